From an optimization exercise on the open Yosys and OpenROAD flow, aimed at small area, a short achievable clock period and few clock cycles per item; shortcuts taken in it are not production practice. Where RTL was checked, it was by simulation tests only, not by an equivalence proof against the original. Runs are listed by start time; runs that overlapped did not see each other's results, and the first one shown may already differ from the original design. Some runs may be left out. An edit can pass the tests and still lose a function that they never use. Only the layout flow was run in runs 2 to 5, 8 to 11, 13, 15 to 19, 21 to 24, 26 and 27; the RTL was not checked for function there.

$ cat flow/design.v
`timescale 1ns / 1ps
package urr_pkg;
  localparam int STATE_W = 48;
  localparam int DATA_W  = 32;
  localparam int DRAW_W  = 31;
  localparam int DRAW_LSB = STATE_W - DRAW_W;
  localparam int MULT_W = 35;
  localparam logic [MULT_W-1:0]  LCG_MULT = 35'h5DEECE66D;
  localparam logic [STATE_W-1:0] LCG_INC  = 48'hB;
  localparam int CHUNK_W    = 16;
  localparam int NUM_CHUNKS = STATE_W / CHUNK_W;
  localparam int CHUNK_IDX_W = $clog2(NUM_CHUNKS);
  localparam int PROD_W     = CHUNK_W + MULT_W;
  localparam int DIV_CNT_W = $clog2(DATA_W);
endpackage
`timescale 1ns / 1ps
module uniform_range_random_unit (
  input  logic                          clk,
  input  logic                          rst,
  input  logic                          seed_write,
  input  logic [urr_pkg::STATE_W-1:0]   seed_data,
  input  logic                          in_valid,
  output logic                          in_stall,
  input  logic [urr_pkg::DATA_W-1:0]    range_low,
  input  logic [urr_pkg::DATA_W-1:0]    range_high,
  output logic                          out_valid,
  input  logic                          out_stall,
  output logic [urr_pkg::DATA_W-1:0]    value,
  output logic                          range_error
);
  typedef enum logic [2:0] {
    S_IDLE,     
    S_THRESH,   
    S_DRAW,     
    S_CHECK,    
    S_MOD,      
    S_DONE      
  } state_t;
  localparam logic [urr_pkg::DIV_CNT_W-1:0]   DIV_LAST = urr_pkg::DIV_CNT_W'(urr_pkg::DATA_W - 1);
  localparam logic [urr_pkg::CHUNK_IDX_W-1:0] MUL_LAST =
    urr_pkg::CHUNK_IDX_W'(urr_pkg::NUM_CHUNKS - 1);
  state_t                            state;
  logic [urr_pkg::STATE_W-1:0]       lcg_state;
  logic [urr_pkg::STATE_W-1:0]       acc;
  logic [urr_pkg::CHUNK_IDX_W-1:0]   mul_idx;
  logic [urr_pkg::DATA_W-1:0]        lo;
  logic [urr_pkg::DATA_W-1:0]        span;
  logic [urr_pkg::DATA_W-1:0]        thresh;
  logic [urr_pkg::DRAW_W-1:0]        draw;
  logic [urr_pkg::DATA_W-1:0]        div_shift;
  logic [urr_pkg::DATA_W-1:0]        div_rem;
  logic [urr_pkg::DIV_CNT_W-1:0]     div_cnt;
  logic [urr_pkg::DATA_W-1:0]        res_value;
  logic                              res_error;
  logic [urr_pkg::DATA_W-1:0]        span_in;
  logic [urr_pkg::DATA_W:0]          trial;
  logic [urr_pkg::DATA_W-1:0]        div_rem_next;
  logic [urr_pkg::CHUNK_W-1:0]       chunk;
  logic [urr_pkg::PROD_W-1:0]        partial;
  logic [urr_pkg::STATE_W-1:0]       acc_next;
  assign span_in = range_high - range_low + urr_pkg::DATA_W'(1);
  assign in_stall = (state != S_IDLE);
  assign trial = {div_rem, div_shift[urr_pkg::DATA_W-1]};
  always_comb begin
    if (trial >= {1'b0, span}) begin
      div_rem_next = urr_pkg::DATA_W'(trial - {1'b0, span});
    end else begin
      div_rem_next = trial[urr_pkg::DATA_W-1:0];
    end
  end
  assign chunk    = lcg_state[urr_pkg::CHUNK_W*mul_idx +: urr_pkg::CHUNK_W];
  assign partial  = {{urr_pkg::MULT_W{1'b0}}, chunk} *
                    {{urr_pkg::CHUNK_W{1'b0}}, urr_pkg::LCG_MULT};
  assign acc_next = acc + (urr_pkg::STATE_W'(partial) << (urr_pkg::CHUNK_W * mul_idx));
  always_ff @(posedge clk) begin
    if (rst) begin
      state       <= S_IDLE;
      lcg_state   <= '0;
      out_valid   <= 1'b0;
    end else begin
      if ((state == S_DONE) && (!out_valid || !out_stall)) begin
        out_valid <= 1'b1;
      end else if (out_valid && !out_stall) begin
        out_valid <= 1'b0;
      end
      case (state)
        S_IDLE: begin
          if (seed_write) begin
            lcg_state <= seed_data;
          end
          if (in_valid) begin
            lo        <= range_low;
            span      <= span_in;
            if (range_low > range_high) begin
              res_value <= '0;
              res_error <= 1'b1;
              state     <= S_DONE;
            end else begin
              res_error <= 1'b0;
              div_shift <= urr_pkg::DATA_W'(0) - span_in;
              div_rem   <= '0;
              div_cnt   <= '0;
              acc       <= urr_pkg::LCG_INC;
              mul_idx   <= '0;
              state     <= (span_in == '0) ? S_DRAW : S_THRESH;
            end
          end
        end
        S_THRESH: begin
          div_rem   <= div_rem_next;
          div_shift <= div_shift << 1;
          div_cnt   <= div_cnt + 1'b1;
          if (div_cnt == DIV_LAST) begin
            thresh <= div_rem_next;
            state  <= S_DRAW;
          end
        end
        S_DRAW: begin
          acc     <= acc_next;
          mul_idx <= mul_idx + 1'b1;
          if (mul_idx == MUL_LAST) begin
            mul_idx   <= '0;
            lcg_state <= acc_next;
            draw      <= acc_next[urr_pkg::STATE_W-1:urr_pkg::DRAW_LSB];
            state     <= S_CHECK;
          end
        end
        S_CHECK: begin
          if (span == '0) begin
            res_value <= lo + {1'b0, draw};
            state     <= S_DONE;
          end else if ({1'b0, draw} < thresh) begin
            acc     <= urr_pkg::LCG_INC;
            mul_idx <= '0;
            state   <= S_DRAW;
          end else begin
            div_shift <= {1'b0, draw};
            div_rem   <= '0;
            div_cnt   <= '0;
            state     <= S_MOD;
          end
        end
        S_MOD: begin
          div_rem   <= div_rem_next;
          div_shift <= div_shift << 1;
          div_cnt   <= div_cnt + 1'b1;
          if (div_cnt == DIV_LAST) begin
            res_value <= lo + div_rem_next;
            state     <= S_DONE;
          end
        end
        S_DONE: begin
          if (!out_valid || !out_stall) begin
            value       <= res_value;
            range_error <= res_error;
            state       <= S_IDLE;
          end
        end
        default: begin
          state <= S_IDLE;
        end
      endcase
    end
  end
endmodule
$ cat flow/run.sh
#!/bin/bash
# synth_recipe.tcl (not shown) runs the flow's synth.tcl, then flattens the netlist and writes it again
# the make line also repeats each setting of config.mk as NAME=value (left out here)
make -C /OpenROAD-flow-scripts/flow DESIGN_CONFIG=/design/flow/config.mk WORK_HOME=/design/flow/orfs CLKGATE_MAP_FILE= SYNTH_SCRIPT=/design/flow/synth_recipe.tcl finish
$ cat flow/config.mk
export PLATFORM = sky130hd
export DESIGN_NAME = uniform_range_random_unit
export DESIGN_NICKNAME = uniform_range_random_unit
export VERILOG_FILES = /design/flow/design.v
export SDC_FILE = /design/flow/constraint.sdc
export NUM_CORES = 4
export LEC_CHECK = 0
export CAP_MARGIN = 20
export CORE_MARGIN = 2
export CORE_UTILIZATION = 40
export SLEW_MARGIN = 20
$ cat flow/constraint.sdc
create_clock -name core_clock -period 11.0 [get_ports {clk}]
set_input_delay 2.2000 -clock core_clock [delete_from_list [all_inputs] [get_ports {clk}]]
set_output_delay 2.2000 -clock core_clock [all_outputs]
set_load 0.01 [all_outputs]
==> flow_summary.json, run 1 <==
{
  "path_clk_slew_ps": 60,
  "clock_path_buffers": 3,
  "portBuffers": 151,
  "drt_iter0_drc": 2089,
  "postSynthAreaPerCell_um2": 9.40,
  "layout-drive-gt1-share_pct": 5.11,
  "fp.dieArea_um2": 89100,
  "routed_wl_um": 104000,
  "h-tree-depth": 2,
  "synthDistinctLibCells": 87,
  "critPathSlowestCell": "fa_1",
  "syn-num-nets": 4437,
  "rsz0062_at_grt": "false",
  "synth_area_um2": 34700,
  "worstPathArrival_ps": 10590,
  "synth_most_common_cell": "inv_1",
  "clock.fmax_mhz": 97.1,
  "tightestPinTransition_ps": 985,
  "grt_pass1_wl_um": 159000,
  "syn_inst": 3690,
  "post-dp-hpwl_um": 85100,
  "dr.pass1.iters": 6,
  "maxSlewHeadroom_pct": 34.3,
  "clock-sinks": 364,
  "setup_violations": 0,
  "cp.required_ps": 11300,
  "async_flop_share_pct": 0,
  "maxCapViolCount": 0,
  "antenna_found_initial": 0,
  "cpPeakStageDelay_ps": 580,
  "track_usage_pct": 23.0,
  "wl_per_cell_um": 20.8,
  "cp-end-kind": "flip-flop",
  "min_period_over_period_pct": 93.6,
  "cts_root_buf": "clkbuf_16",
  "grt_max_degree": 68,
  "crit_type": "reg2reg",
  "ys_seq_elements": 364,
  "initial_core_util_pct": 40.5,
  "vias_per_cell": 5.41,
  "synth_warnings": 1,
  "cts_hold_buf": 0,
  "yosysTopAreaCell": "edfxtp_1",
  "finalHoldViolations": 0,
  "start_kind": "flip-flop",
  "hold_depth": 0,
  "synth_edf_count": 312,
  "vias": 27115,
  "nets": 4584,
  "min_path_type": "reg2reg",
  "area_delta_synth_final_pct": 12.7,
  "coreArea_um2": 85500,
  "fin_crit_ps": 10290,
  "tritoncts": "done",
  "die_x_um": 298,
  "ys_seq_area_share_pct": 30.0,
  "drtAntennaViolNets": 0,
  "overflow": 0,
  "critPathMaxFanout": 9,
  "route.detailed.drc": 0,
  "synth_area_leaders": "edfxtp_1 27%, ha_1 14%, fa_1 13%",
  "maxSlewViolCount": 0,
  "diodes": 0,
  "fin_skew_ps": 33.4,
  "grt_pass1_vias": 26639,
  "netlist_top_cells_count": "597 x inv_1, 397 x ha_1, 312 x edfxtp_1",
  "die_y_um": 298,
  "fp-row-count": 107,
  "io_pins": 152,
  "tns_ps": 0,
  "place_congestion": 0.989,
  "yosysTopAreaCellShare_pct": 27.0,
  "synth_ff_type": "edfxtp_1",
  "reg2reg_depth": 35,
  "numCtsBuffers": 42,
  "status": "finished clean",
  "clk_latency_ps": 590
}
-- metrics by stage --
stage / util [%] / std cells / hold slack [ps] / instance area, um2 / worst slack [ps]
finish: 45.7 / 5015 / 416 / 39100 / 706
floorplan: - / 3690 / 400 / 34700 / 1230
global route: 45.7 / 5015 / 423 / 39100 / 165
detailed placement: 44.0 / 4931 / 405 / 37700 / 405
global placement: 44.0 / 4931 / 402 / 37700 / 490
CTS: 45.6 / 5009 / 418 / 39000 / 360
-- sequential cells by signal (all words and copies together) (netlist names), 31 cells and up --
name       flops
lo            32
acc           48
res_value     32
div_shift     32
thresh        32
span          32
value         32
lcg_state     48
div_rem       32
draw          31
-- placed cells by master, fill, tap and decap left out, types with 25 or more instances in the layout --
| cell | instances |
|---|---|
| a211oi_1 | 39 |
| buf_4 | 55 |
| o21bai_1 | 25 |
| o21a_1 | 35 |
| ha_1 | 397 |
| fa_1 | 233 |
| a31oi_1 | 27 |
| dfxtp_1 | 52 |
| xnor2_1 | 117 |
| nor2b_1 | 44 |
| clkbuf_16 | 42 |
| o21ai_0 | 222 |
| nand4_1 | 38 |
| edfxtp_1 | 312 |
| mux2i_1 | 33 |
| inv_1 | 597 |
| o221a_2 | 31 |
| a21oi_1 | 226 |
| a22oi_1 | 29 |
| clkdlybuf4s50_1 | 151 |
| and2_1 | 47 |
| a21o_1 | 103 |
| nor3_1 | 43 |
| nand3_1 | 38 |
| nor2_1 | 257 |
| xor2_1 | 74 |
| nand2_1 | 282 |
-- worst paths after layout --
path / startpoint / endpoint / slack (ps)
max: mul_idx[0]$_SDFFCE_PN0P_ / acc[46]$_SDFFCE_PN0P_ / 710
min: res_value[22]$_SDFFCE_PN0P_ / value[22]$_DFFE_PP_ / 420
max reg2reg: mul_idx[0]$_SDFFCE_PN0P_ / acc[46]$_SDFFCE_PN0P_ / 710
min reg2reg: res_value[22]$_SDFFCE_PN0P_ / value[22]$_DFFE_PP_ / 420
-- cell families (layout without fill, tap and decap cells) --
| kind of cell | Yosys count | in the layout | share of synthesized area (%) |
|---|---|---|---|
| xor gates and xnor gates | 192 | 192 | 4.89 |
| AOI/OAI and AO/OA | 879 | 879 | 16.6 |
| adders and majority gates | 630 | 630 | 27.8 |
| muxes | 34 | 34 | 0.985 |
| DFF | 364 | 364 | 30.0 |
| and+or+nand+nor | 889 | 889 | 12.2 |
| buffers and inverters | 702 | 883 | 7.60 |
-- area by class of cell --
cell class	count	area, um2
clock buffers	57	1160
clock inverters	21	209
fillers	8302	46500
inverters	598	2240
multi-input cells	2624	21700
flip-flops and latches	364	10400
well taps	1144	1430
repair buffers	207	1940
-- timing repair --
item	in CTS	in global routing
endpoints found under the hold margin	0	0
setup buffers	0	5
gates resized for setup	0	2
setup endpoints to repair	0	15
-- worst max-delay path, delay by kind of cell (launching register included) --
family	cells	cell delay, ps
AO/OA/AOI/OAI	12	3160
AND/OR/NAND/NOR	5	810
adder cells (fa/ha/maj)	8	3880
XOR/XNOR	2	520
multiplexers	1	290
flip-flops	1	490
buffers and inverters	7	860
-- metal layers --
| layer | vias to the layer above | wire length, um | track usage (%) |
|---|---|---|---|
| met5 | - | 0 | 0 |
| met4 | 0 | 1570 | 3.66 |
| met3 | 88 | 5700 | 3.11 |
| met2 | 783 | 50400 | 39.7 |
| met1 | 13179 | 46500 | 31.3 |
| li1 | 13065 | - | - |
Testbench counts, summed over its fixed seeds: cycles 201,112, items 3,200.
Power of run 1 is left out: the tool's default activity adds up to more than one toggle a clock period on the data nets, which glitch-free logic cannot reach.
==> run 2, diff against run 1 <==
==> flow/design.v (replaced) <==
`timescale 1ns / 1ps
package urr_pkg;
  localparam int STATE_W = 48;
  localparam int DATA_W  = 32;
  localparam int DRAW_W  = 31;
  localparam int DRAW_LSB = STATE_W - DRAW_W;
  localparam int MULT_W = 35;
  localparam logic [MULT_W-1:0]  LCG_MULT = 35'h5DEECE66D;
  localparam logic [STATE_W-1:0] LCG_INC  = 48'hB;
  localparam int DIG_W    = 4;                  
  localparam int DIGS     = 2;                  
  localparam int STEP_W   = DIG_W * DIGS;       
  localparam int STEPS    = STATE_W / STEP_W;   
  localparam int STEP_CNT_W = $clog2(STEPS);
  localparam int ACC_W    = MULT_W;             
  localparam int SHIFT_W  = $clog2(DATA_W);
endpackage
`timescale 1ns / 1ps
module uniform_range_random_unit (
  input  logic                          clk,
  input  logic                          rst,
  input  logic                          seed_write,
  input  logic [urr_pkg::STATE_W-1:0]   seed_data,
  input  logic                          in_valid,
  output logic                          in_stall,
  input  logic [urr_pkg::DATA_W-1:0]    range_low,
  input  logic [urr_pkg::DATA_W-1:0]    range_high,
  output logic                          out_valid,
  input  logic                          out_stall,
  output logic [urr_pkg::DATA_W-1:0]    value,
  output logic                          range_error
);
  typedef enum logic [2:0] {
    S_IDLE,    
    S_PREP,    
    S_CHECK,   
    S_TDIV,    
    S_DIV,     
    S_DONE     
  } state_t;
  state_t                 state;
  logic [urr_pkg::DATA_W-1:0]      lo;
  logic [urr_pkg::DATA_W-1:0]      sp;        
  logic                   err;
  logic [urr_pkg::DATA_W-1:0]      r;         
  logic [urr_pkg::SHIFT_W-1:0]     k;         
  logic                   tval;      
  logic [urr_pkg::STATE_W-1:0]     x;         
  logic [urr_pkg::ACC_W-1:0]       acc;
  logic [urr_pkg::STEP_CNT_W-1:0]  lcnt;
  logic                   xrdy;
  function automatic logic [urr_pkg::MULT_W+urr_pkg::DIG_W-1:0] mul_dig(input logic [urr_pkg::DIG_W-1:0] dg);
    mul_dig = (urr_pkg::MULT_W+urr_pkg::DIG_W)'(dg) * (urr_pkg::MULT_W+urr_pkg::DIG_W)'(urr_pkg::LCG_MULT);
  endfunction
  logic [urr_pkg::ACC_W+urr_pkg::STEP_W-1:0] lsum;
  always_comb begin
    lsum = (urr_pkg::ACC_W+urr_pkg::STEP_W)'(acc);
    for (int i = 0; i < urr_pkg::DIGS; i++) begin
      lsum = lsum + ((urr_pkg::ACC_W+urr_pkg::STEP_W)'(mul_dig(x[i*urr_pkg::DIG_W +: urr_pkg::DIG_W])) << (i*urr_pkg::DIG_W));
    end
  end
  logic [urr_pkg::DRAW_W-1:0] d;
  assign d = x[urr_pkg::STATE_W-1:urr_pkg::DRAW_LSB];
  logic              pow2;
  logic [urr_pkg::DATA_W-1:0] mask;      
  logic [urr_pkg::SHIFT_W-1:0] lz;
  logic              ge;        
  always_comb begin
    mask = sp - 1'b1;
    pow2 = ((sp & mask) == '0);
    lz   = '0;
    for (int i = 0; i < urr_pkg::DATA_W; i++) begin
      if (sp[i]) lz = urr_pkg::SHIFT_W'(urr_pkg::DATA_W - 1 - i);
    end
    ge = ({1'b0, d} >= sp);
  end
  logic [urr_pkg::DATA_W-1:0] dv;
  logic [urr_pkg::DATA_W:0]   diff;
  assign dv   = sp << k;
  assign diff = {1'b0, r} - {1'b0, dv};
  assign in_stall = !((state == S_IDLE) || ((state == S_DONE) && !out_valid));
  always_ff @(posedge clk) begin
    if (!in_stall) begin
      lo <= range_low;
    end
    if (rst) begin
      state     <= S_IDLE;
      x         <= urr_pkg::LCG_INC;    
      xrdy      <= 1'b1;
      out_valid <= 1'b0;
    end else begin
      if (out_valid && !out_stall) begin
        out_valid <= 1'b0;
      end
      if (!xrdy) begin
        x    <= {lsum[urr_pkg::STEP_W-1:0], x[urr_pkg::STATE_W-1:urr_pkg::STEP_W]};
        acc  <= urr_pkg::ACC_W'(lsum >> urr_pkg::STEP_W);
        lcnt <= lcnt + 1'b1;
        if (lcnt == urr_pkg::STEP_CNT_W'(urr_pkg::STEPS-1)) xrdy <= 1'b1;
      end
      case (state)
        S_PREP: begin
          sp   <= sp - lo + 1'b1;
          err  <= (lo > sp);
          tval <= 1'b0;
          r    <= '0;
          state <= (lo > sp) ? S_DONE : S_CHECK;
        end
        S_CHECK: begin
          if (xrdy) begin
            if (pow2) begin
              r     <= {1'b0, d} & mask;
              state <= S_DONE;
            end else if (ge) begin
              r     <= {1'b0, d};
              k     <= lz - 1'b1;
              state <= S_DIV;
            end else if (tval) begin
              if ({1'b0, d} >= r) begin
                r     <= {1'b0, d};
                state <= S_DONE;
              end
            end else begin
              r     <= '0 - sp;
              k     <= lz;
              state <= S_TDIV;
            end
            if (pow2 || ge || tval) begin
              xrdy <= 1'b0;
              acc  <= urr_pkg::ACC_W'(urr_pkg::LCG_INC);
              lcnt <= '0;
            end
          end
        end
        S_TDIV, S_DIV: begin
          if (!diff[urr_pkg::DATA_W]) r <= diff[urr_pkg::DATA_W-1:0];
          k <= k - 1'b1;
          if (k == '0) begin
            if (state == S_TDIV) begin
              tval  <= 1'b1;
              state <= S_CHECK;
            end else begin
              state <= S_DONE;
            end
          end
        end
        default: ;
      endcase
      if ((state == S_DONE) && !out_valid) begin
        value       <= err ? '0 : lo + r;
        range_error <= err;
        out_valid   <= 1'b1;
        state       <= S_IDLE;
      end
      if (!in_stall) begin
        if (seed_write) begin
          x    <= seed_data;
          xrdy <= 1'b0;
          acc  <= urr_pkg::ACC_W'(urr_pkg::LCG_INC);
          lcnt <= '0;
        end
        if (in_valid) begin
          sp    <= range_high;
          state <= S_PREP;
        end
      end
    end
  end
endmodule
==> run 2 against run 1 <==
  * Still clean on timing, DRC and antenna
  * Global-route usage up 3.8 points
  * Sequential cell count is 137 lower
  * Synthesized area is 25% lower
  * Routed wire length down 12%
  * Final cell count decreased by 21%
  * Worst hold slack better by 140 ps
  * Critical endpoint is now acc[34]$_DFFE_PN_
  * Largest cell class unchanged
==> flow_summary.json, run 2 <==
{
  "initial_core_util_pct": 40.5,
  "largest_reg_flops": 48,
  "h-tree-depth": 1,
  "numCtsBuffers": 31,
  "dr.pass1.iters": 5,
  "tns_ps": 0,
  "maxSlewHeadroom_pct": 26.7,
  "yosysTopAreaCell": "edfxtp_1",
  "crit_family": "compound AO/OA/AOI/OAI gates",
  "fp.dieArea_um2": 67400,
  "cpPeakStageDelay_ps": 630,
  "nFillCells": 6251,
  "synth_warnings": 1,
  "wl_per_cell_um": 23.1,
  "clock_path_buffers": 3,
  "critPathSlowestCell": "fa_1",
  "synth_ff_type": "edfxtp_1",
  "status": "finished clean",
  "postSynthAreaPerCell_um2": 8.72,
  "coreArea_um2": 64600,
  "grt_pass1_wl_um": 138000,
  "crit_type": "reg2reg",
  "nets": 3677,
  "clock.fmax_mhz": 116,
  "regArea_um2": 6290,
  "maxCapViolCount": 0,
  "multi_input_area_um2": 18300,
  "rsz0062_at_grt": "false",
  "placed_area_um2": 28600,
  "synth_edf_count": 174,
  "post_cts_buffers": 0,
  "die_x_um": 260,
  "layout-drive-gt1-share_pct": 5.31,
  "path_clk_slew_ps": 60,
  "track_usage_pct": 26.9,
  "routed_wl_um": 91700,
  "fp-row-count": 93,
  "clock-sinks": 227,
  "route.detailed.drc": 0,
  "drt_iter0_drc": 1894,
  "cp-end-kind": "flip-flop",
  "synth_area_um2": 26100,
  "cts_resized": 0,
  "final_cell_mix": "370 x ha_1, 306 x inv_1, 291 x nor2_1",
  "vias_per_cell": 5.79,
  "area_delta_synth_final_pct": 13.5,
  "min_path_type": "reg2reg",
  "portBuffers": 151,
  "tritoncts": "done",
  "vias": 23043,
  "finalHoldViolations": 0,
  "regMostFlops": "x",
  "ys_seq_elements": 227,
  "async_flop_share_pct": 0,
  "tightestPinTransition_ps": 1090,
  "cts_root_buf": "clkbuf_16",
  "synth_most_common_cell": "ha_1",
  "antenna_found_initial": 2,
  "setup_violations": 0,
  "syn_inst": 2998,
  "final_common_cell": "ha_1",
  "syn-num-nets": 3575,
  "final_cell_area_um2": 29700,
  "clk_latency_ps": 630,
  "die_y_um": 260,
  "grt_max_degree": 98,
  "cp.buffers_inverters": 4,
  "cts_hold_buf": 0,
  "fin_skew_ps": 22.9,
  "yosysTopAreaCellShare_pct": 20.0,
  "synth_area_leaders": "edfxtp_1 20%, ha_1 18%, fa_1 6.9%",
  "fin_crit_ps": 8590,
  "netlist_top_cells_count": "370 x ha_1, 307 x inv_1, 293 x nor2_1",
  "drtAntennaViolNets": 0,
  "critPathMaxFanout": 8,
  "start_kind": "flip-flop",
  "maxSlewViolCount": 0,
  "cp.required_ps": 11380,
  "worstPathArrival_ps": 8960,
  "post-dp-hpwl_um": 73900,
  "ys_seq_area_share_pct": 24.0,
  "synthDistinctLibCells": 88,
  "reg_top3": "x x48, acc x35",
  "min_period_over_period_pct": 78.1,
  "grt_pass1_vias": 22434,
  "overflow": 0,
  "place_congestion": 1.01,
  "io_pins": 152,
  "diodes": 0
}
## run 2: cell types whose count changed in the layout (fill, tap and decap cells not counted), sizes merged, moves of 52 or more
| cell | previous run | this run |
|---|---|---|
| inv | 601 | 309 |
| fa | 233 | 90 |
| edfxtp | 312 | 174 |
| o21ai | 228 | 154 |
| nand2 | 283 | 228 |
| mux2i | 33 | 85 |
## run 2: path summary, 6_finish.rpt
check / from / to / slack, ps / cells after the start
setup / recovery: x[6]$_SDFF_PP0_ / acc[34]$_DFFE_PN_ / 2410 / 32
hold / removal: x[16]$_SDFF_PP0_ / x[8]$_SDFF_PP0_ / 550 / 2
setup reg to reg: x[6]$_SDFF_PP0_ / acc[34]$_DFFE_PN_ / 2410 / 32
hold reg to reg: x[16]$_SDFF_PP0_ / x[8]$_SDFF_PP0_ / 550 / 2
## run 2: stage by stage
step           setup slack [ps]  instances  hold WS, ps  util (%)
6_report                   2410       3979          552      46.0
5_1_grt                    1860       3979          580      46.0
4_1_cts                    2440       3978          556      45.9
3_5_place_dp               2470       3921          547      44.2
3_3_place_gp               2570       3921          543      44.2
2_1_floorplan              3630       2998          505         -
## run 2: worst reg2reg max path: cells and delay by family (launching register included)
family | cells | cell delay (ps)
AOI/OAI and AO/OA | 13 | 3270
xor gates and xnor gates | 2 | 240
adders and majority gates | 7 | 3030
buffers and inverters | 4 | 370
DFF | 1 | 530
and+or+nand+nor | 6 | 890
## run 2: routing by layer
layer / part of all wire, % / global-route usage (%)
met5: 0 / 0
met4: 3.9 / 8.99
met2: 43 / 41.0
met1: 47 / 38.7
met3: 6.7 / 4.02
## run 2: area by class of cell
type / instances / area share (%)
Sequential cell: 227 / 21.2
Tap cell: 855 / 3.60
Clock inverter: 12 / 0.434
Timing Repair Buffer: 190 / 6.11
Inverter: 308 / 3.90
Multi-Input combinational cell: 2342 / 61.5
Clock buffer: 45 / 3.25
## run 2: kinds of logic after synthesis
| logic type | share of synthesized area, % |
|---|---|
| multiplexers | 5.28 |
| AND/OR/NAND/NOR | 14.4 |
| XOR/XNOR | 5.73 |
| adder cells (fa/ha/maj) | 24.6 |
| flip-flops | 24.0 |
| buffers and inverters | 6.25 |
| AO/OA/AOI/OAI | 19.7 |
Power of run 2 is left out for the same reason.
==> run 3, diff against run 2 <==
==> flow/design.v (replaced) <==
`timescale 1ns / 1ps
package urr_pkg;
  localparam int STATE_W = 48;
  localparam int DATA_W  = 32;
  localparam int DRAW_W  = 31;
  localparam int DRAW_LSB = STATE_W - DRAW_W;
  localparam int MULT_W = 35;
  localparam logic [MULT_W-1:0]  LCG_MULT = 35'h5DEECE66D;
  localparam logic [STATE_W-1:0] LCG_INC  = 48'hB;
  localparam int DIG_W    = 4;                  
  localparam int DIGS     = 2;                  
  localparam int STEP_W   = DIG_W * DIGS;       
  localparam int STEPS    = STATE_W / STEP_W;   
  localparam int STEP_CNT_W = $clog2(STEPS);
  localparam int ACC_W    = MULT_W;             
  localparam int SHIFT_W  = $clog2(DATA_W);
endpackage
`timescale 1ns / 1ps
module uniform_range_random_unit (
  input  logic                          clk,
  input  logic                          rst,
  input  logic                          seed_write,
  input  logic [urr_pkg::STATE_W-1:0]   seed_data,
  input  logic                          in_valid,
  output logic                          in_stall,
  input  logic [urr_pkg::DATA_W-1:0]    range_low,
  input  logic [urr_pkg::DATA_W-1:0]    range_high,
  output logic                          out_valid,
  input  logic                          out_stall,
  output logic [urr_pkg::DATA_W-1:0]    value,
  output logic                          range_error
);
  typedef enum logic [2:0] {
    S_IDLE,    
    S_PREP,    
    S_CHECK,   
    S_DIV,     
    S_TDIV,    
    S_TCMP,    
    S_DONE     
  } state_t;
  state_t                              state;
  logic [urr_pkg::DATA_W-1:0]          lo;
  logic [urr_pkg::DATA_W-1:0]          m;       
  logic                                err;
  logic [urr_pkg::DATA_W-1:0]          r;       
  logic [urr_pkg::DATA_W-1:0]          nb;      
  logic [urr_pkg::SHIFT_W-1:0]         k;       
  logic                                tval;    
  logic [urr_pkg::STATE_W-1:0]         x;       
  logic [urr_pkg::ACC_W-1:0]           acc;
  logic [urr_pkg::STEP_CNT_W-1:0]      lcnt;
  logic                                xrdy;
  function automatic logic [urr_pkg::MULT_W+urr_pkg::DIG_W-1:0] mul_dig(
      input logic [urr_pkg::DIG_W-1:0] dg);
    mul_dig = (urr_pkg::MULT_W+urr_pkg::DIG_W)'(dg) *
              (urr_pkg::MULT_W+urr_pkg::DIG_W)'(urr_pkg::LCG_MULT);
  endfunction
  logic [urr_pkg::ACC_W+urr_pkg::STEP_W-1:0] lsum;
  always_comb begin
    lsum = (urr_pkg::ACC_W+urr_pkg::STEP_W)'(acc);
    for (int i = 0; i < urr_pkg::DIGS; i++) begin
      lsum = lsum + ((urr_pkg::ACC_W+urr_pkg::STEP_W)'(mul_dig(x[i*urr_pkg::DIG_W +: urr_pkg::DIG_W]))
                     << (i*urr_pkg::DIG_W));
    end
  end
  logic [urr_pkg::DRAW_W-1:0] d;
  assign d = x[urr_pkg::STATE_W-1:urr_pkg::DRAW_LSB];
  logic                       pow2;
  logic [urr_pkg::SHIFT_W-1:0] lz;
  logic                       ge;        
  logic [urr_pkg::DATA_W-1:0] bt;        
  always_comb begin
    pow2 = (((m >> 1) & ~m) == '0);
    lz   = '0;
    for (int i = 0; i < urr_pkg::DATA_W; i++) begin
      if (m[i]) lz = urr_pkg::SHIFT_W'(urr_pkg::DATA_W - 1 - i);
    end
    ge = ({1'b0, d} > m);
    bt = (~m) << lz;
  end
  logic                       cin;
  logic [urr_pkg::DATA_W:0]   sum;
  logic                       cout;
  assign cin  = (state == S_PREP);
  assign sum  = {1'b0, r} + {1'b0, nb} + (urr_pkg::DATA_W+1)'(cin);
  assign cout = sum[urr_pkg::DATA_W];
  assign in_stall = !((state == S_IDLE) || ((state == S_DONE) && !out_valid));
  always_ff @(posedge clk) begin
    if (!in_stall) begin
      lo <= range_low;
    end
    if (rst) begin
      state     <= S_IDLE;
      x         <= urr_pkg::LCG_INC;    
      xrdy      <= 1'b1;
      out_valid <= 1'b0;
    end else begin
      if (out_valid && !out_stall) begin
        out_valid <= 1'b0;
      end
      if (!xrdy) begin
        x    <= {lsum[urr_pkg::STEP_W-1:0], x[urr_pkg::STATE_W-1:urr_pkg::STEP_W]};
        acc  <= urr_pkg::ACC_W'(lsum >> urr_pkg::STEP_W);
        lcnt <= lcnt + 1'b1;
        if (lcnt == urr_pkg::STEP_CNT_W'(urr_pkg::STEPS-1)) xrdy <= 1'b1;
      end
      case (state)
        S_PREP: begin
          m     <= sum[urr_pkg::DATA_W-1:0];
          err   <= !cout;
          tval  <= 1'b0;
          state <= cout ? S_CHECK : S_DONE;
        end
        S_CHECK: begin
          if (xrdy) begin
            if (pow2) begin
              r     <= {1'b0, d} & m;
              nb    <= lo;
              state <= S_DONE;
            end else if (ge) begin
              r     <= {1'b0, d};
              nb    <= {1'b1, bt[urr_pkg::DATA_W-1:1]};
              k     <= lz - 1'b1;
              state <= S_DIV;
            end else if (tval) begin
              nb    <= ~{1'b0, d};
              state <= S_TCMP;
            end else begin
              r     <= ~m;
              nb    <= bt;
              k     <= lz;
              state <= S_TDIV;
            end
            if (pow2 || ge) begin
              xrdy <= 1'b0;
              acc  <= urr_pkg::ACC_W'(urr_pkg::LCG_INC);
              lcnt <= '0;
            end
          end
        end
        S_TDIV, S_DIV: begin
          if (cout) r <= sum[urr_pkg::DATA_W-1:0];
          nb <= {1'b1, nb[urr_pkg::DATA_W-1:1]};
          k  <= k - 1'b1;
          if (k == '0) begin
            if (state == S_TDIV) begin
              nb    <= ~{1'b0, d};
              tval  <= 1'b1;
              state <= S_TCMP;
            end else begin
              nb    <= lo;
              state <= S_DONE;
            end
          end
        end
        S_TCMP: begin
          if (!cout) begin
            r     <= {1'b0, d};
            nb    <= lo;
            state <= S_DONE;
          end else begin
            state <= S_CHECK;
          end
          xrdy <= 1'b0;
          acc  <= urr_pkg::ACC_W'(urr_pkg::LCG_INC);
          lcnt <= '0;
        end
        default: ;
      endcase
      if ((state == S_DONE) && !out_valid) begin
        value       <= err ? '0 : sum[urr_pkg::DATA_W-1:0];
        range_error <= err;
        out_valid   <= 1'b1;
        state       <= S_IDLE;
      end
      if (!in_stall) begin
        r  <= range_high;
        nb <= ~range_low;
        if (seed_write) begin
          x    <= seed_data;
          xrdy <= 1'b0;
          acc  <= urr_pkg::ACC_W'(urr_pkg::LCG_INC);
          lcnt <= '0;
        end
        if (in_valid) begin
          state <= S_PREP;
        end
      end
    end
  end
endmodule
==> run 3 against run 2 <==
  * Still clean on timing, DRC and antenna
  * Die area down 5.3%
  * Final cell count down 7.2%
  * Setup slack better by 440 ps
  * Global-route usage up 4.8 points
  * Critical path type unchanged
==> flow_summary.json, run 3 <==
{
  "postSynthAreaPerCell_um2": 8.77,
  "synth_area_um2": 24700,
  "cp.buffers_inverters": 4,
  "final_cell_mix": "244 x nor2_1, 232 x inv_1, 217 x nand2_1",
  "rsz0062_at_grt": "false",
  "area_delta_synth_final_pct": 13.4,
  "vias": 23307,
  "route.detailed.drc": 0,
  "status": "finished clean",
  "layoutNonFillerInstCount": 3691,
  "grt_pass1_wl_um": 151000,
  "min_period_over_period_pct": 74.1,
  "synth_comb_area_leader": "compound AO/OA/AOI/OAI gates",
  "final_common_cell": "nor2_1",
  "fp.dieArea_um2": 63800,
  "drt_iter0_drc": 2296,
  "muxShareOfSynthArea_pct": 4.03,
  "whs_ps": 563,
  "critPathSlowestCell": "fa_1",
  "vias_per_cell": 6.31,
  "synth_compound_area_share_pct": 24.3,
  "cts_root_buf": "clkbuf_16",
  "synth_fa_ha_area_share_pct": 17.8,
  "tritoncts": "done",
  "drtAntennaViolNets": 0,
  "regMostFlops": "x",
  "min_path_type": "reg2reg",
  "clk_latency_ps": 590,
  "post-dp-hpwl_um": 77500,
  "io_pins": 152,
  "cp-end-kind": "flip-flop",
  "finalHoldViolations": 0,
  "initial_core_util_pct": 40.3,
  "fin_skew_ps": 43.5,
  "maxSlewHeadroom_pct": 25.7,
  "async_flop_share_pct": 0,
  "clock-sinks": 259,
  "routed_wl_um": 103000,
  "maxCapViolCount": 0,
  "clock_path_buffers": 3,
  "overflow": 0,
  "fp-row-count": 91,
  "cpPeakStageDelay_ps": 660,
  "tns_ps": 0,
  "ys_seq_area_share_pct": 29.3,
  "worstPathArrival_ps": 8430,
  "numCtsBuffers": 35,
  "yosysTopAreaCellShare_pct": 25.0,
  "reg_top3": "x x48, acc x35",
  "grt_max_degree": 97,
  "post_synth_and_or_nand_nor_area_fraction_pct": 15.1,
  "synth_edf_count": 206,
  "h-tree-depth": 2,
  "synthDistinctLibCells": 90,
  "layout-drive-gt1-share_pct": 6.07,
  "synthXorXnorAreaFrac_pct": 2.94,
  "tightestPinTransition_ps": 1110,
  "dp.cells": 3627,
  "synth_area_leaders": "edfxtp_1 25%, ha_1 11%, fa_1 7.2%",
  "cp.required_ps": 11290,
  "fin_crit_ps": 8150,
  "setup_ws_ps": 2850,
  "path_clk_slew_ps": 60,
  "antenna_found_initial": 3,
  "portBuffers": 151,
  "reg2reg_from": "x[6]$_SDFF_PP0_",
  "post_cts_buffers": 0,
  "critPathMaxFanout": 8,
  "die_x_um": 253,
  "setup_violations": 0,
  "wl_per_cell_um": 27.8,
  "crit_family": "adder cells",
  "dr.pass1.iters": 5,
  "ys_seq_elements": 259,
  "clock.fmax_mhz": 123,
  "coreArea_um2": 61400,
  "syn-num-nets": 3235,
  "synth_ff_type": "edfxtp_1",
  "pre_cts_ws_ps": 2940,
  "crit_type": "reg2reg",
  "diodes": 0,
  "synth_most_common_cell": "nor2_1",
  "maxSlewViolCount": 0,
  "track_usage_pct": 31.7,
  "nets": 3291,
  "cts_resized": 0,
  "start_kind": "flip-flop",
  "cts_hold_buf": 0,
  "yosysTopAreaCell": "edfxtp_1",
  "grt_pass1_vias": 23095,
  "netlist_top_cells_count": "246 x nor2_1, 234 x inv_1, 218 x nand2_1",
  "cp-startpoint": "x[6]$_SDFF_PP0_",
  "place_congestion": 0.997,
  "die_y_um": 253,
  "largest_reg_flops": 48,
  "syn_inst": 2819,
  "synth_warnings": 1,
  "min-delay-start": "x[13]$_SDFF_PP0_"
}
==> run 3: layout make-up <==
cell class / instances / area (um2)
Timing Repair Buffer: 193 / 1830
Sequential cell: 259 / 7250
Clock inverter: 19 / 213
Multi-Input combinational cell: 2151 / 15900
Clock buffer: 44 / 961
Fill cell: 5931 / 33300
Tap cell: 790 / 988
Inverter: 235 / 882
==> run 3: cell families (layout without fill, tap and decap cells) <==
group | Yosys count | in the layout
simple gates | 791 | 791
buf+inv | 409 | 491
compound gates | 880 | 880
xor+xnor | 83 | 83
mux | 98 | 98
fa+ha+maj | 299 | 299
flops | 259 | 259
==> run 3: metrics by stage <==
stage               instance area [um2]  utilization (%)
CTS                               28000             45.7
detailed placement                26900             43.8
global route                      28000             45.7
floorplan                         24700                -
global placement                  26900             43.8
finish                            28000             45.7
==> run 3: path summary, 6_finish.rpt <==
| check | end | slack [ps] | depth (start not counted) |
|---|---|---|---|
| max | acc[32]$_DFFE_PN_ | 2850 | 27 |
| min | x[5]$_SDFF_PP0_ | 560 | 2 |
| min reg2reg | x[5]$_SDFF_PP0_ | 560 | 2 |
| max reg2reg | acc[32]$_DFFE_PN_ | 2850 | 27 |
==> run 3: layer usage <==
layer	vias to the layer above	share of wire, %	GRT usage (%)
met5	-	0.036	0
met4	6	7.4	19.8
met3	278	7.4	5.31
met2	1161	47	53.0
met1	11370	38	38.0
li1	10492	-	-
==> run 3: worst reg2reg max path, stage by stage, from the launching register on <==
cell       delay [ps]
dfxtp_1           520
inv_1              80
ha_1              340
fa_1              660
inv_1              70
ha_1              350
a211oi_1          380
o21a_1            200
nor4b_1            70
or3_1             410
a41o_1            300
xnor2_1           190
fa_1              460
fa_1              510
inv_1              70
fa_1              580
inv_1              60
ha_1              380
a21o_1            210
a21oi_1           180
o21ai_0           100
a31o_2            250
o41ai_1           430
a21oi_1           150
a221oi_1          420
o21ai_0           200
xor2_1            170
o2bb2ai_1         140
Power of run 3 is left out for the same reason.
==> run 4, diff against run 3 <==
--- a/flow/design.v
+++ b/flow/design.v
@@ -13,6 +13,8 @@
   localparam int STEPS    = STATE_W / STEP_W;   
   localparam int STEP_CNT_W = $clog2(STEPS);
   localparam int ACC_W    = MULT_W;             
+  localparam int DIGP_W   = MULT_W + DIG_W;     
+  localparam int SUM_W    = ACC_W + STEP_W;     
   localparam int SHIFT_W  = $clog2(DATA_W);
 endpackage
 `timescale 1ns / 1ps
@@ -51,19 +53,29 @@
   logic [urr_pkg::ACC_W-1:0]           acc;
   logic [urr_pkg::STEP_CNT_W-1:0]      lcnt;
   logic                                xrdy;
-  function automatic logic [urr_pkg::MULT_W+urr_pkg::DIG_W-1:0] mul_dig(
-      input logic [urr_pkg::DIG_W-1:0] dg);
-    mul_dig = (urr_pkg::MULT_W+urr_pkg::DIG_W)'(dg) *
-              (urr_pkg::MULT_W+urr_pkg::DIG_W)'(urr_pkg::LCG_MULT);
+  function automatic logic [urr_pkg::DIGP_W-1:0] mul_dig(input logic [urr_pkg::DIG_W-1:0] dg);
+    mul_dig = '0;
+    for (int i = 1; i < (1 << urr_pkg::DIG_W); i++) begin
+      mul_dig = mul_dig | ({urr_pkg::DIGP_W{dg == urr_pkg::DIG_W'(i)}} &
+                           (urr_pkg::DIGP_W'(urr_pkg::LCG_MULT) * urr_pkg::DIGP_W'(i)));
+    end
   endfunction
-  logic [urr_pkg::ACC_W+urr_pkg::STEP_W-1:0] lsum;
-  always_comb begin
-    lsum = (urr_pkg::ACC_W+urr_pkg::STEP_W)'(acc);
-    for (int i = 0; i < urr_pkg::DIGS; i++) begin
-      lsum = lsum + ((urr_pkg::ACC_W+urr_pkg::STEP_W)'(mul_dig(x[i*urr_pkg::DIG_W +: urr_pkg::DIG_W]))
-                     << (i*urr_pkg::DIG_W));
-    end
+  logic [urr_pkg::ACC_W-1:0]  acc_c;
+  logic                       lci;
+  logic [urr_pkg::SUM_W-1:0]  pp [urr_pkg::DIGS];          
+  logic [urr_pkg::SUM_W-1:0]  cs_s [urr_pkg::DIGS+1];       
+  logic [urr_pkg::SUM_W-1:0]  cs_c [urr_pkg::DIGS+1];
+  logic [urr_pkg::STEP_W:0]   lres;                         
+  assign cs_s[0] = urr_pkg::SUM_W'(acc);
+  assign cs_c[0] = urr_pkg::SUM_W'(acc_c);
+  for (genvar i = 0; i < urr_pkg::DIGS; i++) begin : g_csa
+    assign pp[i]     = urr_pkg::SUM_W'(mul_dig(x[i*urr_pkg::DIG_W +: urr_pkg::DIG_W])) << (i*urr_pkg::DIG_W);
+    assign cs_s[i+1] = cs_s[i] ^ cs_c[i] ^ pp[i];
+    assign cs_c[i+1] = ((cs_s[i] & cs_c[i]) | (cs_s[i] & pp[i]) | (cs_c[i] & pp[i])) << 1;
   end
+  assign lres = (urr_pkg::STEP_W+1)'(cs_s[urr_pkg::DIGS][urr_pkg::STEP_W-1:0]) +
+                (urr_pkg::STEP_W+1)'(cs_c[urr_pkg::DIGS][urr_pkg::STEP_W-1:0]) +
+                (urr_pkg::STEP_W+1)'(lci);
   logic [urr_pkg::DRAW_W-1:0] d;
   assign d = x[urr_pkg::STATE_W-1:urr_pkg::DRAW_LSB];
   logic                       pow2;
@@ -100,8 +112,10 @@
         out_valid <= 1'b0;
       end
       if (!xrdy) begin
-        x    <= {lsum[urr_pkg::STEP_W-1:0], x[urr_pkg::STATE_W-1:urr_pkg::STEP_W]};
-        acc  <= urr_pkg::ACC_W'(lsum >> urr_pkg::STEP_W);
+        x     <= {lres[urr_pkg::STEP_W-1:0], x[urr_pkg::STATE_W-1:urr_pkg::STEP_W]};
+        acc   <= urr_pkg::ACC_W'(cs_s[urr_pkg::DIGS] >> urr_pkg::STEP_W);
+        acc_c <= urr_pkg::ACC_W'(cs_c[urr_pkg::DIGS] >> urr_pkg::STEP_W);
+        lci   <= lres[urr_pkg::STEP_W];
         lcnt <= lcnt + 1'b1;
         if (lcnt == urr_pkg::STEP_CNT_W'(urr_pkg::STEPS-1)) xrdy <= 1'b1;
       end
@@ -135,6 +149,8 @@
             if (pow2 || ge) begin
               xrdy <= 1'b0;
               acc  <= urr_pkg::ACC_W'(urr_pkg::LCG_INC);
+              acc_c <= '0;
+              lci  <= 1'b0;
               lcnt <= '0;
             end
           end
@@ -164,6 +180,8 @@
           end
           xrdy <= 1'b0;
           acc  <= urr_pkg::ACC_W'(urr_pkg::LCG_INC);
+              acc_c <= '0;
+              lci  <= 1'b0;
           lcnt <= '0;
         end
         default: ;
@@ -181,6 +199,8 @@
           x    <= seed_data;
           xrdy <= 1'b0;
           acc  <= urr_pkg::ACC_W'(urr_pkg::LCG_INC);
+              acc_c <= '0;
+              lci  <= 1'b0;
           lcnt <= '0;
         end
         if (in_valid) begin
==> run 4 against run 3 <==
  * First-iteration DRC count rose by 16%
  * Sequential share of layout area rose by 5.8 points
  * Global-route usage decreased by 0.72 points
  * Critical endpoint is now nb[24]$_DFFE_PP_
  * Count of clock-buffer cells in the layout grew 8
  * Die area fell by 7.1%
  * Still clean
  * Highest routed layer unchanged
  * Via count is 8.9% lower
  * Critical path type unchanged
==> flow_summary.json, run 4 <==
{
  "synth_edf_count": 242,
  "ys_seq_area_share_pct": 36.3,
  "die_x_um": 244,
  "wl_per_cell_um": 27.4,
  "antenna_found_initial": 6,
  "clock-sinks": 295,
  "yosysTopAreaCell": "edfxtp_1",
  "min_period_over_period_pct": 49.2,
  "tightestPinTransition_ps": 1080,
  "path_clk_slew_ps": 60,
  "layout-drive-gt1-share_pct": 7.56,
  "path_cells": "inv_1 > ha_1 > and4_1 > a221o_1 > a211o_1 > a211o_1 > nand2_2 > buf_4 > nand2_1 > o31a_1 > o21ai_0 > a21oi_1 > o21ai_1",
  "final_common_cell": "nor2_1",
  "dr.pass1.iters": 6,
  "grt_pass1_wl_um": 139000,
  "grt_pass1_vias": 21028,
  "synthDistinctLibCells": 101,
  "tritoncts": "done",
  "maxSlewHeadroom_pct": 28.0,
  "rsz0062_at_grt": "false",
  "critPathMostFrequentCell": "a211o_1",
  "coreArea_um2": 56600,
  "yosysTopAreaCellShare_pct": 31.7,
  "clock_path_buffers": 3,
  "route.detailed.drc": 0,
  "worstPathArrival_ps": 5820,
  "status": "finished clean",
  "cpPeakStageDelay_ps": 700,
  "die_y_um": 244,
  "initial_core_util_pct": 40.5,
  "grt_max_degree": 96,
  "cp.required_ps": 11410,
  "clk_latency_ps": 580,
  "largest_reg_flops": 48,
  "netlist_top_cells_count": "332 x nor2_1, 242 x edfxtp_1, 206 x nand2_1",
  "async_flop_share_pct": 0,
  "syn_inst": 2549,
  "reg_top3": "x x48, acc x35, acc_c x35",
  "cp-end-kind": "flip-flop",
  "drtAntennaViolNets": 0,
  "overflow": 0,
  "critPathMaxFanout": 55,
  "setup_violations": 0,
  "ys_seq_elements": 295,
  "min_path_type": "reg2reg",
  "fin_crit_ps": 5410,
  "synth_most_common_cell": "nor2_1",
  "portBuffers": 151,
  "synth_area_leaders": "edfxtp_1 32%, ha_1 6.1%, fa_1 6.0%",
  "routed_wl_um": 93100,
  "clock.fmax_mhz": 185,
  "tns_ps": 0,
  "finalHoldViolations": 0,
  "post-dp-hpwl_um": 69200,
  "nFillCells": 5446,
  "cts_root_buf": "clkbuf_16",
  "cts_hold_buf": 0,
  "final_cell_mix": "331 x nor2_1, 242 x edfxtp_1, 204 x nand2_1",
  "synth_warnings": 4,
  "io_pins": 152,
  "nets": 2899,
  "fp.dieArea_um2": 59300,
  "area_delta_synth_final_pct": 14.6,
  "drt_iter0_drc": 2667,
  "fin_skew_ps": 19.8,
  "regMostFlops": "x",
  "cts_resized": 0,
  "crit_type": "reg2reg",
  "post_cts_buffers": 0,
  "postSynthAreaPerCell_um2": 9.00,
  "cp.buffers_inverters": 2,
  "vias_per_cell": 6.26,
  "maxSlewViolCount": 0,
  "place_congestion": 1.04,
  "vias": 21227,
  "track_usage_pct": 31.0,
  "start_kind": "flip-flop",
  "fp-row-count": 87,
  "critPathSlowestCell": "edfxtp_1",
  "synth_ff_type": "edfxtp_1",
  "h-tree-depth": 2,
  "synth_area_um2": 22900,
  "numCtsBuffers": 39,
  "maxCapViolCount": 0,
  "syn-num-nets": 2846,
  "crit_family": "compound AO/OA/AOI/OAI gates"
}
-- run 4: changes by cell type after synthesis, sizes merged, moves of 20 or more --
cell	before	now
o211ai	69	48
inv	235	134
xnor2	46	25
xor2	37	17
edfxtp	206	242
mux2i	85	111
o21a	32	11
o21ai	139	178
nand3	60	34
fa	89	69
a21o	59	19
a221oi	28	56
nor2	251	337
ha	210	111
-- run 4: path summary, 6_finish.rpt --
| path | from | endpoint | slack (ps) | cells past startpoint |
|---|---|---|---|---|
| setup reg to reg | m[10]$_DFFE_PP_ | nb[24]$_DFFE_PP_ | 5590 | 13 |
| hold / removal | x[14]$_SDFF_PP0_ | x[6]$_SDFF_PP0_ | 550 | 2 |
| setup / recovery | m[10]$_DFFE_PP_ | nb[24]$_DFFE_PP_ | 5590 | 13 |
| hold reg to reg | x[14]$_SDFF_PP0_ | x[6]$_SDFF_PP0_ | 550 | 2 |
-- run 4: final cells by class --
type	count	area [um2]	area share, %
Clock buffer	52	1060	4.03
Inverter	137	517	1.97
Multi-Input combinational cell	1920	13300	50.7
Tap cell	756	946	3.60
Timing Repair Buffer	209	1950	7.40
Sequential cell	295	8330	31.7
Antenna cell	4	10.0	0.0381
Clock inverter	18	158	0.600
-- run 4: cell families (layout without fill, tap and decap cells) --
family / Yosys count / after routing / synth area share (%)
AO/OA/AOI/OAI: 790 / 790 / 23.1
AND/OR/NAND/NOR: 787 / 787 / 15.4
buffers and inverters: 334 / 416 / 5.94
flip-flops: 295 / 295 / 36.3
adder cells (fa/ha/maj): 180 / 180 / 12.1
multiplexers: 121 / 121 / 5.52
XOR/XNOR: 42 / 42 / 1.60
other: 0 / 4 / 0
-- run 4: worst reg2reg max path: cells and delay by family (launching register included) --
kind / cells / cell delay (ps)
AOI/OAI and AO/OA: 7 / 1880
adders and majority gates: 1 / 390
buffers and inverters: 2 / 910
DFF: 1 / 700
and+or+nand+nor: 3 / 1370
-- run 4: per-layer routing --
layer	global-route usage, %	up-vias	part of all wire, %
met5	0	-	0.028
li1	-	9499	-
met3	6.51	270	9.2
met4	16.3	4	5.7
met2	49.4	1208	45
met1	39.6	10246	40
-- run 4: through the flow --
step	utilization, %	hold WS (ps)	instance area, um2	std cells	worst slack, ps
5_1_grt	46.4	585	26300	3387	5290
6_report	46.4	554	26300	3391	5590
3_5_place_dp	44.3	545	25100	3317	5680
2_1_floorplan	-	509	22900	2549	4770
4_1_cts	46.4	558	26300	3387	5660
3_3_place_gp	44.3	534	25100	3317	5730
Power of run 4 is not shown: the default activity estimate is doubtful for this run.
==> run 5, diff against run 4 <==
--- a/flow/design.v
+++ b/flow/design.v
@@ -16,6 +16,7 @@
   localparam int DIGP_W   = MULT_W + DIG_W;     
   localparam int SUM_W    = ACC_W + STEP_W;     
   localparam int SHIFT_W  = $clog2(DATA_W);
+  localparam int NARROW_W = 9;
 endpackage
 `timescale 1ns / 1ps
 module uniform_range_random_unit (
@@ -32,11 +33,13 @@
   output logic [urr_pkg::DATA_W-1:0]    value,
   output logic                          range_error
 );
-  typedef enum logic [2:0] {
+  typedef enum logic [3:0] {
     S_IDLE,    
     S_PREP,    
     S_CHECK,   
+    S_NORM,    
     S_DIV,     
+    S_NDIV,    
     S_TDIV,    
     S_TCMP,    
     S_DONE     
@@ -49,6 +52,9 @@
   logic [urr_pkg::DATA_W-1:0]          nb;      
   logic [urr_pkg::SHIFT_W-1:0]         k;       
   logic                                tval;    
+  logic                                tmode;   
+  logic                                cin;     
+  logic                                lclr;    
   logic [urr_pkg::STATE_W-1:0]         x;       
   logic [urr_pkg::ACC_W-1:0]           acc;
   logic [urr_pkg::STEP_CNT_W-1:0]      lcnt;
@@ -81,7 +87,7 @@
   logic                       pow2;
   logic [urr_pkg::SHIFT_W-1:0] lz;
   logic                       ge;        
-  logic [urr_pkg::DATA_W-1:0] bt;        
+  logic [urr_pkg::DATA_W-1:0] bk;        
   always_comb begin
     pow2 = (((m >> 1) & ~m) == '0);
     lz   = '0;
@@ -89,12 +95,30 @@
       if (m[i]) lz = urr_pkg::SHIFT_W'(urr_pkg::DATA_W - 1 - i);
     end
     ge = ({1'b0, d} > m);
-    bt = (~m) << lz;
-  end
-  logic                       cin;
+    bk = (~m) << k;
+  end
+  localparam int NW2 = urr_pkg::NARROW_W + 2;
+  logic                           narrow;
+  logic [urr_pkg::NARROW_W+1:0]   m3;        
+  logic [urr_pkg::NARROW_W-1:0]   nrem [3];
+  assign narrow = (m[urr_pkg::DATA_W-1:urr_pkg::NARROW_W] == '0);
+  assign nrem[0] = nb[urr_pkg::NARROW_W-1:0];
+  for (genvar j = 0; j < 2; j++) begin : g_nstep
+    logic [urr_pkg::NARROW_W+1:0] t;
+    logic [urr_pkg::NARROW_W+2:0] d1, d2, d3;
+    assign t  = {nrem[j], r[urr_pkg::DATA_W-1-2*j -: 2]};
+    assign d1 = {1'b0, t} + {1'b0, ~m[NW2-1:0]};
+    assign d2 = {1'b0, t} + {1'b0, ~{m[urr_pkg::NARROW_W:0], 1'b1}};
+    assign d3 = {1'b0, t} + {1'b0, ~m3};
+    always_comb begin
+      if (d3[urr_pkg::NARROW_W+2])      nrem[j+1] = d3[urr_pkg::NARROW_W-1:0];
+      else if (d2[urr_pkg::NARROW_W+2]) nrem[j+1] = d2[urr_pkg::NARROW_W-1:0];
+      else if (d1[urr_pkg::NARROW_W+2]) nrem[j+1] = d1[urr_pkg::NARROW_W-1:0];
+      else                              nrem[j+1] = t[urr_pkg::NARROW_W-1:0];
+    end
+  end
   logic [urr_pkg::DATA_W:0]   sum;
   logic                       cout;
-  assign cin  = (state == S_PREP);
   assign sum  = {1'b0, r} + {1'b0, nb} + (urr_pkg::DATA_W+1)'(cin);
   assign cout = sum[urr_pkg::DATA_W];
   assign in_stall = !((state == S_IDLE) || ((state == S_DONE) && !out_valid));
@@ -106,19 +130,34 @@
       state     <= S_IDLE;
       x         <= urr_pkg::LCG_INC;    
       xrdy      <= 1'b1;
+      lclr      <= 1'b1;
+      cin       <= 1'b0;
       out_valid <= 1'b0;
     end else begin
       if (out_valid && !out_stall) begin
         out_valid <= 1'b0;
       end
-      if (!xrdy) begin
+      if (lclr) begin
+        acc   <= urr_pkg::ACC_W'(urr_pkg::LCG_INC);
+        acc_c <= '0;
+        lci   <= 1'b0;
+        lcnt  <= '0;
+        lclr  <= 1'b0;
+      end else if (!xrdy) begin
         x     <= {lres[urr_pkg::STEP_W-1:0], x[urr_pkg::STATE_W-1:urr_pkg::STEP_W]};
         acc   <= urr_pkg::ACC_W'(cs_s[urr_pkg::DIGS] >> urr_pkg::STEP_W);
         acc_c <= urr_pkg::ACC_W'(cs_c[urr_pkg::DIGS] >> urr_pkg::STEP_W);
         lci   <= lres[urr_pkg::STEP_W];
-        lcnt <= lcnt + 1'b1;
-        if (lcnt == urr_pkg::STEP_CNT_W'(urr_pkg::STEPS-1)) xrdy <= 1'b1;
-      end
+        lcnt  <= lcnt + 1'b1;
+        if (lcnt == urr_pkg::STEP_CNT_W'(urr_pkg::STEPS-1)) begin
+          xrdy  <= 1'b1;
+          acc   <= urr_pkg::ACC_W'(urr_pkg::LCG_INC);
+          acc_c <= '0;
+          lci   <= 1'b0;
+          lcnt  <= '0;
+        end
+      end
+      cin <= 1'b0;
       case (state)
         S_PREP: begin
           m     <= sum[urr_pkg::DATA_W-1:0];
@@ -127,33 +166,39 @@
           state <= cout ? S_CHECK : S_DONE;
         end
         S_CHECK: begin
+          m3 <= NW2'(m) + NW2'({m, 1'b0}) + NW2'(2);
           if (xrdy) begin
             if (pow2) begin
               r     <= {1'b0, d} & m;
               nb    <= lo;
+              xrdy  <= 1'b0;
               state <= S_DONE;
+            end else if (ge && narrow) begin
+              r     <= {1'b0, d};
+              nb    <= '0;
+              k     <= urr_pkg::SHIFT_W'(urr_pkg::DATA_W/4 - 1);
+              xrdy  <= 1'b0;
+              state <= S_NDIV;
             end else if (ge) begin
               r     <= {1'b0, d};
-              nb    <= {1'b1, bt[urr_pkg::DATA_W-1:1]};
               k     <= lz - 1'b1;
-              state <= S_DIV;
+              tmode <= 1'b0;
+              xrdy  <= 1'b0;
+              state <= S_NORM;
             end else if (tval) begin
               nb    <= ~{1'b0, d};
               state <= S_TCMP;
             end else begin
               r     <= ~m;
-              nb    <= bt;
               k     <= lz;
-              state <= S_TDIV;
+              tmode <= 1'b1;
+              state <= S_NORM;
             end
-            if (pow2 || ge) begin
-              xrdy <= 1'b0;
-              acc  <= urr_pkg::ACC_W'(urr_pkg::LCG_INC);
-              acc_c <= '0;
-              lci  <= 1'b0;
-              lcnt <= '0;
-            end
-          end
+          end
+        end
+        S_NORM: begin
+          nb    <= bk;
+          state <= tmode ? S_TDIV : S_DIV;
         end
         S_TDIV, S_DIV: begin
           if (cout) r <= sum[urr_pkg::DATA_W-1:0];
@@ -170,6 +215,16 @@
             end
           end
         end
+        S_NDIV: begin
+          r  <= r << 4;
+          nb <= urr_pkg::DATA_W'(nrem[2]);
+          k  <= k - 1'b1;
+          if (k == '0) begin
+            r     <= urr_pkg::DATA_W'(nrem[2]);
+            nb    <= lo;
+            state <= S_DONE;
+          end
+        end
         S_TCMP: begin
           if (!cout) begin
             r     <= {1'b0, d};
@@ -179,10 +234,6 @@
             state <= S_CHECK;
           end
           xrdy <= 1'b0;
-          acc  <= urr_pkg::ACC_W'(urr_pkg::LCG_INC);
-              acc_c <= '0;
-              lci  <= 1'b0;
-          lcnt <= '0;
         end
         default: ;
       endcase
@@ -198,12 +249,10 @@
         if (seed_write) begin
           x    <= seed_data;
           xrdy <= 1'b0;
-          acc  <= urr_pkg::ACC_W'(urr_pkg::LCG_INC);
-              acc_c <= '0;
-              lci  <= 1'b0;
-          lcnt <= '0;
+          lclr <= 1'b1;
         end
         if (in_valid) begin
+          cin   <= 1'b1;
           state <= S_PREP;
         end
       end
==> run 5 against run 4 <==
  * Final cell count up 13%
  * Non-clock buffer count down 5
  * Synthesized cell count up 13%
  * Critical path depth up 5
  * Die area up 11%
  * Register-to-register slack worse by 1400 ps
  * Maximum frequency down 20%
  * Worst hold slack worse by 72 ps
  * Count of clock-buffer cells in the layout unchanged
  * Synthesized area up 12%
  * Global-route usage about the same
  * First-iteration DRC count up 17%
==> flow_summary.json, run 5 <==
{
  "status": "finished clean",
  "ys_seq_elements": 307,
  "reg2reg_from": "m[1]$_DFFE_PP_",
  "syn_inst": 2890,
  "setup_violations": 0,
  "netlist_top_cells_count": "304 x nor2_1, 274 x nand2_1, 251 x edfxtp_1",
  "numCtsBuffers": 38,
  "tritoncts": "done",
  "synth_edf_count": 251,
  "cp-startpoint": "m[1]$_DFFE_PP_",
  "reg_top3": "x x48, acc x35",
  "regMostFlops": "x",
  "endpoint": "nb[8]$_DFFE_PP_",
  "die_x_um": 257,
  "maxSlewHeadroom_pct": 30.1,
  "synth_ff_type": "edfxtp_1",
  "initial_core_util_pct": 40.5,
  "antenna_found_initial": 0,
  "tightestPinTransition_ps": 1050,
  "grt_max_degree": 98,
  "dr.pass1.iters": 8,
  "reg2reg_depth": 18,
  "maxCapViolCount": 0,
  "fp-row-count": 92,
  "area_delta_synth_final_pct": 13.9,
  "syn-num-nets": 3278,
  "h-tree-depth": 2,
  "clk_latency_ps": 580,
  "synth_most_common_cell": "nor2_1",
  "worstPathArrival_ps": 7180,
  "async_flop_share_pct": 0,
  "crit_type": "reg2reg",
  "grt_pass1_vias": 23022,
  "largest_reg_flops": 48,
  "rsz0062_at_grt": "false",
  "nets": 3337,
  "cp.required_ps": 11410,
  "synth_area_leaders": "edfxtp_1 29%, ha_1 9.7%, fa_1 5.7%",
  "portBuffers": 151,
  "min_period_over_period_pct": 61.6,
  "cts_root_buf": "clkbuf_16",
  "final_cell_mix": "303 x nor2_1, 273 x nand2_1, 251 x edfxtp_1",
  "clock_path_buffers": 3,
  "r2r-end": "nb[8]$_DFFE_PP_",
  "finalHoldViolations": 0,
  "yosysTopAreaCellShare_pct": 29.4,
  "fin_crit_ps": 6770,
  "drtAntennaViolNets": 0,
  "ff2ff_setup_slack_ps": 4230,
  "io_pins": 152,
  "min_path_type": "reg2reg",
  "cp-end-kind": "flip-flop",
  "final_common_cell": "nor2_1",
  "route.detailed.drc": 0,
  "post_cts_buffers": 0,
  "nFillCells": 6042,
  "postSynthAreaPerCell_um2": 8.87,
  "overflow": 0,
  "coreArea_um2": 63200,
  "routed_wl_um": 105000,
  "start_kind": "flip-flop",
  "place_congestion": 0.983,
  "cts_hold_buf": 0,
  "path_clk_slew_ps": 60,
  "layout-drive-gt1-share_pct": 6.58,
  "synth_warnings": 5,
  "track_usage_pct": 31.0,
  "yosysTopAreaCell": "edfxtp_1",
  "cts_resized": 0,
  "post-dp-hpwl_um": 78600,
  "synthDistinctLibCells": 94,
  "fp.dieArea_um2": 66100,
  "vias_per_cell": 6.29,
  "multi_input_area_um2": 15700,
  "grt_pass1_wl_um": 154000,
  "vias": 24055,
  "synth_area_um2": 25600,
  "ys_seq_area_share_pct": 33.8,
  "wl_per_cell_um": 27.4,
  "tns_ps": 0,
  "die_y_um": 257,
  "maxSlewViolCount": 0,
  "fin_skew_ps": 32.2,
  "clock.fmax_mhz": 148,
  "regArea_um2": 8660,
  "critPathMaxFanout": 11,
  "clock-sinks": 307,
  "drt_iter0_drc": 3122
}
## run 5: cell types whose count changed after synthesis, sizes merged, moves of 20 or more
cell / change
ha: +87
o21ai: +74
mux2i: -72
nand2: +65
a311oi: +45
and2: +44
a21oi: +40
nor2: -33
a211oi: -29
inv: +21
buf: -20
## run 5: cell families (layout without fill, tap and decap cells)
kind of cell | after synthesis | after routing | synth area share (%)
AOI/OAI and AO/OA | 930 | 930 | 23.7
and+or+nand+nor | 896 | 896 | 15.9
buffers and inverters | 346 | 434 | 5.27
DFF | 307 | 307 | 33.8
adders and majority gates | 271 | 271 | 15.4
xor gates and xnor gates | 73 | 73 | 2.50
muxes | 67 | 67 | 3.41
other | 0 | 2 | 0
## run 5: worst min path at each step
stage | from | end | slack, ps | cells after the start
after floorplan | x[10]$_SDFF_PP0_ | x[2]$_SDFF_PP0_ | 460 | 2
after global placement | x[13]$_SDFF_PP0_ | x[5]$_SDFF_PP0_ | 460 | 2
after detailed placement | x[14]$_SDFF_PP0_ | x[14]$_SDFF_PP0_ | 470 | 2
after CTS | x[9]$_SDFF_PP0_ | x[9]$_SDFF_PP0_ | 480 | 2
after global routing | x[16]$_SDFF_PP0_ | x[8]$_SDFF_PP0_ | 500 | 2
final | x[9]$_SDFF_PP0_ | x[9]$_SDFF_PP0_ | 480 | 2
## run 5: critical path: stages (launching register included)
cell      delay, ps
edfxtp_1        840
inv_1           550
ha_1            450
a211oi_1        340
o21a_1          200
o21ai_0         140
nor2_1          260
o21ai_0         230
a31oi_1         700
ha_1            380
o21ai_1         130
o21ai_1         180
nand2_1         120
o31ai_2         870
nor2_1          150
a22oi_1         220
o22ai_1         140
or4_1           540
a31oi_1         170
## run 5: metal layers
metal | up-vias | GRT usage [%] | wire (um)
met4 | 0 | 10.9 | 4010
met5 | - | 0 | 0
met1 | 11770 | 43.3 | 44900
met3 | 203 | 5.03 | 9470
met2 | 1313 | 48.6 | 46300
li1 | 10769 | - | -
## run 5: cell type report
class / instances / area share, %
antenna: 2 / 0.0172
clock buffer: 52 / 3.77
clock inverter: 17 / 0.455
inverter: 161 / 2.07
multi-input combinational: 2237 / 53.8
sequential: 307 / 29.7
tap: 846 / 3.63
timing repair buffer: 204 / 6.55
## run 5: through the flow
stage               hold WS [ps]  instances  worst slack, ps  area (um2)  utilization, %
floorplan                    455       2890             2860       25600               -
global placement             462       3754             4420       27900            44.2
detailed placement           470       3754             4380       27900            44.2
CTS                          482       3823             4330       29200            46.1
global route                 505       3824             3820       29200            46.2
finish                       482       3826             4230       29200            46.2
Power of run 5 is not shown: the default activity estimate is doubtful for this run.
==> run 6, diff against run 5 <==
--- a/flow/design.v
+++ b/flow/design.v
@@ -37,7 +37,6 @@
     S_IDLE,    
     S_PREP,    
     S_CHECK,   
-    S_NORM,    
     S_DIV,     
     S_NDIV,    
     S_TDIV,    
@@ -52,9 +51,6 @@
   logic [urr_pkg::DATA_W-1:0]          nb;      
   logic [urr_pkg::SHIFT_W-1:0]         k;       
   logic                                tval;    
-  logic                                tmode;   
-  logic                                cin;     
-  logic                                lclr;    
   logic [urr_pkg::STATE_W-1:0]         x;       
   logic [urr_pkg::ACC_W-1:0]           acc;
   logic [urr_pkg::STEP_CNT_W-1:0]      lcnt;
@@ -87,7 +83,7 @@
   logic                       pow2;
   logic [urr_pkg::SHIFT_W-1:0] lz;
   logic                       ge;        
-  logic [urr_pkg::DATA_W-1:0] bk;        
+  logic [urr_pkg::DATA_W-1:0] bt;        
   always_comb begin
     pow2 = (((m >> 1) & ~m) == '0);
     lz   = '0;
@@ -95,7 +91,7 @@
       if (m[i]) lz = urr_pkg::SHIFT_W'(urr_pkg::DATA_W - 1 - i);
     end
     ge = ({1'b0, d} > m);
-    bk = (~m) << k;
+    bt = (~m) << lz;
   end
   localparam int NW2 = urr_pkg::NARROW_W + 2;
   logic                           narrow;
@@ -117,8 +113,10 @@
       else                              nrem[j+1] = t[urr_pkg::NARROW_W-1:0];
     end
   end
+  logic                       cin;
   logic [urr_pkg::DATA_W:0]   sum;
   logic                       cout;
+  assign cin  = (state == S_PREP);
   assign sum  = {1'b0, r} + {1'b0, nb} + (urr_pkg::DATA_W+1)'(cin);
   assign cout = sum[urr_pkg::DATA_W];
   assign in_stall = !((state == S_IDLE) || ((state == S_DONE) && !out_valid));
@@ -130,34 +128,19 @@
       state     <= S_IDLE;
       x         <= urr_pkg::LCG_INC;    
       xrdy      <= 1'b1;
-      lclr      <= 1'b1;
-      cin       <= 1'b0;
       out_valid <= 1'b0;
     end else begin
       if (out_valid && !out_stall) begin
         out_valid <= 1'b0;
       end
-      if (lclr) begin
-        acc   <= urr_pkg::ACC_W'(urr_pkg::LCG_INC);
-        acc_c <= '0;
-        lci   <= 1'b0;
-        lcnt  <= '0;
-        lclr  <= 1'b0;
-      end else if (!xrdy) begin
+      if (!xrdy) begin
         x     <= {lres[urr_pkg::STEP_W-1:0], x[urr_pkg::STATE_W-1:urr_pkg::STEP_W]};
         acc   <= urr_pkg::ACC_W'(cs_s[urr_pkg::DIGS] >> urr_pkg::STEP_W);
         acc_c <= urr_pkg::ACC_W'(cs_c[urr_pkg::DIGS] >> urr_pkg::STEP_W);
         lci   <= lres[urr_pkg::STEP_W];
-        lcnt  <= lcnt + 1'b1;
-        if (lcnt == urr_pkg::STEP_CNT_W'(urr_pkg::STEPS-1)) begin
-          xrdy  <= 1'b1;
-          acc   <= urr_pkg::ACC_W'(urr_pkg::LCG_INC);
-          acc_c <= '0;
-          lci   <= 1'b0;
-          lcnt  <= '0;
-        end
-      end
-      cin <= 1'b0;
+        lcnt <= lcnt + 1'b1;
+        if (lcnt == urr_pkg::STEP_CNT_W'(urr_pkg::STEPS-1)) xrdy <= 1'b1;
+      end
       case (state)
         S_PREP: begin
           m     <= sum[urr_pkg::DATA_W-1:0];
@@ -171,34 +154,34 @@
             if (pow2) begin
               r     <= {1'b0, d} & m;
               nb    <= lo;
-              xrdy  <= 1'b0;
               state <= S_DONE;
             end else if (ge && narrow) begin
               r     <= {1'b0, d};
               nb    <= '0;
               k     <= urr_pkg::SHIFT_W'(urr_pkg::DATA_W/4 - 1);
-              xrdy  <= 1'b0;
               state <= S_NDIV;
             end else if (ge) begin
               r     <= {1'b0, d};
+              nb    <= {1'b1, bt[urr_pkg::DATA_W-1:1]};
               k     <= lz - 1'b1;
-              tmode <= 1'b0;
-              xrdy  <= 1'b0;
-              state <= S_NORM;
+              state <= S_DIV;
             end else if (tval) begin
               nb    <= ~{1'b0, d};
               state <= S_TCMP;
             end else begin
               r     <= ~m;
+              nb    <= bt;
               k     <= lz;
-              tmode <= 1'b1;
-              state <= S_NORM;
+              state <= S_TDIV;
             end
-          end
-        end
-        S_NORM: begin
-          nb    <= bk;
-          state <= tmode ? S_TDIV : S_DIV;
+            if (pow2 || ge) begin
+              xrdy <= 1'b0;
+              acc  <= urr_pkg::ACC_W'(urr_pkg::LCG_INC);
+              acc_c <= '0;
+              lci  <= 1'b0;
+              lcnt <= '0;
+            end
+          end
         end
         S_TDIV, S_DIV: begin
           if (cout) r <= sum[urr_pkg::DATA_W-1:0];
@@ -234,6 +217,10 @@
             state <= S_CHECK;
           end
           xrdy <= 1'b0;
+          acc  <= urr_pkg::ACC_W'(urr_pkg::LCG_INC);
+              acc_c <= '0;
+              lci  <= 1'b0;
+          lcnt <= '0;
         end
         default: ;
       endcase
@@ -249,10 +236,12 @@
         if (seed_write) begin
           x    <= seed_data;
           xrdy <= 1'b0;
-          lclr <= 1'b1;
+          acc  <= urr_pkg::ACC_W'(urr_pkg::LCG_INC);
+              acc_c <= '0;
+              lci  <= 1'b0;
+          lcnt <= '0;
         end
         if (in_valid) begin
-          cin   <= 1'b1;
           state <= S_PREP;
         end
       end
==> run 6 against run 5 <==
  * Worst hold slack improved by 77 ps
  * Register-to-register slack worse by 110 ps
  * Via count increased by 9.9%
  * Maximum frequency shrank 1.6%
  * Clock skew increased by 3.3 ps
  * Synthesized cell count increased by 8.9%
  * Design area up 6.8%
  * Sequential share of layout area decreased by 1.8 points
  * Global-route usage is 1.5 points higher
  * First-iteration DRC count rose by 7.8%
  * Synthesized area is 7.6% higher
  * Critical path type unchanged
  * Largest cell class unchanged
==> flow_summary.json, run 6 <==
{
  "synth_warnings": 5,
  "fin_skew_ps": 35.5,
  "ys_seq_elements": 307,
  "endpoint": "r[0]$_DFFE_PP_",
  "cp-startpoint": "m[1]$_DFFE_PP_",
  "h-tree-depth": 2,
  "worstPathArrival_ps": 7200,
  "final_cell_mix": "361 x nor2_1, 266 x a21oi_1, 253 x edfxtp_1",
  "maxSlewHeadroom_pct": 24.3,
  "min-delay-start": "x[15]$_SDFF_PP0_",
  "post-dp-hpwl_um": 88300,
  "critPathMaxFanout": 13,
  "clk_latency_ps": 590,
  "synth_area_um2": 27600,
  "tritoncts": "done",
  "io_pins": 152,
  "cts_resized": 0,
  "overflow": 0,
  "place_congestion": 1.07,
  "post_cts_buffers": 0,
  "netlist_top_cells_count": "367 x nor2_1, 266 x a21oi_1, 253 x edfxtp_1",
  "die_y_um": 266,
  "initial_core_util_pct": 40.3,
  "synth_area_leaders": "edfxtp_1 28%, ha_1 8.9%, fa_1 5.5%",
  "maxCapViolCount": 0,
  "reg2reg_depth": 20,
  "reg_top3": "x x48, acc x35, acc_c x35",
  "nets": 3568,
  "synth_most_common_cell": "nor2_1",
  "tns_ps": 0,
  "crit_type": "reg2reg",
  "yosysTopAreaCellShare_pct": 27.6,
  "tightestPinTransition_ps": 1130,
  "clock_path_buffers": 3,
  "dr.pass1.iters": 8,
  "reg2reg_from": "m[1]$_DFFE_PP_",
  "rsz0062_at_grt": "false",
  "finalHoldViolations": 0,
  "async_flop_share_pct": 0,
  "syn-num-nets": 3536,
  "route.detailed.drc": 0,
  "die_x_um": 266,
  "cp-end-kind": "flip-flop",
  "ys_seq_area_share_pct": 31.5,
  "routed_wl_um": 118000,
  "r2r-end": "r[0]$_DFFE_PP_",
  "antenna_found_initial": 6,
  "cts_root_buf": "clkbuf_16",
  "diodes": 0,
  "cp.required_ps": 11320,
  "numCtsBuffers": 39,
  "fin_crit_ps": 6880,
  "maxSlewViolCount": 0,
  "clock-sinks": 307,
  "postSynthAreaPerCell_um2": 8.75,
  "regMostFlops": "x",
  "grt_max_degree": 78,
  "largest_reg_flops": 48,
  "layout-drive-gt1-share_pct": 7.26,
  "vias": 26435,
  "start_kind": "flip-flop",
  "track_usage_pct": 32.5,
  "cts_hold_buf": 0,
  "setup_violations": 0,
  "min_path_type": "reg2reg",
  "fp-row-count": 96,
  "clock.fmax_mhz": 145,
  "drt_iter0_drc": 3365,
  "grt_pass1_wl_um": 172000,
  "coreArea_um2": 68300,
  "vias_per_cell": 6.46,
  "fp.dieArea_um2": 71000,
  "nFillCells": 6548,
  "portBuffers": 151,
  "area_delta_synth_final_pct": 13.1,
  "final_common_cell": "nor2_1",
  "synth_ff_type": "edfxtp_1",
  "wl_per_cell_um": 28.7,
  "status": "finished clean",
  "synth_edf_count": 253,
  "yosysTopAreaCell": "edfxtp_1",
  "ff2ff_setup_slack_ps": 4120,
  "drtAntennaViolNets": 0,
  "min_period_over_period_pct": 62.6,
  "grt_pass1_vias": 25439,
  "synthDistinctLibCells": 102,
  "path_clk_slew_ps": 60,
  "syn_inst": 3148
}
==> run 6: cell count changes after synthesis, sizes merged, moves of 25 or more <==
cell    before  now
a221oi      49   74
a311oi      49    6
mux2i       39  116
nor2       304  370
and2        58   14
o21ai      252  209
o211ai      29   55
a211oi      50  120
nand2      274  233
clkbuf     139  178
==> run 6: critical path: stages (launching register included) <==
cell	delay (ps)
edfxtp_1	700
inv_1	450
ha_1	430
a211oi_1	380
o21ai_0	220
a2111oi_0	550
nor2_1	200
nor2_1	160
o31ai_1	110
a21oi_1	520
ha_1	300
nand3_1	120
o2111ai_1	260
a31oi_1	160
o21ai_1	640
nor2b_1	460
mux2i_1	230
o21ai_0	130
a222oi_1	340
o211ai_1	150
o21a_1	140
==> run 6: layout make-up <==
cell class | instances | area [um2] | area share (%)
multi-input combinational | 2447 | 17400 | 55.9
sequential | 307 | 8680 | 27.8
timing repair buffer | 224 | 2070 | 6.63
clock buffer | 52 | 1110 | 3.56
tap | 882 | 1100 | 3.54
inverter | 161 | 606 | 1.94
clock inverter | 20 | 190 | 0.610
==> run 6: kinds of logic after synthesis <==
| kind of cell | count (synthesis) | synth area share (%) |
|---|---|---|
| AO/OA/AOI/OAI | 1051 | 25.9 |
| XOR/XNOR | 77 | 2.45 |
| adder cells (fa/ha/maj) | 271 | 14.4 |
| buffers and inverters | 394 | 5.63 |
| flip-flops | 307 | 31.5 |
| multiplexers | 130 | 4.88 |
| AND/OR/NAND/NOR | 918 | 15.2 |
==> run 6: metal layers <==
metal,share of wire [%],wire length [um],global-route usage (%),vias to the layer above
met5,0.030,35,0,-
met4,4.2,4910,12.1,6
met1,42,49200,45.0,12837
met3,11,13100,7.88,227
met2,43,50300,49.1,1582
li1,-,-,-,11783
==> run 6: worst min path at each step <==
stage	end	slack [ps]	cells past startpoint
after floorplan	out_valid$_SDFFE_PP0P_	510	2
after global placement	x[4]$_SDFF_PP0_	540	2
after detailed placement	x[7]$_SDFF_PP0_	540	2
after CTS	x[7]$_SDFF_PP0_	560	2
after global routing	x[5]$_SDFF_PP0_	580	2
final	x[7]$_SDFF_PP0_	560	2
==> run 6: stage by stage <==
stage	utilization (%)	instance area [um2]	setup WS, ps	hold WS [ps]	instances
2_1_floorplan	-	27600	1150	512	3148
4_1_cts	45.6	31100	4170	559	4092
3_5_place_dp	43.7	29800	4220	544	4020
5_1_grt	45.6	31200	3560	576	4093
3_3_place_gp	43.7	29800	4400	537	4020
6_report	45.6	31200	4120	559	4093
Testbench counts for the RTL of run 6, summed over its fixed seeds: cycles 34,078, items 3,200.
Power of run 6 is not shown: the default activity estimate is doubtful for this run.
==> run 7, diff against run 6 <==
--- a/flow/design.v
+++ b/flow/design.v
@@ -17,6 +17,7 @@
   localparam int SUM_W    = ACC_W + STEP_W;     
   localparam int SHIFT_W  = $clog2(DATA_W);
   localparam int NARROW_W = 9;
+  localparam int NSTEPS   = 1;    
 endpackage
 `timescale 1ns / 1ps
 module uniform_range_random_unit (
@@ -37,6 +38,7 @@
     S_IDLE,    
     S_PREP,    
     S_CHECK,   
+    S_NORM,    
     S_DIV,     
     S_NDIV,    
     S_TDIV,    
@@ -51,7 +53,13 @@
   logic [urr_pkg::DATA_W-1:0]          nb;      
   logic [urr_pkg::SHIFT_W-1:0]         k;       
   logic                                tval;    
+  logic                                tmode;   
+  logic                                cin;     
+  logic                                lclr;    
+  state_t                              state_d;
   logic [urr_pkg::STATE_W-1:0]         x;       
+  logic [urr_pkg::STATE_W-1:0]         y;       
+  logic                                yrdy;
   logic [urr_pkg::ACC_W-1:0]           acc;
   logic [urr_pkg::STEP_CNT_W-1:0]      lcnt;
   logic                                xrdy;
@@ -68,10 +76,12 @@
   logic [urr_pkg::SUM_W-1:0]  cs_s [urr_pkg::DIGS+1];       
   logic [urr_pkg::SUM_W-1:0]  cs_c [urr_pkg::DIGS+1];
   logic [urr_pkg::STEP_W:0]   lres;                         
+  logic [urr_pkg::STEP_W-1:0] xdig;                         
+  assign xdig = x[lcnt*urr_pkg::STEP_W +: urr_pkg::STEP_W];
   assign cs_s[0] = urr_pkg::SUM_W'(acc);
   assign cs_c[0] = urr_pkg::SUM_W'(acc_c);
   for (genvar i = 0; i < urr_pkg::DIGS; i++) begin : g_csa
-    assign pp[i]     = urr_pkg::SUM_W'(mul_dig(x[i*urr_pkg::DIG_W +: urr_pkg::DIG_W])) << (i*urr_pkg::DIG_W);
+    assign pp[i]     = urr_pkg::SUM_W'(mul_dig(xdig[i*urr_pkg::DIG_W +: urr_pkg::DIG_W])) << (i*urr_pkg::DIG_W);
     assign cs_s[i+1] = cs_s[i] ^ cs_c[i] ^ pp[i];
     assign cs_c[i+1] = ((cs_s[i] & cs_c[i]) | (cs_s[i] & pp[i]) | (cs_c[i] & pp[i])) << 1;
   end
@@ -83,7 +93,7 @@
   logic                       pow2;
   logic [urr_pkg::SHIFT_W-1:0] lz;
   logic                       ge;        
-  logic [urr_pkg::DATA_W-1:0] bt;        
+  logic [urr_pkg::DATA_W-1:0] bk;        
   always_comb begin
     pow2 = (((m >> 1) & ~m) == '0);
     lz   = '0;
@@ -91,15 +101,15 @@
       if (m[i]) lz = urr_pkg::SHIFT_W'(urr_pkg::DATA_W - 1 - i);
     end
     ge = ({1'b0, d} > m);
-    bt = (~m) << lz;
+    bk = (~m) << k;
   end
   localparam int NW2 = urr_pkg::NARROW_W + 2;
   logic                           narrow;
   logic [urr_pkg::NARROW_W+1:0]   m3;        
-  logic [urr_pkg::NARROW_W-1:0]   nrem [3];
+  logic [urr_pkg::NARROW_W-1:0]   nrem [urr_pkg::NSTEPS+1];
   assign narrow = (m[urr_pkg::DATA_W-1:urr_pkg::NARROW_W] == '0);
   assign nrem[0] = nb[urr_pkg::NARROW_W-1:0];
-  for (genvar j = 0; j < 2; j++) begin : g_nstep
+  for (genvar j = 0; j < urr_pkg::NSTEPS; j++) begin : g_nstep
     logic [urr_pkg::NARROW_W+1:0] t;
     logic [urr_pkg::NARROW_W+2:0] d1, d2, d3;
     assign t  = {nrem[j], r[urr_pkg::DATA_W-1-2*j -: 2]};
@@ -113,40 +123,90 @@
       else                              nrem[j+1] = t[urr_pkg::NARROW_W-1:0];
     end
   end
-  logic                       cin;
   logic [urr_pkg::DATA_W:0]   sum;
   logic                       cout;
-  assign cin  = (state == S_PREP);
   assign sum  = {1'b0, r} + {1'b0, nb} + (urr_pkg::DATA_W+1)'(cin);
   assign cout = sum[urr_pkg::DATA_W];
-  assign in_stall = !((state == S_IDLE) || ((state == S_DONE) && !out_valid));
+  logic consume;
+  assign consume = ((state == S_CHECK) && xrdy && (pow2 || ge)) || (state == S_TCMP);
+  logic ov_d;
+  always_comb begin
+    state_d = state;
+    case (state)
+      S_PREP:  state_d = cout ? S_CHECK : S_DONE;
+      S_CHECK: begin
+        if (xrdy) begin
+          if (pow2)                 state_d = S_DONE;
+          else if (ge && narrow)    state_d = S_NDIV;
+          else if (ge || !tval)     state_d = S_NORM;
+          else                      state_d = S_TCMP;
+        end
+      end
+      S_NORM:  state_d = tmode ? S_TDIV : S_DIV;
+      S_TDIV:  if (k == '0) state_d = S_TCMP;
+      S_DIV:   if (k == '0) state_d = S_DONE;
+      S_NDIV:  if (k == '0) state_d = S_DONE;
+      S_TCMP:  state_d = cout ? S_CHECK : S_DONE;
+      S_DONE:  if (!out_valid) state_d = S_IDLE;
+      default: state_d = S_IDLE;
+    endcase
+    if (!in_stall && in_valid) state_d = S_PREP;
+    if (rst) state_d = S_IDLE;
+    ov_d = out_valid;
+    if (out_valid && !out_stall) ov_d = 1'b0;
+    if ((state == S_DONE) && !out_valid) ov_d = 1'b1;
+    if (rst) ov_d = 1'b0;
+  end
   always_ff @(posedge clk) begin
+    state    <= state_d;
+    in_stall <= !((state_d == S_IDLE) || ((state_d == S_DONE) && !ov_d));
     if (!in_stall) begin
       lo <= range_low;
     end
     if (rst) begin
-      state     <= S_IDLE;
       x         <= urr_pkg::LCG_INC;    
       xrdy      <= 1'b1;
+      yrdy      <= 1'b0;
+      lclr      <= 1'b1;
+      cin       <= 1'b0;
       out_valid <= 1'b0;
     end else begin
       if (out_valid && !out_stall) begin
         out_valid <= 1'b0;
       end
-      if (!xrdy) begin
-        x     <= {lres[urr_pkg::STEP_W-1:0], x[urr_pkg::STATE_W-1:urr_pkg::STEP_W]};
+      if (lclr) begin
+        acc   <= urr_pkg::ACC_W'(urr_pkg::LCG_INC);
+        acc_c <= '0;
+        lci   <= 1'b0;
+        lcnt  <= '0;
+        lclr  <= 1'b0;
+      end else if (!yrdy) begin
+        y     <= {lres[urr_pkg::STEP_W-1:0], y[urr_pkg::STATE_W-1:urr_pkg::STEP_W]};
         acc   <= urr_pkg::ACC_W'(cs_s[urr_pkg::DIGS] >> urr_pkg::STEP_W);
         acc_c <= urr_pkg::ACC_W'(cs_c[urr_pkg::DIGS] >> urr_pkg::STEP_W);
         lci   <= lres[urr_pkg::STEP_W];
-        lcnt <= lcnt + 1'b1;
-        if (lcnt == urr_pkg::STEP_CNT_W'(urr_pkg::STEPS-1)) xrdy <= 1'b1;
-      end
+        lcnt  <= lcnt + 1'b1;
+        if (lcnt == urr_pkg::STEP_CNT_W'(urr_pkg::STEPS-1)) begin
+          yrdy  <= 1'b1;
+          acc   <= urr_pkg::ACC_W'(urr_pkg::LCG_INC);
+          acc_c <= '0;
+          lci   <= 1'b0;
+          lcnt  <= '0;
+        end
+      end
+      if (yrdy && (!xrdy || consume)) begin
+        x    <= y;
+        xrdy <= 1'b1;
+        yrdy <= 1'b0;
+      end else if (consume) begin
+        xrdy <= 1'b0;
+      end
+      cin <= 1'b0;
       case (state)
         S_PREP: begin
           m     <= sum[urr_pkg::DATA_W-1:0];
           err   <= !cout;
           tval  <= 1'b0;
-          state <= cout ? S_CHECK : S_DONE;
         end
         S_CHECK: begin
           m3 <= NW2'(m) + NW2'({m, 1'b0}) + NW2'(2);
@@ -154,34 +214,25 @@
             if (pow2) begin
               r     <= {1'b0, d} & m;
               nb    <= lo;
-              state <= S_DONE;
             end else if (ge && narrow) begin
               r     <= {1'b0, d};
               nb    <= '0;
-              k     <= urr_pkg::SHIFT_W'(urr_pkg::DATA_W/4 - 1);
-              state <= S_NDIV;
+              k     <= urr_pkg::SHIFT_W'(urr_pkg::DATA_W/(2*urr_pkg::NSTEPS) - 1);
             end else if (ge) begin
               r     <= {1'b0, d};
-              nb    <= {1'b1, bt[urr_pkg::DATA_W-1:1]};
               k     <= lz - 1'b1;
-              state <= S_DIV;
+              tmode <= 1'b0;
             end else if (tval) begin
               nb    <= ~{1'b0, d};
-              state <= S_TCMP;
             end else begin
               r     <= ~m;
-              nb    <= bt;
               k     <= lz;
-              state <= S_TDIV;
+              tmode <= 1'b1;
             end
-            if (pow2 || ge) begin
-              xrdy <= 1'b0;
-              acc  <= urr_pkg::ACC_W'(urr_pkg::LCG_INC);
-              acc_c <= '0;
-              lci  <= 1'b0;
-              lcnt <= '0;
-            end
-          end
+          end
+        end
+        S_NORM: begin
+          nb    <= bk;
         end
         S_TDIV, S_DIV: begin
           if (cout) r <= sum[urr_pkg::DATA_W-1:0];
@@ -191,36 +242,26 @@
             if (state == S_TDIV) begin
               nb    <= ~{1'b0, d};
               tval  <= 1'b1;
-              state <= S_TCMP;
             end else begin
               nb    <= lo;
-              state <= S_DONE;
             end
           end
         end
         S_NDIV: begin
-          r  <= r << 4;
-          nb <= urr_pkg::DATA_W'(nrem[2]);
+          r  <= r << (2*urr_pkg::NSTEPS);
+          nb <= urr_pkg::DATA_W'(nrem[urr_pkg::NSTEPS]);
           k  <= k - 1'b1;
           if (k == '0) begin
-            r     <= urr_pkg::DATA_W'(nrem[2]);
+            r     <= urr_pkg::DATA_W'(nrem[urr_pkg::NSTEPS]);
             nb    <= lo;
-            state <= S_DONE;
           end
         end
         S_TCMP: begin
           if (!cout) begin
             r     <= {1'b0, d};
             nb    <= lo;
-            state <= S_DONE;
           end else begin
-            state <= S_CHECK;
-          end
-          xrdy <= 1'b0;
-          acc  <= urr_pkg::ACC_W'(urr_pkg::LCG_INC);
-              acc_c <= '0;
-              lci  <= 1'b0;
-          lcnt <= '0;
+          end
         end
         default: ;
       endcase
@@ -228,7 +269,6 @@
         value       <= err ? '0 : sum[urr_pkg::DATA_W-1:0];
         range_error <= err;
         out_valid   <= 1'b1;
-        state       <= S_IDLE;
       end
       if (!in_stall) begin
         r  <= range_high;
@@ -236,13 +276,11 @@
         if (seed_write) begin
           x    <= seed_data;
           xrdy <= 1'b0;
-          acc  <= urr_pkg::ACC_W'(urr_pkg::LCG_INC);
-              acc_c <= '0;
-              lci  <= 1'b0;
-          lcnt <= '0;
+          yrdy <= 1'b0;
+          lclr <= 1'b1;
         end
         if (in_valid) begin
-          state <= S_PREP;
+          cin   <= 1'b1;
         end
       end
     end
--- a/flow/config.mk
+++ b/flow/config.mk
@@ -7,5 +7,6 @@
 export LEC_CHECK = 0
 export CAP_MARGIN = 20
 export CORE_MARGIN = 2
-export CORE_UTILIZATION = 40
+export CORE_UTILIZATION = 55
+export PLACE_DENSITY = 0.75
 export SLEW_MARGIN = 20
==> run 7 against run 6 <==
  * First-iteration DRC count shrank 4.4%
  * Setup slack gained 1600 ps
  * Die area shrank 32%
  * Maximum frequency grew 30%
  * Worst hold slack lost 120 ps
  * Count of clock-buffer cells in the layout shrank 5
  * Final cell count shrank 17%
  * Clock skew shrank 6.6 ps
==> flow_summary.json, run 7 <==
{
  "status": "finished clean",
  "drt_iter0_drc": 3216,
  "reg_top3": "x x48, y x48, acc x35",
  "start_kind": "flip-flop",
  "die_x_um": 220,
  "async_flop_share_pct": 0,
  "post_cts_buffers": 0,
  "critPathMaxFanout": 19,
  "tritoncts": "done",
  "syn-num-nets": 3002,
  "cp.buffers_inverters": 1,
  "tightestPinTransition_ps": 1220,
  "maxCapViolCount": 0,
  "maxSlewHeadroom_pct": 18.2,
  "crit_type": "reg2reg",
  "synth_comb_area_leader": "compound AO/OA/AOI/OAI gates",
  "synth_area_um2": 25700,
  "finalHoldViolations": 0,
  "critPathSlowestCell": "edfxtp_1",
  "postSynthAreaPerCell_um2": 9.71,
  "synth_most_common_cell": "edfxtp_1",
  "rsz0062_at_grt": "false",
  "synth_edf_count": 299,
  "io_pins": 152,
  "synth_fa_ha_area_share_pct": 13.5,
  "clock-sinks": 357,
  "clock_path_buffers": 3,
  "final_common_cell": "edfxtp_1",
  "grt_pass1_vias": 21931,
  "netlist_top_cells_count": "299 x edfxtp_1, 270 x a21oi_1, 247 x nor2_1",
  "place_congestion": 1.06,
  "yosysTopAreaCell": "edfxtp_1",
  "synth_area_leaders": "edfxtp_1 35%, ha_1 8.1%, fa_1 5.4%",
  "min_path_type": "reg2reg",
  "cts_resized": 0,
  "grt_pass1_wl_um": 138000,
  "cts_hold_buf": 0,
  "vias": 22800,
  "cts_root_buf": "clkbuf_16",
  "vias_per_cell": 6.74,
  "cpPeakStageDelay_ps": 1020,
  "fin_crit_ps": 5290,
  "min_period_over_period_pct": 48.1,
  "path_clk_slew_ps": 70,
  "cp-end-kind": "flip-flop",
  "antenna_found_initial": 7,
  "muxShareOfSynthArea_pct": 6.98,
  "dr.pass1.iters": 8,
  "coreArea_um2": 46400,
  "tns_ps": 0,
  "fp.dieArea_um2": 48500,
  "nets": 3096,
  "numCtsBuffers": 41,
  "routed_wl_um": 94000,
  "crit_family": "compound AO/OA/AOI/OAI gates",
  "clock.fmax_mhz": 189,
  "path_depth": 13,
  "ys_seq_area_share_pct": 39.4,
  "fp-row-count": 79,
  "clk_latency_ps": 600,
  "yosysTopAreaCellShare_pct": 34.9,
  "layout-drive-gt1-share_pct": 7.42,
  "fin_skew_ps": 28.9,
  "hold_depth": 0,
  "final_cell_area_um2": 29400,
  "maxSlewViolCount": 0,
  "ys_seq_elements": 357,
  "portBuffers": 151,
  "synth_ff_type": "edfxtp_1",
  "wl_per_cell_um": 27.8,
  "worstPathArrival_ps": 5590,
  "final_cell_mix": "299 x edfxtp_1, 265 x a21oi_1, 243 x nor2_1",
  "syn_inst": 2649,
  "synth_compound_area_share_pct": 21.1,
  "grt_max_degree": 94,
  "path_cells": "mux4_2 > a21o_1 > inv_1 > o21ai_0 > nand2_1 > a221oi_1 > fa_1 > fa_1 > ha_1 > a21oi_1 > nor2b_1 > o21ai_0 > a21oi_1",
  "post_synth_and_or_nand_nor_area_fraction_pct": 12.2,
  "cp.required_ps": 11300,
  "initial_core_util_pct": 55.5,
  "die_y_um": 220,
  "synthDistinctLibCells": 73,
  "overflow": 0,
  "synth_warnings": 5,
  "post-dp-hpwl_um": 69700,
  "drtAntennaViolNets": 0,
  "placed_area_um2": 27900,
  "route.detailed.drc": 0,
  "reg2reg_depth": 13,
  "track_usage_pct": 38.6,
  "h-tree-depth": 2,
  "area_delta_synth_final_pct": 14.2,
  "synthXorXnorAreaFrac_pct": 2.15,
  "setup_violations": 0
}
-- run 7: cell types whose count changed after synthesis, sizes merged, moves of 39 or more --
cell and delta:
and2 +46, nand2 -48, edfxtp +46, nor2 -123, a211oi -50, clkbuf -39
-- run 7: path summary, 6_finish.rpt --
path	start	to	slack (ps)
setup / recovery	lcnt[0]$_SDFFCE_PP0P_	lci$_SDFFCE_PP0P_	5710
hold / removal	y[29]$_DFFE_PP_	y[21]$_DFFE_PP_	440
setup reg to reg	lcnt[0]$_SDFFCE_PP0P_	lci$_SDFFCE_PP0P_	5710
hold reg to reg	y[29]$_DFFE_PP_	y[21]$_DFFE_PP_	440
-- run 7: cells by family (layout without fill, tap and decap cells) --
logic type	after synthesis	after routing
compound gates	856	856
mux	146	146
buf+inv	310	437
xor+xnor	63	63
fa+ha+maj	236	236
flops	357	357
simple gates	681	681
other cells	0	2
-- run 7: cell type report --
cell class	count	area [um2]
fill	3884	17000
multi-input combinational	1982	14500
sequential	357	10100
timing repair buffer	216	2010
clock buffer	47	1050
tap	607	759
inverter	145	546
clock inverter	29	377
antenna	2	5.00
-- run 7: worst register-to-register path: stages (launching register included) --
cell and delay [ps]:
edfxtp_1 1020, mux4_2 380, a21o_1 450, inv_1 360
o21ai_0 270, nand2_1 120, a221oi_1 550, fa_1 550
fa_1 450, ha_1 340, a21oi_1 210, nor2b_1 80
o21ai_0 150, a21oi_1 80
-- run 7: per-stage QoR --
step / cells / worst slack (ps) / hold slack [ps] / utilization [%]
after floorplan: 2649 / 4230 / 426 / -
after global placement: 3306 / 5870 / 437 / 60.2
after detailed placement: 3306 / 5800 / 437 / 60.2
after CTS: 3382 / 5800 / 446 / 63.3
after global routing: 3383 / 5360 / 464 / 63.3
final: 3385 / 5710 / 444 / 63.3
-- run 7: routing by layer --
layer	up-vias	wire, um	global-route usage, %
met5	-	89	0
met2	1452	42100	60.1
li1	10012	-	-
met4	12	5390	20.6
met1	11033	36100	50.1
met3	291	10300	9.03
Testbench counts for the RTL of run 7, summed over its fixed seeds: cycles 40,439, items 3,200.
Power of run 7 is not shown: the default activity estimate is doubtful for this run.
==> run 8, diff against run 7 <==
==> flow/design.v (replaced) <==
`timescale 1ns / 1ps
package urr_pkg;
  localparam int STATE_W = 48;
  localparam int DATA_W  = 32;
  localparam int DRAW_W  = 31;
  localparam int DRAW_LSB = STATE_W - DRAW_W;
  localparam int MULT_W = 35;
  localparam logic [MULT_W-1:0]  LCG_MULT = 35'h5DEECE66D;
  localparam logic [STATE_W-1:0] LCG_INC  = 48'hB;
  localparam int DIG_W    = 4;                  
  localparam int DIGS     = 2;                  
  localparam int STEP_W   = DIG_W * DIGS;       
  localparam int STEPS    = STATE_W / STEP_W;   
  localparam int STEP_CNT_W = $clog2(STEPS);
  localparam int ACC_W    = MULT_W;             
  localparam int DIGP_W   = MULT_W + DIG_W;     
  localparam int SUM_W    = ACC_W + STEP_W;     
  localparam int SHIFT_W  = $clog2(DATA_W);
  localparam int NARROW_W = 9;
  localparam int NSTEPS   = 1;    
endpackage
`timescale 1ns / 1ps
module uniform_range_random_unit (
  input  logic                          clk,
  input  logic                          rst,
  input  logic                          seed_write,
  input  logic [urr_pkg::STATE_W-1:0]   seed_data,
  input  logic                          in_valid,
  output logic                          in_stall,
  input  logic [urr_pkg::DATA_W-1:0]    range_low,
  input  logic [urr_pkg::DATA_W-1:0]    range_high,
  output logic                          out_valid,
  input  logic                          out_stall,
  output logic [urr_pkg::DATA_W-1:0]    value,
  output logic                          range_error
);
  localparam int DW  = urr_pkg::DATA_W;
  localparam int NW  = urr_pkg::NARROW_W;
  localparam int NW2 = urr_pkg::NARROW_W + 2;
  localparam int SW  = urr_pkg::SHIFT_W;
  typedef enum logic [3:0] {
    S_IDLE,    
    S_PREP,    
    S_CHECK,   
    S_NORM,    
    S_DIV,     
    S_NDIV,    
    S_TDIV,    
    S_TCMP,    
    S_REJ,     
    S_DONE     
  } state_t;
  state_t                          state, state_d;
  logic [DW-1:0]                   lo;
  logic [DW-1:0]                   m;       
  logic                            err;
  logic [DW-1:0]                   r;       
  logic [DW-1:0]                   nb;      
  logic [SW-1:0]                   k;       
  logic                            tval;    
  logic                            tmode;   
  logic                            dlt;     
  logic                            qnz;     
  logic                            cin;     
  logic [NW2-1:0]                  c1, c2, c3;   
  logic [urr_pkg::STATE_W-1:0]     x;       
  logic [urr_pkg::STATE_W-1:0]     y;       
  logic                            xrdy, yrdy;
  logic [urr_pkg::STEP_W-1:0]      xd;      
  logic [urr_pkg::ACC_W-1:0]       acc, acc_c;
  logic                            lci;
  logic [urr_pkg::STEP_CNT_W-1:0]  lcnt;
  logic                            lclr;    
  function automatic logic [urr_pkg::DIGP_W-1:0] mul_dig(input logic [urr_pkg::DIG_W-1:0] dg);
    mul_dig = '0;
    for (int i = 1; i < (1 << urr_pkg::DIG_W); i++) begin
      mul_dig = mul_dig | ({urr_pkg::DIGP_W{dg == urr_pkg::DIG_W'(i)}} &
                           (urr_pkg::DIGP_W'(urr_pkg::LCG_MULT) * urr_pkg::DIGP_W'(i)));
    end
  endfunction
  logic [urr_pkg::SUM_W-1:0]  pp [urr_pkg::DIGS];
  logic [urr_pkg::SUM_W-1:0]  cs_s [urr_pkg::DIGS+1];
  logic [urr_pkg::SUM_W-1:0]  cs_c [urr_pkg::DIGS+1];
  logic [urr_pkg::STEP_W:0]   lres;                        
  assign cs_s[0] = urr_pkg::SUM_W'(acc);
  assign cs_c[0] = urr_pkg::SUM_W'(acc_c);
  for (genvar i = 0; i < urr_pkg::DIGS; i++) begin : g_csa
    assign pp[i]     = urr_pkg::SUM_W'(mul_dig(xd[i*urr_pkg::DIG_W +: urr_pkg::DIG_W])) << (i*urr_pkg::DIG_W);
    assign cs_s[i+1] = cs_s[i] ^ cs_c[i] ^ pp[i];
    assign cs_c[i+1] = ((cs_s[i] & cs_c[i]) | (cs_s[i] & pp[i]) | (cs_c[i] & pp[i])) << 1;
  end
  assign lres = (urr_pkg::STEP_W+1)'(cs_s[urr_pkg::DIGS][urr_pkg::STEP_W-1:0]) +
                (urr_pkg::STEP_W+1)'(cs_c[urr_pkg::DIGS][urr_pkg::STEP_W-1:0]) +
                (urr_pkg::STEP_W+1)'(lci);
  logic [urr_pkg::STEP_W-1:0] xd_next;                     
  assign xd_next = x[(lcnt + 1'b1)*urr_pkg::STEP_W +: urr_pkg::STEP_W];
  logic [DW-1:0] dz;                                       
  assign dz = {1'b0, x[urr_pkg::STATE_W-1:urr_pkg::DRAW_LSB]};
  logic          pow2;
  logic          narrow;
  logic [SW-1:0] lz;
  logic [DW-1:0] bk;          
  always_comb begin
    pow2   = (((m >> 1) & ~m) == '0);
    narrow = (m[DW-1:NW] == '0);
    lz     = '0;
    for (int i = 0; i < DW; i++) begin
      if (m[i]) lz = SW'(DW - 1 - i);
    end
    bk = (~m) << k;
  end
  logic [2:0]    nskip;       
  logic [NW-1:0] nrem0;
  assign nskip = 3'((5'd31 - lz) >> 1);
  always_comb begin
    case (nskip)
      3'd1:    nrem0 = NW'(dz[31:30]);
      3'd2:    nrem0 = NW'(dz[31:28]);
      3'd3:    nrem0 = NW'(dz[31:26]);
      3'd4:    nrem0 = NW'(dz[31:24]);
      default: nrem0 = '0;
    endcase
  end
  logic [NW2-1:0] nt;
  logic [NW2:0]   e1, e2, e3;
  logic           nq;         
  logic [NW-1:0]  nrem;
  assign nt = {nb[NW-1:0], r[2*k +: 2]};
  assign e1 = {1'b0, nt} + {1'b0, c1};
  assign e2 = {1'b0, nt} + {1'b0, c2};
  assign e3 = {1'b0, nt} + {1'b0, c3};
  assign nq = e1[NW2];
  always_comb begin
    if (e3[NW2])      nrem = e3[NW-1:0];
    else if (e2[NW2]) nrem = e2[NW-1:0];
    else if (e1[NW2]) nrem = e1[NW-1:0];
    else              nrem = nt[NW-1:0];
  end
  logic [DW:0] sum;
  logic        cout;
  assign sum  = {1'b0, r} + {1'b0, nb} + (DW+1)'(cin);
  assign cout = sum[DW];
  logic last;           
  logic div_ok;         
  logic ndiv_ok;
  logic tcmp_ok;        
  logic tcmp_known;     
  logic consume;        
  logic ov_d;
  assign last       = (k == '0);
  assign div_ok     = qnz | cout | tval;
  assign ndiv_ok    = qnz | nq | tval;
  assign tcmp_ok    = !cout;
  assign tcmp_known = dlt | (lz == '0);
  assign consume    = ((state == S_DONE) && !out_valid && !err) || (state == S_REJ);
  always_comb begin
    state_d = state;
    case (state)
      S_PREP:  state_d = cout ? S_CHECK : S_DONE;
      S_CHECK: begin
        if (xrdy) begin
          if (pow2)             state_d = S_DONE;
          else if (tval)        state_d = S_TCMP;
          else if (narrow)      state_d = S_NDIV;
          else                  state_d = S_NORM;
        end
      end
      S_NORM:  state_d = tmode ? S_TDIV : S_DIV;
      S_DIV:   if (last) state_d = div_ok ? S_DONE : S_NORM;
      S_NDIV:  if (last) state_d = ndiv_ok ? S_DONE : S_NORM;
      S_TDIV:  if (last) state_d = S_TCMP;
      S_TCMP: begin
        if (!tcmp_ok)         state_d = S_REJ;
        else if (tcmp_known)  state_d = S_DONE;
        else if (narrow)      state_d = S_NDIV;
        else                  state_d = S_NORM;
      end
      S_REJ:   state_d = S_CHECK;
      S_DONE:  if (!out_valid) state_d = S_IDLE;
      default: state_d = S_IDLE;
    endcase
    if (!in_stall && in_valid) state_d = S_PREP;
    if (rst) state_d = S_IDLE;
    ov_d = out_valid;
    if (out_valid && !out_stall) ov_d = 1'b0;
    if ((state == S_DONE) && !out_valid) ov_d = 1'b1;
    if (rst) ov_d = 1'b0;
  end
  always_ff @(posedge clk) begin
    state     <= state_d;
    out_valid <= ov_d;
    in_stall  <= !((state_d == S_IDLE) || ((state_d == S_DONE) && !ov_d));
    cin       <= !in_stall && in_valid;
    if (lclr) begin
      acc   <= urr_pkg::ACC_W'(urr_pkg::LCG_INC);
      acc_c <= '0;
      lci   <= 1'b0;
      lcnt  <= '0;
      lclr  <= 1'b0;
    end else if (!yrdy) begin
      y     <= {lres[urr_pkg::STEP_W-1:0], y[urr_pkg::STATE_W-1:urr_pkg::STEP_W]};
      xd    <= xd_next;
      acc   <= urr_pkg::ACC_W'(cs_s[urr_pkg::DIGS] >> urr_pkg::STEP_W);
      acc_c <= urr_pkg::ACC_W'(cs_c[urr_pkg::DIGS] >> urr_pkg::STEP_W);
      lci   <= lres[urr_pkg::STEP_W];
      lcnt  <= lcnt + 1'b1;
      if (lcnt == urr_pkg::STEP_CNT_W'(urr_pkg::STEPS-1)) begin
        yrdy  <= 1'b1;
        acc   <= urr_pkg::ACC_W'(urr_pkg::LCG_INC);
        acc_c <= '0;
        lci   <= 1'b0;
        lcnt  <= '0;
      end
    end
    if (yrdy && (!xrdy || consume)) begin
      x    <= y;
      xd   <= y[urr_pkg::STEP_W-1:0];
      xrdy <= 1'b1;
      yrdy <= 1'b0;
    end else if (consume) begin
      xrdy <= 1'b0;
    end
    case (state)
      S_PREP: begin
        m    <= sum[DW-1:0];
        err  <= !cout;
        tval <= 1'b0;
        dlt  <= 1'b0;
      end
      S_CHECK: begin
        c1 <= ~m[NW2-1:0];
        c2 <= ~{m[NW2-2:0], 1'b1};
        c3 <= ~(m[NW2-1:0] + {m[NW2-2:0], 1'b0} + NW2'(2));
        qnz <= 1'b0;
        if (pow2) begin
          r  <= dz & m;
          nb <= lo;
        end else if (tval) begin
          nb <= ~dz;
        end else if (narrow) begin
          r  <= dz;
          nb <= DW'(nrem0);
          k  <= SW'(DW/2 - 1) - SW'(nskip);
        end else if (lz == '0) begin
          r     <= ~m;
          k     <= '0;
          tmode <= 1'b1;
        end else begin
          r     <= dz;
          k     <= lz - 1'b1;
          tmode <= 1'b0;
        end
      end
      S_NORM: begin
        nb <= bk;
      end
      S_DIV, S_TDIV: begin
        if (cout) r <= sum[DW-1:0];
        qnz <= qnz | cout;
        nb  <= {1'b1, nb[DW-1:1]};
        k   <= k - 1'b1;
        if (last) begin
          if (state == S_TDIV) begin
            nb   <= ~dz;
            tval <= 1'b1;
          end else if (div_ok) begin
            nb <= lo;
          end else begin
            r     <= ~m;
            k     <= lz;
            tmode <= 1'b1;
            dlt   <= 1'b1;
          end
        end
      end
      S_NDIV: begin
        nb[NW-1:0] <= nrem;
        qnz <= qnz | nq;
        k   <= k - 1'b1;
        if (last) begin
          if (ndiv_ok) begin
            r  <= DW'(nrem);
            nb <= lo;
          end else begin
            r     <= ~m;
            k     <= lz;
            tmode <= 1'b1;
            dlt   <= 1'b1;
          end
        end
      end
      S_TCMP: begin
        if (tcmp_ok) begin
          r  <= dz;
          nb <= lo;
          if (!tcmp_known) begin
            nb    <= DW'(nrem0);
            k     <= narrow ? (SW'(DW/2 - 1) - SW'(nskip)) : (lz - 1'b1);
            tmode <= 1'b0;
          end
        end
      end
      S_REJ: begin
        dlt <= 1'b0;
      end
      default: ;
    endcase
    if ((state == S_DONE) && !out_valid) begin
      value       <= err ? '0 : sum[DW-1:0];
      range_error <= err;
    end
    if (!in_stall) begin
      lo <= range_low;
      r  <= range_high;
      nb <= ~range_low;
      if (seed_write) begin
        x    <= seed_data;
        xd   <= seed_data[urr_pkg::STEP_W-1:0];
        xrdy <= 1'b0;
        yrdy <= 1'b0;
        lclr <= 1'b1;
      end
    end
    if (rst) begin
      x    <= urr_pkg::LCG_INC;    
      xd   <= urr_pkg::LCG_INC[urr_pkg::STEP_W-1:0];
      xrdy <= 1'b1;
      yrdy <= 1'b0;
      lclr <= 1'b1;
    end
  end
endmodule
--- a/flow/config.mk
+++ b/flow/config.mk
@@ -7,6 +7,5 @@
 export LEC_CHECK = 0
 export CAP_MARGIN = 20
 export CORE_MARGIN = 2
-export CORE_UTILIZATION = 55
-export PLACE_DENSITY = 0.75
+export CORE_UTILIZATION = 40
 export SLEW_MARGIN = 20
==> run 8 against run 7 <==
  * Setup slack worse by 290 ps
  * Routed wire length up 15%
  * Critical path depth up 2
  * Utilization down 17 points
  * Register-to-register slack worse by 290 ps
  * Clock skew up 5.3 ps
  * First-iteration DRC count down 5.2%
  * Non-clock buffer count down 17
  * Highest routed layer unchanged
  * Critical endpoint is now nb[5]$_DFFE_PP_
  * Count of clock-buffer cells in the layout up 7
==> flow_summary.json, run 8 <==
{
  "crit_type": "reg2reg",
  "synth_edf_count": 240,
  "overflow": 0,
  "die_x_um": 263,
  "tns_ps": 0,
  "grt_pass1_wl_um": 159000,
  "min_path_type": "reg2reg",
  "maxSlewHeadroom_pct": 25.8,
  "maxCapViolCount": 0,
  "r2r-end": "nb[5]$_DFFE_PP_",
  "min_period_over_period_pct": 50.7,
  "antenna_found_initial": 9,
  "route.detailed.drc": 0,
  "hold_depth": 0,
  "nFillCells": 6282,
  "synth_area_leaders": "edfxtp_1 27%, dfxtp_1 9.6%, a21oi_1 5.2%",
  "fp.dieArea_um2": 69000,
  "coreArea_um2": 66000,
  "finalHoldViolations": 0,
  "cp.buffers_inverters": 2,
  "cp-end-kind": "flip-flop",
  "synth_most_common_cell": "nor2_1",
  "vias": 24819,
  "async_flop_share_pct": 0,
  "largest_reg_flops": 48,
  "wl_per_cell_um": 27.8,
  "ys_seq_elements": 369,
  "worstPathArrival_ps": 5920,
  "reg2reg_depth": 15,
  "synth_area_um2": 26800,
  "start_kind": "flip-flop",
  "grt_pass1_vias": 24138,
  "portBuffers": 151,
  "clock.fmax_mhz": 179,
  "critPathMaxFanout": 41,
  "holdPathEnd": "y[36]$_DFFE_PP_",
  "critPathSlowestCell": "mux4_2",
  "fin_skew_ps": 34.2,
  "ys_seq_area_share_pct": 36.6,
  "reg_top3": "y x48, x x40, acc x35",
  "tritoncts": "done",
  "cpPeakStageDelay_ps": 600,
  "final_common_cell": "nor2_1",
  "path_clk_slew_ps": 60,
  "numCtsBuffers": 46,
  "yosysTopAreaCell": "edfxtp_1",
  "synthDistinctLibCells": 91,
  "grt_max_degree": 77,
  "synth_warnings": 4,
  "track_usage_pct": 30.5,
  "postSynthAreaPerCell_um2": 9.02,
  "setup_violations": 0,
  "cts_hold_buf": 0,
  "yosysTopAreaCellShare_pct": 26.9,
  "clock-sinks": 369,
  "post_cts_buffers": 0,
  "cts_root_buf": "clkbuf_16",
  "fp-row-count": 94,
  "layout-drive-gt1-share_pct": 7.78,
  "regMostFlops": "y",
  "synth_ff_type": "edfxtp_1",
  "netlist_top_cells_count": "367 x nor2_1, 280 x a21oi_1, 266 x nand2_1",
  "rsz0062_at_grt": "false",
  "reg2reg_from": "k[0]$_DFFE_PP_",
  "tightestPinTransition_ps": 1110,
  "die_y_um": 263,
  "io_pins": 152,
  "cts_resized": 0,
  "clk_latency_ps": 620,
  "maxSlewViolCount": 0,
  "nets": 3274,
  "dr.pass1.iters": 6,
  "drt_iter0_drc": 3048,
  "syn_inst": 2966,
  "cp.required_ps": 11340,
  "fin_crit_ps": 5580,
  "path_cells": "buf_4 > mux4_2 > mux4_2 > nand2_1 > inv_1 > ha_1 > fa_1 > a211oi_1 > o21ai_0 > nand3_1 > nand2_1 > nor4b_1 > a211oi_1 > a21oi_1 > o32a_1",
  "min-delay-start": "y[44]$_DFFE_PP_",
  "status": "finished clean",
  "vias_per_cell": 6.38,
  "crit_family": "compound AO/OA/AOI/OAI gates",
  "drtAntennaViolNets": 0,
  "h-tree-depth": 2,
  "syn-num-nets": 3256,
  "place_congestion": 0.986,
  "final_cell_mix": "363 x nor2_1, 278 x a21oi_1, 265 x nand2_1",
  "post-dp-hpwl_um": 80100,
  "clock_path_buffers": 3,
  "routed_wl_um": 108000,
  "ff2ff_setup_slack_ps": 5420,
  "initial_core_util_pct": 40.6,
  "area_delta_synth_final_pct": 13.9
}
==> run 8: cell count changes in the layout (fill, tap and decap cells not counted), moves of 21 or more <==
cell	change
nor2_1	+120
nand2_1	+81
dfxtp_1	+69
ha_1	-63
edfxtp_1	-59
and2_1	-46
o21ai_0	-44
a311oi_1	+35
a221o_1	+30
nor3_1	+29
o221ai_1	+24
a211o_1	-21
o22ai_1	+21
==> run 8: area by class of cell <==
cell class	count	area, um2	area share (%)
clock inverters	32	372	1.22
multi-input cells	2207	15500	50.9
clock buffers	54	1210	3.97
flip-flops and latches	369	9790	32.1
inverters	161	604	1.98
well taps	864	1080	3.54
repair buffers	199	1900	6.23
diodes	3	7.51	0.0246
==> run 8: per-layer routing <==
metal	share of wire, %	up-vias	global-route usage (%)
met2	47	1300	49.8
met4	4.7	16	12.8
met1	39	12179	39.0
li1	-	11055	-
met5	0.11	-	0
met3	9.3	269	6.72
==> run 8: kinds of logic after synthesis <==
group | Yosys count | share of synthesized area, %
compound gates | 941 | 24.0
xor+xnor | 59 | 1.93
fa+ha+maj | 173 | 10.1
buf+inv | 390 | 5.74
flops | 369 | 36.6
mux | 139 | 6.91
simple gates | 895 | 14.8
==> run 8: metrics by stage <==
stage | cell area [um2] | setup slack [ps] | instances | utilization, % | hold WS, ps
2_1_floorplan | 26800 | 4960 | 2966 | - | 426
3_3_place_gp | 28900 | 5590 | 3797 | 43.7 | 431
6_report | 30500 | 5420 | 3889 | 46.2 | 446
3_5_place_dp | 28900 | 5480 | 3798 | 43.8 | 434
5_1_grt | 30500 | 5060 | 3886 | 46.2 | 457
4_1_cts | 30500 | 5450 | 3884 | 46.2 | 449
==> run 8: worst max-delay path by stage <==
stage | from | end | slack, ps | depth (start not counted)
final | k[0]$_DFFE_PP_ | nb[5]$_DFFE_PP_ | 5420 | 15
after detailed placement | k[0]$_DFFE_PP_ | nb[5]$_DFFE_PP_ | 5480 | 15
after CTS | k[0]$_DFFE_PP_ | nb[5]$_DFFE_PP_ | 5450 | 15
after global routing | k[3]$_DFFE_PP_ | nb[5]$_DFFE_PP_ | 5060 | 14
after floorplan | state[1]$_DFF_P_ | r[0]$_DFFE_PP_ | 4960 | 4
after global placement | k[0]$_DFFE_PP_ | nb[5]$_DFFE_PP_ | 5590 | 15
Power of run 8 is not shown: the default activity estimate is doubtful for this run.
==> run 9, diff against run 8 <==
==> flow/design.v (replaced) <==
`timescale 1ns / 1ps
package urr_pkg;
  localparam int STATE_W = 48;
  localparam int DATA_W  = 32;
  localparam int DRAW_W  = 31;
  localparam int DRAW_LSB = STATE_W - DRAW_W;
  localparam int MULT_W = 35;
  localparam logic [MULT_W-1:0]  LCG_MULT = 35'h5DEECE66D;
  localparam logic [STATE_W-1:0] LCG_INC  = 48'hB;
  localparam int DIG_W    = 4;                  
  localparam int DIGS     = 2;                  
  localparam int STEP_W   = DIG_W * DIGS;       
  localparam int STEPS    = STATE_W / STEP_W;   
  localparam int STEP_CNT_W = $clog2(STEPS);
  localparam int ACC_W    = MULT_W;             
  localparam int DIGP_W   = MULT_W + DIG_W;     
  localparam int SUM_W    = ACC_W + STEP_W;     
  localparam int SHIFT_W  = $clog2(DATA_W);
  localparam int NARROW_W = 9;
  localparam int NSTEPS   = 1;    
endpackage
`timescale 1ns / 1ps
module uniform_range_random_unit (
  input  logic                          clk,
  input  logic                          rst,
  input  logic                          seed_write,
  input  logic [urr_pkg::STATE_W-1:0]   seed_data,
  input  logic                          in_valid,
  output logic                          in_stall,
  input  logic [urr_pkg::DATA_W-1:0]    range_low,
  input  logic [urr_pkg::DATA_W-1:0]    range_high,
  output logic                          out_valid,
  input  logic                          out_stall,
  output logic [urr_pkg::DATA_W-1:0]    value,
  output logic                          range_error
);
  typedef enum logic [3:0] {
    S_IDLE,    
    S_PREP,    
    S_CHECK,   
    S_NORM,    
    S_DIV,     
    S_NDIV,    
    S_TDIV,    
    S_TCMP,    
    S_DONE     
  } state_t;
  state_t                              state;
  logic [urr_pkg::DATA_W-1:0]          lo;
  logic [urr_pkg::DATA_W-1:0]          m;       
  logic                                err;
  logic [urr_pkg::DATA_W-1:0]          r;       
  logic [urr_pkg::DATA_W-1:0]          nb;      
  logic [urr_pkg::SHIFT_W-1:0]         k;       
  logic                                tval;    
  logic                                tmode;   
  logic                                cin;     
  logic                                lclr;    
  state_t                              state_d;
  logic [urr_pkg::STATE_W-1:0]         x;       
  logic [urr_pkg::STATE_W-1:0]         y;       
  logic                                yrdy;
  logic [urr_pkg::ACC_W-1:0]           acc;
  logic [urr_pkg::STEP_CNT_W-1:0]      lcnt;
  logic                                xrdy;
  function automatic logic [urr_pkg::DIGP_W-1:0] mul_dig(input logic [urr_pkg::DIG_W-1:0] dg);
    mul_dig = '0;
    for (int i = 1; i < (1 << urr_pkg::DIG_W); i++) begin
      mul_dig = mul_dig | ({urr_pkg::DIGP_W{dg == urr_pkg::DIG_W'(i)}} &
                           (urr_pkg::DIGP_W'(urr_pkg::LCG_MULT) * urr_pkg::DIGP_W'(i)));
    end
  endfunction
  logic [urr_pkg::ACC_W-1:0]  acc_c;
  logic                       lci;
  logic [urr_pkg::SUM_W-1:0]  pp [urr_pkg::DIGS];          
  logic [urr_pkg::SUM_W-1:0]  cs_s [urr_pkg::DIGS+1];       
  logic [urr_pkg::SUM_W-1:0]  cs_c [urr_pkg::DIGS+1];
  logic [urr_pkg::STEP_W:0]   lres;                         
  logic [urr_pkg::STEP_W-1:0] xdig;                         
  assign xdig = x[lcnt*urr_pkg::STEP_W +: urr_pkg::STEP_W];
  assign cs_s[0] = urr_pkg::SUM_W'(acc);
  assign cs_c[0] = urr_pkg::SUM_W'(acc_c);
  for (genvar i = 0; i < urr_pkg::DIGS; i++) begin : g_csa
    assign pp[i]     = urr_pkg::SUM_W'(mul_dig(xdig[i*urr_pkg::DIG_W +: urr_pkg::DIG_W])) << (i*urr_pkg::DIG_W);
    assign cs_s[i+1] = cs_s[i] ^ cs_c[i] ^ pp[i];
    assign cs_c[i+1] = ((cs_s[i] & cs_c[i]) | (cs_s[i] & pp[i]) | (cs_c[i] & pp[i])) << 1;
  end
  assign lres = (urr_pkg::STEP_W+1)'(cs_s[urr_pkg::DIGS][urr_pkg::STEP_W-1:0]) +
                (urr_pkg::STEP_W+1)'(cs_c[urr_pkg::DIGS][urr_pkg::STEP_W-1:0]) +
                (urr_pkg::STEP_W+1)'(lci);
  logic [urr_pkg::DRAW_W-1:0] d;
  assign d = x[urr_pkg::STATE_W-1:urr_pkg::DRAW_LSB];
  logic                       pow2;
  logic [urr_pkg::SHIFT_W-1:0] lz;
  logic                       ge;        
  logic [urr_pkg::DATA_W-1:0] bk;        
  always_comb begin
    pow2 = (((m >> 1) & ~m) == '0);
    lz   = '0;
    for (int i = 0; i < urr_pkg::DATA_W; i++) begin
      if (m[i]) lz = urr_pkg::SHIFT_W'(urr_pkg::DATA_W - 1 - i);
    end
    ge = ({1'b0, d} > m);
    bk = (~m) << k;
  end
  localparam int NW2 = urr_pkg::NARROW_W + 2;
  logic                           narrow;
  logic [urr_pkg::NARROW_W+1:0]   m3;        
  logic [urr_pkg::NARROW_W-1:0]   nrem [urr_pkg::NSTEPS+1];
  assign narrow = (m[urr_pkg::DATA_W-1:urr_pkg::NARROW_W] == '0);
  assign nrem[0] = nb[urr_pkg::NARROW_W-1:0];
  logic [2:0]                     nskip;     
  logic [urr_pkg::NARROW_W-1:0]   nrem0;
  logic [urr_pkg::DATA_W-1:0]     dz;
  assign dz    = {1'b0, d};
  assign nskip = 3'((5'd31 - lz) >> 1);
  always_comb begin
    case (nskip)
      3'd1:    nrem0 = urr_pkg::NARROW_W'(dz[31:30]);
      3'd2:    nrem0 = urr_pkg::NARROW_W'(dz[31:28]);
      3'd3:    nrem0 = urr_pkg::NARROW_W'(dz[31:26]);
      3'd4:    nrem0 = urr_pkg::NARROW_W'(dz[31:24]);
      default: nrem0 = '0;
    endcase
  end
  for (genvar j = 0; j < urr_pkg::NSTEPS; j++) begin : g_nstep
    logic [urr_pkg::NARROW_W+1:0] t;
    logic [urr_pkg::NARROW_W+2:0] d1, d2, d3;
    assign t  = {nrem[j], r[2*(k*urr_pkg::NSTEPS + urr_pkg::NSTEPS-1-j) +: 2]};
    assign d1 = {1'b0, t} + {1'b0, ~m[NW2-1:0]};
    assign d2 = {1'b0, t} + {1'b0, ~{m[urr_pkg::NARROW_W:0], 1'b1}};
    assign d3 = {1'b0, t} + {1'b0, ~m3};
    always_comb begin
      if (d3[urr_pkg::NARROW_W+2])      nrem[j+1] = d3[urr_pkg::NARROW_W-1:0];
      else if (d2[urr_pkg::NARROW_W+2]) nrem[j+1] = d2[urr_pkg::NARROW_W-1:0];
      else if (d1[urr_pkg::NARROW_W+2]) nrem[j+1] = d1[urr_pkg::NARROW_W-1:0];
      else                              nrem[j+1] = t[urr_pkg::NARROW_W-1:0];
    end
  end
  logic [urr_pkg::DATA_W:0]   sum;
  logic                       cout;
  assign sum  = {1'b0, r} + {1'b0, nb} + (urr_pkg::DATA_W+1)'(cin);
  assign cout = sum[urr_pkg::DATA_W];
  logic consume;
  assign consume = ((state == S_CHECK) && xrdy && (pow2 || ge)) || (state == S_TCMP);
  logic ov_d;
  always_comb begin
    state_d = state;
    case (state)
      S_PREP:  state_d = cout ? S_CHECK : S_DONE;
      S_CHECK: begin
        if (xrdy) begin
          if (pow2)                 state_d = S_DONE;
          else if (ge && narrow)    state_d = S_NDIV;
          else if (ge || !tval)     state_d = S_NORM;
          else                      state_d = S_TCMP;
        end
      end
      S_NORM:  state_d = tmode ? S_TDIV : S_DIV;
      S_TDIV:  if (k == '0) state_d = S_TCMP;
      S_DIV:   if (k == '0) state_d = S_DONE;
      S_NDIV:  if (k == '0) state_d = S_DONE;
      S_TCMP:  state_d = cout ? S_CHECK : S_DONE;
      S_DONE:  if (!out_valid) state_d = S_IDLE;
      default: state_d = S_IDLE;
    endcase
    if (!in_stall && in_valid) state_d = S_PREP;
    if (rst) state_d = S_IDLE;
    ov_d = out_valid;
    if (out_valid && !out_stall) ov_d = 1'b0;
    if ((state == S_DONE) && !out_valid) ov_d = 1'b1;
    if (rst) ov_d = 1'b0;
  end
  always_ff @(posedge clk) begin
    state    <= state_d;
    in_stall <= !((state_d == S_IDLE) || ((state_d == S_DONE) && !ov_d));
    if (!in_stall) begin
      lo <= range_low;
    end
    if (rst) begin
      x         <= urr_pkg::LCG_INC;    
      xrdy      <= 1'b1;
      yrdy      <= 1'b0;
      lclr      <= 1'b1;
      cin       <= 1'b0;
      out_valid <= 1'b0;
    end else begin
      if (out_valid && !out_stall) begin
        out_valid <= 1'b0;
      end
      if (lclr) begin
        acc   <= urr_pkg::ACC_W'(urr_pkg::LCG_INC);
        acc_c <= '0;
        lci   <= 1'b0;
        lcnt  <= '0;
        lclr  <= 1'b0;
      end else if (!yrdy) begin
        y     <= {lres[urr_pkg::STEP_W-1:0], y[urr_pkg::STATE_W-1:urr_pkg::STEP_W]};
        acc   <= urr_pkg::ACC_W'(cs_s[urr_pkg::DIGS] >> urr_pkg::STEP_W);
        acc_c <= urr_pkg::ACC_W'(cs_c[urr_pkg::DIGS] >> urr_pkg::STEP_W);
        lci   <= lres[urr_pkg::STEP_W];
        lcnt  <= lcnt + 1'b1;
        if (lcnt == urr_pkg::STEP_CNT_W'(urr_pkg::STEPS-1)) begin
          yrdy  <= 1'b1;
          acc   <= urr_pkg::ACC_W'(urr_pkg::LCG_INC);
          acc_c <= '0;
          lci   <= 1'b0;
          lcnt  <= '0;
        end
      end
      if (yrdy && (!xrdy || consume)) begin
        x    <= y;
        xrdy <= 1'b1;
        yrdy <= 1'b0;
      end else if (consume) begin
        xrdy <= 1'b0;
      end
      cin <= 1'b0;
      case (state)
        S_PREP: begin
          m     <= sum[urr_pkg::DATA_W-1:0];
          err   <= !cout;
          tval  <= 1'b0;
        end
        S_CHECK: begin
          m3 <= NW2'(m) + NW2'({m, 1'b0}) + NW2'(2);
          if (xrdy) begin
            if (pow2) begin
              r     <= {1'b0, d} & m;
              nb    <= lo;
            end else if (ge && narrow) begin
              r     <= {1'b0, d};
              nb    <= urr_pkg::DATA_W'(nrem0);
              k     <= urr_pkg::SHIFT_W'(urr_pkg::DATA_W/(2*urr_pkg::NSTEPS) - 1) - urr_pkg::SHIFT_W'(nskip);
            end else if (ge) begin
              r     <= {1'b0, d};
              k     <= lz - 1'b1;
              tmode <= 1'b0;
            end else if (tval) begin
              nb    <= ~{1'b0, d};
            end else begin
              r     <= ~m;
              k     <= lz;
              tmode <= 1'b1;
            end
          end
        end
        S_NORM: begin
          nb    <= bk;
        end
        S_TDIV, S_DIV: begin
          if (cout) r <= sum[urr_pkg::DATA_W-1:0];
          nb <= {1'b1, nb[urr_pkg::DATA_W-1:1]};
          k  <= k - 1'b1;
          if (k == '0) begin
            if (state == S_TDIV) begin
              nb    <= ~{1'b0, d};
              tval  <= 1'b1;
            end else begin
              nb    <= lo;
            end
          end
        end
        S_NDIV: begin
          nb <= urr_pkg::DATA_W'(nrem[urr_pkg::NSTEPS]);
          k  <= k - 1'b1;
          if (k == '0) begin
            r     <= urr_pkg::DATA_W'(nrem[urr_pkg::NSTEPS]);
            nb    <= lo;
          end
        end
        S_TCMP: begin
          if (!cout) begin
            r     <= {1'b0, d};
            nb    <= lo;
          end else begin
          end
        end
        default: ;
      endcase
      if ((state == S_DONE) && !out_valid) begin
        value       <= err ? '0 : sum[urr_pkg::DATA_W-1:0];
        range_error <= err;
        out_valid   <= 1'b1;
      end
      if (!in_stall) begin
        r  <= range_high;
        nb <= ~range_low;
        if (seed_write) begin
          x    <= seed_data;
          xrdy <= 1'b0;
          yrdy <= 1'b0;
          lclr <= 1'b1;
        end
        if (in_valid) begin
          cin   <= 1'b1;
        end
      end
    end
  end
endmodule
==> run 9 against run 8 <==
  * Still clean on timing, DRC and antenna
  * Synthesized cell count is 11% lower
  * Synthesized area is 1.5% lower
  * Utilization is 0.12 points lower
  * Global-route usage is 1.5 points lower
  * Critical endpoint is now nb[0]$_DFFE_PP_
  * Largest cell class unchanged
==> flow_summary.json, run 9 <==
{
  "status": "finished clean",
  "maxSlewViolCount": 0,
  "vias": 22809,
  "clock-sinks": 357,
  "min_path_type": "reg2reg",
  "synth_ff_type": "edfxtp_1",
  "vias_per_cell": 6.25,
  "cp.required_ps": 11430,
  "start_kind": "flip-flop",
  "fp-row-count": 94,
  "synth_warnings": 5,
  "route.detailed.drc": 0,
  "ys_seq_area_share_pct": 38.5,
  "postSynthAreaPerCell_um2": 9.93,
  "synth_fa_ha_area_share_pct": 13.2,
  "worstPathArrival_ps": 6100,
  "final_common_cell": "edfxtp_1",
  "wl_per_cell_um": 27.3,
  "r2r-end": "nb[0]$_DFFE_PP_",
  "critPathMaxFanout": 28,
  "clk_latency_ps": 610,
  "yosysTopAreaCell": "edfxtp_1",
  "cp.buffers_inverters": 2,
  "antenna_found_initial": 3,
  "fp.dieArea_um2": 67900,
  "synth_compound_area_share_pct": 20.0,
  "wl_met2_um": 45000,
  "synth_area_um2": 26300,
  "cts_resized": 0,
  "syn-num-nets": 3006,
  "nFillCells": 6157,
  "maxCapViolCount": 0,
  "post_cts_buffers": 0,
  "h-tree-depth": 2,
  "rsz0062_at_grt": "false",
  "nets": 3099,
  "reg2reg_from": "k[3]$_DFFE_PP_",
  "die_x_um": 261,
  "tns_ps": 0,
  "ys_seq_elements": 357,
  "drt_iter0_drc": 2617,
  "syn_inst": 2654,
  "hold_depth": 0,
  "synth_edf_count": 299,
  "io_pins": 152,
  "final_cell_area_um2": 30200,
  "numCtsBuffers": 43,
  "cts_hold_buf": 0,
  "overflow": 0,
  "maxSlewHeadroom_pct": 26.4,
  "netlist_top_cells_count": "299 x edfxtp_1, 286 x nor2_1, 208 x a21oi_1",
  "dr.pass1.iters": 8,
  "cpPeakStageDelay_ps": 1000,
  "cts_root_buf": "clkbuf_16",
  "crit_type": "reg2reg",
  "pre_cts_ws_ps": 5360,
  "synthXorXnorAreaFrac_pct": 2.06,
  "muxShareOfSynthArea_pct": 8.02,
  "routed_wl_um": 99400,
  "async_flop_share_pct": 0,
  "coreArea_um2": 65500,
  "synth_most_common_cell": "edfxtp_1",
  "clock_path_buffers": 3,
  "synthDistinctLibCells": 96,
  "highest_layer": "met5",
  "fin_skew_ps": 24.8,
  "ff2ff_setup_slack_ps": 5330,
  "path_clk_slew_ps": 70,
  "holdPathEnd": "y[8]$_DFFE_PP_",
  "wl_met1_um": 41400,
  "grt_pass1_wl_um": 146000,
  "post-dp-hpwl_um": 74500,
  "path_cells": "inv_1 > a2111oi_0 > nor3_1 > buf_4 > ha_1 > a211oi_1 > o21ai_0 > a31o_2 > a31oi_2 > nor2_1 > mux2i_1 > o21ai_0 > a221oi_1 > a221oi_2",
  "clock.fmax_mhz": 176,
  "tritoncts": "done",
  "crit_family": "compound AO/OA/AOI/OAI gates",
  "min-delay-start": "y[16]$_DFFE_PP_",
  "synth_comb_area_leader": "compound AO/OA/AOI/OAI gates",
  "post_synth_and_or_nand_nor_area_fraction_pct": 13.6,
  "grt_pass1_vias": 22244,
  "critPathSlowestCell": "edfxtp_1",
  "cp-end-kind": "flip-flop",
  "layout-drive-gt1-share_pct": 9.53,
  "reg_top3": "x x48, y x48, acc x35",
  "area_delta_synth_final_pct": 14.6,
  "setup_violations": 0,
  "wl_met3_um": 9340,
  "final_cell_mix": "299 x edfxtp_1, 283 x nor2_1, 205 x a21oi_1",
  "track_usage_pct": 29.0,
  "grt_max_degree": 95,
  "place_congestion": 0.967,
  "tightestPinTransition_ps": 1100,
  "synth_area_leaders": "edfxtp_1 34%, ha_1 7.8%, fa_1 5.3%",
  "drtAntennaViolNets": 0,
  "setup_ws_ps": 5330,
  "yosysTopAreaCellShare_pct": 34.1,
  "fin_crit_ps": 5670,
  "min_period_over_period_pct": 51.6,
  "portBuffers": 151,
  "reg2reg_depth": 14,
  "critPathMostFrequentCell": "o21ai_0",
  "placed_area_um2": 28800,
  "die_y_um": 261,
  "initial_core_util_pct": 40.2,
  "finalHoldViolations": 0
}
## run 9: changes by cell type in the layout (fill, tap and decap cells not counted), moves of 29 or more
cell	change
nand2_1	-64
dfxtp_1	-69
ha_1	+62
a311oi_1	-41
nor2_1	-80
and2_1	+43
a21oi_1	-73
a221o_1	-29
edfxtp_1	+59
## run 9: logic make-up after synthesis
family                   count (synthesis)
XOR/XNOR                                62
multiplexers                           158
adder cells (fa/ha/maj)                235
AND/OR/NAND/NOR                        771
flip-flops                             357
AO/OA/AOI/OAI                          771
buffers and inverters                  300
## run 9: worst reg2reg max path, stage by stage (launching register included)
cell and delay [ps]:
edfxtp_1 1000, inv_1 710, a2111oi_0 670, nor3_1 110, buf_4 210, ha_1 300, a211oi_1 330, o21ai_0 150
a31o_2 270, a31oi_2 530, nor2_1 150, mux2i_1 150, o21ai_0 520, a221oi_1 180, a221oi_2 210
## run 9: final cells by class
type | count | area (um2) | area share [%]
Sequential cell | 357 | 10100 | 33.6
Clock inverter | 21 | 240 | 0.795
Multi-Input combinational cell | 1997 | 15100 | 49.9
Clock buffer | 59 | 1180 | 3.89
Timing Repair Buffer | 214 | 1980 | 6.55
Inverter | 134 | 503 | 1.67
Tap cell | 864 | 1080 | 3.58
Antenna cell | 1 | 2.50 | 0.00829
## run 9: layer usage
layer	GRT usage (%)	vias to the layer above
met5	0	-
met4	10.1	6
met3	4.69	203
met2	45.7	1276
met1	40.5	11247
li1	-	10077
## run 9: through the flow
| step | instances | hold WS, ps | utilization, % |
|---|---|---|---|
| 3_3_place_gp | 3566 | 431 | 43.9 |
| 4_1_cts | 3646 | 448 | 46.1 |
| 5_1_grt | 3646 | 457 | 46.1 |
| 6_report | 3647 | 447 | 46.1 |
| 2_1_floorplan | 2654 | 426 | - |
| 3_5_place_dp | 3566 | 431 | 43.9 |
## run 9: worst max-delay path by stage
stage,start,endpoint,slack [ps],cells after the start
2_1_floorplan,rst,acc[0]$_SDFFCE_PP1P_,4440,3
3_3_place_gp,k[3]$_DFFE_PP_,nb[0]$_DFFE_PP_,5510,16
3_5_place_dp,k[3]$_DFFE_PP_,nb[0]$_DFFE_PP_,5360,16
4_1_cts,k[3]$_DFFE_PP_,nb[0]$_DFFE_PP_,5320,16
5_1_grt,k[3]$_DFFE_PP_,r[5]$_DFFE_PP_,4980,14
6_report,k[3]$_DFFE_PP_,nb[0]$_DFFE_PP_,5330,14
Power of run 9 is not shown: the default activity estimate is doubtful for this run.
==> run 10, diff against run 9 <==
==> flow/design.v (replaced) <==
`timescale 1ns / 1ps
package urr_pkg;
  localparam int STATE_W = 48;
  localparam int DATA_W  = 32;
  localparam int DRAW_W  = 31;
  localparam int DRAW_LSB = STATE_W - DRAW_W;
  localparam int MULT_W = 35;
  localparam logic [MULT_W-1:0]  LCG_MULT = 35'h5DEECE66D;
  localparam logic [STATE_W-1:0] LCG_INC  = 48'hB;
  localparam int DIG_W    = 4;                  
  localparam int DIGS     = 2;                  
  localparam int STEP_W   = DIG_W * DIGS;       
  localparam int STEPS    = STATE_W / STEP_W;   
  localparam int STEP_CNT_W = $clog2(STEPS);
  localparam int ACC_W    = MULT_W;             
  localparam int DIGP_W   = MULT_W + DIG_W;     
  localparam int SUM_W    = ACC_W + STEP_W;     
  localparam int SHIFT_W  = $clog2(DATA_W);
  localparam int NARROW_W = 9;
  localparam int NSTEPS   = 1;    
endpackage
`timescale 1ns / 1ps
module uniform_range_random_unit (
  input  logic                          clk,
  input  logic                          rst,
  input  logic                          seed_write,
  input  logic [urr_pkg::STATE_W-1:0]   seed_data,
  input  logic                          in_valid,
  output logic                          in_stall,
  input  logic [urr_pkg::DATA_W-1:0]    range_low,
  input  logic [urr_pkg::DATA_W-1:0]    range_high,
  output logic                          out_valid,
  input  logic                          out_stall,
  output logic [urr_pkg::DATA_W-1:0]    value,
  output logic                          range_error
);
  localparam int DW  = urr_pkg::DATA_W;
  localparam int NW  = urr_pkg::NARROW_W;
  localparam int NW2 = urr_pkg::NARROW_W + 2;
  localparam int SW  = urr_pkg::SHIFT_W;
  typedef enum logic [3:0] {
    S_IDLE,    
    S_CHECK,   
    S_NORM,    
    S_DIV,     
    S_NDIV,    
    S_TDIV,    
    S_TCMP,    
    S_REJ,     
    S_DONE     
  } state_t;
  state_t                          state, state_d;
  logic [DW-1:0]                   lo;
  logic [DW-1:0]                   m;       
  logic                            err;
  logic [DW-1:0]                   r;       
  logic [DW-1:0]                   nb;      
  logic [SW-1:0]                   k;       
  logic                            tval;    
  logic                            tmode;   
  logic                            dlt;     
  logic                            ge;      
  logic [1:0]                      np;      
  logic [NW2-1:0]                  c1, c2, c3;   
  logic [urr_pkg::STATE_W-1:0]     x;       
  logic [urr_pkg::STATE_W-1:0]     y;       
  logic                            xrdy, yrdy;
  logic [urr_pkg::STEP_W-1:0]      xd;      
  logic [urr_pkg::ACC_W-1:0]       acc, acc_c;
  logic                            lci;
  logic [urr_pkg::STEP_CNT_W-1:0]  lcnt;
  logic                            lclr;    
  function automatic logic [urr_pkg::DIGP_W-1:0] mul_dig(input logic [urr_pkg::DIG_W-1:0] dg);
    mul_dig = '0;
    for (int i = 1; i < (1 << urr_pkg::DIG_W); i++) begin
      mul_dig = mul_dig | ({urr_pkg::DIGP_W{dg == urr_pkg::DIG_W'(i)}} &
                           (urr_pkg::DIGP_W'(urr_pkg::LCG_MULT) * urr_pkg::DIGP_W'(i)));
    end
  endfunction
  logic [urr_pkg::SUM_W-1:0]  pp [urr_pkg::DIGS];
  logic [urr_pkg::SUM_W-1:0]  cs_s [urr_pkg::DIGS+1];
  logic [urr_pkg::SUM_W-1:0]  cs_c [urr_pkg::DIGS+1];
  logic [urr_pkg::STEP_W:0]   lres;                        
  assign cs_s[0] = urr_pkg::SUM_W'(acc);
  assign cs_c[0] = urr_pkg::SUM_W'(acc_c);
  for (genvar i = 0; i < urr_pkg::DIGS; i++) begin : g_csa
    assign pp[i]     = urr_pkg::SUM_W'(mul_dig(xd[i*urr_pkg::DIG_W +: urr_pkg::DIG_W])) << (i*urr_pkg::DIG_W);
    assign cs_s[i+1] = cs_s[i] ^ cs_c[i] ^ pp[i];
    assign cs_c[i+1] = ((cs_s[i] & cs_c[i]) | (cs_s[i] & pp[i]) | (cs_c[i] & pp[i])) << 1;
  end
  assign lres = (urr_pkg::STEP_W+1)'(cs_s[urr_pkg::DIGS][urr_pkg::STEP_W-1:0]) +
                (urr_pkg::STEP_W+1)'(cs_c[urr_pkg::DIGS][urr_pkg::STEP_W-1:0]) +
                (urr_pkg::STEP_W+1)'(lci);
  logic [urr_pkg::STEP_W-1:0] xd_next;                     
  assign xd_next = x[(lcnt + 1'b1)*urr_pkg::STEP_W +: urr_pkg::STEP_W];
  logic [DW-1:0] dz;                                       
  assign dz = {1'b0, x[urr_pkg::STATE_W-1:urr_pkg::DRAW_LSB]};
  logic          pow2;
  logic          narrow;
  logic [SW-1:0] lz;
  logic [DW-1:0] bk;          
  always_comb begin
    pow2   = (((m >> 1) & ~m) == '0);
    narrow = (m[DW-1:NW] == '0);
    lz     = '0;
    for (int i = 0; i < DW; i++) begin
      if (m[i]) lz = SW'(DW - 1 - i);
    end
    bk = (~m) << k;
  end
  logic [2:0]    nskip;       
  logic [NW-1:0] nrem0;
  logic [1:0]    np0;         
  assign nskip = 3'((5'd31 - lz) >> 1);
  always_comb begin
    case (nskip)
      3'd1:    begin nrem0 = NW'(dz[31:30]); np0 = dz[29:28]; end
      3'd2:    begin nrem0 = NW'(dz[31:28]); np0 = dz[27:26]; end
      3'd3:    begin nrem0 = NW'(dz[31:26]); np0 = dz[25:24]; end
      3'd4:    begin nrem0 = NW'(dz[31:24]); np0 = dz[23:22]; end
      default: begin nrem0 = '0;             np0 = dz[31:30]; end
    endcase
  end
  logic [NW2-1:0] nt;
  logic [NW2:0]   e1, e2, e3;
  logic [NW-1:0]  nrem;
  assign nt = {nb[NW-1:0], np};
  assign e1 = {1'b0, nt} + {1'b0, c1};
  assign e2 = {1'b0, nt} + {1'b0, c2};
  assign e3 = {1'b0, nt} + {1'b0, c3};
  always_comb begin
    if (e3[NW2])      nrem = e3[NW-1:0];
    else if (e2[NW2]) nrem = e2[NW-1:0];
    else if (e1[NW2]) nrem = e1[NW-1:0];
    else              nrem = nt[NW-1:0];
  end
  logic [DW:0] mdiff;         
  assign mdiff = {1'b0, range_high} - {1'b0, range_low};
  logic [DW:0] sum;
  logic        cout;
  assign sum  = {1'b0, r} + {1'b0, nb};
  assign cout = sum[DW];
  logic last;           
  logic div_ok;         
  logic ndiv_ok;
  logic tcmp_ok;        
  logic tcmp_known;     
  logic consume;        
  logic ov_d;
  assign last       = (k == '0);
  assign div_ok     = ge | tval;
  assign ndiv_ok    = ge | tval;
  assign tcmp_ok    = !cout;
  assign tcmp_known = dlt | (lz == '0);
  assign consume    = ((state == S_DONE) && !out_valid && !err) || (state == S_REJ);
  always_comb begin
    state_d = state;
    case (state)
      S_CHECK: begin
        if (err)                state_d = S_DONE;
        else if (xrdy) begin
          if (pow2)             state_d = S_DONE;
          else if (tval)        state_d = S_TCMP;
          else if (narrow)      state_d = S_NDIV;
          else                  state_d = S_NORM;
        end
      end
      S_NORM:  state_d = tmode ? S_TDIV : S_DIV;
      S_DIV:   if (last) state_d = div_ok ? S_DONE : S_NORM;
      S_NDIV:  if (last) state_d = ndiv_ok ? S_DONE : S_NORM;
      S_TDIV:  if (last) state_d = S_TCMP;
      S_TCMP: begin
        if (!tcmp_ok)         state_d = S_REJ;
        else if (tcmp_known)  state_d = S_DONE;
        else if (narrow)      state_d = S_NDIV;
        else                  state_d = S_NORM;
      end
      S_REJ:   state_d = S_CHECK;
      S_DONE:  if (!out_valid) state_d = S_IDLE;
      default: state_d = S_IDLE;
    endcase
    if (!in_stall && in_valid) state_d = S_CHECK;
    if (rst) state_d = S_IDLE;
    ov_d = out_valid;
    if (out_valid && !out_stall) ov_d = 1'b0;
    if ((state == S_DONE) && !out_valid) ov_d = 1'b1;
    if (rst) ov_d = 1'b0;
  end
  always_ff @(posedge clk) begin
    state     <= state_d;
    out_valid <= ov_d;
    in_stall  <= !((state_d == S_IDLE) ||
                   ((state_d == S_DONE) && !ov_d && (state != S_TCMP)));
    ge        <= (dz > m);
    if (lclr) begin
      acc   <= urr_pkg::ACC_W'(urr_pkg::LCG_INC);
      acc_c <= '0;
      lci   <= 1'b0;
      lcnt  <= '0;
      lclr  <= 1'b0;
    end else if (!yrdy) begin
      y     <= {lres[urr_pkg::STEP_W-1:0], y[urr_pkg::STATE_W-1:urr_pkg::STEP_W]};
      xd    <= xd_next;
      acc   <= urr_pkg::ACC_W'(cs_s[urr_pkg::DIGS] >> urr_pkg::STEP_W);
      acc_c <= urr_pkg::ACC_W'(cs_c[urr_pkg::DIGS] >> urr_pkg::STEP_W);
      lci   <= lres[urr_pkg::STEP_W];
      lcnt  <= lcnt + 1'b1;
      if (lcnt == urr_pkg::STEP_CNT_W'(urr_pkg::STEPS-1)) begin
        yrdy  <= 1'b1;
        acc   <= urr_pkg::ACC_W'(urr_pkg::LCG_INC);
        acc_c <= '0;
        lci   <= 1'b0;
        lcnt  <= '0;
      end
    end
    if (yrdy && (!xrdy || consume)) begin
      x    <= y;
      xd   <= y[urr_pkg::STEP_W-1:0];
      xrdy <= 1'b1;
      yrdy <= 1'b0;
    end else if (consume) begin
      xrdy <= 1'b0;
    end
    case (state)
      S_CHECK: begin
        c1 <= ~m[NW2-1:0];
        c2 <= ~{m[NW2-2:0], 1'b1};
        c3 <= ~(m[NW2-1:0] + {m[NW2-2:0], 1'b0} + NW2'(2));
        if (pow2) begin
          r  <= dz & m;
          nb <= lo;
        end else if (tval) begin
          nb <= ~dz;
        end else if (narrow) begin
          r  <= dz;
          nb <= DW'(nrem0);
          np <= np0;
          k  <= SW'(DW/2 - 1) - SW'(nskip);
        end else if (lz == '0) begin
          r     <= ~m;
          k     <= '0;
          tmode <= 1'b1;
        end else begin
          r     <= dz;
          k     <= lz - 1'b1;
          tmode <= 1'b0;
        end
      end
      S_NORM: begin
        nb <= bk;
      end
      S_DIV, S_TDIV: begin
        if (cout) r <= sum[DW-1:0];
        nb  <= {1'b1, nb[DW-1:1]};
        k   <= k - 1'b1;
        if (last) begin
          if (state == S_TDIV) begin
            nb   <= ~dz;
            tval <= 1'b1;
          end else if (div_ok) begin
            nb <= lo;
          end else begin
            r     <= ~m;
            k     <= lz;
            tmode <= 1'b1;
            dlt   <= 1'b1;
          end
        end
      end
      S_NDIV: begin
        nb[NW-1:0] <= nrem;
        np  <= r[2*(k-1'b1) +: 2];
        k   <= k - 1'b1;
        if (last) begin
          if (ndiv_ok) begin
            r  <= DW'(nrem);
            nb <= lo;
          end else begin
            r     <= ~m;
            k     <= lz;
            tmode <= 1'b1;
            dlt   <= 1'b1;
          end
        end
      end
      S_TCMP: begin
        if (tcmp_ok) begin
          r  <= dz;
          nb <= lo;
          if (!tcmp_known) begin
            nb    <= DW'(nrem0);
            np    <= np0;
            k     <= narrow ? (SW'(DW/2 - 1) - SW'(nskip)) : (lz - 1'b1);
            tmode <= 1'b0;
          end
        end
      end
      S_REJ: begin
        dlt <= 1'b0;
      end
      default: ;
    endcase
    if ((state == S_DONE) && !out_valid) begin
      value       <= err ? '0 : sum[DW-1:0];
      range_error <= err;
    end
    if (!in_stall) begin
      lo   <= range_low;
      m    <= mdiff[DW-1:0];
      err  <= mdiff[DW];
      tval <= 1'b0;
      dlt  <= 1'b0;
      if (seed_write) begin
        x    <= seed_data;
        xd   <= seed_data[urr_pkg::STEP_W-1:0];
        xrdy <= 1'b0;
        yrdy <= 1'b0;
        lclr <= 1'b1;
      end
    end
    if (rst) begin
      x    <= urr_pkg::LCG_INC;    
      xd   <= urr_pkg::LCG_INC[urr_pkg::STEP_W-1:0];
      xrdy <= 1'b1;
      yrdy <= 1'b0;
      lclr <= 1'b1;
    end
  end
endmodule
==> run 10 against run 9 <==
  * Still clean on timing, DRC and antenna
  * Count of clock-buffer cells in the layout is 6 higher
  * Critical path depth stayed put
  * Setup slack worse by 140 ps
  * Global-route usage fell by 0.63 points
  * Critical endpoint is now err$_DFFE_PN_
==> flow_summary.json, run 10 <==
{
  "start_kind": "input pin",
  "yosysTopAreaCellShare_pct": 24.9,
  "fin_skew_ps": 35.3,
  "met1_usage_pct": 38.3,
  "layout-drive-gt1-share_pct": 6.42,
  "maxSlewViolCount": 0,
  "synth_comb_area_leader": "compound AO/OA/AOI/OAI gates",
  "clock_path_buffers": 3,
  "crit_type": "in2reg",
  "netlist_top_cells_count": "425 x nor2_1, 413 x nand2_1, 340 x a21oi_1",
  "clk_latency_ps": 620,
  "final_common_cell": "nor2_1",
  "min_period_over_period_pct": 52.9,
  "maxSlewHeadroom_pct": 26.0,
  "initial_core_util_pct": 40.4,
  "final_cell_mix": "419 x nor2_1, 412 x nand2_1, 338 x a21oi_1",
  "async_flop_share_pct": 0,
  "nets": 3805,
  "grt_pass1_vias": 24837,
  "routed_wl_um": 107000,
  "tritoncts": "done",
  "antenna_found_initial": 4,
  "cts_root_buf": "clkbuf_16",
  "reg_top3": "y x48, x x40, acc x35",
  "drtAntennaViolNets": 0,
  "syn-num-nets": 3781,
  "io_pins": 152,
  "synth_ff_type": "edfxtp_1",
  "synth_most_common_cell": "nor2_1",
  "finalHoldViolations": 0,
  "vias_per_cell": 6.01,
  "ys_seq_area_share_pct": 33.9,
  "maxCapViolCount": 0,
  "cts_hold_buf": 0,
  "cts_resized": 0,
  "ys_seq_elements": 370,
  "die_x_um": 273,
  "path_clk_slew_ps": 60,
  "track_usage_pct": 28.4,
  "synth_warnings": 4,
  "fp.dieArea_um2": 74300,
  "cp.required_ps": 11350,
  "h-tree-depth": 2,
  "portBuffers": 151,
  "use_met2_pct": 44.4,
  "area_delta_synth_final_pct": 13.2,
  "use_met3_pct": 5.79,
  "nFillCells": 7061,
  "synthDistinctLibCells": 88,
  "grt_pass1_wl_um": 160000,
  "synth_compound_area_share_pct": 23.0,
  "fin_crit_ps": 5820,
  "globalRoute.busiestLayer": "met2",
  "tightestPinTransition_ps": 1100,
  "muxShareOfSynthArea_pct": 4.15,
  "post-dp-hpwl_um": 78900,
  "synthXorXnorAreaFrac_pct": 2.67,
  "coreArea_um2": 71500,
  "clock.fmax_mhz": 172,
  "synth_edf_count": 239,
  "critPathMaxFanout": 3,
  "status": "finished clean",
  "pre_cts_ws_ps": 4640,
  "synth_area_um2": 28900,
  "overflow": 0,
  "clock-sinks": 370,
  "setup_ws_ps": 5180,
  "synth_area_leaders": "edfxtp_1 25%, dfxtp_1 9.1%, ha_1 8.5%",
  "largest_reg_flops": 48,
  "yosysTopAreaCell": "edfxtp_1",
  "route.detailed.drc": 0,
  "drt_iter0_drc": 3271,
  "dr.pass1.iters": 9,
  "postSynthAreaPerCell_um2": 8.50,
  "die_y_um": 273,
  "post_cts_buffers": 0,
  "min_path_type": "reg2reg",
  "fp-row-count": 98,
  "vias": 26504,
  "rsz0062_at_grt": "false",
  "wl_per_cell_um": 24.3,
  "post_synth_and_or_nand_nor_area_fraction_pct": 16.8,
  "synth_fa_ha_area_share_pct": 13.3,
  "place_congestion": 0.999,
  "regMostFlops": "y",
  "cp-end-kind": "flip-flop",
  "numCtsBuffers": 46,
  "diodes": 0,
  "syn_inst": 3398,
  "setup_violations": 0,
  "worstPathArrival_ps": 6170,
  "grt_max_degree": 89,
  "tns_ps": 0
}
## run 10: cell families after synthesis
| kind of cell | count (synthesis) |
|---|---|
| compound gates | 1024 |
| xor+xnor | 88 |
| fa+ha+maj | 266 |
| buf+inv | 455 |
| flops | 370 |
| mux | 80 |
| simple gates | 1115 |
## run 10: final timing paths
path                            depth (start not counted)               to       startpoint  slack (ps)
worst max-delay path                                   14    err$_DFFE_PN_    range_high[0]        5180
worst min-delay path                                    0  y[24]$_DFFE_PP_  y[32]$_DFFE_PP_         450
worst min register to register                          0  y[24]$_DFFE_PP_  y[32]$_DFFE_PP_         450
worst max register to register                         18  r[20]$_DFFE_PP_   m[1]$_DFFE_PN_        5850
## run 10: stage by stage
stage          instance area (um2)  hold WS (ps)  util (%)  instances
2_1_floorplan                28900           424         -       3398
3_3_place_gp                 31200           431      43.6       4324
3_5_place_dp                 31200           432      43.6       4324
4_1_cts                      32700           448      45.7       4409
5_1_grt                      32700           455      45.7       4409
6_report                     32700           448      45.7       4409
## run 10: layout make-up
type                            instances  area (um2)  area share, %
Timing Repair Buffer                  208        1930           5.92
Inverter                              223         837           2.56
Multi-Input combinational cell       2573       17400           53.2
Clock buffer                           65        1270           3.89
Sequential cell                       370        9800           30.0
Tap cell                              950        1190           3.64
Clock inverter                         20         253          0.773
## run 10: critical path, cell delays in order
cell             delay (ps)
clkdlybuf4s50_1         460
inv_1                    40
ha_1                    200
fa_1                    390
nand2b_1                180
a21oi_1                 250
o41ai_1                 190
a211oi_1                920
a21oi_1                 260
o21ai_0                 420
and4_1                  270
o31a_1                  170
o21ai_0                  80
o2bb2ai_1               130
## run 10: routing by layer
layer	vias up	part of all wire (%)
met4	2	4.5
li1	12303	-
met1	12660	41
met3	258	9.6
met2	1281	45
met5	-	0.011
Power of run 10 is not shown: the default activity estimate is doubtful for this run.
==> run 11, diff against run 10 <==
--- a/flow/design.v
+++ b/flow/design.v
@@ -8,7 +8,7 @@
   localparam logic [MULT_W-1:0]  LCG_MULT = 35'h5DEECE66D;
   localparam logic [STATE_W-1:0] LCG_INC  = 48'hB;
   localparam int DIG_W    = 4;                  
-  localparam int DIGS     = 2;                  
+  localparam int DIGS     = 3;                  
   localparam int STEP_W   = DIG_W * DIGS;       
   localparam int STEPS    = STATE_W / STEP_W;   
   localparam int STEP_CNT_W = $clog2(STEPS);
==> run 11 against run 10 <==
  * Worst hold slack worse by 1.4 ps
  * Critical path type is now reg2reg
  * Sequential cell count down 1
  * Synthesized cell count grew 2.2%
  * Highest routed layer is now met4
  * Critical endpoint is now lci$_SDFFE_PP0N_
==> flow_summary.json, run 11 <==
{
  "status": "finished clean",
  "clock-sinks": 369,
  "finalHoldViolations": 0,
  "clk_latency_ps": 620,
  "start_kind": "flip-flop",
  "initial_core_util_pct": 40.3,
  "layoutNonFillerInstCount": 4511,
  "fp-row-count": 101,
  "post_synth_and_or_nand_nor_area_fraction_pct": 15.6,
  "synth_warnings": 4,
  "synth_comb_area_leader": "compound AO/OA/AOI/OAI gates",
  "die_y_um": 280,
  "regMostFlops": "y",
  "antenna_found_initial": 1,
  "largest_reg_flops": 48,
  "synthXorXnorAreaFrac_pct": 2.70,
  "portBuffers": 151,
  "die_x_um": 280,
  "reg_top3": "y x48, x x36, acc x35",
  "clock.fmax_mhz": 179,
  "whs_ps": 447,
  "min_path_type": "reg2reg",
  "yosysTopAreaCell": "edfxtp_1",
  "maxSlewHeadroom_pct": 29.1,
  "coreArea_um2": 75700,
  "dr.pass1.iters": 8,
  "postSynthAreaPerCell_um2": 8.78,
  "post_cts_buffers": 0,
  "grt_pass1_wl_um": 166000,
  "ys_seq_elements": 369,
  "overflow": 0,
  "area_delta_synth_final_pct": 12.5,
  "dp.cells": 4426,
  "synth_fa_ha_area_share_pct": 15.3,
  "clock_path_buffers": 3,
  "cp-end-kind": "flip-flop",
  "critPathMaxFanout": 20,
  "route.detailed.drc": 0,
  "worstPathArrival_ps": 6060,
  "final_cell_mix": "403 x nor2_1, 349 x nand2_1, 289 x a21oi_1",
  "drtAntennaViolNets": 0,
  "place_congestion": 1.01,
  "maxCapViolCount": 0,
  "layout-drive-gt1-share_pct": 7.22,
  "syn_inst": 3474,
  "synth_ff_type": "edfxtp_1",
  "cts_resized": 0,
  "fin_skew_ps": 46.7,
  "nets": 3926,
  "wl_per_cell_um": 24.6,
  "muxShareOfSynthArea_pct": 5.53,
  "numCtsBuffers": 46,
  "track_usage_pct": 27.8,
  "fp.dieArea_um2": 78500,
  "path_clk_slew_ps": 60,
  "vias_per_cell": 6.11,
  "fin_crit_ps": 5590,
  "cts_root_buf": "clkbuf_16",
  "crit_type": "reg2reg",
  "maxSlewViolCount": 0,
  "rsz0062_at_grt": "false",
  "ys_seq_area_share_pct": 32.1,
  "yosysTopAreaCellShare_pct": 23.5,
  "synth_area_leaders": "edfxtp_1 24%, ha_1 8.6%, dfxtp_1 8.5%",
  "grt_max_degree": 99,
  "synth_most_common_cell": "nor2_1",
  "setup_violations": 0,
  "syn-num-nets": 3902,
  "post-dp-hpwl_um": 83500,
  "h-tree-depth": 2,
  "tritoncts": "done",
  "synth_area_um2": 30500,
  "routed_wl_um": 111000,
  "grt_pass1_vias": 26061,
  "synth_compound_area_share_pct": 22.7,
  "async_flop_share_pct": 0,
  "drt_iter0_drc": 3217,
  "io_pins": 152,
  "final_common_cell": "nor2_1",
  "netlist_top_cells_count": "408 x nor2_1, 350 x nand2_1, 290 x a21oi_1",
  "cts_hold_buf": 0,
  "tns_ps": 0,
  "vias": 27566,
  "synth_edf_count": 239,
  "tightestPinTransition_ps": 1060,
  "synthDistinctLibCells": 106,
  "cp.required_ps": 11460,
  "min_period_over_period_pct": 50.8
}
## run 11: cell count changes in the layout (fill, tap and decap cells not counted), sizes merged, moves of 19 or more
cell and change:
mux2 +19, a211oi +30, o21ai -20, nand2 -64, nor3 +29, mux2i +23
o22ai +19, a21oi -50, fa +32
## run 11: final timing paths
check / startpoint / slack, ps / to / depth (start not counted)
max: xd[1]$_SDFF_PP1_ / 5410 / lci$_SDFFE_PP0N_ / 17
min: y[12]$_DFFE_PP_ / 450 / y[0]$_DFFE_PP_ / 0
max reg2reg: xd[1]$_SDFF_PP1_ / 5410 / lci$_SDFFE_PP0N_ / 17
min reg2reg: y[12]$_DFFE_PP_ / 450 / y[0]$_DFFE_PP_ / 0
## run 11: cells by family after synthesis
kind of cell / Yosys count
adder cells (fa/ha/maj): 311
XOR/XNOR: 94
AO/OA/AOI/OAI: 1035
AND/OR/NAND/NOR: 1067
multiplexers: 124
flip-flops: 369
buffers and inverters: 474
## run 11: final cells by class
cell class / count / area [um2]
Fill cell: 7371 / 41400
Multi-Input combinational cell: 2631 / 18900
Sequential cell: 369 / 9780
Timing Repair Buffer: 212 / 1980
Clock buffer: 68 / 1350
Tap cell: 978 / 1220
Inverter: 238 / 893
Clock inverter: 14 / 141
Antenna cell: 1 / 2.50
## run 11: worst max-delay path, stage by stage, from the launching register on
cell and delay [ps]:
dfxtp_1 830, inv_1 450, nand2_1 360, o21ai_0 160
nand2_1 100, o21ai_0 290, fa_1 640, fa_1 420
ha_1 280, ha_1 330, nor2b_1 140, o21a_1 190
o21a_1 190, o21a_1 190, o41ai_1 450, o21ai_0 170
nand3b_1 110, o21ai_0 100
## run 11: stage by stage
step                util (%)  area, um2  worst slack (ps)
finish                  45.3      34300              5410
global placement        43.3      32800              5080
global route            45.3      34300              5150
floorplan                  -      30500              6160
detailed placement      43.3      32800              5050
CTS                     45.3      34300              5550
## run 11: routing by layer
| layer | wire [um] | GRT usage [%] | vias to the layer above |
|---|---|---|---|
| li1 | - | - | 12653 |
| met4 | 5190 | 11.5 | 0 |
| met1 | 45800 | 36.6 | 13313 |
| met5 | 0 | 0 | - |
| met3 | 8970 | 4.46 | 277 |
| met2 | 51000 | 45.5 | 1323 |
Power of run 11 is not shown: the default activity estimate is doubtful for this run.
==> run 12, diff against run 11 <==
==> flow/design.v: back to that of run 7 <==
==> run 12 against run 11 <==
  * Register-to-register slack better by 280 ps
  * Count of clock-buffer cells in the layout is 14 lower
  * Die area decreased by 15%
  * First-iteration DRC count down 15%
  * Critical path type unchanged
==> flow_summary.json, run 12 <==
{
  "path_cells": "inv_1 > nand2_1 > nor2_1 > a21oi_1 > nand2_1 > nor2_1 > a21oi_1 > nand2_1 > o31a_1 > fa_1 > fa_1 > ha_1 > inv_1 > o21bai_1 > a21oi_1 > nor2b_1 > o21ai_0 > a21oi_1",
  "tightestPinTransition_ps": 1090,
  "cp.required_ps": 11290,
  "final_cell_mix": "299 x edfxtp_1, 265 x a21oi_1, 245 x nor2_1",
  "cts_resized": 0,
  "grt_pass1_vias": 21699,
  "netlist_top_cells_count": "299 x edfxtp_1, 270 x a21oi_1, 247 x nor2_1",
  "ys_seq_elements": 357,
  "overflow": 0,
  "postSynthAreaPerCell_um2": 9.71,
  "antenna_found_initial": 1,
  "track_usage_pct": 29.0,
  "place_congestion": 1.02,
  "ys_seq_area_share_pct": 39.4,
  "min_path_type": "reg2reg",
  "route.detailed.drc": 0,
  "fin_crit_ps": 5320,
  "path_clk_slew_ps": 60,
  "tritoncts": "done",
  "maxSlewViolCount": 0,
  "synth_warnings": 5,
  "async_flop_share_pct": 0,
  "holdPathEnd": "y[9]$_DFFE_PP_",
  "fp.dieArea_um2": 66300,
  "clock.fmax_mhz": 188,
  "wl_per_cell_um": 27.0,
  "io_pins": 152,
  "crit_type": "reg2reg",
  "layout-drive-gt1-share_pct": 7.37,
  "synth_area_um2": 25700,
  "post_cts_buffers": 0,
  "maxSlewHeadroom_pct": 25.4,
  "syn-num-nets": 3002,
  "synth_edf_count": 299,
  "hold_depth": 0,
  "synthDistinctLibCells": 73,
  "die_x_um": 258,
  "die_y_um": 258,
  "post-dp-hpwl_um": 74400,
  "area_delta_synth_final_pct": 15.1,
  "clock_path_buffers": 3,
  "yosysTopAreaCell": "edfxtp_1",
  "setup_violations": 0,
  "syn_inst": 2649,
  "cpPeakStageDelay_ps": 760,
  "drtAntennaViolNets": 0,
  "h-tree-depth": 2,
  "synth_area_leaders": "edfxtp_1 35%, ha_1 8.1%, fa_1 5.4%",
  "maxCapViolCount": 0,
  "status": "finished clean",
  "nFillCells": 5995,
  "fp-row-count": 92,
  "nets": 3087,
  "numCtsBuffers": 43,
  "reg2reg_depth": 18,
  "ff2ff_setup_slack_ps": 5680,
  "critPathMaxFanout": 13,
  "vias": 22443,
  "clock-sinks": 357,
  "critPathSlowestCell": "a21oi_1",
  "tns_ps": 0,
  "cts_hold_buf": 0,
  "dr.pass1.iters": 6,
  "diodes": 0,
  "min_period_over_period_pct": 48.3,
  "synth_ff_type": "edfxtp_1",
  "drt_iter0_drc": 2749,
  "rsz0062_at_grt": "false",
  "vias_per_cell": 6.21,
  "reg2reg_from": "lcnt[1]$_SDFFCE_PP0P_",
  "grt_pass1_wl_um": 144000,
  "finalHoldViolations": 0,
  "yosysTopAreaCellShare_pct": 34.9,
  "clk_latency_ps": 580,
  "fin_skew_ps": 25.9,
  "r2r-end": "lci$_SDFFCE_PP0P_",
  "min-delay-start": "y[17]$_DFFE_PP_",
  "routed_wl_um": 97500,
  "portBuffers": 151,
  "synth_most_common_cell": "edfxtp_1",
  "cts_root_buf": "clkbuf_16",
  "cp-end-kind": "flip-flop",
  "final_common_cell": "edfxtp_1",
  "critPathMostFrequentCell": "a21oi_1",
  "worstPathArrival_ps": 5600,
  "reg_top3": "x x48, y x48, acc x35",
  "coreArea_um2": 63300,
  "start_kind": "flip-flop",
  "grt_max_degree": 94,
  "initial_core_util_pct": 40.6
}
[run 12: cell type report]
cell class	count	area, um2	area share, %
Multi-Input combinational cell	1982	14500	48.9
Sequential cell	357	10100	34.2
Timing Repair Buffer	205	1910	6.46
Clock buffer	54	1230	4.17
Tap cell	846	1060	3.57
Inverter	145	546	1.84
Clock inverter	25	248	0.837
[run 12: through the flow]
step	cell area (um2)	cells	setup slack, ps	util (%)	hold WS, ps
floorplan	25700	2649	4230	-	426
global placement	28100	3535	5910	44.4	432
detailed placement	28100	3535	5800	44.4	436
CTS	29600	3614	5770	46.8	452
global route	29600	3614	5440	46.8	453
finish	29600	3614	5680	46.8	450
[run 12: critical path: cells and delay by family (launching register included)]
kind            cells  cell delay (ps)
simple gates        6             1250
fa+ha+maj           3             1290
flops               1              630
buf+inv             2              190
compound gates      7             1680
[run 12: metal layers]
metal / up-vias / GRT usage, % / wire length (um)
met3: 163 / 4.22 / 8440
li1: 10014 / - / -
met1: 11020 / 42.4 / 42900
met2: 1246 / 44.2 / 42800
met4: 0 / 9.68 / 3360
met5: - / 0 / 0
[run 12: cell families after synthesis]
kind of cell               synth area share (%)
adders and majority gates                  13.5
xor gates and xnor gates                   2.15
muxes                                      6.98
DFF                                        39.4
buffers and inverters                      4.65
AOI/OAI and AO/OA                          21.1
and+or+nand+nor                            12.2
[run 12: how the worst max path moves through the flow]
stage	end	from	cells after the start	slack, ps
final	lci$_SDFFCE_PP0P_	lcnt[1]$_SDFFCE_PP0P_	18	5680
after global routing	lci$_SDFFCE_PP0P_	lcnt[1]$_SDFFCE_PP0P_	18	5440
after CTS	r[2]$_DFFE_PP_	m[1]$_DFFE_PP_	14	5770
after detailed placement	r[5]$_DFFE_PP_	m[1]$_DFFE_PP_	14	5800
after global placement	r[5]$_DFFE_PP_	m[1]$_DFFE_PP_	14	5910
after floorplan	acc[0]$_SDFFCE_PP1P_	rst	4	4230
Testbench counts for the RTL of run 12, summed over its fixed seeds: cycles 40,439, items 3,200.
Power of run 12 is not shown: the default activity estimate is doubtful for this run.
==> run 13, diff against run 12 <==
==> flow/design.v (replaced) <==
`timescale 1ns / 1ps
package urr_pkg;
  localparam int STATE_W = 48;
  localparam int DATA_W  = 32;
  localparam int DRAW_W  = 31;
  localparam int DRAW_LSB = STATE_W - DRAW_W;
  localparam int MULT_W = 35;
  localparam logic [MULT_W-1:0]  LCG_MULT = 35'h5DEECE66D;
  localparam logic [STATE_W-1:0] LCG_INC  = 48'hB;
  localparam int DIG_W    = 4;                  
  localparam int DIGS     = 3;                  
  localparam int STEP_W   = DIG_W * DIGS;       
  localparam int STEPS    = STATE_W / STEP_W;   
  localparam int STEP_CNT_W = $clog2(STEPS);
  localparam int ACC_W    = MULT_W;             
  localparam int DIGP_W   = MULT_W + DIG_W;     
  localparam int SUM_W    = ACC_W + STEP_W;     
  localparam int SHIFT_W  = $clog2(DATA_W);
  localparam int NARROW_W = 9;
  localparam int NSTEPS   = 1;    
endpackage
`timescale 1ns / 1ps
module uniform_range_random_unit (
  input  logic                          clk,
  input  logic                          rst,
  input  logic                          seed_write,
  input  logic [urr_pkg::STATE_W-1:0]   seed_data,
  input  logic                          in_valid,
  output logic                          in_stall,
  input  logic [urr_pkg::DATA_W-1:0]    range_low,
  input  logic [urr_pkg::DATA_W-1:0]    range_high,
  output logic                          out_valid,
  input  logic                          out_stall,
  output logic [urr_pkg::DATA_W-1:0]    value,
  output logic                          range_error
);
  localparam int DW  = urr_pkg::DATA_W;
  localparam int NW  = urr_pkg::NARROW_W;
  localparam int NW2 = urr_pkg::NARROW_W + 2;
  localparam int SW  = urr_pkg::SHIFT_W;
  typedef enum logic [3:0] {
    S_IDLE,    
    S_PREP,    
    S_CHECK,   
    S_NORM,    
    S_DIV,     
    S_NDIV,    
    S_TDIV,    
    S_TCMP,    
    S_REJ,     
    S_DONE     
  } state_t;
  state_t                          state, state_d;
  logic [DW-1:0]                   lo;
  logic [DW-1:0]                   m;       
  logic                            err;
  logic [DW-1:0]                   r;       
  logic [DW-1:0]                   nb;      
  logic [SW-1:0]                   k;       
  logic                            tval;    
  logic                            tmode;   
  logic                            dlt;     
  logic                            ge;      
  logic [1:0]                      np;      
  logic                            cin;     
  logic [NW2-1:0]                  c1, c2, c3;   
  logic [urr_pkg::STATE_W-1:0]     x;       
  logic [urr_pkg::STATE_W-1:0]     y;       
  logic                            xrdy, yrdy;
  logic [urr_pkg::STEP_W-1:0]      xd;      
  logic [urr_pkg::ACC_W-1:0]       acc, acc_c;
  logic                            lci;
  logic [urr_pkg::STEP_CNT_W-1:0]  lcnt;
  logic                            lclr;    
  function automatic logic [urr_pkg::DIGP_W-1:0] mul_dig(input logic [urr_pkg::DIG_W-1:0] dg);
    mul_dig = '0;
    for (int i = 1; i < (1 << urr_pkg::DIG_W); i++) begin
      mul_dig = mul_dig | ({urr_pkg::DIGP_W{dg == urr_pkg::DIG_W'(i)}} &
                           (urr_pkg::DIGP_W'(urr_pkg::LCG_MULT) * urr_pkg::DIGP_W'(i)));
    end
  endfunction
  logic [urr_pkg::SUM_W-1:0]  pp [urr_pkg::DIGS];
  logic [urr_pkg::SUM_W-1:0]  cs_s [urr_pkg::DIGS+1];
  logic [urr_pkg::SUM_W-1:0]  cs_c [urr_pkg::DIGS+1];
  logic [urr_pkg::STEP_W:0]   lres;                        
  assign cs_s[0] = urr_pkg::SUM_W'(acc);
  assign cs_c[0] = urr_pkg::SUM_W'(acc_c);
  for (genvar i = 0; i < urr_pkg::DIGS; i++) begin : g_csa
    assign pp[i]     = urr_pkg::SUM_W'(mul_dig(xd[i*urr_pkg::DIG_W +: urr_pkg::DIG_W])) << (i*urr_pkg::DIG_W);
    assign cs_s[i+1] = cs_s[i] ^ cs_c[i] ^ pp[i];
    assign cs_c[i+1] = ((cs_s[i] & cs_c[i]) | (cs_s[i] & pp[i]) | (cs_c[i] & pp[i])) << 1;
  end
  assign lres = (urr_pkg::STEP_W+1)'(cs_s[urr_pkg::DIGS][urr_pkg::STEP_W-1:0]) +
                (urr_pkg::STEP_W+1)'(cs_c[urr_pkg::DIGS][urr_pkg::STEP_W-1:0]) +
                (urr_pkg::STEP_W+1)'(lci);
  logic [urr_pkg::STEP_W-1:0] xd_next;                     
  assign xd_next = x[(lcnt + 1'b1)*urr_pkg::STEP_W +: urr_pkg::STEP_W];
  logic [DW-1:0] dz;                                       
  assign dz = {1'b0, x[urr_pkg::STATE_W-1:urr_pkg::DRAW_LSB]};
  logic          pow2;
  logic          narrow;
  logic [SW-1:0] lz;
  logic [DW-1:0] bk;          
  always_comb begin
    pow2   = (((m >> 1) & ~m) == '0);
    narrow = (m[DW-1:NW] == '0);
    lz     = '0;
    for (int i = 0; i < DW; i++) begin
      if (m[i]) lz = SW'(DW - 1 - i);
    end
    bk = (~m) << k;
  end
  logic [2:0]    nskip;       
  logic [NW-1:0] nrem0;
  logic [1:0]    np0;         
  assign nskip = m[8]            ? 3'd4 :
                 (m[7] | m[6])   ? 3'd3 :
                 (m[5] | m[4])   ? 3'd2 :
                 (m[3] | m[2])   ? 3'd1 : 3'd0;
  always_comb begin
    case (nskip)
      3'd1:    begin nrem0 = NW'(dz[31:30]); np0 = dz[29:28]; end
      3'd2:    begin nrem0 = NW'(dz[31:28]); np0 = dz[27:26]; end
      3'd3:    begin nrem0 = NW'(dz[31:26]); np0 = dz[25:24]; end
      3'd4:    begin nrem0 = NW'(dz[31:24]); np0 = dz[23:22]; end
      default: begin nrem0 = '0;             np0 = dz[31:30]; end
    endcase
  end
  logic [NW2-1:0] nt;
  logic [NW2:0]   e1, e2, e3;
  logic [NW-1:0]  nrem;
  assign nt = {nb[NW-1:0], np};
  assign e1 = {1'b0, nt} + {1'b0, c1};
  assign e2 = {1'b0, nt} + {1'b0, c2};
  assign e3 = {1'b0, nt} + {1'b0, c3};
  always_comb begin
    if (e3[NW2])      nrem = e3[NW-1:0];
    else if (e2[NW2]) nrem = e2[NW-1:0];
    else if (e1[NW2]) nrem = e1[NW-1:0];
    else              nrem = nt[NW-1:0];
  end
  logic [DW:0] sum;
  logic        cout;
  assign sum  = {1'b0, r} + {1'b0, nb} + (DW+1)'(cin);
  assign cout = sum[DW];
  logic last;           
  logic div_ok;         
  logic ndiv_ok;
  logic tcmp_ok;        
  logic tcmp_known;     
  logic consume;        
  logic ov_d;
  assign last       = (k == '0);
  assign div_ok     = ge | tval;
  assign ndiv_ok    = ge | tval;
  assign tcmp_ok    = !cout;
  assign tcmp_known = dlt | m[DW-1];
  assign consume    = ((state == S_DONE) && !out_valid && !err) || (state == S_REJ);
  always_comb begin
    state_d = state;
    case (state)
      S_PREP:  state_d = cout ? S_CHECK : S_DONE;
      S_CHECK: begin
        if (xrdy) begin
          if (pow2)             state_d = S_DONE;
          else if (tval)        state_d = S_TCMP;
          else if (narrow)      state_d = S_NDIV;
          else                  state_d = S_NORM;
        end
      end
      S_NORM:  state_d = tmode ? S_TDIV : S_DIV;
      S_DIV:   if (last) state_d = div_ok ? S_DONE : S_NORM;
      S_NDIV:  if (last) state_d = ndiv_ok ? S_DONE : S_NORM;
      S_TDIV:  if (last) state_d = S_TCMP;
      S_TCMP: begin
        if (!tcmp_ok)         state_d = S_REJ;
        else if (tcmp_known)  state_d = S_DONE;
        else if (narrow)      state_d = S_NDIV;
        else                  state_d = S_NORM;
      end
      S_REJ:   state_d = S_CHECK;
      S_DONE:  if (!out_valid) state_d = S_IDLE;
      default: state_d = S_IDLE;
    endcase
    if (!in_stall && in_valid) state_d = S_PREP;
    if (rst) state_d = S_IDLE;
    ov_d = out_valid;
    if (out_valid && !out_stall) ov_d = 1'b0;
    if ((state == S_DONE) && !out_valid) ov_d = 1'b1;
    if (rst) ov_d = 1'b0;
  end
  always_ff @(posedge clk) begin
    state     <= state_d;
    out_valid <= ov_d;
    in_stall  <= !((state_d == S_IDLE) ||
                   ((state_d == S_DONE) && !ov_d && (state != S_TCMP)));
    ge        <= (dz > m);
    cin       <= !in_stall && in_valid;
    if (lclr) begin
      acc   <= urr_pkg::ACC_W'(urr_pkg::LCG_INC);
      acc_c <= '0;
      lci   <= 1'b0;
      lcnt  <= '0;
      lclr  <= 1'b0;
    end else if (!yrdy) begin
      y     <= {lres[urr_pkg::STEP_W-1:0], y[urr_pkg::STATE_W-1:urr_pkg::STEP_W]};
      xd    <= xd_next;
      acc   <= urr_pkg::ACC_W'(cs_s[urr_pkg::DIGS] >> urr_pkg::STEP_W);
      acc_c <= urr_pkg::ACC_W'(cs_c[urr_pkg::DIGS] >> urr_pkg::STEP_W);
      lci   <= lres[urr_pkg::STEP_W];
      lcnt  <= lcnt + 1'b1;
      if (lcnt == urr_pkg::STEP_CNT_W'(urr_pkg::STEPS-1)) begin
        yrdy  <= 1'b1;
        acc   <= urr_pkg::ACC_W'(urr_pkg::LCG_INC);
        acc_c <= '0;
        lci   <= 1'b0;
        lcnt  <= '0;
      end
    end
    if (yrdy && (!xrdy || consume)) begin
      x    <= y;
      xd   <= y[urr_pkg::STEP_W-1:0];
      xrdy <= 1'b1;
      yrdy <= 1'b0;
    end else if (consume) begin
      xrdy <= 1'b0;
    end
    case (state)
      S_PREP: begin
        m    <= sum[DW-1:0];
        err  <= !cout;
        tval <= 1'b0;
        dlt  <= 1'b0;
      end
      S_CHECK: begin
        c1 <= ~m[NW2-1:0];
        c2 <= ~{m[NW2-2:0], 1'b1};
        c3 <= ~(m[NW2-1:0] + {m[NW2-2:0], 1'b0} + NW2'(2));
        if (pow2) begin
          r  <= dz & m;
          nb <= lo;
        end else if (tval) begin
          nb <= ~dz;
        end else if (narrow) begin
          r  <= dz;
          nb <= DW'(nrem0);
          np <= np0;
          k  <= SW'(DW/2 - 1) - SW'(nskip);
        end else if (m[DW-1]) begin
          r     <= ~m;
          k     <= '0;
          tmode <= 1'b1;
        end else begin
          r     <= dz;
          k     <= lz - 1'b1;
          tmode <= 1'b0;
        end
      end
      S_NORM: begin
        nb <= bk;
      end
      S_DIV, S_TDIV: begin
        if (cout) r <= sum[DW-1:0];
        nb  <= {1'b1, nb[DW-1:1]};
        k   <= k - 1'b1;
        if (last) begin
          if (state == S_TDIV) begin
            nb   <= ~dz;
            tval <= 1'b1;
          end else if (div_ok) begin
            nb <= lo;
          end else begin
            r     <= ~m;
            k     <= lz;
            tmode <= 1'b1;
            dlt   <= 1'b1;
          end
        end
      end
      S_NDIV: begin
        nb[NW-1:0] <= nrem;
        np  <= r[2*(k-1'b1) +: 2];
        k   <= k - 1'b1;
        if (last) begin
          if (ndiv_ok) begin
            r  <= DW'(nrem);
            nb <= lo;
          end else begin
            r     <= ~m;
            k     <= lz;
            tmode <= 1'b1;
            dlt   <= 1'b1;
          end
        end
      end
      S_TCMP: begin
        if (tcmp_ok) begin
          r  <= dz;
          nb <= lo;
          if (!tcmp_known) begin
            nb    <= DW'(nrem0);
            np    <= np0;
            k     <= narrow ? (SW'(DW/2 - 1) - SW'(nskip)) : (lz - 1'b1);
            tmode <= 1'b0;
          end
        end
      end
      S_REJ: begin
        dlt <= 1'b0;
      end
      default: ;
    endcase
    if ((state == S_DONE) && !out_valid) begin
      value       <= err ? '0 : sum[DW-1:0];
      range_error <= err;
    end
    if (!in_stall) begin
      lo <= range_low;
      r  <= range_high;
      nb <= ~range_low;
      if (seed_write) begin
        x    <= seed_data;
        xd   <= seed_data[urr_pkg::STEP_W-1:0];
        xrdy <= 1'b0;
        yrdy <= 1'b0;
        lclr <= 1'b1;
      end
    end
    if (rst) begin
      x    <= urr_pkg::LCG_INC;    
      xd   <= urr_pkg::LCG_INC[urr_pkg::STEP_W-1:0];
      xrdy <= 1'b1;
      yrdy <= 1'b0;
      lclr <= 1'b1;
    end
  end
endmodule
==> run 13 against run 12 <==
  * Worst hold slack gained 2.1 ps
  * Setup slack gained 54 ps
  * Maximum frequency grew 1.0%
  * Critical path depth shrank 1
  * Design area grew 12%
==> flow_summary.json, run 13 <==
{
  "syn-num-nets": 3744,
  "h-tree-depth": 2,
  "largest_reg_flops": 48,
  "rsz0062_at_grt": "false",
  "die_y_um": 275,
  "cts_hold_buf": 0,
  "maxSlewViolCount": 0,
  "r2r-end": "y[47]$_DFFE_PP_",
  "critPathMaxFanout": 22,
  "synth_most_common_cell": "nor2_1",
  "dr.pass1.iters": 6,
  "fp-row-count": 99,
  "drtAntennaViolNets": 0,
  "initial_core_util_pct": 40.3,
  "reg2reg_from": "xd[2]$_SDFF_PP0_",
  "regMostFlops": "y",
  "ys_seq_elements": 370,
  "vias": 26384,
  "nFillCells": 7083,
  "drt_iter0_drc": 3606,
  "cp-end-kind": "flip-flop",
  "status": "finished clean",
  "crit_type": "reg2reg",
  "route.detailed.drc": 0,
  "maxSlewHeadroom_pct": 21.0,
  "netlist_top_cells_count": "416 x nor2_1, 331 x nand2_1, 301 x a21oi_1",
  "synth_area_um2": 29300,
  "postSynthAreaPerCell_um2": 8.76,
  "nets": 3755,
  "reg_top3": "y x48, x x36, acc x35",
  "io_pins": 152,
  "grt_max_degree": 99,
  "grt_pass1_vias": 24382,
  "worstPathArrival_ps": 5640,
  "vias_per_cell": 6.06,
  "min_period_over_period_pct": 47.8,
  "synth_ff_type": "edfxtp_1",
  "start_kind": "flip-flop",
  "die_x_um": 275,
  "cp.required_ps": 11380,
  "grt_pass1_wl_um": 162000,
  "holdPathEnd": "y[19]$_DFFE_PP_",
  "fin_crit_ps": 5260,
  "tritoncts": "done",
  "regArea_um2": 9830,
  "synthDistinctLibCells": 84,
  "min-delay-start": "y[31]$_DFFE_PP_",
  "tightestPinTransition_ps": 1180,
  "layout-drive-gt1-share_pct": 6.81,
  "portBuffers": 151,
  "async_flop_share_pct": 0,
  "min_path_type": "reg2reg",
  "place_congestion": 0.987,
  "yosysTopAreaCellShare_pct": 24.7,
  "fp.dieArea_um2": 75500,
  "syn_inst": 3346,
  "setup_violations": 0,
  "synth_edf_count": 241,
  "clk_latency_ps": 640,
  "track_usage_pct": 28.7,
  "wl_per_cell_um": 25.3,
  "coreArea_um2": 72700,
  "ys_seq_area_share_pct": 33.5,
  "diodes": 0,
  "cts_root_buf": "clkbuf_16",
  "tns_ps": 0,
  "fin_skew_ps": 67.4,
  "area_delta_synth_final_pct": 13.2,
  "antenna_found_initial": 1,
  "post_cts_buffers": 0,
  "maxCapViolCount": 0,
  "final_common_cell": "nor2_1",
  "post-dp-hpwl_um": 82000,
  "clock-sinks": 370,
  "clock.fmax_mhz": 190,
  "hold_depth": 0,
  "final_cell_mix": "414 x nor2_1, 330 x nand2_1, 301 x a21oi_1",
  "routed_wl_um": 110000,
  "synth_area_leaders": "edfxtp_1 25%, dfxtp_1 8.8%, ha_1 7.6%",
  "ff2ff_setup_slack_ps": 5740,
  "yosysTopAreaCell": "edfxtp_1",
  "synth_warnings": 4,
  "path_clk_slew_ps": 60,
  "overflow": 0,
  "multi_input_area_um2": 17800,
  "cts_resized": 0,
  "finalHoldViolations": 0,
  "numCtsBuffers": 46,
  "reg2reg_depth": 17,
  "clock_path_buffers": 3
}
[run 13: cell count changes in the layout (fill, tap and decap cells not counted), sizes merged, moves of 29 or more]
cell	change
inv	+57
o211ai	+29
nand2	+146
dfxtp	+71
o221ai	+32
a21oi	+31
a311oi	+42
fa	+32
nor2	+170
edfxtp	-58
and2	-43
[run 13: final cells by class]
cell class / count / area share (%)
clock inverter: 23 / 1.00
timing repair buffer: 219 / 6.08
sequential: 370 / 29.6
multi-input combinational: 2520 / 53.6
inverter: 200 / 2.27
tap: 959 / 3.62
clock buffer: 62 / 3.83
[run 13: worst max path at each step]
stage / from / endpoint / slack, ps / cells past startpoint
5_1_grt: xd[0]$_SDFF_PP1_ / y[47]$_DFFE_PP_ / 5420 / 16
4_1_cts: xd[2]$_SDFF_PP0_ / y[47]$_DFFE_PP_ / 5840 / 17
6_report: xd[2]$_SDFF_PP0_ / y[47]$_DFFE_PP_ / 5740 / 17
3_3_place_gp: xd[0]$_SDFF_PP1_ / y[47]$_DFFE_PP_ / 5930 / 16
3_5_place_dp: xd[2]$_SDFF_PP0_ / y[47]$_DFFE_PP_ / 5830 / 17
2_1_floorplan: nb[0]$_DFFE_PP_ / nb[10]$_DFFE_PP_ / 6220 / 13
[run 13: logic make-up (layout without fill, tap and decap cells)]
group / count (synthesis) / in the layout / synth area share, %
AO/OA/AOI/OAI: 993 / 993 / 22.1
XOR/XNOR: 67 / 67 / 2.00
adder cells (fa/ha/maj): 281 / 281 / 14.6
buffers and inverters: 456 / 504 / 6.03
flip-flops: 370 / 370 / 33.5
multiplexers: 140 / 140 / 6.06
AND/OR/NAND/NOR: 1039 / 1039 / 15.7
[run 13: through the flow]
step | hold slack [ps] | setup WS, ps | util, % | std cells | area, um2
2_1_floorplan | 426 | 6220 | - | 3346 | 29300
3_5_place_dp | 437 | 5830 | 43.4 | 4268 | 31600
5_1_grt | 459 | 5420 | 45.6 | 4353 | 33200
4_1_cts | 452 | 5840 | 45.6 | 4353 | 33200
3_3_place_gp | 433 | 5930 | 43.4 | 4268 | 31600
6_report | 452 | 5740 | 45.6 | 4353 | 33200
[run 13: metal layers]
| metal | vias up | global-route usage (%) | part of all wire, % |
|---|---|---|---|
| met5 | - | 0 | 0.012 |
| met4 | 2 | 9.53 | 3.5 |
| met3 | 190 | 4.80 | 10 |
| met2 | 1440 | 44.8 | 45 |
| met1 | 12621 | 40.2 | 42 |
| li1 | 12131 | - | - |
[run 13: critical path, cell delays in order, from the launching register on]
cell	delay [ps]
dfxtp_1	800
inv_1	240
nor2_1	320
nand2_1	190
o21ai_0	190
nand2_1	80
o21ai_0	240
fa_1	520
fa_1	450
ha_1	280
ha_1	330
a21oi_1	230
nor2b_1	80
o21a_1	180
o21a_1	180
o21a_1	200
o41ai_1	380
xnor2_1	120
Power of run 13 is not shown: the default activity estimate is doubtful for this run.
==> run 14, diff against run 13 <==
--- a/flow/design.v
+++ b/flow/design.v
@@ -8,7 +8,7 @@
   localparam logic [MULT_W-1:0]  LCG_MULT = 35'h5DEECE66D;
   localparam logic [STATE_W-1:0] LCG_INC  = 48'hB;
   localparam int DIG_W    = 4;                  
-  localparam int DIGS     = 3;                  
+  localparam int DIGS     = 2;                  
   localparam int STEP_W   = DIG_W * DIGS;       
   localparam int STEPS    = STATE_W / STEP_W;   
   localparam int STEP_CNT_W = $clog2(STEPS);
==> run 14 against run 13 <==
  * Utilization rose by 0.15 points
  * Non-clock buffer count rose by 7
  * Worst hold slack better by 1.8 ps
  * Highest routed layer is now met4
  * Maximum frequency up 7.3%
  * Design area decreased by 5.7%
==> flow_summary.json, run 14 <==
{
  "status": "finished clean",
  "path_clk_slew_ps": 60,
  "clock-sinks": 371,
  "regMostFlops": "y",
  "min_period_over_period_pct": 44.6,
  "fin_crit_ps": 4900,
  "maxCapViolCount": 0,
  "start_kind": "flip-flop",
  "syn_inst": 3091,
  "synth_warnings": 4,
  "syn-num-nets": 3444,
  "dr.pass1.iters": 6,
  "yosysTopAreaCell": "edfxtp_1",
  "tns_ps": 0,
  "setup_violations": 0,
  "nets": 3495,
  "synth_ff_type": "edfxtp_1",
  "antenna_found_initial": 4,
  "io_pins": 152,
  "finalHoldViolations": 0,
  "area_delta_synth_final_pct": 13.8,
  "critPathSlowestCell": "edfxtp_1",
  "clk_latency_ps": 610,
  "post_cts_buffers": 0,
  "cts_root_buf": "clkbuf_16",
  "maxSlewHeadroom_pct": 32.2,
  "grt_pass1_wl_um": 160000,
  "drtAntennaViolNets": 0,
  "worstPathArrival_ps": 5150,
  "cp-end-kind": "flip-flop",
  "largest_reg_flops": 48,
  "vias": 25457,
  "route.detailed.drc": 0,
  "cts_resized": 0,
  "vias_per_cell": 6.27,
  "fp-row-count": 96,
  "rsz0062_at_grt": "false",
  "track_usage_pct": 30.2,
  "cpPeakStageDelay_ps": 580,
  "min_path_type": "reg2reg",
  "clock_path_buffers": 3,
  "grt_max_degree": 93,
  "ys_seq_elements": 371,
  "die_y_um": 266,
  "synthDistinctLibCells": 79,
  "final_cell_area_um2": 31300,
  "placed_area_um2": 29900,
  "cp.required_ps": 11250,
  "numCtsBuffers": 46,
  "drt_iter0_drc": 3383,
  "layout-drive-gt1-share_pct": 8.66,
  "async_flop_share_pct": 0,
  "wl_per_cell_um": 26.9,
  "synth_area_leaders": "edfxtp_1 26%, dfxtp_1 9.5%, ha_1 7.6%",
  "reg_top3": "y x48, x x40, acc x35",
  "overflow": 0,
  "cts_hold_buf": 0,
  "post-dp-hpwl_um": 80100,
  "critPathMaxFanout": 23,
  "place_congestion": 1.02,
  "synth_most_common_cell": "nor2_1",
  "routed_wl_um": 109000,
  "synth_edf_count": 241,
  "tritoncts": "done",
  "ys_seq_area_share_pct": 35.8,
  "coreArea_um2": 68300,
  "clock.fmax_mhz": 204,
  "postSynthAreaPerCell_um2": 8.89,
  "maxSlewViolCount": 0,
  "grt_pass1_vias": 24222,
  "fp.dieArea_um2": 70800,
  "tightestPinTransition_ps": 1020,
  "h-tree-depth": 2,
  "die_x_um": 266,
  "crit_type": "reg2reg",
  "initial_core_util_pct": 40.2,
  "yosysTopAreaCellShare_pct": 26.3,
  "synth_area_um2": 27500,
  "path_cells": "fa_1 > inv_1 > fa_1 > nor2b_4 > o31a_1 > o221a_1 > o211a_1 > o21ai_2 > nand2_1 > o21a_1 > clkinv_2 > nor2_1 > o41ai_2 > buf_4 > a21boi_2 > buf_4",
  "final_cell_mix": "389 x nor2_1, 323 x a21oi_1, 295 x nand2_1",
  "netlist_top_cells_count": "392 x nor2_1, 324 x a21oi_1, 296 x nand2_1",
  "fin_skew_ps": 29.4,
  "final_common_cell": "nor2_1",
  "portBuffers": 151
}
-- run 14: changes by cell type after synthesis, sizes merged, moves of 18 or more --
cell	before	now
a221oi	33	12
buf	59	39
o22ai	24	42
o21ai	196	155
o211ai	60	26
nor2	417	392
nand3	48	25
mux2	19	60
a21oi	302	325
nand2	331	296
nor3b	26	4
a211oi	70	39
fa	102	70
mux2i	93	52
-- run 14: cell families after synthesis --
family | after synthesis | share of synthesized area, %
buffers and inverters | 410 | 5.73
XOR/XNOR | 63 | 2.01
flip-flops | 371 | 35.8
multiplexers | 146 | 7.14
AND/OR/NAND/NOR | 936 | 14.8
AO/OA/AOI/OAI | 929 | 21.9
adder cells (fa/ha/maj) | 236 | 12.7
-- run 14: through the flow --
step / utilization (%) / setup WS (ps) / std cells / hold WS (ps)
2_1_floorplan: - / 5170 / 3091 / 426
5_1_grt: 45.8 / 5870 / 4057 / 460
6_report: 45.8 / 6100 / 4060 / 453
3_3_place_gp: 43.7 / 6240 / 3976 / 435
4_1_cts: 45.8 / 6160 / 4057 / 453
3_5_place_dp: 43.7 / 6190 / 3976 / 441
-- run 14: critical path: cells and delay by family, from the launching register on --
family / cells / cell delay [ps]
flip-flops: 1 / 580
AO/OA/AOI/OAI: 7 / 1850
adder cells (fa/ha/maj): 2 / 750
AND/OR/NAND/NOR: 3 / 320
buffers and inverters: 4 / 990
-- run 14: cell type report --
| class | count | area (um2) |
|---|---|---|
| Fill cell | 6513 | 37000 |
| Tap cell | 882 | 1100 |
| Clock inverter | 18 | 138 |
| Sequential cell | 371 | 9840 |
| Clock buffer | 63 | 1300 |
| Multi-Input combinational cell | 2310 | 16100 |
| Timing Repair Buffer | 226 | 2070 |
| Inverter | 187 | 703 |
| Antenna cell | 3 | 7.51 |
-- run 14: worst paths after layout --
kind / from / endpoint / depth (start not counted) / slack (ps)
hold / removal: y[24]$_DFFE_PP_ / y[16]$_DFFE_PP_ / 0 / 450
setup / recovery: nb[0]$_DFFE_PP_ / nb[27]$_DFFE_PP_ / 16 / 6100
setup reg to reg: nb[0]$_DFFE_PP_ / nb[27]$_DFFE_PP_ / 16 / 6100
hold reg to reg: y[24]$_DFFE_PP_ / y[16]$_DFFE_PP_ / 0 / 450
-- run 14: metal layers --
metal,GRT usage (%),vias up,wire length [um]
met2,47.7,1421,49100
met1,42.1,12484,46500
met4,10.2,0,3570
met5,0,-,0
li1,-,11338,-
met3,5.01,214,10000
Testbench counts for the RTL of run 14, summed over its fixed seeds: cycles 39,370, items 3,200.
Power of run 14 is not shown: the default activity estimate is doubtful for this run.
==> run 15, diff against run 14 <==
--- a/flow/design.v
+++ b/flow/design.v
@@ -47,6 +47,7 @@
     S_NDIV,    
     S_TDIV,    
     S_TCMP,    
+    S_TACC,    
     S_REJ,     
     S_DONE     
   } state_t;
@@ -63,11 +64,13 @@
   logic                            ge;      
   logic [1:0]                      np;      
   logic                            cin;     
+  logic                            open_q;  
   logic [NW2-1:0]                  c1, c2, c3;   
-  logic [urr_pkg::STATE_W-1:0]     x;       
-  logic [urr_pkg::STATE_W-1:0]     y;       
-  logic                            xrdy, yrdy;
-  logic [urr_pkg::STEP_W-1:0]      xd;      
+  logic [urr_pkg::STATE_W-1:0]     s;       
+  logic                            sbusy;   
+  logic                            srdy;    
+  logic [urr_pkg::DRAW_W-1:0]      dc;      
+  logic                            xrdy;    
   logic [urr_pkg::ACC_W-1:0]       acc, acc_c;
   logic                            lci;
   logic [urr_pkg::STEP_CNT_W-1:0]  lcnt;
@@ -86,17 +89,15 @@
   assign cs_s[0] = urr_pkg::SUM_W'(acc);
   assign cs_c[0] = urr_pkg::SUM_W'(acc_c);
   for (genvar i = 0; i < urr_pkg::DIGS; i++) begin : g_csa
-    assign pp[i]     = urr_pkg::SUM_W'(mul_dig(xd[i*urr_pkg::DIG_W +: urr_pkg::DIG_W])) << (i*urr_pkg::DIG_W);
+    assign pp[i]     = urr_pkg::SUM_W'(mul_dig(s[i*urr_pkg::DIG_W +: urr_pkg::DIG_W])) << (i*urr_pkg::DIG_W);
     assign cs_s[i+1] = cs_s[i] ^ cs_c[i] ^ pp[i];
     assign cs_c[i+1] = ((cs_s[i] & cs_c[i]) | (cs_s[i] & pp[i]) | (cs_c[i] & pp[i])) << 1;
   end
   assign lres = (urr_pkg::STEP_W+1)'(cs_s[urr_pkg::DIGS][urr_pkg::STEP_W-1:0]) +
                 (urr_pkg::STEP_W+1)'(cs_c[urr_pkg::DIGS][urr_pkg::STEP_W-1:0]) +
                 (urr_pkg::STEP_W+1)'(lci);
-  logic [urr_pkg::STEP_W-1:0] xd_next;                     
-  assign xd_next = x[(lcnt + 1'b1)*urr_pkg::STEP_W +: urr_pkg::STEP_W];
   logic [DW-1:0] dz;                                       
-  assign dz = {1'b0, x[urr_pkg::STATE_W-1:urr_pkg::DRAW_LSB]};
+  assign dz = {1'b0, dc};
   logic          pow2;
   logic          narrow;
   logic [SW-1:0] lz;
@@ -172,9 +173,9 @@
       S_DIV:   if (last) state_d = div_ok ? S_DONE : S_NORM;
       S_NDIV:  if (last) state_d = ndiv_ok ? S_DONE : S_NORM;
       S_TDIV:  if (last) state_d = S_TCMP;
-      S_TCMP: begin
-        if (!tcmp_ok)         state_d = S_REJ;
-        else if (tcmp_known)  state_d = S_DONE;
+      S_TCMP:  state_d = tcmp_ok ? S_TACC : S_REJ;
+      S_TACC: begin
+        if (tcmp_known)       state_d = S_DONE;
         else if (narrow)      state_d = S_NDIV;
         else                  state_d = S_NORM;
       end
@@ -182,7 +183,7 @@
       S_DONE:  if (!out_valid) state_d = S_IDLE;
       default: state_d = S_IDLE;
     endcase
-    if (!in_stall && in_valid) state_d = S_PREP;
+    if (open_q && in_valid) state_d = S_PREP;
     if (rst) state_d = S_IDLE;
     ov_d = out_valid;
     if (out_valid && !out_stall) ov_d = 1'b0;
@@ -192,36 +193,36 @@
   always_ff @(posedge clk) begin
     state     <= state_d;
     out_valid <= ov_d;
-    in_stall  <= !((state_d == S_IDLE) ||
-                   ((state_d == S_DONE) && !ov_d && (state != S_TCMP)));
+    in_stall  <= !((state_d == S_IDLE) || ((state_d == S_DONE) && !ov_d));
+    open_q    <= (state_d == S_IDLE) || ((state_d == S_DONE) && !ov_d);
     ge        <= (dz > m);
-    cin       <= !in_stall && in_valid;
+    cin       <= open_q && in_valid;
     if (lclr) begin
       acc   <= urr_pkg::ACC_W'(urr_pkg::LCG_INC);
       acc_c <= '0;
       lci   <= 1'b0;
       lcnt  <= '0;
       lclr  <= 1'b0;
-    end else if (!yrdy) begin
-      y     <= {lres[urr_pkg::STEP_W-1:0], y[urr_pkg::STATE_W-1:urr_pkg::STEP_W]};
-      xd    <= xd_next;
+    end else if (sbusy) begin
+      s     <= {lres[urr_pkg::STEP_W-1:0], s[urr_pkg::STATE_W-1:urr_pkg::STEP_W]};
       acc   <= urr_pkg::ACC_W'(cs_s[urr_pkg::DIGS] >> urr_pkg::STEP_W);
       acc_c <= urr_pkg::ACC_W'(cs_c[urr_pkg::DIGS] >> urr_pkg::STEP_W);
       lci   <= lres[urr_pkg::STEP_W];
       lcnt  <= lcnt + 1'b1;
       if (lcnt == urr_pkg::STEP_CNT_W'(urr_pkg::STEPS-1)) begin
-        yrdy  <= 1'b1;
+        sbusy <= 1'b0;
+        srdy  <= 1'b1;
         acc   <= urr_pkg::ACC_W'(urr_pkg::LCG_INC);
         acc_c <= '0;
         lci   <= 1'b0;
         lcnt  <= '0;
       end
     end
-    if (yrdy && (!xrdy || consume)) begin
-      x    <= y;
-      xd   <= y[urr_pkg::STEP_W-1:0];
-      xrdy <= 1'b1;
-      yrdy <= 1'b0;
+    if (srdy && (!xrdy || consume)) begin
+      dc    <= s[urr_pkg::STATE_W-1:urr_pkg::DRAW_LSB];
+      xrdy  <= 1'b1;
+      srdy  <= 1'b0;
+      sbusy <= 1'b1;
     end else if (consume) begin
       xrdy <= 1'b0;
     end
@@ -293,8 +294,8 @@
           end
         end
       end
-      S_TCMP: begin
-        if (tcmp_ok) begin
+      S_TACC: begin
+        begin
           r  <= dz;
           nb <= lo;
           if (!tcmp_known) begin
@@ -314,24 +315,24 @@
       value       <= err ? '0 : sum[DW-1:0];
       range_error <= err;
     end
-    if (!in_stall) begin
+    if (open_q) begin
       lo <= range_low;
       r  <= range_high;
       nb <= ~range_low;
       if (seed_write) begin
-        x    <= seed_data;
-        xd   <= seed_data[urr_pkg::STEP_W-1:0];
-        xrdy <= 1'b0;
-        yrdy <= 1'b0;
-        lclr <= 1'b1;
+        s     <= seed_data;
+        sbusy <= 1'b1;
+        srdy  <= 1'b0;
+        xrdy  <= 1'b0;
+        lclr  <= 1'b1;
       end
     end
     if (rst) begin
-      x    <= urr_pkg::LCG_INC;    
-      xd   <= urr_pkg::LCG_INC[urr_pkg::STEP_W-1:0];
-      xrdy <= 1'b1;
-      yrdy <= 1'b0;
-      lclr <= 1'b1;
+      s     <= urr_pkg::LCG_INC;    
+      sbusy <= 1'b0;
+      srdy  <= 1'b1;
+      xrdy  <= 1'b0;
+      lclr  <= 1'b1;
     end
   end
 endmodule
==> run 15 against run 14 <==
  * Synthesized cell count grew 0.29%
  * Via count shrank 2.4%
  * Setup slack lost 100 ps
  * Final cell count shrank 0.96%
  * Clock skew shrank 3.8 ps
  * Synthesized area shrank 0.89%
  * Utilization grew 0.20 points
  * Sequential cell count shrank 15
  * Still clean on timing, DRC and antenna
  * Count of clock-buffer cells in the layout shrank 4
==> flow_summary.json, run 15 <==
{
  "synth_area_um2": 27200,
  "initial_core_util_pct": 40.5,
  "route.detailed.drc": 0,
  "synth_most_common_cell": "nor2_1",
  "tightestPinTransition_ps": 1080,
  "routed_wl_um": 101000,
  "synth_area_leaders": "edfxtp_1 25%, dfxtp_1 9.7%, ha_1 7.6%",
  "netlist_top_cells_count": "335 x nor2_1, 288 x a21oi_1, 281 x nand2_1",
  "status": "finished clean",
  "wl_met3_um": 9050,
  "vias": 24842,
  "yosysTopAreaCellShare_pct": 24.7,
  "async_flop_share_pct": 0,
  "fp.dieArea_um2": 70200,
  "synthDistinctLibCells": 82,
  "clock.fmax_mhz": 200,
  "cp-end-kind": "flip-flop",
  "final_cell_mix": "332 x nor2_1, 287 x a21oi_1, 280 x nand2_1",
  "ys_seq_area_share_pct": 34.4,
  "dr.pass1.iters": 6,
  "die_x_um": 265,
  "cts_hold_buf": 0,
  "clock_path_buffers": 3,
  "worstPathArrival_ps": 5330,
  "min-delay-start": "s[45]$_SDFF_PP0_",
  "wl_met1_um": 40800,
  "postSynthAreaPerCell_um2": 8.79,
  "track_usage_pct": 28.3,
  "placed_area_um2": 29400,
  "fin_skew_ps": 25.7,
  "wl_per_cell_um": 25.1,
  "dp.cells": 3940,
  "coreArea_um2": 67300,
  "final_cell_area_um2": 30900,
  "cpPeakStageDelay_ps": 1070,
  "cts_resized": 0,
  "final_common_cell": "nor2_1",
  "numCtsBuffers": 44,
  "fin_crit_ps": 5010,
  "maxSlewViolCount": 0,
  "regMostFlops": "s",
  "fp-row-count": 95,
  "syn-num-nets": 3453,
  "syn_inst": 3100,
  "cp.buffers_inverters": 3,
  "synth_edf_count": 224,
  "yosysTopAreaCell": "edfxtp_1",
  "tritoncts": "done",
  "synth_ff_type": "edfxtp_1",
  "crit_family": "buffers and inverters",
  "cp-startpoint": "k[1]$_DFFE_PP_",
  "hold_depth": 0,
  "ff2ff_setup_slack_ps": 5990,
  "reg_top3": "s x48, acc x35",
  "diodes": 0,
  "grt_pass1_vias": 24314,
  "h-tree-depth": 2,
  "critPathSlowestCell": "edfxtp_1",
  "maxCapViolCount": 0,
  "place_congestion": 0.940,
  "clock-sinks": 356,
  "layoutNonFillerInstCount": 4021,
  "overflow": 0,
  "post-dp-hpwl_um": 75400,
  "area_delta_synth_final_pct": 13.6,
  "maxSlewHeadroom_pct": 27.7,
  "wl_met2_um": 47300,
  "antenna_found_initial": 0,
  "cts_root_buf": "clkbuf_16",
  "min_period_over_period_pct": 45.5,
  "critPathMaxFanout": 38,
  "clk_latency_ps": 600,
  "tns_ps": 0,
  "portBuffers": 151,
  "path_cells": "inv_1 > ha_1 > nand2b_1 > or3_1 > buf_4 > nor3_1 > buf_4 > a21boi_1 > or3_1 > o221ai_1 > a31oi_1 > o21ai_0",
  "layout-drive-gt1-share_pct": 6.54,
  "drt_iter0_drc": 2517,
  "setup_violations": 0,
  "drtAntennaViolNets": 0,
  "crit_type": "reg2reg",
  "holdPathEnd": "dc[28]$_DFFE_PP_",
  "io_pins": 152,
  "start_kind": "flip-flop",
  "reg2reg_from": "k[1]$_DFFE_PP_",
  "highest_layer": "met4",
  "final_util_pct": 46.0,
  "ys_seq_elements": 356,
  "post_cts_buffers": 0,
  "nets": 3466,
  "synth_warnings": 4,
  "reg2reg_depth": 12,
  "min_path_type": "reg2reg",
  "largest_reg_flops": 48,
  "grt_pass1_wl_um": 152000,
  "finalHoldViolations": 0,
  "path_clk_slew_ps": 70,
  "vias_per_cell": 6.18,
  "grt_max_degree": 99,
  "rsz0062_at_grt": "false",
  "r2r-end": "r[24]$_DFFE_PP_",
  "die_y_um": 265,
  "cp.required_ps": 11320
}
## run 15: changes by cell type after synthesis, sizes merged, moves of 15 or more
| cell | delta |
|---|---|
| a21oi | -36 |
| edfxtp | -17 |
| mux2 | -35 |
| mux2i | +79 |
| nand2 | -15 |
| nand2b | +27 |
| nand3 | +16 |
| nor2 | -57 |
| o21ai | +41 |
## run 15: layout make-up
type / instances / area, um2
clock buffer: 59 / 1310
multi-input combinational: 2340 / 16400
timing repair buffer: 196 / 1840
clock inverter: 22 / 258
sequential: 356 / 9380
fill: 6429 / 36300
inverter: 175 / 657
tap: 873 / 1090
## run 15: worst max path at each step
stage                                  end  slack (ps)  cells past startpoint
after global routing       r[18]$_DFFE_PP_        5650                     12
after floorplan           in_stall$_DFF_P_        7150                      6
after detailed placement   r[24]$_DFFE_PP_        6100                     12
after CTS                  r[24]$_DFFE_PP_        6080                     12
final                      r[24]$_DFFE_PP_        5990                     12
after global placement     r[18]$_DFFE_PP_        6250                     12
## run 15: cell families (layout without fill, tap and decap cells)
logic type | Yosys count | in the layout | share of synthesized area, %
muxes | 178 | 178 | 7.66
AOI/OAI and AO/OA | 913 | 913 | 21.6
and+or+nand+nor | 945 | 945 | 15.7
xor gates and xnor gates | 68 | 68 | 2.19
DFF | 356 | 356 | 34.4
adders and majority gates | 236 | 236 | 12.8
buffers and inverters | 404 | 452 | 5.66
## run 15: routing by layer
metal | vias up | global-route usage [%]
met2 | 1228 | 46.4
met4 | 0 | 11.2
met3 | 205 | 5.30
met1 | 12123 | 36.9
met5 | - | 0
li1 | 11286 | -
## run 15: through the flow
step / hold slack [ps] / setup WS (ps)
floorplan: 430 / 7150
global placement: 438 / 6250
detailed placement: 445 / 6100
CTS: 453 / 6080
global route: 467 / 5650
finish: 460 / 5990
Power of run 15 is not shown: the default activity estimate is doubtful for this run.
==> run 16, diff against run 15 <==
--- a/flow/design.v
+++ b/flow/design.v
@@ -58,6 +58,7 @@
   logic [DW-1:0]                   r;       
   logic [DW-1:0]                   nb;      
   logic [SW-1:0]                   k;       
+  logic [SW-1:0]                   ks;      
   logic                            tval;    
   logic                            tmode;   
   logic                            dlt;     
@@ -71,6 +72,8 @@
   logic                            srdy;    
   logic [urr_pkg::DRAW_W-1:0]      dc;      
   logic                            xrdy;    
+  logic [urr_pkg::DRAW_W-1:0]      dq;      
+  logic                            qrdy;    
   logic [urr_pkg::ACC_W-1:0]       acc, acc_c;
   logic                            lci;
   logic [urr_pkg::STEP_CNT_W-1:0]  lcnt;
@@ -109,7 +112,7 @@
     for (int i = 0; i < DW; i++) begin
       if (m[i]) lz = SW'(DW - 1 - i);
     end
-    bk = (~m) << k;
+    bk = (~m) << ks;
   end
   logic [2:0]    nskip;       
   logic [NW-1:0] nrem0;
@@ -152,6 +155,8 @@
   logic consume;        
   logic ov_d;
   assign last       = (k == '0);
+  logic redir;
+  assign redir      = !tmode && !ge && !tval;
   assign div_ok     = ge | tval;
   assign ndiv_ok    = ge | tval;
   assign tcmp_ok    = !cout;
@@ -163,13 +168,13 @@
       S_PREP:  state_d = cout ? S_CHECK : S_DONE;
       S_CHECK: begin
         if (xrdy) begin
-          if (pow2)             state_d = S_DONE;
-          else if (tval)        state_d = S_TCMP;
-          else if (narrow)      state_d = S_NDIV;
-          else                  state_d = S_NORM;
+          if (pow2)                  state_d = S_DONE;
+          else if (tval || m[DW-1])  state_d = S_TCMP;
+          else if (narrow)           state_d = S_NDIV;
+          else                       state_d = S_NORM;
         end
       end
-      S_NORM:  state_d = tmode ? S_TDIV : S_DIV;
+      S_NORM:  state_d = redir ? S_NORM : (tmode ? S_TDIV : S_DIV);
       S_DIV:   if (last) state_d = div_ok ? S_DONE : S_NORM;
       S_NDIV:  if (last) state_d = ndiv_ok ? S_DONE : S_NORM;
       S_TDIV:  if (last) state_d = S_TCMP;
@@ -218,13 +223,33 @@
         lcnt  <= '0;
       end
     end
-    if (srdy && (!xrdy || consume)) begin
+    if (consume) begin
+      if (qrdy) begin
+        dc <= dq;
+        if (srdy) begin
+          dq    <= s[urr_pkg::STATE_W-1:urr_pkg::DRAW_LSB];
+          srdy  <= 1'b0;
+          sbusy <= 1'b1;
+        end else begin
+          qrdy <= 1'b0;
+        end
+      end else if (srdy) begin
+        dc    <= s[urr_pkg::STATE_W-1:urr_pkg::DRAW_LSB];
+        srdy  <= 1'b0;
+        sbusy <= 1'b1;
+      end else begin
+        xrdy <= 1'b0;
+      end
+    end else if (srdy && !xrdy) begin
       dc    <= s[urr_pkg::STATE_W-1:urr_pkg::DRAW_LSB];
       xrdy  <= 1'b1;
       srdy  <= 1'b0;
       sbusy <= 1'b1;
-    end else if (consume) begin
-      xrdy <= 1'b0;
+    end else if (srdy && !qrdy) begin
+      dq    <= s[urr_pkg::STATE_W-1:urr_pkg::DRAW_LSB];
+      qrdy  <= 1'b1;
+      srdy  <= 1'b0;
+      sbusy <= 1'b1;
     end
     case (state)
       S_PREP: begin
@@ -249,16 +274,24 @@
           k  <= SW'(DW/2 - 1) - SW'(nskip);
         end else if (m[DW-1]) begin
           r     <= ~m;
-          k     <= '0;
-          tmode <= 1'b1;
+          nb    <= ~dz;
+          tval  <= 1'b1;
         end else begin
           r     <= dz;
           k     <= lz - 1'b1;
+          ks    <= lz - 1'b1;
           tmode <= 1'b0;
         end
       end
       S_NORM: begin
         nb <= bk;
+        if (redir) begin
+          r     <= ~m;
+          k     <= lz;
+          ks    <= lz;
+          tmode <= 1'b1;
+          dlt   <= 1'b1;
+        end
       end
       S_DIV, S_TDIV: begin
         if (cout) r <= sum[DW-1:0];
@@ -273,6 +306,8 @@
           end else begin
             r     <= ~m;
             k     <= lz;
+            ks    <= lz;
+          ks    <= lz;
             tmode <= 1'b1;
             dlt   <= 1'b1;
           end
@@ -289,6 +324,8 @@
           end else begin
             r     <= ~m;
             k     <= lz;
+            ks    <= lz;
+          ks    <= lz;
             tmode <= 1'b1;
             dlt   <= 1'b1;
           end
@@ -302,6 +339,7 @@
             nb    <= DW'(nrem0);
             np    <= np0;
             k     <= narrow ? (SW'(DW/2 - 1) - SW'(nskip)) : (lz - 1'b1);
+            ks    <= lz - 1'b1;
             tmode <= 1'b0;
           end
         end
@@ -324,6 +362,7 @@
         sbusy <= 1'b1;
         srdy  <= 1'b0;
         xrdy  <= 1'b0;
+        qrdy  <= 1'b0;
         lclr  <= 1'b1;
       end
     end
@@ -332,6 +371,7 @@
       sbusy <= 1'b0;
       srdy  <= 1'b1;
       xrdy  <= 1'b0;
+      qrdy  <= 1'b0;
       lclr  <= 1'b1;
     end
   end
==> run 16 against run 15 <==
  * First-iteration DRC count up 22%
  * Utilization down 0.35 points
  * Routed wire length up 5.0%
  * Sequential share of layout area is 1.2 points higher
  * Design area increased by 7.6%
  * Critical path type unchanged
  * Still clean
  * Clock skew up 0.54 ps
  * Sequential cell count is 37 higher
  * Setup slack improved by 580 ps
  * Synthesized area up 8.3%
  * Synthesized cell count grew 4.8%
  * Critical endpoint is now nb[16]$_DFFE_PP_
  * Count of clock-buffer cells in the layout fell by 7
==> flow_summary.json, run 16 <==
{
  "regMostFlops": "s",
  "dr.pass1.iters": 6,
  "overflow": 0,
  "maxSlewHeadroom_pct": 23.7,
  "synth_warnings": 4,
  "syn-num-nets": 3601,
  "fin_crit_ps": 4420,
  "drtAntennaViolNets": 0,
  "cts_root_buf": "clkbuf_16",
  "cts_resized": 0,
  "numCtsBuffers": 47,
  "async_flop_share_pct": 0,
  "ys_seq_elements": 393,
  "grt_max_degree": 100,
  "final_util_pct": 45.6,
  "io_pins": 152,
  "final_cell_area_um2": 33300,
  "fin_skew_ps": 26.2,
  "h-tree-depth": 2,
  "netlist_top_cells_count": "359 x nor2_1, 349 x nand2_1, 266 x a21oi_1",
  "hold_depth": 2,
  "initial_core_util_pct": 40.4,
  "cp-end-kind": "flip-flop",
  "diodes": 0,
  "routed_wl_um": 106000,
  "placed_area_um2": 31700,
  "tns_ps": 0,
  "maxCapViolCount": 0,
  "cp.required_ps": 11340,
  "finalHoldViolations": 0,
  "yosysTopAreaCell": "edfxtp_1",
  "rsz0062_at_grt": "false",
  "min_period_over_period_pct": 40.2,
  "setup_violations": 0,
  "synth_area_leaders": "edfxtp_1 26%, dfxtp_1 9.0%, ha_1 7.0%",
  "clock-sinks": 393,
  "area_delta_synth_final_pct": 12.9,
  "route.detailed.drc": 0,
  "track_usage_pct": 27.7,
  "vias_per_cell": 6.04,
  "die_x_um": 276,
  "start_kind": "flip-flop",
  "largest_reg_flops": 48,
  "critPathMaxFanout": 38,
  "synth_area_um2": 29500,
  "min_path_type": "reg2reg",
  "syn_inst": 3248,
  "clock.fmax_mhz": 226,
  "crit_type": "reg2reg",
  "postSynthAreaPerCell_um2": 9.08,
  "clk_latency_ps": 620,
  "tritoncts": "done",
  "layout-drive-gt1-share_pct": 8.57,
  "portBuffers": 151,
  "fp.dieArea_um2": 75900,
  "cts_hold_buf": 0,
  "vias": 25796,
  "nets": 3627,
  "grt_pass1_wl_um": 158000,
  "post-dp-hpwl_um": 78600,
  "worstPathArrival_ps": 4770,
  "clock_path_buffers": 3,
  "drt_iter0_drc": 3077,
  "die_y_um": 276,
  "synth_most_common_cell": "nor2_1",
  "synthDistinctLibCells": 110,
  "coreArea_um2": 73000,
  "final_common_cell": "nor2_1",
  "ys_seq_area_share_pct": 35.5,
  "place_congestion": 0.974,
  "yosysTopAreaCellShare_pct": 26.5,
  "wl_per_cell_um": 24.9,
  "synth_edf_count": 260,
  "antenna_found_initial": 5,
  "fp-row-count": 99,
  "reg2reg_depth": 10,
  "maxSlewViolCount": 0,
  "path_clk_slew_ps": 60,
  "status": "finished clean",
  "final_cell_mix": "357 x nor2_1, 347 x nand2_1, 265 x a21oi_1",
  "reg_top3": "s x48, acc x35",
  "nFillCells": 7095,
  "synth_ff_type": "edfxtp_1",
  "post_cts_buffers": 0,
  "grt_pass1_vias": 24378,
  "tightestPinTransition_ps": 1140
}
-- run 16: changes by cell type after synthesis, moves of 17 or more --
cell,previous run,this run
a21oi_1,288,266
a22oi_1,24,7
buf_2,18,37
clkbuf_1,189,152
edfxtp_1,224,260
nand2_1,281,349
nand2b_1,55,32
nand3_1,41,59
nor2_1,335,359
nor3_1,74,51
o211ai_1,18,40
o21ai_0,195,171
-- run 16: metrics by stage --
step	hold slack (ps)	setup slack, ps	std cells
floorplan	446	6720	3248
global placement	455	6710	4184
detailed placement	460	6590	4184
CTS	470	6600	4272
global route	496	6330	4272
finish	466	6580	4272
-- run 16: cell families (layout without fill, tap and decap cells) --
logic type               after synthesis  count (layout)  share of synthesized area, %
flip-flops                           393             393                          35.5
AO/OA/AOI/OAI                        887             887                          19.9
AND/OR/NAND/NOR                     1060            1060                          16.7
buffers and inverters                408             473                          5.69
multiplexers                         203             203                          8.69
adder cells (fa/ha/maj)              236             236                          11.8
XOR/XNOR                              61              61                          1.81
-- run 16: layer usage --
metal	global-route usage, %	wire [um]
met2	44.0	48600
met5	0	46
met3	4.61	9270
met1	37.9	44400
met4	10.2	3890
-- run 16: worst max-delay path, cell delays in order, from the launching register on --
cell       delay [ps]
edfxtp_1          560
or2_2             380
a221oi_1          360
nand4_2           270
nor2_4            170
buf_4             510
buf_4             610
or2_2             580
o21ai_0           150
a2111oi_0         470
a21oi_1            70
-- run 16: path summary, 6_finish.rpt --
path                        start              endpoint  slack [ps]
max               m[16]$_DFFE_PP_      nb[16]$_DFFE_PP_        6580
min          acc[25]$_SDFFE_PP0P_  acc[25]$_SDFFE_PP0P_         470
max reg2reg       m[16]$_DFFE_PP_      nb[16]$_DFFE_PP_        6580
min reg2reg  acc[25]$_SDFFE_PP0P_  acc[25]$_SDFFE_PP0P_         470
-- run 16: layout make-up --
cell class | count | area [um2] | share of cell area, %
Tap cell | 959 | 1200 | 3.60
Clock inverter | 36 | 427 | 1.28
Timing Repair Buffer | 200 | 1870 | 5.63
Sequential cell | 393 | 10500 | 31.5
Multi-Input combinational cell | 2447 | 17400 | 52.3
Inverter | 185 | 697 | 2.09
Clock buffer | 52 | 1210 | 3.65
Power of run 16 is not shown: the default activity estimate is doubtful for this run.
==> run 17, diff against run 16 <==
--- a/flow/design.v
+++ b/flow/design.v
@@ -198,8 +198,8 @@
   always_ff @(posedge clk) begin
     state     <= state_d;
     out_valid <= ov_d;
-    in_stall  <= !((state_d == S_IDLE) || ((state_d == S_DONE) && !ov_d));
-    open_q    <= (state_d == S_IDLE) || ((state_d == S_DONE) && !ov_d);
+    in_stall  <= !((state_d == S_IDLE) || ((state_d == S_DONE) && !ov_d && (state != S_PREP)));
+    open_q    <= (state_d == S_IDLE) || ((state_d == S_DONE) && !ov_d && (state != S_PREP));
     ge        <= (dz > m);
     cin       <= open_q && in_valid;
     if (lclr) begin
@@ -307,7 +307,6 @@
             r     <= ~m;
             k     <= lz;
             ks    <= lz;
-          ks    <= lz;
             tmode <= 1'b1;
             dlt   <= 1'b1;
           end
@@ -325,7 +324,6 @@
             r     <= ~m;
             k     <= lz;
             ks    <= lz;
-          ks    <= lz;
             tmode <= 1'b1;
             dlt   <= 1'b1;
           end
==> run 17 against run 16 <==
  * Still clean
  * Maximum frequency grew 5.1%
  * Setup slack improved by 210 ps
  * Design area down 0.49%
  * Worst hold slack better by 4.0 ps
  * First-iteration DRC count down 3.1%
  * Count of clock-buffer cells in the layout grew 3
  * Critical path type unchanged
  * Highest routed layer unchanged
==> flow_summary.json, run 17 <==
{
  "critPathMaxFanout": 24,
  "crit_type": "reg2reg",
  "nFillCells": 7088,
  "antenna_found_initial": 3,
  "ys_seq_elements": 393,
  "cts_hold_buf": 0,
  "synth_warnings": 4,
  "yosysTopAreaCellShare_pct": 26.7,
  "postSynthAreaPerCell_um2": 8.99,
  "diodes": 0,
  "maxCapViolCount": 0,
  "drt_iter0_drc": 2982,
  "vias_per_cell": 6.08,
  "synth_area_um2": 29300,
  "synthDistinctLibCells": 89,
  "final_util_pct": 45.6,
  "hold_depth": 2,
  "ys_seq_area_share_pct": 35.8,
  "area_delta_synth_final_pct": 13.2,
  "die_y_um": 274,
  "path_clk_slew_ps": 60,
  "cp-end-kind": "flip-flop",
  "worstPathArrival_ps": 4750,
  "clock-sinks": 393,
  "netlist_top_cells_count": "380 x nor2_1, 337 x nand2_1, 260 x edfxtp_1",
  "initial_core_util_pct": 40.2,
  "route.detailed.drc": 0,
  "grt_pass1_vias": 24045,
  "min_period_over_period_pct": 38.3,
  "maxSlewHeadroom_pct": 30.0,
  "cp.required_ps": 11540,
  "async_flop_share_pct": 0,
  "maxSlewViolCount": 0,
  "io_pins": 152,
  "layout-drive-gt1-share_pct": 8.42,
  "largest_reg_flops": 48,
  "portBuffers": 151,
  "min_path_type": "reg2reg",
  "grt_pass1_wl_um": 156000,
  "fp-row-count": 99,
  "die_x_um": 274,
  "synth_edf_count": 260,
  "reg_top3": "s x48, acc x35",
  "syn_inst": 3253,
  "wl_per_cell_um": 24.6,
  "synth_ff_type": "edfxtp_1",
  "syn-num-nets": 3606,
  "coreArea_um2": 72700,
  "tritoncts": "done",
  "nets": 3626,
  "numCtsBuffers": 48,
  "post-dp-hpwl_um": 76200,
  "clk_latency_ps": 630,
  "final_common_cell": "nor2_1",
  "regMostFlops": "s",
  "synth_area_leaders": "edfxtp_1 27%, dfxtp_1 9.1%, ha_1 7.1%",
  "overflow": 0,
  "fin_skew_ps": 33.3,
  "fp.dieArea_um2": 75300,
  "routed_wl_um": 105000,
  "clock_path_buffers": 3,
  "vias": 25985,
  "grt_max_degree": 99,
  "h-tree-depth": 2,
  "yosysTopAreaCell": "edfxtp_1",
  "rsz0062_at_grt": "false",
  "fin_crit_ps": 4210,
  "tightestPinTransition_ps": 1040,
  "setup_violations": 0,
  "tns_ps": 0,
  "track_usage_pct": 27.3,
  "cts_resized": 0,
  "cts_root_buf": "clkbuf_16",
  "dr.pass1.iters": 6,
  "clock.fmax_mhz": 238,
  "status": "finished clean",
  "final_cell_mix": "378 x nor2_1, 335 x nand2_1, 260 x edfxtp_1",
  "synth_most_common_cell": "nor2_1",
  "post_cts_buffers": 0,
  "finalHoldViolations": 0,
  "drtAntennaViolNets": 0,
  "reg2reg_depth": 14,
  "place_congestion": 0.994,
  "start_kind": "flip-flop"
}
==> run 17: changes by cell type in the layout (fill, tap and decap cells not counted), moves of 18 or more <==
cell      previous run  this run
o22ai_1             27        59
nand3_1             59        86
nor2_1             357       378
o311ai_0             1        22
a21oi_1            265       245
o21ai_0            171       189
==> run 17: critical path, stage by stage, from the launching register on <==
cell      delay, ps
dfxtp_1         790
inv_1           400
nor2_1          400
or2_2           200
fa_1            410
ha_1            280
ha_1            340
a31oi_1         260
o21bai_1        100
a21oi_1         220
o21bai_1         90
a21oi_1         170
xnor2_1         140
nand2_1          70
a311oi_1        250
==> run 17: stage by stage <==
step / instances / setup WS, ps / instance area, um2 / hold slack, ps
after floorplan: 3253 / 6820 / 29300 / 446
after global placement: 4182 / 6730 / 31500 / 455
after detailed placement: 4182 / 6820 / 31500 / 459
after CTS: 4271 / 6790 / 33100 / 470
after global routing: 4271 / 6240 / 33100 / 490
final: 4271 / 6790 / 33100 / 470
==> run 17: path summary, 6_finish.rpt <==
check                   startpoint               endpoint  slack [ps]
min          acc_c[1]$_SDFFE_PP0P_  acc_c[1]$_SDFFE_PP0P_         470
max reg2reg        s[0]$_SDFF_PP1_       s[47]$_SDFF_PP0_        6790
max                s[0]$_SDFF_PP1_       s[47]$_SDFF_PP0_        6790
min reg2reg  acc_c[1]$_SDFFE_PP0P_  acc_c[1]$_SDFFE_PP0P_         470
==> run 17: final cells by class <==
class / count / area [um2] / area share [%]
repair buffers: 206 / 1920 / 5.79
clock buffers: 55 / 1260 / 3.80
well taps: 959 / 1200 / 3.62
inverters: 175 / 657 / 1.98
multi-input cells: 2449 / 17200 / 52.0
clock inverters: 34 / 375 / 1.13
flip-flops and latches: 393 / 10500 / 31.6
==> run 17: cell families (layout without fill, tap and decap cells) <==
logic type / after synthesis / count (layout) / share of synthesized area (%)
compound gates: 883 / 883 / 19.6
xor+xnor: 65 / 65 / 1.95
fa+ha+maj: 236 / 236 / 11.9
buf+inv: 411 / 470 / 5.53
flops: 393 / 393 / 35.8
mux: 216 / 216 / 9.16
simple gates: 1049 / 1049 / 16.1
==> run 17: routing by layer <==
layer  GRT usage (%)  part of all wire (%)  up-vias
met5               0                 0.012        -
met4            12.6                   4.9        2
met3            3.74                   7.6      226
met2            43.2                    46     1244
met1            36.9                    42    12597
li1                -                     -    11916
Power of run 17 is not shown: the default activity estimate is doubtful for this run.
==> run 18, diff against run 17 <==
--- a/flow/design.v
+++ b/flow/design.v
@@ -63,7 +63,7 @@
   logic                            tmode;   
   logic                            dlt;     
   logic                            ge;      
-  logic [1:0]                      np;      
+  logic [2:0]                      np;      
   logic                            cin;     
   logic                            open_q;  
   logic [NW2-1:0]                  c1, c2, c3;   
@@ -114,35 +114,38 @@
     end
     bk = (~m) << ks;
   end
-  logic [2:0]    nskip;       
+  logic [1:0]    nskip;       
   logic [NW-1:0] nrem0;
-  logic [1:0]    np0;         
-  assign nskip = m[8]            ? 3'd4 :
-                 (m[7] | m[6])   ? 3'd3 :
-                 (m[5] | m[4])   ? 3'd2 :
-                 (m[3] | m[2])   ? 3'd1 : 3'd0;
+  logic [2:0]    np0;         
+  logic [SW-1:0] nk0;         
+  assign nskip = (m[8] | m[7])        ? 2'd2 :
+                 (m[6] | m[5] | m[4]) ? 2'd1 : 2'd0;
   always_comb begin
     case (nskip)
-      3'd1:    begin nrem0 = NW'(dz[31:30]); np0 = dz[29:28]; end
-      3'd2:    begin nrem0 = NW'(dz[31:28]); np0 = dz[27:26]; end
-      3'd3:    begin nrem0 = NW'(dz[31:26]); np0 = dz[25:24]; end
-      3'd4:    begin nrem0 = NW'(dz[31:24]); np0 = dz[23:22]; end
-      default: begin nrem0 = '0;             np0 = dz[31:30]; end
+      2'd2:    begin nrem0 = NW'(dz[31:24]); np0 = dz[23:21]; nk0 = SW'(7); end
+      2'd1:    begin nrem0 = NW'(dz[31:27]); np0 = dz[26:24]; nk0 = SW'(8); end
+      default: begin nrem0 = NW'(dz[31:30]); np0 = dz[29:27]; nk0 = SW'(9); end
     endcase
   end
   logic [NW2-1:0] nt;
   logic [NW2:0]   e1, e2, e3;
   logic [NW-1:0]  nrem;
-  assign nt = {nb[NW-1:0], np};
+  assign nt = {nb[NW-1:0], np[2:1]};
   assign e1 = {1'b0, nt} + {1'b0, c1};
   assign e2 = {1'b0, nt} + {1'b0, c2};
   assign e3 = {1'b0, nt} + {1'b0, c3};
+  logic [NW-1:0]  nrem4;      
+  logic [NW:0]    nt2;
+  logic [NW2:0]   e4;
   always_comb begin
-    if (e3[NW2])      nrem = e3[NW-1:0];
-    else if (e2[NW2]) nrem = e2[NW-1:0];
-    else if (e1[NW2]) nrem = e1[NW-1:0];
-    else              nrem = nt[NW-1:0];
+    if (e3[NW2])      nrem4 = e3[NW-1:0];
+    else if (e2[NW2]) nrem4 = e2[NW-1:0];
+    else if (e1[NW2]) nrem4 = e1[NW-1:0];
+    else              nrem4 = nt[NW-1:0];
   end
+  assign nt2  = {nrem4, np[0]};
+  assign e4   = {2'b0, nt2} + {1'b0, c1};
+  assign nrem = e4[NW2] ? e4[NW-1:0] : nt2[NW-1:0];
   logic [DW:0] sum;
   logic        cout;
   assign sum  = {1'b0, r} + {1'b0, nb} + (DW+1)'(cin);
@@ -271,7 +274,7 @@
           r  <= dz;
           nb <= DW'(nrem0);
           np <= np0;
-          k  <= SW'(DW/2 - 1) - SW'(nskip);
+          k  <= nk0;
         end else if (m[DW-1]) begin
           r     <= ~m;
           nb    <= ~dz;
@@ -314,7 +317,7 @@
       end
       S_NDIV: begin
         nb[NW-1:0] <= nrem;
-        np  <= r[2*(k-1'b1) +: 2];
+        np  <= r[3*(k-1'b1) +: 3];
         k   <= k - 1'b1;
         if (last) begin
           if (ndiv_ok) begin
@@ -336,7 +339,7 @@
           if (!tcmp_known) begin
             nb    <= DW'(nrem0);
             np    <= np0;
-            k     <= narrow ? (SW'(DW/2 - 1) - SW'(nskip)) : (lz - 1'b1);
+            k     <= narrow ? nk0 : (lz - 1'b1);
             ks    <= lz - 1'b1;
             tmode <= 1'b0;
           end
==> run 18 against run 17 <==
  * Still clean
  * Critical path type unchanged
  * Global-route usage decreased by 0.18 points
  * Die area is 2.9% higher
  * Synthesized cell count increased by 3.0%
  * Critical path depth up 6
  * Utilization up 0.065 points
==> flow_summary.json, run 18 <==
{
  "grt_pass1_vias": 25176,
  "clock.fmax_mhz": 191,
  "drtAntennaViolNets": 0,
  "dr.pass1.iters": 6,
  "place_congestion": 1.00,
  "min_period_over_period_pct": 47.5,
  "numCtsBuffers": 48,
  "path_cells": "ha_1 > inv_1 > fa_1 > nand2b_1 > a21oi_1 > o21ai_0 > a21oi_1 > o21ai_0 > mux2i_1 > inv_1 > ha_1 > a21oi_1 > o211ai_1 > a31oi_1 > o21ai_0 > nand2_1 > nor2_1 > nor3_1 > o221ai_1 > o221a_2",
  "diodes": 0,
  "synth_most_common_cell": "nor2_1",
  "tightestPinTransition_ps": 1090,
  "tns_ps": 0,
  "final_common_cell": "nor2_1",
  "start_kind": "flip-flop",
  "cp.required_ps": 11370,
  "vias_per_cell": 6.11,
  "coreArea_um2": 74400,
  "largest_reg_flops": 48,
  "crit_type": "reg2reg",
  "syn_inst": 3351,
  "critPathSlowestCell": "edfxtp_1",
  "io_pins": 152,
  "postSynthAreaPerCell_um2": 8.99,
  "crit_family": "compound AO/OA/AOI/OAI gates",
  "ys_seq_elements": 394,
  "layout-drive-gt1-share_pct": 8.64,
  "wl_per_cell_um": 24.3,
  "synth_ff_type": "edfxtp_1",
  "grt_pass1_wl_um": 160000,
  "setup_violations": 0,
  "status": "finished clean",
  "cts_resized": 0,
  "path_clk_slew_ps": 60,
  "async_flop_share_pct": 0,
  "synthDistinctLibCells": 80,
  "initial_core_util_pct": 40.5,
  "cp-end-kind": "flip-flop",
  "syn-num-nets": 3724,
  "die_x_um": 278,
  "critPathMaxFanout": 8,
  "portBuffers": 151,
  "route.detailed.drc": 0,
  "post_cts_buffers": 0,
  "post-dp-hpwl_um": 77100,
  "reg_top3": "s x48, acc x35",
  "ys_seq_area_share_pct": 34.9,
  "routed_wl_um": 107000,
  "worstPathArrival_ps": 5600,
  "maxSlewHeadroom_pct": 26.6,
  "regMostFlops": "s",
  "vias": 26776,
  "fin_crit_ps": 5230,
  "clock-sinks": 394,
  "netlist_top_cells_count": "419 x nor2_1, 342 x nand2_1, 281 x a21oi_1",
  "clock_path_buffers": 3,
  "cts_root_buf": "clkbuf_16",
  "grt_max_degree": 88,
  "antenna_found_initial": 4,
  "yosysTopAreaCellShare_pct": 26.0,
  "synth_area_leaders": "edfxtp_1 26%, dfxtp_1 8.8%, ha_1 7.6%",
  "rsz0062_at_grt": "false",
  "maxSlewViolCount": 0,
  "yosysTopAreaCell": "edfxtp_1",
  "area_delta_synth_final_pct": 12.8,
  "overflow": 0,
  "synth_area_um2": 30100,
  "drt_iter0_drc": 3402,
  "maxCapViolCount": 0,
  "finalHoldViolations": 0,
  "track_usage_pct": 27.1,
  "fp.dieArea_um2": 77500,
  "synth_edf_count": 261,
  "h-tree-depth": 2,
  "synth_warnings": 4,
  "cpPeakStageDelay_ps": 520,
  "clk_latency_ps": 620,
  "final_cell_mix": "416 x nor2_1, 340 x nand2_1, 279 x a21oi_1",
  "die_y_um": 278,
  "cts_hold_buf": 0,
  "min_path_type": "reg2reg",
  "nets": 3747,
  "fin_skew_ps": 43.0,
  "tritoncts": "done",
  "cp.buffers_inverters": 2,
  "fp-row-count": 100
}
## run 18: cell count changes in the layout (fill, tap and decap cells not counted), sizes merged, moves of 11 or more
| cell | delta |
|---|---|
| a21oi | +32 |
| o21ai | -32 |
| xor2 | +12 |
| nor2 | +37 |
| o211ai | +18 |
| nand2b | +11 |
| o311ai | -13 |
| ha | +18 |
| mux2 | +14 |
| nand3 | -43 |
| o31ai | +12 |
| inv | +14 |
| o22ai | -13 |
## run 18: logic make-up (layout without fill, tap and decap cells)
kind of cell | after synthesis | in the layout | synth area share, %
mux | 238 | 238 | 10.1
buf+inv | 419 | 481 | 5.37
xor+xnor | 75 | 75 | 2.18
simple gates | 1066 | 1066 | 15.6
compound gates | 903 | 903 | 19.4
fa+ha+maj | 256 | 256 | 12.4
flops | 394 | 394 | 34.9
## run 18: tightest hold or removal path, delay by kind of cell, from the launching register on
family,cells,cell delay [ps]
AO/OA/AOI/OAI,1,50
flip-flops,1,310
AND/OR/NAND/NOR,1,60
## run 18: layout make-up
cell class / count / area [um2]
Sequential cell: 394 / 10500
Inverter: 187 / 702
Tap cell: 969 / 1210
Multi-Input combinational cell: 2538 / 18100
Clock buffer: 60 / 1270
Timing Repair Buffer: 205 / 1930
Fill cell: 7111 / 40500
Clock inverter: 29 / 259
## run 18: final timing paths
check                       startpoint              endpoint  slack [ps]  cells past startpoint
setup / recovery       np[2]$_DFFE_PP_        r[4]$_DFFE_PP_        5770                     20
hold / removal    acc[28]$_SDFFE_PP0P_  acc[28]$_SDFFE_PP0P_         470                      2
setup reg to reg       np[2]$_DFFE_PP_        r[4]$_DFFE_PP_        5770                     20
hold reg to reg   acc[28]$_SDFFE_PP0P_  acc[28]$_SDFFE_PP0P_         470                      2
## run 18: layer usage
layer  wire length [um]  GRT usage [%]
met2              43100           38.0
met3              13300           8.66
met1              46700           39.2
met5                 29          0.563
met4               3360           8.34
## run 18: stage by stage
| step | instance area, um2 | setup WS, ps | utilization, % | hold slack [ps] | std cells |
|---|---|---|---|---|---|
| 3_3_place_gp | 32400 | 5950 | 43.5 | 457 | 4292 |
| 6_report | 34000 | 5770 | 45.6 | 466 | 4382 |
| 5_1_grt | 34000 | 5430 | 45.6 | 488 | 4382 |
| 3_5_place_dp | 32400 | 5800 | 43.5 | 460 | 4292 |
| 2_1_floorplan | 30100 | 6360 | - | 446 | 3351 |
| 4_1_cts | 33900 | 5820 | 45.6 | 470 | 4381 |
Power of run 18 is not shown: the default activity estimate is doubtful for this run.
==> run 19, diff against run 18 <==
--- a/flow/design.v
+++ b/flow/design.v
@@ -106,8 +106,6 @@
   logic [SW-1:0] lz;
   logic [DW-1:0] bk;          
   always_comb begin
-    pow2   = (((m >> 1) & ~m) == '0);
-    narrow = (m[DW-1:NW] == '0);
     lz     = '0;
     for (int i = 0; i < DW; i++) begin
       if (m[i]) lz = SW'(DW - 1 - i);
@@ -150,6 +148,11 @@
   logic        cout;
   assign sum  = {1'b0, r} + {1'b0, nb} + (DW+1)'(cin);
   assign cout = sum[DW];
+  logic [DW-1:0] mn;
+  logic          pow2_n, narrow_n;
+  assign mn       = sum[DW-1:0];
+  assign pow2_n   = (((mn >> 1) & ~mn) == '0);
+  assign narrow_n = (mn[DW-1:NW] == '0);
   logic last;           
   logic div_ok;         
   logic ndiv_ok;
@@ -256,7 +259,9 @@
     end
     case (state)
       S_PREP: begin
-        m    <= sum[DW-1:0];
+        m      <= sum[DW-1:0];
+        pow2   <= pow2_n;
+        narrow <= narrow_n;
         err  <= !cout;
         tval <= 1'b0;
         dlt  <= 1'b0;
==> run 19 against run 18 <==
  * Setup slack got worse by 530 ps
  * Count of clock-buffer cells in the layout decreased by 3
  * Synthesized area increased by 0.34%
==> flow_summary.json, run 19 <==
{
  "syn_inst": 3355,
  "tns_ps": 0,
  "post-dp-hpwl_um": 77400,
  "synth_warnings": 4,
  "overflow": 0,
  "track_usage_pct": 26.9,
  "io_pins": 152,
  "initial_core_util_pct": 40.5,
  "holdPathEnd": "acc[29]$_SDFFE_PP0P_",
  "cts_resized": 0,
  "die_y_um": 279,
  "fp-row-count": 100,
  "route.detailed.drc": 0,
  "regMostFlops": "s",
  "setup_violations": 0,
  "place_congestion": 0.972,
  "routed_wl_um": 106000,
  "synth_ff_type": "edfxtp_1",
  "die_x_um": 279,
  "min-delay-start": "acc[29]$_SDFFE_PP0P_",
  "reg2reg_from": "nb[0]$_DFFE_PP_",
  "final_util_pct": 45.9,
  "antenna_found_initial": 2,
  "largest_reg_flops": 48,
  "fin_skew_ps": 28.3,
  "cp-end-kind": "flip-flop",
  "clk_latency_ps": 620,
  "maxSlewViolCount": 0,
  "reg2reg_depth": 19,
  "cts_hold_buf": 0,
  "crit_type": "reg2reg",
  "ys_seq_area_share_pct": 34.9,
  "area_delta_synth_final_pct": 13.3,
  "netlist_top_cells_count": "416 x nor2_1, 375 x a21oi_1, 286 x nand2_1",
  "tightestPinTransition_ps": 1130,
  "maxSlewHeadroom_pct": 24.7,
  "ys_seq_elements": 396,
  "hold_depth": 2,
  "vias": 26724,
  "tritoncts": "done",
  "nets": 3748,
  "yosysTopAreaCellShare_pct": 26.1,
  "status": "finished clean",
  "worstPathArrival_ps": 6100,
  "drtAntennaViolNets": 0,
  "post_cts_buffers": 0,
  "coreArea_um2": 74600,
  "clock-sinks": 396,
  "cpPeakStageDelay_ps": 600,
  "synthDistinctLibCells": 84,
  "rsz0062_at_grt": "false",
  "fin_crit_ps": 5760,
  "path_clk_slew_ps": 60,
  "critPathMaxFanout": 12,
  "final_common_cell": "nor2_1",
  "clock.fmax_mhz": 174,
  "critPathSlowestCell": "o21ai_1",
  "crit_family": "compound AO/OA/AOI/OAI gates",
  "portBuffers": 151,
  "cts_root_buf": "clkbuf_16",
  "drt_iter0_drc": 3577,
  "h-tree-depth": 2,
  "finalHoldViolations": 0,
  "final_cell_mix": "411 x nor2_1, 374 x a21oi_1, 284 x nand2_1",
  "grt_pass1_wl_um": 160000,
  "cp.buffers_inverters": 3,
  "ff2ff_setup_slack_ps": 5240,
  "synth_edf_count": 263,
  "grt_pass1_vias": 25252,
  "grt_max_degree": 99,
  "cp.required_ps": 11340,
  "synth_area_um2": 30200,
  "async_flop_share_pct": 0,
  "postSynthAreaPerCell_um2": 9.01,
  "syn-num-nets": 3727,
  "clock_path_buffers": 3,
  "maxCapViolCount": 0,
  "synth_area_leaders": "edfxtp_1 26%, dfxtp_1 8.8%, ha_1 7.6%",
  "synth_most_common_cell": "nor2_1",
  "min_period_over_period_pct": 52.4,
  "start_kind": "flip-flop",
  "numCtsBuffers": 48,
  "layout-drive-gt1-share_pct": 8.73,
  "nFillCells": 7184,
  "fp.dieArea_um2": 77800,
  "path_cells": "ha_1 > inv_1 > o21ai_1 > a2111oi_0 > or3_1 > o21ai_1 > a21o_1 > mux2_2 > ha_1 > a21o_1 > a211oi_1 > o21ai_0 > a31oi_1 > buf_4 > inv_1 > a221oi_1 > nor2_1 > a2111oi_0 > a22oi_1",
  "dr.pass1.iters": 6,
  "r2r-end": "r[5]$_DFFE_PP_",
  "min_path_type": "reg2reg",
  "reg_top3": "s x48, acc x35",
  "yosysTopAreaCell": "edfxtp_1",
  "wl_per_cell_um": 24.3,
  "vias_per_cell": 6.09
}
## run 19: changes by cell type in the layout (fill, tap and decap cells not counted), sizes merged, moves of 15 or more
cell    before  now
nand2      342  286
o21ai      161  189
o221ai      36    8
a21oi      281  375
o21ba        1   16
o211ai      48   26
## run 19: final cells by class
cell class,instances,area (um2),share of cell area [%]
well taps,969,1210,3.54
inverters,199,747,2.18
diodes,1,2.50,0.00731
multi-input cells,2530,18200,53.0
clock inverters,32,402,1.17
clock buffers,57,1280,3.73
repair buffers,201,1880,5.49
flip-flops and latches,396,10600,30.9
## run 19: worst min-delay path, delay by kind of cell, from the launching register on
family           cells  cell delay [ps]
AO/OA/AOI/OAI        1               50
AND/OR/NAND/NOR      1               60
flip-flops           1              310
## run 19: worst max path at each step
| stage | cells after the start | startpoint | slack [ps] | end |
|---|---|---|---|---|
| finish | 19 | nb[0]$_DFFE_PP_ | 5240 | r[5]$_DFFE_PP_ |
| global route | 19 | nb[0]$_DFFE_PP_ | 4650 | r[5]$_DFFE_PP_ |
| CTS | 19 | nb[0]$_DFFE_PP_ | 5220 | r[5]$_DFFE_PP_ |
| detailed placement | 19 | nb[0]$_DFFE_PP_ | 5250 | r[5]$_DFFE_PP_ |
| global placement | 19 | nb[0]$_DFFE_PP_ | 5360 | r[5]$_DFFE_PP_ |
| floorplan | 6 | state[2]$_DFF_P_ | 6180 | r[0]$_DFFE_PP_ |
## run 19: stage by stage
step                      hold slack, ps  instance area, um2  worst slack [ps]  instances
after floorplan                      446               30200              6180       3355
after global placement               457               32600              5360       4295
after detailed placement             463               32600              5250       4295
after CTS                            471               34200              5220       4384
after global routing                 498               34200              4650       4384
final                                468               34200              5240       4385
## run 19: logic make-up (layout without fill, tap and decap cells)
group	after synthesis	after routing	share of synthesized area, %
AND/OR/NAND/NOR	989	989	14.4
AO/OA/AOI/OAI	970	970	20.0
buffers and inverters	429	489	5.34
flip-flops	396	396	34.9
adder cells (fa/ha/maj)	255	255	12.3
multiplexers	239	239	10.6
XOR/XNOR	77	77	2.29
other	0	1	0
## run 19: routing by layer
layer  vias up  part of all wire [%]  global-route usage [%]
met3       177                    12                    7.42
li1      12228                     -                       -
met4         0                   2.6                    6.74
met1     12850                    43                    39.0
met5         -                     0                       0
met2      1469                    42                    39.6
Power of run 19 is not shown: the default activity estimate is doubtful for this run.
==> run 20, diff against run 19 <==
--- a/flow/design.v
+++ b/flow/design.v
@@ -63,7 +63,7 @@
   logic                            tmode;   
   logic                            dlt;     
   logic                            ge;      
-  logic [2:0]                      np;      
+  logic [1:0]                      np;      
   logic                            cin;     
   logic                            open_q;  
   logic [NW2-1:0]                  c1, c2, c3;   
@@ -106,53 +106,47 @@
   logic [SW-1:0] lz;
   logic [DW-1:0] bk;          
   always_comb begin
+    pow2   = (((m >> 1) & ~m) == '0);
+    narrow = (m[DW-1:NW] == '0);
     lz     = '0;
     for (int i = 0; i < DW; i++) begin
       if (m[i]) lz = SW'(DW - 1 - i);
     end
     bk = (~m) << ks;
   end
-  logic [1:0]    nskip;       
+  logic [2:0]    nskip;       
   logic [NW-1:0] nrem0;
-  logic [2:0]    np0;         
-  logic [SW-1:0] nk0;         
-  assign nskip = (m[8] | m[7])        ? 2'd2 :
-                 (m[6] | m[5] | m[4]) ? 2'd1 : 2'd0;
+  logic [1:0]    np0;         
+  assign nskip = (m[8] | m[7])   ? 3'd4 :
+                 (m[6] | m[5])   ? 3'd3 :
+                 (m[4] | m[3])   ? 3'd2 :
+                 (m[2] | m[1])   ? 3'd1 : 3'd0;
   always_comb begin
     case (nskip)
-      2'd2:    begin nrem0 = NW'(dz[31:24]); np0 = dz[23:21]; nk0 = SW'(7); end
-      2'd1:    begin nrem0 = NW'(dz[31:27]); np0 = dz[26:24]; nk0 = SW'(8); end
-      default: begin nrem0 = NW'(dz[31:30]); np0 = dz[29:27]; nk0 = SW'(9); end
+      3'd1:    begin nrem0 = NW'(dz[31:30]); np0 = dz[29:28]; end
+      3'd2:    begin nrem0 = NW'(dz[31:28]); np0 = dz[27:26]; end
+      3'd3:    begin nrem0 = NW'(dz[31:26]); np0 = dz[25:24]; end
+      3'd4:    begin nrem0 = NW'(dz[31:24]); np0 = dz[23:22]; end
+      default: begin nrem0 = '0;             np0 = dz[31:30]; end
     endcase
   end
   logic [NW2-1:0] nt;
   logic [NW2:0]   e1, e2, e3;
   logic [NW-1:0]  nrem;
-  assign nt = {nb[NW-1:0], np[2:1]};
+  assign nt = {nb[NW-1:0], np};
   assign e1 = {1'b0, nt} + {1'b0, c1};
   assign e2 = {1'b0, nt} + {1'b0, c2};
   assign e3 = {1'b0, nt} + {1'b0, c3};
-  logic [NW-1:0]  nrem4;      
-  logic [NW:0]    nt2;
-  logic [NW2:0]   e4;
   always_comb begin
-    if (e3[NW2])      nrem4 = e3[NW-1:0];
-    else if (e2[NW2]) nrem4 = e2[NW-1:0];
-    else if (e1[NW2]) nrem4 = e1[NW-1:0];
-    else              nrem4 = nt[NW-1:0];
+    if (e3[NW2])      nrem = e3[NW-1:0];
+    else if (e2[NW2]) nrem = e2[NW-1:0];
+    else if (e1[NW2]) nrem = e1[NW-1:0];
+    else              nrem = nt[NW-1:0];
   end
-  assign nt2  = {nrem4, np[0]};
-  assign e4   = {2'b0, nt2} + {1'b0, c1};
-  assign nrem = e4[NW2] ? e4[NW-1:0] : nt2[NW-1:0];
   logic [DW:0] sum;
   logic        cout;
   assign sum  = {1'b0, r} + {1'b0, nb} + (DW+1)'(cin);
   assign cout = sum[DW];
-  logic [DW-1:0] mn;
-  logic          pow2_n, narrow_n;
-  assign mn       = sum[DW-1:0];
-  assign pow2_n   = (((mn >> 1) & ~mn) == '0);
-  assign narrow_n = (mn[DW-1:NW] == '0);
   logic last;           
   logic div_ok;         
   logic ndiv_ok;
@@ -259,9 +253,7 @@
     end
     case (state)
       S_PREP: begin
-        m      <= sum[DW-1:0];
-        pow2   <= pow2_n;
-        narrow <= narrow_n;
+        m    <= sum[DW-1:0];
         err  <= !cout;
         tval <= 1'b0;
         dlt  <= 1'b0;
@@ -279,7 +271,7 @@
           r  <= dz;
           nb <= DW'(nrem0);
           np <= np0;
-          k  <= nk0;
+          k  <= SW'(DW/2 - 1) - SW'(nskip);
         end else if (m[DW-1]) begin
           r     <= ~m;
           nb    <= ~dz;
@@ -322,7 +314,7 @@
       end
       S_NDIV: begin
         nb[NW-1:0] <= nrem;
-        np  <= r[3*(k-1'b1) +: 3];
+        np  <= r[2*(k-1'b1) +: 2];
         k   <= k - 1'b1;
         if (last) begin
           if (ndiv_ok) begin
@@ -344,7 +336,7 @@
           if (!tcmp_known) begin
             nb    <= DW'(nrem0);
             np    <= np0;
-            k     <= narrow ? nk0 : (lz - 1'b1);
+            k     <= narrow ? (SW'(DW/2 - 1) - SW'(nskip)) : (lz - 1'b1);
             ks    <= lz - 1'b1;
             tmode <= 1'b0;
           end
==> run 20 against run 19 <==
  * Still clean
  * Via count is 4.3% lower
  * Utilization shrank 0.31 points
  * Worst hold slack improved by 0.95 ps
  * Non-clock buffer count fell by 3
  * Design area down 3.3%
  * Clock skew fell by 4.2 ps
  * Synthesized area is 3.4% lower
  * Count of clock-buffer cells in the layout rose by 9
  * First-iteration DRC count is 18% lower
  * Synthesized cell count shrank 3.0%
  * Critical path type unchanged
==> flow_summary.json, run 20 <==
{
  "nets": 3626,
  "initial_core_util_pct": 40.2,
  "fp-row-count": 99,
  "synth_warnings": 4,
  "clk_latency_ps": 620,
  "synth_area_um2": 29200,
  "regArea_um2": 10500,
  "reg_top3": "s x48, acc x35",
  "antenna_found_initial": 8,
  "cpPeakStageDelay_ps": 650,
  "rsz0062_at_grt": "false",
  "start_kind": "flip-flop",
  "synth_fa_ha_area_share_pct": 11.9,
  "place_congestion": 0.998,
  "final_cell_mix": "380 x nor2_1, 315 x nand2_1, 262 x a21oi_1",
  "post_synth_and_or_nand_nor_area_fraction_pct": 14.9,
  "r2r-end": "r[17]$_DFFE_PP_",
  "syn-num-nets": 3607,
  "coreArea_um2": 72600,
  "h-tree-depth": 2,
  "synth_comb_area_leader": "compound AO/OA/AOI/OAI gates",
  "cts_root_buf": "clkbuf_16",
  "clock_path_buffers": 3,
  "grt_max_degree": 98,
  "clock.fmax_mhz": 224,
  "tns_ps": 0,
  "hold_depth": 2,
  "cp.buffers_inverters": 2,
  "synth_most_common_cell": "nor2_1",
  "cts_hold_buf": 0,
  "status": "finished clean",
  "crit_type": "reg2reg",
  "ys_seq_area_share_pct": 35.8,
  "synth_area_leaders": "edfxtp_1 27%, dfxtp_1 9.1%, ha_1 7.2%",
  "synth_edf_count": 260,
  "yosysTopAreaCellShare_pct": 26.7,
  "dp.cells": 4181,
  "min-delay-start": "acc[28]$_SDFFE_PP0P_",
  "grt_pass1_vias": 24070,
  "clock-sinks": 393,
  "final_cell_area_um2": 33100,
  "synthDistinctLibCells": 89,
  "fin_skew_ps": 24.0,
  "finalHoldViolations": 0,
  "overflow": 0,
  "post-dp-hpwl_um": 77100,
  "tightestPinTransition_ps": 1090,
  "maxSlewViolCount": 0,
  "crit_family": "compound AO/OA/AOI/OAI gates",
  "critPathSlowestCell": "nand2_2",
  "syn_inst": 3253,
  "reg2reg_from": "nb[0]$_DFFE_PP_",
  "netlist_top_cells_count": "380 x nor2_1, 317 x nand2_1, 265 x a21oi_1",
  "path_clk_slew_ps": 60,
  "postSynthAreaPerCell_um2": 8.98,
  "layoutNonFillerInstCount": 4273,
  "track_usage_pct": 27.3,
  "path_cells": "fa_1 > inv_1 > fa_1 > nor2b_1 > o31a_1 > o211ai_1 > buf_4 > a21oi_2 > o311ai_4 > nand2_2 > mux2_2 > a311oi_1 > a221oi_1",
  "drtAntennaViolNets": 0,
  "yosysTopAreaCell": "edfxtp_1",
  "dr.pass1.iters": 6,
  "min_period_over_period_pct": 40.6,
  "async_flop_share_pct": 0,
  "cp.required_ps": 11300,
  "placed_area_um2": 31500,
  "cts_resized": 0,
  "setup_violations": 0,
  "maxCapViolCount": 0,
  "layout-drive-gt1-share_pct": 8.03,
  "ys_seq_elements": 393,
  "portBuffers": 151,
  "routed_wl_um": 104000,
  "regMostFlops": "s",
  "critPathMostFrequentCell": "fa_1",
  "synth_ff_type": "edfxtp_1",
  "holdPathEnd": "acc[28]$_SDFFE_PP0P_",
  "maxSlewHeadroom_pct": 26.7,
  "nFillCells": 7157,
  "multi_input_area_um2": 17300,
  "ff2ff_setup_slack_ps": 6530,
  "final_common_cell": "nor2_1",
  "vias": 25583,
  "route.detailed.drc": 0,
  "area_delta_synth_final_pct": 13.3,
  "grt_pass1_wl_um": 155000,
  "cp-end-kind": "flip-flop",
  "post_cts_buffers": 0,
  "synthXorXnorAreaFrac_pct": 1.89,
  "min_path_type": "reg2reg",
  "drt_iter0_drc": 2917,
  "io_pins": 152,
  "fin_crit_ps": 4470,
  "worstPathArrival_ps": 4760,
  "fp.dieArea_um2": 75200,
  "die_x_um": 274,
  "muxShareOfSynthArea_pct": 9.47,
  "synth_compound_area_share_pct": 20.7,
  "reg2reg_depth": 13,
  "wl_per_cell_um": 24.4,
  "largest_reg_flops": 48,
  "numCtsBuffers": 48,
  "vias_per_cell": 5.99,
  "whs_ps": 469,
  "tritoncts": "done",
  "die_y_um": 274,
  "critPathMaxFanout": 31
}
[run 20: worst reg2reg max path, delay by kind of cell (launching register included)]
family | cells | cell delay (ps)
adder cells (fa/ha/maj) | 2 | 750
multiplexers | 1 | 540
buffers and inverters | 2 | 300
AO/OA/AOI/OAI | 6 | 1280
flip-flops | 1 | 550
AND/OR/NAND/NOR | 2 | 720
[run 20: cells by family after synthesis]
group	after synthesis
XOR/XNOR	63
multiplexers	234
adder cells (fa/ha/maj)	237
AO/OA/AOI/OAI	943
buffers and inverters	399
flip-flops	393
AND/OR/NAND/NOR	984
[run 20: through the flow]
stage	worst slack [ps]	util, %
floorplan	6760	-
global placement	6690	43.3
detailed placement	6620	43.4
CTS	6590	45.6
global route	6260	45.6
finish	6530	45.6
[run 20: layer usage]
metal	up-vias	share of wire (%)	global-route usage, %	wire length (um)
met1	12322	43	37.3	44400
met4	18	4.3	10.7	4460
met2	1126	45	43.1	47000
met5	-	0.13	0	139
li1	11892	-	-	-
met3	225	8.1	4.84	8440
[run 20: final cells by class]
class | count | area share, %
diodes | 2 | 0.0151
flip-flops and latches | 393 | 31.7
clock buffers | 66 | 4.10
multi-input cells | 2461 | 52.2
clock inverters | 24 | 0.820
inverters | 170 | 1.93
well taps | 959 | 3.62
repair buffers | 198 | 5.68
[run 20: worst max path at each step]
stage | from | to | slack, ps | cells after the start
final | nb[0]$_DFFE_PP_ | r[17]$_DFFE_PP_ | 6530 | 13
after floorplan | state[0]$_DFF_P_ | dc[0]$_DFFE_PP_ | 6760 | 7
after global routing | nb[0]$_DFFE_PP_ | r[26]$_DFFE_PP_ | 6260 | 14
after global placement | nb[0]$_DFFE_PP_ | r[1]$_DFFE_PP_ | 6690 | 14
after detailed placement | nb[0]$_DFFE_PP_ | r[1]$_DFFE_PP_ | 6620 | 14
after CTS | nb[0]$_DFFE_PP_ | r[1]$_DFFE_PP_ | 6590 | 14
Testbench counts for the RTL of run 20, summed over its fixed seeds: cycles 36,143, items 3,200.
Power of run 20 is not shown: the default activity estimate is doubtful for this run.
==> run 21, diff against run 20 <==
--- a/flow/design.v
+++ b/flow/design.v
@@ -106,8 +106,6 @@
   logic [SW-1:0] lz;
   logic [DW-1:0] bk;          
   always_comb begin
-    pow2   = (((m >> 1) & ~m) == '0);
-    narrow = (m[DW-1:NW] == '0);
     lz     = '0;
     for (int i = 0; i < DW; i++) begin
       if (m[i]) lz = SW'(DW - 1 - i);
@@ -147,6 +145,11 @@
   logic        cout;
   assign sum  = {1'b0, r} + {1'b0, nb} + (DW+1)'(cin);
   assign cout = sum[DW];
+  logic [DW-1:0] mn;
+  logic          pow2_n, narrow_n;
+  assign mn       = sum[DW-1:0];
+  assign pow2_n   = (((mn >> 1) & ~mn) == '0);
+  assign narrow_n = (mn[DW-1:NW] == '0);
   logic last;           
   logic div_ok;         
   logic ndiv_ok;
@@ -253,7 +256,9 @@
     end
     case (state)
       S_PREP: begin
-        m    <= sum[DW-1:0];
+        m      <= sum[DW-1:0];
+        pow2   <= pow2_n;
+        narrow <= narrow_n;
         err  <= !cout;
         tval <= 1'b0;
         dlt  <= 1'b0;
==> run 21 against run 20 <==
  * Critical endpoint is now r[7]$_DFFE_PP_
  * Count of clock-buffer cells in the layout shrank 13
  * Critical path type unchanged
  * Worst hold slack lost 1.1 ps
  * Setup slack lost 20 ps
  * First-iteration DRC count grew 5.2%
  * Register-to-register slack lost 20 ps
  * Sequential share of layout area grew 0.21 points
  * Largest cell class unchanged
  * Non-clock buffer count grew 5
  * Global-route usage shrank 0.64 points
  * Synthesized area is essentially flat
  * Maximum frequency shrank 0.44%
  * Routed wire length shrank 2.2%
  * Critical path depth grew 2
==> flow_summary.json, run 21 <==
{
  "synth_most_common_cell": "nor2_1",
  "start_kind": "flip-flop",
  "portBuffers": 151,
  "yosysTopAreaCell": "edfxtp_1",
  "h-tree-depth": 2,
  "tns_ps": 0,
  "final_cell_mix": "373 x nor2_1, 362 x nand2_1, 273 x a21oi_1",
  "cp.required_ps": 11450,
  "numCtsBuffers": 45,
  "ys_seq_elements": 395,
  "fp-row-count": 99,
  "clock_path_buffers": 3,
  "min_path_type": "reg2reg",
  "maxCapViolCount": 0,
  "die_x_um": 274,
  "cp-end-kind": "flip-flop",
  "post_cts_buffers": 0,
  "maxSlewViolCount": 0,
  "grt_pass1_vias": 23892,
  "grt_max_degree": 99,
  "final_common_cell": "nor2_1",
  "vias": 25926,
  "setup_violations": 0,
  "synth_area_leaders": "edfxtp_1 27%, dfxtp_1 9.1%, ha_1 7.1%",
  "synth_ff_type": "edfxtp_1",
  "status": "finished clean",
  "synth_area_um2": 29200,
  "path_clk_slew_ps": 70,
  "maxSlewHeadroom_pct": 21.6,
  "critPathMaxFanout": 29,
  "cts_resized": 0,
  "netlist_top_cells_count": "377 x nor2_1, 363 x nand2_1, 275 x a21oi_1",
  "wl_per_cell_um": 23.7,
  "regMostFlops": "s",
  "synth_warnings": 4,
  "largest_reg_flops": 48,
  "clk_latency_ps": 630,
  "die_y_um": 274,
  "cts_root_buf": "clkbuf_16",
  "track_usage_pct": 26.7,
  "place_congestion": 1.01,
  "layout-drive-gt1-share_pct": 7.63,
  "crit_type": "reg2reg",
  "dr.pass1.iters": 6,
  "tritoncts": "done",
  "postSynthAreaPerCell_um2": 8.85,
  "cts_hold_buf": 0,
  "yosysTopAreaCellShare_pct": 27.0,
  "fin_crit_ps": 4490,
  "reg_top3": "s x48, acc x35",
  "grt_pass1_wl_um": 153000,
  "coreArea_um2": 72600,
  "synthDistinctLibCells": 93,
  "ys_seq_area_share_pct": 36.1,
  "rsz0062_at_grt": "false",
  "route.detailed.drc": 0,
  "min_period_over_period_pct": 40.8,
  "routed_wl_um": 102000,
  "antenna_found_initial": 2,
  "worstPathArrival_ps": 4940,
  "post-dp-hpwl_um": 75000,
  "overflow": 0,
  "nets": 3669,
  "drt_iter0_drc": 3069,
  "vias_per_cell": 6.01,
  "fp.dieArea_um2": 75200,
  "io_pins": 152,
  "clock-sinks": 395,
  "drtAntennaViolNets": 0,
  "fin_skew_ps": 48.0,
  "synth_edf_count": 262,
  "clock.fmax_mhz": 223,
  "async_flop_share_pct": 0,
  "ff2ff_setup_slack_ps": 6510,
  "syn-num-nets": 3653,
  "initial_core_util_pct": 40.2,
  "finalHoldViolations": 0,
  "tightestPinTransition_ps": 1170,
  "area_delta_synth_final_pct": 13.3,
  "syn_inst": 3300
}
[run 21: cell types whose count changed after synthesis, moves of 14 or more]
cell      delta
mux2_2      -31
o22ai_1     -18
mux2_1      -15
nand2_1     +46
o21ai_0     +24
nor3_1      +23
mux2i_1     -19
a31oi_1     +14
clkbuf_1    +20
[run 21: routing by layer]
layer | share of wire, % | GRT usage, %
met1 | 44 | 39.5
met2 | 42 | 38.6
met3 | 11 | 5.96
met4 | 2.8 | 7.78
met5 | 0 | 0
[run 21: path summary, 6_finish.rpt]
| check | endpoint | depth (start not counted) | start |
|---|---|---|---|
| max | r[7]$_DFFE_PP_ | 15 | nb[0]$_DFFE_PP_ |
| min | acc[29]$_SDFFE_PP0P_ | 2 | acc[29]$_SDFFE_PP0P_ |
| max reg2reg | r[7]$_DFFE_PP_ | 15 | nb[0]$_DFFE_PP_ |
| min reg2reg | acc[29]$_SDFFE_PP0P_ | 2 | acc[29]$_SDFFE_PP0P_ |
[run 21: per-stage QoR]
step	setup WS (ps)	std cells	hold WS (ps)	area (um2)	util, %
after CTS	6580	4311	472	33000	45.5
after global routing	6240	4312	495	33100	45.6
after floorplan	6760	3300	446	29200	-
final	6510	4313	468	33100	45.6
after global placement	6700	4227	458	31400	43.3
after detailed placement	6610	4227	463	31400	43.3
[run 21: cell type report]
class	instances	area, um2
well taps	959	1200
diodes	1	2.50
clock inverters	31	437
clock buffers	53	1170
inverters	185	694
fillers	7113	39500
flip-flops and latches	395	10500
multi-input cells	2486	17100
repair buffers	203	1920
[run 21: cells by family after synthesis]
family | after synthesis | synth area share, %
AO/OA/AOI/OAI | 971 | 21.4
adder cells (fa/ha/maj) | 236 | 11.9
XOR/XNOR | 69 | 2.07
multiplexers | 175 | 7.54
buffers and inverters | 419 | 5.46
flip-flops | 395 | 36.1
AND/OR/NAND/NOR | 1035 | 15.6
[run 21: critical path, stage by stage (launching register included)]
cell	delay, ps
edfxtp_1	530
fa_1	510
inv_1	100
fa_1	210
nor2b_1	70
o31a_1	320
o21ai_2	280
o211ai_2	200
a21oi_2	300
o21ai_4	90
buf_4	260
inv_2	530
nor3_1	110
a2111oi_0	460
o22ai_1	180
o21ai_1	160
Power of run 21 is not shown: the default activity estimate is doubtful for this run.
==> run 22, diff against run 21 <==
--- a/flow/design.v
+++ b/flow/design.v
@@ -11,7 +11,7 @@
   localparam int DIGS     = 2;                  
   localparam int STEP_W   = DIG_W * DIGS;       
   localparam int STEPS    = STATE_W / STEP_W;   
-  localparam int STEP_CNT_W = $clog2(STEPS);
+  localparam int STEP_CNT_W = $clog2(STEPS + 1);   
   localparam int ACC_W    = MULT_W;             
   localparam int DIGP_W   = MULT_W + DIG_W;     
   localparam int SUM_W    = ACC_W + STEP_W;     
@@ -76,6 +76,7 @@
   logic                            qrdy;    
   logic [urr_pkg::ACC_W-1:0]       acc, acc_c;
   logic                            lci;
+  logic [urr_pkg::STEP_W-1:0]      ls, lc;  
   logic [urr_pkg::STEP_CNT_W-1:0]  lcnt;
   logic                            lclr;    
   function automatic logic [urr_pkg::DIGP_W-1:0] mul_dig(input logic [urr_pkg::DIG_W-1:0] dg);
@@ -96,8 +97,7 @@
     assign cs_s[i+1] = cs_s[i] ^ cs_c[i] ^ pp[i];
     assign cs_c[i+1] = ((cs_s[i] & cs_c[i]) | (cs_s[i] & pp[i]) | (cs_c[i] & pp[i])) << 1;
   end
-  assign lres = (urr_pkg::STEP_W+1)'(cs_s[urr_pkg::DIGS][urr_pkg::STEP_W-1:0]) +
-                (urr_pkg::STEP_W+1)'(cs_c[urr_pkg::DIGS][urr_pkg::STEP_W-1:0]) +
+  assign lres = (urr_pkg::STEP_W+1)'(ls) + (urr_pkg::STEP_W+1)'(lc) +
                 (urr_pkg::STEP_W+1)'(lci);
   logic [DW-1:0] dz;                                       
   assign dz = {1'b0, dc};
@@ -209,6 +209,8 @@
       acc   <= urr_pkg::ACC_W'(urr_pkg::LCG_INC);
       acc_c <= '0;
       lci   <= 1'b0;
+      ls    <= '0;
+      lc    <= '0;
       lcnt  <= '0;
       lclr  <= 1'b0;
     end else if (sbusy) begin
@@ -216,13 +218,17 @@
       acc   <= urr_pkg::ACC_W'(cs_s[urr_pkg::DIGS] >> urr_pkg::STEP_W);
       acc_c <= urr_pkg::ACC_W'(cs_c[urr_pkg::DIGS] >> urr_pkg::STEP_W);
       lci   <= lres[urr_pkg::STEP_W];
+      ls    <= cs_s[urr_pkg::DIGS][urr_pkg::STEP_W-1:0];
+      lc    <= cs_c[urr_pkg::DIGS][urr_pkg::STEP_W-1:0];
       lcnt  <= lcnt + 1'b1;
-      if (lcnt == urr_pkg::STEP_CNT_W'(urr_pkg::STEPS-1)) begin
+      if (lcnt == urr_pkg::STEP_CNT_W'(urr_pkg::STEPS)) begin
         sbusy <= 1'b0;
         srdy  <= 1'b1;
         acc   <= urr_pkg::ACC_W'(urr_pkg::LCG_INC);
         acc_c <= '0;
         lci   <= 1'b0;
+        ls    <= '0;
+        lc    <= '0;
         lcnt  <= '0;
       end
     end
@@ -319,7 +325,7 @@
       end
       S_NDIV: begin
         nb[NW-1:0] <= nrem;
-        np  <= r[2*(k-1'b1) +: 2];
+        np  <= r[2*4'(k - 1'b1) +: 2];
         k   <= k - 1'b1;
         if (last) begin
           if (ndiv_ok) begin
==> run 22 against run 21 <==
  * Still clean
  * Design area is 3.3% higher
  * Sequential cell count rose by 14
  * Routed wire length rose by 4.5%
  * Final cell count increased by 1.5%
  * Sequential share of layout area decreased by 0.19 points
==> flow_summary.json, run 22 <==
{
  "routed_wl_um": 107000,
  "fp.dieArea_um2": 77400,
  "setup_violations": 0,
  "cp-end-kind": "flip-flop",
  "path_clk_slew_ps": 60,
  "min_path_type": "reg2reg",
  "grt_pass1_wl_um": 159000,
  "io_pins": 152,
  "rsz0062_at_grt": "false",
  "nets": 3720,
  "finalHoldViolations": 0,
  "track_usage_pct": 26.8,
  "status": "finished clean",
  "coreArea_um2": 74400,
  "maxSlewHeadroom_pct": 27.5,
  "overflow": 0,
  "clock.fmax_mhz": 226,
  "cts_root_buf": "clkbuf_16",
  "ys_seq_elements": 409,
  "async_flop_share_pct": 0,
  "netlist_top_cells_count": "370 x nor2_1, 312 x nand2_1, 288 x a21oi_1",
  "regArea_um2": 10800,
  "cts_resized": 0,
  "critPathMaxFanout": 33,
  "numCtsBuffers": 50,
  "initial_core_util_pct": 40.4,
  "post-dp-hpwl_um": 77600,
  "dr.pass1.iters": 6,
  "maxSlewViolCount": 0,
  "layout-drive-gt1-share_pct": 8.80,
  "portBuffers": 151,
  "yosysTopAreaCell": "edfxtp_1",
  "clock-sinks": 409,
  "path_cells": "and2_1 > xnor2_1 > or2_0 > buf_4 > inv_1 > nor2_2 > buf_4 > a21boi_0 > o221ai_1 > a211oi_1 > a21oi_1",
  "start_kind": "flip-flop",
  "fp-row-count": 100,
  "drt_iter0_drc": 3104,
  "cpPeakStageDelay_ps": 760,
  "worstPathArrival_ps": 4730,
  "die_y_um": 278,
  "synthDistinctLibCells": 92,
  "vias": 26628,
  "drtAntennaViolNets": 0,
  "final_cell_area_um2": 34200,
  "syn_inst": 3355,
  "cp.required_ps": 11310,
  "synth_area_um2": 30100,
  "final_util_pct": 45.9,
  "synth_most_common_cell": "nor2_1",
  "syn-num-nets": 3708,
  "tns_ps": 0,
  "final_common_cell": "nor2_1",
  "route.detailed.drc": 0,
  "clk_latency_ps": 640,
  "antenna_found_initial": 2,
  "synth_warnings": 4,
  "critPathMostFrequentCell": "buf_4",
  "h-tree-depth": 2,
  "grt_pass1_vias": 24640,
  "tritoncts": "done",
  "synth_edf_count": 262,
  "grt_max_degree": 99,
  "nFillCells": 7131,
  "yosysTopAreaCellShare_pct": 26.2,
  "synth_ff_type": "edfxtp_1",
  "vias_per_cell": 6.08,
  "postSynthAreaPerCell_um2": 8.96,
  "multi_input_area_um2": 17700,
  "ys_seq_area_share_pct": 36.0,
  "largest_reg_flops": 48,
  "reg_top3": "s x48, acc x35",
  "placed_area_um2": 32300,
  "min_period_over_period_pct": 40.2,
  "place_congestion": 0.990,
  "critPathSlowestCell": "dfxtp_1",
  "die_x_um": 278,
  "area_delta_synth_final_pct": 13.6,
  "cts_hold_buf": 0,
  "clock_path_buffers": 3,
  "maxCapViolCount": 0,
  "tightestPinTransition_ps": 1080,
  "final_cell_mix": "367 x nor2_1, 311 x nand2_1, 287 x a21oi_1",
  "crit_type": "reg2reg",
  "wl_per_cell_um": 24.4,
  "ff2ff_setup_slack_ps": 6580,
  "synth_area_leaders": "edfxtp_1 26%, dfxtp_1 9.8%, ha_1 6.9%",
  "post_cts_buffers": 0,
  "fin_skew_ps": 47.0,
  "regMostFlops": "s",
  "fin_crit_ps": 4420
}
[run 22: cell count changes after synthesis, moves of 10 or more]
cell and delta:
o21ai_0 -25, nand2_1 -51, a211oi_1 -12, mux2_2 +30
a21oi_1 +13, nand3_1 +24, or3_1 +18, nor3_1 +18
mux4_2 +10, mux2i_1 -11, o211ai_1 +15, dfxtp_1 +14
o221ai_1 +11
[run 22: worst max-delay path: cells and delay by family (launching register included)]
| kind | cells | cell delay (ps) |
|---|---|---|
| AOI/OAI and AO/OA | 4 | 1300 |
| DFF | 1 | 760 |
| buffers and inverters | 3 | 1110 |
| and+or+nand+nor | 3 | 830 |
| xor gates and xnor gates | 1 | 70 |
[run 22: final timing paths]
path                             start                    to  cells past startpoint
setup / recovery      state[0]$_DFF_P_      nb[12]$_DFFE_PP_                     11
hold / removal    acc[29]$_SDFFE_PP0P_  acc[29]$_SDFFE_PP0P_                      2
setup reg to reg      state[0]$_DFF_P_      nb[12]$_DFFE_PP_                     11
hold reg to reg   acc[29]$_SDFFE_PP0P_  acc[29]$_SDFFE_PP0P_                      2
[run 22: routing by layer]
metal | share of wire [%] | up-vias | track usage [%]
li1 | - | 12288 | -
met1 | 41 | 12766 | 35.5
met2 | 45 | 1297 | 42.1
met3 | 9.0 | 275 | 5.15
met4 | 5.4 | 2 | 12.5
met5 | 0.014 | - | 0
[run 22: area by class of cell]
class | count | area share (%)
Inverter | 191 | 2.10
Antenna cell | 1 | 0.00733
Timing Repair Buffer | 204 | 5.61
Multi-Input combinational cell | 2511 | 51.8
Clock inverter | 36 | 1.51
Clock buffer | 57 | 3.80
Tap cell | 969 | 3.55
Sequential cell | 409 | 31.7
[run 22: cell families (layout without fill, tap and decap cells)]
| kind of cell | Yosys count | after routing | share of synthesized area, % |
|---|---|---|---|
| adders and majority gates | 236 | 236 | 11.6 |
| AOI/OAI and AO/OA | 942 | 942 | 20.2 |
| muxes | 204 | 204 | 8.83 |
| and+or+nand+nor | 1065 | 1065 | 16.1 |
| DFF | 409 | 409 | 36.0 |
| buffers and inverters | 435 | 488 | 5.49 |
| xor gates and xnor gates | 64 | 64 | 1.86 |
| other | 0 | 1 | 0 |
[run 22: metrics by stage]
stage,worst slack (ps),hold WS (ps),cells
after floorplan,6050,446,3355
after global placement,6770,456,4283
after detailed placement,6730,459,4283
after CTS,6710,469,4376
after global routing,6300,477,4377
final,6580,468,4378
Power of run 22 is not shown: the default activity estimate is doubtful for this run.
==> run 23, diff against run 22 <==
--- a/flow/design.v
+++ b/flow/design.v
@@ -11,7 +11,7 @@
   localparam int DIGS     = 2;                  
   localparam int STEP_W   = DIG_W * DIGS;       
   localparam int STEPS    = STATE_W / STEP_W;   
-  localparam int STEP_CNT_W = $clog2(STEPS + 1);   
+  localparam int STEP_CNT_W = $clog2(STEPS);
   localparam int ACC_W    = MULT_W;             
   localparam int DIGP_W   = MULT_W + DIG_W;     
   localparam int SUM_W    = ACC_W + STEP_W;     
@@ -76,7 +76,6 @@
   logic                            qrdy;    
   logic [urr_pkg::ACC_W-1:0]       acc, acc_c;
   logic                            lci;
-  logic [urr_pkg::STEP_W-1:0]      ls, lc;  
   logic [urr_pkg::STEP_CNT_W-1:0]  lcnt;
   logic                            lclr;    
   function automatic logic [urr_pkg::DIGP_W-1:0] mul_dig(input logic [urr_pkg::DIG_W-1:0] dg);
@@ -97,7 +96,8 @@
     assign cs_s[i+1] = cs_s[i] ^ cs_c[i] ^ pp[i];
     assign cs_c[i+1] = ((cs_s[i] & cs_c[i]) | (cs_s[i] & pp[i]) | (cs_c[i] & pp[i])) << 1;
   end
-  assign lres = (urr_pkg::STEP_W+1)'(ls) + (urr_pkg::STEP_W+1)'(lc) +
+  assign lres = (urr_pkg::STEP_W+1)'(cs_s[urr_pkg::DIGS][urr_pkg::STEP_W-1:0]) +
+                (urr_pkg::STEP_W+1)'(cs_c[urr_pkg::DIGS][urr_pkg::STEP_W-1:0]) +
                 (urr_pkg::STEP_W+1)'(lci);
   logic [DW-1:0] dz;                                       
   assign dz = {1'b0, dc};
@@ -112,22 +112,28 @@
     end
     bk = (~m) << ks;
   end
-  logic [2:0]    nskip;       
-  logic [NW-1:0] nrem0;
-  logic [1:0]    np0;         
-  assign nskip = (m[8] | m[7])   ? 3'd4 :
-                 (m[6] | m[5])   ? 3'd3 :
-                 (m[4] | m[3])   ? 3'd2 :
-                 (m[2] | m[1])   ? 3'd1 : 3'd0;
-  always_comb begin
-    case (nskip)
-      3'd1:    begin nrem0 = NW'(dz[31:30]); np0 = dz[29:28]; end
-      3'd2:    begin nrem0 = NW'(dz[31:28]); np0 = dz[27:26]; end
-      3'd3:    begin nrem0 = NW'(dz[31:26]); np0 = dz[25:24]; end
-      3'd4:    begin nrem0 = NW'(dz[31:24]); np0 = dz[23:22]; end
-      default: begin nrem0 = '0;             np0 = dz[31:30]; end
+  function automatic logic [NW+2+SW-1:0] nstart(input logic [DW-1:0] mv, input logic [DW-1:0] dv);
+    logic [2:0] sk;           
+    sk = (mv[8] | mv[7]) ? 3'd4 :
+         (mv[6] | mv[5]) ? 3'd3 :
+         (mv[4] | mv[3]) ? 3'd2 :
+         (mv[2] | mv[1]) ? 3'd1 : 3'd0;
+    case (sk)
+      3'd1:    nstart = {NW'(dv[31:30]), dv[29:28], SW'(14)};
+      3'd2:    nstart = {NW'(dv[31:28]), dv[27:26], SW'(13)};
+      3'd3:    nstart = {NW'(dv[31:26]), dv[25:24], SW'(12)};
+      3'd4:    nstart = {NW'(dv[31:24]), dv[23:22], SW'(11)};
+      default: nstart = {NW'(0),         dv[31:30], SW'(15)};
     endcase
-  end
+  endfunction
+  logic [NW-1:0] nrem0;       
+  logic [1:0]    np0;
+  logic [SW-1:0] nk0;
+  logic [NW-1:0] nrem0p;      
+  logic [1:0]    np0p;
+  logic [SW-1:0] nk0p;
+  assign {nrem0, np0, nk0}    = nstart(m, dz);
+  assign {nrem0p, np0p, nk0p} = nstart(sum[DW-1:0], dz);
   logic [NW2-1:0] nt;
   logic [NW2:0]   e1, e2, e3;
   logic [NW-1:0]  nrem;
@@ -145,6 +151,8 @@
   logic        cout;
   assign sum  = {1'b0, r} + {1'b0, nb} + (DW+1)'(cin);
   assign cout = sum[DW];
+  logic [NW2-1:0] m3p;
+  assign m3p = NW2'(3) * (r[NW2-1:0] + nb[NW2-1:0] + NW2'(1)) + NW2'(2);
   logic [DW-1:0] mn;
   logic          pow2_n, narrow_n;
   assign mn       = sum[DW-1:0];
@@ -168,7 +176,7 @@
   always_comb begin
     state_d = state;
     case (state)
-      S_PREP:  state_d = cout ? S_CHECK : S_DONE;
+      S_PREP:  state_d = !cout ? S_DONE : ((xrdy && narrow_n && !pow2_n) ? S_NDIV : S_CHECK);
       S_CHECK: begin
         if (xrdy) begin
           if (pow2)                  state_d = S_DONE;
@@ -209,8 +217,6 @@
       acc   <= urr_pkg::ACC_W'(urr_pkg::LCG_INC);
       acc_c <= '0;
       lci   <= 1'b0;
-      ls    <= '0;
-      lc    <= '0;
       lcnt  <= '0;
       lclr  <= 1'b0;
     end else if (sbusy) begin
@@ -218,17 +224,13 @@
       acc   <= urr_pkg::ACC_W'(cs_s[urr_pkg::DIGS] >> urr_pkg::STEP_W);
       acc_c <= urr_pkg::ACC_W'(cs_c[urr_pkg::DIGS] >> urr_pkg::STEP_W);
       lci   <= lres[urr_pkg::STEP_W];
-      ls    <= cs_s[urr_pkg::DIGS][urr_pkg::STEP_W-1:0];
-      lc    <= cs_c[urr_pkg::DIGS][urr_pkg::STEP_W-1:0];
       lcnt  <= lcnt + 1'b1;
-      if (lcnt == urr_pkg::STEP_CNT_W'(urr_pkg::STEPS)) begin
+      if (lcnt == urr_pkg::STEP_CNT_W'(urr_pkg::STEPS-1)) begin
         sbusy <= 1'b0;
         srdy  <= 1'b1;
         acc   <= urr_pkg::ACC_W'(urr_pkg::LCG_INC);
         acc_c <= '0;
         lci   <= 1'b0;
-        ls    <= '0;
-        lc    <= '0;
         lcnt  <= '0;
       end
     end
@@ -262,6 +264,13 @@
     end
     case (state)
       S_PREP: begin
+        c1     <= ~sum[NW2-1:0];
+        c2     <= ~{sum[NW2-2:0], 1'b1};
+        c3     <= ~(m3p[NW2-1:0]);
+        r      <= dz;
+        nb     <= DW'(nrem0p);
+        np     <= np0p;
+        k      <= nk0p;
         m      <= sum[DW-1:0];
         pow2   <= pow2_n;
         narrow <= narrow_n;
@@ -270,9 +279,6 @@
         dlt  <= 1'b0;
       end
       S_CHECK: begin
-        c1 <= ~m[NW2-1:0];
-        c2 <= ~{m[NW2-2:0], 1'b1};
-        c3 <= ~(m[NW2-1:0] + {m[NW2-2:0], 1'b0} + NW2'(2));
         if (pow2) begin
           r  <= dz & m;
           nb <= lo;
@@ -282,7 +288,7 @@
           r  <= dz;
           nb <= DW'(nrem0);
           np <= np0;
-          k  <= SW'(DW/2 - 1) - SW'(nskip);
+          k  <= nk0;
         end else if (m[DW-1]) begin
           r     <= ~m;
           nb    <= ~dz;
@@ -347,7 +353,7 @@
           if (!tcmp_known) begin
             nb    <= DW'(nrem0);
             np    <= np0;
-            k     <= narrow ? (SW'(DW/2 - 1) - SW'(nskip)) : (lz - 1'b1);
+            k     <= narrow ? nk0 : (lz - 1'b1);
             ks    <= lz - 1'b1;
             tmode <= 1'b0;
           end
==> run 23 against run 22 <==
  * Synthesized cell count shrank 0.72%
  * Sequential cell count is 13 lower
  * Critical endpoint is now state[0]$_DFF_P_
  * Utilization down 0.45 points
  * Largest cell class unchanged
  * Design area decreased by 1.5%
  * Worst hold slack worse by 2.0 ps
  * Still clean
  * Highest routed layer unchanged
==> flow_summary.json, run 23 <==
{
  "status": "finished clean",
  "diodes": 0,
  "synth_warnings": 4,
  "drt_iter0_drc": 3310,
  "cp.required_ps": 11450,
  "synth_compound_area_share_pct": 22.0,
  "ff2ff_setup_slack_ps": 6370,
  "nets": 3694,
  "routed_wl_um": 107000,
  "cts_resized": 0,
  "clock_path_buffers": 3,
  "maxSlewHeadroom_pct": 24.2,
  "maxCapViolCount": 0,
  "maxSlewViolCount": 0,
  "crit_type": "reg2reg",
  "synthXorXnorAreaFrac_pct": 2.24,
  "fin_crit_ps": 4630,
  "cts_root_buf": "clkbuf_16",
  "grt_pass1_vias": 24818,
  "die_y_um": 277,
  "numCtsBuffers": 47,
  "route.detailed.drc": 0,
  "critPathMaxFanout": 7,
  "reg2reg_from": "nb[0]$_DFFE_PP_",
  "min-delay-start": "acc[30]$_SDFFE_PP0P_",
  "drtAntennaViolNets": 0,
  "start_kind": "flip-flop",
  "syn-num-nets": 3680,
  "synthDistinctLibCells": 92,
  "min_period_over_period_pct": 42.1,
  "tritoncts": "done",
  "vias_per_cell": 6.14,
  "reg_top3": "s x48, acc x35",
  "post-dp-hpwl_um": 79000,
  "postSynthAreaPerCell_um2": 8.94,
  "post_cts_buffers": 0,
  "synth_most_common_cell": "nor2_1",
  "largest_reg_flops": 48,
  "synth_fa_ha_area_share_pct": 11.5,
  "rsz0062_at_grt": "false",
  "yosysTopAreaCellShare_pct": 26.5,
  "cts_hold_buf": 0,
  "coreArea_um2": 74100,
  "final_common_cell": "nor2_1",
  "clock.fmax_mhz": 216,
  "holdPathEnd": "acc[30]$_SDFFE_PP0P_",
  "finalHoldViolations": 0,
  "antenna_found_initial": 2,
  "ys_seq_elements": 396,
  "area_delta_synth_final_pct": 13.1,
  "vias": 26746,
  "tns_ps": 0,
  "grt_pass1_wl_um": 160000,
  "initial_core_util_pct": 40.2,
  "dr.pass1.iters": 7,
  "place_congestion": 1.00,
  "io_pins": 152,
  "cp-end-kind": "flip-flop",
  "portBuffers": 151,
  "r2r-end": "state[0]$_DFF_P_",
  "worstPathArrival_ps": 5080,
  "fp.dieArea_um2": 76600,
  "reg2reg_depth": 13,
  "hold_depth": 2,
  "synth_edf_count": 263,
  "muxShareOfSynthArea_pct": 8.00,
  "tightestPinTransition_ps": 1140,
  "regMostFlops": "s",
  "fp-row-count": 100,
  "wl_per_cell_um": 24.6,
  "min_path_type": "reg2reg",
  "die_x_um": 277,
  "final_cell_mix": "408 x nor2_1, 328 x nand2_1, 304 x a21oi_1",
  "post_synth_and_or_nand_nor_area_fraction_pct": 15.3,
  "grt_max_degree": 99,
  "track_usage_pct": 27.2,
  "ys_seq_area_share_pct": 35.5,
  "yosysTopAreaCell": "edfxtp_1",
  "synth_area_leaders": "edfxtp_1 27%, dfxtp_1 8.9%, ha_1 6.8%",
  "netlist_top_cells_count": "412 x nor2_1, 329 x nand2_1, 305 x a21oi_1",
  "synth_area_um2": 29800,
  "path_clk_slew_ps": 60,
  "syn_inst": 3331,
  "overflow": 0,
  "setup_violations": 0,
  "clock-sinks": 396,
  "clk_latency_ps": 620,
  "synth_ff_type": "edfxtp_1",
  "async_flop_share_pct": 0,
  "layout-drive-gt1-share_pct": 8.33,
  "fin_skew_ps": 35.6,
  "synth_comb_area_leader": "compound AO/OA/AOI/OAI gates",
  "h-tree-depth": 2,
  "cp-startpoint": "nb[0]$_DFFE_PP_"
}
==> run 23: metrics by stage <==
stage               util (%)  cell area, um2  cells  hold WS (ps)  setup slack (ps)
CTS                     45.4           33600   4352           470              6440
finish                  45.4           33700   4353           466              6370
global placement        43.2           32000   4264           456              6500
detailed placement      43.2           32000   4264           460              6480
global route            45.4           33700   4353           489              6120
floorplan                  -           29800   3331           446              6760
==> run 23: routing by layer <==
layer / vias to the layer above / wire, um / track usage [%]
met2: 1448 / 46200 / 40.8
met5: - / 13 / 0
met1: 12896 / 47200 / 39.7
met4: 2 / 3120 / 7.54
met3: 194 / 10700 / 5.15
li1: 12206 / - / -
==> run 23: worst max-delay path, stage by stage, from the launching register on <==
cell	delay (ps)
edfxtp_1	550
fa_1	510
fa_1	470
nand3_1	220
a211oi_1	160
a211oi_2	390
o21ai_1	190
xnor2_1	340
inv_1	170
a2111o_1	440
nor4_2	130
nand4_1	180
nor4_4	580
o211ai_1	170
==> run 23: worst max-delay path by stage <==
stage                        to  slack [ps]  depth (start not counted)
3_3_place_gp   state[1]$_DFF_P_        6500                         11
3_5_place_dp   state[1]$_DFF_P_        6480                         11
2_1_floorplan   dc[0]$_DFFE_PP_        6760                          7
4_1_cts        state[0]$_DFF_P_        6440                         13
6_report       state[0]$_DFF_P_        6370                         13
5_1_grt        state[1]$_DFF_P_        6120                         11
==> run 23: layout make-up <==
| type | instances | area [um2] |
|---|---|---|
| Sequential cell | 396 | 10600 |
| Clock inverter | 32 | 343 |
| Multi-Input combinational cell | 2507 | 17600 |
| Tap cell | 969 | 1210 |
| Timing Repair Buffer | 205 | 1930 |
| Clock buffer | 56 | 1250 |
| Inverter | 188 | 706 |
| Fill cell | 7188 | 40400 |
==> run 23: logic make-up after synthesis <==
group	count (synthesis)
multiplexers	185
flip-flops	396
AO/OA/AOI/OAI	991
AND/OR/NAND/NOR	1023
XOR/XNOR	76
buffers and inverters	428
adder cells (fa/ha/maj)	232
Power of run 23 is not shown: the default activity estimate is doubtful for this run.
==> run 24, diff against run 23 <==
--- a/flow/design.v
+++ b/flow/design.v
@@ -37,6 +37,7 @@
   localparam int DW  = urr_pkg::DATA_W;
   localparam int NW  = urr_pkg::NARROW_W;
   localparam int NW2 = urr_pkg::NARROW_W + 2;
+  localparam int NW3 = urr_pkg::NARROW_W + 3;
   localparam int SW  = urr_pkg::SHIFT_W;
   typedef enum logic [3:0] {
     S_IDLE,    
@@ -63,10 +64,10 @@
   logic                            tmode;   
   logic                            dlt;     
   logic                            ge;      
-  logic [1:0]                      np;      
+  logic [2:0]                      np;      
   logic                            cin;     
   logic                            open_q;  
-  logic [NW2-1:0]                  c1, c2, c3;   
+  logic [NW3-1:0]                  c1, c3, c5, c7;   
   logic [urr_pkg::STATE_W-1:0]     s;       
   logic                            sbusy;   
   logic                            srdy;    
@@ -112,47 +113,69 @@
     end
     bk = (~m) << ks;
   end
-  function automatic logic [NW+2+SW-1:0] nstart(input logic [DW-1:0] mv, input logic [DW-1:0] dv);
-    logic [2:0] sk;           
-    sk = (mv[8] | mv[7]) ? 3'd4 :
-         (mv[6] | mv[5]) ? 3'd3 :
-         (mv[4] | mv[3]) ? 3'd2 :
-         (mv[2] | mv[1]) ? 3'd1 : 3'd0;
-    case (sk)
-      3'd1:    nstart = {NW'(dv[31:30]), dv[29:28], SW'(14)};
-      3'd2:    nstart = {NW'(dv[31:28]), dv[27:26], SW'(13)};
-      3'd3:    nstart = {NW'(dv[31:26]), dv[25:24], SW'(12)};
-      3'd4:    nstart = {NW'(dv[31:24]), dv[23:22], SW'(11)};
-      default: nstart = {NW'(0),         dv[31:30], SW'(15)};
-    endcase
+  function automatic logic [NW+3+SW-1:0] nstart(input logic [DW-1:0] mv, input logic [DW-1:0] dv);
+    if (mv[8] | mv[7])
+      nstart = {NW'(dv[31:24]), dv[23:21], SW'(7)};
+    else if (mv[6] | mv[5] | mv[4])
+      nstart = {NW'(dv[31:27]), dv[26:24], SW'(8)};
+    else
+      nstart = {NW'(dv[31:30]), dv[29:27], SW'(9)};
   endfunction
   logic [NW-1:0] nrem0;       
-  logic [1:0]    np0;
+  logic [2:0]    np0;
   logic [SW-1:0] nk0;
   logic [NW-1:0] nrem0p;      
-  logic [1:0]    np0p;
+  logic [2:0]    np0p;
   logic [SW-1:0] nk0p;
   assign {nrem0, np0, nk0}    = nstart(m, dz);
   assign {nrem0p, np0p, nk0p} = nstart(sum[DW-1:0], dz);
-  logic [NW2-1:0] nt;
-  logic [NW2:0]   e1, e2, e3;
+  logic [2:0] np_next;
+  always_comb begin
+    case (k)
+      5'd1:    np_next = r[2:0];
+      5'd2:    np_next = r[5:3];
+      5'd3:    np_next = r[8:6];
+      5'd4:    np_next = r[11:9];
+      5'd5:    np_next = r[14:12];
+      5'd6:    np_next = r[17:15];
+      5'd7:    np_next = r[20:18];
+      5'd8:    np_next = r[23:21];
+      5'd9:    np_next = r[26:24];
+      default: np_next = '0;
+    endcase
+  end
+  logic [NW3-1:0] nt;
+  logic [NW3-1:0] kq [8];     
+  logic [NW3:0]   eq [8];
   logic [NW-1:0]  nrem;
-  assign nt = {nb[NW-1:0], np};
-  assign e1 = {1'b0, nt} + {1'b0, c1};
-  assign e2 = {1'b0, nt} + {1'b0, c2};
-  assign e3 = {1'b0, nt} + {1'b0, c3};
+  assign nt    = {nb[NW-1:0], np};
+  assign kq[1] = c1;
+  assign kq[2] = {c1[NW3-2:0], 1'b0};
+  assign kq[3] = c3;
+  assign kq[4] = {c1[NW3-3:0], 2'b0};
+  assign kq[5] = c5;
+  assign kq[6] = {c3[NW3-2:0], 1'b0};
+  assign kq[7] = c7;
+  assign kq[0] = '0;
+  assign eq[0] = '0;
+  for (genvar q = 1; q < 8; q++) begin : g_nq
+    assign eq[q] = {1'b0, nt} + {1'b0, kq[q]};
+  end
   always_comb begin
-    if (e3[NW2])      nrem = e3[NW-1:0];
-    else if (e2[NW2]) nrem = e2[NW-1:0];
-    else if (e1[NW2]) nrem = e1[NW-1:0];
-    else              nrem = nt[NW-1:0];
+    nrem = nt[NW-1:0];
+    for (int q = 1; q < 8; q++) begin
+      if (eq[q][NW3]) nrem = eq[q][NW-1:0];
+    end
   end
   logic [DW:0] sum;
   logic        cout;
   assign sum  = {1'b0, r} + {1'b0, nb} + (DW+1)'(cin);
   assign cout = sum[DW];
-  logic [NW2-1:0] m3p;
-  assign m3p = NW2'(3) * (r[NW2-1:0] + nb[NW2-1:0] + NW2'(1)) + NW2'(2);
+  logic [NW3-1:0] mlow, m3p, m5p, m7p;
+  assign mlow = r[NW3-1:0] + nb[NW3-1:0] + NW3'(1);
+  assign m3p  = NW3'(3) * mlow + NW3'(2);
+  assign m5p  = NW3'(5) * mlow + NW3'(4);
+  assign m7p  = NW3'(7) * mlow + NW3'(6);
   logic [DW-1:0] mn;
   logic          pow2_n, narrow_n;
   assign mn       = sum[DW-1:0];
@@ -264,9 +287,10 @@
     end
     case (state)
       S_PREP: begin
-        c1     <= ~sum[NW2-1:0];
-        c2     <= ~{sum[NW2-2:0], 1'b1};
-        c3     <= ~(m3p[NW2-1:0]);
+        c1     <= ~sum[NW3-1:0];
+        c3     <= ~m3p;
+        c5     <= ~m5p;
+        c7     <= ~m7p;
         r      <= dz;
         nb     <= DW'(nrem0p);
         np     <= np0p;
@@ -331,7 +355,7 @@
       end
       S_NDIV: begin
         nb[NW-1:0] <= nrem;
-        np  <= r[2*4'(k - 1'b1) +: 2];
+        np  <= np_next;
         k   <= k - 1'b1;
         if (last) begin
           if (ndiv_ok) begin
==> run 24 against run 23 <==
  * Still clean
  * Register-to-register slack got worse by 1100 ps
  * Critical endpoint is now c7[11]$_DFFE_PP_
  * Highest routed layer unchanged
  * Worst hold slack improved by 1.3 ps
  * Clock skew about the same
  * Critical path depth increased by 7
  * Via count increased by 10%
  * Final cell count increased by 12%
  * Routed wire length increased by 11%
  * Utilization increased by 0.13 points
  * Design area increased by 11%
==> flow_summary.json, run 24 <==
{
  "status": "finished clean",
  "largest_reg_flops": 48,
  "cp.required_ps": 11380,
  "hold_depth": 2,
  "fp.dieArea_um2": 85200,
  "ys_seq_area_share_pct": 34.0,
  "critPathMaxFanout": 10,
  "grt_pass1_wl_um": 176000,
  "io_pins": 152,
  "synthDistinctLibCells": 87,
  "overflow": 0,
  "whs_ps": 467,
  "syn_inst": 3738,
  "regMostFlops": "s",
  "layoutNonFillerInstCount": 4880,
  "yosysTopAreaCell": "edfxtp_1",
  "antenna_found_initial": 6,
  "start_kind": "flip-flop",
  "maxCapViolCount": 0,
  "clock-sinks": 420,
  "synth_area_leaders": "edfxtp_1 26%, ha_1 9.6%, dfxtp_1 8.0%",
  "crit_type": "reg2reg",
  "final_common_cell": "nor2_1",
  "min_path_type": "reg2reg",
  "layout-drive-gt1-share_pct": 6.72,
  "tns_ps": 0,
  "rsz0062_at_grt": "false",
  "tritoncts": "done",
  "cts_hold_buf": 0,
  "vias_per_cell": 6.03,
  "setup_ws_ps": 5230,
  "track_usage_pct": 27.2,
  "nets": 4222,
  "routed_wl_um": 119000,
  "reg_top3": "s x48, acc x35",
  "crit_family": "adder cells",
  "clk_latency_ps": 630,
  "cpPeakStageDelay_ps": 790,
  "path_clk_slew_ps": 60,
  "tightestPinTransition_ps": 1180,
  "clock.fmax_mhz": 173,
  "multi_input_area_um2": 20100,
  "regArea_um2": 11300,
  "postSynthAreaPerCell_um2": 8.87,
  "synth_ff_type": "edfxtp_1",
  "clock_path_buffers": 3,
  "nFillCells": 7987,
  "vias": 29413,
  "reg2reg_depth": 20,
  "worstPathArrival_ps": 6150,
  "cts_root_buf": "clkbuf_16",
  "fp-row-count": 105,
  "synth_most_common_cell": "nor2_1",
  "post_cts_buffers": 0,
  "critPathSlowestCell": "xor2_1",
  "async_flop_share_pct": 0,
  "path_cells": "ha_1 > a21oi_1 > o21ai_1 > o21bai_1 > xor2_1 > inv_1 > fa_1 > inv_1 > ha_1 > ha_1 > inv_1 > nor2_1 > nor2_1 > nor2_1 > o21ai_0 > nand2b_1 > a21oi_1 > o21bai_1 > a21oi_1 > xnor2_1",
  "post-dp-hpwl_um": 89000,
  "maxSlewHeadroom_pct": 20.7,
  "cp-end-kind": "flip-flop",
  "diodes": 0,
  "route.detailed.drc": 0,
  "numCtsBuffers": 52,
  "synth_area_um2": 33100,
  "grt_max_degree": 99,
  "place_congestion": 0.997,
  "grt_pass1_vias": 27851,
  "cp.buffers_inverters": 3,
  "die_y_um": 292,
  "netlist_top_cells_count": "406 x nor2_1, 394 x nand2_1, 306 x a21oi_1",
  "area_delta_synth_final_pct": 12.9,
  "portBuffers": 151,
  "pre_cts_ws_ps": 5320,
  "maxSlewViolCount": 0,
  "dr.pass1.iters": 8,
  "finalHoldViolations": 0,
  "syn-num-nets": 4193,
  "yosysTopAreaCellShare_pct": 26.0,
  "die_x_um": 292,
  "drtAntennaViolNets": 0,
  "initial_core_util_pct": 40.4,
  "wl_per_cell_um": 24.3,
  "synth_edf_count": 287,
  "final_cell_mix": "403 x nor2_1, 393 x nand2_1, 305 x a21oi_1",
  "drt_iter0_drc": 3761,
  "path_depth": 20,
  "coreArea_um2": 82100,
  "fin_skew_ps": 35.5,
  "synth_warnings": 6,
  "cts_resized": 0,
  "dp.cells": 4781,
  "fin_crit_ps": 5770,
  "h-tree-depth": 2,
  "setup_violations": 0,
  "min_period_over_period_pct": 52.4,
  "ys_seq_elements": 420
}
[run 24: cell count changes after synthesis, moves of 17 or more]
cell / previous run / this run
ha_1: 161 / 254
inv_1: 186 / 238
o21ai_0: 154 / 237
a21o_1: 38 / 55
o211ai_1: 55 / 26
xnor2_1: 49 / 86
edfxtp_1: 263 / 287
nand2_1: 329 / 394
mux2i_1: 95 / 128
a31oi_1: 23 / 42
a211oi_1: 76 / 57
[run 24: worst paths after layout]
path / start / endpoint / slack (ps)
worst max register to register: nb[2]$_DFFE_PP_ / c7[11]$_DFFE_PP_ / 5230
worst max-delay path: nb[2]$_DFFE_PP_ / c7[11]$_DFFE_PP_ / 5230
worst min-delay path: acc_c[30]$_SDFFE_PP0P_ / acc_c[30]$_SDFFE_PP0P_ / 470
worst min register to register: acc_c[30]$_SDFFE_PP0P_ / acc_c[30]$_SDFFE_PP0P_ / 470
[run 24: cell families after synthesis]
group           count (synthesis)  share of synthesized area (%)
fa+ha+maj                     338                           14.7
buf+inv                       472                           5.40
flops                         420                           34.0
simple gates                 1144                           15.4
mux                           196                           6.92
compound gates               1047                           20.4
xor+xnor                      121                           3.20
[run 24: per-stage QoR]
stage	util [%]	cell area [um2]
floorplan	-	33100
global placement	43.3	35600
detailed placement	43.3	35600
CTS	45.5	37400
global route	45.6	37400
finish	45.6	37400
[run 24: area by class of cell]
class / instances / area share, %
well taps: 1070 / 3.58
flip-flops and latches: 420 / 30.2
clock buffers: 77 / 4.06
multi-input cells: 2846 / 53.8
inverters: 241 / 2.42
repair buffers: 206 / 5.20
clock inverters: 20 / 0.732
[run 24: per-layer routing]
layer | track usage (%) | up-vias | wire (um)
li1 | - | 13600 | -
met1 | 38.9 | 14001 | 51800
met2 | 39.3 | 1578 | 49000
met3 | 8.02 | 222 | 13900
met4 | 8.69 | 12 | 4030
met5 | 0.340 | - | 130
[run 24: tightest hold or removal path, delay by kind of cell (launching register included)]
| family | cells | cell delay, ps |
|---|---|---|
| and+or+nand+nor | 1 | 60 |
| DFF | 1 | 310 |
| AOI/OAI and AO/OA | 1 | 50 |
Power of run 24 is not shown: the default activity estimate is doubtful for this run.
==> run 25, diff against run 24 <==
--- a/flow/design.v
+++ b/flow/design.v
@@ -107,28 +107,26 @@
   logic [SW-1:0] lz;
   logic [DW-1:0] bk;          
   always_comb begin
+    pow2   = (((m >> 1) & ~m) == '0);
+    narrow = (m[DW-1:NW] == '0);
     lz     = '0;
     for (int i = 0; i < DW; i++) begin
       if (m[i]) lz = SW'(DW - 1 - i);
     end
     bk = (~m) << ks;
   end
-  function automatic logic [NW+3+SW-1:0] nstart(input logic [DW-1:0] mv, input logic [DW-1:0] dv);
-    if (mv[8] | mv[7])
-      nstart = {NW'(dv[31:24]), dv[23:21], SW'(7)};
-    else if (mv[6] | mv[5] | mv[4])
-      nstart = {NW'(dv[31:27]), dv[26:24], SW'(8)};
-    else
-      nstart = {NW'(dv[31:30]), dv[29:27], SW'(9)};
-  endfunction
-  logic [NW-1:0] nrem0;       
-  logic [2:0]    np0;
-  logic [SW-1:0] nk0;
-  logic [NW-1:0] nrem0p;      
-  logic [2:0]    np0p;
-  logic [SW-1:0] nk0p;
-  assign {nrem0, np0, nk0}    = nstart(m, dz);
-  assign {nrem0p, np0p, nk0p} = nstart(sum[DW-1:0], dz);
+  logic [NW-1:0] nrem0;
+  logic [2:0]    np0;         
+  logic [SW-1:0] nk0;         
+  always_comb begin
+    if (m[8] | m[7]) begin
+      nrem0 = NW'(dz[31:24]); np0 = dz[23:21]; nk0 = SW'(7);
+    end else if (m[6] | m[5] | m[4]) begin
+      nrem0 = NW'(dz[31:27]); np0 = dz[26:24]; nk0 = SW'(8);
+    end else begin
+      nrem0 = NW'(dz[31:30]); np0 = dz[29:27]; nk0 = SW'(9);
+    end
+  end
   logic [2:0] np_next;
   always_comb begin
     case (k)
@@ -149,6 +147,7 @@
   logic [NW3:0]   eq [8];
   logic [NW-1:0]  nrem;
   assign nt    = {nb[NW-1:0], np};
+  assign kq[0] = '0;
   assign kq[1] = c1;
   assign kq[2] = {c1[NW3-2:0], 1'b0};
   assign kq[3] = c3;
@@ -156,7 +155,6 @@
   assign kq[5] = c5;
   assign kq[6] = {c3[NW3-2:0], 1'b0};
   assign kq[7] = c7;
-  assign kq[0] = '0;
   assign eq[0] = '0;
   for (genvar q = 1; q < 8; q++) begin : g_nq
     assign eq[q] = {1'b0, nt} + {1'b0, kq[q]};
@@ -171,16 +169,6 @@
   logic        cout;
   assign sum  = {1'b0, r} + {1'b0, nb} + (DW+1)'(cin);
   assign cout = sum[DW];
-  logic [NW3-1:0] mlow, m3p, m5p, m7p;
-  assign mlow = r[NW3-1:0] + nb[NW3-1:0] + NW3'(1);
-  assign m3p  = NW3'(3) * mlow + NW3'(2);
-  assign m5p  = NW3'(5) * mlow + NW3'(4);
-  assign m7p  = NW3'(7) * mlow + NW3'(6);
-  logic [DW-1:0] mn;
-  logic          pow2_n, narrow_n;
-  assign mn       = sum[DW-1:0];
-  assign pow2_n   = (((mn >> 1) & ~mn) == '0);
-  assign narrow_n = (mn[DW-1:NW] == '0);
   logic last;           
   logic div_ok;         
   logic ndiv_ok;
@@ -199,7 +187,7 @@
   always_comb begin
     state_d = state;
     case (state)
-      S_PREP:  state_d = !cout ? S_DONE : ((xrdy && narrow_n && !pow2_n) ? S_NDIV : S_CHECK);
+      S_PREP:  state_d = cout ? S_CHECK : S_DONE;
       S_CHECK: begin
         if (xrdy) begin
           if (pow2)                  state_d = S_DONE;
@@ -287,22 +275,16 @@
     end
     case (state)
       S_PREP: begin
-        c1     <= ~sum[NW3-1:0];
-        c3     <= ~m3p;
-        c5     <= ~m5p;
-        c7     <= ~m7p;
-        r      <= dz;
-        nb     <= DW'(nrem0p);
-        np     <= np0p;
-        k      <= nk0p;
-        m      <= sum[DW-1:0];
-        pow2   <= pow2_n;
-        narrow <= narrow_n;
+        m    <= sum[DW-1:0];
         err  <= !cout;
         tval <= 1'b0;
         dlt  <= 1'b0;
       end
       S_CHECK: begin
+        c1 <= ~m[NW3-1:0];
+        c3 <= ~(NW3'(3) * m[NW3-1:0] + NW3'(2));
+        c5 <= ~(NW3'(5) * m[NW3-1:0] + NW3'(4));
+        c7 <= ~(NW3'(7) * m[NW3-1:0] + NW3'(6));
         if (pow2) begin
           r  <= dz & m;
           nb <= lo;
==> run 25 against run 24 <==
  * Critical path depth shrank 7
  * Count of clock-buffer cells in the layout decreased by 7
  * Global-route usage is 0.37 points lower
  * Still clean
  * Setup slack improved by 1300 ps
  * First-iteration DRC count down 2.9%
  * Die area fell by 2.1%
  * Largest cell class unchanged
  * Sequential share of layout area increased by 0.44 points
  * Clock skew rose by 14 ps
  * Via count down 2.7%
  * Routed wire length is 3.1% lower
  * Non-clock buffer count is 8 lower
==> flow_summary.json, run 25 <==
{
  "rsz0062_at_grt": "false",
  "drt_iter0_drc": 3652,
  "maxSlewViolCount": 0,
  "final_util_pct": 45.4,
  "nets": 4059,
  "vias": 28607,
  "grt_max_degree": 99,
  "fin_skew_ps": 49.6,
  "drtAntennaViolNets": 0,
  "maxCapViolCount": 0,
  "synth_warnings": 6,
  "reg_top3": "s x48, acc x35",
  "status": "finished clean",
  "clock-sinks": 416,
  "track_usage_pct": 26.9,
  "setup_ws_ps": 6540,
  "path_cells": "fa_1 > inv_1 > fa_1 > nor2b_1 > o31a_1 > o2111ai_2 > and4b_1 > o21ai_2 > a41oi_4 > buf_4 > mux2_2 > a221oi_1 > a221oi_1",
  "synth_ff_type": "edfxtp_1",
  "wl_met3_um": 13500,
  "clk_latency_ps": 630,
  "pre_cts_ws_ps": 6610,
  "portBuffers": 151,
  "h-tree-depth": 2,
  "cpPeakStageDelay_ps": 670,
  "critPathSlowestCell": "edfxtp_1",
  "min_period_over_period_pct": 40.5,
  "cts_root_buf": "clkbuf_16",
  "initial_core_util_pct": 40.4,
  "clock.fmax_mhz": 224,
  "finalHoldViolations": 0,
  "tightestPinTransition_ps": 1140,
  "wl_met2_um": 48300,
  "path_clk_slew_ps": 60,
  "synth_area_um2": 32500,
  "ys_seq_elements": 416,
  "wl_met1_um": 50600,
  "die_y_um": 289,
  "dp.cells": 4611,
  "largest_reg_flops": 48,
  "routed_wl_um": 115000,
  "vias_per_cell": 6.08,
  "start_kind": "flip-flop",
  "fin_crit_ps": 4460,
  "route.detailed.drc": 0,
  "numCtsBuffers": 51,
  "setup_violations": 0,
  "wl_per_cell_um": 24.5,
  "final_cell_mix": "371 x nor2_1, 326 x nand2_1, 318 x a21oi_1",
  "tritoncts": "done",
  "die_x_um": 289,
  "synth_edf_count": 283,
  "min_path_type": "reg2reg",
  "cp.required_ps": 11300,
  "post_cts_buffers": 0,
  "tns_ps": 0,
  "fp-row-count": 104,
  "clock_path_buffers": 3,
  "layoutNonFillerInstCount": 4707,
  "cp-end-kind": "flip-flop",
  "async_flop_share_pct": 0,
  "yosysTopAreaCellShare_pct": 26.2,
  "fp.dieArea_um2": 83400,
  "netlist_top_cells_count": "374 x nor2_1, 327 x nand2_1, 319 x a21oi_1",
  "coreArea_um2": 80400,
  "cts_hold_buf": 0,
  "worstPathArrival_ps": 4760,
  "syn_inst": 3573,
  "grt_pass1_wl_um": 170000,
  "syn-num-nets": 4028,
  "regMostFlops": "s",
  "synth_most_common_cell": "nor2_1",
  "overflow": 0,
  "ys_seq_area_share_pct": 34.4,
  "postSynthAreaPerCell_um2": 9.08,
  "area_delta_synth_final_pct": 12.4,
  "antenna_found_initial": 2,
  "crit_type": "reg2reg",
  "io_pins": 152,
  "synth_area_leaders": "edfxtp_1 26%, ha_1 9.9%, dfxtp_1 8.2%",
  "dr.pass1.iters": 6,
  "yosysTopAreaCell": "edfxtp_1",
  "final_common_cell": "nor2_1",
  "maxSlewHeadroom_pct": 23.5,
  "critPathMaxFanout": 43,
  "layout-drive-gt1-share_pct": 6.94,
  "post-dp-hpwl_um": 84900,
  "synthDistinctLibCells": 103,
  "highest_layer": "met4",
  "cts_resized": 0,
  "grt_pass1_vias": 26475,
  "place_congestion": 1.00
}
[run 25: changes by cell type after synthesis, moves of 21 or more]
cell and change:
nand2_1 -67, clkbuf_1 -58, o21ai_0 -52, inv_1 -38
buf_2 +34, nor2_1 -32, o221ai_1 +21
[run 25: critical path, delay by kind of cell, from the launching register on]
kind / cells / cell delay [ps]
buffers and inverters: 2 / 680
and+or+nand+nor: 2 / 390
muxes: 1 / 410
adders and majority gates: 2 / 750
AOI/OAI and AO/OA: 6 / 1220
DFF: 1 / 670
[run 25: path summary, 6_finish.rpt]
kind                          start                     end  slack (ps)  depth (start not counted)
max                 nb[0]$_DFFE_PP_          r[0]$_DFFE_PP_        6540                         13
min          acc_c[26]$_SDFFE_PP0P_  acc_c[26]$_SDFFE_PP0P_         470                          2
max reg2reg         nb[0]$_DFFE_PP_          r[0]$_DFFE_PP_        6540                         13
min reg2reg  acc_c[26]$_SDFFE_PP0P_  acc_c[26]$_SDFFE_PP0P_         470                          2
[run 25: layer usage]
metal | vias to the layer above | global-route usage (%)
met2 | 1529 | 39.3
li1 | 13120 | -
met5 | - | 0
met3 | 189 | 6.88
met4 | 0 | 5.99
met1 | 13769 | 39.6
[run 25: stage by stage]
step | instance area (um2) | hold WS [ps]
2_1_floorplan | 32500 | 446
3_3_place_gp | 34800 | 457
3_5_place_dp | 34800 | 459
4_1_cts | 36500 | 468
5_1_grt | 36500 | 491
6_report | 36500 | 470
[run 25: area by class of cell]
cell class,instances,area (um2)
fillers,7826,43900
multi-input cells,2731,19600
diodes,1,2.50
clock buffers,70,1450
flip-flops and latches,416,11200
clock inverters,25,250
well taps,1060,1330
inverters,206,779
repair buffers,198,1870
[run 25: cells by family (layout without fill, tap and decap cells)]
| family | after synthesis | after routing | share of synthesized area (%) |
|---|---|---|---|
| AO/OA/AOI/OAI | 1019 | 1019 | 20.6 |
| buffers and inverters | 426 | 499 | 5.33 |
| adder cells (fa/ha/maj) | 338 | 338 | 14.9 |
| flip-flops | 416 | 416 | 34.4 |
| other | 0 | 1 | 0 |
| multiplexers | 203 | 203 | 6.92 |
| XOR/XNOR | 107 | 107 | 2.89 |
| AND/OR/NAND/NOR | 1064 | 1064 | 14.9 |
Testbench counts for the RTL of run 25, summed over its fixed seeds: cycles 31,111, items 3,200.
Power of run 25 is not shown: the default activity estimate is doubtful for this run.
==> run 26, diff against run 25 <==
--- a/flow/design.v
+++ b/flow/design.v
@@ -16,7 +16,7 @@
   localparam int DIGP_W   = MULT_W + DIG_W;     
   localparam int SUM_W    = ACC_W + STEP_W;     
   localparam int SHIFT_W  = $clog2(DATA_W);
-  localparam int NARROW_W = 9;
+  localparam int NARROW_W = 8;
   localparam int NSTEPS   = 1;    
 endpackage
 `timescale 1ns / 1ps
==> run 26 against run 25 <==
  * Critical path depth grew 1
  * Highest routed layer unchanged
  * Sequential share of layout area barely moved
  * Still clean on timing, DRC and antenna
  * Routed wire length down 3.2%
  * Count of clock-buffer cells in the layout is 4 lower
  * Worst hold slack barely moved
  * Critical endpoint unchanged
  * Setup slack got worse by 720 ps
  * Via count decreased by 2.2%
  * Sequential cell count decreased by 4
  * Global-route usage shrank 0.22 points
  * Maximum frequency is 14% lower
==> flow_summary.json, run 26 <==
{
  "status": "finished clean",
  "synth_fa_ha_area_share_pct": 14.6,
  "drt_iter0_drc": 3430,
  "io_pins": 152,
  "setup_violations": 0,
  "synthDistinctLibCells": 85,
  "layout-drive-gt1-share_pct": 8.05,
  "path_clk_slew_ps": 70,
  "synth_ff_type": "edfxtp_1",
  "clock-sinks": 412,
  "largest_reg_flops": 48,
  "yosysTopAreaCell": "edfxtp_1",
  "ys_seq_elements": 412,
  "clock.fmax_mhz": 193,
  "post_cts_buffers": 0,
  "reg2reg_depth": 14,
  "post-dp-hpwl_um": 80600,
  "cp-end-kind": "flip-flop",
  "synth_comb_area_leader": "compound AO/OA/AOI/OAI gates",
  "reg_top3": "s x48, acc x35",
  "clock_path_buffers": 3,
  "synth_compound_area_share_pct": 20.0,
  "synth_warnings": 6,
  "fin_crit_ps": 5180,
  "cpPeakStageDelay_ps": 720,
  "place_congestion": 1.00,
  "cp.buffers_inverters": 3,
  "area_delta_synth_final_pct": 13.2,
  "initial_core_util_pct": 40.4,
  "maxCapViolCount": 0,
  "critPathMaxFanout": 33,
  "cts_hold_buf": 0,
  "syn_inst": 3512,
  "maxSlewViolCount": 0,
  "syn-num-nets": 3953,
  "vias_per_cell": 6.03,
  "portBuffers": 151,
  "reg2reg_from": "nb[0]$_DFFE_PP_",
  "start_kind": "flip-flop",
  "r2r-end": "r[0]$_DFFE_PP_",
  "dr.pass1.iters": 6,
  "crit_family": "compound AO/OA/AOI/OAI gates",
  "fin_skew_ps": 45.1,
  "ff2ff_setup_slack_ps": 5820,
  "async_flop_share_pct": 0,
  "finalHoldViolations": 0,
  "synth_edf_count": 279,
  "grt_pass1_wl_um": 167000,
  "yosysTopAreaCellShare_pct": 26.3,
  "fp-row-count": 103,
  "regMostFlops": "s",
  "cts_resized": 0,
  "overflow": 0,
  "synth_area_um2": 31800,
  "tns_ps": 0,
  "fp.dieArea_um2": 81900,
  "clk_latency_ps": 630,
  "h-tree-depth": 2,
  "drtAntennaViolNets": 0,
  "final_cell_mix": "408 x nor2_1, 323 x nand2_1, 288 x a21oi_1",
  "final_common_cell": "nor2_1",
  "min-delay-start": "acc_c[26]$_SDFFE_PP0P_",
  "antenna_found_initial": 2,
  "critPathSlowestCell": "edfxtp_1",
  "hold_depth": 2,
  "vias": 27976,
  "cts_root_buf": "clkbuf_16",
  "min_period_over_period_pct": 47.1,
  "die_x_um": 286,
  "tritoncts": "done",
  "route.detailed.drc": 0,
  "synth_most_common_cell": "nor2_1",
  "crit_type": "reg2reg",
  "die_y_um": 286,
  "synthXorXnorAreaFrac_pct": 2.86,
  "critPathMostFrequentCell": "fa_1",
  "multi_input_area_um2": 19200,
  "grt_max_degree": 99,
  "regArea_um2": 11000,
  "worstPathArrival_ps": 5520,
  "track_usage_pct": 26.6,
  "holdPathEnd": "acc_c[26]$_SDFFE_PP0P_",
  "netlist_top_cells_count": "410 x nor2_1, 324 x nand2_1, 289 x a21oi_1",
  "nets": 3990,
  "coreArea_um2": 78900,
  "routed_wl_um": 111000,
  "diodes": 0,
  "nFillCells": 7689,
  "rsz0062_at_grt": "false",
  "path_cells": "fa_1 > inv_1 > fa_1 > nor2b_1 > o31a_1 > o21ai_2 > a311oi_4 > a2111oi_4 > o31ai_4 > buf_4 > inv_4 > a21oi_1 > a22oi_1 > a221o_1",
  "maxSlewHeadroom_pct": 25.6,
  "ys_seq_area_share_pct": 34.7,
  "grt_pass1_vias": 26265,
  "tightestPinTransition_ps": 1120,
  "synth_area_leaders": "edfxtp_1 26%, ha_1 9.5%, dfxtp_1 8.4%",
  "min_path_type": "reg2reg",
  "post_synth_and_or_nand_nor_area_fraction_pct": 14.9,
  "numCtsBuffers": 50,
  "postSynthAreaPerCell_um2": 9.07,
  "wl_per_cell_um": 24.0,
  "muxShareOfSynthArea_pct": 7.76,
  "cp.required_ps": 11340
}
run 26: cell count changes in the layout (fill, tap and decap cells not counted), sizes merged, moves of 19 or more:
cell   change
mux2i     -38
nor2      +37
a21oi     -33
a31oi     +21
mux4      +19
o22ai     +19
run 26: cell families after synthesis:
family,count (synthesis)
xor+xnor,104
flops,412
mux,201
simple gates,1068
fa+ha+maj,324
compound gates,978
buf+inv,425
run 26: worst max-delay path by stage:
stage	end	from	depth (start not counted)	slack, ps
after detailed placement	r[0]$_DFFE_PP_	nb[0]$_DFFE_PP_	14	5940
final	r[0]$_DFFE_PP_	nb[0]$_DFFE_PP_	14	5820
after CTS	r[0]$_DFFE_PP_	nb[0]$_DFFE_PP_	14	5900
after global routing	r[0]$_DFFE_PP_	nb[0]$_DFFE_PP_	14	5680
after floorplan	dc[0]$_DFFE_PP_	state[0]$_DFF_P_	7	6710
after global placement	r[0]$_DFFE_PP_	nb[0]$_DFFE_PP_	14	6000
run 26: area by class of cell:
| class | count | area share, % |
|---|---|---|
| Multi-Input combinational cell | 2675 | 53.3 |
| Sequential cell | 412 | 30.7 |
| Timing Repair Buffer | 212 | 5.51 |
| Clock buffer | 66 | 3.92 |
| Tap cell | 1050 | 3.65 |
| Inverter | 198 | 2.07 |
| Clock inverter | 27 | 0.854 |
run 26: worst reg2reg max path, stage by stage (launching register included):
cell and delay (ps):
edfxtp_1 720, fa_1 340, inv_1 70, fa_1 400, nor2b_1 160, o31a_1 240
o21ai_2 160, a311oi_4 590, a2111oi_4 180, o31ai_4 560, buf_4 610, inv_4 250
a21oi_1 200, a22oi_1 80, a221o_1 350
run 26: metrics by stage:
stage	instance area, um2	instances	utilization, %	hold slack, ps	worst slack (ps)
CTS	36000	4639	45.7	468	5900
finish	36000	4640	45.7	469	5820
floorplan	31800	3512	-	446	6710
global route	36000	4640	45.7	491	5680
detailed placement	34300	4546	43.5	458	5940
global placement	34300	4546	43.5	456	6000
run 26: layer usage:
metal / GRT usage, % / routed length (um) / vias up
met1: 39.0 / 49300 / 13458
met2: 39.1 / 46900 / 1453
met4: 8.02 / 3290 / 0
met3: 5.83 / 12000 / 208
met5: 0 / 0 / -
li1: - / - / 12857
Power of run 26 is not shown: the default activity estimate is doubtful for this run.
==> run 27, diff against run 26 <==
--- a/flow/design.v
+++ b/flow/design.v
@@ -16,7 +16,7 @@
   localparam int DIGP_W   = MULT_W + DIG_W;     
   localparam int SUM_W    = ACC_W + STEP_W;     
   localparam int SHIFT_W  = $clog2(DATA_W);
-  localparam int NARROW_W = 8;
+  localparam int NARROW_W = 9;
   localparam int NSTEPS   = 1;    
 endpackage
 `timescale 1ns / 1ps
@@ -107,8 +107,6 @@
   logic [SW-1:0] lz;
   logic [DW-1:0] bk;          
   always_comb begin
-    pow2   = (((m >> 1) & ~m) == '0);
-    narrow = (m[DW-1:NW] == '0);
     lz     = '0;
     for (int i = 0; i < DW; i++) begin
       if (m[i]) lz = SW'(DW - 1 - i);
@@ -169,6 +167,11 @@
   logic        cout;
   assign sum  = {1'b0, r} + {1'b0, nb} + (DW+1)'(cin);
   assign cout = sum[DW];
+  logic [DW-1:0] mn;
+  logic          pow2_n, narrow_n;
+  assign mn       = sum[DW-1:0];
+  assign pow2_n   = (((mn >> 1) & ~mn) == '0);
+  assign narrow_n = (mn[DW-1:NW] == '0);
   logic last;           
   logic div_ok;         
   logic ndiv_ok;
@@ -176,6 +179,7 @@
   logic tcmp_known;     
   logic consume;        
   logic ov_d;
+  logic open_d;
   assign last       = (k == '0);
   logic redir;
   assign redir      = !tmode && !ge && !tval;
@@ -216,12 +220,20 @@
     if (out_valid && !out_stall) ov_d = 1'b0;
     if ((state == S_DONE) && !out_valid) ov_d = 1'b1;
     if (rst) ov_d = 1'b0;
+    open_d = rst || !(open_q && in_valid) &&
+             ((state == S_IDLE) ||
+              ((state == S_DONE) && !out_valid) ||
+              (((state == S_CHECK) && xrdy && pow2) ||
+               ((state == S_DIV) && last && div_ok) ||
+               ((state == S_NDIV) && last && ndiv_ok) ||
+               ((state == S_TACC) && tcmp_known) ||
+               ((state == S_DONE) && out_valid)) && !ov_d);
   end
   always_ff @(posedge clk) begin
     state     <= state_d;
     out_valid <= ov_d;
-    in_stall  <= !((state_d == S_IDLE) || ((state_d == S_DONE) && !ov_d && (state != S_PREP)));
-    open_q    <= (state_d == S_IDLE) || ((state_d == S_DONE) && !ov_d && (state != S_PREP));
+    in_stall  <= !open_d;
+    open_q    <= open_d;
     ge        <= (dz > m);
     cin       <= open_q && in_valid;
     if (lclr) begin
@@ -275,7 +287,9 @@
     end
     case (state)
       S_PREP: begin
-        m    <= sum[DW-1:0];
+        m      <= sum[DW-1:0];
+        pow2   <= pow2_n;
+        narrow <= narrow_n;
         err  <= !cout;
         tval <= 1'b0;
         dlt  <= 1'b0;
==> run 27 against run 26 <==
  * Worst hold slack hardly changed
  * Clock skew decreased by 11 ps
  * Register-to-register slack improved by 570 ps
  * First-iteration DRC count rose by 2.6%
  * Final cell count increased by 5.1%
  * Synthesized area rose by 3.6%
  * Count of clock-buffer cells in the layout grew 4
  * Non-clock buffer count fell by 2
==> flow_summary.json, run 27 <==
{
  "cts_hold_buf": 0,
  "critPathMaxFanout": 18,
  "die_y_um": 291,
  "fin_crit_ps": 4610,
  "io_pins": 152,
  "critPathSlowestCell": "edfxtp_1",
  "cpPeakStageDelay_ps": 770,
  "yosysTopAreaCellShare_pct": 25.9,
  "grt_pass1_vias": 27827,
  "grt_max_degree": 102,
  "min_period_over_period_pct": 41.9,
  "worstPathArrival_ps": 4950,
  "maxCapViolCount": 0,
  "initial_core_util_pct": 40.3,
  "synthDistinctLibCells": 93,
  "coreArea_um2": 81800,
  "synth_ff_type": "edfxtp_1",
  "clock.fmax_mhz": 217,
  "synth_warnings": 6,
  "h-tree-depth": 2,
  "routed_wl_um": 117000,
  "syn_inst": 3740,
  "setup_violations": 0,
  "vias_per_cell": 6.07,
  "post_cts_buffers": 0,
  "tns_ps": 0,
  "vias": 29567,
  "start_kind": "flip-flop",
  "finalHoldViolations": 0,
  "fp-row-count": 105,
  "synth_area_um2": 33000,
  "nFillCells": 7962,
  "fp.dieArea_um2": 84800,
  "tritoncts": "done",
  "postSynthAreaPerCell_um2": 8.82,
  "async_flop_share_pct": 0,
  "post-dp-hpwl_um": 84900,
  "cp-end-kind": "flip-flop",
  "portBuffers": 151,
  "path_cells": "fa_1 > inv_1 > fa_1 > nor2b_1 > o21ai_1 > a211o_1 > a21oi_2 > o2111a_1 > o31a_4 > a311oi_4 > buf_4 > nor2_2 > inv_2 > a211oi_1 > o22ai_1",
  "clock-sinks": 418,
  "place_congestion": 0.955,
  "tightestPinTransition_ps": 1060,
  "min_path_type": "reg2reg",
  "regMostFlops": "s",
  "dr.pass1.iters": 7,
  "area_delta_synth_final_pct": 12.5,
  "numCtsBuffers": 51,
  "ys_seq_elements": 418,
  "rsz0062_at_grt": "false",
  "clock_path_buffers": 3,
  "status": "finished clean",
  "crit_type": "reg2reg",
  "cts_resized": 0,
  "route.detailed.drc": 0,
  "netlist_top_cells_count": "426 x nor2_1, 402 x a21oi_1, 299 x nand2_1",
  "wl_per_cell_um": 23.9,
  "antenna_found_initial": 1,
  "syn-num-nets": 4195,
  "synth_area_leaders": "edfxtp_1 26%, ha_1 9.7%, dfxtp_1 8.1%",
  "synth_edf_count": 285,
  "cts_root_buf": "clkbuf_16",
  "track_usage_pct": 26.8,
  "die_x_um": 291,
  "fin_skew_ps": 33.8,
  "drt_iter0_drc": 3519,
  "clk_latency_ps": 630,
  "final_cell_mix": "424 x nor2_1, 398 x a21oi_1, 298 x nand2_1",
  "ys_seq_area_share_pct": 34.0,
  "yosysTopAreaCell": "edfxtp_1",
  "nets": 4218,
  "path_clk_slew_ps": 70,
  "drtAntennaViolNets": 0,
  "critPathMostFrequentCell": "fa_1",
  "layout-drive-gt1-share_pct": 6.78,
  "grt_pass1_wl_um": 175000,
  "synth_most_common_cell": "nor2_1",
  "maxSlewHeadroom_pct": 29.4,
  "maxSlewViolCount": 0,
  "largest_reg_flops": 48,
  "overflow": 0,
  "crit_family": "compound AO/OA/AOI/OAI gates",
  "cp.required_ps": 11340,
  "final_common_cell": "nor2_1",
  "reg_top3": "s x48, acc x35",
  "cp.buffers_inverters": 3
}
run 27: cell types whose count changed in the layout (fill, tap and decap cells not counted), moves of 18 or more:
cell | before | now
nor3_1 | 56 | 89
mux2_2 | 67 | 48
a21o_1 | 33 | 51
inv_1 | 194 | 217
o221ai_1 | 49 | 11
a21oi_1 | 288 | 398
a31oi_1 | 54 | 34
a21boi_1 | 1 | 20
a211oi_1 | 38 | 70
nand2_1 | 323 | 298
nor2b_1 | 65 | 38
run 27: worst paths after layout:
kind                            cells past startpoint                      to  slack, ps                    from
worst max-delay path                               15          r[3]$_DFFE_PP_       6390         nb[0]$_DFFE_PP_
worst min-delay path                                2  acc_c[30]$_SDFFE_PP0P_        470  acc_c[30]$_SDFFE_PP0P_
worst max register to register                     15          r[3]$_DFFE_PP_       6390         nb[0]$_DFFE_PP_
worst min register to register                      2  acc_c[30]$_SDFFE_PP0P_        470  acc_c[30]$_SDFFE_PP0P_
run 27: cell type report:
cell class | count | area (um2) | share of cell area [%]
clock buffer | 70 | 1440 | 3.88
multi-input combinational | 2858 | 20100 | 54.1
timing repair buffer | 210 | 1970 | 5.32
clock inverter | 24 | 214 | 0.576
inverter | 224 | 841 | 2.27
tap | 1070 | 1340 | 3.61
antenna | 1 | 2.50 | 0.00674
sequential | 418 | 11200 | 30.3
run 27: through the flow:
stage	hold slack, ps	utilization (%)	cell area [um2]	setup WS (ps)	instances
2_1_floorplan	446	-	33000	7310	3740
6_report	470	45.4	37100	6390	4875
4_1_cts	471	45.3	37100	6460	4873
3_5_place_dp	462	43.3	35400	6490	4779
3_3_place_gp	458	43.3	35400	6450	4779
5_1_grt	488	45.3	37100	6080	4874
run 27: kinds of logic after synthesis:
group	count (synthesis)	synth area share, %
mux	175	6.33
simple gates	1101	14.9
flops	418	34.0
fa+ha+maj	338	14.7
compound gates	1138	21.8
xor+xnor	106	2.81
buf+inv	464	5.41
run 27: worst reg2reg max path, stage by stage (launching register included):
cell	delay, ps
edfxtp_1	770
fa_1	340
inv_1	70
fa_1	400
nor2b_1	210
o21ai_1	170
a211o_1	350
a21oi_2	240
o2111a_1	290
o31a_4	200
a311oi_4	90
buf_4	240
nor2_2	370
inv_2	150
a211oi_1	320
o22ai_1	130
run 27: metal layers:
layer / track usage (%) / routed length, um
met5: 0 / 0
met4: 8.57 / 3890
met3: 5.47 / 13000
met2: 39.6 / 49100
met1: 39.0 / 50500
Power of run 27 is not shown: the default activity estimate is doubtful for this run.
==> run 28, diff against run 27 <==
--- a/flow/design.v
+++ b/flow/design.v
@@ -107,6 +107,8 @@
   logic [SW-1:0] lz;
   logic [DW-1:0] bk;          
   always_comb begin
+    pow2   = (((m >> 1) & ~m) == '0);
+    narrow = (m[DW-1:NW] == '0);
     lz     = '0;
     for (int i = 0; i < DW; i++) begin
       if (m[i]) lz = SW'(DW - 1 - i);
@@ -167,11 +169,6 @@
   logic        cout;
   assign sum  = {1'b0, r} + {1'b0, nb} + (DW+1)'(cin);
   assign cout = sum[DW];
-  logic [DW-1:0] mn;
-  logic          pow2_n, narrow_n;
-  assign mn       = sum[DW-1:0];
-  assign pow2_n   = (((mn >> 1) & ~mn) == '0);
-  assign narrow_n = (mn[DW-1:NW] == '0);
   logic last;           
   logic div_ok;         
   logic ndiv_ok;
@@ -179,7 +176,6 @@
   logic tcmp_known;     
   logic consume;        
   logic ov_d;
-  logic open_d;
   assign last       = (k == '0);
   logic redir;
   assign redir      = !tmode && !ge && !tval;
@@ -220,20 +216,12 @@
     if (out_valid && !out_stall) ov_d = 1'b0;
     if ((state == S_DONE) && !out_valid) ov_d = 1'b1;
     if (rst) ov_d = 1'b0;
-    open_d = rst || !(open_q && in_valid) &&
-             ((state == S_IDLE) ||
-              ((state == S_DONE) && !out_valid) ||
-              (((state == S_CHECK) && xrdy && pow2) ||
-               ((state == S_DIV) && last && div_ok) ||
-               ((state == S_NDIV) && last && ndiv_ok) ||
-               ((state == S_TACC) && tcmp_known) ||
-               ((state == S_DONE) && out_valid)) && !ov_d);
   end
   always_ff @(posedge clk) begin
     state     <= state_d;
     out_valid <= ov_d;
-    in_stall  <= !open_d;
-    open_q    <= open_d;
+    in_stall  <= !((state_d == S_IDLE) || ((state_d == S_DONE) && !ov_d && (state != S_PREP)));
+    open_q    <= (state_d == S_IDLE) || ((state_d == S_DONE) && !ov_d && (state != S_PREP));
     ge        <= (dz > m);
     cin       <= open_q && in_valid;
     if (lclr) begin
@@ -287,9 +275,7 @@
     end
     case (state)
       S_PREP: begin
-        m      <= sum[DW-1:0];
-        pow2   <= pow2_n;
-        narrow <= narrow_n;
+        m    <= sum[DW-1:0];
         err  <= !cout;
         tval <= 1'b0;
         dlt  <= 1'b0;
--- a/flow/config.mk
+++ b/flow/config.mk
@@ -7,5 +7,6 @@
 export LEC_CHECK = 0
 export CAP_MARGIN = 20
 export CORE_MARGIN = 2
-export CORE_UTILIZATION = 40
+export CORE_UTILIZATION = 60
+export PLACE_DENSITY = 0.8
 export SLEW_MARGIN = 20
==> run 28 against run 27 <==
  * Sequential cell count down 2
  * Final cell count is 11% lower
  * Register-to-register slack improved by 150 ps
  * Synthesized area fell by 1.6%
  * Critical endpoint is now r[0]$_DFFE_PP_
  * Highest routed layer is now met5
==> flow_summary.json, run 28 <==
{
  "syn_inst": 3573,
  "yosysTopAreaCellShare_pct": 26.2,
  "track_usage_pct": 37.2,
  "routed_wl_um": 107000,
  "yosysTopAreaCell": "edfxtp_1",
  "maxSlewHeadroom_pct": 25.8,
  "synth_edf_count": 283,
  "synth_warnings": 6,
  "tightestPinTransition_ps": 1100,
  "min_path_type": "reg2reg",
  "fp-row-count": 85,
  "antenna_found_initial": 5,
  "path_clk_slew_ps": 60,
  "critPathSlowestCell": "edfxtp_1",
  "min_period_over_period_pct": 40.5,
  "regMostFlops": "s",
  "numCtsBuffers": 48,
  "final_util_pct": 67.2,
  "path_cells": "fa_1 > inv_1 > fa_1 > nor2b_1 > o31a_1 > o2111ai_2 > and4b_1 > o21ai_2 > a41oi_4 > buf_4 > mux2_2 > a221oi_1 > a221oi_1",
  "finalHoldViolations": 0,
  "critPathMaxFanout": 43,
  "initial_core_util_pct": 60.5,
  "die_y_um": 237,
  "drtAntennaViolNets": 0,
  "route.detailed.drc": 0,
  "async_flop_share_pct": 0,
  "vias_per_cell": 6.65,
  "vias": 28822,
  "layout-drive-gt1-share_pct": 6.68,
  "drt_iter0_drc": 4246,
  "h-tree-depth": 2,
  "reg2reg_from": "nb[0]$_DFFE_PP_",
  "post-dp-hpwl_um": 78000,
  "netlist_top_cells_count": "374 x nor2_1, 327 x nand2_1, 319 x a21oi_1",
  "overflow": 0,
  "min-delay-start": "acc[30]$_SDFFE_PP0P_",
  "setup_violations": 0,
  "cp-startpoint": "nb[0]$_DFFE_PP_",
  "fp.dieArea_um2": 56000,
  "post_cts_buffers": 0,
  "fin_crit_ps": 4460,
  "area_delta_synth_final_pct": 10.9,
  "grt_pass1_wl_um": 159000,
  "synth_ff_type": "edfxtp_1",
  "synth_area_um2": 32500,
  "rsz0062_at_grt": "false",
  "clock-sinks": 416,
  "reg_top3": "s x48, acc x35",
  "start_kind": "flip-flop",
  "synth_most_common_cell": "nor2_1",
  "coreArea_um2": 53600,
  "worstPathArrival_ps": 4740,
  "crit_type": "reg2reg",
  "portBuffers": 151,
  "tns_ps": 0,
  "ys_seq_elements": 416,
  "crit_family": "compound AO/OA/AOI/OAI gates",
  "maxSlewViolCount": 0,
  "die_x_um": 237,
  "clock_path_buffers": 3,
  "largest_reg_flops": 48,
  "cp-end-kind": "flip-flop",
  "cp.buffers_inverters": 2,
  "cp.required_ps": 11280,
  "clk_latency_ps": 610,
  "grt_max_degree": 99,
  "final_common_cell": "nor2_1",
  "grt_pass1_vias": 26539,
  "nets": 4053,
  "final_cell_mix": "370 x nor2_1, 326 x nand2_1, 318 x a21oi_1",
  "cts_hold_buf": 0,
  "postSynthAreaPerCell_um2": 9.08,
  "place_congestion": 1.03,
  "cpPeakStageDelay_ps": 670,
  "tritoncts": "done",
  "synth_area_leaders": "edfxtp_1 26%, ha_1 9.9%, dfxtp_1 8.2%",
  "status": "finished clean",
  "maxCapViolCount": 0,
  "cts_root_buf": "clkbuf_16",
  "syn-num-nets": 4028,
  "fin_skew_ps": 35.3,
  "wl_per_cell_um": 24.6,
  "synthDistinctLibCells": 103,
  "clock.fmax_mhz": 224,
  "cts_resized": 0,
  "dr.pass1.iters": 12,
  "io_pins": 152,
  "ys_seq_area_share_pct": 34.4
}
[run 28: cell families (layout without fill, tap and decap cells)]
group | Yosys count | count (layout) | synth area share, %
AND/OR/NAND/NOR | 1064 | 1064 | 14.9
other | 0 | 2 | 0
multiplexers | 203 | 203 | 6.92
AO/OA/AOI/OAI | 1019 | 1019 | 20.6
adder cells (fa/ha/maj) | 338 | 338 | 14.9
XOR/XNOR | 107 | 107 | 2.89
flip-flops | 416 | 416 | 34.4
buffers and inverters | 426 | 490 | 5.33
[run 28: final timing paths]
path	endpoint	depth (start not counted)	slack, ps
setup / recovery	r[0]$_DFFE_PP_	13	6540
hold / removal	acc[30]$_SDFFE_PP0P_	2	470
setup reg to reg	r[0]$_DFFE_PP_	13	6540
hold reg to reg	acc[30]$_SDFFE_PP0P_	2	470
[run 28: metal layers]
metal / vias up / track usage (%) / part of all wire, %
li1: 13083 / - / -
met1: 13443 / 52.0 / 40
met2: 1955 / 54.7 / 42
met3: 339 / 10.6 / 14
met4: 2 / 14.0 / 4.7
met5: - / 0 / 0.012
[run 28: stage by stage]
stage	instances	setup slack, ps	hold slack (ps)	cell area [um2]
6_report	4335	6540	467	36000
5_1_grt	4334	6130	487	36000
4_1_cts	4331	6610	472	36000
3_5_place_dp	4242	6630	459	34300
3_3_place_gp	4242	6700	457	34300
2_1_floorplan	3573	6720	446	32500
[run 28: final cells by class]
| class | instances | area [um2] |
|---|---|---|
| fill | 4358 | 17600 |
| clock inverter | 34 | 444 |
| tap | 696 | 871 |
| timing repair buffer | 195 | 1860 |
| antenna | 2 | 5.00 |
| clock buffer | 55 | 1260 |
| multi-input combinational | 2731 | 19600 |
| inverter | 206 | 778 |
| sequential | 416 | 11200 |
[run 28: worst register-to-register path: cells and delay by family, from the launching register on]
family | cells | cell delay, ps
flops | 1 | 670
fa+ha+maj | 2 | 740
compound gates | 6 | 1250
buf+inv | 2 | 680
simple gates | 2 | 390
mux | 1 | 430
Testbench counts for the RTL of run 28, summed over its fixed seeds: cycles 31,111, items 3,200.
Power of run 28 is not shown: the default activity estimate is doubtful for this run.
==> run 29, diff against run 28 <==
==> flow/config.mk (replaced) <==
export PLATFORM = sky130hd
export DESIGN_NAME = uniform_range_random_unit
export DESIGN_NICKNAME = uniform_range_random_unit
export VERILOG_FILES = /design/flow/design.v
export SDC_FILE = /design/flow/constraint.sdc
export NUM_CORES = 4
export LEC_CHECK = 0
export CAP_MARGIN = 0
export CORE_MARGIN = 2
export CORE_UTILIZATION = 40
export SLEW_MARGIN = 0
==> run 29 against run 28 <==
  * Sequential share of layout area decreased by 0.31 points
  * Utilization decreased by 22 points
  * Die area increased by 49%
  * Non-clock buffer count increased by 2
  * Critical endpoint unchanged
==> flow_summary.json, run 29 <==
{
  "status": "finished clean",
  "crit_type": "reg2reg",
  "portBuffers": 151,
  "grt_pass1_vias": 26581,
  "min_path_type": "reg2reg",
  "whs_ps": 441,
  "path_clk_slew_ps": 70,
  "async_flop_share_pct": 0,
  "reg2reg_depth": 13,
  "clock-sinks": 416,
  "tritoncts": "done",
  "post_cts_buffers": 0,
  "fp-row-count": 104,
  "vias": 28480,
  "grt_max_degree": 99,
  "path_cells": "fa_1 > inv_1 > fa_1 > nor2b_1 > o31a_1 > o2111ai_2 > and4b_1 > o21ai_2 > a41oi_4 > buf_4 > mux2_2 > a221oi_1 > a221oi_1",
  "rsz0062_at_grt": "false",
  "start_kind": "flip-flop",
  "area_delta_synth_final_pct": 12.1,
  "routed_wl_um": 115000,
  "synth_edf_count": 283,
  "die_x_um": 289,
  "grt_pass1_wl_um": 170000,
  "postSynthAreaPerCell_um2": 9.08,
  "numCtsBuffers": 50,
  "clock_path_buffers": 3,
  "maxSlewViolCount": 0,
  "final_cell_mix": "371 x nor2_1, 326 x nand2_1, 318 x a21oi_1",
  "synth_most_common_cell": "nor2_1",
  "nFillCells": 7847,
  "fin_skew_ps": 53.8,
  "die_y_um": 289,
  "setup_violations": 0,
  "yosysTopAreaCellShare_pct": 26.2,
  "fp.dieArea_um2": 83400,
  "ys_seq_area_share_pct": 34.4,
  "tns_ps": 0,
  "cts_resized": 0,
  "dr.pass1.iters": 6,
  "layout-drive-gt1-share_pct": 6.65,
  "hold_depth": 2,
  "critPathSlowestCell": "edfxtp_1",
  "synthDistinctLibCells": 103,
  "vias_per_cell": 6.06,
  "cts_hold_buf": 0,
  "min_period_over_period_pct": 40.7,
  "clock.fmax_mhz": 223,
  "fin_crit_ps": 4480,
  "synth_ff_type": "edfxtp_1",
  "synth_area_leaders": "edfxtp_1 26%, ha_1 9.9%, dfxtp_1 8.2%",
  "overflow": 0,
  "nets": 4057,
  "cpPeakStageDelay_ps": 670,
  "h-tree-depth": 2,
  "track_usage_pct": 26.9,
  "diodes": 0,
  "tightestPinTransition_ps": 1220,
  "finalHoldViolations": 0,
  "cp.required_ps": 11320,
  "clk_latency_ps": 620,
  "synth_area_um2": 32500,
  "reg_top3": "s x48, acc x35",
  "final_common_cell": "nor2_1",
  "initial_core_util_pct": 40.4,
  "drt_iter0_drc": 3903,
  "antenna_found_initial": 5,
  "io_pins": 152,
  "netlist_top_cells_count": "374 x nor2_1, 327 x nand2_1, 319 x a21oi_1",
  "syn_inst": 3573,
  "place_congestion": 1.00,
  "cts_root_buf": "clkbuf_16",
  "maxSlewHeadroom_pct": 18.6,
  "route.detailed.drc": 0,
  "critPathMaxFanout": 43,
  "synth_warnings": 6,
  "largest_reg_flops": 48,
  "ys_seq_elements": 416,
  "maxCapViolCount": 0,
  "post-dp-hpwl_um": 84800,
  "cp-end-kind": "flip-flop",
  "wl_per_cell_um": 24.4,
  "worstPathArrival_ps": 4790,
  "syn-num-nets": 4028,
  "coreArea_um2": 80400,
  "regMostFlops": "s",
  "yosysTopAreaCell": "edfxtp_1",
  "drtAntennaViolNets": 0
}
-- run 29: cell counts after synthesis --
No cell type changed its count.
-- run 29: routing by layer --
metal | up-vias | global-route usage [%] | part of all wire (%)
met2 | 1438 | 39.5 | 42
met3 | 175 | 6.69 | 11
met4 | 0 | 5.97 | 2.2
met5 | - | 0 | 0
met1 | 13761 | 39.6 | 44
li1 | 13106 | - | -
-- run 29: final timing paths --
kind | end | start | slack (ps)
worst max-delay path | r[0]$_DFFE_PP_ | nb[0]$_DFFE_PP_ | 6520
worst min-delay path | s[8]$_SDFF_PP0_ | s[16]$_SDFF_PP0_ | 440
worst min register to register | s[8]$_SDFF_PP0_ | s[16]$_SDFF_PP0_ | 440
worst max register to register | r[0]$_DFFE_PP_ | nb[0]$_DFFE_PP_ | 6520
-- run 29: cell families (layout without fill, tap and decap cells) --
logic type      after synthesis  after routing  synth area share [%]
simple gates               1064           1064                  14.9
compound gates             1019           1019                  20.6
buf+inv                     426            493                  5.33
flops                       416            416                  34.4
fa+ha+maj                   338            338                  14.9
mux                         203            203                  6.92
xor+xnor                    107            107                  2.89
-- run 29: final cells by class --
class | instances | area, um2 | area share (%)
inverter | 206 | 778 | 2.14
clock buffer | 62 | 1300 | 3.56
sequential | 416 | 11200 | 30.7
clock inverter | 28 | 315 | 0.867
timing repair buffer | 197 | 1850 | 5.09
tap | 1060 | 1330 | 3.65
multi-input combinational | 2731 | 19600 | 54.0
-- run 29: per-stage QoR --
step | setup slack, ps | util [%] | instance area (um2) | cells
after global routing | 6240 | 45.2 | 36400 | 4700
final | 6520 | 45.2 | 36400 | 4700
after CTS | 6610 | 45.2 | 36400 | 4700
after floorplan | 6720 | - | 32500 | 3573
after detailed placement | 6610 | 43.2 | 34800 | 4610
after global placement | 6640 | 43.2 | 34800 | 4610
-- run 29: critical path, delay by kind of cell (launching register included) --
| kind | cells | cell delay [ps] |
|---|---|---|
| compound gates | 6 | 1240 |
| fa+ha+maj | 2 | 760 |
| flops | 1 | 670 |
| simple gates | 2 | 390 |
| buf+inv | 2 | 690 |
| mux | 1 | 420 |
Power of run 29 is not shown: the default activity estimate is doubtful for this run.

what the ideal ports hide:
In the flow no input, the clock included, has a driving cell. The finished layouts below were timed again as built, in two steps. Step 1 (the two cells are an assumption about what drives the block):
set clk [get_ports {clk}]
set_driving_cell -lib_cell sky130_fd_sc_hd__clkbuf_16 $clk
set_driving_cell -lib_cell sky130_fd_sc_hd__buf_2 [delete_from_list [all_inputs] $clk]
Step 2 also shifts input and output timing later by t, the mid clock arrival at the registers, as if the neighbouring blocks saw the same clock. a / b / c = no drivers / after step 1 / after step 2; a / b = the first two.
run	shift t [ns]	slack for setup (ns)	worst hold slack (ns)
run 1	0.638	0.706 / 0.706 / 0.706	0.416 / 0.416 / 0.416
run 2	0.681	2.414 / 2.414 / 2.414	0.552 / 0.552 / 0.552
run 3	0.624	2.853 / 2.853 / 2.853	0.563 / 0.563 / 0.563
run 4	0.625	5.592 / 5.592 / 5.592	0.554 / 0.554 / 0.554
run 5	0.621	4.229 / 4.229 / 4.229	0.482 / 0.482 / 0.482
run 6	0.642	4.116 / 4.116 / 4.116	0.559 / 0.559 / 0.559
run 7	0.645	5.711 / 5.711 / 5.711	0.444 / 0.444 / 0.444
run 8	0.665	5.418 / 5.418 / 5.418	0.446 / 0.446 / 0.446
run 9	0.656	5.327 / 5.327 / 5.327	0.447 / 0.447 / 0.447
run 10	0.657	5.184 / 5.220 / 4.564	0.448 / 0.448 / 0.448
run 11	0.661	5.407 / 5.407 / 5.029	0.447 / 0.447 / 0.447
run 12	0.629	5.684 / 5.684 / 5.684	0.450 / 0.450 / 0.450
run 13	0.668	5.738 / 5.738 / 5.738	0.452 / 0.452 / 0.452
run 14	0.657	6.097 / 6.097 / 6.097	0.453 / 0.453 / 0.453
run 15	0.653	5.994 / 5.994 / 5.994	0.460 / 0.460 / 0.460
run 16	0.673	6.577 / 6.577 / 6.577	0.466 / 0.466 / 0.466
run 17	0.676	6.791 / 6.791 / 6.791	0.470 / 0.470 / 0.470
run 18	0.664	5.770 / 5.770 / 5.770	0.466 / 0.466 / 0.466
run 19	0.666	5.239 / 5.239 / 5.239	0.468 / 0.468 / 0.468
run 20	0.675	6.531 / 6.531 / 6.531	0.469 / 0.469 / 0.469
run 21	0.674	6.511 / 6.511 / 6.511	0.468 / 0.468 / 0.468
run 22	0.675	6.583 / 6.583 / 6.583	0.468 / 0.468 / 0.468
run 23	0.662	6.369 / 6.369 / 6.369	0.466 / 0.466 / 0.466
run 24	0.680	5.232 / 5.232 / 5.232	0.467 / 0.467 / 0.467
run 25	0.664	6.544 / 6.544 / 6.544	0.470 / 0.470 / 0.470
run 26	0.675	5.822 / 5.822 / 5.822	0.469 / 0.469 / 0.469
run 27	0.678	6.395 / 6.395 / 6.395	0.470 / 0.470 / 0.470
run 28	0.655	6.545 / 6.545 / 6.545	0.467 / 0.467 / 0.467
run 29	0.656	6.525 / 6.525 / 6.525	0.441 / 0.441 / 0.441
After both steps setup and hold are still met in every run listed. For run 10, which loses most, drivers alone change the setup slack by +0.036 ns; drivers and shift together by -0.620 ns.
